This is an optimization exercise on Yosys and OpenROAD, whose aim is small area and a short achievable clock period, not a production implementation.
Where RTL was checked, it was by simulation tests only, not by an equivalence proof against the original.
Order is by start time. A run may have started before the one above it ended, and the first run may already hold edits.
Some runs may be left out. An edit can pass the tests and still lose a function that they never use.
Function not checked in runs 2 to 5, 7, 9 to 11 and 20: the RTL went through the layout flow alone.
Power is estimated from default activity; no workload was simulated.

[flow/run.sh]
#!/bin/bash
# synth_recipe.tcl (not shown) runs the flow's synth.tcl, then flattens the netlist and writes it again
# the make line also repeats each setting of config.mk as NAME=value (left out here)
make -C /OpenROAD-flow-scripts/flow DESIGN_CONFIG=/design/flow/config.mk WORK_HOME=/design/flow/orfs CLKGATE_MAP_FILE= SYNTH_SCRIPT=/design/flow/synth_recipe.tcl finish
[flow/constraint.sdc]
create_clock -name core_clock -period 6.5 [get_ports {clk}]
set_input_delay 1.3000 -clock core_clock [delete_from_list [all_inputs] [get_ports {clk}]]
set_output_delay 1.3000 -clock core_clock [all_outputs]
set_load 0.01 [all_outputs]
[flow/config.mk]
export PLATFORM = sky130hd
export DESIGN_NAME = mul32
export DESIGN_NICKNAME = mul32
export VERILOG_FILES = /design/flow/design.v
export SDC_FILE = /design/flow/constraint.sdc
export NUM_CORES = 4
export LEC_CHECK = 0
export CAP_MARGIN = 20
export CORE_MARGIN = 2
export CORE_UTILIZATION = 40
export SLEW_MARGIN = 20
[flow/design.v]
package mul_pkg;
   localparam int MUL_W       = 32;
   localparam int PROD_W      = 64;
   localparam int MUL_LATENCY = 4;
   typedef logic [MUL_W-1:0]  word_t;
   typedef logic [PROD_W-1:0] dword_t;
endpackage
module mul_pp17x16 (
   input  logic [16:0] i_a,
   input  logic [15:0] i_b,
   output logic [32:0] o_p
);
   logic signed [32:0] w_a;
   logic signed [32:0] w_b;
   assign w_a = {{16{i_a[16]}}, i_a};
   assign w_b = {17'd0, i_b};
   assign o_p = w_a * w_b;
endmodule
module mul32 (
   input  logic        clk,
   input  logic        rst,
   input  logic        is_signed,
   input  logic [31:0] src,
   input  logic [31:0] sink,
   output logic [63:0] dest
);
   logic [32:0] w_a_ext;
   logic [32:0] w_b_ext;
   assign w_a_ext = {is_signed & src[31],  src};
   assign w_b_ext = {is_signed & sink[31], sink};
   logic [32:0] r_a;
   logic [32:0] r_b;
   logic [32:0] w_p_hh;
   logic [32:0] w_p_hl;
   logic [32:0] w_p_lh;
   logic [32:0] w_p_ll;
   logic [16:0] w_corr;
   mul_pp17x16 u_pp_hh (.i_a(r_a[32:16]),         .i_b(r_b[31:16]), .o_p(w_p_hh));
   mul_pp17x16 u_pp_hl (.i_a(r_a[32:16]),         .i_b(r_b[15:0]),  .o_p(w_p_hl));
   mul_pp17x16 u_pp_lh (.i_a(r_b[32:16]),         .i_b(r_a[15:0]),  .o_p(w_p_lh));
   mul_pp17x16 u_pp_ll (.i_a({1'b0, r_a[15:0]}),  .i_b(r_b[15:0]),  .o_p(w_p_ll));
   assign w_corr = r_b[32] ? r_a[32:16] : 17'd0;
   logic [32:0] r_p_hh;
   logic [32:0] r_p_hl;
   logic [32:0] r_p_lh;
   logic [32:0] r_p_ll;
   logic [16:0] r_corr;
   logic [33:0] w_mid;
   mul_pkg::dword_t      w_t_hi;
   mul_pkg::dword_t      w_t_lo;
   assign w_mid  = {r_p_hl[32], r_p_hl} + {r_p_lh[32], r_p_lh};
   assign w_t_hi = ({{31{r_p_hh[32]}}, r_p_hh} << 32)
                 - ({{47{r_corr[16]}}, r_corr} << 48);
   assign w_t_lo = ({{30{w_mid[33]}}, w_mid} << 16)
                 + {31'd0, r_p_ll};
   mul_pkg::dword_t r_t_hi;
   mul_pkg::dword_t r_t_lo;
   mul_pkg::dword_t r_dest;
   always_ff @(posedge clk) begin
      if (rst) begin
         r_a    <= '0;
         r_b    <= '0;
         r_p_hh <= '0;
         r_p_hl <= '0;
         r_p_lh <= '0;
         r_p_ll <= '0;
         r_corr <= '0;
         r_t_hi <= '0;
         r_t_lo <= '0;
         r_dest <= '0;
      end else begin
         r_a    <= w_a_ext;
         r_b    <= w_b_ext;
         r_p_hh <= w_p_hh;
         r_p_hl <= w_p_hl;
         r_p_lh <= w_p_lh;
         r_p_ll <= w_p_ll;
         r_corr <= w_corr;
         r_t_hi <= w_t_hi;
         r_t_lo <= w_t_lo;
         r_dest <= r_t_hi + r_t_lo;
      end
   end
   assign dest = r_dest;
endmodule
==> run_results.csv, run 1 <==
group,metric,value,unit
final_layout,finalNonFillerCells,7985,
critical_path,rr_worst_depth,24,
job,maxCapViolations,0,
final_layout,syn2layout_area_growth,13.1,%
clocking,clk_pin_slew,0.06,ns
worst_hold_path,whs_path_depth,1,
timing,finalCritPeriodShare,96.7,%
drt,postRouteAntennaNets,0,
synth,synth_xor_area_share,3.07,%
synth,yosysSeqAreaShare,13.4,%
synth,synth_top_area_cell,"fa_1",
drt,firstDrtPassIters,5,
drt,vias,39030,
floorplanning,start_util,40.3,%
pwr,p_leak,30.4,nW
synth,ys_seq_elements,359,
timing,fmax,159,MHz
clocking,cts_tree,"built",
final_layout,nets,7710,
final_layout,fillCellCount,12946,
synth,ys_types,94,
clocking,numCtsBuffers,44,
clocking,cts_hold_repair.buffers,0,
place,post-place-cells,7896,
floorplanning,die-area,0.137,mm2
critical_path,arrival,6.82,ns
synth,synth_comb_area_leader,"adder cells",
synth,synthArstFlopShare,0,%
critical_path,crit_path_end_kind,"register",
synth,synth_mux_area_share,0.245,%
clocking,clock_sinks,359,
pwr,powerDensity,223,mW/mm2
clocking,clock_latency,0.63,ns
final_layout,drive_gt1_share,7.50,%
global_routing,antenna_found_initial,17,
timing,slew_headroom,34.9,%
pwr,p_sw,5.82,mW
synth,yosysWarnings,1,
critical_path,crit_path_max_fanout,25,
critical_path,r2r_slack,0.22,ns
timing,min_period,6.28,ns
place,port_buffers,130,
worst_hold_path,hold-path-endpoint,"r_dest[6]",
timing,drv_slew,0,
timing,fin_hold_ws,0.430,ns
synth,ys.flop_type,"dfxtp_1",
synth,syn_area,0.0537,mm2
final_layout,post-route-util,45.6,%
global_routing,grt_max_degree,151,
floorplanning,die_w,370,um
global_routing,grt_pass1_vias,41925,
critical_path,crit_required,7.04,ns
synth,synth_area_leaders,"fa_1 38%, dfxtp_1 13%, ha_1 10%",
pwr,comb_power_share,58.1,%
worst_hold_path,hold_path_class,"register to register",
global_routing,grt-busiest-layer,"met2",
pwr,total_power,13.5,mW
clocking,htreeDepth,2,
place,gp_congestion,0.907,
synth,synthesis.instances,5975,
final_layout,multiInputGateArea,0.0408,mm2
synth,synth-edff-count,0,
clocking,cts_root_buf,"clkbuf_16",
pwr,seq_power_share,22.1,%
pwr,ir_drop,0.000162,V
final_layout,regArea,0.00723,mm2
critical_path,path_class,"register to register",
pwr,internal_power,7.72,mW
synth,yosys.area_share.simple,17.4,%
timing,hold_violations,0,
timing,skew,0.0348,ns
synth,synthAdderAreaFrac,48.3,%
drt,viasPerCell,4.89,
worst_hold_path,hold_path.startpoint,"r_t_lo[6]",
clocking,cts_buffer_depth,3,
timing,tightest_slew,0.975,ns
global_routing,grt_usage,20.9,%
synth,synth-compound-area-share,6.66,%
drt,wl_per_cell,17.3,um
global_routing,grtUsageMet2,34.8,%
pwr,clock_power_share,19.8,%
critical_path,rr_endpoint,"r_p_hl[22]",
synth,postSynthAreaPerCell,8.98,um2
global_routing,gr-total-overflow,0,
timing,setup_violations,0,
outcome,status,"finished clean",
drt,first_iter_violations,2062,
global_routing,grt_pass1_wl,226000,um
global_routing,use_met3,3.19,%
synth,synth_top_area_share,37.8,%
floorplanning,core,0.133,mm2
floorplanning,rows,134,
drt,drc,0,
floorplanning,io_pins,131,
pwr,p_sw_share,43.0,%
floorplanning,die_y,370,um
critical_path,worst_setup_path_start_kind,"register",
global_routing,grt_use_met1,27.8,%
drt,wirelength,138000,um
place,dp_hpwl,115000,um
critical_path,timing.rr.start,"r_b[6]",
## kinds of logic (layout without fill, tap and decap cells)
family / after synthesis / after routing
compound gates: 532 / 532
xor+xnor: 187 / 187
fa+ha+maj: 1462 / 1462
buf+inv: 1564 / 1802
flops: 359 / 359
mux: 12 / 12
other cells: 0 / 4
simple gates: 1859 / 1859
## synth_stat cells (14+ instances only)
master	count
a31oi_1	14
inv_1	1314
dfxtp_1	359
o21a_1	30
a21oi_1	151
nand3_1	45
nor3_1	71
or3_1	19
o21ai_0	95
nand2b_1	34
a211oi_1	26
ha_1	449
nand2_1	684
a21o_1	80
nor2_1	229
and2_1	489
o21bai_1	19
xnor2_1	110
xor2_1	76
nor2b_1	186
clkbuf_1	243
and3_1	26
fa_1	1013
## worst max path at each step
stage / start / endpoint / cells past startpoint
after floorplan: r_b[1] / r_p_ll[29] / 22
after global placement: r_b[4] / r_p_ll[30] / 23
after detailed placement: r_b[18] / r_p_hh[31] / 21
after CTS: r_a[19] / r_p_hl[23] / 22
after global routing: r_b[6] / r_p_hl[22] / 24
final: r_b[6] / r_p_hl[22] / 24
## cells in the final DEF (no fill, tap or decap), types with 8 or more instances in the layout
cell and n:
a211oi_1 24, a21o_1 80, a21oi_1 144, a31oi_1 11, and2_1 488, and3_1 26
buf_12 41, buf_4 223, buf_6 14, bufinv_16 8, clkbuf_16 45, clkdlybuf4s50_1 129
dfxtp_1 334, dfxtp_2 21, fa_1 1010, ha_1 447, inv_1 1313, nand2_1 682
nand2b_1 34, nand3_1 45, nand4_1 12, nor2_1 228, nor2b_1 186, nor3_1 70
nor3b_1 10, o211ai_1 10, o21a_1 29, o21ai_0 88, o21ai_1 10, o21bai_1 19
o31a_1 8, or2_2 12, or3_1 19, xnor2_1 110, xor2_1 76
## area by class of cell
cell class	count	share of cell area (%)
antenna	4	0.0165
clock buffer	53	1.92
clock inverter	25	0.635
inverter	1314	8.12
multi-input combinational	4052	67.2
sequential	359	11.9
tap	1768	3.64
timing repair buffer	410	6.59
## through the flow
stage	worst slack, ns	instance area, um2	TNS, ns
floorplan	0.109	53700	0
global placement	-0.0429	58800	-0.0429
CTS	0.00849	60300	0
finish	0.217	60700	0
detailed placement	-0.0332	58800	-0.0346
global route	-0.0373	60700	-0.0829
## registers in the layout (all words and copies together), names as in the netlist
| name | cells |
|---|---|
| r_b | 33 |
| r_p_ll | 32 |
| r_t_hi | 32 |
| r_dest | 64 |
| r_a | 33 |
| r_p_lh | 33 |
| r_t_lo | 51 |
| r_p_hh | 32 |
| r_corr | 16 |
| r_p_hl | 33 |
## metal layers
| metal | vias up | share of wire (%) | wire (um) |
|---|---|---|---|
| li1 | 18338 | - | - |
| met1 | 19520 | 44 | 61100 |
| met2 | 935 | 46 | 64200 |
| met3 | 223 | 6.1 | 8410 |
| met4 | 14 | 3.3 | 4620 |
| met5 | - | 0.069 | 95 |
## repair_timing
action,in CTS,in global routing
gates cloned,0,1
gates resized for setup,6,90
pin swaps,2,32
setup buffers,0,7
setup endpoints to repair,5,34
## worst max-delay path, cell delays in order, from the launching register on
cell,delay [ns]
dfxtp_4,0.36
buf_4,0.14
buf_12,0.15
and2_1,0.18
fa_1,0.50
inv_1,0.05
fa_1,0.52
fa_1,0.44
fa_1,0.50
inv_1,0.05
fa_1,0.49
inv_1,0.06
fa_1,0.55
inv_1,0.05
ha_1,0.29
a21o_1,0.20
a21oi_4,0.17
nor3b_2,0.22
a21o_1,0.17
o211ai_1,0.20
and3_1,0.25
buf_4,0.13
buf_4,0.12
nor3_1,0.18
buf_4,0.21
## power by group through the flow
| stage | sequential [mW] | combinational [mW] | clock [mW] |
|---|---|---|---|
| 2_1_floorplan | 2.95 | 5.40 | 0 |
| 3_3_place_gp | 3.05 | 7.66 | 0 |
| 3_5_place_dp | 3.05 | 7.77 | 0 |
| 4_1_cts | 3.00 | 7.83 | 2.77 |
| 5_1_grt | 3.05 | 8.90 | 2.85 |
| 6_report | 3.00 | 7.87 | 2.68 |
--- run 2: outline of the changes from run 1 ---
flow/design.v: 85 -> 4250 lines; modules unchanged: 0
  mul_fa: new, 10 lines
  mul_ha: new, 9 lines
  mul_bx: new, 7 lines
  mul_bs: new, 9 lines
  mul_bsn: new, 9 lines
  mul32: edited, 67 -> 4199 lines, shown in part
  removed: mul_pp17x16
==> module mul_fa as of run 2 <==
module mul_fa (
   input  logic i_a,
   input  logic i_b,
   input  logic i_c,
   output logic o_s,
   output logic o_c
);
   assign o_s = i_a ^ i_b ^ i_c;
   assign o_c = (i_a & i_b) | (i_a & i_c) | (i_b & i_c);
endmodule
==> module mul_ha as of run 2 <==
module mul_ha (
   input  logic i_a,
   input  logic i_b,
   output logic o_s,
   output logic o_c
);
   assign o_s = i_a ^ i_b;
   assign o_c = i_a & i_b;
endmodule
==> module mul_bx as of run 2 <==
module mul_bx (
   input  logic i_a,
   input  logic i_neg,
   output logic o_x
);
   assign o_x = i_a ^ i_neg;
endmodule
==> module mul_bs as of run 2 <==
module mul_bs (
   input  logic i_one,
   input  logic i_x,
   input  logic i_two,
   input  logic i_xm,
   output logic o_p
);
   assign o_p = (i_one & i_x) | (i_two & i_xm);
endmodule
==> module mul_bsn as of run 2 <==
module mul_bsn (
   input  logic i_one,
   input  logic i_x,
   input  logic i_two,
   input  logic i_xm,
   output logic o_p
);
   assign o_p = ~((i_one & i_x) | (i_two & i_xm));
endmodule
==> module mul32 as of run 2, first 88 of 4199 lines <==
module mul32 (
   input  logic        clk,
   input  logic        rst,
   input  logic        is_signed,
   input  logic [31:0] src,
   input  logic [31:0] sink,
   output logic [63:0] dest
);
   logic [31:0] r_a;
   logic        r_a_s;
   logic [15:0] r_neg, r_one, r_two;
   logic [15:0] e_neg, e_one, e_two;
   logic [32:0] e_b;
   assign e_b = {sink, 1'b0};
   always_comb begin
      for (int i = 0; i < 16; i++) begin
         e_neg[i] = e_b[2*i+2] & ~(e_b[2*i+1] & e_b[2*i]);
         e_one[i] = e_b[2*i+1] ^ e_b[2*i];
         e_two[i] = (e_b[2*i+2] & ~e_b[2*i+1] & ~e_b[2*i]) | (~e_b[2*i+2] & e_b[2*i+1] & e_b[2*i]);
      end
   end
   logic        r_b16;
   logic        r_k1, r_k2, r_k3;
   logic [225:0] r2_cs;
   logic [123:0] r3_cs;
   logic [63:0] w_x, w_y, w_sum;
   logic [63:0] r_dest;
   logic x0_0;
   logic x0_1;
   logic x0_2;
   logic x0_3;
   logic x0_4;
   logic x0_5;
   logic x0_6;
   logic x0_7;
   logic x0_8;
   logic x0_9;
   logic x0_10;
   logic x0_11;
   logic x0_12;
   logic x0_13;
   logic x0_14;
   logic x0_15;
   logic x0_16;
   logic x0_17;
   logic x0_18;
   logic x0_19;
   logic x0_20;
   logic x0_21;
   logic x0_22;
   logic x0_23;
   logic x0_24;
   logic x0_25;
   logic x0_26;
   logic x0_27;
   logic x0_28;
   logic x0_29;
   logic x0_30;
   logic x0_31;
   logic x0_32;
   logic pp0_0;
   logic pp0_1;
   logic pp0_2;
   logic pp0_3;
   logic pp0_4;
   logic pp0_5;
   logic pp0_6;
   logic pp0_7;
   logic pp0_8;
   logic pp0_9;
   logic pp0_10;
   logic pp0_11;
   logic pp0_12;
   logic pp0_13;
   logic pp0_14;
   logic pp0_15;
   logic pp0_16;
   logic pp0_17;
   logic pp0_18;
   logic pp0_19;
   logic pp0_20;
   logic pp0_21;
   logic pp0_22;
   logic pp0_23;
   logic pp0_24;
   logic pp0_25;
   logic pp0_26;
   logic pp0_27;
--- a/flow/config.mk
+++ b/flow/config.mk
@@ -10,2 +10,5 @@
 export CORE_UTILIZATION = 40
+export SETUP_SLACK_MARGIN = 4.0
 export SLEW_MARGIN = 20
+export SYNTH_HIERARCHICAL = 1
+export SYNTH_MINIMUM_KEEP_SIZE = 0
==> run 2 against run 1 <==
Routed wire length decreased by 7.8%; cell count decreased by 43%; power grew 61%; synthesized cell count is 51% lower; still clean.
==> run_results.csv, run 2 <==
group,metric,value,unit
synth,ys_seq_elements,499,
final_layout,mostFrequentLayoutCells,"528 x a22o_1, 400 x dfxtp_1, 341 x xor2_1, 331 x fa_1, 184 x xor2_2",
final_layout,largest_reg_flops,226,
global_routing,grt_usage,27.5,%
timing,setup_violations,0,
global_routing,grt_pass1_wl,185000,um
outcome,status,"finished clean",
critical_path,worst_setup_path_start_kind,"register",
final_layout,fillCellCount,7208,
timing,finalCritPeriodShare,43.2,%
pwr,p_leak,19.0,nW
place,place_area,0.0378,mm2
floorplanning,die_w,299,um
synth,synth_top_area_cell,"dfxtp_1",
drt,wirelength,128000,um
synth,yosysSeqAreaShare,28.7,%
final_layout,syn2layout_area_growth,32.5,%
timing,tightest_slew,0.627,ns
global_routing,antenna_found_initial,6,
global_routing,grt_max_degree,61,
final_layout,final_area,0.0462,mm2
synth,ys_types,76,
drt,viasPerCell,6.04,
clocking,clock_latency,0.65,ns
synth,postSynthAreaPerCell,11.9,um2
final_layout,largest_register,"r2_cs",
worst_hold_path,hold_path_class,"register to register",
clocking,clk_pin_slew,0.06,ns
floorplanning,core,0.0865,mm2
synth,synth_area_leaders,"dfxtp_1 29%, fa_1 27%, xor2_1 14%",
global_routing,gr-total-overflow,0,
final_layout,nets,4006,
floorplanning,start_util,40.3,%
synth,ys.flop_type,"dfxtp_1",
clocking,numCtsBuffers,56,
timing,slew_headroom,57.8,%
drt,first_iter_violations,3392,
synth,yosysMostFrequentCell,"xor2_1",
timing,fmax,356,MHz
place,port_buffers,130,
floorplanning,die_y,299,um
pwr,ir_drop,0.000250,V
floorplanning,die-area,0.0895,mm2
clocking,cts_tree,"built",
drt,drc,0,
clocking,htreeDepth,2,
drt,postRouteAntennaNets,0,
critical_path,path_class,"register to register",
critical_path,crit_path_end_kind,"register",
floorplanning,io_pins,131,
drt,firstDrtPassIters,5,
drt,wl_per_cell,28.1,um
final_layout,reg.largest.list,"r2_cs (226), r3_cs (124), r_dest (64)",
final_layout,final_common_cell,"a22o_1",
clocking,cts_root_buf,"clkbuf_16",
critical_path,crit_path_max_fanout,15,
clocking,cts_buffer_depth,3,
timing,drv_slew,0,
final_layout,drive_gt1_share,30.4,%
drt,vias,27460,
clocking,clock_sinks,499,
synth,synth_common_cells,"549 x xor2_1, 528 x a22o_1, 499 x dfxtp_1",
job,maxCapViolations,0,
synth,synthesis.instances,2936,
synth,syn_area,0.0348,mm2
global_routing,grt_pass1_vias,28616,
critical_path,crit_required,7.02,ns
place,dp_hpwl,79300,um
synth,synth_top_area_share,28.7,%
place,gp_congestion,0.929,
synth,synthArstFlopShare,0,%
timing,min_period,2.81,ns
critical_path,arrival,3.33,ns
pwr,powerDensity,473,mW/mm2
timing,hold_violations,0,
synth,synth-edff-count,0,
timing,skew,0.0180,ns
timing,rsz0062_at_grt,"yes",
synth,yosysWarnings,7,
floorplanning,rows,108,
timing,tns,0,ns
[run 2: changes by cell type after synthesis, moves of 217 or more]
cell      delta
a22o_1     +528
and2_1     -462
clkbuf_1   -217
fa_1       -546
ha_1       -315
inv_1     -1242
nand2_1    -609
xor2_1     +473
[run 2: cells by family after synthesis]
kind of cell             after synthesis  synth area share [%]
AO/OA/AOI/OAI                        796                  18.5
multiplexers                           4                 0.115
AND/OR/NAND/NOR                      348                  5.21
XOR/XNOR                             573                  14.4
flip-flops                           499                  28.7
buffers and inverters                115                  1.41
adder cells (fa/ha/maj)              601                  31.6
[run 2: cell type report]
class                           count  area (um2)  area share, %
Multi-Input combinational cell   2322       27500           59.6
Sequential cell                   499       10300           22.3
Timing Repair Buffer              387        4590           9.95
Clock buffer                       69        1540           3.34
Tap cell                         1155        1450           3.13
Clock inverter                     37         474           1.03
Inverter                           72         270          0.585
Antenna cell                        2        5.00         0.0108
[run 2: Yosys stat by module (local to each module, per instance)]
module / cell area [um2] / flip-flops and latches / cells inside / times used
mul_fa: 20.0 / 0 / 1 / 467
mul32: 15500 / 499 / 1354 / 1
mul_bs: 8.76 / 0 / 1 / 528
mul_bx: 8.76 / 0 / 1 / 528
mul_ha: 12.5 / 0 / 1 / 43
mul_bsn: 12.5 / 0 / 1 / 16
[run 2: layer usage]
layer | routed length, um | global-route usage, %
met5 | 27 | 0
met4 | 7210 | 14.1
met3 | 14700 | 9.17
met2 | 55400 | 41.2
met1 | 50300 | 35.3
[run 2: what timing repair did]
action | in CTS | in global routing
gates resized for setup | 579 | 300
setup buffers | 205 | 33
setup endpoints to repair | 264 | 205
pin swaps | 131 | 113
hold buffers | 0 | 0
cloned | 8 | 8
[run 2: critical path, cell delays in order (launching register included)]
cell	delay (ns)
dfxtp_4	0.39
buf_12	0.21
xor2_1	0.30
a22o_1	0.23
fa_1	0.48
fa_2	0.59
fa_2	0.43
[run 2: worst paths after layout]
check / slack (ns) / end / depth (start not counted) / start
worst max-delay path: 3.69 / r2_cs[119] / 6 / r_neg[5]
worst min-delay path: 0.32 / r3_cs[0] / 0 / r2_cs[0]
worst max register to register: 3.69 / r2_cs[119] / 6 / r_neg[5]
worst min register to register: 0.32 / r3_cs[0] / 0 / r2_cs[0]
[run 2: through the flow]
step                      setup slack (ns)  utilization [%]  total power [mW]  cells  hold WS, ns
after global placement                3.14             43.7              16.2   4181        0.317
after detailed placement              3.22             43.7              16.5   4181        0.314
after CTS                             3.79             51.0              20.9   4500        0.328
final                                 3.69             53.4              21.9   4543        0.324
after global routing                  3.72             53.4              23.3   4541        0.330
after floorplan                       3.88                -              12.0   2936        0.310
[run 2: power by group]
part,internal (mW),switching [mW]
logic,5.80,7.41
clock network,2.03,1.38
registers,4.39,0.858
==> inputs of run 3 (changes only) <==
--- a/flow/config.mk
+++ b/flow/config.mk
@@ -10,3 +10,3 @@
 export CORE_UTILIZATION = 40
-export SETUP_SLACK_MARGIN = 4.0
+export SETUP_SLACK_MARGIN = 3.6
 export SLEW_MARGIN = 20
==> run 3 against run 2 <==
Highest routed layer unchanged; largest cell class unchanged; die area unchanged; combinational power down 13%; critical path type unchanged; hold slack better by 0.00054 ns; fmax down 3.4%; power down 10%; critical path depth up 5; synthesized area unchanged; sequential power down 4%; first-iteration DRC count down 27%; still clean; largest power group unchanged; register-to-register slack worse by 0.099 ns.
==> run_results.csv, run 3 <==
group,metric,value,unit
synth,syn_area,0.0348,mm2
synth,yosys.area_share.simple,5.21,%
timing,rsz0062_at_grt,"yes",
synth,synth_mux_area_share,0.115,%
synth,yosysWarnings,7,
critical_path,crit_path_end_kind,"register",
global_routing,use_met3,6.83,%
timing,fmax,344,MHz
timing,tns,0,ns
timing,hold_violations,0,
final_layout,post-route-util,47.2,%
timing,slew_headroom,36.2,%
final_layout,mostFrequentLayoutCells,"549 x xor2_1, 528 x a22o_1, 467 x fa_1, 457 x dfxtp_1, 127 x clkdlybuf4s50_1",
pwr,powerDensity,481,mW/mm2
critical_path,path_delay_family,"simple AND/OR/NAND/NOR gates",
floorplanning,core,0.0865,mm2
synth,synth_area_leaders,"dfxtp_1 29%, fa_1 27%, xor2_1 14%",
drt,drc,0,
clocking,cts_buffer_depth,3,
drt,postRouteAntennaNets,0,
pwr,ir_drop,0.000246,V
worst_hold_path,hold_path_class,"register to register",
synth,synth_common_cells,"549 x xor2_1, 528 x a22o_1, 499 x dfxtp_1",
outcome,status,"finished clean",
clocking,cts_tree,"built",
global_routing,grt_max_degree,43,
synth,synth_xor_area_share,14.4,%
critical_path,critical-path-max-stage-delay,0.57,ns
critical_path,slowest_stage,"or4_4",
final_layout,largest_reg_flops,226,
synth,synth-edff-count,0,
global_routing,grt_pass1_wl,167000,um
critical_path,worst_setup_path_start_kind,"register",
floorplanning,rows,108,
critical_path,rr_worst_depth,11,
clocking,cts_root_buf,"clkbuf_16",
drt,viasPerCell,5.82,
floorplanning,start_util,40.3,%
critical_path,critical_path_cell_count,11,
critical_path,crit_path_start,"r3_cs[8]",
critical_path,path_class,"register to register",
floorplanning,die_w,299,um
final_layout,finalNonFillerCells,4401,
drt,wirelength,113000,um
synth,synth_top_area_share,28.7,%
final_layout,nets,3869,
drt,wl_per_cell,25.6,um
clocking,cts_hold_repair.buffers,0,
synth,ys_types,76,
final_layout,reg.largest.list,"r2_cs (226), r3_cs (124), r_dest (64)",
global_routing,gr-total-overflow,0,
synth,yosysMostFrequentCell,"xor2_1",
place,gp_congestion,0.896,
critical_path,crit_chain,"ha_1, a21o_1, a22oi_2, o21a_2, nor4_4, buf_4, buf_4, o211a_1, or4_4, and3_1, nor3_1",
timing,setup_violations,0,
clocking,htreeDepth,2,
critical_path,arrival,3.46,ns
drt,firstDrtPassIters,5,
synth,yosysSeqAreaShare,28.7,%
synth,ys.flop_type,"dfxtp_1",
synth,ys_seq_elements,499,
global_routing,grtUsageMet2,36.0,%
clocking,clock_sinks,499,
critical_path,timing.rr.start,"r3_cs[8]",
place,post-place-cells,4225,
timing,fin_hold_ws,0.325,ns
final_layout,syn2layout_area_growth,17.1,%
synth,postSynthAreaPerCell,11.9,um2
timing,drv_slew,0,
clocking,numCtsBuffers,55,
place,port_buffers,130,
critical_path,crit_buf_inv,2,
pwr,p_leak,17.4,nW
timing,skew,0.0264,ns
clocking,clk_pin_slew,0.06,ns
place,dp_hpwl,77300,um
critical_path,crit_required,7.06,ns
clocking,clock_latency,0.65,ns
global_routing,grt-busiest-layer,"met2",
global_routing,grt_pass1_vias,26020,
floorplanning,die_y,299,um
timing,tightest_slew,0.958,ns
synth,synthesis.instances,2936,
final_layout,drive_gt1_share,9.56,%
synth,synthArstFlopShare,0,%
job,maxCapViolations,0,
timing,finalCritPeriodShare,44.7,%
worst_hold_path,whs_path_depth,0,
synth,synthAdderAreaFrac,31.6,%
drt,vias,25608,
final_layout,largest_register,"r2_cs",
floorplanning,die-area,0.0895,mm2
floorplanning,io_pins,131,
global_routing,grt_usage,24.6,%
global_routing,grt_use_met1,34.1,%
critical_path,crit_path_max_fanout,5,
global_routing,antenna_found_initial,5,
worst_hold_path,hold_path.startpoint,"r2_cs[0]",
timing,min_period,2.91,ns
critical_path,critPathMostFrequentCell,"buf_4",
synth,synth_top_area_cell,"dfxtp_1",
synth,synth-compound-area-share,18.5,%
final_layout,final_common_cell,"xor2_1",
drt,first_iter_violations,2490,
synth,synth_comb_area_leader,"adder cells",
## run 3: power by group
part	switching (mW)	internal (mW)	total (mW)	leakage, nW
logic	6.64	4.84	11.5	12.4
clock network	1.34	1.75	3.09	0.867
registers	0.672	4.38	5.06	4.19
## run 3: final timing paths
kind / endpoint / slack [ns]
worst min-delay path: r3_cs[0] / 0.32
worst max register to register: r_dest[51] / 3.59
worst min register to register: r3_cs[0] / 0.32
worst max-delay path: r_dest[51] / 3.59
## run 3: through the flow
step / power (mW) / area (um2) / setup WS [ns]
detailed placement: 16.1 / 37800 / 3.15
floorplan: 12.0 / 34900 / 3.56
global placement: 15.9 / 37800 / 3.09
CTS: 19.4 / 40200 / 3.57
global route: 21.2 / 40800 / 3.52
finish: 19.6 / 40800 / 3.59
## run 3: metal layers
metal	vias to the layer above	wire length [um]
li1	11073	-
met1	12787	48800
met2	1403	47300
met3	341	11300
met4	4	5070
met5	-	30
## run 3: cell families after synthesis
| group | after synthesis |
|---|---|
| flops | 499 |
| xor+xnor | 573 |
| fa+ha+maj | 601 |
| compound gates | 796 |
| simple gates | 348 |
| buf+inv | 115 |
| mux | 4 |
## run 3: repair_timing
action	CTS	global route
setup buffers	32	42
pin swaps	4	9
endpoints found under the setup margin	175	95
resized for setup	30	50
## run 3: layout make-up
cell class                      instances  area [um2]
Antenna cell                            4        10.0
Clock buffer                           72        1490
Fill cell                            8037       45700
Sequential cell                       499       10100
Multi-Input combinational cell       2322       24500
Clock inverter                         26         294
Timing Repair Buffer                  251        2670
Tap cell                             1155        1450
Inverter                               72         270
## run 3: per-module statistics from Yosys (local to each module, per instance)
module | copies in the design | flops+latches | cells inside | cell area (um2)
mul32 | 1 | 499 | 1354 | 15500
mul_fa | 467 | 0 | 1 | 20.0
mul_bsn | 16 | 0 | 1 | 12.5
mul_ha | 43 | 0 | 1 | 12.5
mul_bs | 528 | 0 | 1 | 8.76
mul_bx | 528 | 0 | 1 | 8.76
==> run 4: too many edits to list; what changed since run 3 <==
flow/design.v: 4250 -> 5265 lines; modules unchanged: 5
  mul_bxn: new, 7 lines
  mul32: edited, 4199 -> 5207 lines, shown in part
==> module mul_bxn as of run 4 <==
module mul_bxn (
   input  logic i_a,
   input  logic i_negn,
   output logic o_x
);
   assign o_x = ~(i_a ^ i_negn);
endmodule
==> module mul32, changes in run 4, first 102 of 1832 lines <==
@@ -11,2 +11,3 @@
    logic [15:0] r_neg, r_one, r_two;
+   logic [15:0] r_negn;
    logic [15:0] e_neg, e_one, e_two;
@@ -2183,2 +2184,506 @@
    logic w1052;
+   logic w1053;
+   logic w1054;
+   logic w1055;
+   logic w1056;
+   logic w1057;
+   logic w1058;
+   logic w1059;
+   logic w1060;
+   logic w1061;
+   logic w1062;
+   logic w1063;
+   logic w1064;
+   logic w1065;
+   logic w1066;
+   logic w1067;
+   logic w1068;
+   logic w1069;
+   logic w1070;
+   logic w1071;
+   logic w1072;
+   logic w1073;
+   logic w1074;
+   logic w1075;
+   logic w1076;
+   logic w1077;
+   logic w1078;
+   logic w1079;
+   logic w1080;
+   logic w1081;
+   logic w1082;
+   logic w1083;
+   logic w1084;
+   logic w1085;
+   logic w1086;
+   logic w1087;
+   logic w1088;
+   logic w1089;
+   logic w1090;
+   logic w1091;
+   logic w1092;
+   logic w1093;
+   logic w1094;
+   logic w1095;
+   logic w1096;
+   logic w1097;
+   logic w1098;
+   logic w1099;
+   logic w1100;
+   logic w1101;
+   logic w1102;
+   logic w1103;
+   logic w1104;
+   logic w1105;
+   logic w1106;
+   logic w1107;
+   logic w1108;
+   logic w1109;
+   logic w1110;
+   logic w1111;
+   logic w1112;
+   logic w1113;
+   logic w1114;
+   logic w1115;
+   logic w1116;
+   logic w1117;
+   logic w1118;
+   logic w1119;
+   logic w1120;
+   logic w1121;
+   logic w1122;
+   logic w1123;
+   logic w1124;
+   logic w1125;
+   logic w1126;
+   logic w1127;
+   logic w1128;
+   logic w1129;
+   logic w1130;
+   logic w1131;
+   logic w1132;
+   logic w1133;
+   logic w1134;
+   logic w1135;
+   logic w1136;
+   logic w1137;
+   logic w1138;
+   logic w1139;
+   logic w1140;
+   logic w1141;
+   logic w1142;
+   logic w1143;
+   logic w1144;
+   logic w1145;
+   logic w1146;
+   logic w1147;
+   logic w1148;
--- a/flow/config.mk
+++ b/flow/config.mk
@@ -10,3 +10,3 @@
 export CORE_UTILIZATION = 40
-export SETUP_SLACK_MARGIN = 3.6
+export SETUP_SLACK_MARGIN = 4.0
 export SLEW_MARGIN = 20
==> run 4 against run 3 <==
Die area down 3.2%; flip-flop and latch count up 15; critical path depth up 2; largest cell class unchanged; routed wire length up 0.37%; synthesized cell count down 8.6%.
==> run_results.csv, run 4 <==
group,metric,value,unit
critical_path,critPathMostFrequentCell,"nor2_2",
final_layout,syn2layout_area_growth,36.2,%
critical_path,crit_required,6.99,ns
synth,yosysWarnings,7,
critical_path,path_class,"register to register",
final_layout,mostFrequentLayoutCells,"528 x a22o_1, 404 x dfxtp_1, 291 x fa_1, 176 x fa_2, 171 x xor2_1",
final_layout,final_common_cell,"a22o_1",
synth,postSynthAreaPerCell,12.6,um2
pwr,p_sw_share,39.3,%
drt,viasPerCell,5.85,
clocking,cts_tree,"built",
timing,drv_slew,0,
synth,synth_top_area_share,30.5,%
timing,min_period,3.37,ns
final_layout,reg.largest.list,"r2_cs (226), r3_cs (123), r_dest (64)",
drt,drc,0,
critical_path,arrival,3.85,ns
critical_path,crit_chain,"a211oi_2, nor2_2, or4b_4, o21a_4, nor4b_4, o31ai_4, a2111oi_4, nor2_2, a221o_1, ha_2, nor2_2, xor2_1, nor2_1",
global_routing,grt-busiest-layer,"met2",
global_routing,antenna_found_initial,1,
drt,wl_per_cell,26.4,um
clocking,htreeDepth,2,
pwr,seq_power_share,28.8,%
floorplanning,io_pins,131,
final_layout,nets,3855,
timing,hold_violations,0,
timing,setup_violations,0,
critical_path,slowest_stage,"or4b_4",
synth,ys.flop_type,"dfxtp_1",
global_routing,grt_pass1_wl,166000,um
global_routing,grt_use_met1,32.9,%
clocking,clock_latency,0.63,ns
timing,finalCritPeriodShare,51.8,%
place,port_buffers,130,
timing,tns,0,ns
worst_hold_path,hold_path_class,"register to register",
floorplanning,die_y,294,um
drt,vias,25019,
timing,fmax,297,MHz
floorplanning,die_w,294,um
job,maxCapViolations,0,
pwr,comb_power_share,53.8,%
critical_path,critPathCapture,"r_dest[51]",
synth,yosysMostFrequentCell,"a22o_1",
critical_path,critical-path-max-stage-delay,0.50,ns
global_routing,use_met3,5.08,%
final_layout,post-route-util,55.0,%
synth,yosysSeqAreaShare,30.5,%
pwr,p_sw,7.36,mW
critical_path,r2r_slack,3.13,ns
pwr,p_leak,19.0,nW
place,gp_congestion,0.869,
drt,firstDrtPassIters,8,
pwr,internal_power,11.4,mW
synth,ys_seq_elements,514,
clocking,clock_sinks,514,
clocking,numCtsBuffers,55,
synth,syn_area,0.0337,mm2
drt,postRouteAntennaNets,0,
global_routing,grt_max_degree,35,
place,place_area,0.0367,mm2
critical_path,timing.rr.start,"r3_cs[14]",
global_routing,gr-total-overflow,0,
final_layout,final_area,0.0459,mm2
synth,synthesis.instances,2683,
floorplanning,rows,106,
floorplanning,die-area,0.0866,mm2
worst_hold_path,hold_path.startpoint,"r2_cs[5]",
synth,synthArstFlopShare,0,%
clocking,cts_root_buf,"clkbuf_16",
outcome,status,"finished clean",
timing,skew,0.0315,ns
clocking,clk_pin_slew,0.06,ns
floorplanning,start_util,40.3,%
pwr,ir_drop,0.000234,V
critical_path,rr_worst_depth,13,
global_routing,grt_usage,25.4,%
global_routing,grtUsageMet2,40.7,%
final_layout,largest_register,"r2_cs",
final_layout,drive_gt1_share,33.6,%
critical_path,crit_path_start,"r3_cs[14]",
timing,tightest_slew,0.894,ns
critical_path,rr_endpoint,"r_dest[51]",
final_layout,largest_reg_flops,226,
drt,wirelength,113000,um
synth,ys_types,48,
synth,synth_area_leaders,"dfxtp_1 31%, fa_1 28%, a22o_1 14%",
synth,synth_common_cells,"528 x a22o_1, 514 x dfxtp_1, 467 x fa_1",
critical_path,crit_path_end_kind,"register",
synth,synth-edff-count,0,
critical_path,crit_path_max_fanout,2,
pwr,clock_power_share,17.4,%
timing,rsz0062_at_grt,"yes",
global_routing,grt_pass1_vias,27092,
synth,synth_top_area_cell,"dfxtp_1",
critical_path,worst_setup_path_start_kind,"register",
place,dp_hpwl,72700,um
clocking,cts_buffer_depth,3,
pwr,powerDensity,408,mW/mm2
floorplanning,core,0.0836,mm2
timing,slew_headroom,39.8,%
drt,first_iter_violations,2168,
==> run 4: power groups by stage <==
| stage | clock network, mW | logic (mW) | registers, mW |
|---|---|---|---|
| 5_1_grt | 3.47 | 11.4 | 5.52 |
| 2_1_floorplan | 0 | 5.83 | 5.26 |
| 3_5_place_dp | 0 | 8.71 | 5.61 |
| 3_3_place_gp | 0 | 8.58 | 5.55 |
| 4_1_cts | 3.33 | 9.78 | 5.37 |
| 6_report | 3.26 | 10.1 | 5.39 |
==> run 4: layout make-up <==
class	instances	area [um2]
fill	6626	37600
multi-input combinational	2078	26500
sequential	514	10700
timing repair buffer	426	5240
clock buffer	75	1580
tap	1080	1350
clock inverter	24	318
inverter	81	304
antenna	1	2.50
==> run 4: metrics by stage <==
step / power, mW / setup WS (ns) / std cells / hold slack [ns]
2_1_floorplan: 11.1 / 3.64 / 2683 / 0.310
3_3_place_gp: 14.1 / 2.73 / 3885 / 0.318
3_5_place_dp: 14.3 / 2.69 / 3886 / 0.314
4_1_cts: 18.5 / 3.10 / 4238 / 0.328
5_1_grt: 20.4 / 2.91 / 4278 / 0.335
6_report: 18.7 / 3.13 / 4279 / 0.327
==> run 4: layer usage <==
| layer | vias up | wire, um |
|---|---|---|
| li1 | 10423 | - |
| met2 | 1507 | 53000 |
| met5 | - | 0 |
| met1 | 12713 | 44100 |
| met3 | 376 | 10200 |
| met4 | 0 | 5730 |
==> run 4: critical path, delay by kind of cell (launching register included) <==
| family | cells | cell delay, ns |
|---|---|---|
| AO/OA/AOI/OAI | 5 | 1.27 |
| XOR/XNOR | 1 | 0.14 |
| adder cells (fa/ha/maj) | 1 | 0.18 |
| flip-flops | 1 | 0.34 |
| AND/OR/NAND/NOR | 6 | 1.29 |
==> run 4: timing repair <==
item	4_1_cts	5_1_grt
resized for setup	649	301
setup buffers	238	36
endpoints found under the hold margin	0	0
pin swaps	252	171
endpoints found under the setup margin	264	226
cloned	15	4
hold buffers	0	0
==> run 4: worst min-delay path by stage <==
stage | cells past startpoint | end
floorplan | 0 | r3_cs[2]
global placement | 0 | r3_cs[3]
detailed placement | 0 | r3_cs[5]
CTS | 0 | r3_cs[5]
global route | 0 | r3_cs[5]
finish | 0 | r3_cs[5]
==> run 4: logic make-up after synthesis <==
logic type | Yosys count | share of synthesized area, %
AO/OA/AOI/OAI | 649 | 16.5
adder cells (fa/ha/maj) | 632 | 33.9
XOR/XNOR | 560 | 14.5
buffers and inverters | 91 | 1.01
AND/OR/NAND/NOR | 237 | 3.58
flip-flops | 514 | 30.5
==> run 4: per-module statistics from Yosys, one instance, submodules excluded <==
module	cell area, um2	times used
mul_bx	8.76	272
mul_bsn	12.5	16
mul_bs	8.76	528
mul_bxn	8.76	256
mul_ha	12.5	43
mul_fa	20.0	467
mul32	14400	1
==> inputs of run 5 (changes only) <==
==> flow/design.v: back to that of run 2 <==
--- a/flow/config.mk
+++ b/flow/config.mk
@@ -9,4 +9,5 @@
 export CORE_MARGIN = 2
-export CORE_UTILIZATION = 40
-export SETUP_SLACK_MARGIN = 4.0
+export CORE_UTILIZATION = 65
+export PLACE_DENSITY = 0.75
+export SETUP_SLACK_MARGIN = 3.6
 export SLEW_MARGIN = 20
==> run 5 against run 4 <==
Still clean; first-iteration DRC count grew 74%; clock skew down 0.0053 ns; power is 10% higher; sequential power decreased by 6.5%; via count grew 10%; cell area shrank 12%.
==> run_results.csv, run 5 <==
group,metric,value,unit
final_layout,final_common_cell,"xor2_1",
floorplanning,die-area,0.0555,mm2
drt,firstDrtPassIters,7,
place,dp_hpwl,73900,um
pwr,total_power,20.7,mW
timing,skew,0.0262,ns
timing,slew_headroom,32.8,%
floorplanning,die_w,236,um
timing,rsz0062_at_grt,"yes",
pwr,ir_drop,0.000468,V
synth,yosysMostFrequentCell,"xor2_1",
synth,ys.flop_type,"dfxtp_1",
final_layout,multiInputGateArea,0.0245,mm2
synth,yosysWarnings,7,
drt,vias,27613,
drt,viasPerCell,7.00,
critical_path,path_class,"register to register",
drt,postRouteAntennaNets,0,
clocking,clk_pin_slew,0.06,ns
global_routing,grt_pass1_vias,28389,
clocking,numCtsBuffers,52,
synth,synth_top_area_cell,"dfxtp_1",
drt,drc,0,
final_layout,regArea,0.0101,mm2
pwr,comb_power_share,60.1,%
place,gp_congestion,0.940,
final_layout,fillCellCount,3390,
drt,wl_per_cell,29.2,um
synth,synthesis.instances,2936,
clocking,cts_root_buf,"clkbuf_16",
final_layout,largest_register,"r2_cs",
timing,tns,0,ns
global_routing,grt_max_degree,36,
floorplanning,die_y,236,um
pwr,p_sw,9.32,mW
critical_path,rr_worst_depth,6,
worst_hold_path,whs_path_depth,0,
global_routing,grt_pass1_wl,171000,um
drt,first_iter_violations,3781,
clocking,clock_latency,0.63,ns
critical_path,timing.rr.start,"r_a[16]",
synth,yosysSeqAreaShare,28.7,%
timing,drv_slew,0,
worst_hold_path,hold_path_class,"register to register",
timing,hold_violations,0,
synth,postSynthAreaPerCell,11.9,um2
timing,setup_violations,0,
critical_path,crit_path_start,"r_a[16]",
final_layout,syn2layout_area_growth,15.8,%
timing,fmax,336,MHz
synth,synth-edff-count,0,
final_layout,drive_gt1_share,9.77,%
critical_path,critPathCapture,"r2_cs[34]",
critical_path,r2r_slack,3.52,ns
pwr,p_sw_share,45.1,%
pwr,internal_power,11.3,mW
synth,synth_area_leaders,"dfxtp_1 29%, fa_1 27%, xor2_1 14%",
synth,ys_seq_elements,499,
job,maxCapViolations,0,
timing,min_period,2.98,ns
global_routing,antenna_found_initial,11,
timing,tightest_slew,1.01,ns
pwr,powerDensity,512,mW/mm2
final_layout,nets,3879,
pwr,seq_power_share,24.4,%
global_routing,grt_usage,40.8,%
synth,ys_types,76,
final_layout,reg.largest.list,"r2_cs (226), r3_cs (124), r_dest (64)",
place,port_buffers,130,
pwr,clock_power_share,15.5,%
clocking,htreeDepth,2,
global_routing,gr-total-overflow,0,
outcome,status,"finished clean",
synth,syn_area,0.0348,mm2
critical_path,worst_setup_path_start_kind,"register",
floorplanning,start_util,66.0,%
clocking,cts_buffer_depth,3,
critical_path,crit_path_end_kind,"register",
synth,synth_top_area_share,28.7,%
clocking,clock_sinks,499,
clocking,cts_tree,"built",
critical_path,rr_endpoint,"r2_cs[34]",
critical_path,crit_required,7.00,ns
synth,synthArstFlopShare,0,%
floorplanning,rows,84,
drt,wirelength,115000,um
critical_path,arrival,3.48,ns
pwr,p_leak,17.5,nW
timing,finalCritPeriodShare,45.8,%
floorplanning,io_pins,131,
final_layout,mostFrequentLayoutCells,"548 x xor2_1, 528 x a22o_1, 468 x dfxtp_1, 467 x fa_1, 130 x clkdlybuf4s50_1",
floorplanning,core,0.0528,mm2
synth,synth_common_cells,"549 x xor2_1, 528 x a22o_1, 499 x dfxtp_1",
critical_path,crit_path_max_fanout,17,
final_layout,largest_reg_flops,226,
run 5: cell count changes after synthesis, moves of 14 or more:
cell	before	now
xor2_1	301	549
xnor2_1	259	24
a21oi_1	24	83
nand2_1	40	75
ha_1	165	134
and2_1	57	27
o21ai_0	30	52
nand4_1	8	28
nor2b_1	1	19
nor3_1	5	23
clkbuf_1	9	26
o21a_1	2	18
dfxtp_1	514	499
o21bai_1	3	17
run 5: final cells by class:
cell class                      instances  share of cell area, %
Clock inverter                         29                  0.908
Sequential cell                       499                   25.0
Tap cell                              688                   2.13
Timing Repair Buffer                  264                   6.92
Multi-Input combinational cell       2322                   60.7
Antenna cell                            2                 0.0124
Inverter                               72                  0.670
Clock buffer                           68                   3.67
run 5: layer usage:
layer,vias up,track usage (%),wire length (um)
li1,11111,-,-
met1,13461,51.3,42300
met2,2385,60.2,48600
met3,638,16.9,16500
met4,18,21.6,7350
met5,-,0.866,235
run 5: critical path: stages, from the launching register on:
cell	delay [ns]
dfxtp_1	0.31
buf_4	0.42
xor2_1	0.20
a22o_1	0.27
fa_1	0.66
fa_1	0.51
fa_1	0.50
run 5: metrics by stage:
step                utilization, %  cell area, um2  cells  hold WS [ns]  setup slack [ns]
floorplan                        -           34900   2936         0.310              3.56
global placement              70.6           37200   3765         0.313              3.07
detailed placement            70.6           37300   3766         0.312              3.01
CTS                           75.2           39700   3894         0.327              3.60
global route                  76.5           40400   3943         0.329              3.53
finish                        76.5           40400   3944         0.327              3.52
run 5: worst min path at each step:
stage	start	end	slack [ns]
2_1_floorplan	r2_cs[0]	r3_cs[0]	0.31
3_3_place_gp	r2_cs[225]	r3_cs[122]	0.31
3_5_place_dp	r2_cs[1]	r3_cs[1]	0.31
4_1_cts	r2_cs[1]	r3_cs[1]	0.33
5_1_grt	r2_cs[8]	r3_cs[6]	0.33
6_report	r2_cs[1]	r3_cs[1]	0.33
run 5: cells by family (layout without fill, tap and decap cells):
kind of cell,count (synthesis),after routing,share of synthesized area [%]
XOR/XNOR,573,573,14.4
AO/OA/AOI/OAI,796,796,18.5
multiplexers,4,4,0.115
flip-flops,499,499,28.7
AND/OR/NAND/NOR,348,348,5.21
buffers and inverters,115,433,1.41
other,0,2,0
adder cells (fa/ha/maj),601,601,31.6
run 5: modules after synthesis, one instance, submodules excluded:
| module | cells inside | area [um2] | copies in the design | flip-flops and latches |
|---|---|---|---|---|
| mul_bs | 1 | 8.76 | 528 | 0 |
| mul_fa | 1 | 20.0 | 467 | 0 |
| mul32 | 1354 | 15500 | 1 | 499 |
| mul_bx | 1 | 8.76 | 528 | 0 |
| mul_ha | 1 | 12.5 | 43 | 0 |
| mul_bsn | 1 | 12.5 | 16 | 0 |
run 5: power groups by stage:
stage               combinational (mW)  sequential (mW)  clock, mW
floorplan                         6.90             5.05          0
global placement                  10.8             5.10          0
detailed placement                11.3             5.15          0
CTS                               11.6             5.05       3.23
global route                      13.2             5.13       3.36
finish                            12.4             5.04       3.21
run 5: timing repair:
item,in CTS,in global routing
resized for setup,15,54
setup buffers,31,48
setup endpoints to repair,167,102
endpoints found under the hold margin,0,0
hold buffers,0,0
pin swaps,2,5
## Run 6: large edit since run 5, in outline
flow/design.v: 4250 -> 5590 lines; modules unchanged: 5
  mul_bxn: new, 7 lines
  mul_bs4: new, 13 lines
  mul_bs4n: new, 13 lines
  mul_xor: new, 7 lines
  mul_nand: new, 7 lines
  mul_nor: new, 7 lines
  mul_gpn: new, 8 lines
  mul_gpi: new, 8 lines
  mul_tpn: new, 7 lines
  mul_tpi: new, 7 lines
  mul32: edited, 4199 -> 5455 lines, shown in part
==> module mul_bxn as of run 6 <==
module mul_bxn (
   input  logic i_a,
   input  logic i_negn,
   output logic o_x
);
   assign o_x = ~(i_a ^ i_negn);
endmodule
==> module mul_bs4 as of run 6 <==
module mul_bs4 (
   input  logic i_op,
   input  logic i_on,
   input  logic i_tp,
   input  logic i_tn,
   input  logic i_a,
   input  logic i_an,
   input  logic i_am,
   input  logic i_amn,
   output logic o_p
);
   assign o_p = (i_op & i_a) | (i_on & i_an) | (i_tp & i_am) | (i_tn & i_amn);
endmodule
==> module mul_bs4n as of run 6 <==
module mul_bs4n (
   input  logic i_op,
   input  logic i_on,
   input  logic i_tp,
   input  logic i_tn,
   input  logic i_a,
   input  logic i_an,
   input  logic i_am,
   input  logic i_amn,
   output logic o_p
);
   assign o_p = ~((i_op & i_a) | (i_on & i_an) | (i_tp & i_am) | (i_tn & i_amn));
endmodule
==> module mul_xor as of run 6 <==
module mul_xor (
   input  logic i_a,
   input  logic i_b,
   output logic o_y
);
   assign o_y = i_a ^ i_b;
endmodule
==> module mul_nand as of run 6 <==
module mul_nand (
   input  logic i_a,
   input  logic i_b,
   output logic o_y
);
   assign o_y = ~(i_a & i_b);
endmodule
==> module mul_nor as of run 6 <==
module mul_nor (
   input  logic i_a,
   input  logic i_b,
   output logic o_y
);
   assign o_y = ~(i_a | i_b);
endmodule
==> module mul_gpn as of run 6 <==
module mul_gpn (
   input  logic i_gh,
   input  logic i_th,
   input  logic i_gl,
   output logic o_g
);
   assign o_g = ~(i_gh | (i_th & i_gl));
endmodule
==> module mul_gpi as of run 6 <==
module mul_gpi (
   input  logic i_gh,
   input  logic i_th,
   input  logic i_gl,
   output logic o_g
);
   assign o_g = ~(i_gh & (i_th | i_gl));
endmodule
==> module mul_tpn as of run 6 <==
module mul_tpn (
   input  logic i_th,
   input  logic i_tl,
   output logic o_t
);
   assign o_t = ~(i_th & i_tl);
endmodule
==> module mul_tpi as of run 6 <==
module mul_tpi (
   input  logic i_th,
   input  logic i_tl,
   output logic o_t
);
   assign o_t = ~(i_th | i_tl);
endmodule
==> module mul32, changes in run 6, first 102 of 1834 lines <==
@@ -11,2 +11,3 @@
    logic [15:0] r_neg, r_one, r_two;
+   logic [15:0] r_negn;
    logic [15:0] e_neg, e_one, e_two;
@@ -2183,2 +2184,630 @@
    logic w1052;
+   logic w1053;
+   logic w1054;
+   logic w1055;
+   logic w1056;
+   logic w1057;
+   logic w1058;
+   logic w1059;
+   logic w1060;
+   logic w1061;
+   logic w1062;
+   logic w1063;
+   logic w1064;
+   logic w1065;
+   logic w1066;
+   logic w1067;
+   logic w1068;
+   logic w1069;
+   logic w1070;
+   logic w1071;
+   logic w1072;
+   logic w1073;
+   logic w1074;
+   logic w1075;
+   logic w1076;
+   logic w1077;
+   logic w1078;
+   logic w1079;
+   logic w1080;
+   logic w1081;
+   logic w1082;
+   logic w1083;
+   logic w1084;
+   logic w1085;
+   logic w1086;
+   logic w1087;
+   logic w1088;
+   logic w1089;
+   logic w1090;
+   logic w1091;
+   logic w1092;
+   logic w1093;
+   logic w1094;
+   logic w1095;
+   logic w1096;
+   logic w1097;
+   logic w1098;
+   logic w1099;
+   logic w1100;
+   logic w1101;
+   logic w1102;
+   logic w1103;
+   logic w1104;
+   logic w1105;
+   logic w1106;
+   logic w1107;
+   logic w1108;
+   logic w1109;
+   logic w1110;
+   logic w1111;
+   logic w1112;
+   logic w1113;
+   logic w1114;
+   logic w1115;
+   logic w1116;
+   logic w1117;
+   logic w1118;
+   logic w1119;
+   logic w1120;
+   logic w1121;
+   logic w1122;
+   logic w1123;
+   logic w1124;
+   logic w1125;
+   logic w1126;
+   logic w1127;
+   logic w1128;
+   logic w1129;
+   logic w1130;
+   logic w1131;
+   logic w1132;
+   logic w1133;
+   logic w1134;
+   logic w1135;
+   logic w1136;
+   logic w1137;
+   logic w1138;
+   logic w1139;
+   logic w1140;
+   logic w1141;
+   logic w1142;
+   logic w1143;
+   logic w1144;
+   logic w1145;
+   logic w1146;
+   logic w1147;
+   logic w1148;
--- a/flow/config.mk
+++ b/flow/config.mk
@@ -9,4 +9,5 @@
 export CORE_MARGIN = 2
-export CORE_UTILIZATION = 65
-export PLACE_DENSITY = 0.75
+export CORE_UTILIZATION = 40
+export CTS_BUF_LIST = sky130_fd_sc_hd__clkbuf_8
+export CTS_CLUSTER_SIZE = 20
 export SETUP_SLACK_MARGIN = 3.6
==> run 6 against run 5 <==
Register-to-register slack better by 0.097 ns; setup slack better by 0.097 ns; cell area decreased by 1.2%; fmax increased by 3.4%; clock skew grew 0.0032 ns; cell count rose by 13%; non-clock buffer count shrank 70; critical path depth unchanged; clock power up 6.9%; first-iteration DRC count decreased by 48%; power decreased by 8.8%; critical path type unchanged.
==> run_results.csv, run 6 <==
group,metric,value,unit
timing,slew_headroom,43.3,%
clocking,numCtsBuffers,89,
pwr,p_leak,16.7,nW
final_layout,largest_reg_flops,226,
critical_path,r2r_slack,3.62,ns
drt,postRouteAntennaNets,0,
drt,vias,24496,
timing,fmax,347,MHz
final_layout,regArea,0.0104,mm2
final_layout,largest_register,"r2_cs",
timing,tightest_slew,0.851,ns
clocking,cts_root_buf,"clkbuf_8",
global_routing,gr-total-overflow,0,
worst_hold_path,hold-path-endpoint,"r3_cs[118]",
clocking,cts_tree,"built",
global_routing,antenna_found_initial,4,
timing,min_period,2.88,ns
worst_hold_path,hold_path.startpoint,"r2_cs[221]",
place,place_ws,3.16,ns
critical_path,path_class,"register to register",
drt,wl_per_cell,23.3,um
critical_path,crit_required,7.08,ns
critical_path,arrival,3.46,ns
timing,hold_violations,0,
synth,ys_seq_elements,515,
synth,yosysSeqAreaShare,29.9,%
final_layout,final_area,0.0399,mm2
final_layout,nets,3853,
synth,ys_types,23,
clocking,cts_hold_repair.buffers,0,
final_layout,multiInputGateArea,0.0238,mm2
critical_path,rr_worst_depth,6,
timing,finalCritPeriodShare,44.3,%
critical_path,rr_endpoint,"r2_cs[114]",
clocking,cts_buffer_depth,3,
pwr,powerDensity,472,mW/mm2
outcome,status,"finished clean",
drt,viasPerCell,5.49,
pwr,ir_drop,0.000190,V
timing,tns,0,ns
place,gp_congestion,0.915,
final_layout,mostFrequentLayoutCells,"528 x a22o_1, 480 x dfxtp_1, 466 x fa_1, 352 x xor2_1, 302 x xnor2_1",
synth,yosysMostFrequentCell,"a22o_1",
timing,skew,0.0295,ns
synth,synth_top_area_share,29.9,%
floorplanning,io_pins,131,
job,maxCapViolations,0,
synth,yosysWarnings,7,
floorplanning,die_w,298,um
synth,syn_area,0.0345,mm2
timing,rsz0062_at_grt,"no",
final_layout,fillCellCount,7879,
timing,drv_slew,0,
global_routing,grt_pass1_vias,25669,
timing,setup_violations,0,
place,place_area,0.0377,mm2
clocking,clk_pin_slew,0.07,ns
drt,wirelength,104000,um
synth,postSynthAreaPerCell,11.7,um2
floorplanning,core,0.0853,mm2
synth,synth-edff-count,0,
global_routing,grt_max_degree,49,
critical_path,worst_setup_path_start_kind,"register",
clocking,clock_latency,0.72,ns
critical_path,timing.rr.start,"r_a[24]",
global_routing,grt_usage,23.2,%
final_layout,drive_gt1_share,10.3,%
clocking,htreeDepth,3,
synth,synthesis.instances,2959,
floorplanning,start_util,40.5,%
critical_path,crit_path_end_kind,"register",
drt,firstDrtPassIters,7,
synth,synthArstFlopShare,0,%
drt,drc,0,
timing,fin_hold_ws,0.321,ns
timing,fin_ws,3.62,ns
final_layout,reg.largest.list,"r2_cs (226), r3_cs (124), r_dest (64)",
critical_path,crit_path_max_fanout,17,
final_layout,final_common_cell,"a22o_1",
floorplanning,die_y,298,um
worst_hold_path,whs_path_depth,0,
global_routing,grt_pass1_wl,157000,um
place,port_buffers,130,
floorplanning,rows,107,
drt,first_iter_violations,1957,
synth,ys.flop_type,"dfxtp_1",
synth,synth_common_cells,"528 x a22o_1, 515 x dfxtp_1, 467 x fa_1",
clocking,clock_sinks,515,
synth,synth_top_area_cell,"dfxtp_1",
floorplanning,die-area,0.0886,mm2
worst_hold_path,hold_path_class,"register to register",
final_layout,syn2layout_area_growth,15.6,%
place,dp_hpwl,81000,um
synth,synth_area_leaders,"dfxtp_1 30%, fa_1 27%, a22o_1 13%",
[run 6: cell count changes after synthesis, moves of 65 or more]
cell / delta
a21oi_2: +67
xor2_1: -197
nor2_1: +111
o21ai_1: +117
a21oi_1: -83
xnor2_1: +279
nand2_1: +65
[run 6: kinds of logic after synthesis]
kind of cell	after synthesis	synth area share (%)
flip-flops	515	29.9
AO/OA/AOI/OAI	745	17.7
AND/OR/NAND/NOR	396	4.72
XOR/XNOR	655	16.6
buffers and inverters	106	1.31
other	1	0.0109
adder cells (fa/ha/maj)	541	29.8
[run 6: what timing repair did]
item                                    4_1_cts  5_1_grt
endpoints found under the setup margin      217       62
gates resized for setup                      94       41
setup buffers                                 0        0
[run 6: layout make-up]
cell class	count	area share, %
Antenna cell	1	0.00627
Clock buffer	108	3.73
Clock inverter	52	1.49
Inverter	96	0.903
Multi-Input combinational cell	2349	59.7
Sequential cell	515	26.1
Tap cell	1144	3.59
Timing Repair Buffer	194	4.42
[run 6: worst max path at each step]
stage,startpoint,endpoint
floorplan,r_negn[9],r2_cs[191]
global placement,r_a[16],r2_cs[82]
detailed placement,r_a[15],r2_cs[108]
CTS,r_dest[23],dest[23]
global route,r_a[0],r2_cs[60]
finish,r_a[24],r2_cs[114]
[run 6: per-layer routing]
layer	wire length, um	share of wire, %	GRT usage, %
met2	43900	42	34.5
met5	13	0.013	0
met1	45800	44	32.3
met3	10900	10	6.73
met4	3060	3.0	8.08
[run 6: critical path, cell delays in order (launching register included)]
cell	delay [ns]
dfxtp_1	0.30
buf_4	0.38
xnor2_1	0.17
a22o_1	0.25
fa_1	0.55
fa_1	0.65
fa_1	0.43
[run 6: where the power goes]
| group | total, mW | leakage (nW) | internal, mW | switching, mW |
|---|---|---|---|---|
| logic | 10.1 | 11.3 | 4.30 | 5.77 |
| clock network | 3.43 | 1.12 | 2.00 | 1.42 |
| registers | 5.35 | 4.32 | 4.50 | 0.849 |
[run 6: per-module statistics from Yosys, one instance, submodules excluded, a selection]
module | cells | flops+latches | times used | cell area, um2
mul_bxn | 1 | 0 | 256 | 8.76
mul32 | 878 | 515 | 1 | 12500
mul_nand | 1 | 0 | 63 | 3.75
mul_bx | 1 | 0 | 272 | 8.76
mul_fa | 1 | 0 | 467 | 20.0
mul_tpn | 1 | 0 | 52 | 3.75
mul_gpn | 1 | 0 | 67 | 8.76
mul_tpi | 1 | 0 | 72 | 3.75
mul_ha | 1 | 0 | 43 | 12.5
mul_bsn | 1 | 0 | 16 | 12.5
mul_nor | 1 | 0 | 62 | 3.75
mul_xor | 1 | 0 | 64 | 8.76
mul_bs | 1 | 0 | 528 | 8.76
[run 6: stage by stage]
step	utilization (%)	power, mW	std cells
after detailed placement	44.2	15.5	4298
after global placement	44.2	15.3	4298
after global routing	46.8	20.4	4459
after CTS	46.6	18.9	4458
final	46.8	18.8	4459
after floorplan	-	11.9	2970
--- run 7: outline of the changes from run 6 ---
flow/design.v: 5590 -> 5671 lines; modules unchanged: 15
  mul32: edited, 5455 -> 5536 lines, shown in part
==> module mul32, changes in run 7, first 27 of 1589 lines <==
@@ -24,4 +24,4 @@
    logic        r_k1, r_k2, r_k3;
-   logic [225:0] r2_cs;
-   logic [123:0] r3_cs;
+   logic [305:0] r2_cs;
+   logic [124:0] r3_cs;
    logic [63:0] w_x, w_y, w_sum;
@@ -4233,227 +4233,227 @@
    mul_fa u_w601 (.i_a(pp15_33), .i_b(pp16_31), .i_c(w362), .o_s(w601), .o_c(w602));
-   mul_fa u_w603 (.i_a(r_neg[2]), .i_b(w3), .i_c(w364), .o_s(w603), .o_c(w604));
-   mul_fa u_w605 (.i_a(w12), .i_b(w14), .i_c(w371), .o_s(w605), .o_c(w606));
-   mul_fa u_w607 (.i_a(w16), .i_b(w373), .i_c(w372), .o_s(w607), .o_c(w608));
-   mul_fa u_w609 (.i_a(w20), .i_b(w375), .i_c(w374), .o_s(w609), .o_c(w610));
-   mul_fa u_w611 (.i_a(w377), .i_b(w379), .i_c(w376), .o_s(w611), .o_c(w612));
-   mul_fa u_w613 (.i_a(w26), .i_b(w28), .i_c(w381), .o_s(w613), .o_c(w614));
-   mul_fa u_w615 (.i_a(w30), .i_b(w32), .i_c(w383), .o_s(w615), .o_c(w616));
-   mul_fa u_w617 (.i_a(w38), .i_b(w385), .i_c(w387), .o_s(w617), .o_c(w618));
-   mul_fa u_w619 (.i_a(w389), .i_b(w391), .i_c(w386), .o_s(w619), .o_c(w620));
-   mul_fa u_w621 (.i_a(w393), .i_b(w395), .i_c(w390), .o_s(w621), .o_c(w622));
-   mul_fa u_w623 (.i_a(w52), .i_b(w54), .i_c(w397), .o_s(w623), .o_c(w624));
-   mul_fa u_w625 (.i_a(w399), .i_b(w394), .i_c(w396), .o_s(w625), .o_c(w626));
-   mul_fa u_w627 (.i_a(w60), .i_b(w401), .i_c(w403), .o_s(w627), .o_c(w628));
-   mul_fa u_w629 (.i_a(w66), .i_b(w405), .i_c(w407), .o_s(w629), .o_c(w630));
-   mul_fa u_w631 (.i_a(w409), .i_b(w411), .i_c(w413), .o_s(w631), .o_c(w632));
-   mul_fa u_w633 (.i_a(w78), .i_b(w80), .i_c(w415), .o_s(w633), .o_c(w634));
-   mul_fa u_w635 (.i_a(w417), .i_b(w410), .i_c(w412), .o_s(w635), .o_c(w636));
-   mul_fa u_w637 (.i_a(w86), .i_b(w88), .i_c(w419), .o_s(w637), .o_c(w638));
--- a/flow/config.mk
+++ b/flow/config.mk
@@ -10,5 +10,3 @@
 export CORE_UTILIZATION = 40
-export CTS_BUF_LIST = sky130_fd_sc_hd__clkbuf_8
-export CTS_CLUSTER_SIZE = 20
-export SETUP_SLACK_MARGIN = 3.6
+export SETUP_SLACK_MARGIN = 3.95
 export SLEW_MARGIN = 20
==> run 7 against run 6 <==
Still clean; utilization down 0.22 points; power rose by 18%; count of clock-buffer cells in the layout fell by 16; first-iteration DRC count rose by 19%; non-clock buffer count down 17; cell count up 1.1%; flip-flop and latch count rose by 81; global-route usage about the same; synthesized area up 4.7%; combinational power is 18% higher; sequential share of layout area rose by 2.7 points; critical path type unchanged; critical endpoint is now r3_cs[81].
==> run_results.csv, run 7 <==
group,metric,value,unit
drt,viasPerCell,5.50,
floorplanning,die_w,305,um
global_routing,grt_pass1_vias,25700,
clocking,clk_pin_slew,0.05,ns
job,maxCapViolations,0,
final_layout,largest_reg_flops,306,
timing,tns,0,ns
clocking,cts_buffer_depth,3,
final_layout,final_common_cell,"a22o_1",
global_routing,antenna_found_initial,2,
synth,synth-edff-count,0,
clocking,clock_sinks,596,
floorplanning,die-area,0.0927,mm2
synth,ys_seq_elements,596,
pwr,ir_drop,0.000350,V
synth,synth_top_area_share,33.0,%
clocking,postCtsSetupRepairBufs,0,
floorplanning,io_pins,131,
timing,min_period,2.53,ns
pwr,powerDensity,533,mW/mm2
synth,syn_area,0.0361,mm2
timing,hold_violations,0,
final_layout,nets,3894,
synth,yosysSeqAreaShare,33.0,%
clocking,htreeDepth,3,
timing,finalCritPeriodShare,38.9,%
pwr,p_leak,17.2,nW
clocking,cts_hold_repair.buffers,0,
timing,tightest_slew,0.924,ns
timing,rsz0062_at_grt,"yes",
synth,synthArstFlopShare,0,%
final_layout,syn2layout_area_growth,15.7,%
timing,drv_slew,0,
drt,wirelength,109000,um
final_layout,reg.largest.list,"r2_cs (306), r3_cs (125), r_dest (64)",
global_routing,gr-total-overflow,0,
drt,first_iter_violations,2329,
synth,synth_top_area_cell,"dfxtp_1",
global_routing,grt_pass1_wl,163000,um
final_layout,finalNonFillerCells,4509,
global_routing,grt_usage,23.3,%
timing,setup_violations,0,
clocking,cts_root_buf,"clkbuf_16",
timing,fmax,395,MHz
place,gp_congestion,0.934,
final_layout,drive_gt1_share,10.8,%
critical_path,crit_required,6.94,ns
timing,slew_headroom,38.4,%
synth,synth_area_leaders,"dfxtp_1 33%, fa_1 26%, a22o_1 13%",
global_routing,grt_max_degree,65,
synth,yosysWarnings,7,
floorplanning,start_util,40.3,%
floorplanning,die_y,305,um
synth,ys_types,23,
synth,synthesis.instances,3040,
synth,synth_common_cells,"596 x dfxtp_1, 528 x a22o_1, 466 x fa_1",
synth,yosysMostFrequentCell,"dfxtp_1",
clocking,numCtsBuffers,69,
drt,wl_per_cell,24.1,um
critical_path,worst_setup_path_start_kind,"register",
timing,skew,0.0293,ns
final_layout,mostFrequentLayoutCells,"528 x a22o_1, 525 x dfxtp_1, 465 x fa_1, 352 x xor2_1, 303 x xnor2_1",
timing,fin_hold_ws,0.324,ns
synth,ys.flop_type,"dfxtp_1",
floorplanning,rows,110,
clocking,cts_tree,"built",
clocking,clock_latency,0.62,ns
final_layout,largest_register,"r2_cs",
critical_path,crit_path_end_kind,"register",
critical_path,crit_path_max_fanout,1,
outcome,status,"finished clean",
drt,firstDrtPassIters,5,
floorplanning,core,0.0897,mm2
drt,vias,24815,
critical_path,arrival,2.97,ns
place,post-place-cells,4391,
drt,drc,0,
pwr,total_power,22.3,mW
place,dp_hpwl,83500,um
drt,postRouteAntennaNets,0,
critical_path,path_class,"register to register",
place,port_buffers,130,
synth,postSynthAreaPerCell,11.9,um2
worst_hold_path,hold_path_class,"register to register",
[run 7: changes by cell type after synthesis]
cell | before | now
dfxtp_1 | 515 | 596
fa_1 | 467 | 466
ha_1 | 74 | 75
[run 7: path summary, 6_finish.rpt]
check                                 from    endpoint  slack, ns  depth (start not counted)
worst max-delay path            r2_cs[212]   r3_cs[81]       3.97                          4
worst min-delay path            r2_cs[305]  r3_cs[123]       0.32                          0
worst max register to register  r2_cs[212]   r3_cs[81]       3.97                          4
worst min register to register  r2_cs[305]  r3_cs[123]       0.32                          0
[run 7: report_power, final]
part	total (mW)	leakage [nW]	internal (mW)	switching (mW)
Combinational	11.9	11.1	5.20	6.75
Sequential	6.24	5.00	5.18	1.07
Clock	4.09	1.14	2.52	1.57
Total	22.3	17.2	12.9	9.39
[run 7: layer usage]
layer	routed length (um)	part of all wire [%]	track usage, %
met1	49200	45	33.1
met2	47600	44	35.8
met3	8600	7.9	4.01
met4	3170	2.9	8.09
met5	0	0	0
[run 7: worst max-delay path, cell delays in order, from the launching register on]
cell and delay [ns]:
dfxtp_1 0.31, fa_1 0.44, fa_1 0.49, fa_1 0.52, fa_1 0.59
[run 7: cell type report]
type,instances,area [um2]
clock buffer,92,1970
tap,1176,1470
clock inverter,25,402
timing repair buffer,177,1620
multi-input combinational,2346,23900
inverter,96,360
fill,8292,48000
sequential,596,12100
antenna,1,2.50
[run 7: Yosys stat by module, one instance, submodules excluded, excerpt]
module	flip-flops and latches	times used	area, um2	cells
mul_gpi	0	119	5.00	1
mul_nand	0	63	3.75	1
mul_bsn	0	16	12.5	1
mul_nor	0	62	3.75	1
mul32	596	1	14100	959
mul_gpn	0	67	8.76	1
mul_bxn	0	256	8.76	1
mul_bs	0	528	8.76	1
mul_xor	0	64	8.76	1
mul_fa	0	466	20.0	1
mul_bx	0	272	8.76	1
mul_ha	0	44	12.5	1
mul_tpi	0	72	3.75	1
[run 7: logic make-up after synthesis]
group           Yosys count  synth area share [%]
compound gates          745                  16.9
xor+xnor                655                  15.9
fa+ha+maj               541                  28.4
buf+inv                 106                  1.25
flops                   596                  33.0
other cells               1                0.0104
simple gates            396                  4.51
[run 7: timing repair]
item / in CTS / in global routing
gates resized for setup: 176 / 34
cloned: 0 / 0
setup endpoints to repair: 270 / 67
pin swaps: 1 / 11
[run 7: stage by stage]
step           area (um2)  utilization (%)  setup WS, ns
5_1_grt             41800             46.5          3.87
4_1_cts             41700             46.4          3.94
2_1_floorplan       36100                -          4.10
3_3_place_gp        39200             43.7          3.45
3_5_place_dp        39200             43.7          3.42
6_report            41800             46.6          3.97
==> inputs of run 8 (changes only) <==
==> flow/design.v: back to that of run 6 <==
--- a/flow/config.mk
+++ b/flow/config.mk
@@ -10,3 +10,3 @@
 export CORE_UTILIZATION = 40
-export SETUP_SLACK_MARGIN = 3.95
+export SETUP_SLACK_MARGIN = 3.6
 export SLEW_MARGIN = 20
==> run 8 against run 7 <==
Still clean; fmax shrank 12%; sequential share of layout area shrank 2.7 points; power shrank 15%; synthesized cell count shrank 2.7%; die area shrank 4.4%; via count shrank 1.8%; critical path type unchanged; critical endpoint is now r2_cs[62]; largest cell class unchanged; largest power group unchanged.
==> run_results.csv, run 8 <==
group,metric,value,unit
drt,first_iter_violations,2221,
clocking,postCtsSetupRepairBufs,0,
timing,hold_violations,0,
pwr,seq_power_share,28.4,%
final_layout,fillCellCount,7826,
clocking,clock_sinks,515,
drt,wl_per_cell,23.5,um
final_layout,mostFrequentLayoutCells,"528 x a22o_1, 480 x dfxtp_1, 467 x fa_1, 352 x xor2_1, 303 x xnor2_1",
synth,synth_area_leaders,"dfxtp_1 30%, fa_1 27%, a22o_1 13%",
synth,yosysWarnings,7,
synth,synth_common_cells,"528 x a22o_1, 515 x dfxtp_1, 467 x fa_1",
critical_path,crit_buf_inv,1,
job,maxCapViolations,0,
critical_path,rr_worst_depth,6,
clocking,htreeDepth,2,
drt,viasPerCell,5.54,
worst_hold_path,hold-path-endpoint,"r3_cs[6]",
synth,yosysSeqAreaShare,29.9,%
timing,tns,0,ns
floorplanning,start_util,40.5,%
synth,synthesis.instances,2959,
critical_path,crit_path_start,"r_neg[7]",
critical_path,path_class,"register to register",
floorplanning,die_w,298,um
place,gp_congestion,0.915,
global_routing,gr-total-overflow,0,
timing,drv_slew,0,
floorplanning,core,0.0853,mm2
outcome,status,"finished clean",
place,dp_hpwl,81000,um
pwr,total_power,18.9,mW
synth,synth_top_area_cell,"dfxtp_1",
timing,tightest_slew,0.855,ns
final_layout,largest_reg_flops,226,
synth,yosysMostFrequentCell,"a22o_1",
synth,ys_types,23,
final_layout,reg.largest.list,"r2_cs (226), r3_cs (124), r_dest (64)",
critical_path,crit_path_max_fanout,19,
timing,fmax,348,MHz
global_routing,antenna_found_initial,2,
timing,min_period,2.88,ns
critical_path,crit_chain,"buf_4, xor2_1, a22o_1, fa_1, fa_1, fa_1",
global_routing,grt_max_degree,49,
worst_hold_path,hold_path_class,"register to register",
clocking,cts_tree,"built",
critical_path,r2r_slack,3.62,ns
clocking,cts_buffer_depth,3,
synth,syn_area,0.0345,mm2
drt,firstDrtPassIters,8,
critical_path,critPathMostFrequentCell,"fa_1",
pwr,p_sw_share,42.6,%
timing,setup_violations,0,
synth,synth_top_area_share,29.9,%
worst_hold_path,hold_path.startpoint,"r2_cs[8]",
critical_path,arrival,3.37,ns
clocking,cts_root_buf,"clkbuf_16",
place,port_buffers,130,
final_layout,post-route-util,46.7,%
final_layout,drive_gt1_share,9.05,%
pwr,comb_power_share,53.7,%
global_routing,grt-busiest-layer,"met2",
critical_path,slowest_stage,"fa_1",
final_layout,diodes,0,
pwr,p_leak,16.3,nW
floorplanning,rows,107,
final_layout,final_common_cell,"a22o_1",
place,place_ws,3.16,ns
drt,vias,24378,
floorplanning,die_y,298,um
critical_path,path_delay_family,"adder cells",
timing,skew,0.0297,ns
timing,fin_hold_ws,0.326,ns
synth,ys.flop_type,"dfxtp_1",
synth,synthArstFlopShare,0,%
floorplanning,io_pins,131,
drt,postRouteAntennaNets,0,
synth,postSynthAreaPerCell,11.7,um2
global_routing,grt_usage,23.0,%
critical_path,timing.rr.start,"r_neg[7]",
final_layout,syn2layout_area_growth,15.5,%
pwr,internal_power,10.8,mW
critical_path,critical-path-max-stage-delay,0.52,ns
critical_path,rr_endpoint,"r2_cs[62]",
critical_path,worst_setup_path_start_kind,"register",
global_routing,grt_pass1_vias,25385,
pwr,powerDensity,473,mW/mm2
global_routing,grtUsageMet2,34.5,%
pwr,clock_power_share,17.9,%
clocking,numCtsBuffers,57,
clocking,clock_latency,0.64,ns
timing,finalCritPeriodShare,44.3,%
clocking,clk_pin_slew,0.06,ns
global_routing,grt_pass1_wl,156000,um
drt,drc,0,
pwr,ir_drop,0.000266,V
global_routing,use_met3,5.94,%
timing,fin_ws,3.62,ns
floorplanning,die-area,0.0886,mm2
critical_path,crit_required,6.99,ns
final_layout,largest_register,"r2_cs",
timing,slew_headroom,43.0,%
timing,rsz0062_at_grt,"no",
critical_path,crit_path_end_kind,"register",
worst_hold_path,whs_path_depth,0,
synth,synth-edff-count,0,
drt,wirelength,103000,um
final_layout,nets,3821,
global_routing,grt_use_met1,32.7,%
pwr,p_sw,8.04,mW
synth,ys_seq_elements,515,
run 8: cell count changes in the layout (fill, tap and decap cells not counted), sizes merged, moves of 5 or more:
cell	change
dfxtp	-81
clkdlybuf4s50	+64
dlygate4sd2	-35
clkdlybuf4s15	-26
clkbuf	-19
buf	+14
clkinv	+7
bufinv	-5
run 8: modules after synthesis (local to each module, per instance), excerpt:
module    cells inside  area (um2)  copies in the design  flip-flops and latches
mul_gpn              1        8.76                    67                       0
mul_xor              1        8.76                    64                       0
mul_gpi              1        5.00                   119                       0
mul_bs               1        8.76                   528                       0
mul_bsn              1        12.5                    16                       0
mul_ha               1        12.5                    43                       0
mul_tpn              1        3.75                    52                       0
mul_nand             1        3.75                    63                       0
mul32              878       12500                     1                     515
mul_bx               1        8.76                   272                       0
mul_tpi              1        3.75                    72                       0
run 8: layout make-up:
| type | count | area [um2] | share of cell area (%) |
|---|---|---|---|
| Inverter | 96 | 360 | 0.904 |
| Tap cell | 1144 | 1430 | 3.59 |
| Timing Repair Buffer | 194 | 1850 | 4.64 |
| Sequential cell | 515 | 10400 | 26.1 |
| Clock buffer | 73 | 1620 | 4.06 |
| Multi-Input combinational cell | 2349 | 23800 | 59.8 |
| Clock inverter | 33 | 368 | 0.923 |
run 8: cell families (layout without fill, tap and decap cells):
| kind of cell | Yosys count | in the layout | share of synthesized area, % |
|---|---|---|---|
| fa+ha+maj | 541 | 541 | 29.8 |
| flops | 515 | 515 | 29.9 |
| other cells | 1 | 12 | 0.0109 |
| compound gates | 745 | 745 | 17.7 |
| simple gates | 396 | 396 | 4.72 |
| buf+inv | 106 | 396 | 1.31 |
| xor+xnor | 655 | 655 | 16.6 |
run 8: timing repair:
item	4_1_cts	5_1_grt
hold buffers	0	0
cloned	0	0
gates resized for setup	34	36
setup endpoints to repair	154	52
run 8: power by group through the flow:
stage | Clock, mW | Sequential (mW) | Combinational (mW)
final | 3.37 | 5.35 | 10.1
after global routing | 3.57 | 5.48 | 11.3
after CTS | 3.46 | 5.35 | 10.1
after detailed placement | 0 | 5.42 | 10.1
after global placement | 0 | 5.39 | 9.89
after floorplan | 0 | 5.35 | 6.54
run 8: worst max-delay path by stage:
stage               depth (start not counted)  slack (ns)         end
floorplan                                   5        3.64  r2_cs[191]
global placement                            5        3.16   r2_cs[82]
detailed placement                          5        3.16  r2_cs[108]
CTS                                         1        3.61    dest[55]
global route                                6        3.60   r2_cs[60]
finish                                      6        3.62   r2_cs[62]
run 8: per-stage QoR:
step	std cells	instance area, um2
2_1_floorplan	2970	34500
5_1_grt	4404	39900
3_3_place_gp	4298	37700
3_5_place_dp	4298	37700
4_1_cts	4404	39700
6_report	4404	39900
run 8: worst reg2reg max path, stage by stage, from the launching register on:
cell and delay, ns:
dfxtp_1 0.30, buf_4 0.35, xor2_1 0.38, a22o_1 0.23, fa_1 0.47, fa_1 0.52, fa_1 0.49
run 8: routing by layer:
metal  wire length, um  share of wire [%]
met5                 0                  0
met4              2840                2.8
met3             10200                9.8
met2             44000                 43
met1             46300                 45
==> inputs of run 9 (changes only) <==
==> flow/design.v: back to that of run 7 <==
--- a/flow/config.mk
+++ b/flow/config.mk
@@ -10,3 +10,3 @@
 export CORE_UTILIZATION = 40
-export SETUP_SLACK_MARGIN = 3.6
+export SETUP_SLACK_MARGIN = 4.05
 export SLEW_MARGIN = 20
==> run 9 against run 8 <==
Via count rose by 2.2%; largest cell class unchanged; largest power group unchanged; setup slack improved by 0.35 ns; count of clock-buffer cells in the layout rose by 19; synthesized cell count rose by 2.7%; global-route usage rose by 0.25 points; cell area rose by 4.7%; power rose by 19%.
==> run_results.csv, run 9 <==
group,metric,value,unit
outcome,status,"finished clean",
floorplanning,die-area,0.0927,mm2
synth,yosysSeqAreaShare,33.0,%
synth,synthAdderAreaFrac,28.4,%
final_layout,final_common_cell,"a22o_1",
pwr,total_power,22.4,mW
synth,yosys.area_share.simple,4.51,%
critical_path,arrival,2.98,ns
global_routing,grt_pass1_vias,25730,
synth,synthArstFlopShare,0,%
synth,synthesis.instances,3040,
clocking,clk_pin_slew,0.06,ns
timing,hold_violations,0,
clocking,clock_sinks,596,
critical_path,path_class,"register to register",
synth,synth_comb_area_leader,"adder cells",
clocking,htreeDepth,3,
synth,ys.flop_type,"dfxtp_1",
timing,rsz0062_at_grt,"yes",
final_layout,syn2layout_area_growth,15.5,%
global_routing,grt_pass1_wl,163000,um
clocking,cts_buffer_depth,3,
drt,wl_per_cell,24.1,um
final_layout,diodes,0,
pwr,powerDensity,537,mW/mm2
final_layout,largest_reg_flops,306,
synth,synth_xor_area_share,15.9,%
place,gp_congestion,0.934,
critical_path,crit_required,6.95,ns
floorplanning,start_util,40.3,%
synth,ys_types,23,
drt,first_iter_violations,2381,
synth,syn_area,0.0361,mm2
final_layout,mostFrequentLayoutCells,"528 x a22o_1, 508 x dfxtp_1, 457 x fa_1, 351 x xor2_1, 303 x xnor2_1",
synth,synth_top_area_cell,"dfxtp_1",
global_routing,antenna_found_initial,1,
timing,finalCritPeriodShare,38.9,%
drt,postRouteAntennaNets,0,
final_layout,largest_register,"r2_cs",
drt,viasPerCell,5.52,
timing,slew_headroom,38.2,%
critical_path,crit_path_end_kind,"register",
clocking,cts_root_buf,"clkbuf_16",
clocking,clock_latency,0.62,ns
floorplanning,io_pins,131,
job,maxCapViolations,0,
timing,min_period,2.53,ns
pwr,ir_drop,0.000371,V
global_routing,grt_usage,23.3,%
timing,tns,0,ns
critical_path,worst_setup_path_start_kind,"register",
synth,synth-edff-count,0,
synth,synth-compound-area-share,16.9,%
synth,yosysWarnings,7,
place,port_buffers,130,
timing,skew,0.0299,ns
synth,yosysMostFrequentCell,"dfxtp_1",
timing,fmax,396,MHz
floorplanning,die_w,305,um
clocking,numCtsBuffers,69,
drt,wirelength,109000,um
timing,tightest_slew,0.928,ns
final_layout,drive_gt1_share,13.4,%
floorplanning,die_y,305,um
drt,drc,0,
synth,synth_top_area_share,33.0,%
synth,postSynthAreaPerCell,11.9,um2
final_layout,reg.largest.list,"r2_cs (306), r3_cs (125), r_dest (64)",
synth,synth_mux_area_share,0,%
floorplanning,core,0.0897,mm2
drt,firstDrtPassIters,5,
synth,synth_area_leaders,"dfxtp_1 33%, fa_1 26%, a22o_1 13%",
drt,vias,24903,
global_routing,grt_max_degree,65,
place,dp_hpwl,83500,um
pwr,p_leak,17.2,nW
timing,setup_violations,0,
global_routing,gr-total-overflow,0,
floorplanning,rows,110,
clocking,cts_tree,"built",
critical_path,crit_path_max_fanout,1,
timing,drv_slew,0,
synth,ys_seq_elements,596,
worst_hold_path,hold_path_class,"register to register",
final_layout,nets,3897,
synth,synth_common_cells,"596 x dfxtp_1, 528 x a22o_1, 466 x fa_1",
## run 9: layout make-up
class | count | area, um2
clock buffer | 92 | 1970
fill | 8303 | 48000
clock inverter | 25 | 402
tap | 1176 | 1470
multi-input combinational | 2346 | 24000
timing repair buffer | 180 | 1410
sequential | 596 | 12100
inverter | 96 | 360
## run 9: Yosys stat by module (local to each module, per instance)
module / flops+latches / area, um2
mul_bxn: 0 / 8.76
mul_nand: 0 / 3.75
mul_ha: 0 / 12.5
mul32: 596 / 14100
mul_gpn: 0 / 8.76
mul_gpi: 0 / 5.00
mul_nor: 0 / 3.75
mul_bx: 0 / 8.76
mul_tpn: 0 / 3.75
mul_tpi: 0 / 3.75
mul_bsn: 0 / 12.5
mul_bs: 0 / 8.76
mul_xor: 0 / 8.76
mul_fa: 0 / 20.0
## run 9: report_power, final
group	internal (mW)	leakage, nW	switching, mW
registers	5.18	5.00	1.08
logic	5.27	11.1	6.78
clock network	2.52	1.14	1.56
## run 9: what timing repair did
item / in CTS / in global routing
pin swaps: 31 / 33
setup endpoints to repair: 343 / 45
resized for setup: 355 / 54
hold buffers: 0 / 0
setup buffers: 0 / 3
## run 9: cell families (layout without fill, tap and decap cells)
family                   count (synthesis)  after routing
flip-flops                             596            596
other                                    1              9
AO/OA/AOI/OAI                          745            745
AND/OR/NAND/NOR                        396            396
buffers and inverters                  106            393
adder cells (fa/ha/maj)                541            541
XOR/XNOR                               655            655
## run 9: critical path, stage by stage, from the launching register on
cell and delay, ns:
dfxtp_2 0.34, fa_1 0.57, fa_1 0.44, fa_2 0.55, fa_1 0.48
## run 9: worst paths after layout
check	from	end	slack, ns	cells past startpoint
setup / recovery	r2_cs[224]	r3_cs[83]	3.97	4
hold / removal	r2_cs[305]	r3_cs[123]	0.32	0
setup reg to reg	r2_cs[224]	r3_cs[83]	3.97	4
hold reg to reg	r2_cs[305]	r3_cs[123]	0.32	0
## run 9: metrics by stage
stage | cells | utilization [%] | cell area (um2) | hold slack, ns | setup WS, ns
after global placement | 4391 | 43.7 | 39200 | 0.313 | 3.45
after CTS | 4508 | 46.3 | 41500 | 0.324 | 4.00
after global routing | 4511 | 46.5 | 41700 | 0.329 | 3.96
final | 4511 | 46.5 | 41700 | 0.324 | 3.97
after floorplan | 3048 | - | 36100 | 0.310 | 4.10
after detailed placement | 4391 | 43.7 | 39200 | 0.312 | 3.42
## run 9: metal layers
metal | track usage [%] | wire length, um
met2 | 35.8 | 47700
met3 | 4.05 | 8960
met5 | 0 | 0
met1 | 33.1 | 48900
met4 | 8.08 | 3290
==> inputs of run 10 (changes only) <==
--- a/flow/design.v
+++ b/flow/design.v
@@ -2853,96 +2853,2 @@
    logic w1586;
-   logic w1587;
-   logic w1588;
-   logic w1589;
-   logic w1590;
-   logic w1591;
-   logic w1592;
-   logic w1593;
-   logic w1594;
-   logic w1595;
-   logic w1596;
-   logic w1597;
-   logic w1598;
-   logic w1599;
-   logic w1600;
-   logic w1601;
-   logic w1602;
-   logic w1603;
-   logic w1604;
-   logic w1605;
-   logic w1606;
-   logic w1607;
-   logic w1608;
-   logic w1609;
-   logic w1610;
-   logic w1611;
-   logic w1612;
-   logic w1613;
-   logic w1614;
-   logic w1615;
-   logic w1616;
-   logic w1617;
-   logic w1618;
-   logic w1619;
-   logic w1620;
-   logic w1621;
-   logic w1622;
-   logic w1623;
-   logic w1624;
-   logic w1625;
-   logic w1626;
-   logic w1627;
-   logic w1628;
-   logic w1629;
-   logic w1630;
-   logic w1631;
-   logic w1632;
-   logic w1633;
-   logic w1634;
-   logic w1635;
-   logic w1636;
-   logic w1637;
-   logic w1638;
-   logic w1639;
-   logic w1640;
-   logic w1641;
-   logic w1642;
-   logic w1643;
-   logic w1644;
-   logic w1645;
-   logic w1646;
-   logic w1647;
-   logic w1648;
-   logic w1649;
-   logic w1650;
-   logic w1651;
-   logic w1652;
-   logic w1653;
-   logic w1654;
-   logic w1655;
-   logic w1656;
-   logic w1657;
-   logic w1658;
-   logic w1659;
-   logic w1660;
-   logic w1661;
-   logic w1662;
-   logic w1663;
-   logic w1664;
-   logic w1665;
-   logic w1666;
-   logic w1667;
-   logic w1668;
-   logic w1669;
-   logic w1670;
-   logic w1671;
-   logic w1672;
-   logic w1673;
-   logic w1674;
-   logic w1675;
-   logic w1676;
-   logic w1677;
-   logic w1678;
-   logic w1679;
-   logic w1680;
    mul_bx u_x0_0 (.i_a(r_a[0]), .i_neg(r_neg[0]), .o_x(x0_0));
@@ -4851,373 +4757,279 @@
    mul_tpn u_w1310 (.i_th(w1248), .i_tl(w1246), .o_t(w1310));
-   mul_gpn u_w1311 (.i_gh(w1249), .i_th(w1250), .i_gl(w1247), .o_g(w1311));
-   mul_tpn u_w1312 (.i_th(w1250), .i_tl(w1248), .o_t(w1312));
-   mul_gpn u_w1313 (.i_gh(w1251), .i_th(w1252), .i_gl(w1249), .o_g(w1313));
-   mul_tpn u_w1314 (.i_th(w1252), .i_tl(w1250), .o_t(w1314));
-   mul_gpn u_w1315 (.i_gh(w1253), .i_th(w1254), .i_gl(w1251), .o_g(w1315));
-   mul_tpn u_w1316 (.i_th(w1254), .i_tl(w1252), .o_t(w1316));
-   mul_gpn u_w1317 (.i_gh(w1255), .i_th(w1256), .i_gl(w1253), .o_g(w1317));
-   mul_tpn u_w1318 (.i_th(w1256), .i_tl(w1254), .o_t(w1318));
-   mul_gpn u_w1319 (.i_gh(w1257), .i_th(w1258), .i_gl(w1255), .o_g(w1319));
-   mul_tpn u_w1320 (.i_th(w1258), .i_tl(w1256), .o_t(w1320));
-   mul_gpn u_w1321 (.i_gh(w1259), .i_th(w1260), .i_gl(w1257), .o_g(w1321));
-   mul_tpn u_w1322 (.i_th(w1260), .i_tl(w1258), .o_t(w1322));
-   mul_gpn u_w1323 (.i_gh(w1261), .i_th(w1262), .i_gl(w1259), .o_g(w1323));
-   mul_tpn u_w1324 (.i_th(w1262), .i_tl(w1260), .o_t(w1324));
-   mul_gpn u_w1325 (.i_gh(w1263), .i_th(w1264), .i_gl(w1261), .o_g(w1325));
-   mul_tpn u_w1326 (.i_th(w1264), .i_tl(w1262), .o_t(w1326));
-   mul_gpn u_w1327 (.i_gh(w1265), .i_th(w1266), .i_gl(w1263), .o_g(w1327));
-   mul_tpn u_w1328 (.i_th(w1266), .i_tl(w1264), .o_t(w1328));
-   mul_gpn u_w1329 (.i_gh(w1267), .i_th(w1268), .i_gl(w1265), .o_g(w1329));
-   mul_tpn u_w1330 (.i_th(w1268), .i_tl(w1266), .o_t(w1330));
-   mul_gpn u_w1331 (.i_gh(w1269), .i_th(w1270), .i_gl(w1267), .o_g(w1331));
-   mul_tpn u_w1332 (.i_th(w1270), .i_tl(w1268), .o_t(w1332));
-   mul_gpn u_w1333 (.i_gh(w1271), .i_th(w1272), .i_gl(w1269), .o_g(w1333));
-   mul_tpn u_w1334 (.i_th(w1272), .i_tl(w1270), .o_t(w1334));
-   mul_gpn u_w1335 (.i_gh(w1273), .i_th(w1274), .i_gl(w1271), .o_g(w1335));
-   mul_tpn u_w1336 (.i_th(w1274), .i_tl(w1272), .o_t(w1336));
-   mul_gpn u_w1337 (.i_gh(w1275), .i_th(w1276), .i_gl(w1273), .o_g(w1337));
-   mul_tpn u_w1338 (.i_th(w1276), .i_tl(w1274), .o_t(w1338));
-   mul_gpn u_w1339 (.i_gh(w1277), .i_th(w1278), .i_gl(w1275), .o_g(w1339));
-   mul_tpn u_w1340 (.i_th(w1278), .i_tl(w1276), .o_t(w1340));
-   mul_gpn u_w1341 (.i_gh(w1279), .i_th(w1280), .i_gl(w1277), .o_g(w1341));
-   mul_tpn u_w1342 (.i_th(w1280), .i_tl(w1278), .o_t(w1342));
-   mul_gpn u_w1343 (.i_gh(w1281), .i_th(w1282), .i_gl(w1279), .o_g(w1343));
-   mul_tpn u_w1344 (.i_th(w1282), .i_tl(w1280), .o_t(w1344));
-   mul_gpn u_w1345 (.i_gh(w1283), .i_th(w1284), .i_gl(w1281), .o_g(w1345));
-   mul_tpn u_w1346 (.i_th(w1284), .i_tl(w1282), .o_t(w1346));
-   mul_gpn u_w1347 (.i_gh(w1285), .i_th(w1286), .i_gl(w1283), .o_g(w1347));
-   mul_tpn u_w1348 (.i_th(w1286), .i_tl(w1284), .o_t(w1348));
-   mul_gpn u_w1349 (.i_gh(w1287), .i_th(w1288), .i_gl(w1285), .o_g(w1349));
-   mul_tpn u_w1350 (.i_th(w1288), .i_tl(w1286), .o_t(w1350));
-   mul_gpn u_w1351 (.i_gh(w1289), .i_th(w1290), .i_gl(w1287), .o_g(w1351));
-   mul_tpn u_w1352 (.i_th(w1290), .i_tl(w1288), .o_t(w1352));
-   mul_gpn u_w1353 (.i_gh(w1291), .i_th(w1292), .i_gl(w1289), .o_g(w1353));
-   mul_tpn u_w1354 (.i_th(w1292), .i_tl(w1290), .o_t(w1354));
-   mul_gpn u_w1355 (.i_gh(w1293), .i_th(w1294), .i_gl(w1291), .o_g(w1355));
-   mul_tpn u_w1356 (.i_th(w1294), .i_tl(w1292), .o_t(w1356));
-   mul_gpn u_w1357 (.i_gh(w1295), .i_th(w1296), .i_gl(w1293), .o_g(w1357));
-   mul_tpn u_w1358 (.i_th(w1296), .i_tl(w1294), .o_t(w1358));
-   mul_gpn u_w1359 (.i_gh(w1297), .i_th(w1298), .i_gl(w1295), .o_g(w1359));
-   mul_tpn u_w1360 (.i_th(w1298), .i_tl(w1296), .o_t(w1360));
-   mul_gpn u_w1361 (.i_gh(w1299), .i_th(w1300), .i_gl(w1297), .o_g(w1361));
-   mul_tpn u_w1362 (.i_th(w1300), .i_tl(w1298), .o_t(w1362));
-   mul_gpn u_w1363 (.i_gh(w1301), .i_th(w1302), .i_gl(w1299), .o_g(w1363));
-   mul_tpn u_w1364 (.i_th(w1302), .i_tl(w1300), .o_t(w1364));
-   mul_gpn u_w1365 (.i_gh(w1303), .i_th(w1304), .i_gl(w1301), .o_g(w1365));
-   mul_tpn u_w1366 (.i_th(w1304), .i_tl(w1302), .o_t(w1366));
-   mul_gpn u_w1367 (.i_gh(w1305), .i_th(w1306), .i_gl(w1303), .o_g(w1367));
-   mul_tpn u_w1368 (.i_th(w1306), .i_tl(w1304), .o_t(w1368));
-   mul_gpn u_w1369 (.i_gh(w1307), .i_th(w1308), .i_gl(w1305), .o_g(w1369));
-   mul_tpn u_w1370 (.i_th(w1308), .i_tl(w1306), .o_t(w1370));
-   assign w1371 = ~w1245;
-   assign w1372 = ~w1246;
-   mul_gpi u_w1373 (.i_gh(w1311), .i_th(w1312), .i_gl(w1371), .o_g(w1373));
-   mul_tpi u_w1374 (.i_th(w1312), .i_tl(w1372), .o_t(w1374));
-   mul_gpi u_w1375 (.i_gh(w1313), .i_th(w1314), .i_gl(w1309), .o_g(w1375));
-   mul_tpi u_w1376 (.i_th(w1314), .i_tl(w1310), .o_t(w1376));
-   mul_gpi u_w1377 (.i_gh(w1315), .i_th(w1316), .i_gl(w1311), .o_g(w1377));
-   mul_tpi u_w1378 (.i_th(w1316), .i_tl(w1312), .o_t(w1378));
-   mul_gpi u_w1379 (.i_gh(w1317), .i_th(w1318), .i_gl(w1313), .o_g(w1379));
-   mul_tpi u_w1380 (.i_th(w1318), .i_tl(w1314), .o_t(w1380));
-   mul_gpi u_w1381 (.i_gh(w1319), .i_th(w1320), .i_gl(w1315), .o_g(w1381));
-   mul_tpi u_w1382 (.i_th(w1320), .i_tl(w1316), .o_t(w1382));
-   mul_gpi u_w1383 (.i_gh(w1321), .i_th(w1322), .i_gl(w1317), .o_g(w1383));
-   mul_tpi u_w1384 (.i_th(w1322), .i_tl(w1318), .o_t(w1384));
-   mul_gpi u_w1385 (.i_gh(w1323), .i_th(w1324), .i_gl(w1319), .o_g(w1385));
-   mul_tpi u_w1386 (.i_th(w1324), .i_tl(w1320), .o_t(w1386));
-   mul_gpi u_w1387 (.i_gh(w1325), .i_th(w1326), .i_gl(w1321), .o_g(w1387));
-   mul_tpi u_w1388 (.i_th(w1326), .i_tl(w1322), .o_t(w1388));
-   mul_gpi u_w1389 (.i_gh(w1327), .i_th(w1328), .i_gl(w1323), .o_g(w1389));
-   mul_tpi u_w1390 (.i_th(w1328), .i_tl(w1324), .o_t(w1390));
-   mul_gpi u_w1391 (.i_gh(w1329), .i_th(w1330), .i_gl(w1325), .o_g(w1391));
-   mul_tpi u_w1392 (.i_th(w1330), .i_tl(w1326), .o_t(w1392));
-   mul_gpi u_w1393 (.i_gh(w1331), .i_th(w1332), .i_gl(w1327), .o_g(w1393));
-   mul_tpi u_w1394 (.i_th(w1332), .i_tl(w1328), .o_t(w1394));
-   mul_gpi u_w1395 (.i_gh(w1333), .i_th(w1334), .i_gl(w1329), .o_g(w1395));
-   mul_tpi u_w1396 (.i_th(w1334), .i_tl(w1330), .o_t(w1396));
-   mul_gpi u_w1397 (.i_gh(w1335), .i_th(w1336), .i_gl(w1331), .o_g(w1397));
-   mul_tpi u_w1398 (.i_th(w1336), .i_tl(w1332), .o_t(w1398));
-   mul_gpi u_w1399 (.i_gh(w1337), .i_th(w1338), .i_gl(w1333), .o_g(w1399));
-   mul_tpi u_w1400 (.i_th(w1338), .i_tl(w1334), .o_t(w1400));
-   mul_gpi u_w1401 (.i_gh(w1339), .i_th(w1340), .i_gl(w1335), .o_g(w1401));
-   mul_tpi u_w1402 (.i_th(w1340), .i_tl(w1336), .o_t(w1402));
-   mul_gpi u_w1403 (.i_gh(w1341), .i_th(w1342), .i_gl(w1337), .o_g(w1403));
-   mul_tpi u_w1404 (.i_th(w1342), .i_tl(w1338), .o_t(w1404));
-   mul_gpi u_w1405 (.i_gh(w1343), .i_th(w1344), .i_gl(w1339), .o_g(w1405));
-   mul_tpi u_w1406 (.i_th(w1344), .i_tl(w1340), .o_t(w1406));
-   mul_gpi u_w1407 (.i_gh(w1345), .i_th(w1346), .i_gl(w1341), .o_g(w1407));
-   mul_tpi u_w1408 (.i_th(w1346), .i_tl(w1342), .o_t(w1408));
-   mul_gpi u_w1409 (.i_gh(w1347), .i_th(w1348), .i_gl(w1343), .o_g(w1409));
-   mul_tpi u_w1410 (.i_th(w1348), .i_tl(w1344), .o_t(w1410));
-   mul_gpi u_w1411 (.i_gh(w1349), .i_th(w1350), .i_gl(w1345), .o_g(w1411));
-   mul_tpi u_w1412 (.i_th(w1350), .i_tl(w1346), .o_t(w1412));
-   mul_gpi u_w1413 (.i_gh(w1351), .i_th(w1352), .i_gl(w1347), .o_g(w1413));
-   mul_tpi u_w1414 (.i_th(w1352), .i_tl(w1348), .o_t(w1414));
-   mul_gpi u_w1415 (.i_gh(w1353), .i_th(w1354), .i_gl(w1349), .o_g(w1415));
-   mul_tpi u_w1416 (.i_th(w1354), .i_tl(w1350), .o_t(w1416));
-   mul_gpi u_w1417 (.i_gh(w1355), .i_th(w1356), .i_gl(w1351), .o_g(w1417));
-   mul_tpi u_w1418 (.i_th(w1356), .i_tl(w1352), .o_t(w1418));
-   mul_gpi u_w1419 (.i_gh(w1357), .i_th(w1358), .i_gl(w1353), .o_g(w1419));
-   mul_tpi u_w1420 (.i_th(w1358), .i_tl(w1354), .o_t(w1420));
-   mul_gpi u_w1421 (.i_gh(w1359), .i_th(w1360), .i_gl(w1355), .o_g(w1421));
-   mul_tpi u_w1422 (.i_th(w1360), .i_tl(w1356), .o_t(w1422));
-   mul_gpi u_w1423 (.i_gh(w1361), .i_th(w1362), .i_gl(w1357), .o_g(w1423));
-   mul_tpi u_w1424 (.i_th(w1362), .i_tl(w1358), .o_t(w1424));
-   mul_gpi u_w1425 (.i_gh(w1363), .i_th(w1364), .i_gl(w1359), .o_g(w1425));
-   mul_tpi u_w1426 (.i_th(w1364), .i_tl(w1360), .o_t(w1426));
-   mul_gpi u_w1427 (.i_gh(w1365), .i_th(w1366), .i_gl(w1361), .o_g(w1427));
-   mul_tpi u_w1428 (.i_th(w1366), .i_tl(w1362), .o_t(w1428));
-   mul_gpi u_w1429 (.i_gh(w1367), .i_th(w1368), .i_gl(w1363), .o_g(w1429));
-   mul_tpi u_w1430 (.i_th(w1368), .i_tl(w1364), .o_t(w1430));
-   mul_gpi u_w1431 (.i_gh(w1369), .i_th(w1370), .i_gl(w1365), .o_g(w1431));
-   mul_tpi u_w1432 (.i_th(w1370), .i_tl(w1366), .o_t(w1432));
-   mul_gpn u_w1433 (.i_gh(w1377), .i_th(w1378), .i_gl(w1245), .o_g(w1433));
-   mul_tpn u_w1434 (.i_th(w1378), .i_tl(w1246), .o_t(w1434));
-   assign w1435 = ~w1379;
-   assign w1436 = ~w1380;
-   mul_gpi u_w1437 (.i_gh(w1435), .i_th(w1436), .i_gl(w1309), .o_g(w1437));
-   mul_tpi u_w1438 (.i_th(w1436), .i_tl(w1310), .o_t(w1438));
-   mul_gpn u_w1439 (.i_gh(w1381), .i_th(w1382), .i_gl(w1373), .o_g(w1439));
-   mul_tpn u_w1440 (.i_th(w1382), .i_tl(w1374), .o_t(w1440));
-   mul_gpn u_w1441 (.i_gh(w1383), .i_th(w1384), .i_gl(w1375), .o_g(w1441));
-   mul_tpn u_w1442 (.i_th(w1384), .i_tl(w1376), .o_t(w1442));
-   mul_gpn u_w1443 (.i_gh(w1385), .i_th(w1386), .i_gl(w1377), .o_g(w1443));
-   mul_tpn u_w1444 (.i_th(w1386), .i_tl(w1378), .o_t(w1444));
-   mul_gpn u_w1445 (.i_gh(w1387), .i_th(w1388), .i_gl(w1379), .o_g(w1445));
-   mul_tpn u_w1446 (.i_th(w1388), .i_tl(w1380), .o_t(w1446));
-   mul_gpn u_w1447 (.i_gh(w1389), .i_th(w1390), .i_gl(w1381), .o_g(w1447));
-   mul_tpn u_w1448 (.i_th(w1390), .i_tl(w1382), .o_t(w1448));
-   mul_gpn u_w1449 (.i_gh(w1391), .i_th(w1392), .i_gl(w1383), .o_g(w1449));
-   mul_tpn u_w1450 (.i_th(w1392), .i_tl(w1384), .o_t(w1450));
-   mul_gpn u_w1451 (.i_gh(w1393), .i_th(w1394), .i_gl(w1385), .o_g(w1451));
-   mul_tpn u_w1452 (.i_th(w1394), .i_tl(w1386), .o_t(w1452));
-   mul_gpn u_w1453 (.i_gh(w1395), .i_th(w1396), .i_gl(w1387), .o_g(w1453));
-   mul_tpn u_w1454 (.i_th(w1396), .i_tl(w1388), .o_t(w1454));
-   mul_gpn u_w1455 (.i_gh(w1397), .i_th(w1398), .i_gl(w1389), .o_g(w1455));
-   mul_tpn u_w1456 (.i_th(w1398), .i_tl(w1390), .o_t(w1456));
-   mul_gpn u_w1457 (.i_gh(w1399), .i_th(w1400), .i_gl(w1391), .o_g(w1457));
-   mul_tpn u_w1458 (.i_th(w1400), .i_tl(w1392), .o_t(w1458));
-   mul_gpn u_w1459 (.i_gh(w1401), .i_th(w1402), .i_gl(w1393), .o_g(w1459));
-   mul_tpn u_w1460 (.i_th(w1402), .i_tl(w1394), .o_t(w1460));
-   mul_gpn u_w1461 (.i_gh(w1403), .i_th(w1404), .i_gl(w1395), .o_g(w1461));
-   mul_tpn u_w1462 (.i_th(w1404), .i_tl(w1396), .o_t(w1462));
-   mul_gpn u_w1463 (.i_gh(w1405), .i_th(w1406), .i_gl(w1397), .o_g(w1463));
-   mul_tpn u_w1464 (.i_th(w1406), .i_tl(w1398), .o_t(w1464));
-   mul_gpn u_w1465 (.i_gh(w1407), .i_th(w1408), .i_gl(w1399), .o_g(w1465));
-   mul_tpn u_w1466 (.i_th(w1408), .i_tl(w1400), .o_t(w1466));
-   mul_gpn u_w1467 (.i_gh(w1409), .i_th(w1410), .i_gl(w1401), .o_g(w1467));
-   mul_tpn u_w1468 (.i_th(w1410), .i_tl(w1402), .o_t(w1468));
-   mul_gpn u_w1469 (.i_gh(w1411), .i_th(w1412), .i_gl(w1403), .o_g(w1469));
-   mul_tpn u_w1470 (.i_th(w1412), .i_tl(w1404), .o_t(w1470));
-   mul_gpn u_w1471 (.i_gh(w1413), .i_th(w1414), .i_gl(w1405), .o_g(w1471));
-   mul_tpn u_w1472 (.i_th(w1414), .i_tl(w1406), .o_t(w1472));
-   mul_gpn u_w1473 (.i_gh(w1415), .i_th(w1416), .i_gl(w1407), .o_g(w1473));
-   mul_tpn u_w1474 (.i_th(w1416), .i_tl(w1408), .o_t(w1474));
-   mul_gpn u_w1475 (.i_gh(w1417), .i_th(w1418), .i_gl(w1409), .o_g(w1475));
-   mul_tpn u_w1476 (.i_th(w1418), .i_tl(w1410), .o_t(w1476));
-   mul_gpn u_w1477 (.i_gh(w1419), .i_th(w1420), .i_gl(w1411), .o_g(w1477));
-   mul_tpn u_w1478 (.i_th(w1420), .i_tl(w1412), .o_t(w1478));
-   mul_gpn u_w1479 (.i_gh(w1421), .i_th(w1422), .i_gl(w1413), .o_g(w1479));
-   mul_tpn u_w1480 (.i_th(w1422), .i_tl(w1414), .o_t(w1480));
-   mul_gpn u_w1481 (.i_gh(w1423), .i_th(w1424), .i_gl(w1415), .o_g(w1481));
-   mul_tpn u_w1482 (.i_th(w1424), .i_tl(w1416), .o_t(w1482));
-   mul_gpn u_w1483 (.i_gh(w1425), .i_th(w1426), .i_gl(w1417), .o_g(w1483));
-   mul_tpn u_w1484 (.i_th(w1426), .i_tl(w1418), .o_t(w1484));
-   mul_gpn u_w1485 (.i_gh(w1427), .i_th(w1428), .i_gl(w1419), .o_g(w1485));
-   mul_tpn u_w1486 (.i_th(w1428), .i_tl(w1420), .o_t(w1486));
-   mul_gpn u_w1487 (.i_gh(w1429), .i_th(w1430), .i_gl(w1421), .o_g(w1487));
-   mul_tpn u_w1488 (.i_th(w1430), .i_tl(w1422), .o_t(w1488));
-   mul_gpn u_w1489 (.i_gh(w1431), .i_th(w1432), .i_gl(w1423), .o_g(w1489));
-   mul_tpn u_w1490 (.i_th(w1432), .i_tl(w1424), .o_t(w1490));
-   assign w1491 = ~w1245;
-   assign w1492 = ~w1246;
-   mul_gpi u_w1493 (.i_gh(w1443), .i_th(w1444), .i_gl(w1491), .o_g(w1493));
-   mul_tpi u_w1494 (.i_th(w1444), .i_tl(w1492), .o_t(w1494));
-   mul_gpi u_w1495 (.i_gh(w1445), .i_th(w1446), .i_gl(w1309), .o_g(w1495));
-   mul_tpi u_w1496 (.i_th(w1446), .i_tl(w1310), .o_t(w1496));
-   assign w1497 = ~w1373;
-   assign w1498 = ~w1374;
-   mul_gpi u_w1499 (.i_gh(w1447), .i_th(w1448), .i_gl(w1497), .o_g(w1499));
-   mul_tpi u_w1500 (.i_th(w1448), .i_tl(w1498), .o_t(w1500));
-   assign w1501 = ~w1375;
-   assign w1502 = ~w1376;
-   mul_gpi u_w1503 (.i_gh(w1449), .i_th(w1450), .i_gl(w1501), .o_g(w1503));
-   mul_tpi u_w1504 (.i_th(w1450), .i_tl(w1502), .o_t(w1504));
-   mul_gpi u_w1505 (.i_gh(w1451), .i_th(w1452), .i_gl(w1433), .o_g(w1505));
-   mul_tpi u_w1506 (.i_th(w1452), .i_tl(w1434), .o_t(w1506));
-   assign w1507 = ~w1437;
-   assign w1508 = ~w1438;
-   mul_gpi u_w1509 (.i_gh(w1453), .i_th(w1454), .i_gl(w1507), .o_g(w1509));
-   mul_tpi u_w1510 (.i_th(w1454), .i_tl(w1508), .o_t(w1510));
-   mul_gpi u_w1511 (.i_gh(w1455), .i_th(w1456), .i_gl(w1439), .o_g(w1511));
-   mul_tpi u_w1512 (.i_th(w1456), .i_tl(w1440), .o_t(w1512));
-   mul_gpi u_w1513 (.i_gh(w1457), .i_th(w1458), .i_gl(w1441), .o_g(w1513));
-   mul_tpi u_w1514 (.i_th(w1458), .i_tl(w1442), .o_t(w1514));
-   mul_gpi u_w1515 (.i_gh(w1459), .i_th(w1460), .i_gl(w1443), .o_g(w1515));
-   mul_tpi u_w1516 (.i_th(w1460), .i_tl(w1444), .o_t(w1516));
-   mul_gpi u_w1517 (.i_gh(w1461), .i_th(w1462), .i_gl(w1445), .o_g(w1517));
-   mul_tpi u_w1518 (.i_th(w1462), .i_tl(w1446), .o_t(w1518));
-   mul_gpi u_w1519 (.i_gh(w1463), .i_th(w1464), .i_gl(w1447), .o_g(w1519));
-   mul_tpi u_w1520 (.i_th(w1464), .i_tl(w1448), .o_t(w1520));
-   mul_gpi u_w1521 (.i_gh(w1465), .i_th(w1466), .i_gl(w1449), .o_g(w1521));
-   mul_tpi u_w1522 (.i_th(w1466), .i_tl(w1450), .o_t(w1522));
-   mul_gpi u_w1523 (.i_gh(w1467), .i_th(w1468), .i_gl(w1451), .o_g(w1523));
-   mul_tpi u_w1524 (.i_th(w1468), .i_tl(w1452), .o_t(w1524));
-   mul_gpi u_w1525 (.i_gh(w1469), .i_th(w1470), .i_gl(w1453), .o_g(w1525));
-   mul_tpi u_w1526 (.i_th(w1470), .i_tl(w1454), .o_t(w1526));
-   mul_gpi u_w1527 (.i_gh(w1471), .i_th(w1472), .i_gl(w1455), .o_g(w1527));
-   mul_tpi u_w1528 (.i_th(w1472), .i_tl(w1456), .o_t(w1528));
-   mul_gpi u_w1529 (.i_gh(w1473), .i_th(w1474), .i_gl(w1457), .o_g(w1529));
-   mul_tpi u_w1530 (.i_th(w1474), .i_tl(w1458), .o_t(w1530));
-   mul_gpi u_w1531 (.i_gh(w1475), .i_th(w1476), .i_gl(w1459), .o_g(w1531));
-   mul_tpi u_w1532 (.i_th(w1476), .i_tl(w1460), .o_t(w1532));
-   mul_gpi u_w1533 (.i_gh(w1477), .i_th(w1478), .i_gl(w1461), .o_g(w1533));
-   mul_tpi u_w1534 (.i_th(w1478), .i_tl(w1462), .o_t(w1534));
-   mul_gpi u_w1535 (.i_gh(w1479), .i_th(w1480), .i_gl(w1463), .o_g(w1535));
-   mul_tpi u_w1536 (.i_th(w1480), .i_tl(w1464), .o_t(w1536));
-   mul_gpi u_w1537 (.i_gh(w1481), .i_th(w1482), .i_gl(w1465), .o_g(w1537));
-   mul_tpi u_w1538 (.i_th(w1482), .i_tl(w1466), .o_t(w1538));
-   mul_gpi u_w1539 (.i_gh(w1483), .i_th(w1484), .i_gl(w1467), .o_g(w1539));
-   mul_tpi u_w1540 (.i_th(w1484), .i_tl(w1468), .o_t(w1540));
-   mul_gpi u_w1541 (.i_gh(w1485), .i_th(w1486), .i_gl(w1469), .o_g(w1541));
-   mul_tpi u_w1542 (.i_th(w1486), .i_tl(w1470), .o_t(w1542));
-   mul_gpi u_w1543 (.i_gh(w1487), .i_th(w1488), .i_gl(w1471), .o_g(w1543));
-   mul_tpi u_w1544 (.i_th(w1488), .i_tl(w1472), .o_t(w1544));
-   mul_gpi u_w1545 (.i_gh(w1489), .i_th(w1490), .i_gl(w1473), .o_g(w1545));
-   mul_tpi u_w1546 (.i_th(w1490), .i_tl(w1474), .o_t(w1546));
-   mul_gpn u_w1547 (.i_gh(w1515), .i_th(w1516), .i_gl(w1245), .o_g(w1547));
-   mul_tpn u_w1548 (.i_th(w1516), .i_tl(w1246), .o_t(w1548));
-   assign w1549 = ~w1517;
-   assign w1550 = ~w1518;
-   mul_gpi u_w1551 (.i_gh(w1549), .i_th(w1550), .i_gl(w1309), .o_g(w1551));
-   mul_tpi u_w1552 (.i_th(w1550), .i_tl(w1310), .o_t(w1552));
-   mul_gpn u_w1553 (.i_gh(w1519), .i_th(w1520), .i_gl(w1373), .o_g(w1553));
-   mul_tpn u_w1554 (.i_th(w1520), .i_tl(w1374), .o_t(w1554));
-   mul_gpn u_w1555 (.i_gh(w1521), .i_th(w1522), .i_gl(w1375), .o_g(w1555));
-   mul_tpn u_w1556 (.i_th(w1522), .i_tl(w1376), .o_t(w1556));
-   assign w1557 = ~w1523;
-   assign w1558 = ~w1524;
-   mul_gpi u_w1559 (.i_gh(w1557), .i_th(w1558), .i_gl(w1433), .o_g(w1559));
-   mul_tpi u_w1560 (.i_th(w1558), .i_tl(w1434), .o_t(w1560));
-   mul_gpn u_w1561 (.i_gh(w1525), .i_th(w1526), .i_gl(w1437), .o_g(w1561));
-   mul_tpn u_w1562 (.i_th(w1526), .i_tl(w1438), .o_t(w1562));
-   assign w1563 = ~w1527;
-   assign w1564 = ~w1528;
-   mul_gpi u_w1565 (.i_gh(w1563), .i_th(w1564), .i_gl(w1439), .o_g(w1565));
-   mul_tpi u_w1566 (.i_th(w1564), .i_tl(w1440), .o_t(w1566));
-   assign w1567 = ~w1529;
-   assign w1568 = ~w1530;
-   mul_gpi u_w1569 (.i_gh(w1567), .i_th(w1568), .i_gl(w1441), .o_g(w1569));
-   mul_tpi u_w1570 (.i_th(w1568), .i_tl(w1442), .o_t(w1570));
-   mul_gpn u_w1571 (.i_gh(w1531), .i_th(w1532), .i_gl(w1493), .o_g(w1571));
-   mul_tpn u_w1572 (.i_th(w1532), .i_tl(w1494), .o_t(w1572));
-   mul_gpn u_w1573 (.i_gh(w1533), .i_th(w1534), .i_gl(w1495), .o_g(w1573));
-   mul_tpn u_w1574 (.i_th(w1534), .i_tl(w1496), .o_t(w1574));
-   mul_gpn u_w1575 (.i_gh(w1535), .i_th(w1536), .i_gl(w1499), .o_g(w1575));
-   mul_tpn u_w1576 (.i_th(w1536), .i_tl(w1500), .o_t(w1576));
-   mul_gpn u_w1577 (.i_gh(w1537), .i_th(w1538), .i_gl(w1503), .o_g(w1577));
-   mul_tpn u_w1578 (.i_th(w1538), .i_tl(w1504), .o_t(w1578));
-   mul_gpn u_w1579 (.i_gh(w1539), .i_th(w1540), .i_gl(w1505), .o_g(w1579));
-   mul_tpn u_w1580 (.i_th(w1540), .i_tl(w1506), .o_t(w1580));
-   mul_gpn u_w1581 (.i_gh(w1541), .i_th(w1542), .i_gl(w1509), .o_g(w1581));
-   mul_tpn u_w1582 (.i_th(w1542), .i_tl(w1510), .o_t(w1582));
-   mul_gpn u_w1583 (.i_gh(w1543), .i_th(w1544), .i_gl(w1511), .o_g(w1583));
-   mul_tpn u_w1584 (.i_th(w1544), .i_tl(w1512), .o_t(w1584));
-   mul_gpn u_w1585 (.i_gh(w1545), .i_th(w1546), .i_gl(w1513), .o_g(w1585));
-   mul_tpn u_w1586 (.i_th(w1546), .i_tl(w1514), .o_t(w1586));
-   assign w1587 = ~w1245;
-   assign w1588 = ~w1246;
-   mul_gpi u_w1589 (.i_gh(w1060), .i_th(w1061), .i_gl(w1587), .o_g(w1589));
-   mul_tpi u_w1590 (.i_th(w1061), .i_tl(w1588), .o_t(w1590));
-   mul_gpi u_w1591 (.i_gh(w1066), .i_th(w1067), .i_gl(w1309), .o_g(w1591));
-   mul_tpi u_w1592 (.i_th(w1067), .i_tl(w1310), .o_t(w1592));
-   assign w1593 = ~w1373;
-   assign w1594 = ~w1374;
-   mul_gpi u_w1595 (.i_gh(w1072), .i_th(w1073), .i_gl(w1593), .o_g(w1595));
-   mul_tpi u_w1596 (.i_th(w1073), .i_tl(w1594), .o_t(w1596));
-   assign w1597 = ~w1375;
-   assign w1598 = ~w1376;
-   mul_gpi u_w1599 (.i_gh(w1078), .i_th(w1079), .i_gl(w1597), .o_g(w1599));
-   mul_tpi u_w1600 (.i_th(w1079), .i_tl(w1598), .o_t(w1600));
-   mul_gpi u_w1601 (.i_gh(w1084), .i_th(w1085), .i_gl(w1433), .o_g(w1601));
-   mul_tpi u_w1602 (.i_th(w1085), .i_tl(w1434), .o_t(w1602));
-   assign w1603 = ~w1437;
-   assign w1604 = ~w1438;
-   mul_gpi u_w1605 (.i_gh(w1090), .i_th(w1091), .i_gl(w1603), .o_g(w1605));
-   mul_tpi u_w1606 (.i_th(w1091), .i_tl(w1604), .o_t(w1606));
-   mul_gpi u_w1607 (.i_gh(w1096), .i_th(w1097), .i_gl(w1439), .o_g(w1607));
-   mul_tpi u_w1608 (.i_th(w1097), .i_tl(w1440), .o_t(w1608));
-   mul_gpi u_w1609 (.i_gh(w1102), .i_th(w1103), .i_gl(w1441), .o_g(w1609));
-   mul_tpi u_w1610 (.i_th(w1103), .i_tl(w1442), .o_t(w1610));
-   assign w1611 = ~w1493;
-   assign w1612 = ~w1494;
-   mul_gpi u_w1613 (.i_gh(w1108), .i_th(w1109), .i_gl(w1611), .o_g(w1613));
-   mul_tpi u_w1614 (.i_th(w1109), .i_tl(w1612), .o_t(w1614));
-   assign w1615 = ~w1495;
-   assign w1616 = ~w1496;
-   mul_gpi u_w1617 (.i_gh(w1114), .i_th(w1115), .i_gl(w1615), .o_g(w1617));
-   mul_tpi u_w1618 (.i_th(w1115), .i_tl(w1616), .o_t(w1618));
-   assign w1619 = ~w1499;
-   assign w1620 = ~w1500;
-   mul_gpi u_w1621 (.i_gh(w1120), .i_th(w1121), .i_gl(w1619), .o_g(w1621));
-   mul_tpi u_w1622 (.i_th(w1121), .i_tl(w1620), .o_t(w1622));
-   assign w1623 = ~w1503;
-   assign w1624 = ~w1504;
-   mul_gpi u_w1625 (.i_gh(w1126), .i_th(w1127), .i_gl(w1623), .o_g(w1625));
-   mul_tpi u_w1626 (.i_th(w1127), .i_tl(w1624), .o_t(w1626));
-   assign w1627 = ~w1505;
-   assign w1628 = ~w1506;
-   mul_gpi u_w1629 (.i_gh(w1132), .i_th(w1133), .i_gl(w1627), .o_g(w1629));
-   mul_tpi u_w1630 (.i_th(w1133), .i_tl(w1628), .o_t(w1630));
-   assign w1631 = ~w1509;
-   assign w1632 = ~w1510;
-   mul_gpi u_w1633 (.i_gh(w1138), .i_th(w1139), .i_gl(w1631), .o_g(w1633));
-   mul_tpi u_w1634 (.i_th(w1139), .i_tl(w1632), .o_t(w1634));
-   assign w1635 = ~w1511;
-   assign w1636 = ~w1512;
-   mul_gpi u_w1637 (.i_gh(w1144), .i_th(w1145), .i_gl(w1635), .o_g(w1637));
-   mul_tpi u_w1638 (.i_th(w1145), .i_tl(w1636), .o_t(w1638));
-   assign w1639 = ~w1513;
-   assign w1640 = ~w1514;
-   mul_gpi u_w1641 (.i_gh(w1150), .i_th(w1151), .i_gl(w1639), .o_g(w1641));
-   mul_tpi u_w1642 (.i_th(w1151), .i_tl(w1640), .o_t(w1642));
-   mul_gpi u_w1643 (.i_gh(w1156), .i_th(w1157), .i_gl(w1547), .o_g(w1643));
-   mul_tpi u_w1644 (.i_th(w1157), .i_tl(w1548), .o_t(w1644));
-   assign w1645 = ~w1551;
-   assign w1646 = ~w1552;
-   mul_gpi u_w1647 (.i_gh(w1162), .i_th(w1163), .i_gl(w1645), .o_g(w1647));
-   mul_tpi u_w1648 (.i_th(w1163), .i_tl(w1646), .o_t(w1648));
-   mul_gpi u_w1649 (.i_gh(w1168), .i_th(w1169), .i_gl(w1553), .o_g(w1649));
-   mul_tpi u_w1650 (.i_th(w1169), .i_tl(w1554), .o_t(w1650));
-   mul_gpi u_w1651 (.i_gh(w1174), .i_th(w1175), .i_gl(w1555), .o_g(w1651));
-   mul_tpi u_w1652 (.i_th(w1175), .i_tl(w1556), .o_t(w1652));
-   assign w1653 = ~w1559;
-   assign w1654 = ~w1560;
-   mul_gpi u_w1655 (.i_gh(w1180), .i_th(w1181), .i_gl(w1653), .o_g(w1655));
-   mul_tpi u_w1656 (.i_th(w1181), .i_tl(w1654), .o_t(w1656));
-   mul_gpi u_w1657 (.i_gh(w1186), .i_th(w1187), .i_gl(w1561), .o_g(w1657));
-   mul_tpi u_w1658 (.i_th(w1187), .i_tl(w1562), .o_t(w1658));
-   assign w1659 = ~w1565;
-   assign w1660 = ~w1566;
-   mul_gpi u_w1661 (.i_gh(w1192), .i_th(w1193), .i_gl(w1659), .o_g(w1661));
-   mul_tpi u_w1662 (.i_th(w1193), .i_tl(w1660), .o_t(w1662));
-   assign w1663 = ~w1569;
-   assign w1664 = ~w1570;
-   mul_gpi u_w1665 (.i_gh(w1198), .i_th(w1199), .i_gl(w1663), .o_g(w1665));
-   mul_tpi u_w1666 (.i_th(w1199), .i_tl(w1664), .o_t(w1666));
-   mul_gpi u_w1667 (.i_gh(w1204), .i_th(w1205), .i_gl(w1571), .o_g(w1667));
-   mul_tpi u_w1668 (.i_th(w1205), .i_tl(w1572), .o_t(w1668));
-   mul_gpi u_w1669 (.i_gh(w1210), .i_th(w1211), .i_gl(w1573), .o_g(w1669));
-   mul_tpi u_w1670 (.i_th(w1211), .i_tl(w1574), .o_t(w1670));
-   mul_gpi u_w1671 (.i_gh(w1216), .i_th(w1217), .i_gl(w1575), .o_g(w1671));
-   mul_tpi u_w1672 (.i_th(w1217), .i_tl(w1576), .o_t(w1672));
-   mul_gpi u_w1673 (.i_gh(w1222), .i_th(w1223), .i_gl(w1577), .o_g(w1673));
-   mul_tpi u_w1674 (.i_th(w1223), .i_tl(w1578), .o_t(w1674));
-   mul_gpi u_w1675 (.i_gh(w1228), .i_th(w1229), .i_gl(w1579), .o_g(w1675));
-   mul_tpi u_w1676 (.i_th(w1229), .i_tl(w1580), .o_t(w1676));
-   mul_gpi u_w1677 (.i_gh(w1234), .i_th(w1235), .i_gl(w1581), .o_g(w1677));
-   mul_tpi u_w1678 (.i_th(w1235), .i_tl(w1582), .o_t(w1678));
-   mul_gpi u_w1679 (.i_gh(w1240), .i_th(w1241), .i_gl(w1583), .o_g(w1679));
-   mul_tpi u_w1680 (.i_th(w1241), .i_tl(w1584), .o_t(w1680));
-   assign w_sum = {(w1242 ^ w1679), (w1239 ^ ~w1583), (w1236 ^ w1677), (w1233 ^ ~w1581), (w1230 ^ w1675), (w1227 ^ ~w1579), (w1224 ^ w1673), (w1221 ^ ~w1577), (w1218 ^ w1671), (w1215 ^ ~w1575), (w1212 ^ w1669), (w1209 ^ ~w1573), (w1206 ^ w1667), (w1203 ^ ~w1571), (w1200 ^ w1665), (w1197 ^ w1569), (w1194 ^ w1661), (w1191 ^ w1565), (w1188 ^ w1657), (w1185 ^ ~w1561), (w1182 ^ w1655), (w1179 ^ w1559), (w1176 ^ w1651), (w1173 ^ ~w1555), (w1170 ^ w1649), (w1167 ^ ~w1553), (w1164 ^ w1647), (w1161 ^ w1551), (w1158 ^ w1643), (w1155 ^ ~w1547), (w1152 ^ w1641), (w1149 ^ w1513), (w1146 ^ w1637), (w1143 ^ w1511), (w1140 ^ w1633), (w1137 ^ w1509), (w1134 ^ w1629), (w1131 ^ w1505), (w1128 ^ w1625), (w1125 ^ w1503), (w1122 ^ w1621), (w1119 ^ w1499), (w1116 ^ w1617), (w1113 ^ w1495), (w1110 ^ w1613), (w1107 ^ w1493), (w1104 ^ w1609), (w1101 ^ ~w1441), (w1098 ^ w1607), (w1095 ^ ~w1439), (w1092 ^ w1605), (w1089 ^ w1437), (w1086 ^ w1601), (w1083 ^ ~w1433), (w1080 ^ w1599), (w1077 ^ w1375), (w1074 ^ w1595), (w1071 ^ w1373), (w1068 ^ w1591), (w1065 ^ ~w1309), (w1062 ^ w1589), (w1059 ^ w1245), (w1056 ^ ~w1054), w1053};
+   mul_gpn u_w1311 (.i_gh(w1251), .i_th(w1252), .i_gl(w1249), .o_g(w1311));
+   mul_tpn u_w1312 (.i_th(w1252), .i_tl(w1250), .o_t(w1312));
+   mul_gpn u_w1313 (.i_gh(w1255), .i_th(w1256), .i_gl(w1253), .o_g(w1313));
+   mul_tpn u_w1314 (.i_th(w1256), .i_tl(w1254), .o_t(w1314));
+   mul_gpn u_w1315 (.i_gh(w1259), .i_th(w1260), .i_gl(w1257), .o_g(w1315));
+   mul_tpn u_w1316 (.i_th(w1260), .i_tl(w1258), .o_t(w1316));
+   mul_gpn u_w1317 (.i_gh(w1263), .i_th(w1264), .i_gl(w1261), .o_g(w1317));
+   mul_tpn u_w1318 (.i_th(w1264), .i_tl(w1262), .o_t(w1318));
+   mul_gpn u_w1319 (.i_gh(w1267), .i_th(w1268), .i_gl(w1265), .o_g(w1319));
+   mul_tpn u_w1320 (.i_th(w1268), .i_tl(w1266), .o_t(w1320));
+   mul_gpn u_w1321 (.i_gh(w1271), .i_th(w1272), .i_gl(w1269), .o_g(w1321));
+   mul_tpn u_w1322 (.i_th(w1272), .i_tl(w1270), .o_t(w1322));
+   mul_gpn u_w1323 (.i_gh(w1275), .i_th(w1276), .i_gl(w1273), .o_g(w1323));
+   mul_tpn u_w1324 (.i_th(w1276), .i_tl(w1274), .o_t(w1324));
+   mul_gpn u_w1325 (.i_gh(w1279), .i_th(w1280), .i_gl(w1277), .o_g(w1325));
+   mul_tpn u_w1326 (.i_th(w1280), .i_tl(w1278), .o_t(w1326));
+   mul_gpn u_w1327 (.i_gh(w1283), .i_th(w1284), .i_gl(w1281), .o_g(w1327));
+   mul_tpn u_w1328 (.i_th(w1284), .i_tl(w1282), .o_t(w1328));
+   mul_gpn u_w1329 (.i_gh(w1287), .i_th(w1288), .i_gl(w1285), .o_g(w1329));
+   mul_tpn u_w1330 (.i_th(w1288), .i_tl(w1286), .o_t(w1330));
+   mul_gpn u_w1331 (.i_gh(w1291), .i_th(w1292), .i_gl(w1289), .o_g(w1331));
+   mul_tpn u_w1332 (.i_th(w1292), .i_tl(w1290), .o_t(w1332));
+   mul_gpn u_w1333 (.i_gh(w1295), .i_th(w1296), .i_gl(w1293), .o_g(w1333));
+   mul_tpn u_w1334 (.i_th(w1296), .i_tl(w1294), .o_t(w1334));
+   mul_gpn u_w1335 (.i_gh(w1299), .i_th(w1300), .i_gl(w1297), .o_g(w1335));
+   mul_tpn u_w1336 (.i_th(w1300), .i_tl(w1298), .o_t(w1336));
+   mul_gpn u_w1337 (.i_gh(w1303), .i_th(w1304), .i_gl(w1301), .o_g(w1337));
+   mul_tpn u_w1338 (.i_th(w1304), .i_tl(w1302), .o_t(w1338));
+   mul_gpn u_w1339 (.i_gh(w1307), .i_th(w1308), .i_gl(w1305), .o_g(w1339));
+   mul_tpn u_w1340 (.i_th(w1308), .i_tl(w1306), .o_t(w1340));
+   mul_gpi u_w1341 (.i_gh(w1311), .i_th(w1312), .i_gl(w1309), .o_g(w1341));
+   mul_tpi u_w1342 (.i_th(w1312), .i_tl(w1310), .o_t(w1342));
+   mul_gpi u_w1343 (.i_gh(w1313), .i_th(w1314), .i_gl(w1311), .o_g(w1343));
+   mul_tpi u_w1344 (.i_th(w1314), .i_tl(w1312), .o_t(w1344));
+   mul_gpi u_w1345 (.i_gh(w1315), .i_th(w1316), .i_gl(w1313), .o_g(w1345));
+   mul_tpi u_w1346 (.i_th(w1316), .i_tl(w1314), .o_t(w1346));
+   mul_gpi u_w1347 (.i_gh(w1317), .i_th(w1318), .i_gl(w1315), .o_g(w1347));
+   mul_tpi u_w1348 (.i_th(w1318), .i_tl(w1316), .o_t(w1348));
+   mul_gpi u_w1349 (.i_gh(w1319), .i_th(w1320), .i_gl(w1317), .o_g(w1349));
+   mul_tpi u_w1350 (.i_th(w1320), .i_tl(w1318), .o_t(w1350));
+   mul_gpi u_w1351 (.i_gh(w1321), .i_th(w1322), .i_gl(w1319), .o_g(w1351));
+   mul_tpi u_w1352 (.i_th(w1322), .i_tl(w1320), .o_t(w1352));
+   mul_gpi u_w1353 (.i_gh(w1323), .i_th(w1324), .i_gl(w1321), .o_g(w1353));
+   mul_tpi u_w1354 (.i_th(w1324), .i_tl(w1322), .o_t(w1354));
+   mul_gpi u_w1355 (.i_gh(w1325), .i_th(w1326), .i_gl(w1323), .o_g(w1355));
+   mul_tpi u_w1356 (.i_th(w1326), .i_tl(w1324), .o_t(w1356));
+   mul_gpi u_w1357 (.i_gh(w1327), .i_th(w1328), .i_gl(w1325), .o_g(w1357));
+   mul_tpi u_w1358 (.i_th(w1328), .i_tl(w1326), .o_t(w1358));
+   mul_gpi u_w1359 (.i_gh(w1329), .i_th(w1330), .i_gl(w1327), .o_g(w1359));
+   mul_tpi u_w1360 (.i_th(w1330), .i_tl(w1328), .o_t(w1360));
+   mul_gpi u_w1361 (.i_gh(w1331), .i_th(w1332), .i_gl(w1329), .o_g(w1361));
+   mul_tpi u_w1362 (.i_th(w1332), .i_tl(w1330), .o_t(w1362));
+   mul_gpi u_w1363 (.i_gh(w1333), .i_th(w1334), .i_gl(w1331), .o_g(w1363));
+   mul_tpi u_w1364 (.i_th(w1334), .i_tl(w1332), .o_t(w1364));
+   mul_gpi u_w1365 (.i_gh(w1335), .i_th(w1336), .i_gl(w1333), .o_g(w1365));
+   mul_tpi u_w1366 (.i_th(w1336), .i_tl(w1334), .o_t(w1366));
+   mul_gpi u_w1367 (.i_gh(w1337), .i_th(w1338), .i_gl(w1335), .o_g(w1367));
+   mul_tpi u_w1368 (.i_th(w1338), .i_tl(w1336), .o_t(w1368));
+   mul_gpi u_w1369 (.i_gh(w1339), .i_th(w1340), .i_gl(w1337), .o_g(w1369));
+   mul_tpi u_w1370 (.i_th(w1340), .i_tl(w1338), .o_t(w1370));
+   assign w1371 = ~w1343;
+   assign w1372 = ~w1344;
+   mul_gpi u_w1373 (.i_gh(w1371), .i_th(w1372), .i_gl(w1309), .o_g(w1373));
+   mul_tpi u_w1374 (.i_th(w1372), .i_tl(w1310), .o_t(w1374));
+   mul_gpn u_w1375 (.i_gh(w1345), .i_th(w1346), .i_gl(w1341), .o_g(w1375));
+   mul_tpn u_w1376 (.i_th(w1346), .i_tl(w1342), .o_t(w1376));
+   mul_gpn u_w1377 (.i_gh(w1347), .i_th(w1348), .i_gl(w1343), .o_g(w1377));
+   mul_tpn u_w1378 (.i_th(w1348), .i_tl(w1344), .o_t(w1378));
+   mul_gpn u_w1379 (.i_gh(w1349), .i_th(w1350), .i_gl(w1345), .o_g(w1379));
+   mul_tpn u_w1380 (.i_th(w1350), .i_tl(w1346), .o_t(w1380));
+   mul_gpn u_w1381 (.i_gh(w1351), .i_th(w1352), .i_gl(w1347), .o_g(w1381));
+   mul_tpn u_w1382 (.i_th(w1352), .i_tl(w1348), .o_t(w1382));
+   mul_gpn u_w1383 (.i_gh(w1353), .i_th(w1354), .i_gl(w1349), .o_g(w1383));
+   mul_tpn u_w1384 (.i_th(w1354), .i_tl(w1350), .o_t(w1384));
+   mul_gpn u_w1385 (.i_gh(w1355), .i_th(w1356), .i_gl(w1351), .o_g(w1385));
+   mul_tpn u_w1386 (.i_th(w1356), .i_tl(w1352), .o_t(w1386));
+   mul_gpn u_w1387 (.i_gh(w1357), .i_th(w1358), .i_gl(w1353), .o_g(w1387));
+   mul_tpn u_w1388 (.i_th(w1358), .i_tl(w1354), .o_t(w1388));
+   mul_gpn u_w1389 (.i_gh(w1359), .i_th(w1360), .i_gl(w1355), .o_g(w1389));
+   mul_tpn u_w1390 (.i_th(w1360), .i_tl(w1356), .o_t(w1390));
+   mul_gpn u_w1391 (.i_gh(w1361), .i_th(w1362), .i_gl(w1357), .o_g(w1391));
+   mul_tpn u_w1392 (.i_th(w1362), .i_tl(w1358), .o_t(w1392));
+   mul_gpn u_w1393 (.i_gh(w1363), .i_th(w1364), .i_gl(w1359), .o_g(w1393));
+   mul_tpn u_w1394 (.i_th(w1364), .i_tl(w1360), .o_t(w1394));
+   mul_gpn u_w1395 (.i_gh(w1365), .i_th(w1366), .i_gl(w1361), .o_g(w1395));
+   mul_tpn u_w1396 (.i_th(w1366), .i_tl(w1362), .o_t(w1396));
+   mul_gpn u_w1397 (.i_gh(w1367), .i_th(w1368), .i_gl(w1363), .o_g(w1397));
+   mul_tpn u_w1398 (.i_th(w1368), .i_tl(w1364), .o_t(w1398));
+   mul_gpn u_w1399 (.i_gh(w1369), .i_th(w1370), .i_gl(w1365), .o_g(w1399));
+   mul_tpn u_w1400 (.i_th(w1370), .i_tl(w1366), .o_t(w1400));
+   mul_gpi u_w1401 (.i_gh(w1377), .i_th(w1378), .i_gl(w1309), .o_g(w1401));
+   mul_tpi u_w1402 (.i_th(w1378), .i_tl(w1310), .o_t(w1402));
+   assign w1403 = ~w1341;
+   assign w1404 = ~w1342;
+   mul_gpi u_w1405 (.i_gh(w1379), .i_th(w1380), .i_gl(w1403), .o_g(w1405));
+   mul_tpi u_w1406 (.i_th(w1380), .i_tl(w1404), .o_t(w1406));
+   assign w1407 = ~w1373;
+   assign w1408 = ~w1374;
+   mul_gpi u_w1409 (.i_gh(w1381), .i_th(w1382), .i_gl(w1407), .o_g(w1409));
+   mul_tpi u_w1410 (.i_th(w1382), .i_tl(w1408), .o_t(w1410));
+   mul_gpi u_w1411 (.i_gh(w1383), .i_th(w1384), .i_gl(w1375), .o_g(w1411));
+   mul_tpi u_w1412 (.i_th(w1384), .i_tl(w1376), .o_t(w1412));
+   mul_gpi u_w1413 (.i_gh(w1385), .i_th(w1386), .i_gl(w1377), .o_g(w1413));
+   mul_tpi u_w1414 (.i_th(w1386), .i_tl(w1378), .o_t(w1414));
+   mul_gpi u_w1415 (.i_gh(w1387), .i_th(w1388), .i_gl(w1379), .o_g(w1415));
+   mul_tpi u_w1416 (.i_th(w1388), .i_tl(w1380), .o_t(w1416));
+   mul_gpi u_w1417 (.i_gh(w1389), .i_th(w1390), .i_gl(w1381), .o_g(w1417));
+   mul_tpi u_w1418 (.i_th(w1390), .i_tl(w1382), .o_t(w1418));
+   mul_gpi u_w1419 (.i_gh(w1391), .i_th(w1392), .i_gl(w1383), .o_g(w1419));
+   mul_tpi u_w1420 (.i_th(w1392), .i_tl(w1384), .o_t(w1420));
+   mul_gpi u_w1421 (.i_gh(w1393), .i_th(w1394), .i_gl(w1385), .o_g(w1421));
+   mul_tpi u_w1422 (.i_th(w1394), .i_tl(w1386), .o_t(w1422));
+   mul_gpi u_w1423 (.i_gh(w1395), .i_th(w1396), .i_gl(w1387), .o_g(w1423));
+   mul_tpi u_w1424 (.i_th(w1396), .i_tl(w1388), .o_t(w1424));
+   mul_gpi u_w1425 (.i_gh(w1397), .i_th(w1398), .i_gl(w1389), .o_g(w1425));
+   mul_tpi u_w1426 (.i_th(w1398), .i_tl(w1390), .o_t(w1426));
+   mul_gpi u_w1427 (.i_gh(w1399), .i_th(w1400), .i_gl(w1391), .o_g(w1427));
+   mul_tpi u_w1428 (.i_th(w1400), .i_tl(w1392), .o_t(w1428));
+   assign w1429 = ~w1413;
+   assign w1430 = ~w1414;
+   mul_gpi u_w1431 (.i_gh(w1429), .i_th(w1430), .i_gl(w1309), .o_g(w1431));
+   mul_tpi u_w1432 (.i_th(w1430), .i_tl(w1310), .o_t(w1432));
+   mul_gpn u_w1433 (.i_gh(w1415), .i_th(w1416), .i_gl(w1341), .o_g(w1433));
+   mul_tpn u_w1434 (.i_th(w1416), .i_tl(w1342), .o_t(w1434));
+   mul_gpn u_w1435 (.i_gh(w1417), .i_th(w1418), .i_gl(w1373), .o_g(w1435));
+   mul_tpn u_w1436 (.i_th(w1418), .i_tl(w1374), .o_t(w1436));
+   assign w1437 = ~w1419;
+   assign w1438 = ~w1420;
+   mul_gpi u_w1439 (.i_gh(w1437), .i_th(w1438), .i_gl(w1375), .o_g(w1439));
+   mul_tpi u_w1440 (.i_th(w1438), .i_tl(w1376), .o_t(w1440));
+   mul_gpn u_w1441 (.i_gh(w1421), .i_th(w1422), .i_gl(w1401), .o_g(w1441));
+   mul_tpn u_w1442 (.i_th(w1422), .i_tl(w1402), .o_t(w1442));
+   mul_gpn u_w1443 (.i_gh(w1423), .i_th(w1424), .i_gl(w1405), .o_g(w1443));
+   mul_tpn u_w1444 (.i_th(w1424), .i_tl(w1406), .o_t(w1444));
+   mul_gpn u_w1445 (.i_gh(w1425), .i_th(w1426), .i_gl(w1409), .o_g(w1445));
+   mul_tpn u_w1446 (.i_th(w1426), .i_tl(w1410), .o_t(w1446));
+   mul_gpn u_w1447 (.i_gh(w1427), .i_th(w1428), .i_gl(w1411), .o_g(w1447));
+   mul_tpn u_w1448 (.i_th(w1428), .i_tl(w1412), .o_t(w1448));
+   assign w1449 = ~w1249;
+   assign w1450 = ~w1250;
+   mul_gpi u_w1451 (.i_gh(w1449), .i_th(w1450), .i_gl(w1309), .o_g(w1451));
+   mul_tpi u_w1452 (.i_th(w1450), .i_tl(w1310), .o_t(w1452));
+   mul_gpn u_w1453 (.i_gh(w1253), .i_th(w1254), .i_gl(w1341), .o_g(w1453));
+   mul_tpn u_w1454 (.i_th(w1254), .i_tl(w1342), .o_t(w1454));
+   mul_gpn u_w1455 (.i_gh(w1257), .i_th(w1258), .i_gl(w1373), .o_g(w1455));
+   mul_tpn u_w1456 (.i_th(w1258), .i_tl(w1374), .o_t(w1456));
+   assign w1457 = ~w1261;
+   assign w1458 = ~w1262;
+   mul_gpi u_w1459 (.i_gh(w1457), .i_th(w1458), .i_gl(w1375), .o_g(w1459));
+   mul_tpi u_w1460 (.i_th(w1458), .i_tl(w1376), .o_t(w1460));
+   mul_gpn u_w1461 (.i_gh(w1265), .i_th(w1266), .i_gl(w1401), .o_g(w1461));
+   mul_tpn u_w1462 (.i_th(w1266), .i_tl(w1402), .o_t(w1462));
+   mul_gpn u_w1463 (.i_gh(w1269), .i_th(w1270), .i_gl(w1405), .o_g(w1463));
+   mul_tpn u_w1464 (.i_th(w1270), .i_tl(w1406), .o_t(w1464));
+   mul_gpn u_w1465 (.i_gh(w1273), .i_th(w1274), .i_gl(w1409), .o_g(w1465));
+   mul_tpn u_w1466 (.i_th(w1274), .i_tl(w1410), .o_t(w1466));
+   mul_gpn u_w1467 (.i_gh(w1277), .i_th(w1278), .i_gl(w1411), .o_g(w1467));
+   mul_tpn u_w1468 (.i_th(w1278), .i_tl(w1412), .o_t(w1468));
+   mul_gpn u_w1469 (.i_gh(w1281), .i_th(w1282), .i_gl(w1431), .o_g(w1469));
+   mul_tpn u_w1470 (.i_th(w1282), .i_tl(w1432), .o_t(w1470));
+   assign w1471 = ~w1285;
+   assign w1472 = ~w1286;
+   mul_gpi u_w1473 (.i_gh(w1471), .i_th(w1472), .i_gl(w1433), .o_g(w1473));
+   mul_tpi u_w1474 (.i_th(w1472), .i_tl(w1434), .o_t(w1474));
+   assign w1475 = ~w1289;
+   assign w1476 = ~w1290;
+   mul_gpi u_w1477 (.i_gh(w1475), .i_th(w1476), .i_gl(w1435), .o_g(w1477));
+   mul_tpi u_w1478 (.i_th(w1476), .i_tl(w1436), .o_t(w1478));
+   mul_gpn u_w1479 (.i_gh(w1293), .i_th(w1294), .i_gl(w1439), .o_g(w1479));
+   mul_tpn u_w1480 (.i_th(w1294), .i_tl(w1440), .o_t(w1480));
+   assign w1481 = ~w1297;
+   assign w1482 = ~w1298;
+   mul_gpi u_w1483 (.i_gh(w1481), .i_th(w1482), .i_gl(w1441), .o_g(w1483));
+   mul_tpi u_w1484 (.i_th(w1482), .i_tl(w1442), .o_t(w1484));
+   assign w1485 = ~w1301;
+   assign w1486 = ~w1302;
+   mul_gpi u_w1487 (.i_gh(w1485), .i_th(w1486), .i_gl(w1443), .o_g(w1487));
+   mul_tpi u_w1488 (.i_th(w1486), .i_tl(w1444), .o_t(w1488));
+   assign w1489 = ~w1305;
+   assign w1490 = ~w1306;
+   mul_gpi u_w1491 (.i_gh(w1489), .i_th(w1490), .i_gl(w1445), .o_g(w1491));
+   mul_tpi u_w1492 (.i_th(w1490), .i_tl(w1446), .o_t(w1492));
+   assign w1493 = ~w1245;
+   assign w1494 = ~w1246;
+   mul_gpi u_w1495 (.i_gh(w1060), .i_th(w1061), .i_gl(w1493), .o_g(w1495));
+   mul_tpi u_w1496 (.i_th(w1061), .i_tl(w1494), .o_t(w1496));
+   mul_gpi u_w1497 (.i_gh(w1066), .i_th(w1067), .i_gl(w1309), .o_g(w1497));
+   mul_tpi u_w1498 (.i_th(w1067), .i_tl(w1310), .o_t(w1498));
+   assign w1499 = ~w1451;
+   assign w1500 = ~w1452;
+   mul_gpi u_w1501 (.i_gh(w1072), .i_th(w1073), .i_gl(w1499), .o_g(w1501));
+   mul_tpi u_w1502 (.i_th(w1073), .i_tl(w1500), .o_t(w1502));
+   assign w1503 = ~w1341;
+   assign w1504 = ~w1342;
+   mul_gpi u_w1505 (.i_gh(w1078), .i_th(w1079), .i_gl(w1503), .o_g(w1505));
+   mul_tpi u_w1506 (.i_th(w1079), .i_tl(w1504), .o_t(w1506));
+   mul_gpi u_w1507 (.i_gh(w1084), .i_th(w1085), .i_gl(w1453), .o_g(w1507));
+   mul_tpi u_w1508 (.i_th(w1085), .i_tl(w1454), .o_t(w1508));
+   assign w1509 = ~w1373;
+   assign w1510 = ~w1374;
+   mul_gpi u_w1511 (.i_gh(w1090), .i_th(w1091), .i_gl(w1509), .o_g(w1511));
+   mul_tpi u_w1512 (.i_th(w1091), .i_tl(w1510), .o_t(w1512));
+   mul_gpi u_w1513 (.i_gh(w1096), .i_th(w1097), .i_gl(w1455), .o_g(w1513));
+   mul_tpi u_w1514 (.i_th(w1097), .i_tl(w1456), .o_t(w1514));
+   mul_gpi u_w1515 (.i_gh(w1102), .i_th(w1103), .i_gl(w1375), .o_g(w1515));
+   mul_tpi u_w1516 (.i_th(w1103), .i_tl(w1376), .o_t(w1516));
+   assign w1517 = ~w1459;
+   assign w1518 = ~w1460;
+   mul_gpi u_w1519 (.i_gh(w1108), .i_th(w1109), .i_gl(w1517), .o_g(w1519));
+   mul_tpi u_w1520 (.i_th(w1109), .i_tl(w1518), .o_t(w1520));
+   assign w1521 = ~w1401;
+   assign w1522 = ~w1402;
+   mul_gpi u_w1523 (.i_gh(w1114), .i_th(w1115), .i_gl(w1521), .o_g(w1523));
+   mul_tpi u_w1524 (.i_th(w1115), .i_tl(w1522), .o_t(w1524));
+   mul_gpi u_w1525 (.i_gh(w1120), .i_th(w1121), .i_gl(w1461), .o_g(w1525));
+   mul_tpi u_w1526 (.i_th(w1121), .i_tl(w1462), .o_t(w1526));
+   assign w1527 = ~w1405;
+   assign w1528 = ~w1406;
+   mul_gpi u_w1529 (.i_gh(w1126), .i_th(w1127), .i_gl(w1527), .o_g(w1529));
+   mul_tpi u_w1530 (.i_th(w1127), .i_tl(w1528), .o_t(w1530));
+   mul_gpi u_w1531 (.i_gh(w1132), .i_th(w1133), .i_gl(w1463), .o_g(w1531));
+   mul_tpi u_w1532 (.i_th(w1133), .i_tl(w1464), .o_t(w1532));
+   assign w1533 = ~w1409;
+   assign w1534 = ~w1410;
+   mul_gpi u_w1535 (.i_gh(w1138), .i_th(w1139), .i_gl(w1533), .o_g(w1535));
+   mul_tpi u_w1536 (.i_th(w1139), .i_tl(w1534), .o_t(w1536));
+   mul_gpi u_w1537 (.i_gh(w1144), .i_th(w1145), .i_gl(w1465), .o_g(w1537));
+   mul_tpi u_w1538 (.i_th(w1145), .i_tl(w1466), .o_t(w1538));
+   assign w1539 = ~w1411;
+   assign w1540 = ~w1412;
+   mul_gpi u_w1541 (.i_gh(w1150), .i_th(w1151), .i_gl(w1539), .o_g(w1541));
+   mul_tpi u_w1542 (.i_th(w1151), .i_tl(w1540), .o_t(w1542));
+   mul_gpi u_w1543 (.i_gh(w1156), .i_th(w1157), .i_gl(w1467), .o_g(w1543));
+   mul_tpi u_w1544 (.i_th(w1157), .i_tl(w1468), .o_t(w1544));
+   assign w1545 = ~w1431;
+   assign w1546 = ~w1432;
+   mul_gpi u_w1547 (.i_gh(w1162), .i_th(w1163), .i_gl(w1545), .o_g(w1547));
+   mul_tpi u_w1548 (.i_th(w1163), .i_tl(w1546), .o_t(w1548));
+   mul_gpi u_w1549 (.i_gh(w1168), .i_th(w1169), .i_gl(w1469), .o_g(w1549));
+   mul_tpi u_w1550 (.i_th(w1169), .i_tl(w1470), .o_t(w1550));
+   mul_gpi u_w1551 (.i_gh(w1174), .i_th(w1175), .i_gl(w1433), .o_g(w1551));
+   mul_tpi u_w1552 (.i_th(w1175), .i_tl(w1434), .o_t(w1552));
+   assign w1553 = ~w1473;
+   assign w1554 = ~w1474;
+   mul_gpi u_w1555 (.i_gh(w1180), .i_th(w1181), .i_gl(w1553), .o_g(w1555));
+   mul_tpi u_w1556 (.i_th(w1181), .i_tl(w1554), .o_t(w1556));
+   mul_gpi u_w1557 (.i_gh(w1186), .i_th(w1187), .i_gl(w1435), .o_g(w1557));
+   mul_tpi u_w1558 (.i_th(w1187), .i_tl(w1436), .o_t(w1558));
+   assign w1559 = ~w1477;
+   assign w1560 = ~w1478;
+   mul_gpi u_w1561 (.i_gh(w1192), .i_th(w1193), .i_gl(w1559), .o_g(w1561));
+   mul_tpi u_w1562 (.i_th(w1193), .i_tl(w1560), .o_t(w1562));
+   assign w1563 = ~w1439;
+   assign w1564 = ~w1440;
+   mul_gpi u_w1565 (.i_gh(w1198), .i_th(w1199), .i_gl(w1563), .o_g(w1565));
+   mul_tpi u_w1566 (.i_th(w1199), .i_tl(w1564), .o_t(w1566));
+   mul_gpi u_w1567 (.i_gh(w1204), .i_th(w1205), .i_gl(w1479), .o_g(w1567));
+   mul_tpi u_w1568 (.i_th(w1205), .i_tl(w1480), .o_t(w1568));
+   mul_gpi u_w1569 (.i_gh(w1210), .i_th(w1211), .i_gl(w1441), .o_g(w1569));
+   mul_tpi u_w1570 (.i_th(w1211), .i_tl(w1442), .o_t(w1570));
+   assign w1571 = ~w1483;
+   assign w1572 = ~w1484;
+   mul_gpi u_w1573 (.i_gh(w1216), .i_th(w1217), .i_gl(w1571), .o_g(w1573));
+   mul_tpi u_w1574 (.i_th(w1217), .i_tl(w1572), .o_t(w1574));
+   mul_gpi u_w1575 (.i_gh(w1222), .i_th(w1223), .i_gl(w1443), .o_g(w1575));
+   mul_tpi u_w1576 (.i_th(w1223), .i_tl(w1444), .o_t(w1576));
+   assign w1577 = ~w1487;
+   assign w1578 = ~w1488;
+   mul_gpi u_w1579 (.i_gh(w1228), .i_th(w1229), .i_gl(w1577), .o_g(w1579));
+   mul_tpi u_w1580 (.i_th(w1229), .i_tl(w1578), .o_t(w1580));
+   mul_gpi u_w1581 (.i_gh(w1234), .i_th(w1235), .i_gl(w1445), .o_g(w1581));
+   mul_tpi u_w1582 (.i_th(w1235), .i_tl(w1446), .o_t(w1582));
+   assign w1583 = ~w1491;
+   assign w1584 = ~w1492;
+   mul_gpi u_w1585 (.i_gh(w1240), .i_th(w1241), .i_gl(w1583), .o_g(w1585));
+   mul_tpi u_w1586 (.i_th(w1241), .i_tl(w1584), .o_t(w1586));
+   assign w_sum = {(w1242 ^ w1585), (w1239 ^ w1491), (w1236 ^ w1581), (w1233 ^ ~w1445), (w1230 ^ w1579), (w1227 ^ w1487), (w1224 ^ w1575), (w1221 ^ ~w1443), (w1218 ^ w1573), (w1215 ^ w1483), (w1212 ^ w1569), (w1209 ^ ~w1441), (w1206 ^ w1567), (w1203 ^ ~w1479), (w1200 ^ w1565), (w1197 ^ w1439), (w1194 ^ w1561), (w1191 ^ w1477), (w1188 ^ w1557), (w1185 ^ ~w1435), (w1182 ^ w1555), (w1179 ^ w1473), (w1176 ^ w1551), (w1173 ^ ~w1433), (w1170 ^ w1549), (w1167 ^ ~w1469), (w1164 ^ w1547), (w1161 ^ w1431), (w1158 ^ w1543), (w1155 ^ ~w1467), (w1152 ^ w1541), (w1149 ^ w1411), (w1146 ^ w1537), (w1143 ^ ~w1465), (w1140 ^ w1535), (w1137 ^ w1409), (w1134 ^ w1531), (w1131 ^ ~w1463), (w1128 ^ w1529), (w1125 ^ w1405), (w1122 ^ w1525), (w1119 ^ ~w1461), (w1116 ^ w1523), (w1113 ^ w1401), (w1110 ^ w1519), (w1107 ^ w1459), (w1104 ^ w1515), (w1101 ^ ~w1375), (w1098 ^ w1513), (w1095 ^ ~w1455), (w1092 ^ w1511), (w1089 ^ w1373), (w1086 ^ w1507), (w1083 ^ ~w1453), (w1080 ^ w1505), (w1077 ^ w1341), (w1074 ^ w1501), (w1071 ^ w1451), (w1068 ^ w1497), (w1065 ^ ~w1309), (w1062 ^ w1495), (w1059 ^ w1245), (w1056 ^ ~w1054), w1053};
    always_ff @(posedge clk) begin
--- a/flow/config.mk
+++ b/flow/config.mk
@@ -10,3 +10,3 @@
 export CORE_UTILIZATION = 40
-export SETUP_SLACK_MARGIN = 4.05
+export SETUP_SLACK_MARGIN = 3.95
 export SLEW_MARGIN = 20
==> run 10 against run 9 <==
Critical endpoint is now r_dest[63]; die area fell by 1.3%; largest cell class unchanged; fmax fell by 0.40%; synthesized cell count fell by 2.9%.
==> run_results.csv, run 10 <==
group,metric,value,unit
critical_path,path_delay_family,"compound AO/OA/AOI/OAI gates",
synth,yosysWarnings,7,
timing,finalCritPeriodShare,39.0,%
final_layout,diodes,0,
worst_hold_path,hold_path.startpoint,"r2_cs[305]",
floorplanning,core,0.0884,mm2
global_routing,grt_usage,23.5,%
pwr,powerDensity,521,mW/mm2
critical_path,critical-path-max-stage-delay,0.38,ns
floorplanning,rows,109,
pwr,p_sw,8.89,mW
clocking,cts_buffer_depth,3,
timing,skew,0.0301,ns
critical_path,crit_path_end_kind,"register",
clocking,htreeDepth,3,
worst_hold_path,hold_path_class,"register to register",
outcome,status,"finished clean",
global_routing,grt-busiest-layer,"met2",
timing,drv_slew,0,
drt,firstDrtPassIters,6,
pwr,p_leak,17.1,nW
synth,syn_area,0.0356,mm2
drt,postRouteAntennaNets,0,
timing,slew_headroom,26.5,%
clocking,cts_tree,"built",
global_routing,grt_pass1_vias,24904,
clocking,clock_latency,0.63,ns
synth,synthesis.instances,2952,
floorplanning,start_util,40.3,%
final_layout,drive_gt1_share,10.9,%
critical_path,arrival,3.01,ns
synth,synth-edff-count,0,
global_routing,grt_use_met1,33.5,%
critical_path,crit_path_max_fanout,3,
synth,ys_types,23,
critical_path,timing.rr.start,"r3_cs[40]",
critical_path,rr_endpoint,"r_dest[63]",
global_routing,use_met3,6.09,%
timing,tightest_slew,1.10,ns
synth,postSynthAreaPerCell,12.1,um2
final_layout,reg.largest.list,"r2_cs (306), r3_cs (125), r_dest (64)",
critical_path,r2r_slack,3.96,ns
pwr,ir_drop,0.000320,V
final_layout,final_common_cell,"a22o_1",
final_layout,largest_reg_flops,306,
drt,viasPerCell,5.51,
critical_path,path_class,"register to register",
floorplanning,die_w,302,um
synth,synth_top_area_cell,"dfxtp_1",
clocking,clk_pin_slew,0.06,ns
drt,wirelength,107000,um
critical_path,slowest_stage,"a21oi_2",
synth,ys.flop_type,"dfxtp_1",
pwr,p_sw_share,41.5,%
clocking,cts_root_buf,"clkbuf_16",
synth,ys_seq_elements,596,
place,dp_hpwl,76400,um
critical_path,worst_setup_path_start_kind,"register",
pwr,comb_power_share,52.1,%
critical_path,critPathMostFrequentCell,"o21ai_1",
worst_hold_path,whs_path_depth,0,
pwr,internal_power,12.6,mW
final_layout,mostFrequentLayoutCells,"528 x a22o_1, 508 x dfxtp_1, 464 x fa_1, 352 x xor2_1, 303 x xnor2_1",
drt,vias,24241,
critical_path,rr_worst_depth,12,
synth,synthArstFlopShare,0,%
timing,setup_violations,0,
final_layout,nets,3789,
global_routing,gr-total-overflow,0,
place,gp_congestion,0.865,
synth,synth_area_leaders,"dfxtp_1 33%, fa_1 26%, a22o_1 13%",
synth,yosysSeqAreaShare,33.5,%
final_layout,largest_register,"r2_cs",
worst_hold_path,hold-path-endpoint,"r3_cs[123]",
pwr,clock_power_share,18.5,%
critical_path,crit_buf_inv,1,
critical_path,crit_path_start,"r3_cs[40]",
timing,hold_violations,0,
global_routing,grtUsageMet2,34.0,%
global_routing,grt_max_degree,65,
timing,fmax,394,MHz
clocking,numCtsBuffers,67,
drt,first_iter_violations,2725,
floorplanning,io_pins,131,
synth,yosysMostFrequentCell,"dfxtp_1",
place,port_buffers,130,
job,maxCapViolations,0,
timing,rsz0062_at_grt,"yes",
final_layout,final_area,0.0411,mm2
pwr,seq_power_share,29.4,%
timing,tns,0,ns
global_routing,grt_pass1_wl,159000,um
critical_path,crit_chain,"nor2_1, o21ai_1, a21oi_2, o21ai_1, a21oi_2, o21ai_4, a21oi_2, o21ai_1, inv_1, o21ai_1, xnor2_1, nor2_1",
global_routing,antenna_found_initial,0,
floorplanning,die_y,302,um
place,place_area,0.0386,mm2
final_layout,fillCellCount,8120,
final_layout,syn2layout_area_growth,15.5,%
drt,drc,0,
critical_path,crit_required,6.97,ns
floorplanning,die-area,0.0915,mm2
synth,synth_top_area_share,33.5,%
synth,synth_common_cells,"596 x dfxtp_1, 528 x a22o_1, 466 x fa_1",
timing,min_period,2.54,ns
clocking,clock_sinks,596,
drt,wl_per_cell,24.3,um
==> run 10: changes by cell type in the layout (fill, tap and decap cells not counted), moves of 15 or more <==
cell             before  now
dlygate4sd2_1         0   25
a21oi_2              65   35
buf_2                57    8
clkdlybuf4s15_2       0   16
buf_4                47   32
nand2_1             140  111
==> run 10: timing repair <==
item | CTS | global route
pin swaps | 1 | 10
setup endpoints to repair | 291 | 73
resized for setup | 195 | 39
setup buffers | 1 | 3
hold buffers | 0 | 0
==> run 10: cell type report <==
class,count,area (um2),area share (%)
timing repair buffer,162,1490,3.61
sequential,596,12100,29.4
clock buffer,80,1820,4.41
inverter,106,398,0.967
clock inverter,41,484,1.18
tap,1165,1460,3.54
multi-input combinational,2248,23400,56.9
==> run 10: how the worst max path moves through the flow <==
stage | endpoint | cells after the start | slack (ns)
floorplan | r3_cs[65] | 4 | 4.10
detailed placement | r_dest[63] | 12 | 3.29
finish | r_dest[63] | 12 | 3.96
global route | r_dest[47] | 12 | 3.81
global placement | r_dest[63] | 12 | 3.40
CTS | r_dest[63] | 14 | 3.78
==> run 10: stage by stage <==
stage	std cells	hold WS, ns	setup WS, ns	util [%]	power [mW]
2_1_floorplan	2960	0.310	4.10	-	13.2
3_3_place_gp	4273	0.312	3.40	43.7	17.2
3_5_place_dp	4273	0.313	3.29	43.7	17.4
4_1_cts	4395	0.327	3.78	46.4	21.5
5_1_grt	4398	0.333	3.81	46.6	23.3
6_report	4398	0.327	3.96	46.6	21.4
==> run 10: modules after synthesis, one instance, submodules excluded, a selection <==
module    cell area [um2]  copies in the design
mul_ha               12.5                    44
mul_gpn              8.76                    40
mul_bs               8.76                   528
mul_nand             3.75                    63
mul_tpn              3.75                    25
mul_fa               20.0                   466
mul_bxn              8.76                   256
mul32               14200                     1
mul_bsn              12.5                    16
mul_tpi              3.75                    50
mul_bx               8.76                   272
mul_nor              3.75                    62
==> run 10: cells by family (layout without fill, tap and decap cells) <==
family | Yosys count | after routing | share of synthesized area [%]
AO/OA/AOI/OAI | 696 | 696 | 16.1
XOR/XNOR | 655 | 655 | 16.1
adder cells (fa/ha/maj) | 541 | 541 | 28.8
buffers and inverters | 116 | 389 | 1.37
flip-flops | 596 | 596 | 33.5
other | 1 | 9 | 0.0105
AND/OR/NAND/NOR | 347 | 347 | 4.06
==> run 10: power by group through the flow <==
| stage | Combinational, mW | Sequential (mW) | Clock [mW] |
|---|---|---|---|
| 5_1_grt | 12.6 | 6.44 | 4.20 |
| 3_5_place_dp | 11.0 | 6.38 | 0 |
| 2_1_floorplan | 7.12 | 6.08 | 0 |
| 4_1_cts | 11.1 | 6.30 | 4.06 |
| 6_report | 11.2 | 6.30 | 3.96 |
| 3_3_place_gp | 10.9 | 6.34 | 0 |
==> run 10: layer usage <==
metal  wire (um)  up-vias  part of all wire [%]
met2       44400     1269                    42
met5           0        -                     0
met4        3850        0                   3.6
met3       10800      217                    10
met1       47700    12068                    45
li1            -    10687                     -
--- run 11: outline of the changes from run 10 ---
flow/design.v: 5483 -> 5671 lines; modules unchanged: 15
  mul32: edited, 5348 -> 5536 lines, shown in part
==> module mul32, changes in run 11, first 99 of 1820 lines <==
@@ -2718,2 +2718,96 @@
    logic w1586;
+   logic w1587;
+   logic w1588;
+   logic w1589;
+   logic w1590;
+   logic w1591;
+   logic w1592;
+   logic w1593;
+   logic w1594;
+   logic w1595;
+   logic w1596;
+   logic w1597;
+   logic w1598;
+   logic w1599;
+   logic w1600;
+   logic w1601;
+   logic w1602;
+   logic w1603;
+   logic w1604;
+   logic w1605;
+   logic w1606;
+   logic w1607;
+   logic w1608;
+   logic w1609;
+   logic w1610;
+   logic w1611;
+   logic w1612;
+   logic w1613;
+   logic w1614;
+   logic w1615;
+   logic w1616;
+   logic w1617;
+   logic w1618;
+   logic w1619;
+   logic w1620;
+   logic w1621;
+   logic w1622;
+   logic w1623;
+   logic w1624;
+   logic w1625;
+   logic w1626;
+   logic w1627;
+   logic w1628;
+   logic w1629;
+   logic w1630;
+   logic w1631;
+   logic w1632;
+   logic w1633;
+   logic w1634;
+   logic w1635;
+   logic w1636;
+   logic w1637;
+   logic w1638;
+   logic w1639;
+   logic w1640;
+   logic w1641;
+   logic w1642;
+   logic w1643;
+   logic w1644;
+   logic w1645;
+   logic w1646;
+   logic w1647;
+   logic w1648;
+   logic w1649;
+   logic w1650;
+   logic w1651;
+   logic w1652;
+   logic w1653;
+   logic w1654;
+   logic w1655;
+   logic w1656;
+   logic w1657;
+   logic w1658;
+   logic w1659;
+   logic w1660;
+   logic w1661;
+   logic w1662;
+   logic w1663;
+   logic w1664;
+   logic w1665;
+   logic w1666;
+   logic w1667;
+   logic w1668;
+   logic w1669;
+   logic w1670;
+   logic w1671;
+   logic w1672;
+   logic w1673;
+   logic w1674;
+   logic w1675;
+   logic w1676;
+   logic w1677;
+   logic w1678;
+   logic w1679;
+   logic w1680;
    mul_bx u_x0_0 (.i_a(r_a[0]), .i_neg(r_neg[0]), .o_x(x0_0));
@@ -3822,26 +3916,26 @@
    assign pp16_31 = r_a[31] & r_b16;
--- a/flow/config.mk
+++ b/flow/config.mk
@@ -10,3 +10,3 @@
 export CORE_UTILIZATION = 40
-export SETUP_SLACK_MARGIN = 3.95
+export SETUP_SLACK_MARGIN = 4.05
 export SLEW_MARGIN = 20
==> run 11 against run 10 <==
Still clean on timing, DRC and antenna; global-route usage grew 0.16 points; non-clock buffer count grew 35; synthesized area grew 1.3%; cell area grew 1.9%; flip-flop and latch count is the same; power grew 4.4%; utilization grew 0.17 points; highest routed layer unchanged.
==> run_results.csv, run 11 <==
group,metric,value,unit
critical_path,worst_setup_path_start_kind,"register",
floorplanning,die_y,304,um
drt,viasPerCell,5.49,
global_routing,grt_pass1_wl,166000,um
global_routing,grt_max_degree,65,
final_layout,fillCellCount,8252,
critical_path,crit_path_max_fanout,1,
critical_path,rr_worst_depth,4,
timing,slew_headroom,36.2,%
timing,min_period,2.47,ns
clocking,cts_hold_repair.buffers,0,
synth,synthesis.instances,3035,
synth,synth_top_area_share,33.1,%
critical_path,crit_path_end_kind,"register",
clocking,cts_root_buf,"clkbuf_16",
worst_hold_path,whs_path_depth,0,
critical_path,slowest_stage,"fa_1",
synth,ys.flop_type,"dfxtp_1",
timing,hold_violations,0,
synth,synth_common_cells,"596 x dfxtp_1, 528 x a22o_1, 466 x fa_1",
clocking,clock_sinks,596,
synth,synth-edff-count,0,
synth,ys_seq_elements,596,
drt,first_iter_violations,1959,
drt,vias,24922,
drt,firstDrtPassIters,5,
synth,syn_area,0.0361,mm2
pwr,total_power,22.4,mW
place,place_ws,3.34,ns
drt,postRouteAntennaNets,0,
pwr,clock_power_share,18.5,%
pwr,internal_power,12.8,mW
clocking,clk_pin_slew,0.06,ns
global_routing,gr-total-overflow,0,
outcome,status,"finished clean",
timing,skew,0.0213,ns
final_layout,largest_reg_flops,306,
critical_path,critPathMostFrequentCell,"fa_1",
clocking,htreeDepth,3,
final_layout,drive_gt1_share,13.8,%
synth,postSynthAreaPerCell,11.9,um2
timing,fin_ws,4.03,ns
final_layout,largest_register,"r2_cs",
drt,drc,0,
critical_path,critical_path_cell_count,4,
critical_path,path_class,"register to register",
critical_path,path_delay_family,"adder cells",
clocking,cts_tree,"built",
final_layout,final_common_cell,"dfxtp_1",
pwr,p_leak,17.4,nW
place,post-place-cells,4402,
timing,drv_slew,0,
synth,synth_area_leaders,"dfxtp_1 33%, fa_1 26%, a22o_1 13%",
place,gp_congestion,0.934,
floorplanning,die_w,304,um
clocking,cts_buffer_depth,3,
final_layout,nets,3911,
place,port_buffers,130,
drt,wl_per_cell,24.2,um
timing,fmax,405,MHz
global_routing,grt_pass1_vias,26571,
global_routing,antenna_found_initial,1,
pwr,comb_power_share,53.9,%
clocking,numCtsBuffers,71,
critical_path,crit_chain,"fa_1, fa_1, fa_1, fa_1",
floorplanning,io_pins,131,
critical_path,critical-path-max-stage-delay,0.58,ns
critical_path,arrival,2.95,ns
job,maxCapViolations,0,
final_layout,reg.largest.list,"r2_cs (306), r3_cs (125), r_dest (64)",
pwr,seq_power_share,27.6,%
synth,yosysSeqAreaShare,33.1,%
pwr,powerDensity,534,mW/mm2
final_layout,finalNonFillerCells,4538,
floorplanning,die-area,0.0926,mm2
synth,yosysWarnings,7,
clocking,clock_latency,0.64,ns
final_layout,diodes,0,
synth,synth_top_area_cell,"dfxtp_1",
synth,synthArstFlopShare,0,%
place,dp_hpwl,84000,um
timing,setup_violations,0,
critical_path,crit_buf_inv,0,
pwr,p_sw_share,43.0,%
critical_path,crit_required,6.98,ns
final_layout,syn2layout_area_growth,16.2,%
synth,yosysMostFrequentCell,"dfxtp_1",
floorplanning,core,0.0897,mm2
global_routing,grt_usage,23.6,%
timing,finalCritPeriodShare,37.9,%
final_layout,mostFrequentLayoutCells,"545 x dfxtp_1, 528 x a22o_1, 464 x fa_1, 352 x xor2_1, 298 x xnor2_1",
floorplanning,rows,110,
pwr,p_sw,9.61,mW
drt,wirelength,110000,um
pwr,ir_drop,0.000425,V
timing,tns,0,ns
timing,tightest_slew,0.958,ns
floorplanning,start_util,40.2,%
worst_hold_path,hold_path_class,"register to register",
synth,ys_types,23,
timing,rsz0062_at_grt,"yes",
==> run 11: changes by cell type in the layout (fill, tap and decap cells not counted), sizes merged, moves of 25 or more <==
cell / previous run / this run
nand2: 113 / 145
dlygate4sd2: 25 / 0
buf: 40 / 131
a21oi: 40 / 67
clkdlybuf4s15: 30 / 0
==> run 11: what timing repair did <==
| item | in CTS | in global routing |
|---|---|---|
| setup buffers | 0 | 4 |
| endpoints found under the setup margin | 307 | 34 |
| resized for setup | 337 | 57 |
| pin swaps | 0 | 4 |
==> run 11: final timing paths <==
path / end / start / slack, ns
max: r3_cs[77] / r2_cs[203] / 4.03
min: r3_cs[2] / r2_cs[2] / 0.33
max reg2reg: r3_cs[77] / r2_cs[203] / 4.03
min reg2reg: r3_cs[2] / r2_cs[2] / 0.33
==> run 11: power groups by stage <==
stage	Combinational (mW)	Sequential (mW)	Clock (mW)
after floorplan	7.14	6.12	0
after global placement	11.6	6.23	0
after detailed placement	11.7	6.25	0
after CTS	11.8	6.18	4.23
after global routing	13.4	6.33	4.40
final	12.1	6.18	4.14
==> run 11: layout make-up <==
type	count	area (um2)	share of cell area, %
well taps	1176	1470	3.51
clock inverters	43	493	1.18
inverters	91	342	0.815
repair buffers	197	1560	3.72
flip-flops and latches	596	12000	28.7
multi-input cells	2346	24100	57.4
clock buffers	89	1970	4.69
==> run 11: layer usage <==
layer  part of all wire (%)  global-route usage, %
met1                     43                   31.2
met3                    7.8                   5.15
met2                     46                   38.4
met5                      0                      0
met4                    3.0                   8.12
==> run 11: Yosys stat by module, one instance, submodules excluded, a selection <==
module / flip-flops and latches / cells inside
mul_tpi: 0 / 1
mul32: 596 / 954
mul_bx: 0 / 1
mul_fa: 0 / 1
mul_tpn: 0 / 1
mul_bxn: 0 / 1
mul_nor: 0 / 1
mul_xor: 0 / 1
mul_gpi: 0 / 1
mul_ha: 0 / 1
mul_gpn: 0 / 1
==> run 11: cells by family (layout without fill, tap and decap cells) <==
group,after synthesis,in the layout,synth area share (%)
XOR/XNOR,655,655,15.9
buffers and inverters,101,420,1.20
adder cells (fa/ha/maj),541,541,28.5
AND/OR/NAND/NOR,396,396,4.48
AO/OA/AOI/OAI,745,745,16.9
flip-flops,596,596,33.1
other,1,9,0.0104
==> run 11: metrics by stage <==
| step | utilization [%] | instance area [um2] | hold slack, ns |
|---|---|---|---|
| after global routing | 46.7 | 41900 | 0.335 |
| after detailed placement | 43.8 | 39300 | 0.315 |
| after floorplan | - | 36100 | 0.310 |
| final | 46.7 | 41900 | 0.326 |
| after CTS | 46.4 | 41700 | 0.329 |
| after global placement | 43.8 | 39300 | 0.310 |
==> inputs of run 12 (changes only) <==
--- a/flow/design.v
+++ b/flow/design.v
@@ -2853,96 +2853,2 @@
    logic w1586;
-   logic w1587;
-   logic w1588;
-   logic w1589;
-   logic w1590;
-   logic w1591;
-   logic w1592;
-   logic w1593;
-   logic w1594;
-   logic w1595;
-   logic w1596;
-   logic w1597;
-   logic w1598;
-   logic w1599;
-   logic w1600;
-   logic w1601;
-   logic w1602;
-   logic w1603;
-   logic w1604;
-   logic w1605;
-   logic w1606;
-   logic w1607;
-   logic w1608;
-   logic w1609;
-   logic w1610;
-   logic w1611;
-   logic w1612;
-   logic w1613;
-   logic w1614;
-   logic w1615;
-   logic w1616;
-   logic w1617;
-   logic w1618;
-   logic w1619;
-   logic w1620;
-   logic w1621;
-   logic w1622;
-   logic w1623;
-   logic w1624;
-   logic w1625;
-   logic w1626;
-   logic w1627;
-   logic w1628;
-   logic w1629;
-   logic w1630;
-   logic w1631;
-   logic w1632;
-   logic w1633;
-   logic w1634;
-   logic w1635;
-   logic w1636;
-   logic w1637;
-   logic w1638;
-   logic w1639;
-   logic w1640;
-   logic w1641;
-   logic w1642;
-   logic w1643;
-   logic w1644;
-   logic w1645;
-   logic w1646;
-   logic w1647;
-   logic w1648;
-   logic w1649;
-   logic w1650;
-   logic w1651;
-   logic w1652;
-   logic w1653;
-   logic w1654;
-   logic w1655;
-   logic w1656;
-   logic w1657;
-   logic w1658;
-   logic w1659;
-   logic w1660;
-   logic w1661;
-   logic w1662;
-   logic w1663;
-   logic w1664;
-   logic w1665;
-   logic w1666;
-   logic w1667;
-   logic w1668;
-   logic w1669;
-   logic w1670;
-   logic w1671;
-   logic w1672;
-   logic w1673;
-   logic w1674;
-   logic w1675;
-   logic w1676;
-   logic w1677;
-   logic w1678;
-   logic w1679;
-   logic w1680;
    mul_bx u_x0_0 (.i_a(r_a[0]), .i_neg(r_neg[0]), .o_x(x0_0));
@@ -4851,373 +4757,279 @@
    mul_tpn u_w1310 (.i_th(w1248), .i_tl(w1246), .o_t(w1310));
-   mul_gpn u_w1311 (.i_gh(w1249), .i_th(w1250), .i_gl(w1247), .o_g(w1311));
-   mul_tpn u_w1312 (.i_th(w1250), .i_tl(w1248), .o_t(w1312));
-   mul_gpn u_w1313 (.i_gh(w1251), .i_th(w1252), .i_gl(w1249), .o_g(w1313));
-   mul_tpn u_w1314 (.i_th(w1252), .i_tl(w1250), .o_t(w1314));
-   mul_gpn u_w1315 (.i_gh(w1253), .i_th(w1254), .i_gl(w1251), .o_g(w1315));
-   mul_tpn u_w1316 (.i_th(w1254), .i_tl(w1252), .o_t(w1316));
-   mul_gpn u_w1317 (.i_gh(w1255), .i_th(w1256), .i_gl(w1253), .o_g(w1317));
-   mul_tpn u_w1318 (.i_th(w1256), .i_tl(w1254), .o_t(w1318));
-   mul_gpn u_w1319 (.i_gh(w1257), .i_th(w1258), .i_gl(w1255), .o_g(w1319));
-   mul_tpn u_w1320 (.i_th(w1258), .i_tl(w1256), .o_t(w1320));
-   mul_gpn u_w1321 (.i_gh(w1259), .i_th(w1260), .i_gl(w1257), .o_g(w1321));
-   mul_tpn u_w1322 (.i_th(w1260), .i_tl(w1258), .o_t(w1322));
-   mul_gpn u_w1323 (.i_gh(w1261), .i_th(w1262), .i_gl(w1259), .o_g(w1323));
-   mul_tpn u_w1324 (.i_th(w1262), .i_tl(w1260), .o_t(w1324));
-   mul_gpn u_w1325 (.i_gh(w1263), .i_th(w1264), .i_gl(w1261), .o_g(w1325));
-   mul_tpn u_w1326 (.i_th(w1264), .i_tl(w1262), .o_t(w1326));
-   mul_gpn u_w1327 (.i_gh(w1265), .i_th(w1266), .i_gl(w1263), .o_g(w1327));
-   mul_tpn u_w1328 (.i_th(w1266), .i_tl(w1264), .o_t(w1328));
-   mul_gpn u_w1329 (.i_gh(w1267), .i_th(w1268), .i_gl(w1265), .o_g(w1329));
-   mul_tpn u_w1330 (.i_th(w1268), .i_tl(w1266), .o_t(w1330));
-   mul_gpn u_w1331 (.i_gh(w1269), .i_th(w1270), .i_gl(w1267), .o_g(w1331));
-   mul_tpn u_w1332 (.i_th(w1270), .i_tl(w1268), .o_t(w1332));
-   mul_gpn u_w1333 (.i_gh(w1271), .i_th(w1272), .i_gl(w1269), .o_g(w1333));
-   mul_tpn u_w1334 (.i_th(w1272), .i_tl(w1270), .o_t(w1334));
-   mul_gpn u_w1335 (.i_gh(w1273), .i_th(w1274), .i_gl(w1271), .o_g(w1335));
-   mul_tpn u_w1336 (.i_th(w1274), .i_tl(w1272), .o_t(w1336));
-   mul_gpn u_w1337 (.i_gh(w1275), .i_th(w1276), .i_gl(w1273), .o_g(w1337));
-   mul_tpn u_w1338 (.i_th(w1276), .i_tl(w1274), .o_t(w1338));
-   mul_gpn u_w1339 (.i_gh(w1277), .i_th(w1278), .i_gl(w1275), .o_g(w1339));
-   mul_tpn u_w1340 (.i_th(w1278), .i_tl(w1276), .o_t(w1340));
-   mul_gpn u_w1341 (.i_gh(w1279), .i_th(w1280), .i_gl(w1277), .o_g(w1341));
-   mul_tpn u_w1342 (.i_th(w1280), .i_tl(w1278), .o_t(w1342));
-   mul_gpn u_w1343 (.i_gh(w1281), .i_th(w1282), .i_gl(w1279), .o_g(w1343));
-   mul_tpn u_w1344 (.i_th(w1282), .i_tl(w1280), .o_t(w1344));
-   mul_gpn u_w1345 (.i_gh(w1283), .i_th(w1284), .i_gl(w1281), .o_g(w1345));
-   mul_tpn u_w1346 (.i_th(w1284), .i_tl(w1282), .o_t(w1346));
-   mul_gpn u_w1347 (.i_gh(w1285), .i_th(w1286), .i_gl(w1283), .o_g(w1347));
-   mul_tpn u_w1348 (.i_th(w1286), .i_tl(w1284), .o_t(w1348));
-   mul_gpn u_w1349 (.i_gh(w1287), .i_th(w1288), .i_gl(w1285), .o_g(w1349));
-   mul_tpn u_w1350 (.i_th(w1288), .i_tl(w1286), .o_t(w1350));
-   mul_gpn u_w1351 (.i_gh(w1289), .i_th(w1290), .i_gl(w1287), .o_g(w1351));
-   mul_tpn u_w1352 (.i_th(w1290), .i_tl(w1288), .o_t(w1352));
-   mul_gpn u_w1353 (.i_gh(w1291), .i_th(w1292), .i_gl(w1289), .o_g(w1353));
-   mul_tpn u_w1354 (.i_th(w1292), .i_tl(w1290), .o_t(w1354));
-   mul_gpn u_w1355 (.i_gh(w1293), .i_th(w1294), .i_gl(w1291), .o_g(w1355));
-   mul_tpn u_w1356 (.i_th(w1294), .i_tl(w1292), .o_t(w1356));
-   mul_gpn u_w1357 (.i_gh(w1295), .i_th(w1296), .i_gl(w1293), .o_g(w1357));
-   mul_tpn u_w1358 (.i_th(w1296), .i_tl(w1294), .o_t(w1358));
-   mul_gpn u_w1359 (.i_gh(w1297), .i_th(w1298), .i_gl(w1295), .o_g(w1359));
-   mul_tpn u_w1360 (.i_th(w1298), .i_tl(w1296), .o_t(w1360));
-   mul_gpn u_w1361 (.i_gh(w1299), .i_th(w1300), .i_gl(w1297), .o_g(w1361));
-   mul_tpn u_w1362 (.i_th(w1300), .i_tl(w1298), .o_t(w1362));
-   mul_gpn u_w1363 (.i_gh(w1301), .i_th(w1302), .i_gl(w1299), .o_g(w1363));
-   mul_tpn u_w1364 (.i_th(w1302), .i_tl(w1300), .o_t(w1364));
-   mul_gpn u_w1365 (.i_gh(w1303), .i_th(w1304), .i_gl(w1301), .o_g(w1365));
-   mul_tpn u_w1366 (.i_th(w1304), .i_tl(w1302), .o_t(w1366));
-   mul_gpn u_w1367 (.i_gh(w1305), .i_th(w1306), .i_gl(w1303), .o_g(w1367));
-   mul_tpn u_w1368 (.i_th(w1306), .i_tl(w1304), .o_t(w1368));
-   mul_gpn u_w1369 (.i_gh(w1307), .i_th(w1308), .i_gl(w1305), .o_g(w1369));
-   mul_tpn u_w1370 (.i_th(w1308), .i_tl(w1306), .o_t(w1370));
-   assign w1371 = ~w1245;
-   assign w1372 = ~w1246;
-   mul_gpi u_w1373 (.i_gh(w1311), .i_th(w1312), .i_gl(w1371), .o_g(w1373));
-   mul_tpi u_w1374 (.i_th(w1312), .i_tl(w1372), .o_t(w1374));
-   mul_gpi u_w1375 (.i_gh(w1313), .i_th(w1314), .i_gl(w1309), .o_g(w1375));
-   mul_tpi u_w1376 (.i_th(w1314), .i_tl(w1310), .o_t(w1376));
-   mul_gpi u_w1377 (.i_gh(w1315), .i_th(w1316), .i_gl(w1311), .o_g(w1377));
-   mul_tpi u_w1378 (.i_th(w1316), .i_tl(w1312), .o_t(w1378));
-   mul_gpi u_w1379 (.i_gh(w1317), .i_th(w1318), .i_gl(w1313), .o_g(w1379));
-   mul_tpi u_w1380 (.i_th(w1318), .i_tl(w1314), .o_t(w1380));
-   mul_gpi u_w1381 (.i_gh(w1319), .i_th(w1320), .i_gl(w1315), .o_g(w1381));
-   mul_tpi u_w1382 (.i_th(w1320), .i_tl(w1316), .o_t(w1382));
-   mul_gpi u_w1383 (.i_gh(w1321), .i_th(w1322), .i_gl(w1317), .o_g(w1383));
-   mul_tpi u_w1384 (.i_th(w1322), .i_tl(w1318), .o_t(w1384));
-   mul_gpi u_w1385 (.i_gh(w1323), .i_th(w1324), .i_gl(w1319), .o_g(w1385));
-   mul_tpi u_w1386 (.i_th(w1324), .i_tl(w1320), .o_t(w1386));
-   mul_gpi u_w1387 (.i_gh(w1325), .i_th(w1326), .i_gl(w1321), .o_g(w1387));
-   mul_tpi u_w1388 (.i_th(w1326), .i_tl(w1322), .o_t(w1388));
-   mul_gpi u_w1389 (.i_gh(w1327), .i_th(w1328), .i_gl(w1323), .o_g(w1389));
-   mul_tpi u_w1390 (.i_th(w1328), .i_tl(w1324), .o_t(w1390));
-   mul_gpi u_w1391 (.i_gh(w1329), .i_th(w1330), .i_gl(w1325), .o_g(w1391));
-   mul_tpi u_w1392 (.i_th(w1330), .i_tl(w1326), .o_t(w1392));
-   mul_gpi u_w1393 (.i_gh(w1331), .i_th(w1332), .i_gl(w1327), .o_g(w1393));
-   mul_tpi u_w1394 (.i_th(w1332), .i_tl(w1328), .o_t(w1394));
-   mul_gpi u_w1395 (.i_gh(w1333), .i_th(w1334), .i_gl(w1329), .o_g(w1395));
-   mul_tpi u_w1396 (.i_th(w1334), .i_tl(w1330), .o_t(w1396));
-   mul_gpi u_w1397 (.i_gh(w1335), .i_th(w1336), .i_gl(w1331), .o_g(w1397));
-   mul_tpi u_w1398 (.i_th(w1336), .i_tl(w1332), .o_t(w1398));
-   mul_gpi u_w1399 (.i_gh(w1337), .i_th(w1338), .i_gl(w1333), .o_g(w1399));
-   mul_tpi u_w1400 (.i_th(w1338), .i_tl(w1334), .o_t(w1400));
-   mul_gpi u_w1401 (.i_gh(w1339), .i_th(w1340), .i_gl(w1335), .o_g(w1401));
-   mul_tpi u_w1402 (.i_th(w1340), .i_tl(w1336), .o_t(w1402));
-   mul_gpi u_w1403 (.i_gh(w1341), .i_th(w1342), .i_gl(w1337), .o_g(w1403));
-   mul_tpi u_w1404 (.i_th(w1342), .i_tl(w1338), .o_t(w1404));
-   mul_gpi u_w1405 (.i_gh(w1343), .i_th(w1344), .i_gl(w1339), .o_g(w1405));
-   mul_tpi u_w1406 (.i_th(w1344), .i_tl(w1340), .o_t(w1406));
-   mul_gpi u_w1407 (.i_gh(w1345), .i_th(w1346), .i_gl(w1341), .o_g(w1407));
-   mul_tpi u_w1408 (.i_th(w1346), .i_tl(w1342), .o_t(w1408));
-   mul_gpi u_w1409 (.i_gh(w1347), .i_th(w1348), .i_gl(w1343), .o_g(w1409));
-   mul_tpi u_w1410 (.i_th(w1348), .i_tl(w1344), .o_t(w1410));
-   mul_gpi u_w1411 (.i_gh(w1349), .i_th(w1350), .i_gl(w1345), .o_g(w1411));
-   mul_tpi u_w1412 (.i_th(w1350), .i_tl(w1346), .o_t(w1412));
-   mul_gpi u_w1413 (.i_gh(w1351), .i_th(w1352), .i_gl(w1347), .o_g(w1413));
-   mul_tpi u_w1414 (.i_th(w1352), .i_tl(w1348), .o_t(w1414));
-   mul_gpi u_w1415 (.i_gh(w1353), .i_th(w1354), .i_gl(w1349), .o_g(w1415));
-   mul_tpi u_w1416 (.i_th(w1354), .i_tl(w1350), .o_t(w1416));
-   mul_gpi u_w1417 (.i_gh(w1355), .i_th(w1356), .i_gl(w1351), .o_g(w1417));
-   mul_tpi u_w1418 (.i_th(w1356), .i_tl(w1352), .o_t(w1418));
-   mul_gpi u_w1419 (.i_gh(w1357), .i_th(w1358), .i_gl(w1353), .o_g(w1419));
-   mul_tpi u_w1420 (.i_th(w1358), .i_tl(w1354), .o_t(w1420));
-   mul_gpi u_w1421 (.i_gh(w1359), .i_th(w1360), .i_gl(w1355), .o_g(w1421));
-   mul_tpi u_w1422 (.i_th(w1360), .i_tl(w1356), .o_t(w1422));
-   mul_gpi u_w1423 (.i_gh(w1361), .i_th(w1362), .i_gl(w1357), .o_g(w1423));
-   mul_tpi u_w1424 (.i_th(w1362), .i_tl(w1358), .o_t(w1424));
-   mul_gpi u_w1425 (.i_gh(w1363), .i_th(w1364), .i_gl(w1359), .o_g(w1425));
-   mul_tpi u_w1426 (.i_th(w1364), .i_tl(w1360), .o_t(w1426));
-   mul_gpi u_w1427 (.i_gh(w1365), .i_th(w1366), .i_gl(w1361), .o_g(w1427));
-   mul_tpi u_w1428 (.i_th(w1366), .i_tl(w1362), .o_t(w1428));
-   mul_gpi u_w1429 (.i_gh(w1367), .i_th(w1368), .i_gl(w1363), .o_g(w1429));
-   mul_tpi u_w1430 (.i_th(w1368), .i_tl(w1364), .o_t(w1430));
-   mul_gpi u_w1431 (.i_gh(w1369), .i_th(w1370), .i_gl(w1365), .o_g(w1431));
-   mul_tpi u_w1432 (.i_th(w1370), .i_tl(w1366), .o_t(w1432));
-   mul_gpn u_w1433 (.i_gh(w1377), .i_th(w1378), .i_gl(w1245), .o_g(w1433));
-   mul_tpn u_w1434 (.i_th(w1378), .i_tl(w1246), .o_t(w1434));
-   assign w1435 = ~w1379;
-   assign w1436 = ~w1380;
-   mul_gpi u_w1437 (.i_gh(w1435), .i_th(w1436), .i_gl(w1309), .o_g(w1437));
-   mul_tpi u_w1438 (.i_th(w1436), .i_tl(w1310), .o_t(w1438));
-   mul_gpn u_w1439 (.i_gh(w1381), .i_th(w1382), .i_gl(w1373), .o_g(w1439));
-   mul_tpn u_w1440 (.i_th(w1382), .i_tl(w1374), .o_t(w1440));
-   mul_gpn u_w1441 (.i_gh(w1383), .i_th(w1384), .i_gl(w1375), .o_g(w1441));
-   mul_tpn u_w1442 (.i_th(w1384), .i_tl(w1376), .o_t(w1442));
-   mul_gpn u_w1443 (.i_gh(w1385), .i_th(w1386), .i_gl(w1377), .o_g(w1443));
-   mul_tpn u_w1444 (.i_th(w1386), .i_tl(w1378), .o_t(w1444));
-   mul_gpn u_w1445 (.i_gh(w1387), .i_th(w1388), .i_gl(w1379), .o_g(w1445));
-   mul_tpn u_w1446 (.i_th(w1388), .i_tl(w1380), .o_t(w1446));
-   mul_gpn u_w1447 (.i_gh(w1389), .i_th(w1390), .i_gl(w1381), .o_g(w1447));
-   mul_tpn u_w1448 (.i_th(w1390), .i_tl(w1382), .o_t(w1448));
-   mul_gpn u_w1449 (.i_gh(w1391), .i_th(w1392), .i_gl(w1383), .o_g(w1449));
-   mul_tpn u_w1450 (.i_th(w1392), .i_tl(w1384), .o_t(w1450));
-   mul_gpn u_w1451 (.i_gh(w1393), .i_th(w1394), .i_gl(w1385), .o_g(w1451));
-   mul_tpn u_w1452 (.i_th(w1394), .i_tl(w1386), .o_t(w1452));
-   mul_gpn u_w1453 (.i_gh(w1395), .i_th(w1396), .i_gl(w1387), .o_g(w1453));
-   mul_tpn u_w1454 (.i_th(w1396), .i_tl(w1388), .o_t(w1454));
-   mul_gpn u_w1455 (.i_gh(w1397), .i_th(w1398), .i_gl(w1389), .o_g(w1455));
-   mul_tpn u_w1456 (.i_th(w1398), .i_tl(w1390), .o_t(w1456));
-   mul_gpn u_w1457 (.i_gh(w1399), .i_th(w1400), .i_gl(w1391), .o_g(w1457));
-   mul_tpn u_w1458 (.i_th(w1400), .i_tl(w1392), .o_t(w1458));
-   mul_gpn u_w1459 (.i_gh(w1401), .i_th(w1402), .i_gl(w1393), .o_g(w1459));
-   mul_tpn u_w1460 (.i_th(w1402), .i_tl(w1394), .o_t(w1460));
-   mul_gpn u_w1461 (.i_gh(w1403), .i_th(w1404), .i_gl(w1395), .o_g(w1461));
-   mul_tpn u_w1462 (.i_th(w1404), .i_tl(w1396), .o_t(w1462));
-   mul_gpn u_w1463 (.i_gh(w1405), .i_th(w1406), .i_gl(w1397), .o_g(w1463));
-   mul_tpn u_w1464 (.i_th(w1406), .i_tl(w1398), .o_t(w1464));
-   mul_gpn u_w1465 (.i_gh(w1407), .i_th(w1408), .i_gl(w1399), .o_g(w1465));
-   mul_tpn u_w1466 (.i_th(w1408), .i_tl(w1400), .o_t(w1466));
-   mul_gpn u_w1467 (.i_gh(w1409), .i_th(w1410), .i_gl(w1401), .o_g(w1467));
-   mul_tpn u_w1468 (.i_th(w1410), .i_tl(w1402), .o_t(w1468));
-   mul_gpn u_w1469 (.i_gh(w1411), .i_th(w1412), .i_gl(w1403), .o_g(w1469));
-   mul_tpn u_w1470 (.i_th(w1412), .i_tl(w1404), .o_t(w1470));
-   mul_gpn u_w1471 (.i_gh(w1413), .i_th(w1414), .i_gl(w1405), .o_g(w1471));
-   mul_tpn u_w1472 (.i_th(w1414), .i_tl(w1406), .o_t(w1472));
-   mul_gpn u_w1473 (.i_gh(w1415), .i_th(w1416), .i_gl(w1407), .o_g(w1473));
-   mul_tpn u_w1474 (.i_th(w1416), .i_tl(w1408), .o_t(w1474));
-   mul_gpn u_w1475 (.i_gh(w1417), .i_th(w1418), .i_gl(w1409), .o_g(w1475));
-   mul_tpn u_w1476 (.i_th(w1418), .i_tl(w1410), .o_t(w1476));
-   mul_gpn u_w1477 (.i_gh(w1419), .i_th(w1420), .i_gl(w1411), .o_g(w1477));
-   mul_tpn u_w1478 (.i_th(w1420), .i_tl(w1412), .o_t(w1478));
-   mul_gpn u_w1479 (.i_gh(w1421), .i_th(w1422), .i_gl(w1413), .o_g(w1479));
-   mul_tpn u_w1480 (.i_th(w1422), .i_tl(w1414), .o_t(w1480));
-   mul_gpn u_w1481 (.i_gh(w1423), .i_th(w1424), .i_gl(w1415), .o_g(w1481));
-   mul_tpn u_w1482 (.i_th(w1424), .i_tl(w1416), .o_t(w1482));
-   mul_gpn u_w1483 (.i_gh(w1425), .i_th(w1426), .i_gl(w1417), .o_g(w1483));
-   mul_tpn u_w1484 (.i_th(w1426), .i_tl(w1418), .o_t(w1484));
-   mul_gpn u_w1485 (.i_gh(w1427), .i_th(w1428), .i_gl(w1419), .o_g(w1485));
-   mul_tpn u_w1486 (.i_th(w1428), .i_tl(w1420), .o_t(w1486));
-   mul_gpn u_w1487 (.i_gh(w1429), .i_th(w1430), .i_gl(w1421), .o_g(w1487));
-   mul_tpn u_w1488 (.i_th(w1430), .i_tl(w1422), .o_t(w1488));
-   mul_gpn u_w1489 (.i_gh(w1431), .i_th(w1432), .i_gl(w1423), .o_g(w1489));
-   mul_tpn u_w1490 (.i_th(w1432), .i_tl(w1424), .o_t(w1490));
-   assign w1491 = ~w1245;
-   assign w1492 = ~w1246;
-   mul_gpi u_w1493 (.i_gh(w1443), .i_th(w1444), .i_gl(w1491), .o_g(w1493));
-   mul_tpi u_w1494 (.i_th(w1444), .i_tl(w1492), .o_t(w1494));
-   mul_gpi u_w1495 (.i_gh(w1445), .i_th(w1446), .i_gl(w1309), .o_g(w1495));
-   mul_tpi u_w1496 (.i_th(w1446), .i_tl(w1310), .o_t(w1496));
-   assign w1497 = ~w1373;
-   assign w1498 = ~w1374;
-   mul_gpi u_w1499 (.i_gh(w1447), .i_th(w1448), .i_gl(w1497), .o_g(w1499));
-   mul_tpi u_w1500 (.i_th(w1448), .i_tl(w1498), .o_t(w1500));
-   assign w1501 = ~w1375;
-   assign w1502 = ~w1376;
-   mul_gpi u_w1503 (.i_gh(w1449), .i_th(w1450), .i_gl(w1501), .o_g(w1503));
-   mul_tpi u_w1504 (.i_th(w1450), .i_tl(w1502), .o_t(w1504));
-   mul_gpi u_w1505 (.i_gh(w1451), .i_th(w1452), .i_gl(w1433), .o_g(w1505));
-   mul_tpi u_w1506 (.i_th(w1452), .i_tl(w1434), .o_t(w1506));
-   assign w1507 = ~w1437;
-   assign w1508 = ~w1438;
-   mul_gpi u_w1509 (.i_gh(w1453), .i_th(w1454), .i_gl(w1507), .o_g(w1509));
-   mul_tpi u_w1510 (.i_th(w1454), .i_tl(w1508), .o_t(w1510));
-   mul_gpi u_w1511 (.i_gh(w1455), .i_th(w1456), .i_gl(w1439), .o_g(w1511));
-   mul_tpi u_w1512 (.i_th(w1456), .i_tl(w1440), .o_t(w1512));
-   mul_gpi u_w1513 (.i_gh(w1457), .i_th(w1458), .i_gl(w1441), .o_g(w1513));
-   mul_tpi u_w1514 (.i_th(w1458), .i_tl(w1442), .o_t(w1514));
-   mul_gpi u_w1515 (.i_gh(w1459), .i_th(w1460), .i_gl(w1443), .o_g(w1515));
-   mul_tpi u_w1516 (.i_th(w1460), .i_tl(w1444), .o_t(w1516));
-   mul_gpi u_w1517 (.i_gh(w1461), .i_th(w1462), .i_gl(w1445), .o_g(w1517));
-   mul_tpi u_w1518 (.i_th(w1462), .i_tl(w1446), .o_t(w1518));
-   mul_gpi u_w1519 (.i_gh(w1463), .i_th(w1464), .i_gl(w1447), .o_g(w1519));
-   mul_tpi u_w1520 (.i_th(w1464), .i_tl(w1448), .o_t(w1520));
-   mul_gpi u_w1521 (.i_gh(w1465), .i_th(w1466), .i_gl(w1449), .o_g(w1521));
-   mul_tpi u_w1522 (.i_th(w1466), .i_tl(w1450), .o_t(w1522));
-   mul_gpi u_w1523 (.i_gh(w1467), .i_th(w1468), .i_gl(w1451), .o_g(w1523));
-   mul_tpi u_w1524 (.i_th(w1468), .i_tl(w1452), .o_t(w1524));
-   mul_gpi u_w1525 (.i_gh(w1469), .i_th(w1470), .i_gl(w1453), .o_g(w1525));
-   mul_tpi u_w1526 (.i_th(w1470), .i_tl(w1454), .o_t(w1526));
-   mul_gpi u_w1527 (.i_gh(w1471), .i_th(w1472), .i_gl(w1455), .o_g(w1527));
-   mul_tpi u_w1528 (.i_th(w1472), .i_tl(w1456), .o_t(w1528));
-   mul_gpi u_w1529 (.i_gh(w1473), .i_th(w1474), .i_gl(w1457), .o_g(w1529));
-   mul_tpi u_w1530 (.i_th(w1474), .i_tl(w1458), .o_t(w1530));
-   mul_gpi u_w1531 (.i_gh(w1475), .i_th(w1476), .i_gl(w1459), .o_g(w1531));
-   mul_tpi u_w1532 (.i_th(w1476), .i_tl(w1460), .o_t(w1532));
-   mul_gpi u_w1533 (.i_gh(w1477), .i_th(w1478), .i_gl(w1461), .o_g(w1533));
-   mul_tpi u_w1534 (.i_th(w1478), .i_tl(w1462), .o_t(w1534));
-   mul_gpi u_w1535 (.i_gh(w1479), .i_th(w1480), .i_gl(w1463), .o_g(w1535));
-   mul_tpi u_w1536 (.i_th(w1480), .i_tl(w1464), .o_t(w1536));
-   mul_gpi u_w1537 (.i_gh(w1481), .i_th(w1482), .i_gl(w1465), .o_g(w1537));
-   mul_tpi u_w1538 (.i_th(w1482), .i_tl(w1466), .o_t(w1538));
-   mul_gpi u_w1539 (.i_gh(w1483), .i_th(w1484), .i_gl(w1467), .o_g(w1539));
-   mul_tpi u_w1540 (.i_th(w1484), .i_tl(w1468), .o_t(w1540));
-   mul_gpi u_w1541 (.i_gh(w1485), .i_th(w1486), .i_gl(w1469), .o_g(w1541));
-   mul_tpi u_w1542 (.i_th(w1486), .i_tl(w1470), .o_t(w1542));
-   mul_gpi u_w1543 (.i_gh(w1487), .i_th(w1488), .i_gl(w1471), .o_g(w1543));
-   mul_tpi u_w1544 (.i_th(w1488), .i_tl(w1472), .o_t(w1544));
-   mul_gpi u_w1545 (.i_gh(w1489), .i_th(w1490), .i_gl(w1473), .o_g(w1545));
-   mul_tpi u_w1546 (.i_th(w1490), .i_tl(w1474), .o_t(w1546));
-   mul_gpn u_w1547 (.i_gh(w1515), .i_th(w1516), .i_gl(w1245), .o_g(w1547));
-   mul_tpn u_w1548 (.i_th(w1516), .i_tl(w1246), .o_t(w1548));
-   assign w1549 = ~w1517;
-   assign w1550 = ~w1518;
-   mul_gpi u_w1551 (.i_gh(w1549), .i_th(w1550), .i_gl(w1309), .o_g(w1551));
-   mul_tpi u_w1552 (.i_th(w1550), .i_tl(w1310), .o_t(w1552));
-   mul_gpn u_w1553 (.i_gh(w1519), .i_th(w1520), .i_gl(w1373), .o_g(w1553));
-   mul_tpn u_w1554 (.i_th(w1520), .i_tl(w1374), .o_t(w1554));
-   mul_gpn u_w1555 (.i_gh(w1521), .i_th(w1522), .i_gl(w1375), .o_g(w1555));
-   mul_tpn u_w1556 (.i_th(w1522), .i_tl(w1376), .o_t(w1556));
-   assign w1557 = ~w1523;
-   assign w1558 = ~w1524;
-   mul_gpi u_w1559 (.i_gh(w1557), .i_th(w1558), .i_gl(w1433), .o_g(w1559));
-   mul_tpi u_w1560 (.i_th(w1558), .i_tl(w1434), .o_t(w1560));
-   mul_gpn u_w1561 (.i_gh(w1525), .i_th(w1526), .i_gl(w1437), .o_g(w1561));
-   mul_tpn u_w1562 (.i_th(w1526), .i_tl(w1438), .o_t(w1562));
-   assign w1563 = ~w1527;
-   assign w1564 = ~w1528;
-   mul_gpi u_w1565 (.i_gh(w1563), .i_th(w1564), .i_gl(w1439), .o_g(w1565));
-   mul_tpi u_w1566 (.i_th(w1564), .i_tl(w1440), .o_t(w1566));
-   assign w1567 = ~w1529;
-   assign w1568 = ~w1530;
-   mul_gpi u_w1569 (.i_gh(w1567), .i_th(w1568), .i_gl(w1441), .o_g(w1569));
-   mul_tpi u_w1570 (.i_th(w1568), .i_tl(w1442), .o_t(w1570));
-   mul_gpn u_w1571 (.i_gh(w1531), .i_th(w1532), .i_gl(w1493), .o_g(w1571));
-   mul_tpn u_w1572 (.i_th(w1532), .i_tl(w1494), .o_t(w1572));
-   mul_gpn u_w1573 (.i_gh(w1533), .i_th(w1534), .i_gl(w1495), .o_g(w1573));
-   mul_tpn u_w1574 (.i_th(w1534), .i_tl(w1496), .o_t(w1574));
-   mul_gpn u_w1575 (.i_gh(w1535), .i_th(w1536), .i_gl(w1499), .o_g(w1575));
-   mul_tpn u_w1576 (.i_th(w1536), .i_tl(w1500), .o_t(w1576));
-   mul_gpn u_w1577 (.i_gh(w1537), .i_th(w1538), .i_gl(w1503), .o_g(w1577));
-   mul_tpn u_w1578 (.i_th(w1538), .i_tl(w1504), .o_t(w1578));
-   mul_gpn u_w1579 (.i_gh(w1539), .i_th(w1540), .i_gl(w1505), .o_g(w1579));
-   mul_tpn u_w1580 (.i_th(w1540), .i_tl(w1506), .o_t(w1580));
-   mul_gpn u_w1581 (.i_gh(w1541), .i_th(w1542), .i_gl(w1509), .o_g(w1581));
-   mul_tpn u_w1582 (.i_th(w1542), .i_tl(w1510), .o_t(w1582));
-   mul_gpn u_w1583 (.i_gh(w1543), .i_th(w1544), .i_gl(w1511), .o_g(w1583));
-   mul_tpn u_w1584 (.i_th(w1544), .i_tl(w1512), .o_t(w1584));
-   mul_gpn u_w1585 (.i_gh(w1545), .i_th(w1546), .i_gl(w1513), .o_g(w1585));
-   mul_tpn u_w1586 (.i_th(w1546), .i_tl(w1514), .o_t(w1586));
-   assign w1587 = ~w1245;
-   assign w1588 = ~w1246;
-   mul_gpi u_w1589 (.i_gh(w1060), .i_th(w1061), .i_gl(w1587), .o_g(w1589));
-   mul_tpi u_w1590 (.i_th(w1061), .i_tl(w1588), .o_t(w1590));
-   mul_gpi u_w1591 (.i_gh(w1066), .i_th(w1067), .i_gl(w1309), .o_g(w1591));
-   mul_tpi u_w1592 (.i_th(w1067), .i_tl(w1310), .o_t(w1592));
-   assign w1593 = ~w1373;
-   assign w1594 = ~w1374;
-   mul_gpi u_w1595 (.i_gh(w1072), .i_th(w1073), .i_gl(w1593), .o_g(w1595));
-   mul_tpi u_w1596 (.i_th(w1073), .i_tl(w1594), .o_t(w1596));
-   assign w1597 = ~w1375;
-   assign w1598 = ~w1376;
-   mul_gpi u_w1599 (.i_gh(w1078), .i_th(w1079), .i_gl(w1597), .o_g(w1599));
-   mul_tpi u_w1600 (.i_th(w1079), .i_tl(w1598), .o_t(w1600));
-   mul_gpi u_w1601 (.i_gh(w1084), .i_th(w1085), .i_gl(w1433), .o_g(w1601));
-   mul_tpi u_w1602 (.i_th(w1085), .i_tl(w1434), .o_t(w1602));
-   assign w1603 = ~w1437;
-   assign w1604 = ~w1438;
-   mul_gpi u_w1605 (.i_gh(w1090), .i_th(w1091), .i_gl(w1603), .o_g(w1605));
-   mul_tpi u_w1606 (.i_th(w1091), .i_tl(w1604), .o_t(w1606));
-   mul_gpi u_w1607 (.i_gh(w1096), .i_th(w1097), .i_gl(w1439), .o_g(w1607));
-   mul_tpi u_w1608 (.i_th(w1097), .i_tl(w1440), .o_t(w1608));
-   mul_gpi u_w1609 (.i_gh(w1102), .i_th(w1103), .i_gl(w1441), .o_g(w1609));
-   mul_tpi u_w1610 (.i_th(w1103), .i_tl(w1442), .o_t(w1610));
-   assign w1611 = ~w1493;
-   assign w1612 = ~w1494;
-   mul_gpi u_w1613 (.i_gh(w1108), .i_th(w1109), .i_gl(w1611), .o_g(w1613));
-   mul_tpi u_w1614 (.i_th(w1109), .i_tl(w1612), .o_t(w1614));
-   assign w1615 = ~w1495;
-   assign w1616 = ~w1496;
-   mul_gpi u_w1617 (.i_gh(w1114), .i_th(w1115), .i_gl(w1615), .o_g(w1617));
-   mul_tpi u_w1618 (.i_th(w1115), .i_tl(w1616), .o_t(w1618));
-   assign w1619 = ~w1499;
-   assign w1620 = ~w1500;
-   mul_gpi u_w1621 (.i_gh(w1120), .i_th(w1121), .i_gl(w1619), .o_g(w1621));
-   mul_tpi u_w1622 (.i_th(w1121), .i_tl(w1620), .o_t(w1622));
-   assign w1623 = ~w1503;
-   assign w1624 = ~w1504;
-   mul_gpi u_w1625 (.i_gh(w1126), .i_th(w1127), .i_gl(w1623), .o_g(w1625));
-   mul_tpi u_w1626 (.i_th(w1127), .i_tl(w1624), .o_t(w1626));
-   assign w1627 = ~w1505;
-   assign w1628 = ~w1506;
-   mul_gpi u_w1629 (.i_gh(w1132), .i_th(w1133), .i_gl(w1627), .o_g(w1629));
-   mul_tpi u_w1630 (.i_th(w1133), .i_tl(w1628), .o_t(w1630));
-   assign w1631 = ~w1509;
-   assign w1632 = ~w1510;
-   mul_gpi u_w1633 (.i_gh(w1138), .i_th(w1139), .i_gl(w1631), .o_g(w1633));
-   mul_tpi u_w1634 (.i_th(w1139), .i_tl(w1632), .o_t(w1634));
-   assign w1635 = ~w1511;
-   assign w1636 = ~w1512;
-   mul_gpi u_w1637 (.i_gh(w1144), .i_th(w1145), .i_gl(w1635), .o_g(w1637));
-   mul_tpi u_w1638 (.i_th(w1145), .i_tl(w1636), .o_t(w1638));
-   assign w1639 = ~w1513;
-   assign w1640 = ~w1514;
-   mul_gpi u_w1641 (.i_gh(w1150), .i_th(w1151), .i_gl(w1639), .o_g(w1641));
-   mul_tpi u_w1642 (.i_th(w1151), .i_tl(w1640), .o_t(w1642));
-   mul_gpi u_w1643 (.i_gh(w1156), .i_th(w1157), .i_gl(w1547), .o_g(w1643));
-   mul_tpi u_w1644 (.i_th(w1157), .i_tl(w1548), .o_t(w1644));
-   assign w1645 = ~w1551;
-   assign w1646 = ~w1552;
-   mul_gpi u_w1647 (.i_gh(w1162), .i_th(w1163), .i_gl(w1645), .o_g(w1647));
-   mul_tpi u_w1648 (.i_th(w1163), .i_tl(w1646), .o_t(w1648));
-   mul_gpi u_w1649 (.i_gh(w1168), .i_th(w1169), .i_gl(w1553), .o_g(w1649));
-   mul_tpi u_w1650 (.i_th(w1169), .i_tl(w1554), .o_t(w1650));
-   mul_gpi u_w1651 (.i_gh(w1174), .i_th(w1175), .i_gl(w1555), .o_g(w1651));
-   mul_tpi u_w1652 (.i_th(w1175), .i_tl(w1556), .o_t(w1652));
-   assign w1653 = ~w1559;
-   assign w1654 = ~w1560;
-   mul_gpi u_w1655 (.i_gh(w1180), .i_th(w1181), .i_gl(w1653), .o_g(w1655));
-   mul_tpi u_w1656 (.i_th(w1181), .i_tl(w1654), .o_t(w1656));
-   mul_gpi u_w1657 (.i_gh(w1186), .i_th(w1187), .i_gl(w1561), .o_g(w1657));
-   mul_tpi u_w1658 (.i_th(w1187), .i_tl(w1562), .o_t(w1658));
-   assign w1659 = ~w1565;
-   assign w1660 = ~w1566;
-   mul_gpi u_w1661 (.i_gh(w1192), .i_th(w1193), .i_gl(w1659), .o_g(w1661));
-   mul_tpi u_w1662 (.i_th(w1193), .i_tl(w1660), .o_t(w1662));
-   assign w1663 = ~w1569;
-   assign w1664 = ~w1570;
-   mul_gpi u_w1665 (.i_gh(w1198), .i_th(w1199), .i_gl(w1663), .o_g(w1665));
-   mul_tpi u_w1666 (.i_th(w1199), .i_tl(w1664), .o_t(w1666));
-   mul_gpi u_w1667 (.i_gh(w1204), .i_th(w1205), .i_gl(w1571), .o_g(w1667));
-   mul_tpi u_w1668 (.i_th(w1205), .i_tl(w1572), .o_t(w1668));
-   mul_gpi u_w1669 (.i_gh(w1210), .i_th(w1211), .i_gl(w1573), .o_g(w1669));
-   mul_tpi u_w1670 (.i_th(w1211), .i_tl(w1574), .o_t(w1670));
-   mul_gpi u_w1671 (.i_gh(w1216), .i_th(w1217), .i_gl(w1575), .o_g(w1671));
-   mul_tpi u_w1672 (.i_th(w1217), .i_tl(w1576), .o_t(w1672));
-   mul_gpi u_w1673 (.i_gh(w1222), .i_th(w1223), .i_gl(w1577), .o_g(w1673));
-   mul_tpi u_w1674 (.i_th(w1223), .i_tl(w1578), .o_t(w1674));
-   mul_gpi u_w1675 (.i_gh(w1228), .i_th(w1229), .i_gl(w1579), .o_g(w1675));
-   mul_tpi u_w1676 (.i_th(w1229), .i_tl(w1580), .o_t(w1676));
-   mul_gpi u_w1677 (.i_gh(w1234), .i_th(w1235), .i_gl(w1581), .o_g(w1677));
-   mul_tpi u_w1678 (.i_th(w1235), .i_tl(w1582), .o_t(w1678));
-   mul_gpi u_w1679 (.i_gh(w1240), .i_th(w1241), .i_gl(w1583), .o_g(w1679));
-   mul_tpi u_w1680 (.i_th(w1241), .i_tl(w1584), .o_t(w1680));
-   assign w_sum = {(w1242 ^ w1679), (w1239 ^ ~w1583), (w1236 ^ w1677), (w1233 ^ ~w1581), (w1230 ^ w1675), (w1227 ^ ~w1579), (w1224 ^ w1673), (w1221 ^ ~w1577), (w1218 ^ w1671), (w1215 ^ ~w1575), (w1212 ^ w1669), (w1209 ^ ~w1573), (w1206 ^ w1667), (w1203 ^ ~w1571), (w1200 ^ w1665), (w1197 ^ w1569), (w1194 ^ w1661), (w1191 ^ w1565), (w1188 ^ w1657), (w1185 ^ ~w1561), (w1182 ^ w1655), (w1179 ^ w1559), (w1176 ^ w1651), (w1173 ^ ~w1555), (w1170 ^ w1649), (w1167 ^ ~w1553), (w1164 ^ w1647), (w1161 ^ w1551), (w1158 ^ w1643), (w1155 ^ ~w1547), (w1152 ^ w1641), (w1149 ^ w1513), (w1146 ^ w1637), (w1143 ^ w1511), (w1140 ^ w1633), (w1137 ^ w1509), (w1134 ^ w1629), (w1131 ^ w1505), (w1128 ^ w1625), (w1125 ^ w1503), (w1122 ^ w1621), (w1119 ^ w1499), (w1116 ^ w1617), (w1113 ^ w1495), (w1110 ^ w1613), (w1107 ^ w1493), (w1104 ^ w1609), (w1101 ^ ~w1441), (w1098 ^ w1607), (w1095 ^ ~w1439), (w1092 ^ w1605), (w1089 ^ w1437), (w1086 ^ w1601), (w1083 ^ ~w1433), (w1080 ^ w1599), (w1077 ^ w1375), (w1074 ^ w1595), (w1071 ^ w1373), (w1068 ^ w1591), (w1065 ^ ~w1309), (w1062 ^ w1589), (w1059 ^ w1245), (w1056 ^ ~w1054), w1053};
+   mul_gpn u_w1311 (.i_gh(w1251), .i_th(w1252), .i_gl(w1249), .o_g(w1311));
+   mul_tpn u_w1312 (.i_th(w1252), .i_tl(w1250), .o_t(w1312));
+   mul_gpn u_w1313 (.i_gh(w1255), .i_th(w1256), .i_gl(w1253), .o_g(w1313));
+   mul_tpn u_w1314 (.i_th(w1256), .i_tl(w1254), .o_t(w1314));
+   mul_gpn u_w1315 (.i_gh(w1259), .i_th(w1260), .i_gl(w1257), .o_g(w1315));
+   mul_tpn u_w1316 (.i_th(w1260), .i_tl(w1258), .o_t(w1316));
+   mul_gpn u_w1317 (.i_gh(w1263), .i_th(w1264), .i_gl(w1261), .o_g(w1317));
+   mul_tpn u_w1318 (.i_th(w1264), .i_tl(w1262), .o_t(w1318));
+   mul_gpn u_w1319 (.i_gh(w1267), .i_th(w1268), .i_gl(w1265), .o_g(w1319));
+   mul_tpn u_w1320 (.i_th(w1268), .i_tl(w1266), .o_t(w1320));
+   mul_gpn u_w1321 (.i_gh(w1271), .i_th(w1272), .i_gl(w1269), .o_g(w1321));
+   mul_tpn u_w1322 (.i_th(w1272), .i_tl(w1270), .o_t(w1322));
+   mul_gpn u_w1323 (.i_gh(w1275), .i_th(w1276), .i_gl(w1273), .o_g(w1323));
+   mul_tpn u_w1324 (.i_th(w1276), .i_tl(w1274), .o_t(w1324));
+   mul_gpn u_w1325 (.i_gh(w1279), .i_th(w1280), .i_gl(w1277), .o_g(w1325));
+   mul_tpn u_w1326 (.i_th(w1280), .i_tl(w1278), .o_t(w1326));
+   mul_gpn u_w1327 (.i_gh(w1283), .i_th(w1284), .i_gl(w1281), .o_g(w1327));
+   mul_tpn u_w1328 (.i_th(w1284), .i_tl(w1282), .o_t(w1328));
+   mul_gpn u_w1329 (.i_gh(w1287), .i_th(w1288), .i_gl(w1285), .o_g(w1329));
+   mul_tpn u_w1330 (.i_th(w1288), .i_tl(w1286), .o_t(w1330));
+   mul_gpn u_w1331 (.i_gh(w1291), .i_th(w1292), .i_gl(w1289), .o_g(w1331));
+   mul_tpn u_w1332 (.i_th(w1292), .i_tl(w1290), .o_t(w1332));
+   mul_gpn u_w1333 (.i_gh(w1295), .i_th(w1296), .i_gl(w1293), .o_g(w1333));
+   mul_tpn u_w1334 (.i_th(w1296), .i_tl(w1294), .o_t(w1334));
+   mul_gpn u_w1335 (.i_gh(w1299), .i_th(w1300), .i_gl(w1297), .o_g(w1335));
+   mul_tpn u_w1336 (.i_th(w1300), .i_tl(w1298), .o_t(w1336));
+   mul_gpn u_w1337 (.i_gh(w1303), .i_th(w1304), .i_gl(w1301), .o_g(w1337));
+   mul_tpn u_w1338 (.i_th(w1304), .i_tl(w1302), .o_t(w1338));
+   mul_gpn u_w1339 (.i_gh(w1307), .i_th(w1308), .i_gl(w1305), .o_g(w1339));
+   mul_tpn u_w1340 (.i_th(w1308), .i_tl(w1306), .o_t(w1340));
+   mul_gpi u_w1341 (.i_gh(w1311), .i_th(w1312), .i_gl(w1309), .o_g(w1341));
+   mul_tpi u_w1342 (.i_th(w1312), .i_tl(w1310), .o_t(w1342));
+   mul_gpi u_w1343 (.i_gh(w1313), .i_th(w1314), .i_gl(w1311), .o_g(w1343));
+   mul_tpi u_w1344 (.i_th(w1314), .i_tl(w1312), .o_t(w1344));
+   mul_gpi u_w1345 (.i_gh(w1315), .i_th(w1316), .i_gl(w1313), .o_g(w1345));
+   mul_tpi u_w1346 (.i_th(w1316), .i_tl(w1314), .o_t(w1346));
+   mul_gpi u_w1347 (.i_gh(w1317), .i_th(w1318), .i_gl(w1315), .o_g(w1347));
+   mul_tpi u_w1348 (.i_th(w1318), .i_tl(w1316), .o_t(w1348));
+   mul_gpi u_w1349 (.i_gh(w1319), .i_th(w1320), .i_gl(w1317), .o_g(w1349));
+   mul_tpi u_w1350 (.i_th(w1320), .i_tl(w1318), .o_t(w1350));
+   mul_gpi u_w1351 (.i_gh(w1321), .i_th(w1322), .i_gl(w1319), .o_g(w1351));
+   mul_tpi u_w1352 (.i_th(w1322), .i_tl(w1320), .o_t(w1352));
+   mul_gpi u_w1353 (.i_gh(w1323), .i_th(w1324), .i_gl(w1321), .o_g(w1353));
+   mul_tpi u_w1354 (.i_th(w1324), .i_tl(w1322), .o_t(w1354));
+   mul_gpi u_w1355 (.i_gh(w1325), .i_th(w1326), .i_gl(w1323), .o_g(w1355));
+   mul_tpi u_w1356 (.i_th(w1326), .i_tl(w1324), .o_t(w1356));
+   mul_gpi u_w1357 (.i_gh(w1327), .i_th(w1328), .i_gl(w1325), .o_g(w1357));
+   mul_tpi u_w1358 (.i_th(w1328), .i_tl(w1326), .o_t(w1358));
+   mul_gpi u_w1359 (.i_gh(w1329), .i_th(w1330), .i_gl(w1327), .o_g(w1359));
+   mul_tpi u_w1360 (.i_th(w1330), .i_tl(w1328), .o_t(w1360));
+   mul_gpi u_w1361 (.i_gh(w1331), .i_th(w1332), .i_gl(w1329), .o_g(w1361));
+   mul_tpi u_w1362 (.i_th(w1332), .i_tl(w1330), .o_t(w1362));
+   mul_gpi u_w1363 (.i_gh(w1333), .i_th(w1334), .i_gl(w1331), .o_g(w1363));
+   mul_tpi u_w1364 (.i_th(w1334), .i_tl(w1332), .o_t(w1364));
+   mul_gpi u_w1365 (.i_gh(w1335), .i_th(w1336), .i_gl(w1333), .o_g(w1365));
+   mul_tpi u_w1366 (.i_th(w1336), .i_tl(w1334), .o_t(w1366));
+   mul_gpi u_w1367 (.i_gh(w1337), .i_th(w1338), .i_gl(w1335), .o_g(w1367));
+   mul_tpi u_w1368 (.i_th(w1338), .i_tl(w1336), .o_t(w1368));
+   mul_gpi u_w1369 (.i_gh(w1339), .i_th(w1340), .i_gl(w1337), .o_g(w1369));
+   mul_tpi u_w1370 (.i_th(w1340), .i_tl(w1338), .o_t(w1370));
+   assign w1371 = ~w1343;
+   assign w1372 = ~w1344;
+   mul_gpi u_w1373 (.i_gh(w1371), .i_th(w1372), .i_gl(w1309), .o_g(w1373));
+   mul_tpi u_w1374 (.i_th(w1372), .i_tl(w1310), .o_t(w1374));
+   mul_gpn u_w1375 (.i_gh(w1345), .i_th(w1346), .i_gl(w1341), .o_g(w1375));
+   mul_tpn u_w1376 (.i_th(w1346), .i_tl(w1342), .o_t(w1376));
+   mul_gpn u_w1377 (.i_gh(w1347), .i_th(w1348), .i_gl(w1343), .o_g(w1377));
+   mul_tpn u_w1378 (.i_th(w1348), .i_tl(w1344), .o_t(w1378));
+   mul_gpn u_w1379 (.i_gh(w1349), .i_th(w1350), .i_gl(w1345), .o_g(w1379));
+   mul_tpn u_w1380 (.i_th(w1350), .i_tl(w1346), .o_t(w1380));
+   mul_gpn u_w1381 (.i_gh(w1351), .i_th(w1352), .i_gl(w1347), .o_g(w1381));
+   mul_tpn u_w1382 (.i_th(w1352), .i_tl(w1348), .o_t(w1382));
+   mul_gpn u_w1383 (.i_gh(w1353), .i_th(w1354), .i_gl(w1349), .o_g(w1383));
+   mul_tpn u_w1384 (.i_th(w1354), .i_tl(w1350), .o_t(w1384));
+   mul_gpn u_w1385 (.i_gh(w1355), .i_th(w1356), .i_gl(w1351), .o_g(w1385));
+   mul_tpn u_w1386 (.i_th(w1356), .i_tl(w1352), .o_t(w1386));
+   mul_gpn u_w1387 (.i_gh(w1357), .i_th(w1358), .i_gl(w1353), .o_g(w1387));
+   mul_tpn u_w1388 (.i_th(w1358), .i_tl(w1354), .o_t(w1388));
+   mul_gpn u_w1389 (.i_gh(w1359), .i_th(w1360), .i_gl(w1355), .o_g(w1389));
+   mul_tpn u_w1390 (.i_th(w1360), .i_tl(w1356), .o_t(w1390));
+   mul_gpn u_w1391 (.i_gh(w1361), .i_th(w1362), .i_gl(w1357), .o_g(w1391));
+   mul_tpn u_w1392 (.i_th(w1362), .i_tl(w1358), .o_t(w1392));
+   mul_gpn u_w1393 (.i_gh(w1363), .i_th(w1364), .i_gl(w1359), .o_g(w1393));
+   mul_tpn u_w1394 (.i_th(w1364), .i_tl(w1360), .o_t(w1394));
+   mul_gpn u_w1395 (.i_gh(w1365), .i_th(w1366), .i_gl(w1361), .o_g(w1395));
+   mul_tpn u_w1396 (.i_th(w1366), .i_tl(w1362), .o_t(w1396));
+   mul_gpn u_w1397 (.i_gh(w1367), .i_th(w1368), .i_gl(w1363), .o_g(w1397));
+   mul_tpn u_w1398 (.i_th(w1368), .i_tl(w1364), .o_t(w1398));
+   mul_gpn u_w1399 (.i_gh(w1369), .i_th(w1370), .i_gl(w1365), .o_g(w1399));
+   mul_tpn u_w1400 (.i_th(w1370), .i_tl(w1366), .o_t(w1400));
+   mul_gpi u_w1401 (.i_gh(w1377), .i_th(w1378), .i_gl(w1309), .o_g(w1401));
+   mul_tpi u_w1402 (.i_th(w1378), .i_tl(w1310), .o_t(w1402));
+   assign w1403 = ~w1341;
+   assign w1404 = ~w1342;
+   mul_gpi u_w1405 (.i_gh(w1379), .i_th(w1380), .i_gl(w1403), .o_g(w1405));
+   mul_tpi u_w1406 (.i_th(w1380), .i_tl(w1404), .o_t(w1406));
+   assign w1407 = ~w1373;
+   assign w1408 = ~w1374;
+   mul_gpi u_w1409 (.i_gh(w1381), .i_th(w1382), .i_gl(w1407), .o_g(w1409));
+   mul_tpi u_w1410 (.i_th(w1382), .i_tl(w1408), .o_t(w1410));
+   mul_gpi u_w1411 (.i_gh(w1383), .i_th(w1384), .i_gl(w1375), .o_g(w1411));
+   mul_tpi u_w1412 (.i_th(w1384), .i_tl(w1376), .o_t(w1412));
+   mul_gpi u_w1413 (.i_gh(w1385), .i_th(w1386), .i_gl(w1377), .o_g(w1413));
+   mul_tpi u_w1414 (.i_th(w1386), .i_tl(w1378), .o_t(w1414));
+   mul_gpi u_w1415 (.i_gh(w1387), .i_th(w1388), .i_gl(w1379), .o_g(w1415));
+   mul_tpi u_w1416 (.i_th(w1388), .i_tl(w1380), .o_t(w1416));
+   mul_gpi u_w1417 (.i_gh(w1389), .i_th(w1390), .i_gl(w1381), .o_g(w1417));
+   mul_tpi u_w1418 (.i_th(w1390), .i_tl(w1382), .o_t(w1418));
+   mul_gpi u_w1419 (.i_gh(w1391), .i_th(w1392), .i_gl(w1383), .o_g(w1419));
+   mul_tpi u_w1420 (.i_th(w1392), .i_tl(w1384), .o_t(w1420));
+   mul_gpi u_w1421 (.i_gh(w1393), .i_th(w1394), .i_gl(w1385), .o_g(w1421));
+   mul_tpi u_w1422 (.i_th(w1394), .i_tl(w1386), .o_t(w1422));
+   mul_gpi u_w1423 (.i_gh(w1395), .i_th(w1396), .i_gl(w1387), .o_g(w1423));
+   mul_tpi u_w1424 (.i_th(w1396), .i_tl(w1388), .o_t(w1424));
+   mul_gpi u_w1425 (.i_gh(w1397), .i_th(w1398), .i_gl(w1389), .o_g(w1425));
+   mul_tpi u_w1426 (.i_th(w1398), .i_tl(w1390), .o_t(w1426));
+   mul_gpi u_w1427 (.i_gh(w1399), .i_th(w1400), .i_gl(w1391), .o_g(w1427));
+   mul_tpi u_w1428 (.i_th(w1400), .i_tl(w1392), .o_t(w1428));
+   assign w1429 = ~w1413;
+   assign w1430 = ~w1414;
+   mul_gpi u_w1431 (.i_gh(w1429), .i_th(w1430), .i_gl(w1309), .o_g(w1431));
+   mul_tpi u_w1432 (.i_th(w1430), .i_tl(w1310), .o_t(w1432));
+   mul_gpn u_w1433 (.i_gh(w1415), .i_th(w1416), .i_gl(w1341), .o_g(w1433));
+   mul_tpn u_w1434 (.i_th(w1416), .i_tl(w1342), .o_t(w1434));
+   mul_gpn u_w1435 (.i_gh(w1417), .i_th(w1418), .i_gl(w1373), .o_g(w1435));
+   mul_tpn u_w1436 (.i_th(w1418), .i_tl(w1374), .o_t(w1436));
+   assign w1437 = ~w1419;
+   assign w1438 = ~w1420;
+   mul_gpi u_w1439 (.i_gh(w1437), .i_th(w1438), .i_gl(w1375), .o_g(w1439));
+   mul_tpi u_w1440 (.i_th(w1438), .i_tl(w1376), .o_t(w1440));
+   mul_gpn u_w1441 (.i_gh(w1421), .i_th(w1422), .i_gl(w1401), .o_g(w1441));
+   mul_tpn u_w1442 (.i_th(w1422), .i_tl(w1402), .o_t(w1442));
+   mul_gpn u_w1443 (.i_gh(w1423), .i_th(w1424), .i_gl(w1405), .o_g(w1443));
+   mul_tpn u_w1444 (.i_th(w1424), .i_tl(w1406), .o_t(w1444));
+   mul_gpn u_w1445 (.i_gh(w1425), .i_th(w1426), .i_gl(w1409), .o_g(w1445));
+   mul_tpn u_w1446 (.i_th(w1426), .i_tl(w1410), .o_t(w1446));
+   mul_gpn u_w1447 (.i_gh(w1427), .i_th(w1428), .i_gl(w1411), .o_g(w1447));
+   mul_tpn u_w1448 (.i_th(w1428), .i_tl(w1412), .o_t(w1448));
+   assign w1449 = ~w1249;
+   assign w1450 = ~w1250;
+   mul_gpi u_w1451 (.i_gh(w1449), .i_th(w1450), .i_gl(w1309), .o_g(w1451));
+   mul_tpi u_w1452 (.i_th(w1450), .i_tl(w1310), .o_t(w1452));
+   mul_gpn u_w1453 (.i_gh(w1253), .i_th(w1254), .i_gl(w1341), .o_g(w1453));
+   mul_tpn u_w1454 (.i_th(w1254), .i_tl(w1342), .o_t(w1454));
+   mul_gpn u_w1455 (.i_gh(w1257), .i_th(w1258), .i_gl(w1373), .o_g(w1455));
+   mul_tpn u_w1456 (.i_th(w1258), .i_tl(w1374), .o_t(w1456));
+   assign w1457 = ~w1261;
+   assign w1458 = ~w1262;
+   mul_gpi u_w1459 (.i_gh(w1457), .i_th(w1458), .i_gl(w1375), .o_g(w1459));
+   mul_tpi u_w1460 (.i_th(w1458), .i_tl(w1376), .o_t(w1460));
+   mul_gpn u_w1461 (.i_gh(w1265), .i_th(w1266), .i_gl(w1401), .o_g(w1461));
+   mul_tpn u_w1462 (.i_th(w1266), .i_tl(w1402), .o_t(w1462));
+   mul_gpn u_w1463 (.i_gh(w1269), .i_th(w1270), .i_gl(w1405), .o_g(w1463));
+   mul_tpn u_w1464 (.i_th(w1270), .i_tl(w1406), .o_t(w1464));
+   mul_gpn u_w1465 (.i_gh(w1273), .i_th(w1274), .i_gl(w1409), .o_g(w1465));
+   mul_tpn u_w1466 (.i_th(w1274), .i_tl(w1410), .o_t(w1466));
+   mul_gpn u_w1467 (.i_gh(w1277), .i_th(w1278), .i_gl(w1411), .o_g(w1467));
+   mul_tpn u_w1468 (.i_th(w1278), .i_tl(w1412), .o_t(w1468));
+   mul_gpn u_w1469 (.i_gh(w1281), .i_th(w1282), .i_gl(w1431), .o_g(w1469));
+   mul_tpn u_w1470 (.i_th(w1282), .i_tl(w1432), .o_t(w1470));
+   assign w1471 = ~w1285;
+   assign w1472 = ~w1286;
+   mul_gpi u_w1473 (.i_gh(w1471), .i_th(w1472), .i_gl(w1433), .o_g(w1473));
+   mul_tpi u_w1474 (.i_th(w1472), .i_tl(w1434), .o_t(w1474));
+   assign w1475 = ~w1289;
+   assign w1476 = ~w1290;
+   mul_gpi u_w1477 (.i_gh(w1475), .i_th(w1476), .i_gl(w1435), .o_g(w1477));
+   mul_tpi u_w1478 (.i_th(w1476), .i_tl(w1436), .o_t(w1478));
+   mul_gpn u_w1479 (.i_gh(w1293), .i_th(w1294), .i_gl(w1439), .o_g(w1479));
+   mul_tpn u_w1480 (.i_th(w1294), .i_tl(w1440), .o_t(w1480));
+   assign w1481 = ~w1297;
+   assign w1482 = ~w1298;
+   mul_gpi u_w1483 (.i_gh(w1481), .i_th(w1482), .i_gl(w1441), .o_g(w1483));
+   mul_tpi u_w1484 (.i_th(w1482), .i_tl(w1442), .o_t(w1484));
+   assign w1485 = ~w1301;
+   assign w1486 = ~w1302;
+   mul_gpi u_w1487 (.i_gh(w1485), .i_th(w1486), .i_gl(w1443), .o_g(w1487));
+   mul_tpi u_w1488 (.i_th(w1486), .i_tl(w1444), .o_t(w1488));
+   assign w1489 = ~w1305;
+   assign w1490 = ~w1306;
+   mul_gpi u_w1491 (.i_gh(w1489), .i_th(w1490), .i_gl(w1445), .o_g(w1491));
+   mul_tpi u_w1492 (.i_th(w1490), .i_tl(w1446), .o_t(w1492));
+   assign w1493 = ~w1245;
+   assign w1494 = ~w1246;
+   mul_gpi u_w1495 (.i_gh(w1060), .i_th(w1061), .i_gl(w1493), .o_g(w1495));
+   mul_tpi u_w1496 (.i_th(w1061), .i_tl(w1494), .o_t(w1496));
+   mul_gpi u_w1497 (.i_gh(w1066), .i_th(w1067), .i_gl(w1309), .o_g(w1497));
+   mul_tpi u_w1498 (.i_th(w1067), .i_tl(w1310), .o_t(w1498));
+   assign w1499 = ~w1451;
+   assign w1500 = ~w1452;
+   mul_gpi u_w1501 (.i_gh(w1072), .i_th(w1073), .i_gl(w1499), .o_g(w1501));
+   mul_tpi u_w1502 (.i_th(w1073), .i_tl(w1500), .o_t(w1502));
+   assign w1503 = ~w1341;
+   assign w1504 = ~w1342;
+   mul_gpi u_w1505 (.i_gh(w1078), .i_th(w1079), .i_gl(w1503), .o_g(w1505));
+   mul_tpi u_w1506 (.i_th(w1079), .i_tl(w1504), .o_t(w1506));
+   mul_gpi u_w1507 (.i_gh(w1084), .i_th(w1085), .i_gl(w1453), .o_g(w1507));
+   mul_tpi u_w1508 (.i_th(w1085), .i_tl(w1454), .o_t(w1508));
+   assign w1509 = ~w1373;
+   assign w1510 = ~w1374;
+   mul_gpi u_w1511 (.i_gh(w1090), .i_th(w1091), .i_gl(w1509), .o_g(w1511));
+   mul_tpi u_w1512 (.i_th(w1091), .i_tl(w1510), .o_t(w1512));
+   mul_gpi u_w1513 (.i_gh(w1096), .i_th(w1097), .i_gl(w1455), .o_g(w1513));
+   mul_tpi u_w1514 (.i_th(w1097), .i_tl(w1456), .o_t(w1514));
+   mul_gpi u_w1515 (.i_gh(w1102), .i_th(w1103), .i_gl(w1375), .o_g(w1515));
+   mul_tpi u_w1516 (.i_th(w1103), .i_tl(w1376), .o_t(w1516));
+   assign w1517 = ~w1459;
+   assign w1518 = ~w1460;
+   mul_gpi u_w1519 (.i_gh(w1108), .i_th(w1109), .i_gl(w1517), .o_g(w1519));
+   mul_tpi u_w1520 (.i_th(w1109), .i_tl(w1518), .o_t(w1520));
+   assign w1521 = ~w1401;
+   assign w1522 = ~w1402;
+   mul_gpi u_w1523 (.i_gh(w1114), .i_th(w1115), .i_gl(w1521), .o_g(w1523));
+   mul_tpi u_w1524 (.i_th(w1115), .i_tl(w1522), .o_t(w1524));
+   mul_gpi u_w1525 (.i_gh(w1120), .i_th(w1121), .i_gl(w1461), .o_g(w1525));
+   mul_tpi u_w1526 (.i_th(w1121), .i_tl(w1462), .o_t(w1526));
+   assign w1527 = ~w1405;
+   assign w1528 = ~w1406;
+   mul_gpi u_w1529 (.i_gh(w1126), .i_th(w1127), .i_gl(w1527), .o_g(w1529));
+   mul_tpi u_w1530 (.i_th(w1127), .i_tl(w1528), .o_t(w1530));
+   mul_gpi u_w1531 (.i_gh(w1132), .i_th(w1133), .i_gl(w1463), .o_g(w1531));
+   mul_tpi u_w1532 (.i_th(w1133), .i_tl(w1464), .o_t(w1532));
+   assign w1533 = ~w1409;
+   assign w1534 = ~w1410;
+   mul_gpi u_w1535 (.i_gh(w1138), .i_th(w1139), .i_gl(w1533), .o_g(w1535));
+   mul_tpi u_w1536 (.i_th(w1139), .i_tl(w1534), .o_t(w1536));
+   mul_gpi u_w1537 (.i_gh(w1144), .i_th(w1145), .i_gl(w1465), .o_g(w1537));
+   mul_tpi u_w1538 (.i_th(w1145), .i_tl(w1466), .o_t(w1538));
+   assign w1539 = ~w1411;
+   assign w1540 = ~w1412;
+   mul_gpi u_w1541 (.i_gh(w1150), .i_th(w1151), .i_gl(w1539), .o_g(w1541));
+   mul_tpi u_w1542 (.i_th(w1151), .i_tl(w1540), .o_t(w1542));
+   mul_gpi u_w1543 (.i_gh(w1156), .i_th(w1157), .i_gl(w1467), .o_g(w1543));
+   mul_tpi u_w1544 (.i_th(w1157), .i_tl(w1468), .o_t(w1544));
+   assign w1545 = ~w1431;
+   assign w1546 = ~w1432;
+   mul_gpi u_w1547 (.i_gh(w1162), .i_th(w1163), .i_gl(w1545), .o_g(w1547));
+   mul_tpi u_w1548 (.i_th(w1163), .i_tl(w1546), .o_t(w1548));
+   mul_gpi u_w1549 (.i_gh(w1168), .i_th(w1169), .i_gl(w1469), .o_g(w1549));
+   mul_tpi u_w1550 (.i_th(w1169), .i_tl(w1470), .o_t(w1550));
+   mul_gpi u_w1551 (.i_gh(w1174), .i_th(w1175), .i_gl(w1433), .o_g(w1551));
+   mul_tpi u_w1552 (.i_th(w1175), .i_tl(w1434), .o_t(w1552));
+   assign w1553 = ~w1473;
+   assign w1554 = ~w1474;
+   mul_gpi u_w1555 (.i_gh(w1180), .i_th(w1181), .i_gl(w1553), .o_g(w1555));
+   mul_tpi u_w1556 (.i_th(w1181), .i_tl(w1554), .o_t(w1556));
+   mul_gpi u_w1557 (.i_gh(w1186), .i_th(w1187), .i_gl(w1435), .o_g(w1557));
+   mul_tpi u_w1558 (.i_th(w1187), .i_tl(w1436), .o_t(w1558));
+   assign w1559 = ~w1477;
+   assign w1560 = ~w1478;
+   mul_gpi u_w1561 (.i_gh(w1192), .i_th(w1193), .i_gl(w1559), .o_g(w1561));
+   mul_tpi u_w1562 (.i_th(w1193), .i_tl(w1560), .o_t(w1562));
+   assign w1563 = ~w1439;
+   assign w1564 = ~w1440;
+   mul_gpi u_w1565 (.i_gh(w1198), .i_th(w1199), .i_gl(w1563), .o_g(w1565));
+   mul_tpi u_w1566 (.i_th(w1199), .i_tl(w1564), .o_t(w1566));
+   mul_gpi u_w1567 (.i_gh(w1204), .i_th(w1205), .i_gl(w1479), .o_g(w1567));
+   mul_tpi u_w1568 (.i_th(w1205), .i_tl(w1480), .o_t(w1568));
+   mul_gpi u_w1569 (.i_gh(w1210), .i_th(w1211), .i_gl(w1441), .o_g(w1569));
+   mul_tpi u_w1570 (.i_th(w1211), .i_tl(w1442), .o_t(w1570));
+   assign w1571 = ~w1483;
+   assign w1572 = ~w1484;
+   mul_gpi u_w1573 (.i_gh(w1216), .i_th(w1217), .i_gl(w1571), .o_g(w1573));
+   mul_tpi u_w1574 (.i_th(w1217), .i_tl(w1572), .o_t(w1574));
+   mul_gpi u_w1575 (.i_gh(w1222), .i_th(w1223), .i_gl(w1443), .o_g(w1575));
+   mul_tpi u_w1576 (.i_th(w1223), .i_tl(w1444), .o_t(w1576));
+   assign w1577 = ~w1487;
+   assign w1578 = ~w1488;
+   mul_gpi u_w1579 (.i_gh(w1228), .i_th(w1229), .i_gl(w1577), .o_g(w1579));
+   mul_tpi u_w1580 (.i_th(w1229), .i_tl(w1578), .o_t(w1580));
+   mul_gpi u_w1581 (.i_gh(w1234), .i_th(w1235), .i_gl(w1445), .o_g(w1581));
+   mul_tpi u_w1582 (.i_th(w1235), .i_tl(w1446), .o_t(w1582));
+   assign w1583 = ~w1491;
+   assign w1584 = ~w1492;
+   mul_gpi u_w1585 (.i_gh(w1240), .i_th(w1241), .i_gl(w1583), .o_g(w1585));
+   mul_tpi u_w1586 (.i_th(w1241), .i_tl(w1584), .o_t(w1586));
+   assign w_sum = {(w1242 ^ w1585), (w1239 ^ w1491), (w1236 ^ w1581), (w1233 ^ ~w1445), (w1230 ^ w1579), (w1227 ^ w1487), (w1224 ^ w1575), (w1221 ^ ~w1443), (w1218 ^ w1573), (w1215 ^ w1483), (w1212 ^ w1569), (w1209 ^ ~w1441), (w1206 ^ w1567), (w1203 ^ ~w1479), (w1200 ^ w1565), (w1197 ^ w1439), (w1194 ^ w1561), (w1191 ^ w1477), (w1188 ^ w1557), (w1185 ^ ~w1435), (w1182 ^ w1555), (w1179 ^ w1473), (w1176 ^ w1551), (w1173 ^ ~w1433), (w1170 ^ w1549), (w1167 ^ ~w1469), (w1164 ^ w1547), (w1161 ^ w1431), (w1158 ^ w1543), (w1155 ^ ~w1467), (w1152 ^ w1541), (w1149 ^ w1411), (w1146 ^ w1537), (w1143 ^ ~w1465), (w1140 ^ w1535), (w1137 ^ w1409), (w1134 ^ w1531), (w1131 ^ ~w1463), (w1128 ^ w1529), (w1125 ^ w1405), (w1122 ^ w1525), (w1119 ^ ~w1461), (w1116 ^ w1523), (w1113 ^ w1401), (w1110 ^ w1519), (w1107 ^ w1459), (w1104 ^ w1515), (w1101 ^ ~w1375), (w1098 ^ w1513), (w1095 ^ ~w1455), (w1092 ^ w1511), (w1089 ^ w1373), (w1086 ^ w1507), (w1083 ^ ~w1453), (w1080 ^ w1505), (w1077 ^ w1341), (w1074 ^ w1501), (w1071 ^ w1451), (w1068 ^ w1497), (w1065 ^ ~w1309), (w1062 ^ w1495), (w1059 ^ w1245), (w1056 ^ ~w1054), w1053};
    always_ff @(posedge clk) begin
--- a/flow/config.mk
+++ b/flow/config.mk
@@ -10,3 +10,3 @@
 export CORE_UTILIZATION = 40
-export SETUP_SLACK_MARGIN = 4.05
+export SETUP_SLACK_MARGIN = 4.2
 export SLEW_MARGIN = 20
==> run 12 against run 11 <==
Hold slack hardly changed; routed wire length is 1.2% lower; critical path type is now register to output port; setup slack better by 0.066 ns; utilization is 1.7 points higher; synthesized cell count is 2.9% lower; sequential share of layout area hardly changed; power is 1.0% higher; clock skew is 0.011 ns higher; global-route usage is 0.096 points higher; largest power group unchanged; synthesized area is 1.4% lower; clock power is 3% higher; still clean.
==> run_results.csv, run 12 <==
group,metric,value,unit
final_layout,drive_gt1_share,19.1,%
global_routing,grt_usage,23.7,%
timing,hold_violations,0,
synth,yosysSeqAreaShare,33.5,%
critical_path,slowest_stage,"dfxtp_2",
critical_path,critical-path-max-stage-delay,0.36,ns
floorplanning,io_pins,131,
synth,synth-edff-count,0,
drt,wirelength,108000,um
critical_path,crit_path_end_kind,"output port",
floorplanning,rows,109,
floorplanning,die_y,302,um
outcome,status,"finished clean",
timing,drv_slew,0,
critical_path,crit_path_max_fanout,1,
final_layout,post-route-util,48.4,%
global_routing,grt_pass1_wl,161000,um
global_routing,antenna_found_initial,2,
clocking,clk_pin_slew,0.06,ns
final_layout,final_area,0.0427,mm2
synth,synth_common_cells,"596 x dfxtp_1, 528 x a22o_1, 466 x fa_1",
final_layout,largest_reg_flops,306,
floorplanning,core,0.0882,mm2
place,place_area,0.0387,mm2
floorplanning,start_util,40.3,%
synth,ys_seq_elements,596,
critical_path,timing.rr.start,"r2_cs[203]",
final_layout,diodes,0,
synth,syn_area,0.0356,mm2
place,gp_congestion,0.879,
clocking,numCtsBuffers,70,
final_layout,fillCellCount,7873,
timing,rsz0062_at_grt,"yes",
drt,vias,24464,
critical_path,worst_setup_path_start_kind,"register",
synth,yosysMostFrequentCell,"dfxtp_1",
timing,tightest_slew,0.828,ns
synth,synth_top_area_share,33.5,%
place,port_buffers,130,
timing,min_period,2.40,ns
drt,postRouteAntennaNets,0,
drt,drc,0,
timing,slew_headroom,44.8,%
clocking,cts_buffer_depth,3,
pwr,ir_drop,0.000312,V
timing,skew,0.0322,ns
clocking,cts_root_buf,"clkbuf_16",
synth,synth_top_area_cell,"dfxtp_1",
final_layout,reg.largest.list,"r2_cs (306), r3_cs (125), r_dest (64)",
worst_hold_path,hold_path_class,"register to register",
floorplanning,die-area,0.0914,mm2
global_routing,grt_max_degree,65,
drt,firstDrtPassIters,5,
timing,finalCritPeriodShare,36.9,%
timing,fmax,417,MHz
critical_path,path_class,"register to output port",
final_layout,regArea,0.0122,mm2
synth,synthesis.instances,2947,
place,dp_hpwl,77500,um
drt,wl_per_cell,24.4,um
drt,first_iter_violations,2511,
global_routing,gr-total-overflow,0,
critical_path,crit_buf_inv,1,
critical_path,path_delay_family,"flip-flops",
place,place_ws,3.52,ns
critical_path,arrival,1.10,ns
floorplanning,die_w,302,um
synth,synthArstFlopShare,0,%
synth,synth_area_leaders,"dfxtp_1 34%, fa_1 26%, a22o_1 13%",
pwr,powerDensity,529,mW/mm2
final_layout,multiInputGateArea,0.0240,mm2
clocking,htreeDepth,3,
clocking,clock_latency,0.64,ns
final_layout,syn2layout_area_growth,20.0,%
clocking,cts_tree,"built",
synth,ys_types,23,
final_layout,nets,3841,
final_layout,final_common_cell,"a22o_1",
global_routing,grt_pass1_vias,25155,
critical_path,crit_path_start,"r_dest[29]",
synth,ys.flop_type,"dfxtp_1",
job,maxCapViolations,0,
final_layout,largest_register,"r2_cs",
timing,tns,0,ns
timing,setup_violations,0,
synth,yosysWarnings,7,
critical_path,crit_chain,"buf_6",
timing,fin_hold_ws,0.326,ns
timing,fin_ws,4.10,ns
drt,viasPerCell,5.50,
clocking,clock_sinks,596,
worst_hold_path,hold_path.startpoint,"r2_cs[2]",
synth,postSynthAreaPerCell,12.1,um2
pwr,p_leak,17.6,nW
final_layout,mostFrequentLayoutCells,"528 x a22o_1, 461 x dfxtp_1, 422 x fa_1, 350 x xor2_1, 301 x xnor2_1",
critical_path,crit_required,5.20,ns
## run 12: cell types whose count changed after synthesis
cell and delta:
nor2_1 -22, nand2_1 -27, o21ai_1 -22, a21oi_2 -27
inv_1 +10
## run 12: area by class of cell
cell class              instances  area share (%)
multi-input cells            2248            56.2
flip-flops and latches        596            28.7
repair buffers                216            4.87
clock buffers                  88            4.60
well taps                    1165            3.41
clock inverters                37            1.31
inverters                     101           0.888
## run 12: path summary, 6_finish.rpt
| check | to | slack, ns | cells after the start |
|---|---|---|---|
| worst min-delay path | r3_cs[2] | 0.33 | 0 |
| worst min register to register | r3_cs[2] | 0.33 | 0 |
| worst max-delay path | dest[29] | 4.10 | 1 |
| worst max register to register | r3_cs[77] | 4.10 | 4 |
## run 12: cell families (layout without fill, tap and decap cells)
kind of cell	Yosys count	after routing	share of synthesized area (%)
xor+xnor	655	655	16.1
flops	596	596	33.5
buf+inv	111	442	1.32
simple gates	347	347	4.03
other cells	1	9	0.0105
fa+ha+maj	541	541	28.8
compound gates	696	696	16.2
## run 12: repair_timing
item	CTS	global route
hold buffers	0	0
setup endpoints to repair	343	196
setup buffers	18	28
resized for setup	467	224
pin swaps	24	77
## run 12: through the flow
stage | instances | power [mW]
after floorplan | 2955 | 12.9
after global placement | 4280 | 17.1
after detailed placement | 4280 | 17.2
after CTS | 4423 | 22.0
after global routing | 4451 | 24.3
final | 4451 | 22.6
## run 12: Yosys stat by module, one instance, submodules excluded
module,cells inside,flip-flops and latches
mul_xor,1,0
mul_ha,1,0
mul_nor,1,0
mul_bs,1,0
mul_nand,1,0
mul_tpn,1,0
mul_tpi,1,0
mul_gpi,1,0
mul_bsn,1,0
mul_gpn,1,0
mul32,964,596
mul_bx,1,0
mul_bxn,1,0
mul_fa,1,0
## run 12: report_power, final
part | total [mW] | internal [mW] | switching, mW
clock network | 4.26 | 2.63 | 1.63
registers | 6.30 | 5.21 | 1.09
logic | 12.0 | 5.43 | 6.61
## run 12: routing by layer
metal / vias up / share of wire (%) / GRT usage [%]
met5: - / 0 / 0
met4: 0 / 3.0 / 8.53
met3: 204 / 8.9 / 5.34
met2: 1225 / 43 / 35.2
met1: 12252 / 45 / 33.9
li1: 10783 / - / -
==> inputs of run 13 (changes only) <==
--- a/flow/config.mk
+++ b/flow/config.mk
@@ -10,3 +10,3 @@
 export CORE_UTILIZATION = 40
-export SETUP_SLACK_MARGIN = 4.2
+export SETUP_SLACK_MARGIN = 4.05
 export SLEW_MARGIN = 20
==> run 13 against run 12 <==
Still clean on timing, DRC and antenna; via count down 0.79%; register-to-register slack worse by 0.02 ns; setup slack worse by 0.019 ns; hold slack better by 0.0032 ns; power down 2.6%; sequential power down 2%; die area unchanged; critical path depth up 4; sequential share of layout area up 0.24 points; critical path type is now register to register; highest routed layer unchanged.
==> run_results.csv, run 13 <==
group,metric,value,unit
outcome,status,"finished clean",
critical_path,worst_setup_path_start_kind,"register",
timing,fin_hold_ws,0.329,ns
synth,synth_common_cells,"596 x dfxtp_1, 528 x a22o_1, 466 x fa_1",
final_layout,largest_register,"r2_cs",
worst_hold_path,hold_path_class,"register to register",
final_layout,diodes,0,
timing,hold_violations,0,
clocking,clock_sinks,596,
synth,syn_area,0.0356,mm2
synth,postSynthAreaPerCell,12.1,um2
final_layout,largest_reg_flops,306,
synth,yosysSeqAreaShare,33.5,%
global_routing,grt_pass1_wl,159000,um
synth,synth-compound-area-share,16.2,%
drt,first_iter_violations,2364,
global_routing,grt_max_degree,65,
final_layout,post-route-util,47.2,%
floorplanning,die_y,302,um
global_routing,grt_pass1_vias,24949,
floorplanning,start_util,40.3,%
drt,drc,0,
final_layout,drive_gt1_share,14.1,%
synth,yosysWarnings,7,
clocking,cts_buffer_depth,3,
floorplanning,die_w,302,um
clocking,cts_root_buf,"clkbuf_16",
global_routing,gr-total-overflow,0,
timing,drv_slew,0,
place,port_buffers,130,
clocking,cts_tree,"built",
critical_path,path_class,"register to register",
timing,min_period,2.42,ns
floorplanning,die-area,0.0914,mm2
synth,synthesis.instances,2947,
pwr,ir_drop,0.000248,V
pwr,p_leak,17.4,nW
timing,rsz0062_at_grt,"yes",
drt,vias,24270,
critical_path,crit_path_max_fanout,17,
drt,postRouteAntennaNets,0,
floorplanning,io_pins,131,
global_routing,grt_usage,23.6,%
floorplanning,core,0.0882,mm2
synth,synth_top_area_cell,"dfxtp_1",
place,place_ws,3.34,ns
timing,fin_ws,4.08,ns
place,dp_hpwl,77700,um
synth,yosysMostFrequentCell,"dfxtp_1",
final_layout,fillCellCount,7971,
pwr,total_power,22.0,mW
synth,synth_top_area_share,33.5,%
final_layout,mostFrequentLayoutCells,"530 x dfxtp_1, 528 x a22o_1, 466 x fa_1, 351 x xor2_1, 303 x xnor2_1",
pwr,powerDensity,528,mW/mm2
place,place_area,0.0387,mm2
timing,tns,0,ns
synth,ys.flop_type,"dfxtp_1",
drt,viasPerCell,5.47,
synth,yosys.area_share.simple,4.03,%
final_layout,reg.largest.list,"r2_cs (306), r3_cs (125), r_dest (64)",
final_layout,nets,3828,
final_layout,finalNonFillerCells,4439,
synth,synth_xor_area_share,16.1,%
final_layout,final_common_cell,"dfxtp_1",
clocking,htreeDepth,3,
synth,synthArstFlopShare,0,%
place,post-place-cells,4295,
place,gp_congestion,0.858,
synth,ys_types,23,
synth,synth-edff-count,0,
synth,synthAdderAreaFrac,28.8,%
synth,ys_seq_elements,596,
synth,synth_comb_area_leader,"adder cells",
timing,fmax,413,MHz
clocking,numCtsBuffers,69,
final_layout,final_area,0.0416,mm2
critical_path,crit_required,7.01,ns
synth,synth_area_leaders,"dfxtp_1 34%, fa_1 26%, a22o_1 13%",
timing,tightest_slew,1.00,ns
critical_path,arrival,2.93,ns
synth,synth_mux_area_share,0,%
global_routing,antenna_found_initial,2,
critical_path,crit_path_end_kind,"register",
final_layout,syn2layout_area_growth,17.0,%
timing,setup_violations,0,
job,maxCapViolations,0,
clocking,clock_latency,0.63,ns
drt,wl_per_cell,24.4,um
floorplanning,rows,109,
timing,skew,0.0273,ns
timing,finalCritPeriodShare,37.2,%
timing,slew_headroom,33.3,%
clocking,clk_pin_slew,0.06,ns
drt,wirelength,108000,um
drt,firstDrtPassIters,6,
-- run 13: cell types whose count changed in the layout (fill, tap and decap cells not counted), sizes merged --
cell      previous run  this run
clkbuf              89        92
inv                104       105
clkinvlp             8         4
clkinv              14        13
buf                149       138
-- run 13: final cells by class --
class | count | area [um2] | share of cell area, %
Multi-Input combinational cell | 2248 | 23600 | 56.7
Inverter | 101 | 379 | 0.910
Clock inverter | 33 | 509 | 1.22
Sequential cell | 596 | 12000 | 28.9
Clock buffer | 92 | 1990 | 4.77
Tap cell | 1165 | 1460 | 3.50
Timing Repair Buffer | 204 | 1640 | 3.94
-- run 13: cell families after synthesis --
| family | after synthesis |
|---|---|
| compound gates | 696 |
| flops | 596 |
| fa+ha+maj | 541 |
| other cells | 1 |
| xor+xnor | 655 |
| simple gates | 347 |
| buf+inv | 111 |
-- run 13: power by group --
part | internal (mW) | switching (mW) | leakage (nW)
Sequential | 5.19 | 1.00 | 5.01
Combinational | 5.13 | 6.45 | 11.1
Clock | 2.64 | 1.60 | 1.22
-- run 13: worst paths after layout --
kind,from,end,slack (ns),cells past startpoint
max reg2reg,r_a[14],r2_cs[58],4.08,5
max,r_a[14],r2_cs[58],4.08,5
min reg2reg,r2_cs[3],r3_cs[3],0.33,0
min,r2_cs[3],r3_cs[3],0.33,0
-- run 13: critical path, cell delays in order (launching register included) --
cell and delay (ns):
dfxtp_1 0.31, buf_4 0.40, xor2_1 0.40, a22o_1 0.21, fa_1 0.48, fa_1 0.48
-- run 13: modules after synthesis, one instance, submodules excluded, excerpt --
module    area [um2]  flops+latches  times used  cells
mul_tpi         3.75              0          50      1
mul_fa          20.0              0         466      1
mul_gpn         8.76              0          40      1
mul_bs          8.76              0         528      1
mul_ha          12.5              0          44      1
mul_nand        3.75              0          63      1
mul_bx          8.76              0         272      1
mul32          14100            596           1    964
mul_bxn         8.76              0         256      1
mul_tpn         3.75              0          25      1
mul_xor         8.76              0          64      1
mul_nor         3.75              0          62      1
-- run 13: routing by layer --
layer / vias up / routed length [um] / global-route usage [%]
met2: 1228 / 45600 / 34.5
li1: 10754 / - / -
met4: 0 / 3600 / 8.53
met1: 12086 / 48300 / 33.5
met5: - / 0 / 0
met3: 202 / 10600 / 6.42
-- run 13: timing repair --
action | CTS | global route
pin swaps | 2 | 15
resized for setup | 338 | 86
hold buffers | 0 | 0
setup endpoints to repair | 277 | 23
setup buffers | 2 | 17
==> inputs of run 14 (changes only) <==
--- a/flow/config.mk
+++ b/flow/config.mk
@@ -9,3 +9,4 @@
 export CORE_MARGIN = 2
-export CORE_UTILIZATION = 40
+export CORE_UTILIZATION = 55
+export PLACE_DENSITY = 0.65
 export SETUP_SLACK_MARGIN = 4.05
==> run 14 against run 13 <==
Power is 2.2% lower; cell count is 7.8% lower; routed wire length is 0.59% higher; synthesized cell count stayed put; sequential power is 2% higher; synthesized area stayed put; setup slack worse by 0.068 ns; critical path type unchanged.
==> run_results.csv, run 14 <==
group,metric,value,unit
synth,yosysSeqAreaShare,33.5,%
timing,min_period,2.49,ns
synth,ys_types,23,
final_layout,syn2layout_area_growth,14.9,%
clocking,numCtsBuffers,66,
floorplanning,die-area,0.0668,mm2
clocking,clock_sinks,596,
timing,skew,0.0345,ns
critical_path,crit_path_end_kind,"register",
timing,fmax,402,MHz
final_layout,nets,3799,
drt,wirelength,109000,um
job,maxCapViolations,0,
clocking,clk_pin_slew,0.06,ns
place,dp_hpwl,75100,um
place,port_buffers,130,
floorplanning,start_util,55.4,%
final_layout,regArea,0.0121,mm2
final_layout,largest_reg_flops,306,
clocking,clock_latency,0.61,ns
pwr,comb_power_share,53.0,%
critical_path,worst_setup_path_start_kind,"register",
floorplanning,rows,93,
global_routing,grt_usage,32.6,%
final_layout,largest_register,"r2_cs",
synth,ys_seq_elements,596,
timing,rsz0062_at_grt,"yes",
global_routing,grt_pass1_vias,26384,
final_layout,reg.largest.list,"r2_cs (306), r3_cs (125), r_dest (64)",
final_layout,fillCellCount,5043,
floorplanning,core,0.0642,mm2
place,gp_congestion,0.937,
synth,syn_area,0.0356,mm2
synth,synth_top_area_cell,"dfxtp_1",
pwr,p_sw,8.96,mW
floorplanning,die_w,258,um
pwr,internal_power,12.6,mW
clocking,cts_buffer_depth,3,
synth,yosysMostFrequentCell,"dfxtp_1",
clocking,cts_tree,"built",
drt,postRouteAntennaNets,0,
clocking,cts_hold_repair.buffers,0,
synth,postSynthAreaPerCell,12.1,um2
final_layout,diodes,0,
drt,drc,0,
pwr,p_leak,17.1,nW
global_routing,grt_pass1_wl,162000,um
final_layout,finalNonFillerCells,4093,
timing,finalCritPeriodShare,38.3,%
pwr,clock_power_share,17.8,%
timing,drv_slew,0,
synth,ys.flop_type,"dfxtp_1",
final_layout,drive_gt1_share,13.0,%
drt,first_iter_violations,2927,
synth,yosysWarnings,7,
clocking,cts_root_buf,"clkbuf_16",
worst_hold_path,hold_path_class,"register to register",
pwr,powerDensity,526,mW/mm2
timing,tightest_slew,1.04,ns
critical_path,crit_required,6.95,ns
global_routing,gr-total-overflow,0,
place,post-place-cells,3967,
pwr,p_sw_share,41.6,%
timing,tns,0,ns
outcome,status,"finished clean",
critical_path,path_class,"register to register",
synth,synth-edff-count,0,
pwr,ir_drop,0.000337,V
synth,synthesis.instances,2947,
drt,wl_per_cell,26.6,um
synth,synthArstFlopShare,0,%
synth,synth_area_leaders,"dfxtp_1 34%, fa_1 26%, a22o_1 13%",
timing,slew_headroom,30.5,%
global_routing,antenna_found_initial,1,
synth,synth_top_area_share,33.5,%
timing,hold_violations,0,
final_layout,multiInputGateArea,0.0237,mm2
drt,viasPerCell,6.18,
drt,firstDrtPassIters,6,
floorplanning,io_pins,131,
critical_path,arrival,2.94,ns
global_routing,grt_max_degree,65,
clocking,htreeDepth,3,
floorplanning,die_y,258,um
critical_path,crit_path_max_fanout,1,
timing,setup_violations,0,
pwr,seq_power_share,29.3,%
synth,synth_common_cells,"596 x dfxtp_1, 528 x a22o_1, 466 x fa_1",
drt,vias,25291,
final_layout,mostFrequentLayoutCells,"528 x a22o_1, 528 x dfxtp_1, 464 x fa_1, 352 x xor2_1, 303 x xnor2_1",
[run 14: cell count changes in the layout (fill, tap and decap cells not counted), moves of 5 or more]
| cell | previous run | this run |
|---|---|---|
| clkdlybuf4s15_2 | 0 | 16 |
| bufinv_16 | 12 | 5 |
| dfxtp_4 | 10 | 30 |
| clkbuf_1 | 9 | 15 |
| clkinv_2 | 10 | 5 |
| buf_6 | 10 | 0 |
| buf_4 | 73 | 45 |
| clkbuf_2 | 0 | 7 |
| dfxtp_2 | 56 | 38 |
| buf_2 | 52 | 37 |
[run 14: routing by layer]
metal	GRT usage, %	part of all wire [%]	up-vias
met5	0	0	-
met4	12.3	3.8	0
met3	9.94	12	280
met2	48.3	43	1617
met1	45.0	42	12702
li1	-	-	10692
[run 14: layout make-up]
type	instances	area share, %
Multi-Input combinational cell	2248	57.8
Sequential cell	596	29.6
Clock buffer	95	4.78
Timing Repair Buffer	178	3.66
Tap cell	855	2.62
Inverter	101	0.927
Clock inverter	20	0.633
[run 14: worst paths after layout]
kind	depth (start not counted)	slack [ns]	endpoint	from
min	0	0.32	r3_cs[4]	r2_cs[4]
max reg2reg	4	4.01	r3_cs[77]	r2_cs[203]
max	4	4.01	r3_cs[77]	r2_cs[203]
min reg2reg	0	0.32	r3_cs[4]	r2_cs[4]
[run 14: repair_timing]
action                                  CTS  global route
pin swaps                                 6            14
resized for setup                       289           104
setup buffers                             6             5
endpoints found under the setup margin  322            54
[run 14: per-stage QoR]
stage	hold slack (ns)	total power, mW	cell area [um2]	worst slack, ns	util (%)
4_1_cts	0.319	21.2	40700	3.94	63.3
3_5_place_dp	0.312	17.0	38200	3.28	59.5
6_report	0.318	21.5	40900	4.01	63.7
2_1_floorplan	0.310	12.9	35600	4.13	-
5_1_grt	0.319	23.0	40900	3.93	63.7
3_3_place_gp	0.315	16.7	38200	3.33	59.5
[run 14: power by group through the flow]
stage	Sequential, mW	Combinational [mW]	Clock [mW]
after CTS	6.27	11.0	3.89
after global routing	6.44	12.5	4.05
after floorplan	6.12	6.74	0
after detailed placement	6.35	10.7	0
final	6.29	11.4	3.82
after global placement	6.28	10.4	0
[run 14: logic make-up (layout without fill, tap and decap cells)]
kind of cell,Yosys count,count (layout),share of synthesized area (%)
flops,596,596,33.5
xor+xnor,655,655,16.1
compound gates,696,696,16.2
fa+ha+maj,541,541,28.8
simple gates,347,347,4.03
other cells,1,9,0.0105
buf+inv,111,394,1.32
[run 14: critical path: stages, from the launching register on]
cell,delay (ns)
dfxtp_1,0.31
fa_1,0.57
fa_1,0.44
fa_1,0.56
fa_1,0.46
[run 14: modules after synthesis (local to each module, per instance)]
module | cell area, um2 | copies in the design | cells inside
mul_ha | 12.5 | 44 | 1
mul_bs | 8.76 | 528 | 1
mul_bxn | 8.76 | 256 | 1
mul_bx | 8.76 | 272 | 1
mul_bsn | 12.5 | 16 | 1
mul_xor | 8.76 | 64 | 1
mul_tpn | 3.75 | 25 | 1
mul_nor | 3.75 | 62 | 1
mul_fa | 20.0 | 466 | 1
mul_tpi | 3.75 | 50 | 1
mul_gpi | 5.00 | 97 | 1
mul_gpn | 8.76 | 40 | 1
mul_nand | 3.75 | 63 | 1
mul32 | 14100 | 1 | 964
==> inputs of run 15 (changes only) <==
--- a/flow/config.mk
+++ b/flow/config.mk
@@ -9,4 +9,5 @@
 export CORE_MARGIN = 2
-export CORE_UTILIZATION = 55
-export PLACE_DENSITY = 0.65
+export CORE_UTILIZATION = 40
+export CTS_CLUSTER_DIAMETER = 60
+export CTS_CLUSTER_SIZE = 30
 export SETUP_SLACK_MARGIN = 4.05
==> run 15 against run 14 <==
Power fell by 2.5%; hold slack gained 0.013 ns; die area increased by 37%; sequential share of layout area down 0.16 points; via count shrank 4.5%; global-route usage down 9.2 points; first-iteration DRC count fell by 22%; setup slack better by 0.066 ns; fmax is 2.7% higher; largest cell class unchanged; largest power group unchanged.
==> run_results.csv, run 15 <==
group,metric,value,unit
clocking,clock_latency,0.64,ns
critical_path,crit_path_max_fanout,34,
floorplanning,start_util,40.3,%
critical_path,critPathMostFrequentCell,"fa_1",
global_routing,grt_pass1_wl,159000,um
timing,tightest_slew,1.02,ns
final_layout,largest_register,"r2_cs",
drt,wirelength,107000,um
synth,syn_area,0.0356,mm2
pwr,powerDensity,512,mW/mm2
timing,min_period,2.42,ns
synth,synth_top_area_share,33.5,%
synth,synthesis.instances,2947,
drt,vias,24148,
floorplanning,die_w,302,um
pwr,p_leak,17.0,nW
critical_path,critical-path-max-stage-delay,1.00,ns
floorplanning,core,0.0882,mm2
synth,postSynthAreaPerCell,12.1,um2
pwr,ir_drop,0.000255,V
final_layout,syn2layout_area_growth,15.0,%
clocking,clock_sinks,596,
synth,ys.flop_type,"dfxtp_1",
global_routing,grt_usage,23.4,%
floorplanning,rows,109,
timing,slew_headroom,32.2,%
job,maxCapViolations,0,
synth,synth_top_area_cell,"dfxtp_1",
place,port_buffers,130,
place,gp_congestion,0.858,
drt,drc,0,
final_layout,post-route-util,46.4,%
outcome,status,"finished clean",
timing,rsz0062_at_grt,"yes",
drt,postRouteAntennaNets,0,
synth,synth_area_leaders,"dfxtp_1 34%, fa_1 26%, a22o_1 13%",
clocking,htreeDepth,2,
final_layout,largest_reg_flops,306,
clocking,cts_buffer_depth,3,
global_routing,grt_pass1_vias,24722,
synth,yosysWarnings,7,
pwr,total_power,21.0,mW
synth,synthArstFlopShare,0,%
drt,wl_per_cell,24.4,um
drt,first_iter_violations,2289,
timing,fmax,413,MHz
floorplanning,die-area,0.0914,mm2
timing,tns,0,ns
critical_path,crit_path_end_kind,"register",
timing,finalCritPeriodShare,37.3,%
final_layout,reg.largest.list,"r2_cs (306), r3_cs (125), r_dest (64)",
drt,viasPerCell,5.49,
timing,fin_hold_ws,0.331,ns
clocking,numCtsBuffers,50,
final_layout,mostFrequentLayoutCells,"529 x dfxtp_1, 528 x a22o_1, 466 x fa_1, 351 x xor2_1, 301 x xnor2_1",
timing,hold_violations,0,
synth,ys_types,23,
synth,synth_common_cells,"596 x dfxtp_1, 528 x a22o_1, 466 x fa_1",
timing,skew,0.0376,ns
global_routing,antenna_found_initial,5,
floorplanning,die_y,302,um
critical_path,path_class,"register to register",
timing,setup_violations,0,
final_layout,final_common_cell,"dfxtp_1",
global_routing,grt_max_degree,65,
synth,yosysSeqAreaShare,33.5,%
synth,ys_seq_elements,596,
final_layout,nets,3803,
global_routing,gr-total-overflow,0,
clocking,cts_root_buf,"clkbuf_16",
worst_hold_path,hold_path_class,"register to register",
final_layout,drive_gt1_share,12.9,%
critical_path,arrival,2.92,ns
synth,yosysMostFrequentCell,"dfxtp_1",
synth,synth-edff-count,0,
critical_path,crit_required,7.00,ns
floorplanning,io_pins,131,
place,dp_hpwl,77700,um
critical_path,crit_chain,"a22o_1, fa_1, fa_1",
critical_path,worst_setup_path_start_kind,"register",
clocking,clk_pin_slew,0.08,ns
timing,drv_slew,0,
drt,firstDrtPassIters,8,
critical_path,slowest_stage,"dfxtp_2",
clocking,cts_tree,"built",
[run 15: cell counts after synthesis]
No cell type changed its count.
[run 15: cells by family (layout without fill, tap and decap cells)]
logic type	Yosys count	after routing	synth area share [%]
buffers and inverters	111	391	1.32
AND/OR/NAND/NOR	347	347	4.03
XOR/XNOR	655	655	16.1
flip-flops	596	596	33.5
AO/OA/AOI/OAI	696	696	16.2
adder cells (fa/ha/maj)	541	541	28.8
other	1	10	0.0105
[run 15: timing repair]
item	4_1_cts	5_1_grt
setup buffers	2	11
pin swaps	2	10
gates resized for setup	340	73
hold buffers	0	0
setup endpoints to repair	277	29
[run 15: layout make-up]
cell class	count	area, um2
Inverter	101	379
Tap cell	1165	1460
Sequential cell	596	12000
Multi-Input combinational cell	2248	23600
Fill cell	8044	47300
Antenna cell	1	2.50
Clock inverter	36	607
Clock buffer	56	1290
Timing Repair Buffer	198	1560
[run 15: modules after synthesis, one instance, submodules excluded]
module    flops+latches  cells  cell area [um2]  copies in the design
mul_fa                0      1             20.0                   466
mul_tpi               0      1             3.75                    50
mul_xor               0      1             8.76                    64
mul_ha                0      1             12.5                    44
mul_bxn               0      1             8.76                   256
mul_bsn               0      1             12.5                    16
mul_bs                0      1             8.76                   528
mul_gpi               0      1             5.00                    97
mul_gpn               0      1             8.76                    40
mul_tpn               0      1             3.75                    25
mul_nand              0      1             3.75                    63
mul_nor               0      1             3.75                    62
mul_bx                0      1             8.76                   272
mul32               596    964            14100                     1
[run 15: metal layers]
metal / global-route usage [%] / vias to the layer above / wire length [um]
met5: 0 / - / 13
met4: 6.67 / 2 / 2910
met3: 5.42 / 189 / 9640
met2: 34.7 / 1180 / 45800
met1: 34.0 / 12086 / 49000
li1: - / 10691 / -
[run 15: power by group]
part           switching, mW  leakage, nW  internal, mW
clock network           1.69        0.901          1.71
logic                   6.39         11.1          5.01
registers               1.01         5.01          5.18
[run 15: worst paths after layout]
path | startpoint | to | slack [ns] | depth (start not counted)
setup / recovery | r_one[4] | r2_cs[191] | 4.08 | 3
hold reg to reg | r2_cs[4] | r3_cs[4] | 0.33 | 0
setup reg to reg | r_one[4] | r2_cs[191] | 4.08 | 3
hold / removal | r2_cs[4] | r3_cs[4] | 0.33 | 0
[run 15: through the flow]
stage               instance area, um2  std cells  setup WS (ns)
detailed placement               38700       4295           3.34
global route                     41000       4401           4.00
finish                           41000       4401           4.08
floorplan                        35600       2955           4.13
CTS                              40600       4389           3.90
global placement                 38700       4295           3.44
[run 15: worst max-delay path: cells and delay by family (launching register included)]
kind	cells	cell delay [ns]
compound gates	1	0.32
fa+ha+maj	2	0.95
flops	1	1.00
==> inputs of run 16 (changes only) <==
--- a/flow/config.mk
+++ b/flow/config.mk
@@ -10,4 +10,4 @@
 export CORE_UTILIZATION = 40
-export CTS_CLUSTER_DIAMETER = 60
-export CTS_CLUSTER_SIZE = 30
+export CTS_CLUSTER_DIAMETER = 130
+export CTS_CLUSTER_SIZE = 32
 export SETUP_SLACK_MARGIN = 4.05
==> run 16 against run 15 <==
Synthesized area unchanged; die area did not move; largest cell class unchanged; routed wire length decreased by 1.2%; first-iteration DRC count rose by 1.0%; synthesized cell count is the same; sequential power hardly changed; clock power shrank 46%; fmax up 0.18%; via count is 1.9% lower.
==> run_results.csv, run 16 <==
group,metric,value,unit
floorplanning,start_util,40.3,%
job,maxCapViolations,0,
global_routing,grt_max_degree,65,
drt,first_iter_violations,2313,
clocking,cts_tree,"built",
final_layout,mostFrequentLayoutCells,"528 x a22o_1, 523 x dfxtp_1, 466 x fa_1, 351 x xor2_1, 303 x xnor2_1",
timing,hold_violations,0,
synth,ys_seq_elements,596,
synth,ys_types,23,
pwr,ir_drop,0.000269,V
pwr,powerDensity,490,mW/mm2
critical_path,crit_buf_inv,1,
final_layout,syn2layout_area_growth,11.4,%
final_layout,reg.largest.list,"r2_cs (306), r3_cs (125), r_dest (64)",
synth,postSynthAreaPerCell,12.1,um2
pwr,total_power,19.4,mW
global_routing,grt_usage,23.0,%
timing,tightest_slew,0.999,ns
synth,synth_common_cells,"596 x dfxtp_1, 528 x a22o_1, 466 x fa_1",
timing,slew_headroom,33.4,%
critical_path,crit_path_end_kind,"output port",
clocking,clock_latency,0.61,ns
synth,yosysSeqAreaShare,33.5,%
global_routing,gr-total-overflow,0,
clocking,clock_sinks,596,
final_layout,largest_register,"r2_cs",
floorplanning,rows,109,
clocking,numCtsBuffers,23,
critical_path,worst_setup_path_start_kind,"register",
drt,firstDrtPassIters,6,
synth,ys.flop_type,"dfxtp_1",
clocking,cts_root_buf,"clkbuf_16",
timing,tns,0,ns
drt,postRouteAntennaNets,0,
final_layout,post-route-util,45.0,%
synth,synth-edff-count,0,
synth,synth_top_area_share,33.5,%
drt,drc,0,
timing,setup_violations,0,
synth,syn_area,0.0356,mm2
floorplanning,die_y,302,um
timing,fmax,413,MHz
global_routing,grt_pass1_wl,157000,um
place,gp_congestion,0.858,
clocking,cts_hold_repair.buffers,0,
synth,synth_top_area_cell,"dfxtp_1",
clocking,clk_pin_slew,0.12,ns
timing,finalCritPeriodShare,37.2,%
timing,rsz0062_at_grt,"yes",
critical_path,path_class,"register to output port",
final_layout,largest_reg_flops,306,
place,place_ws,3.34,ns
final_layout,nets,3780,
floorplanning,core,0.0882,mm2
pwr,p_leak,16.4,nW
outcome,status,"finished clean",
critical_path,arrival,1.12,ns
timing,fin_hold_ws,0.337,ns
final_layout,final_common_cell,"a22o_1",
global_routing,grt_pass1_vias,24296,
timing,min_period,2.42,ns
critical_path,crit_chain,"buf_6",
worst_hold_path,whs_path_depth,0,
global_routing,antenna_found_initial,1,
synth,synthArstFlopShare,0,%
synth,yosysMostFrequentCell,"dfxtp_1",
final_layout,diodes,0,
drt,wirelength,106000,um
drt,vias,23678,
worst_hold_path,hold_path_class,"register to register",
place,port_buffers,130,
place,dp_hpwl,77700,um
synth,yosysWarnings,7,
floorplanning,io_pins,131,
clocking,htreeDepth,1,
critical_path,crit_required,5.20,ns
floorplanning,die_w,302,um
floorplanning,die-area,0.0914,mm2
timing,drv_slew,0,
critical_path,slowest_stage,"dfxtp_2",
critical_path,path_delay_family,"flip-flops",
synth,synth_area_leaders,"dfxtp_1 34%, fa_1 26%, a22o_1 13%",
critical_path,crit_path_max_fanout,1,
timing,fin_ws,4.08,ns
synth,synthesis.instances,2947,
clocking,cts_buffer_depth,3,
final_layout,drive_gt1_share,11.1,%
critical_path,critical-path-max-stage-delay,0.40,ns
critical_path,critical_path_cell_count,1,
drt,viasPerCell,5.46,
timing,skew,0.0232,ns
critical_path,rr_worst_depth,4,
drt,wl_per_cell,24.4,um
run 16: cell type report:
type                    count  area (um2)
clock buffers              24         589
flip-flops and latches    596       12000
fillers                  8157       48600
repair buffers            202        1600
well taps                1165        1460
clock inverters             4        47.5
multi-input cells        2248       23500
inverters                 101         379
run 16: cells by family after synthesis:
family / count (synthesis) / share of synthesized area (%)
and+or+nand+nor: 347 / 4.03
xor gates and xnor gates: 655 / 16.1
other: 1 / 0.0105
buffers and inverters: 111 / 1.32
AOI/OAI and AO/OA: 696 / 16.2
adders and majority gates: 541 / 28.8
DFF: 596 / 33.5
run 16: through the flow:
step / instances / cell area [um2]
3_5_place_dp: 4295 / 38700
2_1_floorplan: 2955 / 35600
4_1_cts: 4325 / 39300
3_3_place_gp: 4295 / 38700
5_1_grt: 4340 / 39700
6_report: 4340 / 39700
run 16: where the power goes:
group / total [mW] / switching [mW] / internal (mW)
Sequential: 6.17 / 0.998 / 5.18
Combinational: 11.4 / 6.37 / 5.04
Clock: 1.84 / 1.17 / 0.674
Total: 19.4 / 8.53 / 10.9
run 16: layer usage:
metal / GRT usage (%) / share of wire [%] / wire length [um]
met1: 33.4 / 45 / 47700
met2: 34.3 / 43 / 45400
met3: 5.59 / 9.6 / 10200
met4: 6.22 / 2.7 / 2840
met5: 0 / 0 / 0
run 16: timing repair:
action                     in CTS  in global routing
setup endpoints to repair     280                 28
cloned                          0                  0
gates resized for setup       342                 58
setup buffers                   2                 15
pin swaps                       2                  9
run 16: path summary, 6_finish.rpt:
path                to  slack [ns]  startpoint
max           dest[31]        4.08  r_dest[31]
min           r3_cs[4]        0.34    r2_cs[4]
max reg2reg  r2_cs[58]        4.09   r_negn[1]
min reg2reg   r3_cs[4]        0.34    r2_cs[4]
run 16: Yosys stat by module (local to each module, per instance), excerpt:
module / copies in the design / flops+latches / cells / area [um2]
mul32: 1 / 596 / 964 / 14100
mul_gpi: 97 / 0 / 1 / 5.00
mul_fa: 466 / 0 / 1 / 20.0
mul_nand: 63 / 0 / 1 / 3.75
mul_bs: 528 / 0 / 1 / 8.76
mul_bsn: 16 / 0 / 1 / 12.5
mul_tpi: 50 / 0 / 1 / 3.75
mul_gpn: 40 / 0 / 1 / 8.76
mul_bxn: 256 / 0 / 1 / 8.76
mul_ha: 44 / 0 / 1 / 12.5
mul_nor: 62 / 0 / 1 / 3.75
==> inputs of run 17 (changes only) <==
--- a/flow/config.mk
+++ b/flow/config.mk
@@ -10,4 +10,4 @@
 export CORE_UTILIZATION = 40
-export CTS_CLUSTER_DIAMETER = 130
-export CTS_CLUSTER_SIZE = 32
+export CTS_CLUSTER_DIAMETER = 100
+export CTS_CLUSTER_SIZE = 30
 export SETUP_SLACK_MARGIN = 4.05
==> run 17 against run 16 <==
Still clean on timing, DRC and antenna; setup slack worse by 0.012 ns; synthesized area unchanged; register-to-register slack worse by 0.02 ns; via count up 0.57%; sequential power about the same; utilization up 0.54 points; first-iteration DRC count down 1.4%; flip-flop and latch count unchanged; synthesized cell count unchanged; sequential share of layout area down 0.33 points; non-clock buffer count up 3; largest cell class unchanged; highest routed layer unchanged.
==> run_results.csv, run 17 <==
group,metric,value,unit
clocking,cts_hold_repair.buffers,0,
timing,min_period,2.43,ns
critical_path,timing.rr.start,"r_a[13]",
timing,drv_slew,0,
clocking,cts_root_buf,"clkbuf_16",
global_routing,gr-total-overflow,0,
timing,rsz0062_at_grt,"yes",
critical_path,crit_chain,"buf_4, xor2_1, a22o_1, fa_1, fa_1",
pwr,total_power,19.9,mW
timing,tightest_slew,1.02,ns
synth,synth_top_area_share,33.5,%
pwr,powerDensity,496,mW/mm2
drt,drc,0,
outcome,status,"finished clean",
worst_hold_path,hold_path_class,"register to register",
synth,synth_common_cells,"596 x dfxtp_1, 528 x a22o_1, 466 x fa_1",
drt,vias,23813,
floorplanning,start_util,40.3,%
pwr,seq_power_share,31.0,%
final_layout,syn2layout_area_growth,12.8,%
synth,synth_top_area_cell,"dfxtp_1",
global_routing,grt_pass1_vias,24385,
timing,setup_violations,0,
floorplanning,rows,109,
pwr,comb_power_share,58.1,%
synth,synth-edff-count,0,
floorplanning,die-area,0.0914,mm2
timing,skew,0.0313,ns
critical_path,path_class,"register to register",
global_routing,antenna_found_initial,2,
global_routing,grt_usage,23.1,%
timing,fmax,411,MHz
clocking,cts_buffer_depth,3,
critical_path,r2r_slack,4.07,ns
pwr,clock_power_share,10.9,%
global_routing,grt_max_degree,65,
final_layout,largest_reg_flops,306,
drt,first_iter_violations,2281,
critical_path,slowest_stage,"fa_1",
critical_path,worst_setup_path_start_kind,"register",
final_layout,nets,3787,
critical_path,crit_path_end_kind,"register",
synth,postSynthAreaPerCell,12.1,um2
place,port_buffers,130,
final_layout,mostFrequentLayoutCells,"528 x a22o_1, 516 x dfxtp_1, 466 x fa_1, 351 x xor2_1, 302 x xnor2_1",
pwr,p_leak,16.6,nW
critical_path,rr_endpoint,"r2_cs[98]",
timing,finalCritPeriodShare,37.4,%
synth,synth_area_leaders,"dfxtp_1 34%, fa_1 26%, a22o_1 13%",
floorplanning,die_y,302,um
drt,postRouteAntennaNets,0,
synth,synthesis.instances,2947,
synth,synthArstFlopShare,0,%
pwr,p_sw,8.71,mW
worst_hold_path,hold-path-endpoint,"r3_cs[4]",
drt,firstDrtPassIters,5,
critical_path,crit_buf_inv,1,
clocking,clock_latency,0.64,ns
critical_path,rr_worst_depth,5,
drt,viasPerCell,5.46,
critical_path,path_delay_family,"adder cells",
drt,wl_per_cell,24.4,um
clocking,clock_sinks,596,
final_layout,largest_register,"r2_cs",
timing,tns,0,ns
clocking,numCtsBuffers,27,
synth,syn_area,0.0356,mm2
clocking,htreeDepth,1,
floorplanning,core,0.0882,mm2
critical_path,crit_path_max_fanout,17,
critical_path,critical_path_cell_count,5,
critical_path,critPathMostFrequentCell,"fa_1",
final_layout,reg.largest.list,"r2_cs (306), r3_cs (125), r_dest (64)",
synth,yosysWarnings,7,
final_layout,final_common_cell,"a22o_1",
critical_path,crit_required,6.98,ns
job,maxCapViolations,0,
pwr,p_sw_share,43.7,%
pwr,internal_power,11.2,mW
timing,hold_violations,0,
critical_path,crit_path_start,"r_a[13]",
drt,wirelength,106000,um
synth,yosysSeqAreaShare,33.5,%
synth,ys.flop_type,"dfxtp_1",
synth,yosysMostFrequentCell,"dfxtp_1",
global_routing,grt_pass1_wl,157000,um
place,gp_congestion,0.858,
worst_hold_path,whs_path_depth,0,
clocking,cts_tree,"built",
final_layout,drive_gt1_share,12.5,%
floorplanning,die_w,302,um
worst_hold_path,hold_path.startpoint,"r2_cs[4]",
place,dp_hpwl,77700,um
synth,ys_types,23,
floorplanning,io_pins,131,
synth,ys_seq_elements,596,
critical_path,arrival,2.92,ns
clocking,clk_pin_slew,0.11,ns
critical_path,critical-path-max-stage-delay,0.52,ns
timing,slew_headroom,31.7,%
pwr,ir_drop,0.000245,V
-- run 17: changes by cell type in the layout (fill, tap and decap cells not counted), moves of 6 or more --
| cell | delta |
|---|---|
| buf_6 | +10 |
| o21ai_2 | +7 |
| nor2_1 | -9 |
| o21ai_1 | -9 |
| buf_2 | -11 |
| dfxtp_1 | -7 |
| dfxtp_2 | +6 |
-- run 17: per-module statistics from Yosys, one instance, submodules excluded, a selection --
module    area [um2]  cells inside  flip-flops and latches
mul32          14100           964                     596
mul_bs          8.76             1                       0
mul_bx          8.76             1                       0
mul_bxn         8.76             1                       0
mul_gpi         5.00             1                       0
mul_gpn         8.76             1                       0
mul_ha          12.5             1                       0
mul_nand        3.75             1                       0
mul_nor         3.75             1                       0
-- run 17: routing by layer --
layer | global-route usage (%) | part of all wire (%) | vias to the layer above
li1 | - | - | 10622
met1 | 33.3 | 45 | 11829
met2 | 34.5 | 43 | 1205
met3 | 5.57 | 9.4 | 157
met4 | 6.42 | 2.8 | 0
met5 | 0 | 0 | -
-- run 17: area by class of cell --
type                            instances  area (um2)
Timing Repair Buffer                  205        1690
Multi-Input combinational cell       2248       23600
Fill cell                            8121       48100
Tap cell                             1165        1460
Antenna cell                            1        2.50
Clock inverter                         12         198
Inverter                              101         379
Clock buffer                           30         707
Sequential cell                       596       12100
-- run 17: worst max-delay path by stage --
stage | slack [ns] | endpoint
after floorplan | 4.13 | r_dest[59]
after global placement | 3.44 | r_dest[59]
after detailed placement | 3.34 | r_dest[59]
after CTS | 3.92 | r_dest[59]
final | 4.07 | r2_cs[98]
after global routing | 4.00 | r_dest[47]
-- run 17: metrics by stage --
stage / utilization (%) / area (um2) / std cells / worst slack [ns] / hold slack (ns)
after CTS: 44.9 / 39600 / 4339 / 3.92 / 0.340
after global placement: 43.9 / 38700 / 4295 / 3.44 / 0.315
after floorplan: - / 35600 / 2955 / 4.13 / 0.310
after detailed placement: 43.9 / 38700 / 4295 / 3.34 / 0.314
after global routing: 45.5 / 40100 / 4357 / 4.00 / 0.345
final: 45.5 / 40100 / 4358 / 4.07 / 0.336
-- run 17: power by group through the flow --
stage          Combinational [mW]  Clock (mW)  Sequential [mW]
3_5_place_dp                 10.9           0             6.27
4_1_cts                      11.1        2.25             6.18
6_report                     11.6        2.17             6.18
3_3_place_gp                 10.8           0             6.23
5_1_grt                      12.9        2.36             6.34
2_1_floorplan                6.74           0             6.12
-- run 17: what timing repair did --
action                                  CTS  global route
endpoints found under the setup margin  282            30
setup buffers                             2            18
resized for setup                       356            93
pin swaps                                 2            10
-- run 17: cells by family after synthesis --
group | count (synthesis) | synth area share (%)
compound gates | 696 | 16.2
xor+xnor | 655 | 16.1
fa+ha+maj | 541 | 28.8
buf+inv | 111 | 1.32
flops | 596 | 33.5
other cells | 1 | 0.0105
simple gates | 347 | 4.03
==> inputs of run 18 (changes only) <==
--- a/flow/config.mk
+++ b/flow/config.mk
@@ -11,3 +11,3 @@
 export CTS_CLUSTER_DIAMETER = 100
-export CTS_CLUSTER_SIZE = 30
+export CTS_CLUSTER_SIZE = 25
 export SETUP_SLACK_MARGIN = 4.05
==> run 18 against run 17 <==
Register-to-register slack improved by 0.02 ns; first-iteration DRC count fell by 0.22%; cell count fell by 0.25%; critical path type is now register to output port; setup slack got worse by 0.0042 ns.
==> run_results.csv, run 18 <==
group,metric,value,unit
clocking,cts_root_buf,"clkbuf_16",
critical_path,crit_path_end_kind,"output port",
synth,synth_common_cells,"596 x dfxtp_1, 528 x a22o_1, 466 x fa_1",
timing,slew_headroom,33.3,%
timing,rsz0062_at_grt,"yes",
drt,wl_per_cell,24.5,um
global_routing,grt_pass1_wl,158000,um
timing,fmax,411,MHz
drt,viasPerCell,5.51,
floorplanning,io_pins,131,
job,maxCapViolations,0,
floorplanning,die_y,302,um
synth,synth_top_area_share,33.5,%
drt,postRouteAntennaNets,0,
timing,tns,0,ns
floorplanning,start_util,40.3,%
synth,synth_top_area_cell,"dfxtp_1",
critical_path,r2r_slack,4.09,ns
clocking,clock_sinks,596,
critical_path,timing.rr.start,"r_one[4]",
critical_path,slowest_stage,"dfxtp_4",
critical_path,worst_setup_path_start_kind,"register",
clocking,clock_latency,0.64,ns
pwr,powerDensity,492,mW/mm2
critical_path,rr_worst_depth,3,
synth,postSynthAreaPerCell,12.1,um2
clocking,clk_pin_slew,0.10,ns
timing,drv_slew,0,
final_layout,syn2layout_area_growth,12.3,%
place,gp_congestion,0.858,
pwr,ir_drop,0.000239,V
synth,ys.flop_type,"dfxtp_1",
timing,tightest_slew,1.00,ns
drt,wirelength,107000,um
floorplanning,core,0.0882,mm2
synth,synthesis.instances,2947,
floorplanning,rows,109,
global_routing,antenna_found_initial,3,
drt,firstDrtPassIters,5,
synth,yosysMostFrequentCell,"dfxtp_1",
timing,hold_violations,0,
clocking,htreeDepth,1,
global_routing,grt_pass1_vias,24328,
timing,min_period,2.43,ns
synth,synth_area_leaders,"dfxtp_1 34%, fa_1 26%, a22o_1 13%",
clocking,numCtsBuffers,30,
critical_path,crit_chain,"buf_6",
critical_path,rr_endpoint,"r2_cs[191]",
critical_path,critPathCapture,"dest[31]",
place,port_buffers,130,
critical_path,crit_buf_inv,1,
critical_path,critical-path-max-stage-delay,0.37,ns
final_layout,nets,3781,
global_routing,grt_usage,23.1,%
critical_path,critical_path_cell_count,1,
timing,skew,0.0296,ns
outcome,status,"finished clean",
synth,synthArstFlopShare,0,%
synth,ys_types,23,
pwr,p_leak,16.5,nW
clocking,cts_tree,"built",
synth,synth-edff-count,0,
synth,syn_area,0.0356,mm2
final_layout,drive_gt1_share,11.4,%
clocking,cts_hold_repair.buffers,0,
drt,first_iter_violations,2276,
place,dp_hpwl,77700,um
synth,yosysSeqAreaShare,33.5,%
timing,setup_violations,0,
critical_path,path_class,"register to output port",
critical_path,arrival,1.13,ns
critical_path,path_delay_family,"flip-flops",
clocking,cts_buffer_depth,3,
global_routing,grt_max_degree,65,
timing,finalCritPeriodShare,37.5,%
synth,yosysWarnings,7,
critical_path,crit_path_max_fanout,1,
critical_path,crit_path_start,"r_dest[31]",
place,post-place-cells,4295,
critical_path,crit_required,5.20,ns
final_layout,final_common_cell,"a22o_1",
worst_hold_path,hold_path_class,"register to register",
final_layout,finalNonFillerCells,4347,
floorplanning,die_w,302,um
synth,ys_seq_elements,596,
final_layout,mostFrequentLayoutCells,"528 x a22o_1, 523 x dfxtp_1, 466 x fa_1, 351 x xor2_1, 303 x xnor2_1",
floorplanning,die-area,0.0914,mm2
drt,drc,0,
final_layout,largest_reg_flops,306,
drt,vias,23960,
final_layout,largest_register,"r2_cs",
final_layout,reg.largest.list,"r2_cs (306), r3_cs (125), r_dest (64)",
global_routing,gr-total-overflow,0,
[run 18: changes by cell type in the layout (fill, tap and decap cells not counted), sizes merged]
cell / delta
buf: -9
clkinv: -2
bufinv: -1
clkbuf: +1
diode: +1
inv: -1
[run 18: final cells by class]
type                       instances  area [um2]
multi-input combinational       2248       23600
clock buffer                      31         776
tap                             1165        1460
timing repair buffer             196        1630
antenna                            2        5.00
sequential                       596       12000
fill                            8139       48300
clock inverter                     8         121
inverter                         101         379
[run 18: through the flow]
stage                     util [%]  setup slack [ns]  power (mW)  area (um2)  hold slack [ns]
final                         45.3              4.07        19.7       40000            0.333
after floorplan                  -              4.13        12.9       35600            0.310
after global placement        43.9              3.44        17.0       38700            0.315
after detailed placement      43.9              3.34        17.2       38700            0.314
after CTS                     44.9              3.94        19.5       39600            0.337
after global routing          45.3              3.97        21.3       40000            0.341
[run 18: power breakdown]
group	internal [mW]	leakage, nW	switching, mW
clock	0.920	0.440	1.25
combinational	4.99	11.1	6.33
sequential	5.18	5.01	1.00
[run 18: how the worst min path moves through the flow]
| stage | depth (start not counted) | endpoint | slack (ns) | start |
|---|---|---|---|---|
| CTS | 0 | r3_cs[4] | 0.34 | r2_cs[4] |
| detailed placement | 0 | r3_cs[4] | 0.31 | r2_cs[4] |
| global placement | 0 | r3_cs[3] | 0.32 | r2_cs[3] |
| finish | 0 | r3_cs[4] | 0.33 | r2_cs[4] |
| global route | 0 | r3_cs[4] | 0.34 | r2_cs[4] |
| floorplan | 0 | r3_cs[0] | 0.31 | r2_cs[0] |
[run 18: per-module statistics from Yosys, one instance, submodules excluded, excerpt]
| module | cell area [um2] | flops+latches | times used | cells |
|---|---|---|---|---|
| mul_bsn | 12.5 | 0 | 16 | 1 |
| mul_tpn | 3.75 | 0 | 25 | 1 |
| mul_bs | 8.76 | 0 | 528 | 1 |
| mul_gpi | 5.00 | 0 | 97 | 1 |
| mul32 | 14100 | 596 | 1 | 964 |
| mul_nand | 3.75 | 0 | 63 | 1 |
| mul_bxn | 8.76 | 0 | 256 | 1 |
| mul_fa | 20.0 | 0 | 466 | 1 |
[run 18: kinds of logic (layout without fill, tap and decap cells)]
group | count (synthesis) | in the layout | synth area share (%)
other cells | 1 | 11 | 0.0105
compound gates | 696 | 696 | 16.2
fa+ha+maj | 541 | 541 | 28.8
buf+inv | 111 | 336 | 1.32
simple gates | 347 | 347 | 4.03
flops | 596 | 596 | 33.5
xor+xnor | 655 | 655 | 16.1
[run 18: per-layer routing]
layer,GRT usage [%],wire [um]
met5,0,13
met4,5.26,2650
met3,5.04,10100
met2,34.8,45600
met1,33.9,48300
[run 18: repair_timing]
| action | CTS | global route |
|---|---|---|
| setup buffers | 1 | 10 |
| setup endpoints to repair | 280 | 41 |
| pin swaps | 2 | 10 |
| resized for setup | 356 | 69 |
| cloned | 0 | 0 |
==> inputs of run 19 (changes only) <==
--- a/flow/config.mk
+++ b/flow/config.mk
@@ -12,3 +12,3 @@
 export CTS_CLUSTER_SIZE = 25
-export SETUP_SLACK_MARGIN = 4.05
+export SETUP_SLACK_MARGIN = 4.12
 export SLEW_MARGIN = 20
==> run 19 against run 18 <==
Fmax about the same; non-clock buffer count increased by 8; first-iteration DRC count decreased by 1.8%; sequential power about the same; critical path type unchanged; critical endpoint unchanged.
==> run_results.csv, run 19 <==
group,metric,value,unit
outcome,status,"finished clean",
final_layout,final_common_cell,"a22o_1",
pwr,p_leak,16.7,nW
timing,finalCritPeriodShare,37.4,%
global_routing,grt_usage,23.1,%
critical_path,r2r_slack,4.11,ns
synth,synth_top_area_cell,"dfxtp_1",
floorplanning,die-area,0.0914,mm2
pwr,ir_drop,0.000239,V
final_layout,syn2layout_area_growth,13.8,%
clocking,cts_buffer_depth,3,
critical_path,critical-path-max-stage-delay,0.38,ns
synth,yosysWarnings,7,
critical_path,worst_setup_path_start_kind,"register",
pwr,comb_power_share,58.3,%
place,place_area,0.0387,mm2
clocking,clock_sinks,596,
worst_hold_path,hold_path.startpoint,"r2_cs[4]",
timing,tns,0,ns
critical_path,crit_path_end_kind,"output port",
floorplanning,die_w,302,um
final_layout,nets,3789,
worst_hold_path,whs_path_depth,0,
synth,synth_top_area_share,33.5,%
clocking,clock_latency,0.64,ns
place,dp_hpwl,77700,um
final_layout,multiInputGateArea,0.0238,mm2
timing,drv_slew,0,
floorplanning,io_pins,131,
drt,wl_per_cell,24.6,um
critical_path,arrival,1.13,ns
critical_path,path_delay_family,"flip-flops",
global_routing,use_met3,5.02,%
final_layout,post-route-util,45.9,%
timing,setup_violations,0,
timing,rsz0062_at_grt,"yes",
clocking,cts_tree,"built",
synth,yosysSeqAreaShare,33.5,%
synth,synthArstFlopShare,0,%
synth,ys_types,23,
clocking,cts_root_buf,"clkbuf_16",
global_routing,grt-busiest-layer,"met2",
critical_path,crit_path_max_fanout,1,
synth,synth-edff-count,0,
pwr,clock_power_share,10.8,%
final_layout,final_area,0.0405,mm2
global_routing,grtUsageMet2,34.8,%
critical_path,crit_buf_inv,1,
timing,hold_violations,0,
final_layout,largest_register,"r2_cs",
critical_path,crit_required,5.20,ns
global_routing,grt_use_met1,33.9,%
synth,synth_area_leaders,"dfxtp_1 34%, fa_1 26%, a22o_1 13%",
drt,vias,23952,
synth,synthesis.instances,2947,
timing,min_period,2.43,ns
timing,fin_hold_ws,0.333,ns
timing,slew_headroom,35.4,%
global_routing,grt_pass1_wl,158000,um
worst_hold_path,hold_path_class,"register to register",
job,maxCapViolations,0,
drt,drc,0,
pwr,internal_power,11.3,mW
floorplanning,die_y,302,um
final_layout,drive_gt1_share,13.8,%
timing,skew,0.0277,ns
final_layout,finalNonFillerCells,4354,
synth,ys_seq_elements,596,
timing,fmax,411,MHz
clocking,clk_pin_slew,0.10,ns
final_layout,reg.largest.list,"r2_cs (306), r3_cs (125), r_dest (64)",
pwr,powerDensity,495,mW/mm2
synth,postSynthAreaPerCell,12.1,um2
timing,tightest_slew,0.969,ns
clocking,htreeDepth,1,
final_layout,largest_reg_flops,306,
floorplanning,core,0.0882,mm2
synth,ys.flop_type,"dfxtp_1",
drt,wirelength,107000,um
final_layout,regArea,0.0121,mm2
worst_hold_path,hold-path-endpoint,"r3_cs[4]",
critical_path,path_class,"register to output port",
drt,first_iter_violations,2235,
critical_path,rr_worst_depth,4,
clocking,numCtsBuffers,30,
place,gp_congestion,0.858,
floorplanning,start_util,40.3,%
critical_path,rr_endpoint,"r3_cs[85]",
synth,yosysMostFrequentCell,"dfxtp_1",
place,post-place-cells,4295,
critical_path,crit_chain,"buf_6",
place,port_buffers,130,
synth,synth_common_cells,"596 x dfxtp_1, 528 x a22o_1, 466 x fa_1",
floorplanning,rows,109,
critical_path,timing.rr.start,"r2_cs[222]",
global_routing,antenna_found_initial,3,
global_routing,gr-total-overflow,0,
drt,postRouteAntennaNets,0,
final_layout,mostFrequentLayoutCells,"528 x a22o_1, 497 x dfxtp_1, 453 x fa_1, 351 x xor2_1, 303 x xnor2_1",
final_layout,fillCellCount,8119,
drt,viasPerCell,5.50,
pwr,seq_power_share,30.9,%
pwr,p_sw_share,43.6,%
global_routing,grt_pass1_vias,24345,
synth,syn_area,0.0356,mm2
critical_path,slowest_stage,"dfxtp_4",
pwr,p_sw,8.76,mW
global_routing,grt_max_degree,65,
drt,firstDrtPassIters,7,
run 19: how the worst max path moves through the flow:
stage               startpoint    endpoint  slack [ns]  cells after the start
finish              r_dest[31]    dest[31]        4.07                      1
global placement      r3_cs[0]  r_dest[59]        3.44                     12
floorplan             r3_cs[0]  r_dest[59]        4.13                     12
CTS                   r3_cs[0]  r_dest[59]        3.94                     12
detailed placement    r3_cs[0]  r_dest[59]        3.34                     12
global route         r3_cs[88]  r_dest[59]        4.01                     12
run 19: power groups by stage:
stage               clock, mW  combinational (mW)  sequential, mW
floorplan                   0                6.74            6.12
global placement            0                10.8            6.23
detailed placement          0                10.9            6.27
CTS                      2.26                11.2            6.19
global route             2.37                13.0            6.35
finish                   2.17                11.7            6.20
run 19: layout make-up:
class                   count  area share (%)
diodes                      1         0.00617
clock buffers              31            1.91
clock inverters             8           0.299
inverters                 101           0.936
multi-input cells        2248            58.6
flip-flops and latches    596            29.9
well taps                1165            3.60
repair buffers            204            4.68
run 19: what timing repair did:
item / CTS / global route
setup endpoints to repair: 310 / 142
hold buffers: 0 / 0
setup buffers: 5 / 14
gates resized for setup: 382 / 179
pin swaps: 4 / 26
run 19: layer usage:
metal  up-vias  share of wire [%]
li1      10619                  -
met1     12042                 45
met2      1141                 43
met3       148                9.3
met4         2                2.4
met5         -              0.012
run 19: kinds of logic after synthesis:
family | after synthesis | synth area share [%]
AO/OA/AOI/OAI | 696 | 16.2
XOR/XNOR | 655 | 16.1
flip-flops | 596 | 33.5
adder cells (fa/ha/maj) | 541 | 28.8
AND/OR/NAND/NOR | 347 | 4.03
buffers and inverters | 111 | 1.32
other | 1 | 0.0105
run 19: modules after synthesis, one instance, submodules excluded, excerpt:
module    flops+latches  cells inside  times used  cell area [um2]
mul_gpn               0             1          40             8.76
mul_ha                0             1          44             12.5
mul_tpn               0             1          25             3.75
mul_bx                0             1         272             8.76
mul_fa                0             1         466             20.0
mul32               596           964           1            14100
mul_nand              0             1          63             3.75
mul_tpi               0             1          50             3.75
run 19: through the flow:
stage,setup slack (ns),power (mW)
floorplan,4.13,12.9
global placement,3.44,17.0
detailed placement,3.34,17.2
CTS,3.94,19.6
global route,4.01,21.7
finish,4.07,20.1
==> inputs of run 20 (changes only) <==
--- a/flow/design.v
+++ b/flow/design.v
@@ -146,3 +146,2 @@
    logic [15:0] r_neg, r_one, r_two;
-   logic [15:0] r_negn;
    logic [15:0] e_neg, e_one, e_two;
@@ -2870,18 +2869,18 @@
    mul_bx u_x0_16 (.i_a(r_a[16]), .i_neg(r_neg[0]), .o_x(x0_16));
-   mul_bxn u_x0_17 (.i_a(r_a[17]), .i_negn(r_negn[0]), .o_x(x0_17));
-   mul_bxn u_x0_18 (.i_a(r_a[18]), .i_negn(r_negn[0]), .o_x(x0_18));
-   mul_bxn u_x0_19 (.i_a(r_a[19]), .i_negn(r_negn[0]), .o_x(x0_19));
-   mul_bxn u_x0_20 (.i_a(r_a[20]), .i_negn(r_negn[0]), .o_x(x0_20));
-   mul_bxn u_x0_21 (.i_a(r_a[21]), .i_negn(r_negn[0]), .o_x(x0_21));
-   mul_bxn u_x0_22 (.i_a(r_a[22]), .i_negn(r_negn[0]), .o_x(x0_22));
-   mul_bxn u_x0_23 (.i_a(r_a[23]), .i_negn(r_negn[0]), .o_x(x0_23));
-   mul_bxn u_x0_24 (.i_a(r_a[24]), .i_negn(r_negn[0]), .o_x(x0_24));
-   mul_bxn u_x0_25 (.i_a(r_a[25]), .i_negn(r_negn[0]), .o_x(x0_25));
-   mul_bxn u_x0_26 (.i_a(r_a[26]), .i_negn(r_negn[0]), .o_x(x0_26));
-   mul_bxn u_x0_27 (.i_a(r_a[27]), .i_negn(r_negn[0]), .o_x(x0_27));
-   mul_bxn u_x0_28 (.i_a(r_a[28]), .i_negn(r_negn[0]), .o_x(x0_28));
-   mul_bxn u_x0_29 (.i_a(r_a[29]), .i_negn(r_negn[0]), .o_x(x0_29));
-   mul_bxn u_x0_30 (.i_a(r_a[30]), .i_negn(r_negn[0]), .o_x(x0_30));
-   mul_bxn u_x0_31 (.i_a(r_a[31]), .i_negn(r_negn[0]), .o_x(x0_31));
-   mul_bxn u_x0_32 (.i_a(r_a_s), .i_negn(r_negn[0]), .o_x(x0_32));
+   mul_bx u_x0_17 (.i_a(r_a[17]), .i_neg(r_neg[0]), .o_x(x0_17));
+   mul_bx u_x0_18 (.i_a(r_a[18]), .i_neg(r_neg[0]), .o_x(x0_18));
+   mul_bx u_x0_19 (.i_a(r_a[19]), .i_neg(r_neg[0]), .o_x(x0_19));
+   mul_bx u_x0_20 (.i_a(r_a[20]), .i_neg(r_neg[0]), .o_x(x0_20));
+   mul_bx u_x0_21 (.i_a(r_a[21]), .i_neg(r_neg[0]), .o_x(x0_21));
+   mul_bx u_x0_22 (.i_a(r_a[22]), .i_neg(r_neg[0]), .o_x(x0_22));
+   mul_bx u_x0_23 (.i_a(r_a[23]), .i_neg(r_neg[0]), .o_x(x0_23));
+   mul_bx u_x0_24 (.i_a(r_a[24]), .i_neg(r_neg[0]), .o_x(x0_24));
+   mul_bx u_x0_25 (.i_a(r_a[25]), .i_neg(r_neg[0]), .o_x(x0_25));
+   mul_bx u_x0_26 (.i_a(r_a[26]), .i_neg(r_neg[0]), .o_x(x0_26));
+   mul_bx u_x0_27 (.i_a(r_a[27]), .i_neg(r_neg[0]), .o_x(x0_27));
+   mul_bx u_x0_28 (.i_a(r_a[28]), .i_neg(r_neg[0]), .o_x(x0_28));
+   mul_bx u_x0_29 (.i_a(r_a[29]), .i_neg(r_neg[0]), .o_x(x0_29));
+   mul_bx u_x0_30 (.i_a(r_a[30]), .i_neg(r_neg[0]), .o_x(x0_30));
+   mul_bx u_x0_31 (.i_a(r_a[31]), .i_neg(r_neg[0]), .o_x(x0_31));
+   mul_bx u_x0_32 (.i_a(r_a_s), .i_neg(r_neg[0]), .o_x(x0_32));
    mul_bs u_pp0_0 (.i_one(r_one[0]), .i_x(x0_0), .i_two(r_two[0]), .i_xm(r_neg[0]), .o_p(pp0_0));
@@ -2937,18 +2936,18 @@
    mul_bx u_x1_16 (.i_a(r_a[16]), .i_neg(r_neg[1]), .o_x(x1_16));
-   mul_bxn u_x1_17 (.i_a(r_a[17]), .i_negn(r_negn[1]), .o_x(x1_17));
-   mul_bxn u_x1_18 (.i_a(r_a[18]), .i_negn(r_negn[1]), .o_x(x1_18));
-   mul_bxn u_x1_19 (.i_a(r_a[19]), .i_negn(r_negn[1]), .o_x(x1_19));
-   mul_bxn u_x1_20 (.i_a(r_a[20]), .i_negn(r_negn[1]), .o_x(x1_20));
-   mul_bxn u_x1_21 (.i_a(r_a[21]), .i_negn(r_negn[1]), .o_x(x1_21));
-   mul_bxn u_x1_22 (.i_a(r_a[22]), .i_negn(r_negn[1]), .o_x(x1_22));
-   mul_bxn u_x1_23 (.i_a(r_a[23]), .i_negn(r_negn[1]), .o_x(x1_23));
-   mul_bxn u_x1_24 (.i_a(r_a[24]), .i_negn(r_negn[1]), .o_x(x1_24));
-   mul_bxn u_x1_25 (.i_a(r_a[25]), .i_negn(r_negn[1]), .o_x(x1_25));
-   mul_bxn u_x1_26 (.i_a(r_a[26]), .i_negn(r_negn[1]), .o_x(x1_26));
-   mul_bxn u_x1_27 (.i_a(r_a[27]), .i_negn(r_negn[1]), .o_x(x1_27));
-   mul_bxn u_x1_28 (.i_a(r_a[28]), .i_negn(r_negn[1]), .o_x(x1_28));
-   mul_bxn u_x1_29 (.i_a(r_a[29]), .i_negn(r_negn[1]), .o_x(x1_29));
-   mul_bxn u_x1_30 (.i_a(r_a[30]), .i_negn(r_negn[1]), .o_x(x1_30));
-   mul_bxn u_x1_31 (.i_a(r_a[31]), .i_negn(r_negn[1]), .o_x(x1_31));
-   mul_bxn u_x1_32 (.i_a(r_a_s), .i_negn(r_negn[1]), .o_x(x1_32));
+   mul_bx u_x1_17 (.i_a(r_a[17]), .i_neg(r_neg[1]), .o_x(x1_17));
+   mul_bx u_x1_18 (.i_a(r_a[18]), .i_neg(r_neg[1]), .o_x(x1_18));
+   mul_bx u_x1_19 (.i_a(r_a[19]), .i_neg(r_neg[1]), .o_x(x1_19));
+   mul_bx u_x1_20 (.i_a(r_a[20]), .i_neg(r_neg[1]), .o_x(x1_20));
+   mul_bx u_x1_21 (.i_a(r_a[21]), .i_neg(r_neg[1]), .o_x(x1_21));
+   mul_bx u_x1_22 (.i_a(r_a[22]), .i_neg(r_neg[1]), .o_x(x1_22));
+   mul_bx u_x1_23 (.i_a(r_a[23]), .i_neg(r_neg[1]), .o_x(x1_23));
+   mul_bx u_x1_24 (.i_a(r_a[24]), .i_neg(r_neg[1]), .o_x(x1_24));
+   mul_bx u_x1_25 (.i_a(r_a[25]), .i_neg(r_neg[1]), .o_x(x1_25));
+   mul_bx u_x1_26 (.i_a(r_a[26]), .i_neg(r_neg[1]), .o_x(x1_26));
+   mul_bx u_x1_27 (.i_a(r_a[27]), .i_neg(r_neg[1]), .o_x(x1_27));
+   mul_bx u_x1_28 (.i_a(r_a[28]), .i_neg(r_neg[1]), .o_x(x1_28));
+   mul_bx u_x1_29 (.i_a(r_a[29]), .i_neg(r_neg[1]), .o_x(x1_29));
+   mul_bx u_x1_30 (.i_a(r_a[30]), .i_neg(r_neg[1]), .o_x(x1_30));
+   mul_bx u_x1_31 (.i_a(r_a[31]), .i_neg(r_neg[1]), .o_x(x1_31));
+   mul_bx u_x1_32 (.i_a(r_a_s), .i_neg(r_neg[1]), .o_x(x1_32));
    mul_bs u_pp1_0 (.i_one(r_one[1]), .i_x(x1_0), .i_two(r_two[1]), .i_xm(r_neg[1]), .o_p(pp1_0));
@@ -3004,18 +3003,18 @@
    mul_bx u_x2_16 (.i_a(r_a[16]), .i_neg(r_neg[2]), .o_x(x2_16));
-   mul_bxn u_x2_17 (.i_a(r_a[17]), .i_negn(r_negn[2]), .o_x(x2_17));
-   mul_bxn u_x2_18 (.i_a(r_a[18]), .i_negn(r_negn[2]), .o_x(x2_18));
-   mul_bxn u_x2_19 (.i_a(r_a[19]), .i_negn(r_negn[2]), .o_x(x2_19));
-   mul_bxn u_x2_20 (.i_a(r_a[20]), .i_negn(r_negn[2]), .o_x(x2_20));
-   mul_bxn u_x2_21 (.i_a(r_a[21]), .i_negn(r_negn[2]), .o_x(x2_21));
-   mul_bxn u_x2_22 (.i_a(r_a[22]), .i_negn(r_negn[2]), .o_x(x2_22));
-   mul_bxn u_x2_23 (.i_a(r_a[23]), .i_negn(r_negn[2]), .o_x(x2_23));
-   mul_bxn u_x2_24 (.i_a(r_a[24]), .i_negn(r_negn[2]), .o_x(x2_24));
-   mul_bxn u_x2_25 (.i_a(r_a[25]), .i_negn(r_negn[2]), .o_x(x2_25));
-   mul_bxn u_x2_26 (.i_a(r_a[26]), .i_negn(r_negn[2]), .o_x(x2_26));
-   mul_bxn u_x2_27 (.i_a(r_a[27]), .i_negn(r_negn[2]), .o_x(x2_27));
-   mul_bxn u_x2_28 (.i_a(r_a[28]), .i_negn(r_negn[2]), .o_x(x2_28));
-   mul_bxn u_x2_29 (.i_a(r_a[29]), .i_negn(r_negn[2]), .o_x(x2_29));
-   mul_bxn u_x2_30 (.i_a(r_a[30]), .i_negn(r_negn[2]), .o_x(x2_30));
-   mul_bxn u_x2_31 (.i_a(r_a[31]), .i_negn(r_negn[2]), .o_x(x2_31));
-   mul_bxn u_x2_32 (.i_a(r_a_s), .i_negn(r_negn[2]), .o_x(x2_32));
+   mul_bx u_x2_17 (.i_a(r_a[17]), .i_neg(r_neg[2]), .o_x(x2_17));
+   mul_bx u_x2_18 (.i_a(r_a[18]), .i_neg(r_neg[2]), .o_x(x2_18));
+   mul_bx u_x2_19 (.i_a(r_a[19]), .i_neg(r_neg[2]), .o_x(x2_19));
+   mul_bx u_x2_20 (.i_a(r_a[20]), .i_neg(r_neg[2]), .o_x(x2_20));
+   mul_bx u_x2_21 (.i_a(r_a[21]), .i_neg(r_neg[2]), .o_x(x2_21));
+   mul_bx u_x2_22 (.i_a(r_a[22]), .i_neg(r_neg[2]), .o_x(x2_22));
+   mul_bx u_x2_23 (.i_a(r_a[23]), .i_neg(r_neg[2]), .o_x(x2_23));
+   mul_bx u_x2_24 (.i_a(r_a[24]), .i_neg(r_neg[2]), .o_x(x2_24));
+   mul_bx u_x2_25 (.i_a(r_a[25]), .i_neg(r_neg[2]), .o_x(x2_25));
+   mul_bx u_x2_26 (.i_a(r_a[26]), .i_neg(r_neg[2]), .o_x(x2_26));
+   mul_bx u_x2_27 (.i_a(r_a[27]), .i_neg(r_neg[2]), .o_x(x2_27));
+   mul_bx u_x2_28 (.i_a(r_a[28]), .i_neg(r_neg[2]), .o_x(x2_28));
+   mul_bx u_x2_29 (.i_a(r_a[29]), .i_neg(r_neg[2]), .o_x(x2_29));
+   mul_bx u_x2_30 (.i_a(r_a[30]), .i_neg(r_neg[2]), .o_x(x2_30));
+   mul_bx u_x2_31 (.i_a(r_a[31]), .i_neg(r_neg[2]), .o_x(x2_31));
+   mul_bx u_x2_32 (.i_a(r_a_s), .i_neg(r_neg[2]), .o_x(x2_32));
    mul_bs u_pp2_0 (.i_one(r_one[2]), .i_x(x2_0), .i_two(r_two[2]), .i_xm(r_neg[2]), .o_p(pp2_0));
@@ -3071,18 +3070,18 @@
    mul_bx u_x3_16 (.i_a(r_a[16]), .i_neg(r_neg[3]), .o_x(x3_16));
-   mul_bxn u_x3_17 (.i_a(r_a[17]), .i_negn(r_negn[3]), .o_x(x3_17));
-   mul_bxn u_x3_18 (.i_a(r_a[18]), .i_negn(r_negn[3]), .o_x(x3_18));
-   mul_bxn u_x3_19 (.i_a(r_a[19]), .i_negn(r_negn[3]), .o_x(x3_19));
-   mul_bxn u_x3_20 (.i_a(r_a[20]), .i_negn(r_negn[3]), .o_x(x3_20));
-   mul_bxn u_x3_21 (.i_a(r_a[21]), .i_negn(r_negn[3]), .o_x(x3_21));
-   mul_bxn u_x3_22 (.i_a(r_a[22]), .i_negn(r_negn[3]), .o_x(x3_22));
-   mul_bxn u_x3_23 (.i_a(r_a[23]), .i_negn(r_negn[3]), .o_x(x3_23));
-   mul_bxn u_x3_24 (.i_a(r_a[24]), .i_negn(r_negn[3]), .o_x(x3_24));
-   mul_bxn u_x3_25 (.i_a(r_a[25]), .i_negn(r_negn[3]), .o_x(x3_25));
-   mul_bxn u_x3_26 (.i_a(r_a[26]), .i_negn(r_negn[3]), .o_x(x3_26));
-   mul_bxn u_x3_27 (.i_a(r_a[27]), .i_negn(r_negn[3]), .o_x(x3_27));
-   mul_bxn u_x3_28 (.i_a(r_a[28]), .i_negn(r_negn[3]), .o_x(x3_28));
-   mul_bxn u_x3_29 (.i_a(r_a[29]), .i_negn(r_negn[3]), .o_x(x3_29));
-   mul_bxn u_x3_30 (.i_a(r_a[30]), .i_negn(r_negn[3]), .o_x(x3_30));
-   mul_bxn u_x3_31 (.i_a(r_a[31]), .i_negn(r_negn[3]), .o_x(x3_31));
-   mul_bxn u_x3_32 (.i_a(r_a_s), .i_negn(r_negn[3]), .o_x(x3_32));
+   mul_bx u_x3_17 (.i_a(r_a[17]), .i_neg(r_neg[3]), .o_x(x3_17));
+   mul_bx u_x3_18 (.i_a(r_a[18]), .i_neg(r_neg[3]), .o_x(x3_18));
+   mul_bx u_x3_19 (.i_a(r_a[19]), .i_neg(r_neg[3]), .o_x(x3_19));
+   mul_bx u_x3_20 (.i_a(r_a[20]), .i_neg(r_neg[3]), .o_x(x3_20));
+   mul_bx u_x3_21 (.i_a(r_a[21]), .i_neg(r_neg[3]), .o_x(x3_21));
+   mul_bx u_x3_22 (.i_a(r_a[22]), .i_neg(r_neg[3]), .o_x(x3_22));
+   mul_bx u_x3_23 (.i_a(r_a[23]), .i_neg(r_neg[3]), .o_x(x3_23));
+   mul_bx u_x3_24 (.i_a(r_a[24]), .i_neg(r_neg[3]), .o_x(x3_24));
+   mul_bx u_x3_25 (.i_a(r_a[25]), .i_neg(r_neg[3]), .o_x(x3_25));
+   mul_bx u_x3_26 (.i_a(r_a[26]), .i_neg(r_neg[3]), .o_x(x3_26));
+   mul_bx u_x3_27 (.i_a(r_a[27]), .i_neg(r_neg[3]), .o_x(x3_27));
+   mul_bx u_x3_28 (.i_a(r_a[28]), .i_neg(r_neg[3]), .o_x(x3_28));
+   mul_bx u_x3_29 (.i_a(r_a[29]), .i_neg(r_neg[3]), .o_x(x3_29));
+   mul_bx u_x3_30 (.i_a(r_a[30]), .i_neg(r_neg[3]), .o_x(x3_30));
+   mul_bx u_x3_31 (.i_a(r_a[31]), .i_neg(r_neg[3]), .o_x(x3_31));
+   mul_bx u_x3_32 (.i_a(r_a_s), .i_neg(r_neg[3]), .o_x(x3_32));
    mul_bs u_pp3_0 (.i_one(r_one[3]), .i_x(x3_0), .i_two(r_two[3]), .i_xm(r_neg[3]), .o_p(pp3_0));
@@ -3138,18 +3137,18 @@
    mul_bx u_x4_16 (.i_a(r_a[16]), .i_neg(r_neg[4]), .o_x(x4_16));
-   mul_bxn u_x4_17 (.i_a(r_a[17]), .i_negn(r_negn[4]), .o_x(x4_17));
-   mul_bxn u_x4_18 (.i_a(r_a[18]), .i_negn(r_negn[4]), .o_x(x4_18));
-   mul_bxn u_x4_19 (.i_a(r_a[19]), .i_negn(r_negn[4]), .o_x(x4_19));
-   mul_bxn u_x4_20 (.i_a(r_a[20]), .i_negn(r_negn[4]), .o_x(x4_20));
-   mul_bxn u_x4_21 (.i_a(r_a[21]), .i_negn(r_negn[4]), .o_x(x4_21));
-   mul_bxn u_x4_22 (.i_a(r_a[22]), .i_negn(r_negn[4]), .o_x(x4_22));
-   mul_bxn u_x4_23 (.i_a(r_a[23]), .i_negn(r_negn[4]), .o_x(x4_23));
-   mul_bxn u_x4_24 (.i_a(r_a[24]), .i_negn(r_negn[4]), .o_x(x4_24));
-   mul_bxn u_x4_25 (.i_a(r_a[25]), .i_negn(r_negn[4]), .o_x(x4_25));
-   mul_bxn u_x4_26 (.i_a(r_a[26]), .i_negn(r_negn[4]), .o_x(x4_26));
-   mul_bxn u_x4_27 (.i_a(r_a[27]), .i_negn(r_negn[4]), .o_x(x4_27));
-   mul_bxn u_x4_28 (.i_a(r_a[28]), .i_negn(r_negn[4]), .o_x(x4_28));
-   mul_bxn u_x4_29 (.i_a(r_a[29]), .i_negn(r_negn[4]), .o_x(x4_29));
-   mul_bxn u_x4_30 (.i_a(r_a[30]), .i_negn(r_negn[4]), .o_x(x4_30));
-   mul_bxn u_x4_31 (.i_a(r_a[31]), .i_negn(r_negn[4]), .o_x(x4_31));
-   mul_bxn u_x4_32 (.i_a(r_a_s), .i_negn(r_negn[4]), .o_x(x4_32));
+   mul_bx u_x4_17 (.i_a(r_a[17]), .i_neg(r_neg[4]), .o_x(x4_17));
+   mul_bx u_x4_18 (.i_a(r_a[18]), .i_neg(r_neg[4]), .o_x(x4_18));
+   mul_bx u_x4_19 (.i_a(r_a[19]), .i_neg(r_neg[4]), .o_x(x4_19));
+   mul_bx u_x4_20 (.i_a(r_a[20]), .i_neg(r_neg[4]), .o_x(x4_20));
+   mul_bx u_x4_21 (.i_a(r_a[21]), .i_neg(r_neg[4]), .o_x(x4_21));
+   mul_bx u_x4_22 (.i_a(r_a[22]), .i_neg(r_neg[4]), .o_x(x4_22));
+   mul_bx u_x4_23 (.i_a(r_a[23]), .i_neg(r_neg[4]), .o_x(x4_23));
+   mul_bx u_x4_24 (.i_a(r_a[24]), .i_neg(r_neg[4]), .o_x(x4_24));
+   mul_bx u_x4_25 (.i_a(r_a[25]), .i_neg(r_neg[4]), .o_x(x4_25));
+   mul_bx u_x4_26 (.i_a(r_a[26]), .i_neg(r_neg[4]), .o_x(x4_26));
+   mul_bx u_x4_27 (.i_a(r_a[27]), .i_neg(r_neg[4]), .o_x(x4_27));
+   mul_bx u_x4_28 (.i_a(r_a[28]), .i_neg(r_neg[4]), .o_x(x4_28));
+   mul_bx u_x4_29 (.i_a(r_a[29]), .i_neg(r_neg[4]), .o_x(x4_29));
+   mul_bx u_x4_30 (.i_a(r_a[30]), .i_neg(r_neg[4]), .o_x(x4_30));
+   mul_bx u_x4_31 (.i_a(r_a[31]), .i_neg(r_neg[4]), .o_x(x4_31));
+   mul_bx u_x4_32 (.i_a(r_a_s), .i_neg(r_neg[4]), .o_x(x4_32));
    mul_bs u_pp4_0 (.i_one(r_one[4]), .i_x(x4_0), .i_two(r_two[4]), .i_xm(r_neg[4]), .o_p(pp4_0));
@@ -3205,18 +3204,18 @@
    mul_bx u_x5_16 (.i_a(r_a[16]), .i_neg(r_neg[5]), .o_x(x5_16));
-   mul_bxn u_x5_17 (.i_a(r_a[17]), .i_negn(r_negn[5]), .o_x(x5_17));
-   mul_bxn u_x5_18 (.i_a(r_a[18]), .i_negn(r_negn[5]), .o_x(x5_18));
-   mul_bxn u_x5_19 (.i_a(r_a[19]), .i_negn(r_negn[5]), .o_x(x5_19));
-   mul_bxn u_x5_20 (.i_a(r_a[20]), .i_negn(r_negn[5]), .o_x(x5_20));
-   mul_bxn u_x5_21 (.i_a(r_a[21]), .i_negn(r_negn[5]), .o_x(x5_21));
-   mul_bxn u_x5_22 (.i_a(r_a[22]), .i_negn(r_negn[5]), .o_x(x5_22));
-   mul_bxn u_x5_23 (.i_a(r_a[23]), .i_negn(r_negn[5]), .o_x(x5_23));
-   mul_bxn u_x5_24 (.i_a(r_a[24]), .i_negn(r_negn[5]), .o_x(x5_24));
-   mul_bxn u_x5_25 (.i_a(r_a[25]), .i_negn(r_negn[5]), .o_x(x5_25));
-   mul_bxn u_x5_26 (.i_a(r_a[26]), .i_negn(r_negn[5]), .o_x(x5_26));
-   mul_bxn u_x5_27 (.i_a(r_a[27]), .i_negn(r_negn[5]), .o_x(x5_27));
-   mul_bxn u_x5_28 (.i_a(r_a[28]), .i_negn(r_negn[5]), .o_x(x5_28));
-   mul_bxn u_x5_29 (.i_a(r_a[29]), .i_negn(r_negn[5]), .o_x(x5_29));
-   mul_bxn u_x5_30 (.i_a(r_a[30]), .i_negn(r_negn[5]), .o_x(x5_30));
-   mul_bxn u_x5_31 (.i_a(r_a[31]), .i_negn(r_negn[5]), .o_x(x5_31));
-   mul_bxn u_x5_32 (.i_a(r_a_s), .i_negn(r_negn[5]), .o_x(x5_32));
+   mul_bx u_x5_17 (.i_a(r_a[17]), .i_neg(r_neg[5]), .o_x(x5_17));
+   mul_bx u_x5_18 (.i_a(r_a[18]), .i_neg(r_neg[5]), .o_x(x5_18));
+   mul_bx u_x5_19 (.i_a(r_a[19]), .i_neg(r_neg[5]), .o_x(x5_19));
+   mul_bx u_x5_20 (.i_a(r_a[20]), .i_neg(r_neg[5]), .o_x(x5_20));
+   mul_bx u_x5_21 (.i_a(r_a[21]), .i_neg(r_neg[5]), .o_x(x5_21));
+   mul_bx u_x5_22 (.i_a(r_a[22]), .i_neg(r_neg[5]), .o_x(x5_22));
+   mul_bx u_x5_23 (.i_a(r_a[23]), .i_neg(r_neg[5]), .o_x(x5_23));
+   mul_bx u_x5_24 (.i_a(r_a[24]), .i_neg(r_neg[5]), .o_x(x5_24));
+   mul_bx u_x5_25 (.i_a(r_a[25]), .i_neg(r_neg[5]), .o_x(x5_25));
+   mul_bx u_x5_26 (.i_a(r_a[26]), .i_neg(r_neg[5]), .o_x(x5_26));
+   mul_bx u_x5_27 (.i_a(r_a[27]), .i_neg(r_neg[5]), .o_x(x5_27));
+   mul_bx u_x5_28 (.i_a(r_a[28]), .i_neg(r_neg[5]), .o_x(x5_28));
+   mul_bx u_x5_29 (.i_a(r_a[29]), .i_neg(r_neg[5]), .o_x(x5_29));
+   mul_bx u_x5_30 (.i_a(r_a[30]), .i_neg(r_neg[5]), .o_x(x5_30));
+   mul_bx u_x5_31 (.i_a(r_a[31]), .i_neg(r_neg[5]), .o_x(x5_31));
+   mul_bx u_x5_32 (.i_a(r_a_s), .i_neg(r_neg[5]), .o_x(x5_32));
    mul_bs u_pp5_0 (.i_one(r_one[5]), .i_x(x5_0), .i_two(r_two[5]), .i_xm(r_neg[5]), .o_p(pp5_0));
@@ -3272,18 +3271,18 @@
    mul_bx u_x6_16 (.i_a(r_a[16]), .i_neg(r_neg[6]), .o_x(x6_16));
-   mul_bxn u_x6_17 (.i_a(r_a[17]), .i_negn(r_negn[6]), .o_x(x6_17));
-   mul_bxn u_x6_18 (.i_a(r_a[18]), .i_negn(r_negn[6]), .o_x(x6_18));
-   mul_bxn u_x6_19 (.i_a(r_a[19]), .i_negn(r_negn[6]), .o_x(x6_19));
-   mul_bxn u_x6_20 (.i_a(r_a[20]), .i_negn(r_negn[6]), .o_x(x6_20));
-   mul_bxn u_x6_21 (.i_a(r_a[21]), .i_negn(r_negn[6]), .o_x(x6_21));
-   mul_bxn u_x6_22 (.i_a(r_a[22]), .i_negn(r_negn[6]), .o_x(x6_22));
-   mul_bxn u_x6_23 (.i_a(r_a[23]), .i_negn(r_negn[6]), .o_x(x6_23));
-   mul_bxn u_x6_24 (.i_a(r_a[24]), .i_negn(r_negn[6]), .o_x(x6_24));
-   mul_bxn u_x6_25 (.i_a(r_a[25]), .i_negn(r_negn[6]), .o_x(x6_25));
-   mul_bxn u_x6_26 (.i_a(r_a[26]), .i_negn(r_negn[6]), .o_x(x6_26));
-   mul_bxn u_x6_27 (.i_a(r_a[27]), .i_negn(r_negn[6]), .o_x(x6_27));
-   mul_bxn u_x6_28 (.i_a(r_a[28]), .i_negn(r_negn[6]), .o_x(x6_28));
-   mul_bxn u_x6_29 (.i_a(r_a[29]), .i_negn(r_negn[6]), .o_x(x6_29));
-   mul_bxn u_x6_30 (.i_a(r_a[30]), .i_negn(r_negn[6]), .o_x(x6_30));
-   mul_bxn u_x6_31 (.i_a(r_a[31]), .i_negn(r_negn[6]), .o_x(x6_31));
-   mul_bxn u_x6_32 (.i_a(r_a_s), .i_negn(r_negn[6]), .o_x(x6_32));
+   mul_bx u_x6_17 (.i_a(r_a[17]), .i_neg(r_neg[6]), .o_x(x6_17));
+   mul_bx u_x6_18 (.i_a(r_a[18]), .i_neg(r_neg[6]), .o_x(x6_18));
+   mul_bx u_x6_19 (.i_a(r_a[19]), .i_neg(r_neg[6]), .o_x(x6_19));
+   mul_bx u_x6_20 (.i_a(r_a[20]), .i_neg(r_neg[6]), .o_x(x6_20));
+   mul_bx u_x6_21 (.i_a(r_a[21]), .i_neg(r_neg[6]), .o_x(x6_21));
+   mul_bx u_x6_22 (.i_a(r_a[22]), .i_neg(r_neg[6]), .o_x(x6_22));
+   mul_bx u_x6_23 (.i_a(r_a[23]), .i_neg(r_neg[6]), .o_x(x6_23));
+   mul_bx u_x6_24 (.i_a(r_a[24]), .i_neg(r_neg[6]), .o_x(x6_24));
+   mul_bx u_x6_25 (.i_a(r_a[25]), .i_neg(r_neg[6]), .o_x(x6_25));
+   mul_bx u_x6_26 (.i_a(r_a[26]), .i_neg(r_neg[6]), .o_x(x6_26));
+   mul_bx u_x6_27 (.i_a(r_a[27]), .i_neg(r_neg[6]), .o_x(x6_27));
+   mul_bx u_x6_28 (.i_a(r_a[28]), .i_neg(r_neg[6]), .o_x(x6_28));
+   mul_bx u_x6_29 (.i_a(r_a[29]), .i_neg(r_neg[6]), .o_x(x6_29));
+   mul_bx u_x6_30 (.i_a(r_a[30]), .i_neg(r_neg[6]), .o_x(x6_30));
+   mul_bx u_x6_31 (.i_a(r_a[31]), .i_neg(r_neg[6]), .o_x(x6_31));
+   mul_bx u_x6_32 (.i_a(r_a_s), .i_neg(r_neg[6]), .o_x(x6_32));
    mul_bs u_pp6_0 (.i_one(r_one[6]), .i_x(x6_0), .i_two(r_two[6]), .i_xm(r_neg[6]), .o_p(pp6_0));
@@ -3339,18 +3338,18 @@
    mul_bx u_x7_16 (.i_a(r_a[16]), .i_neg(r_neg[7]), .o_x(x7_16));
-   mul_bxn u_x7_17 (.i_a(r_a[17]), .i_negn(r_negn[7]), .o_x(x7_17));
-   mul_bxn u_x7_18 (.i_a(r_a[18]), .i_negn(r_negn[7]), .o_x(x7_18));
-   mul_bxn u_x7_19 (.i_a(r_a[19]), .i_negn(r_negn[7]), .o_x(x7_19));
-   mul_bxn u_x7_20 (.i_a(r_a[20]), .i_negn(r_negn[7]), .o_x(x7_20));
-   mul_bxn u_x7_21 (.i_a(r_a[21]), .i_negn(r_negn[7]), .o_x(x7_21));
-   mul_bxn u_x7_22 (.i_a(r_a[22]), .i_negn(r_negn[7]), .o_x(x7_22));
-   mul_bxn u_x7_23 (.i_a(r_a[23]), .i_negn(r_negn[7]), .o_x(x7_23));
-   mul_bxn u_x7_24 (.i_a(r_a[24]), .i_negn(r_negn[7]), .o_x(x7_24));
-   mul_bxn u_x7_25 (.i_a(r_a[25]), .i_negn(r_negn[7]), .o_x(x7_25));
-   mul_bxn u_x7_26 (.i_a(r_a[26]), .i_negn(r_negn[7]), .o_x(x7_26));
-   mul_bxn u_x7_27 (.i_a(r_a[27]), .i_negn(r_negn[7]), .o_x(x7_27));
-   mul_bxn u_x7_28 (.i_a(r_a[28]), .i_negn(r_negn[7]), .o_x(x7_28));
-   mul_bxn u_x7_29 (.i_a(r_a[29]), .i_negn(r_negn[7]), .o_x(x7_29));
-   mul_bxn u_x7_30 (.i_a(r_a[30]), .i_negn(r_negn[7]), .o_x(x7_30));
-   mul_bxn u_x7_31 (.i_a(r_a[31]), .i_negn(r_negn[7]), .o_x(x7_31));
-   mul_bxn u_x7_32 (.i_a(r_a_s), .i_negn(r_negn[7]), .o_x(x7_32));
+   mul_bx u_x7_17 (.i_a(r_a[17]), .i_neg(r_neg[7]), .o_x(x7_17));
+   mul_bx u_x7_18 (.i_a(r_a[18]), .i_neg(r_neg[7]), .o_x(x7_18));
+   mul_bx u_x7_19 (.i_a(r_a[19]), .i_neg(r_neg[7]), .o_x(x7_19));
+   mul_bx u_x7_20 (.i_a(r_a[20]), .i_neg(r_neg[7]), .o_x(x7_20));
+   mul_bx u_x7_21 (.i_a(r_a[21]), .i_neg(r_neg[7]), .o_x(x7_21));
+   mul_bx u_x7_22 (.i_a(r_a[22]), .i_neg(r_neg[7]), .o_x(x7_22));
+   mul_bx u_x7_23 (.i_a(r_a[23]), .i_neg(r_neg[7]), .o_x(x7_23));
+   mul_bx u_x7_24 (.i_a(r_a[24]), .i_neg(r_neg[7]), .o_x(x7_24));
+   mul_bx u_x7_25 (.i_a(r_a[25]), .i_neg(r_neg[7]), .o_x(x7_25));
+   mul_bx u_x7_26 (.i_a(r_a[26]), .i_neg(r_neg[7]), .o_x(x7_26));
+   mul_bx u_x7_27 (.i_a(r_a[27]), .i_neg(r_neg[7]), .o_x(x7_27));
+   mul_bx u_x7_28 (.i_a(r_a[28]), .i_neg(r_neg[7]), .o_x(x7_28));
+   mul_bx u_x7_29 (.i_a(r_a[29]), .i_neg(r_neg[7]), .o_x(x7_29));
+   mul_bx u_x7_30 (.i_a(r_a[30]), .i_neg(r_neg[7]), .o_x(x7_30));
+   mul_bx u_x7_31 (.i_a(r_a[31]), .i_neg(r_neg[7]), .o_x(x7_31));
+   mul_bx u_x7_32 (.i_a(r_a_s), .i_neg(r_neg[7]), .o_x(x7_32));
    mul_bs u_pp7_0 (.i_one(r_one[7]), .i_x(x7_0), .i_two(r_two[7]), .i_xm(r_neg[7]), .o_p(pp7_0));
@@ -3406,18 +3405,18 @@
    mul_bx u_x8_16 (.i_a(r_a[16]), .i_neg(r_neg[8]), .o_x(x8_16));
-   mul_bxn u_x8_17 (.i_a(r_a[17]), .i_negn(r_negn[8]), .o_x(x8_17));
-   mul_bxn u_x8_18 (.i_a(r_a[18]), .i_negn(r_negn[8]), .o_x(x8_18));
-   mul_bxn u_x8_19 (.i_a(r_a[19]), .i_negn(r_negn[8]), .o_x(x8_19));
-   mul_bxn u_x8_20 (.i_a(r_a[20]), .i_negn(r_negn[8]), .o_x(x8_20));
-   mul_bxn u_x8_21 (.i_a(r_a[21]), .i_negn(r_negn[8]), .o_x(x8_21));
-   mul_bxn u_x8_22 (.i_a(r_a[22]), .i_negn(r_negn[8]), .o_x(x8_22));
-   mul_bxn u_x8_23 (.i_a(r_a[23]), .i_negn(r_negn[8]), .o_x(x8_23));
-   mul_bxn u_x8_24 (.i_a(r_a[24]), .i_negn(r_negn[8]), .o_x(x8_24));
-   mul_bxn u_x8_25 (.i_a(r_a[25]), .i_negn(r_negn[8]), .o_x(x8_25));
-   mul_bxn u_x8_26 (.i_a(r_a[26]), .i_negn(r_negn[8]), .o_x(x8_26));
-   mul_bxn u_x8_27 (.i_a(r_a[27]), .i_negn(r_negn[8]), .o_x(x8_27));
-   mul_bxn u_x8_28 (.i_a(r_a[28]), .i_negn(r_negn[8]), .o_x(x8_28));
-   mul_bxn u_x8_29 (.i_a(r_a[29]), .i_negn(r_negn[8]), .o_x(x8_29));
-   mul_bxn u_x8_30 (.i_a(r_a[30]), .i_negn(r_negn[8]), .o_x(x8_30));
-   mul_bxn u_x8_31 (.i_a(r_a[31]), .i_negn(r_negn[8]), .o_x(x8_31));
-   mul_bxn u_x8_32 (.i_a(r_a_s), .i_negn(r_negn[8]), .o_x(x8_32));
+   mul_bx u_x8_17 (.i_a(r_a[17]), .i_neg(r_neg[8]), .o_x(x8_17));
+   mul_bx u_x8_18 (.i_a(r_a[18]), .i_neg(r_neg[8]), .o_x(x8_18));
+   mul_bx u_x8_19 (.i_a(r_a[19]), .i_neg(r_neg[8]), .o_x(x8_19));
+   mul_bx u_x8_20 (.i_a(r_a[20]), .i_neg(r_neg[8]), .o_x(x8_20));
+   mul_bx u_x8_21 (.i_a(r_a[21]), .i_neg(r_neg[8]), .o_x(x8_21));
+   mul_bx u_x8_22 (.i_a(r_a[22]), .i_neg(r_neg[8]), .o_x(x8_22));
+   mul_bx u_x8_23 (.i_a(r_a[23]), .i_neg(r_neg[8]), .o_x(x8_23));
+   mul_bx u_x8_24 (.i_a(r_a[24]), .i_neg(r_neg[8]), .o_x(x8_24));
+   mul_bx u_x8_25 (.i_a(r_a[25]), .i_neg(r_neg[8]), .o_x(x8_25));
+   mul_bx u_x8_26 (.i_a(r_a[26]), .i_neg(r_neg[8]), .o_x(x8_26));
+   mul_bx u_x8_27 (.i_a(r_a[27]), .i_neg(r_neg[8]), .o_x(x8_27));
+   mul_bx u_x8_28 (.i_a(r_a[28]), .i_neg(r_neg[8]), .o_x(x8_28));
+   mul_bx u_x8_29 (.i_a(r_a[29]), .i_neg(r_neg[8]), .o_x(x8_29));
+   mul_bx u_x8_30 (.i_a(r_a[30]), .i_neg(r_neg[8]), .o_x(x8_30));
+   mul_bx u_x8_31 (.i_a(r_a[31]), .i_neg(r_neg[8]), .o_x(x8_31));
+   mul_bx u_x8_32 (.i_a(r_a_s), .i_neg(r_neg[8]), .o_x(x8_32));
    mul_bs u_pp8_0 (.i_one(r_one[8]), .i_x(x8_0), .i_two(r_two[8]), .i_xm(r_neg[8]), .o_p(pp8_0));
@@ -3473,18 +3472,18 @@
    mul_bx u_x9_16 (.i_a(r_a[16]), .i_neg(r_neg[9]), .o_x(x9_16));
-   mul_bxn u_x9_17 (.i_a(r_a[17]), .i_negn(r_negn[9]), .o_x(x9_17));
-   mul_bxn u_x9_18 (.i_a(r_a[18]), .i_negn(r_negn[9]), .o_x(x9_18));
-   mul_bxn u_x9_19 (.i_a(r_a[19]), .i_negn(r_negn[9]), .o_x(x9_19));
-   mul_bxn u_x9_20 (.i_a(r_a[20]), .i_negn(r_negn[9]), .o_x(x9_20));
-   mul_bxn u_x9_21 (.i_a(r_a[21]), .i_negn(r_negn[9]), .o_x(x9_21));
-   mul_bxn u_x9_22 (.i_a(r_a[22]), .i_negn(r_negn[9]), .o_x(x9_22));
-   mul_bxn u_x9_23 (.i_a(r_a[23]), .i_negn(r_negn[9]), .o_x(x9_23));
-   mul_bxn u_x9_24 (.i_a(r_a[24]), .i_negn(r_negn[9]), .o_x(x9_24));
-   mul_bxn u_x9_25 (.i_a(r_a[25]), .i_negn(r_negn[9]), .o_x(x9_25));
-   mul_bxn u_x9_26 (.i_a(r_a[26]), .i_negn(r_negn[9]), .o_x(x9_26));
-   mul_bxn u_x9_27 (.i_a(r_a[27]), .i_negn(r_negn[9]), .o_x(x9_27));
-   mul_bxn u_x9_28 (.i_a(r_a[28]), .i_negn(r_negn[9]), .o_x(x9_28));
-   mul_bxn u_x9_29 (.i_a(r_a[29]), .i_negn(r_negn[9]), .o_x(x9_29));
-   mul_bxn u_x9_30 (.i_a(r_a[30]), .i_negn(r_negn[9]), .o_x(x9_30));
-   mul_bxn u_x9_31 (.i_a(r_a[31]), .i_negn(r_negn[9]), .o_x(x9_31));
-   mul_bxn u_x9_32 (.i_a(r_a_s), .i_negn(r_negn[9]), .o_x(x9_32));
+   mul_bx u_x9_17 (.i_a(r_a[17]), .i_neg(r_neg[9]), .o_x(x9_17));
+   mul_bx u_x9_18 (.i_a(r_a[18]), .i_neg(r_neg[9]), .o_x(x9_18));
+   mul_bx u_x9_19 (.i_a(r_a[19]), .i_neg(r_neg[9]), .o_x(x9_19));
+   mul_bx u_x9_20 (.i_a(r_a[20]), .i_neg(r_neg[9]), .o_x(x9_20));
+   mul_bx u_x9_21 (.i_a(r_a[21]), .i_neg(r_neg[9]), .o_x(x9_21));
+   mul_bx u_x9_22 (.i_a(r_a[22]), .i_neg(r_neg[9]), .o_x(x9_22));
+   mul_bx u_x9_23 (.i_a(r_a[23]), .i_neg(r_neg[9]), .o_x(x9_23));
+   mul_bx u_x9_24 (.i_a(r_a[24]), .i_neg(r_neg[9]), .o_x(x9_24));
+   mul_bx u_x9_25 (.i_a(r_a[25]), .i_neg(r_neg[9]), .o_x(x9_25));
+   mul_bx u_x9_26 (.i_a(r_a[26]), .i_neg(r_neg[9]), .o_x(x9_26));
+   mul_bx u_x9_27 (.i_a(r_a[27]), .i_neg(r_neg[9]), .o_x(x9_27));
+   mul_bx u_x9_28 (.i_a(r_a[28]), .i_neg(r_neg[9]), .o_x(x9_28));
+   mul_bx u_x9_29 (.i_a(r_a[29]), .i_neg(r_neg[9]), .o_x(x9_29));
+   mul_bx u_x9_30 (.i_a(r_a[30]), .i_neg(r_neg[9]), .o_x(x9_30));
+   mul_bx u_x9_31 (.i_a(r_a[31]), .i_neg(r_neg[9]), .o_x(x9_31));
+   mul_bx u_x9_32 (.i_a(r_a_s), .i_neg(r_neg[9]), .o_x(x9_32));
    mul_bs u_pp9_0 (.i_one(r_one[9]), .i_x(x9_0), .i_two(r_two[9]), .i_xm(r_neg[9]), .o_p(pp9_0));
@@ -3540,18 +3539,18 @@
    mul_bx u_x10_16 (.i_a(r_a[16]), .i_neg(r_neg[10]), .o_x(x10_16));
-   mul_bxn u_x10_17 (.i_a(r_a[17]), .i_negn(r_negn[10]), .o_x(x10_17));
-   mul_bxn u_x10_18 (.i_a(r_a[18]), .i_negn(r_negn[10]), .o_x(x10_18));
-   mul_bxn u_x10_19 (.i_a(r_a[19]), .i_negn(r_negn[10]), .o_x(x10_19));
-   mul_bxn u_x10_20 (.i_a(r_a[20]), .i_negn(r_negn[10]), .o_x(x10_20));
-   mul_bxn u_x10_21 (.i_a(r_a[21]), .i_negn(r_negn[10]), .o_x(x10_21));
-   mul_bxn u_x10_22 (.i_a(r_a[22]), .i_negn(r_negn[10]), .o_x(x10_22));
-   mul_bxn u_x10_23 (.i_a(r_a[23]), .i_negn(r_negn[10]), .o_x(x10_23));
-   mul_bxn u_x10_24 (.i_a(r_a[24]), .i_negn(r_negn[10]), .o_x(x10_24));
-   mul_bxn u_x10_25 (.i_a(r_a[25]), .i_negn(r_negn[10]), .o_x(x10_25));
-   mul_bxn u_x10_26 (.i_a(r_a[26]), .i_negn(r_negn[10]), .o_x(x10_26));
-   mul_bxn u_x10_27 (.i_a(r_a[27]), .i_negn(r_negn[10]), .o_x(x10_27));
-   mul_bxn u_x10_28 (.i_a(r_a[28]), .i_negn(r_negn[10]), .o_x(x10_28));
-   mul_bxn u_x10_29 (.i_a(r_a[29]), .i_negn(r_negn[10]), .o_x(x10_29));
-   mul_bxn u_x10_30 (.i_a(r_a[30]), .i_negn(r_negn[10]), .o_x(x10_30));
-   mul_bxn u_x10_31 (.i_a(r_a[31]), .i_negn(r_negn[10]), .o_x(x10_31));
-   mul_bxn u_x10_32 (.i_a(r_a_s), .i_negn(r_negn[10]), .o_x(x10_32));
+   mul_bx u_x10_17 (.i_a(r_a[17]), .i_neg(r_neg[10]), .o_x(x10_17));
+   mul_bx u_x10_18 (.i_a(r_a[18]), .i_neg(r_neg[10]), .o_x(x10_18));
+   mul_bx u_x10_19 (.i_a(r_a[19]), .i_neg(r_neg[10]), .o_x(x10_19));
+   mul_bx u_x10_20 (.i_a(r_a[20]), .i_neg(r_neg[10]), .o_x(x10_20));
+   mul_bx u_x10_21 (.i_a(r_a[21]), .i_neg(r_neg[10]), .o_x(x10_21));
+   mul_bx u_x10_22 (.i_a(r_a[22]), .i_neg(r_neg[10]), .o_x(x10_22));
+   mul_bx u_x10_23 (.i_a(r_a[23]), .i_neg(r_neg[10]), .o_x(x10_23));
+   mul_bx u_x10_24 (.i_a(r_a[24]), .i_neg(r_neg[10]), .o_x(x10_24));
+   mul_bx u_x10_25 (.i_a(r_a[25]), .i_neg(r_neg[10]), .o_x(x10_25));
+   mul_bx u_x10_26 (.i_a(r_a[26]), .i_neg(r_neg[10]), .o_x(x10_26));
+   mul_bx u_x10_27 (.i_a(r_a[27]), .i_neg(r_neg[10]), .o_x(x10_27));
+   mul_bx u_x10_28 (.i_a(r_a[28]), .i_neg(r_neg[10]), .o_x(x10_28));
+   mul_bx u_x10_29 (.i_a(r_a[29]), .i_neg(r_neg[10]), .o_x(x10_29));
+   mul_bx u_x10_30 (.i_a(r_a[30]), .i_neg(r_neg[10]), .o_x(x10_30));
+   mul_bx u_x10_31 (.i_a(r_a[31]), .i_neg(r_neg[10]), .o_x(x10_31));
+   mul_bx u_x10_32 (.i_a(r_a_s), .i_neg(r_neg[10]), .o_x(x10_32));
    mul_bs u_pp10_0 (.i_one(r_one[10]), .i_x(x10_0), .i_two(r_two[10]), .i_xm(r_neg[10]), .o_p(pp10_0));
@@ -3607,18 +3606,18 @@
    mul_bx u_x11_16 (.i_a(r_a[16]), .i_neg(r_neg[11]), .o_x(x11_16));
-   mul_bxn u_x11_17 (.i_a(r_a[17]), .i_negn(r_negn[11]), .o_x(x11_17));
-   mul_bxn u_x11_18 (.i_a(r_a[18]), .i_negn(r_negn[11]), .o_x(x11_18));
-   mul_bxn u_x11_19 (.i_a(r_a[19]), .i_negn(r_negn[11]), .o_x(x11_19));
-   mul_bxn u_x11_20 (.i_a(r_a[20]), .i_negn(r_negn[11]), .o_x(x11_20));
-   mul_bxn u_x11_21 (.i_a(r_a[21]), .i_negn(r_negn[11]), .o_x(x11_21));
-   mul_bxn u_x11_22 (.i_a(r_a[22]), .i_negn(r_negn[11]), .o_x(x11_22));
-   mul_bxn u_x11_23 (.i_a(r_a[23]), .i_negn(r_negn[11]), .o_x(x11_23));
-   mul_bxn u_x11_24 (.i_a(r_a[24]), .i_negn(r_negn[11]), .o_x(x11_24));
-   mul_bxn u_x11_25 (.i_a(r_a[25]), .i_negn(r_negn[11]), .o_x(x11_25));
-   mul_bxn u_x11_26 (.i_a(r_a[26]), .i_negn(r_negn[11]), .o_x(x11_26));
-   mul_bxn u_x11_27 (.i_a(r_a[27]), .i_negn(r_negn[11]), .o_x(x11_27));
-   mul_bxn u_x11_28 (.i_a(r_a[28]), .i_negn(r_negn[11]), .o_x(x11_28));
-   mul_bxn u_x11_29 (.i_a(r_a[29]), .i_negn(r_negn[11]), .o_x(x11_29));
-   mul_bxn u_x11_30 (.i_a(r_a[30]), .i_negn(r_negn[11]), .o_x(x11_30));
-   mul_bxn u_x11_31 (.i_a(r_a[31]), .i_negn(r_negn[11]), .o_x(x11_31));
-   mul_bxn u_x11_32 (.i_a(r_a_s), .i_negn(r_negn[11]), .o_x(x11_32));
+   mul_bx u_x11_17 (.i_a(r_a[17]), .i_neg(r_neg[11]), .o_x(x11_17));
+   mul_bx u_x11_18 (.i_a(r_a[18]), .i_neg(r_neg[11]), .o_x(x11_18));
+   mul_bx u_x11_19 (.i_a(r_a[19]), .i_neg(r_neg[11]), .o_x(x11_19));
+   mul_bx u_x11_20 (.i_a(r_a[20]), .i_neg(r_neg[11]), .o_x(x11_20));
+   mul_bx u_x11_21 (.i_a(r_a[21]), .i_neg(r_neg[11]), .o_x(x11_21));
+   mul_bx u_x11_22 (.i_a(r_a[22]), .i_neg(r_neg[11]), .o_x(x11_22));
+   mul_bx u_x11_23 (.i_a(r_a[23]), .i_neg(r_neg[11]), .o_x(x11_23));
+   mul_bx u_x11_24 (.i_a(r_a[24]), .i_neg(r_neg[11]), .o_x(x11_24));
+   mul_bx u_x11_25 (.i_a(r_a[25]), .i_neg(r_neg[11]), .o_x(x11_25));
+   mul_bx u_x11_26 (.i_a(r_a[26]), .i_neg(r_neg[11]), .o_x(x11_26));
+   mul_bx u_x11_27 (.i_a(r_a[27]), .i_neg(r_neg[11]), .o_x(x11_27));
+   mul_bx u_x11_28 (.i_a(r_a[28]), .i_neg(r_neg[11]), .o_x(x11_28));
+   mul_bx u_x11_29 (.i_a(r_a[29]), .i_neg(r_neg[11]), .o_x(x11_29));
+   mul_bx u_x11_30 (.i_a(r_a[30]), .i_neg(r_neg[11]), .o_x(x11_30));
+   mul_bx u_x11_31 (.i_a(r_a[31]), .i_neg(r_neg[11]), .o_x(x11_31));
+   mul_bx u_x11_32 (.i_a(r_a_s), .i_neg(r_neg[11]), .o_x(x11_32));
    mul_bs u_pp11_0 (.i_one(r_one[11]), .i_x(x11_0), .i_two(r_two[11]), .i_xm(r_neg[11]), .o_p(pp11_0));
@@ -3674,18 +3673,18 @@
    mul_bx u_x12_16 (.i_a(r_a[16]), .i_neg(r_neg[12]), .o_x(x12_16));
-   mul_bxn u_x12_17 (.i_a(r_a[17]), .i_negn(r_negn[12]), .o_x(x12_17));
-   mul_bxn u_x12_18 (.i_a(r_a[18]), .i_negn(r_negn[12]), .o_x(x12_18));
-   mul_bxn u_x12_19 (.i_a(r_a[19]), .i_negn(r_negn[12]), .o_x(x12_19));
-   mul_bxn u_x12_20 (.i_a(r_a[20]), .i_negn(r_negn[12]), .o_x(x12_20));
-   mul_bxn u_x12_21 (.i_a(r_a[21]), .i_negn(r_negn[12]), .o_x(x12_21));
-   mul_bxn u_x12_22 (.i_a(r_a[22]), .i_negn(r_negn[12]), .o_x(x12_22));
-   mul_bxn u_x12_23 (.i_a(r_a[23]), .i_negn(r_negn[12]), .o_x(x12_23));
-   mul_bxn u_x12_24 (.i_a(r_a[24]), .i_negn(r_negn[12]), .o_x(x12_24));
-   mul_bxn u_x12_25 (.i_a(r_a[25]), .i_negn(r_negn[12]), .o_x(x12_25));
-   mul_bxn u_x12_26 (.i_a(r_a[26]), .i_negn(r_negn[12]), .o_x(x12_26));
-   mul_bxn u_x12_27 (.i_a(r_a[27]), .i_negn(r_negn[12]), .o_x(x12_27));
-   mul_bxn u_x12_28 (.i_a(r_a[28]), .i_negn(r_negn[12]), .o_x(x12_28));
-   mul_bxn u_x12_29 (.i_a(r_a[29]), .i_negn(r_negn[12]), .o_x(x12_29));
-   mul_bxn u_x12_30 (.i_a(r_a[30]), .i_negn(r_negn[12]), .o_x(x12_30));
-   mul_bxn u_x12_31 (.i_a(r_a[31]), .i_negn(r_negn[12]), .o_x(x12_31));
-   mul_bxn u_x12_32 (.i_a(r_a_s), .i_negn(r_negn[12]), .o_x(x12_32));
+   mul_bx u_x12_17 (.i_a(r_a[17]), .i_neg(r_neg[12]), .o_x(x12_17));
+   mul_bx u_x12_18 (.i_a(r_a[18]), .i_neg(r_neg[12]), .o_x(x12_18));
+   mul_bx u_x12_19 (.i_a(r_a[19]), .i_neg(r_neg[12]), .o_x(x12_19));
+   mul_bx u_x12_20 (.i_a(r_a[20]), .i_neg(r_neg[12]), .o_x(x12_20));
+   mul_bx u_x12_21 (.i_a(r_a[21]), .i_neg(r_neg[12]), .o_x(x12_21));
+   mul_bx u_x12_22 (.i_a(r_a[22]), .i_neg(r_neg[12]), .o_x(x12_22));
+   mul_bx u_x12_23 (.i_a(r_a[23]), .i_neg(r_neg[12]), .o_x(x12_23));
+   mul_bx u_x12_24 (.i_a(r_a[24]), .i_neg(r_neg[12]), .o_x(x12_24));
+   mul_bx u_x12_25 (.i_a(r_a[25]), .i_neg(r_neg[12]), .o_x(x12_25));
+   mul_bx u_x12_26 (.i_a(r_a[26]), .i_neg(r_neg[12]), .o_x(x12_26));
+   mul_bx u_x12_27 (.i_a(r_a[27]), .i_neg(r_neg[12]), .o_x(x12_27));
+   mul_bx u_x12_28 (.i_a(r_a[28]), .i_neg(r_neg[12]), .o_x(x12_28));
+   mul_bx u_x12_29 (.i_a(r_a[29]), .i_neg(r_neg[12]), .o_x(x12_29));
+   mul_bx u_x12_30 (.i_a(r_a[30]), .i_neg(r_neg[12]), .o_x(x12_30));
+   mul_bx u_x12_31 (.i_a(r_a[31]), .i_neg(r_neg[12]), .o_x(x12_31));
+   mul_bx u_x12_32 (.i_a(r_a_s), .i_neg(r_neg[12]), .o_x(x12_32));
    mul_bs u_pp12_0 (.i_one(r_one[12]), .i_x(x12_0), .i_two(r_two[12]), .i_xm(r_neg[12]), .o_p(pp12_0));
@@ -3741,18 +3740,18 @@
    mul_bx u_x13_16 (.i_a(r_a[16]), .i_neg(r_neg[13]), .o_x(x13_16));
-   mul_bxn u_x13_17 (.i_a(r_a[17]), .i_negn(r_negn[13]), .o_x(x13_17));
-   mul_bxn u_x13_18 (.i_a(r_a[18]), .i_negn(r_negn[13]), .o_x(x13_18));
-   mul_bxn u_x13_19 (.i_a(r_a[19]), .i_negn(r_negn[13]), .o_x(x13_19));
-   mul_bxn u_x13_20 (.i_a(r_a[20]), .i_negn(r_negn[13]), .o_x(x13_20));
-   mul_bxn u_x13_21 (.i_a(r_a[21]), .i_negn(r_negn[13]), .o_x(x13_21));
-   mul_bxn u_x13_22 (.i_a(r_a[22]), .i_negn(r_negn[13]), .o_x(x13_22));
-   mul_bxn u_x13_23 (.i_a(r_a[23]), .i_negn(r_negn[13]), .o_x(x13_23));
-   mul_bxn u_x13_24 (.i_a(r_a[24]), .i_negn(r_negn[13]), .o_x(x13_24));
-   mul_bxn u_x13_25 (.i_a(r_a[25]), .i_negn(r_negn[13]), .o_x(x13_25));
-   mul_bxn u_x13_26 (.i_a(r_a[26]), .i_negn(r_negn[13]), .o_x(x13_26));
-   mul_bxn u_x13_27 (.i_a(r_a[27]), .i_negn(r_negn[13]), .o_x(x13_27));
-   mul_bxn u_x13_28 (.i_a(r_a[28]), .i_negn(r_negn[13]), .o_x(x13_28));
-   mul_bxn u_x13_29 (.i_a(r_a[29]), .i_negn(r_negn[13]), .o_x(x13_29));
-   mul_bxn u_x13_30 (.i_a(r_a[30]), .i_negn(r_negn[13]), .o_x(x13_30));
-   mul_bxn u_x13_31 (.i_a(r_a[31]), .i_negn(r_negn[13]), .o_x(x13_31));
-   mul_bxn u_x13_32 (.i_a(r_a_s), .i_negn(r_negn[13]), .o_x(x13_32));
+   mul_bx u_x13_17 (.i_a(r_a[17]), .i_neg(r_neg[13]), .o_x(x13_17));
+   mul_bx u_x13_18 (.i_a(r_a[18]), .i_neg(r_neg[13]), .o_x(x13_18));
+   mul_bx u_x13_19 (.i_a(r_a[19]), .i_neg(r_neg[13]), .o_x(x13_19));
+   mul_bx u_x13_20 (.i_a(r_a[20]), .i_neg(r_neg[13]), .o_x(x13_20));
+   mul_bx u_x13_21 (.i_a(r_a[21]), .i_neg(r_neg[13]), .o_x(x13_21));
+   mul_bx u_x13_22 (.i_a(r_a[22]), .i_neg(r_neg[13]), .o_x(x13_22));
+   mul_bx u_x13_23 (.i_a(r_a[23]), .i_neg(r_neg[13]), .o_x(x13_23));
+   mul_bx u_x13_24 (.i_a(r_a[24]), .i_neg(r_neg[13]), .o_x(x13_24));
+   mul_bx u_x13_25 (.i_a(r_a[25]), .i_neg(r_neg[13]), .o_x(x13_25));
+   mul_bx u_x13_26 (.i_a(r_a[26]), .i_neg(r_neg[13]), .o_x(x13_26));
+   mul_bx u_x13_27 (.i_a(r_a[27]), .i_neg(r_neg[13]), .o_x(x13_27));
+   mul_bx u_x13_28 (.i_a(r_a[28]), .i_neg(r_neg[13]), .o_x(x13_28));
+   mul_bx u_x13_29 (.i_a(r_a[29]), .i_neg(r_neg[13]), .o_x(x13_29));
+   mul_bx u_x13_30 (.i_a(r_a[30]), .i_neg(r_neg[13]), .o_x(x13_30));
+   mul_bx u_x13_31 (.i_a(r_a[31]), .i_neg(r_neg[13]), .o_x(x13_31));
+   mul_bx u_x13_32 (.i_a(r_a_s), .i_neg(r_neg[13]), .o_x(x13_32));
    mul_bs u_pp13_0 (.i_one(r_one[13]), .i_x(x13_0), .i_two(r_two[13]), .i_xm(r_neg[13]), .o_p(pp13_0));
@@ -3808,18 +3807,18 @@
    mul_bx u_x14_16 (.i_a(r_a[16]), .i_neg(r_neg[14]), .o_x(x14_16));
-   mul_bxn u_x14_17 (.i_a(r_a[17]), .i_negn(r_negn[14]), .o_x(x14_17));
-   mul_bxn u_x14_18 (.i_a(r_a[18]), .i_negn(r_negn[14]), .o_x(x14_18));
-   mul_bxn u_x14_19 (.i_a(r_a[19]), .i_negn(r_negn[14]), .o_x(x14_19));
-   mul_bxn u_x14_20 (.i_a(r_a[20]), .i_negn(r_negn[14]), .o_x(x14_20));
-   mul_bxn u_x14_21 (.i_a(r_a[21]), .i_negn(r_negn[14]), .o_x(x14_21));
-   mul_bxn u_x14_22 (.i_a(r_a[22]), .i_negn(r_negn[14]), .o_x(x14_22));
-   mul_bxn u_x14_23 (.i_a(r_a[23]), .i_negn(r_negn[14]), .o_x(x14_23));
-   mul_bxn u_x14_24 (.i_a(r_a[24]), .i_negn(r_negn[14]), .o_x(x14_24));
-   mul_bxn u_x14_25 (.i_a(r_a[25]), .i_negn(r_negn[14]), .o_x(x14_25));
-   mul_bxn u_x14_26 (.i_a(r_a[26]), .i_negn(r_negn[14]), .o_x(x14_26));
-   mul_bxn u_x14_27 (.i_a(r_a[27]), .i_negn(r_negn[14]), .o_x(x14_27));
-   mul_bxn u_x14_28 (.i_a(r_a[28]), .i_negn(r_negn[14]), .o_x(x14_28));
-   mul_bxn u_x14_29 (.i_a(r_a[29]), .i_negn(r_negn[14]), .o_x(x14_29));
-   mul_bxn u_x14_30 (.i_a(r_a[30]), .i_negn(r_negn[14]), .o_x(x14_30));
-   mul_bxn u_x14_31 (.i_a(r_a[31]), .i_negn(r_negn[14]), .o_x(x14_31));
-   mul_bxn u_x14_32 (.i_a(r_a_s), .i_negn(r_negn[14]), .o_x(x14_32));
+   mul_bx u_x14_17 (.i_a(r_a[17]), .i_neg(r_neg[14]), .o_x(x14_17));
+   mul_bx u_x14_18 (.i_a(r_a[18]), .i_neg(r_neg[14]), .o_x(x14_18));
+   mul_bx u_x14_19 (.i_a(r_a[19]), .i_neg(r_neg[14]), .o_x(x14_19));
+   mul_bx u_x14_20 (.i_a(r_a[20]), .i_neg(r_neg[14]), .o_x(x14_20));
+   mul_bx u_x14_21 (.i_a(r_a[21]), .i_neg(r_neg[14]), .o_x(x14_21));
+   mul_bx u_x14_22 (.i_a(r_a[22]), .i_neg(r_neg[14]), .o_x(x14_22));
+   mul_bx u_x14_23 (.i_a(r_a[23]), .i_neg(r_neg[14]), .o_x(x14_23));
+   mul_bx u_x14_24 (.i_a(r_a[24]), .i_neg(r_neg[14]), .o_x(x14_24));
+   mul_bx u_x14_25 (.i_a(r_a[25]), .i_neg(r_neg[14]), .o_x(x14_25));
+   mul_bx u_x14_26 (.i_a(r_a[26]), .i_neg(r_neg[14]), .o_x(x14_26));
+   mul_bx u_x14_27 (.i_a(r_a[27]), .i_neg(r_neg[14]), .o_x(x14_27));
+   mul_bx u_x14_28 (.i_a(r_a[28]), .i_neg(r_neg[14]), .o_x(x14_28));
+   mul_bx u_x14_29 (.i_a(r_a[29]), .i_neg(r_neg[14]), .o_x(x14_29));
+   mul_bx u_x14_30 (.i_a(r_a[30]), .i_neg(r_neg[14]), .o_x(x14_30));
+   mul_bx u_x14_31 (.i_a(r_a[31]), .i_neg(r_neg[14]), .o_x(x14_31));
+   mul_bx u_x14_32 (.i_a(r_a_s), .i_neg(r_neg[14]), .o_x(x14_32));
    mul_bs u_pp14_0 (.i_one(r_one[14]), .i_x(x14_0), .i_two(r_two[14]), .i_xm(r_neg[14]), .o_p(pp14_0));
@@ -3875,18 +3874,18 @@
    mul_bx u_x15_16 (.i_a(r_a[16]), .i_neg(r_neg[15]), .o_x(x15_16));
-   mul_bxn u_x15_17 (.i_a(r_a[17]), .i_negn(r_negn[15]), .o_x(x15_17));
-   mul_bxn u_x15_18 (.i_a(r_a[18]), .i_negn(r_negn[15]), .o_x(x15_18));
-   mul_bxn u_x15_19 (.i_a(r_a[19]), .i_negn(r_negn[15]), .o_x(x15_19));
-   mul_bxn u_x15_20 (.i_a(r_a[20]), .i_negn(r_negn[15]), .o_x(x15_20));
-   mul_bxn u_x15_21 (.i_a(r_a[21]), .i_negn(r_negn[15]), .o_x(x15_21));
-   mul_bxn u_x15_22 (.i_a(r_a[22]), .i_negn(r_negn[15]), .o_x(x15_22));
-   mul_bxn u_x15_23 (.i_a(r_a[23]), .i_negn(r_negn[15]), .o_x(x15_23));
-   mul_bxn u_x15_24 (.i_a(r_a[24]), .i_negn(r_negn[15]), .o_x(x15_24));
-   mul_bxn u_x15_25 (.i_a(r_a[25]), .i_negn(r_negn[15]), .o_x(x15_25));
-   mul_bxn u_x15_26 (.i_a(r_a[26]), .i_negn(r_negn[15]), .o_x(x15_26));
-   mul_bxn u_x15_27 (.i_a(r_a[27]), .i_negn(r_negn[15]), .o_x(x15_27));
-   mul_bxn u_x15_28 (.i_a(r_a[28]), .i_negn(r_negn[15]), .o_x(x15_28));
-   mul_bxn u_x15_29 (.i_a(r_a[29]), .i_negn(r_negn[15]), .o_x(x15_29));
-   mul_bxn u_x15_30 (.i_a(r_a[30]), .i_negn(r_negn[15]), .o_x(x15_30));
-   mul_bxn u_x15_31 (.i_a(r_a[31]), .i_negn(r_negn[15]), .o_x(x15_31));
-   mul_bxn u_x15_32 (.i_a(r_a_s), .i_negn(r_negn[15]), .o_x(x15_32));
+   mul_bx u_x15_17 (.i_a(r_a[17]), .i_neg(r_neg[15]), .o_x(x15_17));
+   mul_bx u_x15_18 (.i_a(r_a[18]), .i_neg(r_neg[15]), .o_x(x15_18));
+   mul_bx u_x15_19 (.i_a(r_a[19]), .i_neg(r_neg[15]), .o_x(x15_19));
+   mul_bx u_x15_20 (.i_a(r_a[20]), .i_neg(r_neg[15]), .o_x(x15_20));
+   mul_bx u_x15_21 (.i_a(r_a[21]), .i_neg(r_neg[15]), .o_x(x15_21));
+   mul_bx u_x15_22 (.i_a(r_a[22]), .i_neg(r_neg[15]), .o_x(x15_22));
+   mul_bx u_x15_23 (.i_a(r_a[23]), .i_neg(r_neg[15]), .o_x(x15_23));
+   mul_bx u_x15_24 (.i_a(r_a[24]), .i_neg(r_neg[15]), .o_x(x15_24));
+   mul_bx u_x15_25 (.i_a(r_a[25]), .i_neg(r_neg[15]), .o_x(x15_25));
+   mul_bx u_x15_26 (.i_a(r_a[26]), .i_neg(r_neg[15]), .o_x(x15_26));
+   mul_bx u_x15_27 (.i_a(r_a[27]), .i_neg(r_neg[15]), .o_x(x15_27));
+   mul_bx u_x15_28 (.i_a(r_a[28]), .i_neg(r_neg[15]), .o_x(x15_28));
+   mul_bx u_x15_29 (.i_a(r_a[29]), .i_neg(r_neg[15]), .o_x(x15_29));
+   mul_bx u_x15_30 (.i_a(r_a[30]), .i_neg(r_neg[15]), .o_x(x15_30));
+   mul_bx u_x15_31 (.i_a(r_a[31]), .i_neg(r_neg[15]), .o_x(x15_31));
+   mul_bx u_x15_32 (.i_a(r_a_s), .i_neg(r_neg[15]), .o_x(x15_32));
    mul_bs u_pp15_0 (.i_one(r_one[15]), .i_x(x15_0), .i_two(r_two[15]), .i_xm(r_neg[15]), .o_p(pp15_0));
@@ -5038,3 +5037,2 @@
       r_neg <= e_neg;
-      r_negn <= ~e_neg;
       r_one <= e_one;
--- a/flow/config.mk
+++ b/flow/config.mk
@@ -12,3 +12,3 @@
 export CTS_CLUSTER_SIZE = 25
-export SETUP_SLACK_MARGIN = 4.12
+export SETUP_SLACK_MARGIN = 4.05
 export SLEW_MARGIN = 20
==> run 20 against run 19 <==
Routed wire length grew 3.6%; clock power is essentially flat; count of clock-buffer cells in the layout up 2; critical path depth is 3 higher; still clean on timing, DRC and antenna.
==> run_results.csv, run 20 <==
group,metric,value,unit
outcome,status,"finished clean",
synth,synth_mux_area_share,0,%
floorplanning,die_y,301,um
worst_hold_path,hold-path-endpoint,"r3_cs[3]",
critical_path,timing.rr.start,"r2_cs[203]",
final_layout,final_area,0.0399,mm2
floorplanning,rows,108,
worst_hold_path,hold_path_class,"register to register",
timing,fmax,398,MHz
synth,synth_comb_area_leader,"adder cells",
critical_path,critPathMostFrequentCell,"fa_1",
timing,setup_violations,0,
critical_path,r2r_slack,3.99,ns
global_routing,grt_pass1_vias,25111,
timing,tightest_slew,1.07,ns
synth,synthAdderAreaFrac,29.1,%
critical_path,path_delay_family,"adder cells",
drt,first_iter_violations,2553,
final_layout,mostFrequentLayoutCells,"607 x xor2_1, 528 x a22o_1, 478 x dfxtp_1, 460 x fa_1, 146 x nor2_1",
critical_path,rr_endpoint,"r3_cs[77]",
critical_path,arrival,3.00,ns
pwr,powerDensity,498,mW/mm2
clocking,cts_root_buf,"clkbuf_16",
synth,synth_area_leaders,"dfxtp_1 33%, fa_1 26%, xor2_1 15%",
synth,synth_top_area_share,32.9,%
synth,synth-edff-count,0,
clocking,cts_buffer_depth,3,
timing,drv_slew,0,
critical_path,crit_chain,"fa_1, fa_2, fa_1, fa_1",
timing,tns,0,ns
global_routing,gr-total-overflow,0,
floorplanning,core,0.0870,mm2
synth,ys_seq_elements,580,
synth,synth_top_area_cell,"dfxtp_1",
synth,synth-compound-area-share,16.3,%
timing,finalCritPeriodShare,38.6,%
worst_hold_path,whs_path_depth,0,
floorplanning,io_pins,131,
final_layout,drive_gt1_share,13.2,%
global_routing,grt_pass1_wl,163000,um
pwr,total_power,19.9,mW
drt,viasPerCell,5.67,
clocking,cts_tree,"built",
synth,ys_types,23,
clocking,numCtsBuffers,30,
floorplanning,die_w,301,um
synth,ys.flop_type,"dfxtp_1",
synth,synth_xor_area_share,16.3,%
floorplanning,start_util,40.5,%
critical_path,slowest_stage,"fa_1",
pwr,ir_drop,0.000311,V
final_layout,nets,3755,
place,port_buffers,130,
global_routing,grt_usage,24.2,%
critical_path,rr_worst_depth,4,
place,dp_hpwl,74800,um
drt,wl_per_cell,25.7,um
critical_path,crit_path_end_kind,"register",
synth,synthArstFlopShare,0,%
timing,slew_headroom,28.9,%
clocking,htreeDepth,1,
timing,min_period,2.51,ns
timing,rsz0062_at_grt,"yes",
critical_path,path_class,"register to register",
final_layout,reg.largest.list,"r2_cs (306), r3_cs (125), r_dest (64)",
synth,yosysWarnings,7,
global_routing,grt_max_degree,65,
critical_path,worst_setup_path_start_kind,"register",
drt,vias,24450,
job,maxCapViolations,0,
synth,synth_common_cells,"608 x xor2_1, 580 x dfxtp_1, 528 x a22o_1",
synth,yosys.area_share.simple,4.21,%
synth,yosysSeqAreaShare,32.9,%
critical_path,crit_buf_inv,0,
timing,hold_violations,0,
synth,syn_area,0.0353,mm2
place,gp_congestion,0.857,
final_layout,largest_reg_flops,306,
clocking,clock_latency,0.64,ns
timing,fin_ws,3.99,ns
clocking,clk_pin_slew,0.11,ns
drt,wirelength,111000,um
worst_hold_path,hold_path.startpoint,"r2_cs[3]",
critical_path,critical-path-max-stage-delay,0.56,ns
place,place_ws,3.34,ns
place,place_area,0.0384,mm2
final_layout,final_common_cell,"xor2_1",
synth,yosysMostFrequentCell,"xor2_1",
drt,postRouteAntennaNets,0,
clocking,clock_sinks,580,
critical_path,crit_required,6.99,ns
clocking,cts_hold_repair.buffers,0,
final_layout,syn2layout_area_growth,13.3,%
final_layout,largest_register,"r2_cs",
synth,synthesis.instances,2915,
drt,drc,0,
global_routing,antenna_found_initial,0,
drt,firstDrtPassIters,6,
timing,skew,0.0363,ns
final_layout,diodes,0,
floorplanning,die-area,0.0905,mm2
timing,fin_hold_ws,0.335,ns
synth,postSynthAreaPerCell,12.1,um2
pwr,p_leak,17.1,nW
critical_path,crit_path_max_fanout,1,
## run 20: changes by cell type after synthesis, sizes merged
cell and delta:
o22ai -13, nand2b -14, inv -16, nand3b +13
o21ai +13, nor2b +15, xnor2 -256, nand2 -13
dfxtp -16, nor2 -1, xor2 +256
## run 20: cells by family (layout without fill, tap and decap cells)
kind of cell / after synthesis / count (layout)
and+or+nand+nor: 347 / 347
xor gates and xnor gates: 655 / 655
DFF: 580 / 580
adders and majority gates: 541 / 541
AOI/OAI and AO/OA: 696 / 696
buffers and inverters: 95 / 329
other: 1 / 9
## run 20: power breakdown
part | total, mW | switching, mW | leakage (nW) | internal [mW]
combinational | 11.7 | 6.55 | 11.8 | 5.18
sequential | 6.02 | 0.939 | 4.89 | 5.08
clock | 2.15 | 1.26 | 0.438 | 0.892
## run 20: routing by layer
metal	global-route usage, %	vias to the layer above	part of all wire (%)
li1	-	10528	-
met5	0.423	-	0.032
met1	34.5	12316	44
met4	7.82	2	3.3
met2	36.4	1374	43
met3	5.38	230	9.7
## run 20: area by class of cell
cell class                 count  area (um2)
multi-input combinational   2248       23700
clock buffer                  33         783
fill                        8048       47100
sequential                   580       11800
timing repair buffer         202        1800
tap                         1155        1450
inverter                      85         319
clock inverter                 9         115
## run 20: worst max path at each step
stage               start          to  slack (ns)  depth (start not counted)
2_1_floorplan    r_neg[1]  r2_cs[168]        4.12                          4
3_3_place_gp     r3_cs[0]  r_dest[59]        3.42                         12
3_5_place_dp     r3_cs[1]  r_dest[63]        3.34                         12
4_1_cts          r3_cs[6]  r_dest[63]        3.94                         14
5_1_grt         r3_cs[66]  r_dest[47]        3.95                         13
6_report       r2_cs[203]   r3_cs[77]        3.99                          4
## run 20: per-stage QoR
stage	util [%]	std cells
detailed placement	44.1	4247
global route	45.9	4312
global placement	44.1	4247
finish	45.9	4312
floorplan	-	2923
CTS	45.3	4293
## run 20: repair_timing
item	in CTS	in global routing
pin swaps	5	16
gates resized for setup	380	111
setup buffers	4	19
gates cloned	0	0
setup endpoints to repair	234	91
## run 20: Yosys stat by module, one instance, submodules excluded, a selection
module	cells	area (um2)	flops+latches	times used
mul32	932	13800	580	1
mul_bsn	1	12.5	0	16
mul_bs	1	8.76	0	528
mul_bx	1	8.76	0	528
mul_xor	1	8.76	0	64
mul_nand	1	3.75	0	63
## run 20: worst register-to-register path, cell delays in order (launching register included)
cell and delay (ns):
dfxtp_1 0.34, fa_1 0.56, fa_2 0.45, fa_1 0.55
fa_1 0.47
==> inputs of run 21 (changes only) <==
==> flow/design.v: back to that of run 12 <==
--- a/flow/config.mk
+++ b/flow/config.mk
@@ -16 +16,2 @@
 export SYNTH_MINIMUM_KEEP_SIZE = 0
+export TNS_END_PERCENT = 30
==> run 21 against run 20 <==
Clock power is essentially flat; combinational power shrank 3%; fmax grew 3.3%; register-to-register slack gained 0.08 ns; synthesized area grew 0.98%; sequential power grew 3%; routed wire length shrank 3.9%; global-route usage shrank 1.1 points; sequential share of layout area grew 0.59 points; count of clock-buffer cells in the layout shrank 2; critical path type is now register to output port; highest routed layer unchanged.
==> run_results.csv, run 21 <==
group,metric,value,unit
timing,skew,0.0277,ns
timing,tightest_slew,1.02,ns
synth,ys_types,23,
synth,synth-compound-area-share,16.2,%
timing,finalCritPeriodShare,37.4,%
synth,ys.flop_type,"dfxtp_1",
final_layout,largest_reg_flops,306,
global_routing,antenna_found_initial,3,
synth,synth-edff-count,0,
place,port_buffers,130,
pwr,p_leak,16.5,nW
drt,wirelength,107000,um
outcome,status,"finished clean",
critical_path,crit_path_end_kind,"output port",
synth,syn_area,0.0356,mm2
clocking,cts_buffer_depth,3,
place,dp_hpwl,77700,um
timing,tns,0,ns
synth,synth_top_area_cell,"dfxtp_1",
floorplanning,start_util,40.3,%
global_routing,grt_pass1_wl,158000,um
clocking,clk_pin_slew,0.10,ns
synth,yosysMostFrequentCell,"dfxtp_1",
final_layout,mostFrequentLayoutCells,"528 x a22o_1, 526 x dfxtp_1, 466 x fa_1, 352 x xor2_1, 303 x xnor2_1",
timing,fmax,411,MHz
critical_path,crit_buf_inv,1,
critical_path,r2r_slack,4.07,ns
floorplanning,rows,109,
timing,rsz0062_at_grt,"yes",
place,post-place-cells,4295,
global_routing,grt_pass1_vias,24332,
critical_path,crit_required,5.20,ns
clocking,clock_sinks,596,
critical_path,slowest_stage,"dfxtp_4",
timing,setup_violations,0,
critical_path,crit_path_max_fanout,1,
final_layout,finalNonFillerCells,4346,
drt,viasPerCell,5.49,
clocking,cts_root_buf,"clkbuf_16",
critical_path,worst_setup_path_start_kind,"register",
synth,yosysSeqAreaShare,33.5,%
synth,synth_area_leaders,"dfxtp_1 34%, fa_1 26%, a22o_1 13%",
final_layout,syn2layout_area_growth,12.1,%
timing,hold_violations,0,
floorplanning,die_y,302,um
drt,firstDrtPassIters,6,
critical_path,crit_chain,"buf_6",
drt,postRouteAntennaNets,0,
final_layout,final_common_cell,"a22o_1",
timing,slew_headroom,32.2,%
synth,synth_comb_area_leader,"adder cells",
global_routing,gr-total-overflow,0,
synth,synthesis.instances,2947,
critical_path,critical-path-max-stage-delay,0.38,ns
place,gp_congestion,0.858,
timing,drv_slew,0,
drt,drc,0,
synth,synthAdderAreaFrac,28.8,%
clocking,numCtsBuffers,30,
drt,wl_per_cell,24.5,um
critical_path,path_delay_family,"flip-flops",
timing,min_period,2.43,ns
critical_path,arrival,1.13,ns
synth,postSynthAreaPerCell,12.1,um2
synth,yosysWarnings,7,
synth,ys_seq_elements,596,
floorplanning,die-area,0.0914,mm2
floorplanning,io_pins,131,
job,maxCapViolations,0,
drt,vias,23872,
worst_hold_path,hold_path_class,"register to register",
final_layout,drive_gt1_share,10.9,%
synth,synth_top_area_share,33.5,%
pwr,ir_drop,0.000240,V
pwr,powerDensity,492,mW/mm2
clocking,htreeDepth,1,
synth,synth_common_cells,"596 x dfxtp_1, 528 x a22o_1, 466 x fa_1",
floorplanning,die_w,302,um
global_routing,grt_max_degree,65,
synth,synth_mux_area_share,0,%
final_layout,fillCellCount,8146,
clocking,cts_tree,"built",
floorplanning,core,0.0882,mm2
final_layout,nets,3780,
synth,synthArstFlopShare,0,%
global_routing,grt_usage,23.1,%
final_layout,largest_register,"r2_cs",
drt,first_iter_violations,2276,
clocking,clock_latency,0.63,ns
final_layout,reg.largest.list,"r2_cs (306), r3_cs (125), r_dest (64)",
critical_path,path_class,"register to output port",
synth,synth_xor_area_share,16.1,%
synth,yosys.area_share.simple,4.03,%
run 21: cell count changes in the layout (fill, tap and decap cells not counted), moves of 15 or more:
cell,before,now
xnor2_1,44,303
xor2_1,607,352
dfxtp_1,478,526
dfxtp_4,30,10
inv_1,84,101
nor2b_1,17,2
run 21: stage by stage:
| step | area (um2) | hold slack (ns) | util (%) | power, mW | worst slack [ns] |
|---|---|---|---|---|---|
| finish | 39900 | 0.333 | 45.2 | 19.7 | 4.07 |
| floorplan | 35600 | 0.310 | - | 12.9 | 4.13 |
| detailed placement | 38700 | 0.314 | 43.9 | 17.2 | 3.34 |
| global placement | 38700 | 0.315 | 43.9 | 17.0 | 3.44 |
| global route | 39900 | 0.341 | 45.2 | 21.3 | 3.90 |
| CTS | 39600 | 0.337 | 44.9 | 19.4 | 3.94 |
run 21: logic make-up (layout without fill, tap and decap cells):
family,Yosys count,count (layout)
AOI/OAI and AO/OA,696,696
xor gates and xnor gates,655,655
adders and majority gates,541,541
buffers and inverters,111,335
DFF,596,596
other,1,11
and+or+nand+nor,347,347
run 21: layer usage:
| layer | global-route usage, % | up-vias | share of wire [%] |
|---|---|---|---|
| met2 | 34.8 | 1127 | 42 |
| met3 | 5.04 | 151 | 9.2 |
| met5 | 0 | - | 0.012 |
| met4 | 5.34 | 2 | 2.8 |
| met1 | 33.9 | 11985 | 46 |
| li1 | - | 10607 | - |
run 21: layout make-up:
type	count	area (um2)	area share (%)
clock buffer	31	776	1.94
sequential	596	12000	30.2
antenna	2	5.00	0.0125
clock inverter	8	121	0.304
tap	1165	1460	3.65
inverter	101	379	0.950
timing repair buffer	195	1620	4.05
multi-input combinational	2248	23500	58.9
run 21: report_power, final:
group | internal [mW] | switching, mW | leakage (nW) | total (mW)
Sequential | 5.18 | 1.00 | 5.01 | 6.18
Clock | 0.920 | 1.24 | 0.440 | 2.16
Combinational | 4.99 | 6.32 | 11.1 | 11.3
run 21: repair_timing:
item,in CTS,in global routing
resized for setup,352,52
setup buffers,1,9
endpoints found under the setup margin,280,85
endpoints found under the hold margin,0,0
pin swaps,2,6
hold buffers,0,0
run 21: path summary, 6_finish.rpt:
check / from / end / cells past startpoint
max: r_dest[31] / dest[31] / 1
min: r2_cs[4] / r3_cs[4] / 0
max reg2reg: r_neg[12] / r2_cs[142] / 5
min reg2reg: r2_cs[4] / r3_cs[4] / 0
run 21: Yosys stat by module (local to each module, per instance), a selection:
module    cell area (um2)  cells inside
mul_bsn              12.5             1
mul_bx               8.76             1
mul_xor              8.76             1
mul_bxn              8.76             1
mul_nand             3.75             1
mul_nor              3.75             1
mul_tpn              3.75             1
==> inputs of run 22 (changes only) <==
--- a/flow/config.mk
+++ b/flow/config.mk
@@ -7,3 +7,3 @@
 export LEC_CHECK = 0
-export CAP_MARGIN = 20
+export CAP_MARGIN = 5
 export CORE_MARGIN = 2
@@ -13,5 +13,4 @@
 export SETUP_SLACK_MARGIN = 4.05
-export SLEW_MARGIN = 20
+export SLEW_MARGIN = 5
 export SYNTH_HIERARCHICAL = 1
 export SYNTH_MINIMUM_KEEP_SIZE = 0
-export TNS_END_PERCENT = 30
==> run 22 against run 21 <==
Utilization rose by 0.071 points; register-to-register slack improved by 0.02 ns; cell count barely moved; setup slack got worse by 0.0033 ns; count of clock-buffer cells in the layout did not move; critical path type unchanged; non-clock buffer count rose by 1; global-route usage did not move; largest power group unchanged; hold slack barely moved.
==> run_results.csv, run 22 <==
group,metric,value,unit
drt,wirelength,107000,um
global_routing,grt_pass1_vias,24328,
critical_path,crit_buf_inv,1,
global_routing,grt_pass1_wl,158000,um
floorplanning,rows,109,
floorplanning,start_util,40.3,%
global_routing,gr-total-overflow,0,
floorplanning,io_pins,131,
final_layout,nets,3781,
timing,setup_violations,0,
place,dp_hpwl,77700,um
critical_path,critical-path-max-stage-delay,0.37,ns
global_routing,grt_max_degree,65,
synth,synth_area_leaders,"dfxtp_1 34%, fa_1 26%, a22o_1 13%",
critical_path,path_delay_family,"flip-flops",
critical_path,slowest_stage,"dfxtp_4",
clocking,clock_latency,0.64,ns
synth,synthesis.instances,2947,
critical_path,crit_path_end_kind,"output port",
timing,fmax,411,MHz
floorplanning,die-area,0.0914,mm2
drt,drc,0,
clocking,numCtsBuffers,30,
worst_hold_path,hold_path_class,"register to register",
critical_path,rr_endpoint,"r2_cs[191]",
clocking,cts_tree,"built",
timing,fin_ws,4.07,ns
clocking,htreeDepth,1,
worst_hold_path,hold_path.startpoint,"r2_cs[4]",
timing,tns,0,ns
final_layout,reg.largest.list,"r2_cs (306), r3_cs (125), r_dest (64)",
timing,tightest_slew,1.00,ns
critical_path,crit_required,5.20,ns
global_routing,grt_usage,23.1,%
outcome,status,"finished clean",
timing,min_period,2.43,ns
synth,synth_top_area_share,33.5,%
timing,rsz0062_at_grt,"yes",
synth,synth_common_cells,"596 x dfxtp_1, 528 x a22o_1, 466 x fa_1",
drt,first_iter_violations,2276,
final_layout,largest_reg_flops,306,
place,port_buffers,130,
critical_path,arrival,1.13,ns
place,gp_congestion,0.858,
timing,finalCritPeriodShare,37.5,%
critical_path,timing.rr.start,"r_one[4]",
timing,slew_headroom,33.3,%
clocking,clock_sinks,596,
floorplanning,core,0.0882,mm2
worst_hold_path,hold-path-endpoint,"r3_cs[4]",
critical_path,crit_chain,"buf_6",
pwr,ir_drop,0.000239,V
floorplanning,die_y,302,um
synth,yosysSeqAreaShare,33.5,%
job,maxCapViolations,0,
synth,synth_top_area_cell,"dfxtp_1",
critical_path,path_class,"register to output port",
final_layout,final_common_cell,"a22o_1",
clocking,cts_hold_repair.buffers,0,
final_layout,mostFrequentLayoutCells,"528 x a22o_1, 523 x dfxtp_1, 466 x fa_1, 351 x xor2_1, 303 x xnor2_1",
critical_path,crit_path_start,"r_dest[31]",
floorplanning,die_w,302,um
critical_path,r2r_slack,4.09,ns
synth,synth-edff-count,0,
synth,yosysMostFrequentCell,"dfxtp_1",
synth,synthArstFlopShare,0,%
synth,ys_seq_elements,596,
synth,ys.flop_type,"dfxtp_1",
drt,vias,23960,
drt,postRouteAntennaNets,0,
timing,skew,0.0296,ns
synth,yosysWarnings,7,
timing,hold_violations,0,
final_layout,syn2layout_area_growth,12.3,%
clocking,clk_pin_slew,0.10,ns
drt,viasPerCell,5.51,
global_routing,antenna_found_initial,3,
synth,postSynthAreaPerCell,12.1,um2
synth,ys_types,23,
drt,firstDrtPassIters,5,
clocking,cts_buffer_depth,3,
critical_path,crit_path_max_fanout,1,
clocking,cts_root_buf,"clkbuf_16",
pwr,p_leak,16.5,nW
critical_path,rr_worst_depth,3,
worst_hold_path,whs_path_depth,0,
critical_path,worst_setup_path_start_kind,"register",
final_layout,largest_register,"r2_cs",
synth,syn_area,0.0356,mm2
pwr,powerDensity,492,mW/mm2
place,place_ws,3.34,ns
final_layout,drive_gt1_share,11.4,%
drt,wl_per_cell,24.5,um
timing,drv_slew,0,
## run 22: area by class of cell
type                       count  area [um2]
clock buffer                  31         776
multi-input combinational   2248       23600
sequential                   596       12000
inverter                     101         379
tap                         1165        1460
antenna                        2        5.00
timing repair buffer         196        1630
fill                        8139       48300
clock inverter                 8         121
## run 22: report_power, final
| part | leakage [nW] | switching, mW | internal [mW] |
|---|---|---|---|
| registers | 5.01 | 1.00 | 5.18 |
| clock network | 0.440 | 1.25 | 0.920 |
| logic | 11.1 | 6.33 | 4.99 |
| total | 16.5 | 8.58 | 11.1 |
## run 22: repair_timing
action	4_1_cts	5_1_grt
setup endpoints to repair	280	41
setup buffers	1	10
resized for setup	356	69
pin swaps	2	10
## run 22: logic make-up after synthesis
logic type / synth area share [%]
xor gates and xnor gates: 16.1
other: 0.0105
buffers and inverters: 1.32
and+or+nand+nor: 4.03
DFF: 33.5
AOI/OAI and AO/OA: 16.2
adders and majority gates: 28.8
## run 22: how the worst max path moves through the flow
| stage | to | slack [ns] | depth (start not counted) |
|---|---|---|---|
| CTS | r_dest[59] | 3.94 | 12 |
| detailed placement | r_dest[59] | 3.34 | 12 |
| finish | dest[31] | 4.07 | 1 |
| floorplan | r_dest[59] | 4.13 | 12 |
| global route | r_dest[59] | 3.97 | 12 |
| global placement | r_dest[59] | 3.44 | 12 |
## run 22: per-layer routing
metal  GRT usage [%]  share of wire, %
met1            33.9                45
met5               0             0.012
met4            5.26               2.5
met2            34.8                43
met3            5.04               9.4
## run 22: through the flow
stage	power, mW	instance area (um2)	cells	hold WS (ns)	util, %
5_1_grt	21.3	40000	4346	0.341	45.3
4_1_cts	19.5	39600	4335	0.337	44.9
3_3_place_gp	17.0	38700	4295	0.315	43.9
2_1_floorplan	12.9	35600	2955	0.310	-
6_report	19.7	40000	4347	0.333	45.3
3_5_place_dp	17.2	38700	4295	0.314	43.9
## run 22: modules after synthesis, one instance, submodules excluded, a selection
module,cells,copies in the design,cell area [um2]
mul32,964,1,14100
mul_fa,1,466,20.0
mul_ha,1,44,12.5
mul_bsn,1,16,12.5
mul_xor,1,64,8.76
mul_bxn,1,256,8.76
mul_bx,1,272,8.76
mul_gpn,1,40,8.76
mul_bs,1,528,8.76
mul_gpi,1,97,5.00
mul_nor,1,62,3.75
mul_nand,1,63,3.75

separate check: timing with driven ports:
How much do the figures lean on ideal ports? The routed layouts below were timed once more, with nothing changed but the port constraints. Step 1: set_driving_cell puts a clkbuf_16 on clk and a buf_2 on each other input, an assumption about the parent block. Step 2 moves the port delays by t, midway between the first and last clock arrival at a register: inputs arrive t later, outputs are due t later. That takes back most of the time a late clock gives input paths. a / b / c = no drivers / after step 1 / after step 2; a / b = the first two.
| run | t, ns | setup slack, ns | worst setup path after step 2 | latest minus earliest clock arrival (ns) | worst data-port slew with drivers (ns) |
|---|---|---|---|---|---|
| run 1 | 0.697 | 0.217 / 0.217 / 0.217 | register to register | 0.036 / 0.036 | 0.06 |
| run 2 | 0.706 | 3.692 / 3.692 / 3.356 | input to register | 0.024 / 0.024 | 0.07 |
| run 3 | 0.704 | 3.593 / 3.593 / 3.247 | input to register | 0.027 / 0.027 | 0.05 |
| run 4 | 0.688 | 3.131 / 3.131 / 3.131 | register to register | 0.032 / 0.032 | 0.05 |
| run 5 | 0.682 | 3.520 / 3.520 / 3.210 | input to register | 0.031 / 0.031 | 0.05 |
| run 6 | 0.762 | 3.618 / 3.618 / 3.391 | input to register | 0.034 / 0.034 | 0.06 |
| run 7 | 0.673 | 3.968 / 3.930 / 3.600 | input to register | 0.029 / 0.029 | 0.05 |
| run 8 | 0.686 | 3.623 / 3.613 / 3.386 | input to register | 0.031 / 0.030 | 0.06 |
| run 9 | 0.671 | 3.973 / 3.973 / 3.608 | input to register | 0.030 / 0.030 | 0.05 |
| run 10 | 0.680 | 3.963 / 3.946 / 3.627 | input to register | 0.031 / 0.030 | 0.05 |
| run 11 | 0.692 | 4.034 / 4.011 / 3.617 | input to register | 0.021 / 0.021 | 0.06 |
| run 12 | 0.679 | 4.099 / 4.038 / 3.814 | input to register | 0.037 / 0.037 | 0.06 |
| run 13 | 0.681 | 4.080 / 4.023 / 3.667 | input to register | 0.034 / 0.033 | 0.05 |
| run 14 | 0.659 | 4.011 / 4.011 / 3.643 | input to register | 0.038 / 0.039 | 0.05 |
| run 15 | 0.682 | 4.077 / 4.024 / 3.678 | input to register | 0.046 / 0.046 | 0.05 |
| run 16 | 0.662 | 4.081 / 4.017 / 3.680 | input to register | 0.025 / 0.024 | 0.05 |
| run 17 | 0.684 | 4.070 / 4.017 / 3.685 | input to register | 0.032 / 0.031 | 0.05 |
| run 18 | 0.687 | 4.065 / 4.003 / 3.679 | input to register | 0.032 / 0.032 | 0.05 |
| run 19 | 0.688 | 4.067 / 4.003 / 3.674 | input to register | 0.030 / 0.031 | 0.05 |
| run 20 | 0.688 | 3.989 / 3.989 / 3.599 | input to register | 0.037 / 0.037 | 0.05 |
| run 21 | 0.687 | 4.069 / 4.004 / 3.679 | input to register | 0.030 / 0.030 | 0.05 |
| run 22 | 0.687 | 4.065 / 4.003 / 3.679 | input to register | 0.032 / 0.032 | 0.05 |
After both steps every run listed still meets setup and hold. For run 11, which loses most, drivers alone change the setup slack by -0.023 ns; drivers and shift together by -0.417 ns.
